From an optimization exercise on the open Yosys and OpenROAD flow, aimed at small area, a short achievable clock period and few clock cycles; shortcuts taken in it are not production practice. At most, simulation tests tie the RTL to the original design; equivalence was not proved. Order is by start time. A run may have started before the one above it ended, and the first run may already hold edits. Some runs may be left out. An edit can pass the tests and still lose a function that they never use. Function not checked in runs 2 to 7, 10 to 15, 18 and 28 to 31: the RTL went through the layout flow alone. Power figures rest on the tool's default switching activity, not on a simulated workload.

==> design.v <==
package adbq_pkg;
	localparam int unsigned RING_SLOTS_DEF = 8;
	localparam int unsigned MAX_REPLY_DEF  = 24;
	localparam int unsigned MODE_W      = 2;
	localparam int unsigned BYTE_W      = 8;
	localparam int unsigned OUTCOME_W   = 3;
	localparam int unsigned DATA_IDX_W  = 5;
	localparam int unsigned MIN_PACKET  = 3;
	localparam logic [BYTE_W-1:0] PACKET_TYPE_DATA = 8'h00;
	typedef enum logic [MODE_W-1:0] {
		MODE_BYTE  = 2'd0,
		MODE_ABORT = 2'd1,
		MODE_POP   = 2'd2,
		MODE_NOP   = 2'd3
	} mode_t;
	typedef enum logic [OUTCOME_W-1:0] {
		OC_QUEUED    = 3'd0,
		OC_IGNORED   = 3'd1,
		OC_DROPPED   = 3'd2,
		OC_PACKET    = 3'd3,
		OC_EMPTY     = 3'd4,
		OC_DISCARDED = 3'd5
	} outcome_t;
	typedef enum logic [1:0] {
		PH_ATTN = 2'd0,
		PH_RECV = 2'd1,
		PH_OVER = 2'd2
	} rx_phase_t;
	typedef enum logic [2:0] {
		S_IDLE,
		S_BYTE,
		S_JUDGE,
		S_POP,
		S_RD1,
		S_RD2,
		S_DATA
	} seq_state_t;
	typedef struct packed {
		logic byte_we;
		logic len_we;
	} store_ctl_t;
endpackage
import adbq_pkg::*;
module adbq_store #(
	parameter int unsigned RING_SLOTS = RING_SLOTS_DEF,
	parameter int unsigned MAX_REPLY  = MAX_REPLY_DEF,
	localparam int unsigned PTR_W  = $clog2(RING_SLOTS),
	localparam int unsigned SLOT_W = MAX_REPLY - 1,
	localparam int unsigned OFF_W  = $clog2(SLOT_W),
	localparam int unsigned LEN_W  = $clog2(MAX_REPLY)
) (
	input  logic              clk,
	input  adbq_pkg::store_ctl_t ctl,
	input  logic [PTR_W-1:0]  wr_slot,
	input  logic [OFF_W-1:0]  wr_off,
	input  logic [BYTE_W-1:0] wr_byte,
	input  logic [LEN_W-1:0]  len_wr,
	input  logic [PTR_W-1:0]  rd_slot,
	input  logic [OFF_W-1:0]  rd_off,
	output logic [BYTE_W-1:0] rd_byte,
	output logic [LEN_W-1:0]  rd_len
);
	localparam int unsigned BYTE_DEPTH = RING_SLOTS * (2 ** OFF_W);
	logic [BYTE_W-1:0] byte_mem [BYTE_DEPTH];
	logic [LEN_W-1:0]  len_mem  [RING_SLOTS];
	logic [BYTE_W-1:0] rd_byte_q;
	logic [LEN_W-1:0]  rd_len_q;
	always_ff @(posedge clk) begin
		if (ctl.byte_we) begin
			byte_mem[{wr_slot, wr_off}] <= wr_byte;
		end
		rd_byte_q <= byte_mem[{rd_slot, rd_off}];
	end
	always_ff @(posedge clk) begin
		if (ctl.len_we) begin
			len_mem[wr_slot] <= len_wr;
		end
		rd_len_q <= len_mem[rd_slot];
	end
	assign rd_byte = rd_byte_q;
	assign rd_len  = rd_len_q;
endmodule
import adbq_pkg::*;
module adbq_seq #(
	parameter int unsigned RING_SLOTS = RING_SLOTS_DEF,
	parameter int unsigned MAX_REPLY  = MAX_REPLY_DEF,
	localparam int unsigned PTR_W  = $clog2(RING_SLOTS),
	localparam int unsigned SLOT_W = MAX_REPLY - 1,
	localparam int unsigned OFF_W  = $clog2(SLOT_W),
	localparam int unsigned LEN_W  = $clog2(MAX_REPLY)
) (
	input  logic              clk,
	input  logic              arst_n,
	input  logic              deliver_enable,
	input  logic              item_valid,
	output logic              item_ready,
	input  logic [MODE_W-1:0] item_mode,
	input  logic [BYTE_W-1:0] item_link_byte,
	input  logic              item_end_of_packet,
	output logic                  result_valid,
	input  logic                  result_ready,
	output logic [OUTCOME_W-1:0]  result_outcome,
	output logic [BYTE_W-1:0]     result_status_flags,
	output logic [BYTE_W-1:0]     result_echoed_command,
	output logic [BYTE_W-1:0]     result_data_byte,
	output logic [DATA_IDX_W-1:0] result_data_index,
	output logic                  result_has_data,
	output logic                  result_last,
	output adbq_pkg::store_ctl_t store_ctl,
	output logic [PTR_W-1:0]  wr_slot,
	output logic [OFF_W-1:0]  wr_off,
	output logic [BYTE_W-1:0] wr_byte,
	output logic [LEN_W-1:0]  len_wr,
	output logic [PTR_W-1:0]  rd_slot,
	output logic [OFF_W-1:0]  rd_off,
	input  logic [BYTE_W-1:0] rd_byte,
	input  logic [LEN_W-1:0]  rd_len
);
	localparam int unsigned CNT_W = $clog2(MAX_REPLY + 1);
	function automatic logic [PTR_W-1:0] ring_next(input logic [PTR_W-1:0] i);
		ring_next = (i == PTR_W'(RING_SLOTS - 1)) ? '0 : i + PTR_W'(1);
	endfunction
	adbq_pkg::seq_state_t        state_q, state_d;
	adbq_pkg::rx_phase_t         phase_q;
	logic [CNT_W-1:0]  count_q;
	logic [BYTE_W-1:0] type_q;
	logic [PTR_W-1:0]  head_q, tail_q, slot_q;
	logic [BYTE_W-1:0] byte_q, st_q, cmd_q;
	logic              eop_q;
	logic [LEN_W-1:0]  nd_q, idx_q;
	logic                  res_valid_q;
	adbq_pkg::outcome_t              res_outcome_q;
	logic [BYTE_W-1:0]     res_status_q, res_cmd_q, res_data_q;
	logic [DATA_IDX_W-1:0] res_index_q;
	logic                  res_has_q, res_last_q;
	logic                  load_ok, res_load, empty, full, last_now, has_now;
	adbq_pkg::outcome_t              judge, res_outcome_d;
	logic [BYTE_W-1:0]     res_status_d, res_cmd_d, res_data_d;
	logic [DATA_IDX_W-1:0] res_index_d;
	logic                  res_has_d, res_last_d;
	logic [CNT_W-1:0]      cnt_inc;
	logic [LEN_W-1:0]      len_c, nd_calc;
	assign load_ok  = !res_valid_q || result_ready;
	assign empty    = (head_q == tail_q);
	assign full     = (ring_next(tail_q) == head_q);
	assign cnt_inc  = count_q + CNT_W'(1);
	assign has_now  = (nd_q != '0);
	assign last_now = !has_now || ((idx_q + LEN_W'(1)) == nd_q);
	always_comb begin
		if (count_q < CNT_W'(MIN_PACKET) || type_q != PACKET_TYPE_DATA) begin
			judge = OC_IGNORED;
		end else if (full) begin
			judge = OC_DROPPED;
		end else begin
			judge = OC_QUEUED;
		end
	end
	always_comb begin
		if (rd_len > LEN_W'(SLOT_W)) begin
			len_c = LEN_W'(SLOT_W);
		end else if (rd_len < LEN_W'(2)) begin
			len_c = LEN_W'(2);
		end else begin
			len_c = rd_len;
		end
		nd_calc = len_c - LEN_W'(2);
	end
	always_comb begin
		state_d = state_q;
		unique case (state_q)
			S_IDLE: begin
				if (item_valid) begin
					unique case (item_mode)
						MODE_BYTE:  state_d = S_BYTE;
						MODE_ABORT: state_d = S_JUDGE;
						MODE_POP:   state_d = S_POP;
						MODE_NOP:   state_d = S_IDLE;
					endcase
				end
			end
			S_BYTE:  state_d = eop_q ? S_JUDGE : S_IDLE;
			S_JUDGE: state_d = load_ok ? S_IDLE : S_JUDGE;
			S_POP: begin
				if (empty || !deliver_enable) begin
					state_d = load_ok ? S_IDLE : S_POP;
				end else begin
					state_d = S_RD1;
				end
			end
			S_RD1:   state_d = S_RD2;
			S_RD2:   state_d = S_DATA;
			S_DATA:  state_d = (load_ok && last_now) ? S_IDLE : S_DATA;
			default: state_d = S_IDLE;
		endcase
	end
	always_comb begin
		item_ready    = (state_q == S_IDLE);
		store_ctl     = '0;
		wr_slot       = tail_q;
		wr_off        = OFF_W'(count_q - CNT_W'(1));
		wr_byte       = byte_q;
		len_wr        = LEN_W'(count_q - CNT_W'(1));
		rd_slot       = slot_q;
		rd_off        = '0;
		res_load      = 1'b0;
		res_outcome_d = OC_IGNORED;
		res_status_d  = '0;
		res_cmd_d     = '0;
		res_data_d    = '0;
		res_index_d   = '0;
		res_has_d     = 1'b0;
		res_last_d    = 1'b1;
		unique case (state_q)
			S_IDLE: ;
			S_BYTE: begin
				store_ctl.byte_we = (phase_q == PH_RECV) && (count_q != '0);
			end
			S_JUDGE: begin
				res_load         = load_ok;
				res_outcome_d    = judge;
				store_ctl.len_we = load_ok && (judge == OC_QUEUED);
			end
			S_POP: begin
				rd_slot = head_q;
				if (empty) begin
					res_load      = load_ok;
					res_outcome_d = OC_EMPTY;
				end else if (!deliver_enable) begin
					res_load      = load_ok;
					res_outcome_d = OC_DISCARDED;
				end
			end
			S_RD1: rd_off = OFF_W'(1);
			S_RD2: rd_off = OFF_W'(2);
			S_DATA: begin
				rd_off        = load_ok ? OFF_W'(idx_q + LEN_W'(3)) : OFF_W'(idx_q + LEN_W'(2));
				res_load      = load_ok;
				res_outcome_d = OC_PACKET;
				res_status_d  = st_q;
				res_cmd_d     = cmd_q;
				res_data_d    = has_now ? rd_byte : '0;
				res_index_d   = has_now ? DATA_IDX_W'(idx_q) : '0;
				res_has_d     = has_now;
				res_last_d    = last_now;
			end
			default: ;
		endcase
	end
	always_ff @(posedge clk or negedge arst_n) begin
		if (!arst_n) begin
			state_q     <= S_IDLE;
			phase_q     <= PH_ATTN;
			count_q     <= '0;
			type_q      <= '0;
			head_q      <= '0;
			tail_q      <= '0;
			res_valid_q <= 1'b0;
		end else begin
			state_q <= state_d;
			if (res_load) begin
				res_valid_q <= 1'b1;
			end else if (result_ready) begin
				res_valid_q <= 1'b0;
			end
			unique case (state_q)
				S_BYTE: begin
					case (phase_q)
						PH_RECV: begin
							if (count_q == '0) begin
								type_q <= byte_q;
							end
							count_q <= cnt_inc;
							if (cnt_inc >= CNT_W'(MAX_REPLY)) begin
								phase_q <= PH_OVER;
							end
						end
						PH_OVER: ;
						default: begin
							phase_q <= PH_RECV;
							count_q <= '0;
						end
					endcase
				end
				S_JUDGE: begin
					if (load_ok) begin
						phase_q <= PH_ATTN;
						count_q <= '0;
						if (judge == OC_QUEUED) begin
							tail_q <= ring_next(tail_q);
						end
					end
				end
				S_POP: begin
					if (!empty && (deliver_enable || load_ok)) begin
						head_q <= ring_next(head_q);
					end
				end
				default: ;
			endcase
		end
	end
	always_ff @(posedge clk) begin
		if (item_valid && item_ready) begin
			byte_q <= item_link_byte;
			eop_q  <= item_end_of_packet;
		end
		if (state_q == S_POP) begin
			slot_q <= head_q;
		end
		if (state_q == S_RD1) begin
			st_q <= rd_byte;
			nd_q <= nd_calc;
		end
		if (state_q == S_RD2) begin
			cmd_q <= rd_byte;
			idx_q <= '0;
		end
		if (state_q == S_DATA && load_ok) begin
			idx_q <= idx_q + LEN_W'(1);
		end
		if (res_load) begin
			res_outcome_q <= res_outcome_d;
			res_status_q  <= res_status_d;
			res_cmd_q     <= res_cmd_d;
			res_data_q    <= res_data_d;
			res_index_q   <= res_index_d;
			res_has_q     <= res_has_d;
			res_last_q    <= res_last_d;
		end
	end
	assign result_valid          = res_valid_q;
	assign result_outcome        = res_outcome_q;
	assign result_status_flags   = res_status_q;
	assign result_echoed_command = res_cmd_q;
	assign result_data_byte      = res_data_q;
	assign result_data_index     = res_index_q;
	assign result_has_data       = res_has_q;
	assign result_last           = res_last_q;
endmodule
import adbq_pkg::*;
module adb_packet_receive_queue_top #(
	parameter int unsigned RING_SLOTS = RING_SLOTS_DEF,
	parameter int unsigned MAX_REPLY  = MAX_REPLY_DEF
) (
	input  logic          clk,
	input  logic          arst_n,
	input  logic          cfg_we,
	input  logic          cfg_wdata,
	input  logic                  item_valid,
	output logic                  item_ready,
	input  logic [MODE_W-1:0]     item_mode,
	input  logic [BYTE_W-1:0]     item_link_byte,
	input  logic                  item_end_of_packet,
	output logic                  result_valid,
	input  logic                  result_ready,
	output logic [OUTCOME_W-1:0]  result_outcome,
	output logic [BYTE_W-1:0]     result_status_flags,
	output logic [BYTE_W-1:0]     result_echoed_command,
	output logic [BYTE_W-1:0]     result_data_byte,
	output logic [DATA_IDX_W-1:0] result_data_index,
	output logic                  result_has_data,
	output logic                  result_last
);
	localparam int unsigned PTR_W  = $clog2(RING_SLOTS);
	localparam int unsigned SLOT_W = MAX_REPLY - 1;
	localparam int unsigned OFF_W  = $clog2(SLOT_W);
	localparam int unsigned LEN_W  = $clog2(MAX_REPLY);
	logic              deliver_enable_q;
	adbq_pkg::store_ctl_t store_ctl;
	logic [PTR_W-1:0]  wr_slot, rd_slot;
	logic [OFF_W-1:0]  wr_off, rd_off;
	logic [BYTE_W-1:0] wr_byte, rd_byte;
	logic [LEN_W-1:0]  len_wr, rd_len;
	always_ff @(posedge clk or negedge arst_n) begin
		if (!arst_n) begin
			deliver_enable_q <= 1'b0;
		end else if (cfg_we) begin
			deliver_enable_q <= cfg_wdata;
		end
	end
	adbq_seq #(
		.RING_SLOTS (RING_SLOTS),
		.MAX_REPLY  (MAX_REPLY)
	) u_seq (
		.clk            (clk),
		.arst_n         (arst_n),
		.deliver_enable (deliver_enable_q),
		.item_valid            (item_valid),
		.item_ready            (item_ready),
		.item_mode             (item_mode),
		.item_link_byte        (item_link_byte),
		.item_end_of_packet    (item_end_of_packet),
		.result_valid          (result_valid),
		.result_ready          (result_ready),
		.result_outcome        (result_outcome),
		.result_status_flags   (result_status_flags),
		.result_echoed_command (result_echoed_command),
		.result_data_byte      (result_data_byte),
		.result_data_index     (result_data_index),
		.result_has_data       (result_has_data),
		.result_last           (result_last),
		.store_ctl      (store_ctl),
		.wr_slot        (wr_slot),
		.wr_off         (wr_off),
		.wr_byte        (wr_byte),
		.len_wr         (len_wr),
		.rd_slot        (rd_slot),
		.rd_off         (rd_off),
		.rd_byte        (rd_byte),
		.rd_len         (rd_len)
	);
	adbq_store #(
		.RING_SLOTS (RING_SLOTS),
		.MAX_REPLY  (MAX_REPLY)
	) u_store (
		.clk     (clk),
		.ctl     (store_ctl),
		.wr_slot (wr_slot),
		.wr_off  (wr_off),
		.wr_byte (wr_byte),
		.len_wr  (len_wr),
		.rd_slot (rd_slot),
		.rd_off  (rd_off),
		.rd_byte (rd_byte),
		.rd_len  (rd_len)
	);
endmodule
==> config.mk <==
export PLATFORM = sky130hd
export DESIGN_NAME = adb_packet_receive_queue_top
export DESIGN_NICKNAME = adb_packet_receive_queue_top
export VERILOG_FILES = /design/flow/design.v
export SDC_FILE = /design/flow/constraint.sdc
export NUM_CORES = 4
export LEC_CHECK = 0
export CAP_MARGIN = 20
export CORE_MARGIN = 2
export CORE_UTILIZATION = 40
export SLEW_MARGIN = 20
==> run.sh <==
#!/bin/bash
# synth_recipe.tcl (not shown) runs the flow's synth.tcl, then flattens the netlist and writes it again
# the make line also repeats each setting of config.mk as NAME=value (left out here)
make -C /OpenROAD-flow-scripts/flow DESIGN_CONFIG=/design/flow/config.mk WORK_HOME=/design/flow/orfs CLKGATE_MAP_FILE= SYNTH_SCRIPT=/design/flow/synth_recipe.tcl finish
==> constraint.sdc <==
create_clock -name core_clock -period 7.0 [get_ports {clk}]
set_input_delay 1.4000 -clock core_clock [delete_from_list [all_inputs] [get_ports {clk}]]
set_output_delay 1.4000 -clock core_clock [all_outputs]
set_load 0.01 [all_outputs]
==> summary.txt, run 1 <==
Cells and area
  • Non-filler cells, final: 9093
  • Share of cells above drive strength 1: 0.0801
  • P&R area growth vs syn: 11.9%
  • # nets final: 6075

Logic synthesis
  • Syn_nets: 6174
  • Ys async rst share: 0.0118
  • Mean area per synthesized cell: 14.3 um^2
  • Post-synth top area share: 0.736
  • EDFF count, synth: 2157
  • Most common cell in the synthesized netlist: edfxtp_1
  • Synth cell types: 53
  • Synth Register Bits: 2199
  • Main flop type after synthesis: edfxtp_1
  • Top cells by count, synth: edfxtp_1 (2157), nand2_1 (1109), and3_1 (536)
  • Synth area leaders: edfxtp_1 (74%), a311oi_1 (5.1%), nand2_1 (4.7%)
  • Synth warnings: 3
  • Synthesized instance count: 6140
  • Yosys top cell by area: edfxtp_1
  • Post-Syn Area: 88100 um^2
  • Sequential area share after synthesis: 0.747

Clocking
  • CTS Sinks: 2199
  • CTS clk-pin slew, worst paths: 0.06 ns
  • Post-cts gate resize count: 0
  • Setup Buffers After CTS: 0
  • CTS Hold Buffers Added: 0
  • Worst-Skew Late Latency: 0.86 ns
  • CTS H-Tree Depth: 4
  • Total CTS buffers: 220
  • CTS tree: built
  • Root buffer selected by CTS: clkbuf_16
  • Maximum clock path buffer count: 3

Setup path
  • Worst-path fanout max: 119
  • Crit-path cells: clkdlybuf4s50_1, nand2b_1, a211o_4, nand2_8, buf_12, buf_4, a211oi_1, a311oi_1, nor4_1, o22ai_1, o21ai_0, nand4_1
  • Crit Path Category: input port to register
  • Startpoint Class: input port
  • CP arrival: 6.78 ns
  • CP Capture Type: register
  • Required @ worst endpoint: 7.66 ns
  • Slowest cell on crit path: o21ai_0
  • Max incr delay on CP: 1.09 ns

Worst hold path
  • Hold Crit Class: register to register

Placed design
  • Detailed placer's ending HPWL: 139000 um
  • GPL Wtd Cong: 0.857
  • Dpl cells: 8689
  • # port buffers: 52

Detailed routing
  • Mean routed wirelength per cell: 27.0 um
  • DRT iter0 DRCs: 7306
  • Drt pass-1 iters: 8
  • Vias/cell: 6.01
  • Antenna viol nets, final: 0
  • Via count: 54624
  • DRC viols: 0
  • Total Routed Length: 246000 um

Power
  • Clock share of power: 0.338
  • Power share of the combinational group: 0.196
  • Worst vdd ir: 0.279 mV
  • P_leak: 31.5 nW
  • Sw frac: 0.300
  • Int Power: 0.0235 W
  • Total Power: 0.0336 W
  • Cell Pwr Density: 340 nW/um^2
  • Part of the power in registers: 0.466
  • Net Sw Power: 0.0101 W

STA
  • Post-route clock skew: 0.0275 ns
  • Pins Over Slew Limit: 0
  • RSZ-0062 raised after global routing: false
  • Max Clk Rate: 163 MHz
  • Minimum clock period: 6.12 ns
  • Hold Fails Final Rpt: 0
  • Fin Setup TNS: 0 ns
  • Final worst-path cycle share: 0.874
  • Slew margin rel.: 0.116
  • Actual slew at the worst max-slew pin: 1.31 ns
  • Final setup fails: 0

Die
  • Initial Utilization: 0.402
  • Die Y: 473 um
  • Die Area: 224000 um^2
  • Site row count: 172
  • DIE WIDTH: 473 um
  • Core area: 219000 um^2
  • Ports: 53

Global routing
  • First-pass GRT wire length: 358000 um
  • Largest net degree at the start of global routing: 179
  • Initial antenna violation count: 4
  • Total congestion overflow: 0
  • Total Routing Usage GR: 0.214
  • Vias in the first global route: 51568

Run
  • Max cap viols: 0

Outcome
  • Outcome: timing/DRC/antenna clean
[stage by stage]
stage                     hold slack (ns)  cell area, um^2   util  setup slack (ns)
after floorplan                     0.417            88100      -              2.94
after global placement              0.473            91700  0.418             0.263
after detailed placement            0.493            91700  0.418             0.344
after CTS                           0.506            98500  0.449              1.12
after global routing                0.520            98600  0.449             0.788
final                               0.505            98600  0.449             0.880
[sequential cells by signal, summed over array words and instances (netlist names), 2 cells and up]
register             flops
u_seq.res_data_q         8
u_store.rd_len_q         5
u_seq.st_q               8
u_seq.res_cmd_q          8
u_seq.tail_q             3
u_seq.nd_q               5
u_seq.phase_q            2
u_seq.state_q            3
u_seq.count_q            5
u_seq.res_outcome_q      3
u_seq.res_status_q       8
u_seq.cmd_q              8
u_seq.res_index_q        5
u_store.len_mem         40
u_seq.head_q             3
u_seq.idx_q              5
u_seq.byte_q             8
u_seq.type_q             8
u_store.rd_byte_q        8
u_seq.slot_q             3
u_store.byte_mem      2048
[cells in the final DEF (no fill, tap or decap), types with 9 or more instances in the layout]
master           Yosys  final
nor4_1             129    129
nand3_2              0     12
nand2_1           1109   1107
mux2_2              15     15
ha_1                17     17
clkbuf_16            0    221
xor2_1              10     10
and3_1             536    536
nor3_1              10      9
a211oi_1           514    514
o22ai_1             64     64
bufinv_16            0     14
o21ai_1             11     13
clkdlybuf4s50_1      0     52
edfxtp_1          2157   2157
a21oi_1              9      9
clkbuf_1           285     50
dfrtp_1             26     26
inv_1               17     17
xnor2_1             14     14
nand4_1              9      9
clkinv_2             0     36
buf_12               0     40
nand3_1             49     31
o21ai_0             36     34
a311oi_1           511    510
buf_4                9    107
clkinv_1             0     53
dfxtp_1             16     16
nor2_1             277    275
and2_1              22     21
[metal layers]
layer / share of wire / vias to the layer above / routed length [um] / track usage
met3: 0.086 / 365 / 21200 / 0.0364
met1: 0.42 / 27784 / 103000 / 0.308
met5: 0 / - / 0 / 0
met2: 0.46 / 2535 / 114000 / 0.331
li1: - / 23940 / - / -
met4: 0.029 / 0 / 7200 / 0.0677
[cell type report]
class / instances / area (um^2)
flip-flops and latches: 2199 / 65700
repair buffers: 201 / 2170
fillers: 18997 / 121000
multi-input cells: 3401 / 20100
diodes: 1 / 2.50
clock inverters: 125 / 1040
clock buffers: 277 / 5800
well taps: 2871 / 3590
inverters: 18 / 67.6
[power by group through the flow]
stage / registers [W] / logic [W] / clock network (W)
6_report: 0.0156 / 0.00658 / 0.0113
2_1_floorplan: 0.0163 / 0.00346 / 0
4_1_cts: 0.0156 / 0.00651 / 0.0114
5_1_grt: 0.0157 / 0.00699 / 0.0120
3_5_place_dp: 0.0159 / 0.00649 / 0
3_3_place_gp: 0.0159 / 0.00640 / 0
[final timing paths]
path,startpoint,cells past startpoint,slack [ns],endpoint
worst max-delay path,result_ready,12,0.88,u_store.rd_byte_q[4]$_DFF_P_
min in group asynchronous,arst_n,2,0.94,u_seq.count_q[1]$_DFFE_PN0P_
worst min-delay path,u_store.rd_byte_q[1]$_DFF_P_,0,0.50,u_seq.st_q[1]$_DFFE_PN_
worst min register to register,u_store.rd_byte_q[1]$_DFF_P_,0,0.50,u_seq.st_q[1]$_DFFE_PN_
max in group asynchronous,arst_n,2,5.78,u_seq.count_q[0]$_DFFE_PN0P_
worst max register to register,u_seq.state_q[2]$_DFFE_PN0P_,11,0.91,u_store.rd_byte_q[5]$_DFF_P_
[critical path, delay by kind of cell]
kind	cells	cell delay, ns
AOI/OAI and AO/OA	5	2.22
buffers and inverters	3	1.30
and+or+nand+nor	4	1.58
[logic make-up (layout without fill, tap and decap cells)]
kind of cell	Yosys count	count (layout)	synth area share
fa+ha+maj	17	17	0.00242
flops	2199	2199	0.747
other cells	0	1	0
mux	21	21	0.00260
simple gates	2171	2171	0.114
buf+inv	540	621	0.0270
compound gates	1168	1168	0.105
xor+xnor	24	24	0.00239
Testbench counts, summed over its fixed seeds: cycles 60,104.
==> run 2, diff against run 1 <==
==> design.v (replaced) <==
package adbq_pkg;
	localparam int unsigned RING_SLOTS_DEF = 8;
	localparam int unsigned MAX_REPLY_DEF  = 24;
	localparam int unsigned MODE_W      = 2;
	localparam int unsigned BYTE_W      = 8;
	localparam int unsigned OUTCOME_W   = 3;
	localparam int unsigned DATA_IDX_W  = 5;
	localparam int unsigned MIN_PACKET  = 3;
	localparam logic [BYTE_W-1:0] PACKET_TYPE_DATA = 8'h00;
	typedef enum logic [MODE_W-1:0] {
		MODE_BYTE  = 2'd0,
		MODE_ABORT = 2'd1,
		MODE_POP   = 2'd2,
		MODE_NOP   = 2'd3
	} mode_t;
	typedef enum logic [OUTCOME_W-1:0] {
		OC_QUEUED    = 3'd0,
		OC_IGNORED   = 3'd1,
		OC_DROPPED   = 3'd2,
		OC_PACKET    = 3'd3,
		OC_EMPTY     = 3'd4,
		OC_DISCARDED = 3'd5
	} outcome_t;
	typedef enum logic [1:0] {
		PH_ATTN = 2'd0,
		PH_RECV = 2'd1,
		PH_OVER = 2'd2
	} rx_phase_t;
	typedef enum logic [2:0] {
		S_IDLE,
		S_BYTE,
		S_JUDGE,
		S_POP,
		S_RD1,
		S_RD2,
		S_DATA
	} seq_state_t;
	typedef struct packed {
		logic byte_we;
		logic len_we;
	} store_ctl_t;
endpackage
import adbq_pkg::*;
module adbq_store #(
	parameter int unsigned RING_SLOTS = RING_SLOTS_DEF,
	parameter int unsigned MAX_REPLY  = MAX_REPLY_DEF,
	localparam int unsigned PTR_W  = $clog2(RING_SLOTS),
	localparam int unsigned SLOT_W = MAX_REPLY - 1,
	localparam int unsigned OFF_W  = $clog2(SLOT_W)
) (
	input  logic              clk,
	input  logic              we,
	input  logic [PTR_W-1:0]  wr_slot,
	input  logic [OFF_W-1:0]  wr_off,
	input  logic [BYTE_W-1:0] wr_byte,
	input  logic [PTR_W-1:0]  rd_slot,
	input  logic [OFF_W-1:0]  rd_idx,
	output logic [BYTE_W-1:0] rd_status,
	output logic [BYTE_W-1:0] rd_command,
	output logic [BYTE_W-1:0] rd_data
);
	logic [BYTE_W-1:0] mem [RING_SLOTS][SLOT_W];
	always_ff @(posedge clk) begin
		for (int s = 0; s < RING_SLOTS; s++) begin
			for (int o = 0; o < SLOT_W; o++) begin
				if (we && wr_slot == PTR_W'(s) && wr_off == OFF_W'(o)) begin
					mem[s][o] <= wr_byte;
				end
			end
		end
	end
	always_comb begin
		rd_status  = '0;
		rd_command = '0;
		rd_data    = '0;
		for (int s = 0; s < RING_SLOTS; s++) begin
			if (rd_slot == PTR_W'(s)) begin
				rd_status  = mem[s][0];
				rd_command = mem[s][1];
				for (int o = 2; o < SLOT_W; o++) begin
					if (rd_idx == OFF_W'(o - 2)) begin
						rd_data = mem[s][o];
					end
				end
			end
		end
	end
endmodule
import adbq_pkg::*;
module adbq_seq #(
	parameter int unsigned RING_SLOTS = RING_SLOTS_DEF,
	parameter int unsigned MAX_REPLY  = MAX_REPLY_DEF,
	parameter int unsigned RQ_DEPTH   = 4,
	localparam int unsigned PTR_W  = $clog2(RING_SLOTS),
	localparam int unsigned SLOT_W = MAX_REPLY - 1,
	localparam int unsigned OFF_W  = $clog2(SLOT_W),
	localparam int unsigned LEN_W  = $clog2(MAX_REPLY)
) (
	input  logic              clk,
	input  logic              arst_n,
	input  logic              deliver_enable,
	input  logic              item_valid,
	output logic              item_ready,
	input  logic [MODE_W-1:0] item_mode,
	input  logic [BYTE_W-1:0] item_link_byte,
	input  logic              item_end_of_packet,
	output logic                  result_valid,
	input  logic                  result_ready,
	output logic [OUTCOME_W-1:0]  result_outcome,
	output logic [BYTE_W-1:0]     result_status_flags,
	output logic [BYTE_W-1:0]     result_echoed_command,
	output logic [BYTE_W-1:0]     result_data_byte,
	output logic [DATA_IDX_W-1:0] result_data_index,
	output logic                  result_has_data,
	output logic                  result_last,
	output logic              wr_en,
	output logic [PTR_W-1:0]  wr_slot,
	output logic [OFF_W-1:0]  wr_off,
	output logic [BYTE_W-1:0] wr_byte,
	output logic [PTR_W-1:0]  rd_slot,
	output logic [OFF_W-1:0]  rd_idx,
	input  logic [BYTE_W-1:0] rd_status,
	input  logic [BYTE_W-1:0] rd_command,
	input  logic [BYTE_W-1:0] rd_data
);
	localparam int unsigned CNT_W = $clog2(MAX_REPLY + 1);
	localparam int unsigned RQ_W  = $clog2(RQ_DEPTH);
	localparam int unsigned ITEM_W = MODE_W + BYTE_W + 1;
	function automatic logic [PTR_W-1:0] ring_next(input logic [PTR_W-1:0] i);
		ring_next = (i == PTR_W'(RING_SLOTS - 1)) ? '0 : i + PTR_W'(1);
	endfunction
	logic              rdy_q, in_v, sk_v;
	logic [ITEM_W-1:0] in_d, sk_d, item_d;
	logic              take, consume, in_free;
	assign item_d  = {item_mode, item_link_byte, item_end_of_packet};
	assign take    = item_valid && rdy_q;
	assign in_free = !in_v || consume;
	assign item_ready = rdy_q;
	always_ff @(posedge clk or negedge arst_n) begin
		if (!arst_n) begin
			in_v  <= 1'b0;
			sk_v  <= 1'b0;
			rdy_q <= 1'b1;
		end else begin
			if (in_free) begin
				in_v  <= sk_v || take;
				sk_v  <= 1'b0;
				rdy_q <= 1'b1;
			end else begin
				sk_v  <= sk_v || take;
				rdy_q <= !(sk_v || take);
			end
		end
	end
	always_ff @(posedge clk) begin
		if (rdy_q) begin
			sk_d <= item_d;
		end
		if (in_free) begin
			in_d <= sk_v ? sk_d : item_d;
		end
	end
	logic [MODE_W-1:0] in_mode;
	logic [BYTE_W-1:0] in_byte;
	logic              in_eop;
	assign {in_mode, in_byte, in_eop} = in_d;
	adbq_pkg::rx_phase_t phase_q;
	logic [CNT_W-1:0]  count_q;
	logic              type0_q;
	logic [PTR_W-1:0]  head_q, tail_q;
	logic [RING_SLOTS-1:0] busy_q, busy_set, busy_clr;
	logic [LEN_W-1:0]  nd_mem [RING_SLOTS];
	logic is_byte, is_abort, is_pop, owes, stores, judging, judge_ok, stall;
	logic empty, full;
	logic [LEN_W-1:0] judge_nd;
	logic [OUTCOME_W-1:0] judge_oc;
	logic [RQ_DEPTH-1:0][3:0] rq_q;
	logic [RQ_W-1:0] rq_wp, rq_rp;
	logic [RQ_W:0]   rq_n;
	logic            rq_full, rq_push, rq_pop;
	logic [3:0]      rq_in, rq_head;
	assign is_byte  = (in_mode == MODE_BYTE);
	assign is_abort = (in_mode == MODE_ABORT);
	assign is_pop   = (in_mode == MODE_POP);
	assign owes     = (is_byte && in_eop) || is_abort || is_pop;
	assign stores   = is_byte && (phase_q == PH_RECV) && (count_q != '0);
	assign stall    = (owes && rq_full) || (stores && busy_q[tail_q] && !wr_safe);
	assign consume  = in_v && !stall;
	assign judging  = consume && ((is_byte && in_eop) || is_abort);
	assign empty = (head_q == tail_q);
	assign full  = (ring_next(tail_q) == head_q);
	always_comb begin
		if (is_byte) begin
			unique case (phase_q)
				PH_RECV: begin
					judge_ok = (count_q >= CNT_W'(MIN_PACKET - 1)) && type0_q;
					judge_nd = LEN_W'(count_q - CNT_W'(MIN_PACKET - 1));
				end
				PH_OVER: begin
					judge_ok = type0_q;
					judge_nd = LEN_W'(SLOT_W - 2);
				end
				default: begin
					judge_ok = 1'b0;
					judge_nd = '0;
				end
			endcase
		end else begin
			judge_ok = (phase_q != PH_ATTN) && (count_q >= CNT_W'(MIN_PACKET)) && type0_q;
			judge_nd = LEN_W'(count_q - CNT_W'(MIN_PACKET));
		end
		if (!judge_ok) begin
			judge_oc = OC_IGNORED;
		end else if (full) begin
			judge_oc = OC_DROPPED;
		end else begin
			judge_oc = OC_QUEUED;
		end
	end
	always_comb begin
		if (is_pop) begin
			if (empty) begin
				rq_in = {1'b0, OC_EMPTY};
			end else if (!deliver_enable) begin
				rq_in = {1'b0, OC_DISCARDED};
			end else begin
				rq_in = {1'b1, 3'(head_q)};
			end
		end else begin
			rq_in = {1'b0, judge_oc};
		end
	end
	assign rq_push  = consume && owes;
	assign busy_set = (consume && is_pop && !empty && deliver_enable) ?
		(RING_SLOTS'(1) << head_q) : '0;
	assign wr_en   = consume && stores;
	assign wr_slot = tail_q;
	assign wr_off  = OFF_W'(count_q - CNT_W'(1));
	assign wr_byte = in_byte;
	always_ff @(posedge clk or negedge arst_n) begin
		if (!arst_n) begin
			phase_q <= PH_ATTN;
			count_q <= '0;
			type0_q <= 1'b0;
			head_q  <= '0;
			tail_q  <= '0;
			busy_q  <= '0;
		end else begin
			busy_q <= (busy_q & ~busy_clr) | busy_set;
			if (consume) begin
				if (is_byte) begin
					unique case (phase_q)
						PH_RECV: begin
							if (count_q == '0) begin
								type0_q <= (in_byte == PACKET_TYPE_DATA);
							end
							count_q <= count_q + CNT_W'(1);
							if (count_q == CNT_W'(MAX_REPLY - 1)) begin
								phase_q <= PH_OVER;
							end
						end
						PH_OVER: ;
						default: begin
							phase_q <= PH_RECV;
							count_q <= '0;
						end
					endcase
				end
				if (judging) begin
					phase_q <= PH_ATTN;
					count_q <= '0;
					if (judge_oc == OC_QUEUED) begin
						tail_q <= ring_next(tail_q);
					end
				end
				if (is_pop && !empty) begin
					head_q <= ring_next(head_q);
				end
			end
		end
	end
	always_ff @(posedge clk) begin
		if (judging && judge_oc == OC_QUEUED) begin
			nd_mem[tail_q] <= judge_nd;
		end
	end
	assign rq_full = (rq_n == (RQ_W + 1)'(RQ_DEPTH));
	assign rq_head = rq_q[rq_rp];
	always_ff @(posedge clk or negedge arst_n) begin
		if (!arst_n) begin
			rq_wp <= '0;
			rq_rp <= '0;
			rq_n  <= '0;
		end else begin
			if (rq_push) begin
				rq_wp <= rq_wp + RQ_W'(1);
			end
			if (rq_pop) begin
				rq_rp <= rq_rp + RQ_W'(1);
			end
			rq_n <= rq_n + (RQ_W + 1)'(rq_push) - (RQ_W + 1)'(rq_pop);
		end
	end
	always_ff @(posedge clk) begin
		if (rq_push) begin
			rq_q[rq_wp] <= rq_in;
		end
	end
	logic                  e_act;
	logic [PTR_W-1:0]      e_slot;
	logic [LEN_W-1:0]      e_idx, e_nd;
	logic                  load_ok, e_has, e_last;
	logic                  res_valid_q;
	logic [OUTCOME_W-1:0]  res_outcome_q;
	logic [BYTE_W-1:0]     res_status_q, res_cmd_q, res_data_q;
	logic [DATA_IDX_W-1:0] res_index_q;
	logic                  res_has_q, res_last_q;
	logic                  emit_beat, emit_verdict, start;
	logic                  e_done, wr_safe;
	assign load_ok = !res_valid_q || result_ready;
	assign e_has   = (e_nd != '0);
	assign e_last  = !e_has || ((e_idx + LEN_W'(1)) == e_nd);
	assign rd_slot = e_slot;
	assign wr_safe = e_act && e_done && (e_slot == tail_q) &&
		(count_q <= CNT_W'(e_idx) + CNT_W'(2));
	assign rd_idx  = OFF_W'(e_idx);
	assign emit_beat    = e_act && load_ok;
	assign start        = !e_act && (rq_n != '0) && rq_head[3];
	assign emit_verdict = !e_act && (rq_n != '0) && !rq_head[3] && load_ok;
	assign rq_pop       = start || emit_verdict;
	assign busy_clr     = (emit_beat && e_last) ? (RING_SLOTS'(1) << e_slot) : '0;
	always_ff @(posedge clk or negedge arst_n) begin
		if (!arst_n) begin
			e_act       <= 1'b0;
			res_valid_q <= 1'b0;
		end else begin
			if (start) begin
				e_act <= 1'b1;
			end else if (emit_beat && e_last) begin
				e_act <= 1'b0;
			end
			if (emit_beat || emit_verdict) begin
				res_valid_q <= 1'b1;
			end else if (result_ready) begin
				res_valid_q <= 1'b0;
			end
		end
	end
	always_ff @(posedge clk) begin
		if (start) begin
			e_slot <= PTR_W'(rq_head[2:0]);
			e_idx  <= '0;
			e_done <= 1'b0;
			e_nd   <= nd_mem[PTR_W'(rq_head[2:0])];
		end else if (emit_beat) begin
			e_idx  <= e_idx + LEN_W'(1);
			e_done <= 1'b1;
		end
		if (emit_beat) begin
			res_outcome_q <= OC_PACKET;
			if (!e_done) begin
				res_status_q <= rd_status;
				res_cmd_q    <= rd_command;
			end
			res_data_q    <= e_has ? rd_data : '0;
			res_index_q   <= e_has ? DATA_IDX_W'(e_idx) : '0;
			res_has_q     <= e_has;
			res_last_q    <= e_last;
		end else if (emit_verdict) begin
			res_outcome_q <= rq_head[2:0];
			res_status_q  <= '0;
			res_cmd_q     <= '0;
			res_data_q    <= '0;
			res_index_q   <= '0;
			res_has_q     <= 1'b0;
			res_last_q    <= 1'b1;
		end
	end
	assign result_valid          = res_valid_q;
	assign result_outcome        = res_outcome_q;
	assign result_status_flags   = res_status_q;
	assign result_echoed_command = res_cmd_q;
	assign result_data_byte      = res_data_q;
	assign result_data_index     = res_index_q;
	assign result_has_data       = res_has_q;
	assign result_last           = res_last_q;
endmodule
import adbq_pkg::*;
module adb_packet_receive_queue_top #(
	parameter int unsigned RING_SLOTS = RING_SLOTS_DEF,
	parameter int unsigned MAX_REPLY  = MAX_REPLY_DEF
) (
	input  logic          clk,
	input  logic          arst_n,
	input  logic          cfg_we,
	input  logic          cfg_wdata,
	input  logic                  item_valid,
	output logic                  item_ready,
	input  logic [MODE_W-1:0]     item_mode,
	input  logic [BYTE_W-1:0]     item_link_byte,
	input  logic                  item_end_of_packet,
	output logic                  result_valid,
	input  logic                  result_ready,
	output logic [OUTCOME_W-1:0]  result_outcome,
	output logic [BYTE_W-1:0]     result_status_flags,
	output logic [BYTE_W-1:0]     result_echoed_command,
	output logic [BYTE_W-1:0]     result_data_byte,
	output logic [DATA_IDX_W-1:0] result_data_index,
	output logic                  result_has_data,
	output logic                  result_last
);
	localparam int unsigned PTR_W  = $clog2(RING_SLOTS);
	localparam int unsigned SLOT_W = MAX_REPLY - 1;
	localparam int unsigned OFF_W  = $clog2(SLOT_W);
	logic              deliver_enable_q;
	logic              wr_en;
	logic [PTR_W-1:0]  wr_slot, rd_slot;
	logic [OFF_W-1:0]  wr_off, rd_idx;
	logic [BYTE_W-1:0] wr_byte, rd_status, rd_command, rd_data;
	always_ff @(posedge clk or negedge arst_n) begin
		if (!arst_n) begin
			deliver_enable_q <= 1'b0;
		end else if (cfg_we) begin
			deliver_enable_q <= cfg_wdata;
		end
	end
	adbq_seq #(
		.RING_SLOTS (RING_SLOTS),
		.MAX_REPLY  (MAX_REPLY)
	) u_seq (
		.clk            (clk),
		.arst_n         (arst_n),
		.deliver_enable (deliver_enable_q),
		.item_valid            (item_valid),
		.item_ready            (item_ready),
		.item_mode             (item_mode),
		.item_link_byte        (item_link_byte),
		.item_end_of_packet    (item_end_of_packet),
		.result_valid          (result_valid),
		.result_ready          (result_ready),
		.result_outcome        (result_outcome),
		.result_status_flags   (result_status_flags),
		.result_echoed_command (result_echoed_command),
		.result_data_byte      (result_data_byte),
		.result_data_index     (result_data_index),
		.result_has_data       (result_has_data),
		.result_last           (result_last),
		.wr_en      (wr_en),
		.wr_slot    (wr_slot),
		.wr_off     (wr_off),
		.wr_byte    (wr_byte),
		.rd_slot    (rd_slot),
		.rd_idx     (rd_idx),
		.rd_status  (rd_status),
		.rd_command (rd_command),
		.rd_data    (rd_data)
	);
	adbq_store #(
		.RING_SLOTS (RING_SLOTS),
		.MAX_REPLY  (MAX_REPLY)
	) u_store (
		.clk        (clk),
		.we         (wr_en),
		.wr_slot    (wr_slot),
		.wr_off     (wr_off),
		.wr_byte    (wr_byte),
		.rd_slot    (rd_slot),
		.rd_idx     (rd_idx),
		.rd_status  (rd_status),
		.rd_command (rd_command),
		.rd_data    (rd_data)
	);
endmodule
==> run 2 against run 1 <==
Compared with the run above:
- still clean
- register-to-register slack improved by 0.13 ns
- wire length increased by 13%
- global-route usage increased by 11 points
- clock skew increased by 0.017 ns
- via count decreased by 12%
- first-iteration DRC count increased by 32%
- critical path type is now register to register
- critical endpoint is now u_seq.res_data_q[6]$_SDFFCE_PN0P_
- largest cell class unchanged
==> summary.txt, run 2 <==
Logic synthesis
  • Sequential area share after synthesis: 0.730 (-0.0165)
  • Top cells by count, synth: edfxtp_1 (1589), nor2_1 (499), nand2_1 (260)
  • Largest family of logic cells by synthesized area: compound AO/OA/AOI/OAI gates
  • Synth area leaders: edfxtp_1 (71%), nor2_1 (2.8%), o21ai_0 (1.7%)
  • Post-synthesis adder-cell area fraction: 0.00835 (+0.00594)
  • Yosys top cell by area: edfxtp_1
  • Synth cell types: 101 (+91%)
  • Synth Register Bits: 1633 (-26%)
  • Post-synthesis xor/xnor area fraction: 0.00433 (+0.00194)
  • Mean area per synthesized cell: 14.5 um^2 (+0.76%)
  • Post-Syn Area: 66800 um^2 (-24%)
  • Syn_nets: 4684 (-24%)
  • Most common cell in the synthesized netlist: edfxtp_1
  • Mux contribution to synthesized area: 0.0141 (+0.0115)
  • Simple-Gate Fraction of Synth Area: 0.0867 (-0.0277)
  • Synth warnings: 4 (+1)
  • Post-synthesis compound-gate area fraction: 0.135 (+0.0301)
  • Ys async rst share: 0.0214 (+0.00961)
  • Main flop type after synthesis: edfxtp_1
  • EDFF count, synth: 1589 (-26%)
  • Post-synth top area share: 0.714 (-0.0213)
  • Synthesized instance count: 4623 (-25%)

Cells and area
  • Largest register FFs: 1472 (-28%)
  • Largest Register: u_store.mem
  • P&R area growth vs syn: 14.5%
  • Number of fill cells in the layout: 14362 (-24%)
  • # nets final: 4844 (-20%)
  • Share of cells above drive strength 1: 0.119 (+0.0394)
  • Commonest non-fill, non-tap cell in the layout: edfxtp_1
  • Most frequent cells in the layout: edfxtp_1 (1589), nor2_1 (492), nand2_1 (259)
  • Largest registers: u_store.mem (1472), u_seq.nd_mem (40), u_seq.rq_q (16)

Detailed routing
  • Drt pass-1 iters: 6 (-2)
  • Antenna viol nets, final: 0 (unchanged)
  • Total Routed Length: 279000 um (+13%)
  • DRT iter0 DRCs: 9616 (+32%)
  • Via count: 48101 (-12%)
  • Vias/cell: 6.77 (+13%)
  • DRC viols: 0 (unchanged)
  • Mean routed wirelength per cell: 39.2 um (+45%)

Die
  • Die Y: 413 um (-13%)
  • Ports: 53 (unchanged)
  • DIE WIDTH: 413 um (-13%)
  • Die Area: 170000 um^2 (-24%)
  • Core area: 165000 um^2 (-25%)
  • Site row count: 149 (-13%)
  • Initial Utilization: 0.404 (+0.00243)

STA
  • RSZ-0062 raised after global routing: false
  • Final setup fails: 0 (unchanged)
  • Fin Setup TNS: 0 ns (unchanged)
  • Actual slew at the worst max-slew pin: 1.25 ns (-0.0616 ns)
  • Pins Over Slew Limit: 0 (unchanged)
  • Hold Fails Final Rpt: 0 (unchanged)
  • Final worst-path cycle share: 0.852 (-0.0224)
  • Minimum clock period: 5.96 ns (-0.157 ns)
  • Fin Hold WS: 0.478 ns (-0.0263 ns)
  • Max Clk Rate: 168 MHz (+2.6%)
  • Final WS setup: 1.04 ns (+0.157 ns)
  • Post-route clock skew: 0.0449 ns (+0.0174 ns)
  • Slew margin rel.: 0.158 (+0.0415)

Clocking
  • Post-cts gate resize count: 0 (unchanged)
  • Setup Buffers After CTS: 0 (unchanged)
  • Worst-Skew Late Latency: 0.85 ns (about the same)
  • CTS tree: built
  • CTS clk-pin slew, worst paths: 0.07 ns (about the same)
  • Maximum clock path buffer count: 3 (unchanged)
  • Total CTS buffers: 172 (-22%)
  • CTS Sinks: 1633 (-26%)
  • CTS H-Tree Depth: 4 (unchanged)
  • Root buffer selected by CTS: clkbuf_16
  • CTS Hold Buffers Added: 0 (unchanged)

Global routing
  • Total Routing Usage GR: 0.321 (+0.107)
  • Total congestion overflow: 0 (unchanged)
  • Initial antenna violation count: 11 (+7)
  • Vias in the first global route: 44695 (-13%)
  • First-pass GRT wire length: 375000 um (+4.7%)
  • Largest net degree at the start of global routing: 186 (+3.9%)

Placed design
  • # port buffers: 52 (unchanged)
  • Pre-CTS WS: 1.40 ns (+1.06 ns)
  • GPL Wtd Cong: 1.06 (+24%)
  • Detailed placer's ending HPWL: 190000 um (+37%)

Setup path
  • CP Capture Type: register
  • Crit path launch: u_seq.e_idx[0]$_SDFFE_PP0P_
  • Startpoint Class: register
  • Worst-path fanout max: 32 (-73%)
  • Required @ worst endpoint: 7.59 ns (-0.07 ns)
  • Critical R2R Launch: u_seq.e_idx[0]$_SDFFE_PP0P_
  • CP arrival: 6.55 ns (-0.23 ns)
  • Crit Path Category: register to register

Worst hold path
  • HP Start: u_seq.res_outcome_q[1]$_SDFFE_PP1P_
  • Hold Crit Class: register to register

Outcome
  • Outcome: timing/DRC/antenna clean

Power
  • Cell Pwr Density: 408 nW/um^2 (+20%)
  • Worst vdd ir: 0.300 mV (+7.2%)
  • P_leak: 24.3 nW (-23%)
  • Total Power: 0.0312 W (-6.9%)

Run
  • Max cap viols: 0 (unchanged)
[run 2: changes by cell type after synthesis, sizes merged, moves of 85 or more]
cell,previous run,this run
nand2,1110,263
edfxtp,2157,1589
and3,536,20
a311oi,511,6
a211oi,515,44
nor2,277,502
a21oi,10,218
o21ai,49,231
buf,237,97
o22ai,64,172
clkbuf,285,180
a221oi,2,100
nor4,129,34
a22oi,0,85
[run 2: cell type report]
cell class	instances	area (um^2)	area share
Tap cell	2189	2740	0.0358
Clock inverter	94	963	0.0126
Sequential cell	1633	48800	0.638
Multi-Input combinational cell	2645	16900	0.220
Clock buffer	210	4580	0.0599
Timing Repair Buffer	263	2300	0.0301
Inverter	68	255	0.00334
Antenna cell	4	10.0	0.000131
[run 2: worst max-delay path, stage by stage, from the launching register on]
cell       delay (ns)
dfxtp_1          0.51
inv_1            0.16
ha_2             0.57
nand4bb_2        0.30
buf_4            0.48
nor2_1           0.31
buf_4            0.30
a221o_1          0.43
nor3_1           0.65
o211ai_1         0.33
a32oi_1          0.44
nand4_1          0.16
a311oi_2         0.47
a31oi_1          0.18
or3_1            0.34
[run 2: metal layers]
layer,vias up,part of all wire,GRT usage
met4,10,0.071,0.188
met2,4360,0.43,0.470
li1,18791,-,-
met1,24154,0.37,0.432
met3,786,0.13,0.0837
met5,-,0.00022,0
[run 2: report_power, final]
| part | leakage, nW | switching (W) | internal [W] | total [W] |
|---|---|---|---|---|
| sequential | 14.9 | 0.000347 | 0.0114 | 0.0117 |
| combinational | 6.76 | 0.00756 | 0.00277 | 0.0103 |
| clock | 2.69 | 0.00398 | 0.00521 | 0.00919 |
| total | 24.3 | 0.0119 | 0.0193 | 0.0312 |
[run 2: worst paths after layout]
check                                                       to  slack, ns  depth (start not counted)
setup reg to reg             u_seq.res_data_q[6]$_SDFFCE_PN0P_       1.04                         14
hold reg to reg            u_seq.res_outcome_q[1]$_SDFFE_PP1P_       0.48                          2
min in group asynchronous              u_seq.rq_n[1]$_DFF_PN0_       0.69                          1
hold / removal             u_seq.res_outcome_q[1]$_SDFFE_PP1P_       0.48                          2
max in group asynchronous         u_seq.count_q[0]$_DFFE_PN0P_       5.74                          1
setup / recovery             u_seq.res_data_q[6]$_SDFFCE_PN0P_       1.04                         14
[run 2: kinds of logic (layout without fill, tap and decap cells)]
logic type               Yosys count  count (layout)
multiplexers                      71              71
AND/OR/NAND/NOR                 1203            1203
XOR/XNOR                          33              33
other                              0               4
AO/OA/AOI/OAI                   1294            1294
adder cells (fa/ha/maj)           44              44
buffers and inverters            345             635
flip-flops                      1633            1633
[run 2: metrics by stage]
| step | std cells | instance area, um^2 | util |
|---|---|---|---|
| 3_3_place_gp | 6793 | 70800 | 0.428 |
| 2_1_floorplan | 4623 | 66800 | - |
| 4_1_cts | 7099 | 76400 | 0.462 |
| 5_1_grt | 7102 | 76500 | 0.463 |
| 6_report | 7106 | 76500 | 0.463 |
| 3_5_place_dp | 6795 | 70900 | 0.428 |
==> run 3, diff against run 2 <==
--- a/design.v
+++ b/design.v
@@ -46,25 +46,37 @@
 	parameter int unsigned MAX_REPLY  = MAX_REPLY_DEF,
 	localparam int unsigned PTR_W  = $clog2(RING_SLOTS),
 	localparam int unsigned SLOT_W = MAX_REPLY - 1,
-	localparam int unsigned OFF_W  = $clog2(SLOT_W)
+	localparam int unsigned OFF_W  = $clog2(SLOT_W),
+	localparam int unsigned DATA_N = SLOT_W - 2
 ) (
 	input  logic              clk,
 	input  logic              we,
 	input  logic [PTR_W-1:0]  wr_slot,
 	input  logic [OFF_W-1:0]  wr_off,
 	input  logic [BYTE_W-1:0] wr_byte,
-	input  logic [PTR_W-1:0]  rd_slot,
-	input  logic [OFF_W-1:0]  rd_idx,
+	input  logic [RING_SLOTS-1:0] rd_slot_oh,
+	input  logic [DATA_N-1:0]     rd_data_oh,
 	output logic [BYTE_W-1:0] rd_status,
 	output logic [BYTE_W-1:0] rd_command,
 	output logic [BYTE_W-1:0] rd_data
 );
 	logic [BYTE_W-1:0] mem [RING_SLOTS][SLOT_W];
+	logic [BYTE_W-1:0] row [RING_SLOTS];
+	logic              wq_en;
+	logic [PTR_W-1:0]  wq_slot;
+	logic [OFF_W-1:0]  wq_off;
+	logic [BYTE_W-1:0] wq_byte;
+	always_ff @(posedge clk) begin
+		wq_en   <= we;
+		wq_slot <= wr_slot;
+		wq_off  <= wr_off;
+		wq_byte <= wr_byte;
+	end
 	always_ff @(posedge clk) begin
 		for (int s = 0; s < RING_SLOTS; s++) begin
 			for (int o = 0; o < SLOT_W; o++) begin
-				if (we && wr_slot == PTR_W'(s) && wr_off == OFF_W'(o)) begin
-					mem[s][o] <= wr_byte;
+				if (wq_en && wq_slot == PTR_W'(s) && wq_off == OFF_W'(o)) begin
+					mem[s][o] <= wq_byte;
 				end
 			end
 		end
@@ -74,15 +86,13 @@
 		rd_command = '0;
 		rd_data    = '0;
 		for (int s = 0; s < RING_SLOTS; s++) begin
-			if (rd_slot == PTR_W'(s)) begin
-				rd_status  = mem[s][0];
-				rd_command = mem[s][1];
-				for (int o = 2; o < SLOT_W; o++) begin
-					if (rd_idx == OFF_W'(o - 2)) begin
-						rd_data = mem[s][o];
-					end
-				end
+			row[s] = '0;
+			for (int o = 0; o < DATA_N; o++) begin
+				row[s] = row[s] | (mem[s][o + 2] & {BYTE_W{rd_data_oh[o]}});
 			end
+			rd_status  = rd_status  | (mem[s][0] & {BYTE_W{rd_slot_oh[s]}});
+			rd_command = rd_command | (mem[s][1] & {BYTE_W{rd_slot_oh[s]}});
+			rd_data    = rd_data    | (row[s]   & {BYTE_W{rd_slot_oh[s]}});
 		end
 	end
 endmodule
@@ -94,7 +104,8 @@
 	localparam int unsigned PTR_W  = $clog2(RING_SLOTS),
 	localparam int unsigned SLOT_W = MAX_REPLY - 1,
 	localparam int unsigned OFF_W  = $clog2(SLOT_W),
-	localparam int unsigned LEN_W  = $clog2(MAX_REPLY)
+	localparam int unsigned LEN_W  = $clog2(MAX_REPLY),
+	localparam int unsigned DATA_N = SLOT_W - 2
 ) (
 	input  logic              clk,
 	input  logic              arst_n,
@@ -117,8 +128,8 @@
 	output logic [PTR_W-1:0]  wr_slot,
 	output logic [OFF_W-1:0]  wr_off,
 	output logic [BYTE_W-1:0] wr_byte,
-	output logic [PTR_W-1:0]  rd_slot,
-	output logic [OFF_W-1:0]  rd_idx,
+	output logic [RING_SLOTS-1:0] rd_slot_oh,
+	output logic [DATA_N-1:0]     rd_data_oh,
 	input  logic [BYTE_W-1:0] rd_status,
 	input  logic [BYTE_W-1:0] rd_command,
 	input  logic [BYTE_W-1:0] rd_data
@@ -175,8 +186,7 @@
 	logic [LEN_W-1:0] judge_nd;
 	logic [OUTCOME_W-1:0] judge_oc;
 	logic [RQ_DEPTH-1:0][3:0] rq_q;
-	logic [RQ_W-1:0] rq_wp, rq_rp;
-	logic [RQ_W:0]   rq_n;
+	logic [RQ_DEPTH-1:0] rq_v;
 	logic            rq_full, rq_push, rq_pop;
 	logic [3:0]      rq_in, rq_head;
 	assign is_byte  = (in_mode == MODE_BYTE);
@@ -284,51 +294,54 @@
 			nd_mem[tail_q] <= judge_nd;
 		end
 	end
-	assign rq_full = (rq_n == (RQ_W + 1)'(RQ_DEPTH));
-	assign rq_head = rq_q[rq_rp];
+	assign rq_full = rq_v[RQ_DEPTH-1];
+	assign rq_head = rq_q[0];
 	always_ff @(posedge clk or negedge arst_n) begin
 		if (!arst_n) begin
-			rq_wp <= '0;
-			rq_rp <= '0;
-			rq_n  <= '0;
-		end else begin
-			if (rq_push) begin
-				rq_wp <= rq_wp + RQ_W'(1);
-			end
-			if (rq_pop) begin
-				rq_rp <= rq_rp + RQ_W'(1);
-			end
-			rq_n <= rq_n + (RQ_W + 1)'(rq_push) - (RQ_W + 1)'(rq_pop);
+			rq_v <= '0;
+		end else if (rq_push && !rq_pop) begin
+			rq_v <= {rq_v[RQ_DEPTH-2:0], 1'b1};
+		end else if (rq_pop && !rq_push) begin
+			rq_v <= {1'b0, rq_v[RQ_DEPTH-1:1]};
 		end
 	end
 	always_ff @(posedge clk) begin
-		if (rq_push) begin
-			rq_q[rq_wp] <= rq_in;
+		for (int i = 0; i < RQ_DEPTH; i++) begin
+			if (rq_pop) begin
+				if (rq_push && rq_v[i] && (i == RQ_DEPTH - 1 || !rq_v[i + 1])) begin
+					rq_q[i] <= rq_in;
+				end else if (i < RQ_DEPTH - 1) begin
+					rq_q[i] <= rq_q[i + 1];
+				end
+			end else if (rq_push && !rq_v[i] && (i == 0 || rq_v[i - 1])) begin
+				rq_q[i] <= rq_in;
+			end
 		end
 	end
-	logic                  e_act;
+	logic                  e_act, e_done, e_has;
 	logic [PTR_W-1:0]      e_slot;
-	logic [LEN_W-1:0]      e_idx, e_nd;
-	logic                  load_ok, e_has, e_last;
+	logic [RING_SLOTS-1:0] e_slot_oh;
+	logic [DATA_N-1:0]     e_data_oh;
+	logic [LEN_W-1:0]      e_idx, e_rem, s_nd;
+	logic                  load_ok, e_last, wr_safe;
 	logic                  res_valid_q;
 	logic [OUTCOME_W-1:0]  res_outcome_q;
 	logic [BYTE_W-1:0]     res_status_q, res_cmd_q, res_data_q;
 	logic [DATA_IDX_W-1:0] res_index_q;
 	logic                  res_has_q, res_last_q;
 	logic                  emit_beat, emit_verdict, start;
-	logic                  e_done, wr_safe;
-	assign load_ok = !res_valid_q || result_ready;
-	assign e_has   = (e_nd != '0);
-	assign e_last  = !e_has || ((e_idx + LEN_W'(1)) == e_nd);
-	assign rd_slot = e_slot;
+	assign load_ok    = !res_valid_q || result_ready;
+	assign e_last     = (e_rem == '0);
+	assign rd_slot_oh = e_slot_oh;
+	assign rd_data_oh = e_data_oh;
+	assign s_nd       = nd_mem[PTR_W'(rq_head[2:0])];
 	assign wr_safe = e_act && e_done && (e_slot == tail_q) &&
 		(count_q <= CNT_W'(e_idx) + CNT_W'(2));
-	assign rd_idx  = OFF_W'(e_idx);
 	assign emit_beat    = e_act && load_ok;
-	assign start        = !e_act && (rq_n != '0) && rq_head[3];
-	assign emit_verdict = !e_act && (rq_n != '0) && !rq_head[3] && load_ok;
+	assign start        = !e_act && rq_v[0] && rq_head[3];
+	assign emit_verdict = !e_act && rq_v[0] && !rq_head[3] && load_ok;
 	assign rq_pop       = start || emit_verdict;
-	assign busy_clr     = (emit_beat && e_last) ? (RING_SLOTS'(1) << e_slot) : '0;
+	assign busy_clr     = (emit_beat && e_last) ? e_slot_oh : '0;
 	always_ff @(posedge clk or negedge arst_n) begin
 		if (!arst_n) begin
 			e_act       <= 1'b0;
@@ -348,13 +361,18 @@
 	end
 	always_ff @(posedge clk) begin
 		if (start) begin
-			e_slot <= PTR_W'(rq_head[2:0]);
-			e_idx  <= '0;
-			e_done <= 1'b0;
-			e_nd   <= nd_mem[PTR_W'(rq_head[2:0])];
+			e_slot    <= PTR_W'(rq_head[2:0]);
+			e_slot_oh <= RING_SLOTS'(1) << rq_head[2:0];
+			e_idx     <= '0;
+			e_done    <= 1'b0;
+			e_has     <= (s_nd != '0);
+			e_rem     <= (s_nd != '0) ? s_nd - LEN_W'(1) : '0;
+			e_data_oh <= DATA_N'(s_nd != '0);
 		end else if (emit_beat) begin
-			e_idx  <= e_idx + LEN_W'(1);
-			e_done <= 1'b1;
+			e_idx     <= e_idx + LEN_W'(1);
+			e_rem     <= e_rem - LEN_W'(1);
+			e_done    <= 1'b1;
+			e_data_oh <= {e_data_oh[DATA_N-2:0], 1'b0};
 		end
 		if (emit_beat) begin
 			res_outcome_q <= OC_PACKET;
@@ -362,8 +380,8 @@
 				res_status_q <= rd_status;
 				res_cmd_q    <= rd_command;
 			end
-			res_data_q    <= e_has ? rd_data : '0;
-			res_index_q   <= e_has ? DATA_IDX_W'(e_idx) : '0;
+			res_data_q    <= rd_data;
+			res_index_q   <= DATA_IDX_W'(e_idx);
 			res_has_q     <= e_has;
 			res_last_q    <= e_last;
 		end else if (emit_verdict) begin
@@ -414,8 +432,10 @@
 	localparam int unsigned OFF_W  = $clog2(SLOT_W);
 	logic              deliver_enable_q;
 	logic              wr_en;
-	logic [PTR_W-1:0]  wr_slot, rd_slot;
-	logic [OFF_W-1:0]  wr_off, rd_idx;
+	logic [PTR_W-1:0]  wr_slot;
+	logic [OFF_W-1:0]  wr_off;
+	logic [RING_SLOTS-1:0] rd_slot_oh;
+	logic [SLOT_W-3:0] rd_data_oh;
 	logic [BYTE_W-1:0] wr_byte, rd_status, rd_command, rd_data;
 	always_ff @(posedge clk or negedge arst_n) begin
 		if (!arst_n) begin
@@ -449,8 +469,8 @@
 		.wr_slot    (wr_slot),
 		.wr_off     (wr_off),
 		.wr_byte    (wr_byte),
-		.rd_slot    (rd_slot),
-		.rd_idx     (rd_idx),
+		.rd_slot_oh (rd_slot_oh),
+		.rd_data_oh (rd_data_oh),
 		.rd_status  (rd_status),
 		.rd_command (rd_command),
 		.rd_data    (rd_data)
@@ -464,8 +484,8 @@
 		.wr_slot    (wr_slot),
 		.wr_off     (wr_off),
 		.wr_byte    (wr_byte),
-		.rd_slot    (rd_slot),
-		.rd_idx     (rd_idx),
+		.rd_slot_oh (rd_slot_oh),
+		.rd_data_oh (rd_data_oh),
 		.rd_status  (rd_status),
 		.rd_command (rd_command),
 		.rd_data    (rd_data)
==> run 3 against run 2 <==
Compared with the run above:
- critical endpoint is now u_seq.res_data_q[4]$_SDFFCE_PN0P_
- cell area fell by 8.1%
- still clean on timing, DRC and antenna
- register-to-register slack improved by 2.4 ns
- worst setup slack improved by 2.3 ns
==> summary.txt, run 3 <==
Setup path
  • Required @ worst endpoint: 7.30 ns (-0.29 ns)
  • Crit path top cell by count: nand2_1
  • Bufs and invs on worst path: 1 (-2)
  • R2R depth: 3 (-11)
  • R2r endpoint: u_store.mem[109][5]$_DFFE_PP_
  • Crit Path Category: input port to register
  • Crit-path cells: clkdlybuf4s50_1, nand2b_1, nand2_1, nand2_1
  • Critical R2R Launch: u_store.wq_off[3]$_DFF_P_
  • Top delay family on crit path: simple AND/OR/NAND/NOR gates
  • Worst path depth: 4 (-10)
  • Max incr delay on CP: 0.91 ns (+0.26 ns)
  • Worst-path fanout max: 23 (-28%)
  • CP Capture Type: register
  • CP arrival: 3.91 ns (-2.64 ns)
  • Worst reg2reg setup slack: 3.41 ns (+2.37 ns)
  • Crit path launch: result_ready
  • Startpoint Class: input port
  • Worst setup endpoint: u_seq.res_data_q[4]$_SDFFCE_PN0P_
  • Slowest cell on crit path: nand2_1

Detailed routing
  • DRC viols: 0 (unchanged)
  • Met1 WL: 73300 um (-28%)
  • Total Routed Length: 182000 um (-35%)
  • Antenna viol nets, final: 0 (unchanged)
  • Via count: 35427 (-26%)
  • Met2 routed WL: 85400 um (-28%)
  • Mean routed wirelength per cell: 31.7 um (-19%)
  • Top routing layer used: met5
  • Met3 wire len: 17700 um (-53%)
  • DRT iter0 DRCs: 5269 (-45%)
  • Vias/cell: 6.18 (-8.7%)
  • Drt pass-1 iters: 8 (+2)

Logic synthesis
  • Synth Register Bits: 1680 (+2.9%)
  • Top cells by count, synth: edfxtp_1 (1619), a22oi_1 (224), nor2_1 (217)
  • Synth warnings: 7 (+3)
  • Synth cell types: 80 (-21%)
  • Sequential area share after synthesis: 0.804 (+0.0740)
  • Post-synth top area share: 0.782 (+0.0676)
  • Ys async rst share: 0.0190 (-0.00239)
  • Synth area leaders: edfxtp_1 (78%), a22o_1 (3.0%), a221oi_1 (2.9%)
  • Most common cell in the synthesized netlist: edfxtp_1
  • EDFF count, synth: 1619 (+1.9%)
  • Syn_nets: 3516 (-25%)
  • Mean area per synthesized cell: 17.9 um^2 (+24%)
  • Post-Syn Area: 62200 um^2 (-6.9%)
  • Synthesized instance count: 3470 (-25%)
  • Main flop type after synthesis: edfxtp_1
  • Yosys top cell by area: edfxtp_1

Clocking
  • Total CTS buffers: 165 (-4.1%)
  • CTS H-Tree Depth: 4 (unchanged)
  • Worst-Skew Late Latency: 0.81 ns (-0.04 ns)
  • CTS Hold Buffers Added: 0 (unchanged)
  • Root buffer selected by CTS: clkbuf_16
  • CTS tree: built
  • CTS Sinks: 1680 (+2.9%)
  • CTS clk-pin slew, worst paths: 0.06 ns (about the same)
  • Setup Buffers After CTS: 0 (unchanged)
  • Post-cts gate resize count: 0 (unchanged)
  • Maximum clock path buffer count: 3 (unchanged)

Cells and area
  • Most frequent cells in the layout: edfxtp_1 (1619), a22oi_1 (224), a22o_1 (210)
  • Non-filler cells, final: 5732 (-19%)
  • P&R area growth vs syn: 13.1%
  • Number of fill cells in the layout: 13247 (-7.8%)
  • Largest register FFs: 1472 (unchanged)
  • Sequential cell area: 50000 um^2 (+2.6%)
  • Multi-input logic area: 11300 um^2 (-33%)
  • Commonest non-fill, non-tap cell in the layout: edfxtp_1
  • Largest registers: u_store.mem (1472), u_seq.nd_mem (40), u_seq.e_data_oh (21)
  • Largest Register: u_store.mem
  • # nets final: 3600 (-26%)
  • Share of cells above drive strength 1: 0.109 (-0.0108)

Power
  • P_leak: 22.0 nW (-9.7%)
  • Worst vdd ir: 0.329 mV (+9.9%)
  • Cell Pwr Density: 357 nW/um^2 (-13%)

STA
  • Slew margin rel.: 0.0842 (-0.0736)
  • Fin Hold WS: 0.376 ns (-0.102 ns)
  • Hold Fails Final Rpt: 0 (unchanged)
  • Final setup fails: 0 (unchanged)
  • RSZ-0062 raised after global routing: false
  • Fin Setup TNS: 0 ns (unchanged)
  • Actual slew at the worst max-slew pin: 1.37 ns (+0.120 ns)
  • Post-route clock skew: 0.0383 ns (-0.00659 ns)
  • Pins Over Slew Limit: 0 (unchanged)
  • Minimum clock period: 3.61 ns (-2.35 ns)
  • Final worst-path cycle share: 0.516 (-0.336)
  • Max Clk Rate: 277 MHz (+65%)

Global routing
  • Initial antenna violation count: 3 (-8)
  • Vias in the first global route: 34180 (-24%)
  • Largest net degree at the start of global routing: 99 (-47%)
  • Total Routing Usage GR: 0.226 (-0.0953)
  • First-pass GRT wire length: 255000 um (-32%)
  • Total congestion overflow: 0 (unchanged)

Die
  • Site row count: 144 (-3.4%)
  • Die Y: 398 um (-3.5%)
  • Core area: 154000 um^2 (-6.7%)
  • Die Area: 159000 um^2 (-6.9%)
  • Ports: 53 (unchanged)
  • DIE WIDTH: 398 um (-3.5%)
  • Initial Utilization: 0.403 (-0.000819)

Run
  • Max cap viols: 0 (unchanged)

Placed design
  • Detailed placer's ending HPWL: 104000 um (-45%)
  • GPL Wtd Cong: 0.846 (-21%)
  • # port buffers: 52 (unchanged)
  • Dpl cells: 5427 (-20%)

Outcome
  • Outcome: timing/DRC/antenna clean

Worst hold path
  • Hold Crit Class: register to register
-- run 3: report_power, final --
part | internal (W) | switching (W) | total, W
Combinational | 0.00147 | 0.00339 | 0.00485
Clock | 0.00473 | 0.00373 | 0.00847
Sequential | 0.0114 | 0.000356 | 0.0118
-- run 3: cell families (layout without fill, tap and decap cells) --
group / count (synthesis) / after routing / share of synthesized area
flip-flops: 1680 / 1680 / 0.804
AO/OA/AOI/OAI: 870 / 870 / 0.114
AND/OR/NAND/NOR: 569 / 569 / 0.0454
buffers and inverters: 243 / 455 / 0.0157
multiplexers: 54 / 54 / 0.0119
adder cells (fa/ha/maj): 29 / 29 / 0.00584
XOR/XNOR: 25 / 25 / 0.00352
other: 0 / 6 / 0
-- run 3: worst min path at each step --
stage / cells past startpoint / endpoint / startpoint / slack [ns]
2_1_floorplan: 0 / u_store.wq_byte[1]$_DFF_P_ / u_seq.in_d[2]$_DFFE_PP_ / 0.35
3_3_place_gp: 0 / u_store.wq_byte[6]$_DFF_P_ / u_seq.in_d[7]$_DFFE_PP_ / 0.36
3_5_place_dp: 0 / u_store.wq_byte[5]$_DFF_P_ / u_seq.in_d[6]$_DFFE_PP_ / 0.36
4_1_cts: 0 / u_store.wq_byte[5]$_DFF_P_ / u_seq.in_d[6]$_DFFE_PP_ / 0.38
5_1_grt: 0 / u_store.wq_byte[5]$_DFF_P_ / u_seq.in_d[6]$_DFFE_PP_ / 0.39
6_report: 0 / u_store.wq_byte[6]$_DFF_P_ / u_seq.in_d[7]$_DFFE_PP_ / 0.38
-- run 3: stage by stage --
| stage | cell area, um^2 | util | worst slack [ns] | total power (W) |
|---|---|---|---|---|
| 3_5_place_dp | 65100 | 0.422 | 2.45 | 0.0168 |
| 6_report | 70300 | 0.456 | 3.39 | 0.0251 |
| 2_1_floorplan | 62200 | - | 3.54 | 0.0146 |
| 3_3_place_gp | 65100 | 0.422 | 2.52 | 0.0168 |
| 4_1_cts | 70200 | 0.455 | 3.27 | 0.0251 |
| 5_1_grt | 70300 | 0.456 | 3.22 | 0.0258 |
-- run 3: layer usage --
metal  track usage  vias to the layer above
li1              -                    14625
met1         0.316                    18489
met2         0.357                     2015
met3        0.0451                      296
met4        0.0687                        2
met5             0                        -
-- run 3: area by class of cell --
type	count	share of cell area
antenna	6	0.000214
clock buffer	200	0.0616
clock inverter	95	0.0106
inverter	22	0.00117
multi-input combinational	1547	0.160
sequential	1680	0.711
tap	2044	0.0364
timing repair buffer	138	0.0183
==> run 4, diff against run 3 <==
--- a/design.v
+++ b/design.v
@@ -318,41 +318,41 @@
 			end
 		end
 	end
-	logic                  e_act, e_done, e_has;
-	logic [PTR_W-1:0]      e_slot;
-	logic [RING_SLOTS-1:0] e_slot_oh;
-	logic [DATA_N-1:0]     e_data_oh;
-	logic [LEN_W-1:0]      e_idx, e_rem, s_nd;
-	logic                  load_ok, e_last, wr_safe;
+	logic                  c_v, c_rep, c_done, c_has;
+	logic [OUTCOME_W-1:0]  c_code;
+	logic [PTR_W-1:0]      c_slot;
+	logic [RING_SLOTS-1:0] c_slot_oh;
+	logic [DATA_N-1:0]     c_data_oh;
+	logic [LEN_W-1:0]      c_idx, c_rem, q_nd;
+	logic                  load_ok, emit, c_last, c_fin, c_load, wr_safe;
 	logic                  res_valid_q;
 	logic [OUTCOME_W-1:0]  res_outcome_q;
 	logic [BYTE_W-1:0]     res_status_q, res_cmd_q, res_data_q;
 	logic [DATA_IDX_W-1:0] res_index_q;
 	logic                  res_has_q, res_last_q;
-	logic                  emit_beat, emit_verdict, start;
 	assign load_ok    = !res_valid_q || result_ready;
-	assign e_last     = (e_rem == '0);
-	assign rd_slot_oh = e_slot_oh;
-	assign rd_data_oh = e_data_oh;
-	assign s_nd       = nd_mem[PTR_W'(rq_head[2:0])];
-	assign wr_safe = e_act && e_done && (e_slot == tail_q) &&
-		(count_q <= CNT_W'(e_idx) + CNT_W'(2));
-	assign emit_beat    = e_act && load_ok;
-	assign start        = !e_act && rq_v[0] && rq_head[3];
-	assign emit_verdict = !e_act && rq_v[0] && !rq_head[3] && load_ok;
-	assign rq_pop       = start || emit_verdict;
-	assign busy_clr     = (emit_beat && e_last) ? e_slot_oh : '0;
+	assign emit       = c_v && load_ok;
+	assign c_last     = !c_rep || (c_rem == '0);
+	assign c_fin      = emit && c_last;
+	assign c_load     = (!c_v || c_fin) && rq_v[0];
+	assign rq_pop     = c_load;
+	assign rd_slot_oh = c_slot_oh;
+	assign rd_data_oh = c_data_oh;
+	assign q_nd       = nd_mem[PTR_W'(rq_head[2:0])];
+	assign busy_clr   = (c_fin && c_rep) ? c_slot_oh : '0;
+	assign wr_safe = c_v && c_rep && c_done && (c_slot == tail_q) &&
+		(count_q <= CNT_W'(c_idx) + CNT_W'(2));
 	always_ff @(posedge clk or negedge arst_n) begin
 		if (!arst_n) begin
-			e_act       <= 1'b0;
+			c_v         <= 1'b0;
 			res_valid_q <= 1'b0;
 		end else begin
-			if (start) begin
-				e_act <= 1'b1;
-			end else if (emit_beat && e_last) begin
-				e_act <= 1'b0;
+			if (c_load) begin
+				c_v <= 1'b1;
+			end else if (c_fin) begin
+				c_v <= 1'b0;
 			end
-			if (emit_beat || emit_verdict) begin
+			if (emit) begin
 				res_valid_q <= 1'b1;
 			end else if (result_ready) begin
 				res_valid_q <= 1'b0;
@@ -360,38 +360,42 @@
 		end
 	end
 	always_ff @(posedge clk) begin
-		if (start) begin
-			e_slot    <= PTR_W'(rq_head[2:0]);
-			e_slot_oh <= RING_SLOTS'(1) << rq_head[2:0];
-			e_idx     <= '0;
-			e_done    <= 1'b0;
-			e_has     <= (s_nd != '0);
-			e_rem     <= (s_nd != '0) ? s_nd - LEN_W'(1) : '0;
-			e_data_oh <= DATA_N'(s_nd != '0);
-		end else if (emit_beat) begin
-			e_idx     <= e_idx + LEN_W'(1);
-			e_rem     <= e_rem - LEN_W'(1);
-			e_done    <= 1'b1;
-			e_data_oh <= {e_data_oh[DATA_N-2:0], 1'b0};
+		if (c_load) begin
+			c_rep     <= rq_head[3];
+			c_code    <= rq_head[2:0];
+			c_slot    <= PTR_W'(rq_head[2:0]);
+			c_slot_oh <= RING_SLOTS'(1) << rq_head[2:0];
+			c_idx     <= '0;
+			c_done    <= 1'b0;
+			c_has     <= (q_nd != '0);
+			c_rem     <= (q_nd != '0) ? q_nd - LEN_W'(1) : '0;
+			c_data_oh <= DATA_N'(q_nd != '0);
+		end else if (emit) begin
+			c_idx     <= c_idx + LEN_W'(1);
+			c_rem     <= c_rem - LEN_W'(1);
+			c_done    <= 1'b1;
+			c_data_oh <= {c_data_oh[DATA_N-2:0], 1'b0};
 		end
-		if (emit_beat) begin
-			res_outcome_q <= OC_PACKET;
-			if (!e_done) begin
-				res_status_q <= rd_status;
-				res_cmd_q    <= rd_command;
+		if (emit) begin
+			if (c_rep) begin
+				res_outcome_q <= OC_PACKET;
+				if (!c_done) begin
+					res_status_q <= rd_status;
+					res_cmd_q    <= rd_command;
+				end
+				res_data_q  <= rd_data;
+				res_index_q <= DATA_IDX_W'(c_idx);
+				res_has_q   <= c_has;
+				res_last_q  <= c_last;
+			end else begin
+				res_outcome_q <= c_code;
+				res_status_q  <= '0;
+				res_cmd_q     <= '0;
+				res_data_q    <= '0;
+				res_index_q   <= '0;
+				res_has_q     <= 1'b0;
+				res_last_q    <= 1'b1;
 			end
-			res_data_q    <= rd_data;
-			res_index_q   <= DATA_IDX_W'(e_idx);
-			res_has_q     <= e_has;
-			res_last_q    <= e_last;
-		end else if (emit_verdict) begin
-			res_outcome_q <= rq_head[2:0];
-			res_status_q  <= '0;
-			res_cmd_q     <= '0;
-			res_data_q    <= '0;
-			res_index_q   <= '0;
-			res_has_q     <= 1'b0;
-			res_last_q    <= 1'b1;
 		end
 	end
 	assign result_valid          = res_valid_q;
--- a/config.mk
+++ b/config.mk
@@ -8,4 +8,5 @@
 export CAP_MARGIN = 20
 export CORE_MARGIN = 2
 export CORE_UTILIZATION = 40
+export SETUP_SLACK_MARGIN = 3.5
 export SLEW_MARGIN = 20
==> run 4 against run 3 <==
Compared with the run above:
- largest power group unchanged
- hold slack gained 0.0028 ns
- flip-flop and latch count grew 1
- clock skew shrank 0.0073 ns
- global-route usage grew 0.078 points
- utilization grew 0.13 points
- worst setup slack gained 0.093 ns
- first-iteration DRC count grew 5.2%
- total power grew 4.9%
- still clean on timing, DRC and antenna
- largest cell class unchanged
- non-clock buffer count grew 3
- register-to-register slack gained 0.07 ns
- synthesized area shrank 0.23%
- wire length grew 0.22%
==> summary.txt, run 4 <==
Outcome
  • Outcome: timing/DRC/antenna clean

STA
  • Post-route clock skew: 0.0310 ns (-0.00730 ns)
  • Hold Fails Final Rpt: 0 (unchanged)
  • RSZ-0062 raised after global routing: true
  • Slew margin rel.: 0.120 (+0.0362)
  • Fin Setup TNS: 0 ns (unchanged)
  • Final worst-path cycle share: 0.503 (-0.0132)
  • Minimum clock period: 3.52 ns (-0.0927 ns)
  • Actual slew at the worst max-slew pin: 1.32 ns (-0.0541 ns)
  • Final setup fails: 0 (unchanged)
  • Max Clk Rate: 284 MHz (+2.6%)
  • Pins Over Slew Limit: 0 (unchanged)

Logic synthesis
  • Synth area leaders: edfxtp_1 (79%), a22oi_1 (3.1%), a22o_1 (2.7%)
  • Ys async rst share: 0.0190 (about the same)
  • Syn_nets: 3499 (-0.48%)
  • Largest family of logic cells by synthesized area: compound AO/OA/AOI/OAI gates
  • Post-synthesis compound-gate area fraction: 0.114 (+0.000785)
  • Sequential area share after synthesis: 0.807 (+0.00282)
  • Yosys top cell by area: edfxtp_1
  • Top cells by count, synth: edfxtp_1 (1623), a22oi_1 (256), nor2_1 (210)
  • Post-synth top area share: 0.786 (+0.00373)
  • Simple-Gate Fraction of Synth Area: 0.0441 (-0.00127)
  • Synth cell types: 71 (-11%)
  • Most common cell in the synthesized netlist: edfxtp_1
  • Synth warnings: 7 (unchanged)
  • Post-synthesis adder-cell area fraction: 0.00585 (+0.0000134)
  • Mean area per synthesized cell: 18.0 um^2 (+0.26%)
  • Synthesized instance count: 3453 (-0.49%)
  • Mux contribution to synthesized area: 0.0108 (-0.00114)
  • Main flop type after synthesis: edfxtp_1
  • EDFF count, synth: 1623 (+0.25%)
  • Post-synthesis xor/xnor area fraction: 0.00367 (+0.000149)
  • Post-Syn Area: 62000 um^2 (-0.23%)
  • Synth Register Bits: 1681 (+0.060%)

Global routing
  • Vias in the first global route: 34091 (-0.26%)
  • Initial antenna violation count: 4 (+1)
  • Total congestion overflow: 0 (unchanged)
  • Total Routing Usage GR: 0.227 (+0.000782)
  • Largest net degree at the start of global routing: 112 (+13%)
  • First-pass GRT wire length: 256000 um (+0.36%)

Setup path
  • Worst-path fanout max: 10 (-57%)
  • Critical R2R Launch: u_store.wq_off[2]$_DFF_P_
  • Slowest cell on crit path: nor2_1
  • Max incr delay on CP: 1.14 ns (+0.23 ns)
  • CP Capture Type: register
  • Crit Path Category: register to register
  • Crit path launch: u_store.wq_off[2]$_DFF_P_
  • Startpoint Class: register
  • Crit-path cells: nor3b_1, nand3_1, nor2_1
  • Required @ worst endpoint: 7.41 ns (+0.11 ns)
  • CP arrival: 3.93 ns (+0.02 ns)

Power
  • Clock share of power: 0.329 (-0.008)
  • Sw frac: 0.313 (+0.0158)
  • Part of the power in registers: 0.452 (-0.018)
  • Total Power: 0.0263 W (+4.9%)
  • Worst vdd ir: 0.368 mV (+12%)
  • Net Sw Power: 0.00826 W (+10%)
  • Cell Pwr Density: 374 nW/um^2 (+4.7%)
  • P_leak: 21.9 nW (-0.25%)
  • Power share of the combinational group: 0.219 (+0.026)
  • Int Power: 0.0181 W (+2.5%)

Cells and area
  • Largest register FFs: 1472 (unchanged)
  • Largest registers: u_store.mem (1472), u_seq.nd_mem (40), u_seq.c_data_oh (21)
  • # nets final: 3597 (-0.083%)
  • Share of cells above drive strength 1: 0.107 (-0.00118)
  • Most frequent cells in the layout: edfxtp_1 (1623), a22oi_1 (256), a22o_1 (194)
  • P&R area growth vs syn: 13.5%
  • Commonest non-fill, non-tap cell in the layout: edfxtp_1
  • Largest Register: u_store.mem

Detailed routing
  • Via count: 35425 (-0.0056%)
  • DRT iter0 DRCs: 5542 (+5.2%)
  • Drt pass-1 iters: 6 (-2)
  • DRC viols: 0 (unchanged)
  • Mean routed wirelength per cell: 31.8 um (+0.39%)
  • Total Routed Length: 182000 um (+0.22%)
  • Vias/cell: 6.19 (+0.17%)
  • Antenna viol nets, final: 0 (unchanged)

Clocking
  • CTS tree: built
  • CTS clk-pin slew, worst paths: 0.06 ns (about the same)
  • Maximum clock path buffer count: 3 (unchanged)
  • CTS H-Tree Depth: 4 (unchanged)
  • Root buffer selected by CTS: clkbuf_16
  • CTS Hold Buffers Added: 0 (unchanged)
  • Total CTS buffers: 168 (+1.8%)
  • Worst-Skew Late Latency: 0.80 ns (about the same)
  • CTS Sinks: 1681 (+0.060%)

Die
  • DIE WIDTH: 398 um (-0.11%)
  • Initial Utilization: 0.403 (-0.000454)
  • Ports: 53 (unchanged)
  • Core area: 154000 um^2 (-0.12%)
  • Die Area: 158000 um^2 (-0.23%)
  • Die Y: 398 um (-0.11%)
  • Site row count: 144 (unchanged)

Worst hold path
  • Hold Crit Class: register to register
  • HP Start: u_seq.in_d[5]$_DFFE_PP_

Placed design
  • Detailed placer's ending HPWL: 105000 um (+1.0%)
  • # port buffers: 52 (unchanged)
  • GPL Wtd Cong: 0.874 (+3.3%)

Run
  • Max cap viols: 0 (unchanged)
-- run 4: cell types whose count changed in the layout (fill, tap and decap cells not counted), sizes merged, moves of 7 or more --
cell	change
nand3	-12
a22o	-16
nand4	+10
a22oi	+32
a31oi	-14
nand2	-9
clkbuf	+22
a221oi	-16
clkinv	-21
a41oi	+16
nor2	-7
-- run 4: worst paths after layout --
path	end	slack, ns	cells past startpoint
setup reg to reg	u_store.mem[136][1]$_DFFE_PP_	3.48	3
max in group asynchronous	u_seq.in_v$_DFFE_PN0P_	5.67	1
hold / removal	u_store.wq_byte[4]$_DFF_P_	0.38	0
hold reg to reg	u_store.wq_byte[4]$_DFF_P_	0.38	0
setup / recovery	u_store.mem[136][1]$_DFFE_PP_	3.48	3
min in group asynchronous	u_seq.res_valid_q$_DFFE_PN0P_	0.72	1
-- run 4: kinds of logic (layout without fill, tap and decap cells) --
| family | count (synthesis) | in the layout |
|---|---|---|
| muxes | 48 | 48 |
| DFF | 1681 | 1681 |
| buffers and inverters | 233 | 456 |
| xor gates and xnor gates | 26 | 26 |
| other | 0 | 2 |
| adders and majority gates | 29 | 29 |
| AOI/OAI and AO/OA | 883 | 883 |
| and+or+nand+nor | 553 | 553 |
-- run 4: layout make-up --
cell class | count | area [um^2]
Multi-Input combinational cell | 1539 | 11200
Tap cell | 2044 | 2560
Timing Repair Buffer | 141 | 1300
Fill cell | 13053 | 83600
Antenna cell | 2 | 5.00
Clock buffer | 222 | 4560
Inverter | 20 | 78.8
Sequential cell | 1681 | 50100
Clock inverter | 73 | 677
-- run 4: metal layers --
layer  share of wire  up-vias  global-route usage
met5         0.00012        -                   0
met4           0.024        4              0.0631
met3            0.11      293              0.0477
met2            0.46     2151               0.353
met1            0.40    18373               0.323
li1                -    14604                   -
-- run 4: worst max-delay path, delay by kind of cell, from the launching register on --
kind	cells	cell delay (ns)
simple gates	3	2.60
flops	1	0.51
-- run 4: repair_timing --
| action | in CTS | in global routing |
|---|---|---|
| setup endpoints to repair | 6 | 26 |
| hold endpoints to repair | 0 | 0 |
| gates cloned | 0 | 0 |
| setup buffers | 1 | 0 |
| gates resized for setup | 2 | 4 |
-- run 4: power by group through the flow --
stage / registers [W] / logic (W) / clock network (W)
after detailed placement: 0.0121 / 0.00566 / 0
after floorplan: 0.0120 / 0.00307 / 0
after CTS: 0.0119 / 0.00568 / 0.00873
after global placement: 0.0121 / 0.00562 / 0
after global routing: 0.0119 / 0.00600 / 0.00912
final: 0.0119 / 0.00578 / 0.00865
-- run 4: through the flow --
step           cells  hold slack, ns  cell area, um^2   util  worst slack [ns]
2_1_floorplan   3453           0.348            62000      -              3.78
3_3_place_gp    5420           0.365            65000  0.422              2.92
3_5_place_dp    5421           0.364            65100  0.422              2.93
4_1_cts         5717           0.377            70300  0.456              3.56
5_1_grt         5720           0.389            70400  0.457              3.49
6_report        5722           0.379            70400  0.457              3.48
==> run 5, diff against run 4 <==
--- a/config.mk
+++ b/config.mk
@@ -8,5 +8,5 @@
 export CAP_MARGIN = 20
 export CORE_MARGIN = 2
 export CORE_UTILIZATION = 40
-export SETUP_SLACK_MARGIN = 3.5
+export SETUP_SLACK_MARGIN = 4.2
 export SLEW_MARGIN = 20
==> run 5 against run 4 <==
Compared with the run above:
- still clean
- sequential share of layout area shrank 1.2 points
- synthesized cell count unchanged
- cell area up 1.8%
- combinational power increased by 7.6%
- die area did not move
- critical endpoint is now u_store.mem[22][5]$_DFFE_PP_
- largest cell class unchanged
==> summary.txt, run 5 <==
Detailed routing
  • Total Routed Length: 187000 um (+3.0%)
  • DRC viols: 0 (unchanged)
  • Met2 routed WL: 87000 um (+3.0%)
  • Drt pass-1 iters: 8 (+2)
  • Antenna viol nets, final: 0 (unchanged)
  • Top routing layer used: met5
  • Vias/cell: 6.22 (+0.42%)
  • Via count: 36035 (+1.7%)
  • Met1 WL: 73200 um (-0.37%)
  • Met3 wire len: 21700 um (+12%)
  • Mean routed wirelength per cell: 32.3 um (+1.7%)
  • DRT iter0 DRCs: 5496 (-0.83%)

STA
  • Pins Over Slew Limit: 0 (unchanged)
  • Fin Hold WS: 0.383 ns (+0.00419 ns)
  • Minimum clock period: 2.97 ns (-0.551 ns)
  • Slew margin rel.: 0.229 (+0.109)
  • Max Clk Rate: 337 MHz (+19%)
  • Actual slew at the worst max-slew pin: 1.15 ns (-0.164 ns)
  • Post-route clock skew: 0.0376 ns (+0.00657 ns)
  • Hold Fails Final Rpt: 0 (unchanged)
  • RSZ-0062 raised after global routing: true
  • Final setup fails: 0 (unchanged)
  • Fin Setup TNS: 0 ns (unchanged)
  • Final worst-path cycle share: 0.424 (-0.0787)

Die
  • Site row count: 144 (unchanged)
  • Die Area: 158000 um^2 (unchanged)
  • DIE WIDTH: 398 um (unchanged)
  • Core area: 154000 um^2 (unchanged)
  • Ports: 53 (unchanged)
  • Initial Utilization: 0.403 (unchanged)
  • Die Y: 398 um (unchanged)

Setup path
  • CP arrival: 3.40 ns (-0.53 ns)
  • Startpoint Class: register
  • Worst-path fanout max: 8 (-2)
  • R2R depth: 3 (unchanged)
  • Crit Path Category: register to register
  • CP Capture Type: register
  • Required @ worst endpoint: 7.43 ns (+0.02 ns)

Worst hold path
  • Hold Crit Class: register to register
  • Hold depth: 0 (unchanged)

Power
  • P_leak: 22.4 nW (+2.0%)
  • Int Power: 0.0181 W (-0.12%)
  • Sw frac: 0.320 (+0.00630)
  • Total Power: 0.0266 W (+0.80%)
  • Net Sw Power: 0.00849 W (+2.8%)
  • Worst vdd ir: 0.346 mV (-5.9%)
  • Power share of the combinational group: 0.234 (+0.015)
  • Cell Pwr Density: 370 nW/um^2 (-0.99%)
  • Part of the power in registers: 0.446 (-0.006)
  • Clock share of power: 0.320 (-0.009)

Clocking
  • Total CTS buffers: 164 (-2.4%)
  • Worst-Skew Late Latency: 0.81 ns (about the same)
  • CTS Sinks: 1681 (unchanged)
  • CTS Hold Buffers Added: 0 (unchanged)
  • CTS clk-pin slew, worst paths: 0.06 ns (about the same)
  • Maximum clock path buffer count: 3 (unchanged)
  • CTS H-Tree Depth: 4 (unchanged)
  • CTS tree: built
  • Root buffer selected by CTS: clkbuf_16

Global routing
  • First-pass GRT wire length: 262000 um (+2.3%)
  • Largest net degree at the start of global routing: 100 (-11%)
  • Total Routing Usage GR: 0.232 (+0.00543)
  • Vias in the first global route: 34703 (+1.8%)
  • Initial antenna violation count: 6 (+2)
  • Total congestion overflow: 0 (unchanged)

Placed design
  • GPL Wtd Cong: 0.869 (-0.63%)
  • Detailed placer's ending HPWL: 108000 um (+3.1%)
  • # port buffers: 52 (unchanged)

Logic synthesis
  • Post-Syn Area: 62000 um^2 (unchanged)
  • Synthesized instance count: 3453 (unchanged)
  • Yosys top cell by area: edfxtp_1
  • Most common cell in the synthesized netlist: edfxtp_1
  • Synth Register Bits: 1681 (unchanged)
  • Syn_nets: 3499 (unchanged)
  • EDFF count, synth: 1623 (unchanged)
  • Sequential area share after synthesis: 0.807 (unchanged)
  • Top cells by count, synth: edfxtp_1 (1623), a22oi_1 (256), nor2_1 (210)
  • Ys async rst share: 0.0190 (unchanged)
  • Mean area per synthesized cell: 18.0 um^2 (unchanged)
  • Post-synth top area share: 0.786 (unchanged)
  • Synth cell types: 71 (unchanged)
  • Main flop type after synthesis: edfxtp_1
  • Synth area leaders: edfxtp_1 (79%), a22oi_1 (3.1%), a22o_1 (2.7%)
  • Synth warnings: 7 (unchanged)

Cells and area
  • # nets final: 3665 (+1.9%)
  • P&R area growth vs syn: 15.6%
  • Largest Register: u_store.mem
  • Largest registers: u_store.mem (1472), u_seq.nd_mem (40), u_seq.c_data_oh (21)
  • Share of cells above drive strength 1: 0.187 (+0.0800)
  • Most frequent cells in the layout: edfxtp_1 (1623), a22oi_1 (256), a22o_1 (194)
  • Largest register FFs: 1472 (unchanged)
  • Commonest non-fill, non-tap cell in the layout: edfxtp_1

Run
  • Max cap viols: 0 (unchanged)

Outcome
  • Outcome: timing/DRC/antenna clean
## run 5: cell counts after synthesis
Identical to the previous run, type by type.
## run 5: final timing paths
| check | from | end | slack, ns |
|---|---|---|---|
| setup / recovery | u_store.wq_off[4]$_DFF_P_ | u_store.mem[22][5]$_DFFE_PP_ | 4.03 |
| hold / removal | u_seq.in_d[2]$_DFFE_PP_ | u_store.wq_byte[1]$_DFF_P_ | 0.38 |
| setup reg to reg | u_store.wq_off[4]$_DFF_P_ | u_store.mem[22][5]$_DFFE_PP_ | 4.03 |
| hold reg to reg | u_seq.in_d[2]$_DFFE_PP_ | u_store.wq_byte[1]$_DFF_P_ | 0.38 |
| max in group asynchronous | arst_n | u_seq.tail_q[0]$_DFFE_PN0P_ | 5.62 |
| min in group asynchronous | arst_n | deliver_enable_q$_DFFE_PN0P_ | 0.70 |
## run 5: final cells by class
| class | instances | area, um^2 |
|---|---|---|
| antenna | 1 | 2.50 |
| multi-input combinational | 1539 | 12100 |
| timing repair inverter | 1 | 5.00 |
| sequential | 1681 | 50100 |
| timing repair buffer | 212 | 1740 |
| clock buffer | 210 | 4370 |
| inverter | 20 | 82.6 |
| fill | 12962 | 82300 |
| clock inverter | 88 | 729 |
| tap | 2044 | 2560 |
## run 5: layer usage
metal / global-route usage / up-vias
met5: 0 / -
met4: 0.0737 / 8
met3: 0.0619 / 285
met2: 0.359 / 2298
met1: 0.320 / 18670
li1: - / 14774
## run 5: power groups by stage
stage,sequential (W),clock [W],combinational (W)
2_1_floorplan,0.0120,0,0.00308
3_3_place_gp,0.0122,0,0.00559
3_5_place_dp,0.0122,0,0.00561
4_1_cts,0.0119,0.00854,0.00598
5_1_grt,0.0119,0.00895,0.00642
6_report,0.0118,0.00849,0.00622
## run 5: per-stage QoR
stage | setup WS, ns | utilization | area, um^2 | instances
floorplan | 4.10 | - | 62100 | 3453
global placement | 2.93 | 0.423 | 65100 | 5430
detailed placement | 2.93 | 0.423 | 65100 | 5432
CTS | 3.88 | 0.461 | 71000 | 5778
global route | 4.00 | 0.465 | 71700 | 5796
finish | 4.03 | 0.465 | 71700 | 5796
## run 5: critical path: stages (launching register included)
cell and delay, ns:
dfxtp_1 0.45, nor2b_1 0.39, nand2_1 0.75, nor2_1 1.00
## run 5: timing repair
action	CTS	global route
gates resized for setup	353	133
setup buffers	47	14
gates cloned	1	0
pin swaps	19	14
endpoints found under the setup margin	1076	1016
## run 5: logic make-up (layout without fill, tap and decap cells)
logic type	count (synthesis)	in the layout	synth area share
flops	1681	1681	0.807
fa+ha+maj	29	29	0.00585
other cells	0	1	0
compound gates	883	883	0.114
mux	48	48	0.0108
buf+inv	233	531	0.0144
xor+xnor	26	26	0.00367
simple gates	553	553	0.0441
==> run 6, diff against run 5 <==
--- a/design.v
+++ b/design.v
@@ -62,20 +62,22 @@
 );
 	logic [BYTE_W-1:0] mem [RING_SLOTS][SLOT_W];
 	logic [BYTE_W-1:0] row [RING_SLOTS];
-	logic              wq_en;
-	logic [PTR_W-1:0]  wq_slot;
-	logic [OFF_W-1:0]  wq_off;
-	logic [BYTE_W-1:0] wq_byte;
+	logic [RING_SLOTS-1:0] wq_slot_n;
+	logic [SLOT_W-1:0]     wq_off_n;
+	logic [BYTE_W-1:0]     wq_byte;
 	always_ff @(posedge clk) begin
-		wq_en   <= we;
-		wq_slot <= wr_slot;
-		wq_off  <= wr_off;
+		for (int s = 0; s < RING_SLOTS; s++) begin
+			wq_slot_n[s] <= !(we && (wr_slot == PTR_W'(s)));
+		end
+		for (int o = 0; o < SLOT_W; o++) begin
+			wq_off_n[o] <= (wr_off != OFF_W'(o));
+		end
 		wq_byte <= wr_byte;
 	end
 	always_ff @(posedge clk) begin
 		for (int s = 0; s < RING_SLOTS; s++) begin
 			for (int o = 0; o < SLOT_W; o++) begin
-				if (wq_en && wq_slot == PTR_W'(s) && wq_off == OFF_W'(o)) begin
+				if (!(wq_slot_n[s] || wq_off_n[o])) begin
 					mem[s][o] <= wq_byte;
 				end
 			end
==> run 6 against run 5 <==
Compared with the run above:
- register-to-register slack gained 0.08 ns
- utilization down 0.71 points
- cell area decreased by 0.49%
- critical path depth decreased by 2
- worst setup slack improved by 0.046 ns
- sequential share of layout area up 0.96 points
- hold slack worse by 0.0086 ns
- global-route usage down 0.19 points
- critical path type is now register to primary output
==> summary.txt, run 6 <==
Outcome
  • Outcome: timing/DRC/antenna clean

Logic synthesis
  • Post-Syn Area: 62500 um^2 (+0.69%)
  • Synth cell types: 66 (-7.0%)
  • EDFF count, synth: 1623 (unchanged)
  • Top cells by count, synth: edfxtp_1 (1623), a22oi_1 (256), nor2_1 (211)
  • Yosys top cell by area: edfxtp_1
  • Synthesized instance count: 3489 (+1.0%)
  • Sequential area share after synthesis: 0.808 (+0.00149)
  • Post-synth top area share: 0.780 (-0.00541)
  • Syn_nets: 3541 (+1.2%)
  • Main flop type after synthesis: edfxtp_1
  • Most common cell in the synthesized netlist: edfxtp_1
  • Synth area leaders: edfxtp_1 (78%), a22oi_1 (3.1%), a22o_1 (2.8%)
  • Ys async rst share: 0.0188 (-0.000246)
  • Mean area per synthesized cell: 17.9 um^2 (-0.35%)
  • Synth warnings: 7 (unchanged)
  • Synth Register Bits: 1703 (+1.3%)

Worst hold path
  • Hold Crit Class: register to register
  • HP Start: u_seq.in_d[5]$_DFFE_PP_
  • Worst min-delay path endpoint: u_store.wq_byte[4]$_DFF_P_
  • Hold depth: 0 (unchanged)

Power
  • Cell Pwr Density: 376 nW/um^2 (+1.7%)
  • P_leak: 22.4 nW (about the same)
  • Part of the power in registers: 0.449 (+0.003)
  • Power share of the combinational group: 0.232 (-0.002)
  • Sw frac: 0.317 (-0.00295)
  • Net Sw Power: 0.00851 W (+0.23%)
  • Worst vdd ir: 0.370 mV (+6.8%)
  • Int Power: 0.0184 W (+1.6%)
  • Clock share of power: 0.318 (-0.002)

Setup path
  • Top delay family on crit path: flip-flops
  • Crit Path Category: register to primary output
  • Critical R2R Launch: u_seq.c_idx[2]$_SDFFE_PP0P_
  • Max incr delay on CP: 0.54 ns (-0.46 ns)
  • Slowest cell on crit path: edfxtp_1
  • Crit-path cells: buf_6
  • Worst reg2reg setup slack: 4.11 ns (+0.08 ns)
  • Bufs and invs on worst path: 1 (+1)
  • Worst-path fanout max: 1 (-7)
  • Startpoint Class: register
  • CP arrival: 1.52 ns (-1.88 ns)
  • Required @ worst endpoint: 5.60 ns (-1.83 ns)
  • R2R depth: 10 (+7)
  • CP Capture Type: primary output
  • R2r endpoint: u_seq.nd_mem[1][3]$_DFFE_PP_

Die
  • Core area: 156000 um^2 (+1.0%)
  • DIE WIDTH: 399 um (+0.34%)
  • Ports: 53 (unchanged)
  • Initial Utilization: 0.401 (-0.00141)
  • Die Y: 399 um (+0.34%)
  • Site row count: 145 (+0.69%)
  • Die Area: 159000 um^2 (+0.68%)

Cells and area
  • P&R area growth vs syn: 14.2%
  • Share of cells above drive strength 1: 0.140 (-0.0470)
  • # diodes: 0 (-1)
  • Final Util: 0.458 (-0.00707)
  • Sequential cell area: 50600 um^2 (+0.87%)
  • Multi-input logic area: 11500 um^2 (-4.8%)
  • Largest register FFs: 1472 (unchanged)
  • Number of fill cells in the layout: 13226 (+2.0%)
  • Largest Register: u_store.mem
  • Most frequent cells in the layout: edfxtp_1 (1623), a22oi_1 (256), a22o_1 (200)
  • # nets final: 3652 (-0.35%)
  • Largest registers: u_store.mem (1472), u_seq.nd_mem (40), u_store.wq_off_n (23)
  • Commonest non-fill, non-tap cell in the layout: edfxtp_1

Clocking
  • Total CTS buffers: 164 (unchanged)
  • Maximum clock path buffer count: 3 (unchanged)
  • CTS H-Tree Depth: 4 (unchanged)
  • Worst-Skew Late Latency: 0.81 ns (about the same)
  • Root buffer selected by CTS: clkbuf_16
  • CTS Hold Buffers Added: 0 (unchanged)
  • CTS clk-pin slew, worst paths: 0.06 ns (about the same)
  • CTS Sinks: 1703 (+1.3%)
  • CTS tree: built

Detailed routing
  • Total Routed Length: 185000 um (-1.2%)
  • Drt pass-1 iters: 8 (unchanged)
  • Antenna viol nets, final: 0 (unchanged)
  • DRT iter0 DRCs: 5243 (-4.6%)
  • Vias/cell: 6.14 (-1.2%)
  • Via count: 35520 (-1.4%)
  • DRC viols: 0 (unchanged)
  • Mean routed wirelength per cell: 32.0 um (-0.94%)

STA
  • Hold Fails Final Rpt: 0 (unchanged)
  • Minimum clock period: 2.92 ns (-0.0465 ns)
  • Actual slew at the worst max-slew pin: 1.27 ns (+0.114 ns)
  • Final worst-path cycle share: 0.418 (-0.00664)
  • Slew margin rel.: 0.153 (-0.0765)
  • Fin Setup TNS: 0 ns (unchanged)
  • RSZ-0062 raised after global routing: true
  • Pins Over Slew Limit: 0 (unchanged)
  • Post-route clock skew: 0.0294 ns (-0.00815 ns)
  • Max Clk Rate: 342 MHz (+1.6%)
  • Final setup fails: 0 (unchanged)

Global routing
  • Initial antenna violation count: 6 (unchanged)
  • Met1 Usage GRT: 0.329 (+0.00862)
  • First-pass GRT wire length: 260000 um (-0.53%)
  • Largest net degree at the start of global routing: 104 (+4.0%)
  • Total Routing Usage GR: 0.230 (-0.00193)
  • Most Crowded Layer GR: met2
  • Total congestion overflow: 0 (unchanged)
  • M3 GR Usage: 0.0482 (-0.0137)
  • Vias in the first global route: 34729 (+0.075%)
  • M2 GR Usage: 0.356 (-0.00291)

Run
  • Max cap viols: 0 (unchanged)

Placed design
  • Detailed placer's ending HPWL: 106000 um (-2.3%)
  • # port buffers: 52 (unchanged)
  • GPL Wtd Cong: 0.825 (-5.0%)
run 6: stage by stage:
step | instances | hold slack (ns) | setup WS [ns] | instance area, um^2 | power [W]
2_1_floorplan | 3489 | 0.348 | 3.96 | 62600 | 0.0153
3_3_place_gp | 5441 | 0.358 | 2.55 | 65400 | 0.0181
3_5_place_dp | 5444 | 0.364 | 2.48 | 65500 | 0.0182
4_1_cts | 5778 | 0.378 | 4.04 | 71100 | 0.0268
5_1_grt | 5783 | 0.391 | 4.00 | 71400 | 0.0276
6_report | 5783 | 0.374 | 4.08 | 71400 | 0.0269
run 6: power by group through the flow:
stage / combinational, W / sequential, W / clock, W
6_report: 0.00624 / 0.0121 / 0.00856
4_1_cts: 0.00608 / 0.0121 / 0.00861
3_3_place_gp: 0.00576 / 0.0124 / 0
2_1_floorplan: 0.00316 / 0.0122 / 0
3_5_place_dp: 0.00579 / 0.0124 / 0
5_1_grt: 0.00648 / 0.0121 / 0.00899
run 6: final cells by class:
class                   count  share of cell area
flip-flops and latches   1703               0.708
multi-input cells        1526               0.161
clock buffers             228              0.0639
well taps                2058              0.0361
repair buffers            174              0.0208
clock inverters            63             0.00747
inverters                  30             0.00175
repair inverters            1            0.000105
run 6: metal layers:
layer	vias up	wire (um)
met4	2	4670
li1	14665	-
met2	2075	85900
met3	269	19700
met5	-	12
met1	18509	75000
run 6: repair_timing:
| item | CTS | global route |
|---|---|---|
| endpoints found under the hold margin | 0 | 0 |
| gates resized for setup | 272 | 39 |
| setup buffers | 41 | 2 |
| endpoints found under the setup margin | 208 | 126 |
| pin swaps | 16 | 15 |
| gates cloned | 2 | 0 |
run 6: worst max path at each step:
stage / start / end / slack (ns) / cells after the start
finish: u_seq.res_data_q[5]$_SDFFCE_PN0P_ / result_data_byte[5] / 4.08 / 1
global route: u_seq.c_idx[1]$_SDFFE_PP0P_ / u_seq.nd_mem[1][3]$_DFFE_PP_ / 4.00 / 10
detailed placement: result_ready / u_seq.rq_q[9]$_DFFE_PP_ / 2.48 / 7
global placement: result_ready / u_seq.rq_q[7]$_DFFE_PP_ / 2.55 / 7
CTS: u_seq.c_idx[2]$_SDFFE_PP0P_ / u_seq.nd_mem[0][3]$_DFFE_PP_ / 4.04 / 10
floorplan: u_seq.c_idx[1]$_SDFFE_PP0P_ / u_seq.nd_mem[1][0]$_DFFE_PP_ / 3.96 / 10
run 6: cell families (layout without fill, tap and decap cells):
kind of cell	count (synthesis)	in the layout	synth area share
compound gates	871	871	0.112
simple gates	539	540	0.0409
buf+inv	261	496	0.0161
xor+xnor	27	27	0.00379
mux	53	53	0.0115
flops	1703	1703	0.808
fa+ha+maj	35	35	0.00701
==> run 7, diff against run 6 <==
--- a/config.mk
+++ b/config.mk
@@ -8,5 +8,5 @@
 export CAP_MARGIN = 20
 export CORE_MARGIN = 2
 export CORE_UTILIZATION = 40
-export SETUP_SLACK_MARGIN = 4.2
+export SETUP_SLACK_MARGIN = 4.6
 export SLEW_MARGIN = 20
==> run 7 against run 6 <==
Compared with the run above:
- still clean on timing, DRC and antenna
- via count rose by 4.4%
- non-clock buffer count is 79 higher
- first-iteration DRC count grew 18%
- synthesized cell count unchanged
- global-route usage increased by 1.0 points
- utilization rose by 1.5 points
- combinational power rose by 27%
- clock-buffer cell count down 13
- register-to-register slack got worse by 0.12 ns
- clock power is 2% higher
- cell count is 1.5% higher
- critical path type is now register to register
- critical endpoint is now u_seq.rq_q[1]$_DFFE_PN_
- largest cell class unchanged
==> summary.txt, run 7 <==
Outcome
  • Outcome: timing/DRC/antenna clean

Power
  • Net Sw Power: 0.00942 W (+11%)
  • Clock share of power: 0.304 (-0.014)
  • Sw frac: 0.328 (+0.0112)
  • Power share of the combinational group: 0.276 (+0.044)
  • P_leak: 23.3 nW (+4.4%)
  • Part of the power in registers: 0.420 (-0.029)
  • Cell Pwr Density: 390 nW/um^2 (+3.5%)
  • Int Power: 0.0193 W (+5.2%)
  • Total Power: 0.0287 W (+7.0%)
  • Worst vdd ir: 0.369 mV (-0.29%)

Setup path
  • Bufs and invs on worst path: 4 (+3)
  • CP Capture Type: register
  • Startpoint Class: register
  • Slowest cell on crit path: dfxtp_4
  • Crit-path cells: ha_4, xnor2_2, ha_1, nand4_1, buf_4, o21a_1, o211a_4, buf_4, buf_6, buf_6, o2111ai_4, nand2_4, mux2_4
  • CP arrival: 3.54 ns (+2.02 ns)
  • Worst-path fanout max: 4 (+3)
  • Max incr delay on CP: 0.37 ns (-0.17 ns)
  • Required @ worst endpoint: 7.53 ns (+1.93 ns)
  • Crit Path Category: register to register
  • Top delay family on crit path: compound AO/OA/AOI/OAI gates

Cells and area
  • Most frequent cells in the layout: edfxtp_1 (1623), a22oi_1 (254), a22o_1 (197)
  • Commonest non-fill, non-tap cell in the layout: edfxtp_1
  • # nets final: 3731 (+2.2%)
  • Design Area, Final: 73800 um^2 (+3.4%)
  • Share of cells above drive strength 1: 0.192 (+0.0519)
  • Largest Register: u_store.mem
  • Non-filler cells, final: 5870 (+1.5%)
  • Largest register FFs: 1472 (unchanged)
  • Final Util: 0.474 (+0.0155)
  • # diodes: 0 (unchanged)
  • Largest registers: u_store.mem (1472), u_seq.nd_mem (40), u_store.wq_off_n (23)
  • P&R area growth vs syn: 18.1%

Die
  • Die Y: 399 um (unchanged)
  • DIE WIDTH: 399 um (unchanged)
  • Core area: 156000 um^2 (unchanged)
  • Site row count: 145 (unchanged)
  • Ports: 53 (unchanged)
  • Initial Utilization: 0.401 (unchanged)
  • Die Area: 159000 um^2 (unchanged)

Detailed routing
  • Antenna viol nets, final: 0 (unchanged)
  • DRT iter0 DRCs: 6175 (+18%)
  • Drt pass-1 iters: 9 (+1)
  • DRC viols: 0 (unchanged)
  • Mean routed wirelength per cell: 34.0 um (+6.1%)
  • Total Routed Length: 199000 um (+7.7%)
  • Via count: 37072 (+4.4%)
  • Vias/cell: 6.32 (+2.8%)

STA
  • Final setup fails: 0 (unchanged)
  • RSZ-0062 raised after global routing: true
  • Hold Fails Final Rpt: 0 (unchanged)
  • Slew margin rel.: 0.121 (-0.0320)
  • Pins Over Slew Limit: 0 (unchanged)
  • Minimum clock period: 3.01 ns (+0.0863 ns)
  • Post-route clock skew: 0.0353 ns (+0.00586 ns)
  • Actual slew at the worst max-slew pin: 1.32 ns (+0.0508 ns)
  • Max Clk Rate: 332 MHz (-2.9%)
  • Fin Setup TNS: 0 ns (unchanged)
  • Final worst-path cycle share: 0.430 (+0.0123)

Logic synthesis
  • Mean area per synthesized cell: 17.9 um^2 (unchanged)
  • Synth Register Bits: 1703 (unchanged)
  • Ys async rst share: 0.0188 (unchanged)
  • EDFF count, synth: 1623 (unchanged)
  • Synth area leaders: edfxtp_1 (78%), a22oi_1 (3.1%), a22o_1 (2.8%)
  • Synthesized instance count: 3489 (unchanged)
  • Synth cell types: 66 (unchanged)
  • Main flop type after synthesis: edfxtp_1
  • Yosys top cell by area: edfxtp_1
  • Post-Syn Area: 62500 um^2 (unchanged)
  • Post-synth top area share: 0.780 (unchanged)
  • Top cells by count, synth: edfxtp_1 (1623), a22oi_1 (256), nor2_1 (211)
  • Synth warnings: 7 (unchanged)
  • Syn_nets: 3541 (unchanged)
  • Sequential area share after synthesis: 0.808 (unchanged)
  • Most common cell in the synthesized netlist: edfxtp_1

Placed design
  • # port buffers: 52 (unchanged)
  • GPL Wtd Cong: 0.869 (+5.4%)
  • Placed cell areas: 65700 um^2 (+0.42%)
  • Detailed placer's ending HPWL: 106000 um (-0.30%)
  • Dpl cells: 5445 (+0.018%)

Global routing
  • Largest net degree at the start of global routing: 110 (+5.8%)
  • First-pass GRT wire length: 270000 um (+3.9%)
  • Total congestion overflow: 0 (unchanged)
  • Vias in the first global route: 35192 (+1.3%)
  • Total Routing Usage GR: 0.240 (+0.0102)
  • Initial antenna violation count: 3 (-3)

Clocking
  • CTS clk-pin slew, worst paths: 0.07 ns (about the same)
  • CTS Sinks: 1703 (unchanged)
  • CTS tree: built
  • Worst-Skew Late Latency: 0.80 ns (about the same)
  • CTS H-Tree Depth: 4 (unchanged)
  • Total CTS buffers: 165 (+0.61%)
  • Maximum clock path buffer count: 3 (unchanged)
  • Root buffer selected by CTS: clkbuf_16

Worst hold path
  • Hold Crit Class: register to register

Run
  • Max cap viols: 0 (unchanged)
## run 7: cell types whose count changed in the layout (fill, tap and decap cells not counted), sizes merged
cell | previous run | this run
buf | 159 | 222
bufbuf | 0 | 6
bufinv | 7 | 11
clkbuf | 228 | 225
clkinv | 49 | 62
inv | 34 | 38
## run 7: routing by layer
| metal | wire, um | global-route usage |
|---|---|---|
| met1 | 76600 | 0.341 |
| met5 | 81 | 0 |
| met3 | 25200 | 0.0538 |
| met2 | 90200 | 0.369 |
| met4 | 7440 | 0.0784 |
## run 7: path summary, 6_finish.rpt
kind	from	to	slack [ns]	cells past startpoint
worst max-delay path	u_seq.c_idx[1]$_SDFFE_PP0P_	u_seq.rq_q[1]$_DFFE_PN_	3.99	13
worst min-delay path	u_seq.in_d[1]$_DFFE_PP_	u_store.wq_byte[0]$_DFF_P_	0.38	0
worst max register to register	u_seq.c_idx[1]$_SDFFE_PP0P_	u_seq.rq_q[1]$_DFFE_PN_	3.99	13
worst min register to register	u_seq.in_d[1]$_DFFE_PP_	u_store.wq_byte[0]$_DFF_P_	0.38	0
max in group asynchronous	arst_n	u_seq.tail_q[1]$_DFFE_PN0P_	5.64	1
min in group asynchronous	arst_n	u_seq.res_valid_q$_DFFE_PN0P_	0.72	1
## run 7: repair_timing
item / 4_1_cts / 5_1_grt
resized for setup: 402 / 113
endpoints found under the setup margin: 334 / 414
pin swaps: 83 / 87
setup buffers: 66 / 33
hold buffers: 0 / 0
cloned: 12 / 10
endpoints found under the hold margin: 0 / 0
## run 7: cells by family after synthesis
logic type / after synthesis / share of synthesized area
adders and majority gates: 35 / 0.00701
muxes: 53 / 0.0115
and+or+nand+nor: 539 / 0.0409
buffers and inverters: 261 / 0.0161
xor gates and xnor gates: 27 / 0.00379
AOI/OAI and AO/OA: 871 / 0.112
DFF: 1703 / 0.808
## run 7: power by group through the flow
stage,sequential [W],combinational (W),clock [W]
after global placement,0.0123,0.00599,0
final,0.0121,0.00793,0.00873
after global routing,0.0121,0.00810,0.00917
after detailed placement,0.0123,0.00600,0
after floorplan,0.0122,0.00327,0
after CTS,0.0121,0.00706,0.00876
## run 7: cell type report
| type | instances | area [um^2] |
|---|---|---|
| Clock buffer | 215 | 4460 |
| Sequential cell | 1703 | 50600 |
| Timing Repair Buffer | 253 | 2970 |
| Multi-Input combinational cell | 1526 | 12300 |
| Tap cell | 2058 | 2570 |
| Inverter | 30 | 139 |
| Clock inverter | 85 | 738 |
| Fill cell | 12906 | 81900 |
## run 7: stage by stage
stage | hold WS [ns] | setup WS [ns]
finish | 0.377 | 3.99
global route | 0.384 | 3.86
CTS | 0.380 | 4.04
detailed placement | 0.367 | 3.31
global placement | 0.360 | 3.33
floorplan | 0.348 | 3.96
## run 7: worst register-to-register path: cells and delay by family, from the launching register on
kind	cells	cell delay (ns)
mux	1	0.31
flops	1	0.37
fa+ha+maj	2	0.47
simple gates	2	0.27
buf+inv	4	0.54
compound gates	3	0.68
xor+xnor	1	0.13
==> run 8, diff against run 7 <==
--- a/design.v
+++ b/design.v
@@ -46,55 +46,76 @@
 	parameter int unsigned MAX_REPLY  = MAX_REPLY_DEF,
 	localparam int unsigned PTR_W  = $clog2(RING_SLOTS),
 	localparam int unsigned SLOT_W = MAX_REPLY - 1,
-	localparam int unsigned OFF_W  = $clog2(SLOT_W),
-	localparam int unsigned DATA_N = SLOT_W - 2
+	localparam int unsigned DATA_N = SLOT_W - 2,
+	localparam int unsigned POS_W  = $clog2(DATA_N)
 ) (
 	input  logic              clk,
+	input  logic              arst_n,
 	input  logic              we,
 	input  logic [PTR_W-1:0]  wr_slot,
-	input  logic [OFF_W-1:0]  wr_off,
+	input  logic [1:0]        wr_kind,       
 	input  logic [BYTE_W-1:0] wr_byte,
+	input  logic [PTR_W-1:0]  q_slot,
+	output logic [DATA_N-1:0] q_pos_oh,      
+	output logic [POS_W-1:0]  q_pos,
 	input  logic [RING_SLOTS-1:0] rd_slot_oh,
-	input  logic [DATA_N-1:0]     rd_data_oh,
+	input  logic [DATA_N-1:0]     rd_pos_oh,
 	output logic [BYTE_W-1:0] rd_status,
 	output logic [BYTE_W-1:0] rd_command,
 	output logic [BYTE_W-1:0] rd_data
 );
-	logic [BYTE_W-1:0] mem [RING_SLOTS][SLOT_W];
-	logic [BYTE_W-1:0] row [RING_SLOTS];
+	logic [BYTE_W-1:0] ring   [RING_SLOTS][DATA_N];
+	logic [BYTE_W-1:0] status [RING_SLOTS];
+	logic [BYTE_W-1:0] cmd    [RING_SLOTS];
+	logic [POS_W-1:0]  pos0   [RING_SLOTS];
+	logic [BYTE_W-1:0] row    [RING_SLOTS];
 	logic [RING_SLOTS-1:0] wq_slot_n;
-	logic [SLOT_W-1:0]     wq_off_n;
+	logic [1:0]            wq_kind;
 	logic [BYTE_W-1:0]     wq_byte;
 	always_ff @(posedge clk) begin
 		for (int s = 0; s < RING_SLOTS; s++) begin
 			wq_slot_n[s] <= !(we && (wr_slot == PTR_W'(s)));
 		end
-		for (int o = 0; o < SLOT_W; o++) begin
-			wq_off_n[o] <= (wr_off != OFF_W'(o));
-		end
+		wq_kind <= wr_kind;
 		wq_byte <= wr_byte;
 	end
 	always_ff @(posedge clk) begin
 		for (int s = 0; s < RING_SLOTS; s++) begin
-			for (int o = 0; o < SLOT_W; o++) begin
-				if (!(wq_slot_n[s] || wq_off_n[o])) begin
-					mem[s][o] <= wq_byte;
-				end
+			ring[s][0] <= (!wq_slot_n[s] && wq_kind[1]) ? wq_byte : ring[s][DATA_N-1];
+			for (int p = 1; p < DATA_N; p++) begin
+				ring[s][p] <= ring[s][p-1];
+			end
+			if (!wq_slot_n[s] && wq_kind == 2'd0) begin
+				status[s] <= wq_byte;
+			end
+			if (!wq_slot_n[s] && wq_kind == 2'd1) begin
+				cmd[s] <= wq_byte;
+			end
+			if (!wq_slot_n[s] && wq_kind == 2'd2) begin
+				pos0[s] <= POS_W'(1);
+			end else begin
+				pos0[s] <= (pos0[s] == POS_W'(DATA_N - 1)) ? '0 : pos0[s] + POS_W'(1);
 			end
 		end
 	end
 	always_comb begin
+		q_pos = pos0[q_slot];
+		for (int p = 0; p < DATA_N; p++) begin
+			q_pos_oh[p] = (q_pos == POS_W'(p));
+		end
+	end
+	always_comb begin
 		rd_status  = '0;
 		rd_command = '0;
 		rd_data    = '0;
 		for (int s = 0; s < RING_SLOTS; s++) begin
 			row[s] = '0;
-			for (int o = 0; o < DATA_N; o++) begin
-				row[s] = row[s] | (mem[s][o + 2] & {BYTE_W{rd_data_oh[o]}});
+			for (int p = 0; p < DATA_N; p++) begin
+				row[s] = row[s] | (ring[s][p] & {BYTE_W{rd_pos_oh[p]}});
 			end
-			rd_status  = rd_status  | (mem[s][0] & {BYTE_W{rd_slot_oh[s]}});
-			rd_command = rd_command | (mem[s][1] & {BYTE_W{rd_slot_oh[s]}});
-			rd_data    = rd_data    | (row[s]   & {BYTE_W{rd_slot_oh[s]}});
+			rd_status  = rd_status  | (status[s] & {BYTE_W{rd_slot_oh[s]}});
+			rd_command = rd_command | (cmd[s]    & {BYTE_W{rd_slot_oh[s]}});
+			rd_data    = rd_data    | (row[s]    & {BYTE_W{rd_slot_oh[s]}});
 		end
 	end
 endmodule
@@ -107,7 +128,8 @@
 	localparam int unsigned SLOT_W = MAX_REPLY - 1,
 	localparam int unsigned OFF_W  = $clog2(SLOT_W),
 	localparam int unsigned LEN_W  = $clog2(MAX_REPLY),
-	localparam int unsigned DATA_N = SLOT_W - 2
+	localparam int unsigned DATA_N = SLOT_W - 2,
+	localparam int unsigned POS_W  = $clog2(DATA_N)
 ) (
 	input  logic              clk,
 	input  logic              arst_n,
@@ -128,10 +150,13 @@
 	output logic                  result_last,
 	output logic              wr_en,
 	output logic [PTR_W-1:0]  wr_slot,
-	output logic [OFF_W-1:0]  wr_off,
+	output logic [1:0]        wr_kind,
 	output logic [BYTE_W-1:0] wr_byte,
+	output logic [PTR_W-1:0]  q_slot,
+	input  logic [DATA_N-1:0] q_pos_oh,
+	input  logic [POS_W-1:0]  q_pos,
 	output logic [RING_SLOTS-1:0] rd_slot_oh,
-	output logic [DATA_N-1:0]     rd_data_oh,
+	output logic [DATA_N-1:0]     rd_pos_oh,
 	input  logic [BYTE_W-1:0] rd_status,
 	input  logic [BYTE_W-1:0] rd_command,
 	input  logic [BYTE_W-1:0] rd_data
@@ -183,8 +208,10 @@
 	logic [PTR_W-1:0]  head_q, tail_q;
 	logic [RING_SLOTS-1:0] busy_q, busy_set, busy_clr;
 	logic [LEN_W-1:0]  nd_mem [RING_SLOTS];
-	logic is_byte, is_abort, is_pop, owes, stores, judging, judge_ok, stall;
-	logic empty, full;
+	logic is_byte, is_abort, is_pop, owes, stores, st_cmd, data, judging, judge_ok, stall;
+	logic empty, full, pend_v, aligned, busy_wait, cmd_safe, data_safe;
+	logic [POS_W-1:0] al_q;
+	logic [OUTCOME_W-1:0] pend_oc;
 	logic [LEN_W-1:0] judge_nd;
 	logic [OUTCOME_W-1:0] judge_oc;
 	logic [RQ_DEPTH-1:0][3:0] rq_q;
@@ -196,7 +223,11 @@
 	assign is_pop   = (in_mode == MODE_POP);
 	assign owes     = (is_byte && in_eop) || is_abort || is_pop;
 	assign stores   = is_byte && (phase_q == PH_RECV) && (count_q != '0);
-	assign stall    = (owes && rq_full) || (stores && busy_q[tail_q] && !wr_safe);
+	assign st_cmd   = stores && (count_q < CNT_W'(3));
+	assign data     = stores && (count_q >= CNT_W'(3));
+	assign aligned   = (count_q == CNT_W'(3)) || (al_q == '0);
+	assign busy_wait = busy_q[tail_q] && ((data && !data_safe) || (st_cmd && !cmd_safe));
+	assign stall    = pend_v || (is_pop && rq_full) || busy_wait || (data && !aligned);
 	assign consume  = in_v && !stall;
 	assign judging  = consume && ((is_byte && in_eop) || is_abort);
 	assign empty = (head_q == tail_q);
@@ -230,7 +261,9 @@
 		end
 	end
 	always_comb begin
-		if (is_pop) begin
+		if (pend_v) begin
+			rq_in = {1'b0, pend_oc};
+		end else if (is_pop) begin
 			if (empty) begin
 				rq_in = {1'b0, OC_EMPTY};
 			end else if (!deliver_enable) begin
@@ -242,12 +275,14 @@
 			rq_in = {1'b0, judge_oc};
 		end
 	end
-	assign rq_push  = consume && owes;
+	assign rq_push  = pend_v ? !rq_full : (consume && owes && !rq_full);
 	assign busy_set = (consume && is_pop && !empty && deliver_enable) ?
 		(RING_SLOTS'(1) << head_q) : '0;
 	assign wr_en   = consume && stores;
 	assign wr_slot = tail_q;
-	assign wr_off  = OFF_W'(count_q - CNT_W'(1));
+	assign wr_kind = (count_q == CNT_W'(1)) ? 2'd0 :
+	                 (count_q == CNT_W'(2)) ? 2'd1 :
+	                 (count_q == CNT_W'(3)) ? 2'd2 : 2'd3;
 	assign wr_byte = in_byte;
 	always_ff @(posedge clk or negedge arst_n) begin
 		if (!arst_n) begin
@@ -257,7 +292,19 @@
 			head_q  <= '0;
 			tail_q  <= '0;
 			busy_q  <= '0;
+			pend_v  <= 1'b0;
+			al_q    <= '0;
 		end else begin
+			if (consume && data) begin
+				al_q <= '0;
+			end else begin
+				al_q <= (al_q == POS_W'(DATA_N - 1)) ? '0 : al_q + POS_W'(1);
+			end
+			if (pend_v) begin
+				pend_v <= rq_full;
+			end else if (judging && rq_full) begin
+				pend_v <= 1'b1;
+			end
 			busy_q <= (busy_q & ~busy_clr) | busy_set;
 			if (consume) begin
 				if (is_byte) begin
@@ -295,6 +342,9 @@
 		if (judging && judge_oc == OC_QUEUED) begin
 			nd_mem[tail_q] <= judge_nd;
 		end
+		if (judging) begin
+			pend_oc <= judge_oc;
+		end
 	end
 	assign rq_full = rq_v[RQ_DEPTH-1];
 	assign rq_head = rq_q[0];
@@ -324,9 +374,11 @@
 	logic [OUTCOME_W-1:0]  c_code;
 	logic [PTR_W-1:0]      c_slot;
 	logic [RING_SLOTS-1:0] c_slot_oh;
-	logic [DATA_N-1:0]     c_data_oh;
-	logic [LEN_W-1:0]      c_idx, c_rem, q_nd;
-	logic                  load_ok, emit, c_last, c_fin, c_load, wr_safe;
+	logic [DATA_N-1:0]     c_pos_oh;
+	logic [LEN_W-1:0]      c_idx, c_rem, c_nd, q_nd;
+	logic [POS_W-1:0]      c_vict, c_vict_nx;
+	logic                  c_safe;
+	logic                  load_ok, emit, c_last, c_fin, c_load;
 	logic                  res_valid_q;
 	logic [OUTCOME_W-1:0]  res_outcome_q;
 	logic [BYTE_W-1:0]     res_status_q, res_cmd_q, res_data_q;
@@ -339,11 +391,12 @@
 	assign c_load     = (!c_v || c_fin) && rq_v[0];
 	assign rq_pop     = c_load;
 	assign rd_slot_oh = c_slot_oh;
-	assign rd_data_oh = c_data_oh;
+	assign rd_pos_oh  = c_pos_oh;
+	assign q_slot     = PTR_W'(rq_head[2:0]);
 	assign q_nd       = nd_mem[PTR_W'(rq_head[2:0])];
 	assign busy_clr   = (c_fin && c_rep) ? c_slot_oh : '0;
-	assign wr_safe = c_v && c_rep && c_done && (c_slot == tail_q) &&
-		(count_q <= CNT_W'(c_idx) + CNT_W'(2));
+	assign cmd_safe  = c_v && c_rep && c_done && (c_slot == tail_q);
+	assign data_safe = c_v && c_rep && c_safe && (c_slot == tail_q);
 	always_ff @(posedge clk or negedge arst_n) begin
 		if (!arst_n) begin
 			c_v         <= 1'b0;
@@ -361,8 +414,16 @@
 			end
 		end
 	end
+	assign c_vict_nx = (c_vict == POS_W'(DATA_N - 1)) ? '0 : c_vict + POS_W'(1);
 	always_ff @(posedge clk) begin
 		if (c_load) begin
+			c_vict <= (q_pos >= POS_W'(DATA_N - 2)) ? q_pos - POS_W'(DATA_N - 2) : q_pos + POS_W'(2);
+			c_safe <= 1'b0;
+		end else begin
+			c_vict <= c_vict_nx;
+			c_safe <= (LEN_W'(c_vict_nx) < c_idx) || (LEN_W'(c_vict_nx) >= c_nd);
+		end
+		if (c_load) begin
 			c_rep     <= rq_head[3];
 			c_code    <= rq_head[2:0];
 			c_slot    <= PTR_W'(rq_head[2:0]);
@@ -370,13 +431,15 @@
 			c_idx     <= '0;
 			c_done    <= 1'b0;
 			c_has     <= (q_nd != '0);
+			c_nd      <= q_nd;
 			c_rem     <= (q_nd != '0) ? q_nd - LEN_W'(1) : '0;
-			c_data_oh <= DATA_N'(q_nd != '0);
+			c_pos_oh  <= (q_nd != '0) ? q_pos_oh : '0;
 		end else if (emit) begin
 			c_idx     <= c_idx + LEN_W'(1);
 			c_rem     <= c_rem - LEN_W'(1);
 			c_done    <= 1'b1;
-			c_data_oh <= {c_data_oh[DATA_N-2:0], 1'b0};
+		end else begin
+			c_pos_oh  <= {c_pos_oh[DATA_N-2:0], c_pos_oh[DATA_N-1]};
 		end
 		if (emit) begin
 			if (c_rep) begin
@@ -438,10 +501,11 @@
 	localparam int unsigned OFF_W  = $clog2(SLOT_W);
 	logic              deliver_enable_q;
 	logic              wr_en;
-	logic [PTR_W-1:0]  wr_slot;
-	logic [OFF_W-1:0]  wr_off;
+	logic [PTR_W-1:0]  wr_slot, q_slot;
+	logic [1:0]        wr_kind;
+	logic [$clog2(SLOT_W-2)-1:0] q_pos;
 	logic [RING_SLOTS-1:0] rd_slot_oh;
-	logic [SLOT_W-3:0] rd_data_oh;
+	logic [SLOT_W-3:0] rd_pos_oh, q_pos_oh;
 	logic [BYTE_W-1:0] wr_byte, rd_status, rd_command, rd_data;
 	always_ff @(posedge clk or negedge arst_n) begin
 		if (!arst_n) begin
@@ -473,10 +537,13 @@
 		.result_last           (result_last),
 		.wr_en      (wr_en),
 		.wr_slot    (wr_slot),
-		.wr_off     (wr_off),
+		.wr_kind    (wr_kind),
 		.wr_byte    (wr_byte),
+		.q_slot     (q_slot),
+		.q_pos_oh   (q_pos_oh),
+		.q_pos      (q_pos),
 		.rd_slot_oh (rd_slot_oh),
-		.rd_data_oh (rd_data_oh),
+		.rd_pos_oh  (rd_pos_oh),
 		.rd_status  (rd_status),
 		.rd_command (rd_command),
 		.rd_data    (rd_data)
@@ -486,12 +553,16 @@
 		.MAX_REPLY  (MAX_REPLY)
 	) u_store (
 		.clk        (clk),
+		.arst_n     (arst_n),
 		.we         (wr_en),
 		.wr_slot    (wr_slot),
-		.wr_off     (wr_off),
+		.wr_kind    (wr_kind),
 		.wr_byte    (wr_byte),
+		.q_slot     (q_slot),
+		.q_pos_oh   (q_pos_oh),
+		.q_pos      (q_pos),
 		.rd_slot_oh (rd_slot_oh),
-		.rd_data_oh (rd_data_oh),
+		.rd_pos_oh  (rd_pos_oh),
 		.rd_status  (rd_status),
 		.rd_command (rd_command),
 		.rd_data    (rd_data)
--- a/config.mk
+++ b/config.mk
@@ -7,6 +7,6 @@
 export LEC_CHECK = 0
 export CAP_MARGIN = 20
 export CORE_MARGIN = 2
-export CORE_UTILIZATION = 40
-export SETUP_SLACK_MARGIN = 4.6
+export CORE_UTILIZATION = 65
+export SETUP_SLACK_MARGIN = 4.3
 export SLEW_MARGIN = 20
==> run 8 against run 7 <==
Compared with the run above:
- non-clock buffer count shrank 83
- synthesized cell count increased by 6.9%
- cell area fell by 18%
- wire length is 28% lower
- largest cell class unchanged
- largest power group unchanged
- highest routed layer is now met4
==> summary.txt, run 8 <==
Setup path
  • Max incr delay on CP: 0.57 ns (+0.20 ns)
  • CP arrival: 3.26 ns (-0.28 ns)
  • Crit Path Category: register to register
  • CP Capture Type: register
  • Worst-path fanout max: 5 (+1)
  • Startpoint Class: register
  • Required @ worst endpoint: 7.43 ns (-0.10 ns)
  • Slowest cell on crit path: or4_4
  • Crit-path cells: xor2_2, or4_4, o31a_1, o21a_4, nor4_4, buf_6, buf_12, and4_4

Power
  • Worst vdd ir: 0.516 mV (+40%)
  • P_leak: 23.1 nW (-0.90%)
  • Cell Pwr Density: 423 nW/um^2 (+8.6%)

Logic synthesis
  • Largest family of logic cells by synthesized area: compound AO/OA/AOI/OAI gates
  • Most common cell in the synthesized netlist: dfxtp_1
  • Sequential area share after synthesis: 0.732 (-0.0765)
  • Post-synthesis adder-cell area fraction: 0.0147 (+0.00773)
  • Yosys top cell by area: dfxtp_1
  • Main flop type after synthesis: dfxtp_1
  • Mux contribution to synthesized area: 0.0273 (+0.0158)
  • Synth area leaders: dfxtp_1 (55%), edfxtp_1 (17%), a22oi_1 (3.7%)
  • Mean area per synthesized cell: 13.9 um^2 (-22%)
  • Top cells by count, synth: dfxtp_1 (1417), edfxtp_1 (286), a22oi_1 (257)
  • Post-synthesis xor/xnor area fraction: 0.00812 (+0.00433)
  • Synthesized instance count: 3729 (+6.9%)
  • Syn_nets: 3807 (+7.5%)
  • Ys async rst share: 0.0218 (+0.00304)
  • Post-synthesis compound-gate area fraction: 0.147 (+0.0345)
  • Post-synth top area share: 0.548 (-0.232)
  • Simple-Gate Fraction of Synth Area: 0.0495 (+0.00858)
  • Synth Register Bits: 1741 (+2.2%)
  • Synth cell types: 75 (+14%)
  • Synth warnings: 10 (+3)
  • EDFF count, synth: 286 (-82%)
  • Post-Syn Area: 51800 um^2 (-17%)

Clocking
  • CTS H-Tree Depth: 4 (unchanged)
  • Worst-Skew Late Latency: 0.76 ns (-0.04 ns)
  • CTS tree: built
  • CTS Hold Buffers Added: 0 (unchanged)
  • CTS clk-pin slew, worst paths: 0.07 ns (about the same)
  • Maximum clock path buffer count: 3 (unchanged)
  • CTS Sinks: 1741 (+2.2%)
  • Root buffer selected by CTS: clkbuf_16
  • Total CTS buffers: 160 (-3.0%)

Cells and area
  • Design Area, Final: 60300 um^2 (-18%)
  • Most frequent cells in the layout: dfxtp_1 (1413), edfxtp_1 (286), a22oi_1 (256)
  • P&R area growth vs syn: 16.4%
  • # nets final: 3928 (+5.3%)
  • Largest Register: u_store.ring
  • Largest registers: u_store.ring (1344), u_store.cmd (64), u_store.status (64)
  • Share of cells above drive strength 1: 0.155 (-0.0376)
  • Largest register FFs: 1344 (-8.7%)
  • Commonest non-fill, non-tap cell in the layout: dfxtp_1

Detailed routing
  • Drt pass-1 iters: 8 (-1)
  • DRC viols: 0 (unchanged)
  • DRT iter0 DRCs: 3790 (-39%)
  • Antenna viol nets, final: 0 (unchanged)
  • Total Routed Length: 143000 um (-28%)
  • Via count: 33375 (-10%)
  • Mean routed wirelength per cell: 28.4 um (-16%)
  • Vias/cell: 6.64 (+5.1%)

STA
  • Final worst-path cycle share: 0.404 (-0.0255)
  • Max Clk Rate: 353 MHz (+6.3%)
  • Pins Over Slew Limit: 0 (unchanged)
  • Post-route clock skew: 0.0483 ns (+0.0130 ns)
  • RSZ-0062 raised after global routing: true
  • Actual slew at the worst max-slew pin: 1.18 ns (-0.135 ns)
  • Slew margin rel.: 0.213 (+0.0915)
  • Minimum clock period: 2.83 ns (-0.179 ns)
  • Fin Setup TNS: 0 ns (unchanged)
  • Final setup fails: 0 (unchanged)
  • Hold Fails Final Rpt: 0 (unchanged)

Die
  • Site row count: 103 (-29%)
  • Die Y: 286 um (-28%)
  • DIE WIDTH: 286 um (-28%)
  • Ports: 53 (unchanged)
  • Core area: 78900 um^2 (-49%)
  • Initial Utilization: 0.657 (+0.255)
  • Die Area: 82000 um^2 (-49%)

Global routing
  • Total Routing Usage GR: 0.342 (+0.102)
  • Largest net degree at the start of global routing: 66 (-40%)
  • Total congestion overflow: 0 (unchanged)
  • First-pass GRT wire length: 211000 um (-22%)
  • Vias in the first global route: 34085 (-3.1%)
  • Initial antenna violation count: 8 (+5)

Worst hold path
  • Hold Crit Class: register to register

Placed design
  • # port buffers: 52 (unchanged)
  • Detailed placer's ending HPWL: 75700 um (-28%)
  • Placed cell areas: 53500 um^2 (-19%)
  • GPL Wtd Cong: 0.892 (+2.6%)

Outcome
  • Outcome: timing/DRC/antenna clean

Run
  • Max cap viols: 0 (unchanged)
## run 8: changes by cell type after synthesis, sizes merged, moves of 29 or more
| cell | before | now |
|---|---|---|
| inv | 29 | 78 |
| o21ai | 78 | 128 |
| edfxtp | 1623 | 286 |
| nor2 | 211 | 92 |
| nand2 | 77 | 106 |
| dfxtp | 48 | 1417 |
| mux2 | 27 | 84 |
## run 8: routing by layer
metal / GRT usage / wire, um / vias to the layer above
li1: - / - / 14367
met1: 0.456 / 57000 / 16792
met2: 0.556 / 67300 / 1871
met3: 0.0610 / 12900 / 345
met4: 0.146 / 5580 / 0
met5: 0 / 0 / -
## run 8: cells by family (layout without fill, tap and decap cells)
group | after synthesis | count (layout)
flops | 1741 | 1741
buf+inv | 294 | 542
mux | 116 | 116
simple gates | 500 | 500
xor+xnor | 48 | 48
compound gates | 969 | 969
other cells | 0 | 1
fa+ha+maj | 61 | 61
## run 8: worst paths after layout
path	start	endpoint	slack (ns)	depth (start not counted)
max	u_seq.tail_q[0]$_DFFE_PN0P_	u_seq.nd_mem[3][4]$_DFFE_PP_	4.17	8
min	u_store.ring[97][5]$_DFF_P_	u_store.ring[98][5]$_DFF_P_	0.33	0
max reg2reg	u_seq.tail_q[0]$_DFFE_PN0P_	u_seq.nd_mem[3][4]$_DFFE_PP_	4.17	8
min reg2reg	u_store.ring[97][5]$_DFF_P_	u_store.ring[98][5]$_DFF_P_	0.33	0
max in group asynchronous	arst_n	u_seq.tail_q[0]$_DFFE_PN0P_	5.55	1
min in group asynchronous	arst_n	u_seq.count_q[2]$_DFFE_PN0P_	0.79	1
## run 8: through the flow
stage          hold slack, ns  power, W  worst slack (ns)  utilization  instances
2_1_floorplan           0.330    0.0136              4.11            -       3729
3_3_place_gp            0.332    0.0158              2.69        0.678       4670
3_5_place_dp            0.336    0.0159              2.63        0.678       4670
4_1_cts                 0.334    0.0250              4.18        0.755       4989
5_1_grt                 0.342    0.0261              4.12        0.764       5028
6_report                0.332    0.0255              4.17        0.764       5028
## run 8: layout make-up
class	count	area, um^2
Timing Repair inverter	3	31.3
Tap cell	1050	1310
Inverter	80	338
Multi-Input combinational cell	1694	13400
Clock inverter	59	972
Timing Repair Buffer	170	1660
Antenna cell	1	2.50
Fill cell	4778	18600
Clock buffer	230	4640
Sequential cell	1741	37900
## run 8: critical path, delay by kind of cell, from the launching register on
kind	cells	cell delay (ns)
simple gates	3	0.98
flops	1	0.54
xor+xnor	1	0.19
compound gates	2	0.54
buf+inv	2	0.29
## run 8: where the power goes
| part | internal (W) | switching, W | total [W] |
|---|---|---|---|
| combinational | 0.00138 | 0.00390 | 0.00528 |
| clock | 0.00535 | 0.00376 | 0.00911 |
| sequential | 0.0107 | 0.000413 | 0.0111 |
## run 8: timing repair
action / CTS / global route
resized for setup: 235 / 98
setup buffers: 28 / 32
pin swaps: 13 / 18
endpoints found under the setup margin: 253 / 165
cloned: 2 / 5
endpoints found under the hold margin: 0 / 0
Testbench counts for the RTL of run 8, summed over its fixed seeds: cycles 23,243.
==> run 9, diff against run 8 <==
--- a/config.mk
+++ b/config.mk
@@ -7,6 +7,6 @@
 export LEC_CHECK = 0
 export CAP_MARGIN = 20
 export CORE_MARGIN = 2
-export CORE_UTILIZATION = 65
+export CORE_UTILIZATION = 40
 export SETUP_SLACK_MARGIN = 4.3
 export SLEW_MARGIN = 20
==> run 9 against run 8 <==
Compared with the run above:
- still clean
- sequential power hardly changed
- hold slack hardly changed
- synthesized area did not move
- cell count increased by 14%
- synthesized cell count is the same
- flip-flop and latch count is the same
- wire length is 2.6% higher
- worst setup slack worse by 0.039 ns
- via count fell by 2.9%
- non-clock buffer count rose by 15
==> summary.txt, run 9 <==
Setup path
  • Top delay family on crit path: flip-flops
  • Worst reg2reg setup slack: 4.33 ns (+0.16 ns)
  • Max incr delay on CP: 0.49 ns (-0.08 ns)
  • CP Capture Type: primary output
  • R2R depth: 8 (unchanged)
  • Crit Path Category: register to primary output
  • Crit-path cells: buf_2
  • Startpoint Class: register
  • Required @ worst endpoint: 5.60 ns (-1.83 ns)
  • Critical R2R Launch: u_seq.tail_q[0]$_DFFE_PN0P_
  • Slowest cell on crit path: edfxtp_1
  • CP arrival: 1.47 ns (-1.79 ns)
  • Worst-path fanout max: 1 (-4)
  • Bufs and invs on worst path: 1 (-1)
  • R2r endpoint: u_seq.tail_q[0]$_DFFE_PN0P_

Placed design
  • Placed cell areas: 54400 um^2 (+1.6%)
  • GPL Wtd Cong: 0.828 (-7.2%)
  • Dpl cells: 5370 (+15%)
  • # port buffers: 52 (unchanged)
  • Detailed placer's ending HPWL: 78500 um (+3.7%)

Clocking
  • CTS clk-pin slew, worst paths: 0.06 ns (about the same)
  • CTS Hold Buffers Added: 0 (unchanged)
  • CTS Sinks: 1741 (unchanged)
  • CTS tree: built
  • CTS H-Tree Depth: 4 (unchanged)
  • Worst-Skew Late Latency: 0.80 ns (+0.04 ns)
  • Maximum clock path buffer count: 3 (unchanged)
  • Root buffer selected by CTS: clkbuf_16
  • Total CTS buffers: 159 (-0.63%)

Detailed routing
  • Vias/cell: 5.65 (-15%)
  • Via count: 32410 (-2.9%)
  • Antenna viol nets, final: 0 (unchanged)
  • Total Routed Length: 146000 um (+2.6%)
  • DRT iter0 DRCs: 3431 (-9.5%)
  • Drt pass-1 iters: 6 (-2)
  • Mean routed wirelength per cell: 25.5 um (-10%)
  • DRC viols: 0 (unchanged)

Worst hold path
  • Hold depth: 0 (unchanged)
  • HP Start: u_store.ring[89][6]$_DFF_P_
  • Worst min-delay path endpoint: u_store.ring[90][6]$_DFF_P_
  • Hold Crit Class: register to register

Logic synthesis
  • Syn_nets: 3807 (unchanged)
  • Synth Register Bits: 1741 (unchanged)
  • Most common cell in the synthesized netlist: dfxtp_1
  • Sequential area share after synthesis: 0.732 (unchanged)
  • Main flop type after synthesis: dfxtp_1
  • Mean area per synthesized cell: 13.9 um^2 (unchanged)
  • Synth warnings: 10 (unchanged)
  • Synthesized instance count: 3729 (unchanged)
  • Synth area leaders: dfxtp_1 (55%), edfxtp_1 (17%), a22oi_1 (3.7%)
  • EDFF count, synth: 286 (unchanged)
  • Ys async rst share: 0.0218 (unchanged)
  • Synth cell types: 75 (unchanged)
  • Yosys top cell by area: dfxtp_1
  • Post-Syn Area: 51800 um^2 (unchanged)
  • Post-synth top area share: 0.548 (unchanged)
  • Top cells by count, synth: dfxtp_1 (1417), edfxtp_1 (286), a22oi_1 (257)

STA
  • Pins Over Slew Limit: 0 (unchanged)
  • Slew margin rel.: 0.244 (+0.0315)
  • Hold Fails Final Rpt: 0 (unchanged)
  • Fin Setup TNS: 0 ns (unchanged)
  • Max Clk Rate: 348 MHz (-1.4%)
  • Post-route clock skew: 0.0350 ns (-0.0133 ns)
  • Minimum clock period: 2.87 ns (+0.0394 ns)
  • Actual slew at the worst max-slew pin: 1.13 ns (-0.0514 ns)
  • RSZ-0062 raised after global routing: true
  • Final worst-path cycle share: 0.410 (+0.00563)
  • Final setup fails: 0 (unchanged)

Die
  • Die Y: 364 um (+27%)
  • Core area: 129000 um^2 (+64%)
  • Initial Utilization: 0.402 (-0.255)
  • Ports: 53 (unchanged)
  • Die Area: 132000 um^2 (+62%)
  • Site row count: 132 (+28%)
  • DIE WIDTH: 364 um (+27%)

Outcome
  • Outcome: timing/DRC/antenna clean

Cells and area
  • # nets final: 3941 (+0.33%)
  • Design Area, Final: 61000 um^2 (+1.2%)
  • Most frequent cells in the layout: dfxtp_1 (1414), edfxtp_1 (286), a22oi_1 (256)
  • Largest register FFs: 1344 (unchanged)
  • P&R area growth vs syn: 17.7%
  • Multi-input logic area: 13300 um^2 (-0.67%)
  • Sequential cell area: 37900 um^2 (about the same)
  • Non-filler cells, final: 5735 (+14%)
  • Largest Register: u_store.ring
  • Commonest non-fill, non-tap cell in the layout: dfxtp_1
  • Share of cells above drive strength 1: 0.158 (+0.00293)
  • Number of fill cells in the layout: 11188 (+130%)
  • Largest registers: u_store.ring (1344), u_store.cmd (64), u_store.status (64)

Run
  • Max cap viols: 0 (unchanged)

Global routing
  • First-pass GRT wire length: 211000 um (about the same)
  • Vias in the first global route: 32287 (-5.3%)
  • Largest net degree at the start of global routing: 63 (-4.5%)
  • Initial antenna violation count: 9 (+1)
  • Total Routing Usage GR: 0.213 (-0.129)
  • Total congestion overflow: 0 (unchanged)

Power
  • Net Sw Power: 0.00822 W (+1.8%)
  • Part of the power in registers: 0.439 (+0.003)
  • Clock share of power: 0.351 (-0.006)
  • Int Power: 0.0172 W (-1.2%)
  • Cell Pwr Density: 417 nW/um^2 (-1.4%)
  • P_leak: 23.1 nW (about the same)
  • Worst vdd ir: 0.339 mV (-34%)
  • Sw frac: 0.323 (+0.00642)
  • Power share of the combinational group: 0.210 (+0.003)
-- run 9: worst max-delay path by stage --
| stage | start | endpoint | slack (ns) | depth (start not counted) |
|---|---|---|---|---|
| 2_1_floorplan | result_ready | u_seq.rq_q[8]$_DFFE_PP_ | 4.11 | 6 |
| 3_3_place_gp | result_ready | u_seq.rq_q[2]$_DFFE_PN_ | 2.57 | 8 |
| 3_5_place_dp | result_ready | u_seq.rq_q[3]$_DFFE_PN_ | 2.56 | 8 |
| 4_1_cts | u_seq.rdy_q$_DFF_PN1_ | item_ready | 4.09 | 1 |
| 5_1_grt | u_seq.res_index_q[0]$_SDFFCE_PN0P_ | result_data_index[0] | 4.10 | 1 |
| 6_report | u_seq.res_index_q[1]$_SDFFCE_PN0P_ | result_data_index[1] | 4.13 | 1 |
-- run 9: what timing repair did --
item | 4_1_cts | 5_1_grt
resized for setup | 241 | 80
endpoints found under the setup margin | 238 | 186
setup buffers | 37 | 27
pin swaps | 12 | 16
gates cloned | 3 | 7
-- run 9: power by group through the flow --
stage          clock [W]  sequential (W)  combinational (W)
3_3_place_gp           0          0.0115            0.00444
6_report         0.00893          0.0112            0.00534
5_1_grt          0.00943          0.0112            0.00552
2_1_floorplan          0          0.0111            0.00245
4_1_cts          0.00902          0.0112            0.00492
3_5_place_dp           0          0.0115            0.00445
-- run 9: final cells by class --
class,count,share of cell area
clock inverters,49,0.00876
repair buffers,185,0.0293
repair inverters,1,0.000144
inverters,80,0.00536
clock buffers,241,0.0806
diodes,1,0.0000410
multi-input cells,1695,0.218
well taps,1742,0.0357
flip-flops and latches,1741,0.622
-- run 9: metrics by stage --
step                       util  power, W  hold WS [ns]  setup slack (ns)
after CTS                 0.468    0.0251         0.331              4.09
final                     0.473    0.0254         0.332              4.13
after global routing      0.473    0.0261         0.340              4.10
after global placement    0.421    0.0160         0.332              2.57
after detailed placement  0.421    0.0160         0.336              2.56
after floorplan               -    0.0136         0.330              4.11
-- run 9: metal layers --
layer | global-route usage | vias to the layer above | wire [um]
met4 | 0.0628 | 0 | 3290
met3 | 0.0351 | 228 | 11200
met1 | 0.300 | 16378 | 65100
li1 | - | 14425 | -
met5 | 0 | - | 0
met2 | 0.337 | 1379 | 66800
-- run 9: logic make-up (layout without fill, tap and decap cells) --
logic type / count (synthesis) / after routing / share of synthesized area
flops: 1741 / 1741 / 0.732
xor+xnor: 48 / 48 / 0.00812
buf+inv: 294 / 556 / 0.0215
mux: 116 / 116 / 0.0273
compound gates: 969 / 970 / 0.147
simple gates: 500 / 500 / 0.0495
other cells: 0 / 1 / 0
fa+ha+maj: 61 / 61 / 0.0147
==> run 10, diff against run 9 <==
--- a/design.v
+++ b/design.v
@@ -178,7 +178,7 @@
 		if (!arst_n) begin
 			in_v  <= 1'b0;
 			sk_v  <= 1'b0;
-			rdy_q <= 1'b1;
+			rdy_q <= 1'b0;
 		end else begin
 			if (in_free) begin
 				in_v  <= sk_v || take;
@@ -206,6 +206,8 @@
 	logic [CNT_W-1:0]  count_q;
 	logic              type0_q;
 	logic [PTR_W-1:0]  head_q, tail_q;
+	logic [RING_SLOTS-1:0] tail_oh;    
+	logic [PTR_W-1:0]  occ_q;          
 	logic [RING_SLOTS-1:0] busy_q, busy_set, busy_clr;
 	logic [LEN_W-1:0]  nd_mem [RING_SLOTS];
 	logic is_byte, is_abort, is_pop, owes, stores, st_cmd, data, judging, judge_ok, stall;
@@ -226,12 +228,12 @@
 	assign st_cmd   = stores && (count_q < CNT_W'(3));
 	assign data     = stores && (count_q >= CNT_W'(3));
 	assign aligned   = (count_q == CNT_W'(3)) || (al_q == '0);
-	assign busy_wait = busy_q[tail_q] && ((data && !data_safe) || (st_cmd && !cmd_safe));
+	assign busy_wait = (|(busy_q & tail_oh)) && ((data && !data_safe) || (st_cmd && !cmd_safe));
 	assign stall    = pend_v || (is_pop && rq_full) || busy_wait || (data && !aligned);
 	assign consume  = in_v && !stall;
 	assign judging  = consume && ((is_byte && in_eop) || is_abort);
-	assign empty = (head_q == tail_q);
-	assign full  = (ring_next(tail_q) == head_q);
+	assign empty = (occ_q == '0);
+	assign full  = (occ_q == PTR_W'(RING_SLOTS - 1));
 	always_comb begin
 		if (is_byte) begin
 			unique case (phase_q)
@@ -291,6 +293,8 @@
 			type0_q <= 1'b0;
 			head_q  <= '0;
 			tail_q  <= '0;
+			tail_oh <= RING_SLOTS'(1);
+			occ_q   <= '0;
 			busy_q  <= '0;
 			pend_v  <= 1'b0;
 			al_q    <= '0;
@@ -329,18 +333,23 @@
 					phase_q <= PH_ATTN;
 					count_q <= '0;
 					if (judge_oc == OC_QUEUED) begin
-						tail_q <= ring_next(tail_q);
+						tail_q  <= ring_next(tail_q);
+						tail_oh <= {tail_oh[RING_SLOTS-2:0], tail_oh[RING_SLOTS-1]};
+						occ_q   <= occ_q + PTR_W'(1);
 					end
 				end
 				if (is_pop && !empty) begin
 					head_q <= ring_next(head_q);
+					occ_q  <= occ_q - PTR_W'(1);
 				end
 			end
 		end
 	end
 	always_ff @(posedge clk) begin
-		if (judging && judge_oc == OC_QUEUED) begin
-			nd_mem[tail_q] <= judge_nd;
+		for (int i = 0; i < RING_SLOTS; i++) begin
+			if (judging && judge_oc == OC_QUEUED && tail_oh[i]) begin
+				nd_mem[i] <= judge_nd;
+			end
 		end
 		if (judging) begin
 			pend_oc <= judge_oc;
@@ -395,8 +404,8 @@
 	assign q_slot     = PTR_W'(rq_head[2:0]);
 	assign q_nd       = nd_mem[PTR_W'(rq_head[2:0])];
 	assign busy_clr   = (c_fin && c_rep) ? c_slot_oh : '0;
-	assign cmd_safe  = c_v && c_rep && c_done && (c_slot == tail_q);
-	assign data_safe = c_v && c_rep && c_safe && (c_slot == tail_q);
+	assign cmd_safe  = c_v && c_rep && c_done && (|(c_slot_oh & tail_oh));
+	assign data_safe = c_v && c_rep && c_safe && (|(c_slot_oh & tail_oh));
 	always_ff @(posedge clk or negedge arst_n) begin
 		if (!arst_n) begin
 			c_v         <= 1'b0;
--- a/config.mk
+++ b/config.mk
@@ -7,6 +7,6 @@
 export LEC_CHECK = 0
 export CAP_MARGIN = 20
 export CORE_MARGIN = 2
-export CORE_UTILIZATION = 40
+export CORE_UTILIZATION = 65
 export SETUP_SLACK_MARGIN = 4.3
 export SLEW_MARGIN = 20
==> run 10 against run 9 <==
Compared with the run above:
- worst setup slack improved by 0.048 ns
- via count rose by 3.5%
- critical path type is now register to register
- clock-buffer cell count fell by 1
- critical endpoint is now u_seq.nd_mem[2][4]$_DFFE_PP_
==> summary.txt, run 10 <==
STA
  • Slew margin rel.: 0.237 (-0.00706)
  • Pins Over Slew Limit: 0 (unchanged)
  • Minimum clock period: 2.82 ns (-0.0479 ns)
  • RSZ-0062 raised after global routing: true
  • Final setup fails: 0 (unchanged)
  • Max Clk Rate: 354 MHz (+1.7%)
  • Fin Setup TNS: 0 ns (unchanged)
  • Final worst-path cycle share: 0.403 (-0.00685)
  • Post-route clock skew: 0.0509 ns (+0.0159 ns)
  • Actual slew at the worst max-slew pin: 1.14 ns (+0.0132 ns)
  • Hold Fails Final Rpt: 0 (unchanged)

Setup path
  • Critical R2R Launch: u_seq.phase_q[0]$_DFFE_PN0P_
  • Max incr delay on CP: 0.41 ns (-0.08 ns)
  • R2r endpoint: u_seq.nd_mem[2][4]$_DFFE_PP_
  • Slowest cell on crit path: or3b_4
  • Startpoint Class: register
  • Crit-path cells: inv_1, ha_1, or3b_4, a211oi_2, o21ai_2, nand2b_2, nor2_4, buf_12, buf_16, and2_4
  • Worst-path fanout max: 6 (+5)
  • CP arrival: 3.30 ns (+1.83 ns)
  • Crit Path Category: register to register
  • R2R depth: 10 (+2)
  • CP Capture Type: register
  • Worst reg2reg setup slack: 4.18 ns (-0.15 ns)
  • Required @ worst endpoint: 7.47 ns (+1.87 ns)

Clocking
  • CTS clk-pin slew, worst paths: 0.06 ns (about the same)
  • Maximum clock path buffer count: 3 (unchanged)
  • CTS tree: built
  • Root buffer selected by CTS: clkbuf_16
  • Worst-Skew Late Latency: 0.76 ns (-0.04 ns)
  • CTS H-Tree Depth: 4 (unchanged)
  • CTS Sinks: 1749 (+0.46%)
  • Total CTS buffers: 160 (+0.63%)

Cells and area
  • Multi-input logic area: 13500 um^2 (+1.6%)
  • P&R area growth vs syn: 16.0%
  • Most frequent cells in the layout: dfxtp_1 (1410), edfxtp_1 (286), a22oi_1 (262)
  • # nets final: 3952 (+0.28%)
  • Largest registers: u_store.ring (1344), u_store.cmd (64), u_store.status (64)
  • Largest Register: u_store.ring
  • Commonest non-fill, non-tap cell in the layout: dfxtp_1
  • Number of fill cells in the layout: 4862 (-57%)
  • Largest register FFs: 1344 (unchanged)
  • Sequential cell area: 38100 um^2 (+0.56%)
  • Share of cells above drive strength 1: 0.165 (+0.00789)
  • Non-filler cells, final: 5052 (-12%)

Logic synthesis
  • Largest family of logic cells by synthesized area: compound AO/OA/AOI/OAI gates
  • Syn_nets: 3807 (unchanged)
  • Yosys top cell by area: dfxtp_1
  • Simple-Gate Fraction of Synth Area: 0.0486 (-0.000918)
  • Synth cell types: 89 (+19%)
  • Synthesized instance count: 3727 (-0.054%)
  • Synth area leaders: dfxtp_1 (54%), edfxtp_1 (16%), a22oi_1 (3.8%)
  • Synth Register Bits: 1749 (+0.46%)
  • Post-synthesis adder-cell area fraction: 0.0152 (+0.000499)
  • EDFF count, synth: 286 (unchanged)
  • Post-Syn Area: 52200 um^2 (+0.85%)
  • Synth warnings: 11 (+1)
  • Top cells by count, synth: dfxtp_1 (1414), edfxtp_1 (286), a22oi_1 (262)
  • Post-synth top area share: 0.542 (-0.00574)
  • Main flop type after synthesis: dfxtp_1
  • Ys async rst share: 0.0280 (+0.00619)
  • Mux contribution to synthesized area: 0.0272 (-0.000110)
  • Most common cell in the synthesized netlist: dfxtp_1
  • Post-synthesis xor/xnor area fraction: 0.00688 (-0.00124)
  • Mean area per synthesized cell: 14.0 um^2 (+0.90%)
  • Sequential area share after synthesis: 0.730 (-0.00202)
  • Post-synthesis compound-gate area fraction: 0.150 (+0.00356)

Power
  • P_leak: 23.3 nW (+0.69%)
  • Power share of the combinational group: 0.190 (-0.020)
  • Worst vdd ir: 0.365 mV (+7.8%)
  • Int Power: 0.0166 W (-3.4%)
  • Cell Pwr Density: 399 nW/um^2 (-4.3%)
  • Part of the power in registers: 0.452 (+0.013)
  • Net Sw Power: 0.00755 W (-8.1%)
  • Sw frac: 0.312 (-0.0109)
  • Clock share of power: 0.359 (+0.008)

Worst hold path
  • Worst min-delay path endpoint: u_store.ring[158][1]$_DFF_P_
  • Hold Crit Class: register to register
  • Hold depth: 0 (unchanged)
  • HP Start: u_store.ring[157][1]$_DFF_P_

Global routing
  • Largest net degree at the start of global routing: 66 (+4.8%)
  • Total congestion overflow: 0 (unchanged)
  • First-pass GRT wire length: 213000 um (+1.0%)
  • Total Routing Usage GR: 0.346 (+0.133)
  • Vias in the first global route: 34220 (+6.0%)
  • Initial antenna violation count: 6 (-3)

Die
  • Core area: 79300 um^2 (-39%)
  • Die Area: 82600 um^2 (-38%)
  • Initial Utilization: 0.659 (+0.257)
  • Ports: 53 (unchanged)
  • DIE WIDTH: 287 um (-21%)
  • Die Y: 287 um (-21%)
  • Site row count: 103 (-22%)

Placed design
  • Dpl cells: 4673 (-13%)
  • GPL Wtd Cong: 0.861 (+4.0%)
  • Detailed placer's ending HPWL: 78300 um (-0.23%)
  • # port buffers: 52 (unchanged)

Detailed routing
  • Antenna viol nets, final: 0 (unchanged)
  • Total Routed Length: 145000 um (-1.1%)
  • Mean routed wirelength per cell: 28.7 um (+12%)
  • DRC viols: 0 (unchanged)
  • Drt pass-1 iters: 9 (+3)
  • Via count: 33550 (+3.5%)
  • Vias/cell: 6.64 (+18%)
  • DRT iter0 DRCs: 3727 (+8.6%)

Run
  • Max cap viols: 0 (unchanged)

Outcome
  • Outcome: timing/DRC/antenna clean
## run 10: layer usage
layer  global-route usage  share of wire  vias to the layer above
met5                    0        0.00011                        -
met4                0.161          0.043                        2
met3               0.0648          0.094                      406
met2                0.555           0.47                     1866
met1                0.457           0.39                    16816
li1                     -              -                    14460
## run 10: cell type report
| type | instances | share of cell area |
|---|---|---|
| sequential | 1749 | 0.629 |
| multi-input combinational | 1682 | 0.223 |
| clock buffer | 240 | 0.0782 |
| timing repair buffer | 197 | 0.0321 |
| tap | 1050 | 0.0217 |
| clock inverter | 51 | 0.00948 |
| inverter | 80 | 0.00568 |
| timing repair inverter | 2 | 0.000268 |
| antenna | 1 | 0.0000413 |
## run 10: stage by stage
stage | cell area, um^2 | setup slack, ns | hold WS (ns) | util | total power [W]
finish | 60600 | 4.18 | 0.337 | 0.764 | 0.0242
global placement | 53900 | 2.94 | 0.333 | 0.680 | 0.0151
global route | 60600 | 4.09 | 0.343 | 0.764 | 0.0247
floorplan | 52400 | 4.24 | 0.330 | - | 0.0130
CTS | 60100 | 4.18 | 0.334 | 0.758 | 0.0239
detailed placement | 53900 | 2.85 | 0.336 | 0.680 | 0.0151
## run 10: cells by family after synthesis
| kind of cell | count (synthesis) |
|---|---|
| AOI/OAI and AO/OA | 983 |
| xor gates and xnor gates | 41 |
| adders and majority gates | 63 |
| buffers and inverters | 296 |
| DFF | 1749 |
| muxes | 120 |
| and+or+nand+nor | 475 |
## run 10: what timing repair did
item | 4_1_cts | 5_1_grt
pin swaps | 21 | 17
endpoints found under the setup margin | 258 | 183
hold endpoints to repair | 0 | 0
setup buffers | 62 | 18
hold buffers | 0 | 0
cloned | 4 | 3
gates resized for setup | 261 | 82
## run 10: worst max path at each step
stage	slack, ns	start	cells past startpoint	to
floorplan	4.24	u_seq.count_q[2]$_DFFE_PN0P_	9	u_seq.rq_q[5]$_DFFE_PP_
global placement	2.94	result_ready	8	u_seq.rq_q[11]$_DFFE_PP_
detailed placement	2.85	result_ready	8	u_seq.rq_q[9]$_DFFE_PP_
CTS	4.18	u_seq.count_q[1]$_DFFE_PN0P_	10	u_seq.rq_q[7]$_DFFE_PP_
global route	4.09	u_seq.phase_q[0]$_DFFE_PN0P_	10	u_seq.nd_mem[2][1]$_DFFE_PP_
finish	4.18	u_seq.phase_q[0]$_DFFE_PN0P_	10	u_seq.nd_mem[2][4]$_DFFE_PP_
## run 10: critical path: cells and delay by family, from the launching register on
family,cells,cell delay (ns)
compound gates,2,0.45
buf+inv,3,0.34
fa+ha+maj,1,0.30
simple gates,4,1.05
flops,1,0.39
## run 10: power by group through the flow
stage	combinational [W]	sequential (W)	clock (W)
final	0.00459	0.0109	0.00868
after global routing	0.00465	0.0109	0.00915
after CTS	0.00427	0.0109	0.00871
after detailed placement	0.00394	0.0112	0
after global placement	0.00389	0.0112	0
after floorplan	0.00204	0.0110	0
==> run 11, diff against run 10 <==
--- a/config.mk
+++ b/config.mk
@@ -8,5 +8,8 @@
 export CAP_MARGIN = 20
 export CORE_MARGIN = 2
 export CORE_UTILIZATION = 65
+export CTS_BUF_LIST = sky130_fd_sc_hd__clkbuf_16
+export CTS_CLUSTER_DIAMETER = 45
+export CTS_CLUSTER_SIZE = 24
 export SETUP_SLACK_MARGIN = 4.3
 export SLEW_MARGIN = 20
==> run 11 against run 10 <==
Compared with the run above:
- register-to-register slack hardly changed
- total power decreased by 1.2%
- worst setup slack improved by 0.013 ns
- sequential share of layout area grew 0.33 points
- wire length is 0.84% lower
- fmax rose by 0.48%
- sequential power hardly changed
- hold slack got worse by 0.0048 ns
- clock skew fell by 0.014 ns
- largest cell class unchanged
- synthesized area did not move
- non-clock buffer count up 1
- cell area down 0.52%
==> summary.txt, run 11 <==
Outcome
  • Outcome: timing/DRC/antenna clean

Cells and area
  • Largest register FFs: 1344 (unchanged)
  • Share of cells above drive strength 1: 0.168 (+0.00263)
  • Most frequent cells in the layout: dfxtp_1 (1411), edfxtp_1 (286), a22oi_1 (261)
  • # diodes: 0 (-1)
  • Number of fill cells in the layout: 4900 (+0.78%)
  • # nets final: 3934 (-0.46%)
  • Largest Register: u_store.ring
  • P&R area growth vs syn: 15.4%
  • Design Area, Final: 60300 um^2 (-0.52%)
  • Largest registers: u_store.ring (1344), u_store.cmd (64), u_store.status (64)
  • Commonest non-fill, non-tap cell in the layout: dfxtp_1
  • Non-filler cells, final: 5024 (-0.55%)

Setup path
  • Crit Path Category: register to register
  • Critical R2R Launch: u_seq.count_q[0]$_DFFE_PN0P_
  • CP arrival: 3.29 ns (about the same)
  • Required @ worst endpoint: 7.48 ns (about the same)
  • CP Capture Type: register
  • Startpoint Class: register
  • R2R depth: 9 (-1)
  • Worst reg2reg setup slack: 4.19 ns (about the same)
  • Crit path launch: u_seq.count_q[0]$_DFFE_PN0P_
  • Worst-path fanout max: 9 (+3)
  • R2r endpoint: u_seq.rq_q[7]$_DFFE_PP_

Placed design
  • # port buffers: 52 (unchanged)
  • Dpl cells: 4673 (unchanged)
  • GPL Wtd Cong: 0.861 (unchanged)
  • Detailed placer's ending HPWL: 78300 um (unchanged)
  • Placed cell areas: 53900 um^2 (unchanged)

STA
  • Fin Setup TNS: 0 ns (unchanged)
  • Actual slew at the worst max-slew pin: 1.18 ns (+0.0403 ns)
  • Hold Fails Final Rpt: 0 (unchanged)
  • Max Clk Rate: 356 MHz (+0.48%)
  • Final setup fails: 0 (unchanged)
  • Slew margin rel.: 0.210 (-0.0269)
  • Final worst-path cycle share: 0.401 (-0.00192)
  • RSZ-0062 raised after global routing: true
  • Minimum clock period: 2.81 ns (-0.0135 ns)
  • Post-route clock skew: 0.0364 ns (-0.0145 ns)
  • Pins Over Slew Limit: 0 (unchanged)

Logic synthesis
  • Ys async rst share: 0.0280 (unchanged)
  • Main flop type after synthesis: dfxtp_1
  • Synth area leaders: dfxtp_1 (54%), edfxtp_1 (16%), a22oi_1 (3.8%)
  • Synthesized instance count: 3727 (unchanged)
  • Synth warnings: 11 (unchanged)
  • Top cells by count, synth: dfxtp_1 (1414), edfxtp_1 (286), a22oi_1 (262)
  • Post-Syn Area: 52200 um^2 (unchanged)
  • Yosys top cell by area: dfxtp_1
  • Post-synth top area share: 0.542 (unchanged)
  • Sequential area share after synthesis: 0.730 (unchanged)
  • Mean area per synthesized cell: 14.0 um^2 (unchanged)
  • Synth cell types: 89 (unchanged)
  • Syn_nets: 3807 (unchanged)
  • Synth Register Bits: 1749 (unchanged)
  • Most common cell in the synthesized netlist: dfxtp_1
  • EDFF count, synth: 286 (unchanged)

Global routing
  • M2 GR Usage: 0.555 (about the same)
  • M3 GR Usage: 0.0626 (-0.00222)
  • Largest net degree at the start of global routing: 66 (unchanged)
  • First-pass GRT wire length: 211000 um (-0.93%)
  • Total Routing Usage GR: 0.343 (-0.00301)
  • Met1 Usage GRT: 0.453 (-0.00380)
  • Total congestion overflow: 0 (unchanged)
  • Vias in the first global route: 33868 (-1.0%)
  • Initial antenna violation count: 5 (-1)
  • Most Crowded Layer GR: met2

Clocking
  • CTS H-Tree Depth: 4 (unchanged)
  • CTS clk-pin slew, worst paths: 0.09 ns (+0.03 ns)
  • CTS tree: built
  • Maximum clock path buffer count: 3 (unchanged)
  • Worst-Skew Late Latency: 0.75 ns (about the same)
  • CTS Sinks: 1749 (unchanged)
  • Root buffer selected by CTS: clkbuf_16
  • Total CTS buffers: 141 (-12%)

Power
  • Worst vdd ir: 0.388 mV (+6.3%)
  • Net Sw Power: 0.00772 W (+2.2%)
  • P_leak: 23.1 nW (-0.62%)
  • Clock share of power: 0.348 (-0.011)
  • Cell Pwr Density: 397 nW/um^2 (-0.65%)
  • Int Power: 0.0162 W (-2.7%)
  • Part of the power in registers: 0.457 (+0.005)
  • Power share of the combinational group: 0.195 (+0.005)
  • Sw frac: 0.323 (+0.0107)

Detailed routing
  • Mean routed wirelength per cell: 28.6 um (-0.29%)
  • Drt pass-1 iters: 8 (-1)
  • Vias/cell: 6.62 (-0.26%)
  • DRT iter0 DRCs: 3755 (+0.75%)
  • Antenna viol nets, final: 0 (unchanged)
  • Via count: 33278 (-0.81%)
  • DRC viols: 0 (unchanged)
  • Total Routed Length: 144000 um (-0.84%)

Die
  • Core area: 79300 um^2 (unchanged)
  • Site row count: 103 (unchanged)
  • Initial Utilization: 0.659 (unchanged)
  • Die Y: 287 um (unchanged)
  • Ports: 53 (unchanged)
  • DIE WIDTH: 287 um (unchanged)
  • Die Area: 82600 um^2 (unchanged)

Worst hold path
  • Hold Crit Class: register to register
  • HP Start: u_store.ring[106][2]$_DFF_P_
  • Worst min-delay path endpoint: u_store.ring[107][2]$_DFF_P_
  • Hold depth: 0 (unchanged)

Run
  • Max cap viols: 0 (unchanged)
run 11: cell counts after synthesis:
Identical to the previous run, type by type.
run 11: area by class of cell:
class | count | area (um^2) | area share
flip-flops and latches | 1749 | 38100 | 0.633
multi-input cells | 1682 | 13600 | 0.225
clock buffers | 149 | 3730 | 0.0619
repair buffers | 198 | 1950 | 0.0324
well taps | 1050 | 1310 | 0.0218
clock inverters | 114 | 1230 | 0.0204
inverters | 80 | 349 | 0.00579
repair inverters | 2 | 16.3 | 0.000270
run 11: worst max path at each step:
stage	to	slack, ns	cells after the start
3_3_place_gp	u_seq.rq_q[11]$_DFFE_PP_	2.94	8
2_1_floorplan	u_seq.rq_q[5]$_DFFE_PP_	4.24	9
5_1_grt	u_seq.rq_q[0]$_DFFE_PP_	4.12	8
6_report	u_seq.rq_q[7]$_DFFE_PP_	4.19	9
4_1_cts	u_seq.rq_q[7]$_DFFE_PP_	4.16	10
3_5_place_dp	u_seq.rq_q[9]$_DFFE_PP_	2.85	8
run 11: critical path, cell delays in order (launching register included):
cell	delay, ns
dfrtp_2	0.46
ha_2	0.28
a21oi_4	0.20
a211oi_4	0.08
buf_6	0.14
a221oi_4	0.35
a41oi_4	0.26
o41ai_4	0.25
buf_4	0.20
mux2_4	0.31
run 11: power by group through the flow:
stage / clock, W / combinational [W] / sequential (W)
floorplan: 0 / 0.00204 / 0.0110
CTS: 0.00839 / 0.00425 / 0.0109
global route: 0.00879 / 0.00471 / 0.0109
global placement: 0 / 0.00389 / 0.0112
detailed placement: 0 / 0.00394 / 0.0112
finish: 0.00833 / 0.00466 / 0.0109
run 11: through the flow:
stage	setup slack, ns	util	hold WS [ns]	power, W
2_1_floorplan	4.24	-	0.330	0.0130
3_3_place_gp	2.94	0.680	0.333	0.0151
3_5_place_dp	2.85	0.680	0.336	0.0151
4_1_cts	4.16	0.753	0.337	0.0236
5_1_grt	4.12	0.760	0.338	0.0244
6_report	4.19	0.760	0.332	0.0239
run 11: layer usage:
layer	wire length, um	part of all wire	vias up
met2	67500	0.47	1826
met1	57400	0.40	16652
li1	-	-	14416
met5	13	0.000091	-
met4	6000	0.042	2
met3	12700	0.088	382
run 11: what timing repair did:
| action | in CTS | in global routing |
|---|---|---|
| pin swaps | 14 | 29 |
| endpoints found under the hold margin | 0 | 0 |
| cloned | 5 | 3 |
| setup buffers | 57 | 23 |
| gates resized for setup | 258 | 89 |
| hold buffers | 0 | 0 |
| setup endpoints to repair | 254 | 183 |
run 11: kinds of logic (layout without fill, tap and decap cells):
group | Yosys count | count (layout) | share of synthesized area
compound gates | 983 | 983 | 0.150
xor+xnor | 41 | 41 | 0.00688
fa+ha+maj | 63 | 63 | 0.0152
buf+inv | 296 | 543 | 0.0218
flops | 1749 | 1749 | 0.730
mux | 120 | 120 | 0.0272
simple gates | 475 | 475 | 0.0486
==> run 12, diff against run 11 <==
--- a/design.v
+++ b/design.v
@@ -212,7 +212,10 @@
 	logic [LEN_W-1:0]  nd_mem [RING_SLOTS];
 	logic is_byte, is_abort, is_pop, owes, stores, st_cmd, data, judging, judge_ok, stall;
 	logic empty, full, pend_v, aligned, busy_wait, cmd_safe, data_safe;
-	logic [POS_W-1:0] al_q;
+	logic [POS_W-1:0] al_q, al_d;
+	logic [CNT_W-1:0] count_d;
+	adbq_pkg::rx_phase_t phase_d;
+	logic f_recv, f_over, f_nz, f_eq1, f_eq2, f_eq3, f_ge2, f_ge3, f_alz;
 	logic [OUTCOME_W-1:0] pend_oc;
 	logic [LEN_W-1:0] judge_nd;
 	logic [OUTCOME_W-1:0] judge_oc;
@@ -224,10 +227,10 @@
 	assign is_abort = (in_mode == MODE_ABORT);
 	assign is_pop   = (in_mode == MODE_POP);
 	assign owes     = (is_byte && in_eop) || is_abort || is_pop;
-	assign stores   = is_byte && (phase_q == PH_RECV) && (count_q != '0);
-	assign st_cmd   = stores && (count_q < CNT_W'(3));
-	assign data     = stores && (count_q >= CNT_W'(3));
-	assign aligned   = (count_q == CNT_W'(3)) || (al_q == '0);
+	assign stores   = is_byte && f_recv && f_nz;
+	assign st_cmd   = stores && !f_ge3;
+	assign data     = stores && f_ge3;
+	assign aligned   = f_eq3 || f_alz;
 	assign busy_wait = (|(busy_q & tail_oh)) && ((data && !data_safe) || (st_cmd && !cmd_safe));
 	assign stall    = pend_v || (is_pop && rq_full) || busy_wait || (data && !aligned);
 	assign consume  = in_v && !stall;
@@ -236,22 +239,10 @@
 	assign full  = (occ_q == PTR_W'(RING_SLOTS - 1));
 	always_comb begin
 		if (is_byte) begin
-			unique case (phase_q)
-				PH_RECV: begin
-					judge_ok = (count_q >= CNT_W'(MIN_PACKET - 1)) && type0_q;
-					judge_nd = LEN_W'(count_q - CNT_W'(MIN_PACKET - 1));
-				end
-				PH_OVER: begin
-					judge_ok = type0_q;
-					judge_nd = LEN_W'(SLOT_W - 2);
-				end
-				default: begin
-					judge_ok = 1'b0;
-					judge_nd = '0;
-				end
-			endcase
+			judge_ok = ((f_recv && f_ge2) || f_over) && type0_q;
+			judge_nd = f_over ? LEN_W'(SLOT_W - 2) : LEN_W'(count_q - CNT_W'(MIN_PACKET - 1));
 		end else begin
-			judge_ok = (phase_q != PH_ATTN) && (count_q >= CNT_W'(MIN_PACKET)) && type0_q;
+			judge_ok = f_ge3 && type0_q;
 			judge_nd = LEN_W'(count_q - CNT_W'(MIN_PACKET));
 		end
 		if (!judge_ok) begin
@@ -282,9 +273,33 @@
 		(RING_SLOTS'(1) << head_q) : '0;
 	assign wr_en   = consume && stores;
 	assign wr_slot = tail_q;
-	assign wr_kind = (count_q == CNT_W'(1)) ? 2'd0 :
-	                 (count_q == CNT_W'(2)) ? 2'd1 :
-	                 (count_q == CNT_W'(3)) ? 2'd2 : 2'd3;
+	assign wr_kind = f_eq1 ? 2'd0 : f_eq2 ? 2'd1 : f_eq3 ? 2'd2 : 2'd3;
+	always_comb begin
+		phase_d = phase_q;
+		count_d = count_q;
+		if (consume) begin
+			if (is_byte) begin
+				if (f_recv) begin
+					count_d = count_q + CNT_W'(1);
+					if (count_q == CNT_W'(MAX_REPLY - 1)) begin
+						phase_d = PH_OVER;
+					end
+				end else if (!f_over) begin
+					phase_d = PH_RECV;
+					count_d = '0;
+				end
+			end
+			if (judging) begin
+				phase_d = PH_ATTN;
+				count_d = '0;
+			end
+		end
+		if (consume && data) begin
+			al_d = '0;
+		end else begin
+			al_d = (al_q == POS_W'(DATA_N - 1)) ? '0 : al_q + POS_W'(1);
+		end
+	end
 	assign wr_byte = in_byte;
 	always_ff @(posedge clk or negedge arst_n) begin
 		if (!arst_n) begin
@@ -298,12 +313,21 @@
 			busy_q  <= '0;
 			pend_v  <= 1'b0;
 			al_q    <= '0;
+			{f_recv, f_over, f_nz, f_eq1, f_eq2, f_eq3, f_ge2, f_ge3} <= '0;
+			f_alz   <= 1'b1;
 		end else begin
-			if (consume && data) begin
-				al_q <= '0;
-			end else begin
-				al_q <= (al_q == POS_W'(DATA_N - 1)) ? '0 : al_q + POS_W'(1);
-			end
+			al_q    <= al_d;
+			f_alz   <= (al_d == '0);
+			phase_q <= phase_d;
+			count_q <= count_d;
+			f_recv  <= (phase_d == PH_RECV);
+			f_over  <= (phase_d == PH_OVER);
+			f_nz    <= (count_d != '0);
+			f_eq1   <= (count_d == CNT_W'(1));
+			f_eq2   <= (count_d == CNT_W'(2));
+			f_eq3   <= (count_d == CNT_W'(3));
+			f_ge2   <= (count_d >= CNT_W'(2));
+			f_ge3   <= (count_d >= CNT_W'(3));
 			if (pend_v) begin
 				pend_v <= rq_full;
 			end else if (judging && rq_full) begin
@@ -311,27 +335,10 @@
 			end
 			busy_q <= (busy_q & ~busy_clr) | busy_set;
 			if (consume) begin
-				if (is_byte) begin
-					unique case (phase_q)
-						PH_RECV: begin
-							if (count_q == '0) begin
-								type0_q <= (in_byte == PACKET_TYPE_DATA);
-							end
-							count_q <= count_q + CNT_W'(1);
-							if (count_q == CNT_W'(MAX_REPLY - 1)) begin
-								phase_q <= PH_OVER;
-							end
-						end
-						PH_OVER: ;
-						default: begin
-							phase_q <= PH_RECV;
-							count_q <= '0;
-						end
-					endcase
+				if (is_byte && f_recv && !f_nz) begin
+					type0_q <= (in_byte == PACKET_TYPE_DATA);
 				end
 				if (judging) begin
-					phase_q <= PH_ATTN;
-					count_q <= '0;
 					if (judge_oc == OC_QUEUED) begin
 						tail_q  <= ring_next(tail_q);
 						tail_oh <= {tail_oh[RING_SLOTS-2:0], tail_oh[RING_SLOTS-1]};
--- a/config.mk
+++ b/config.mk
@@ -8,8 +8,5 @@
 export CAP_MARGIN = 20
 export CORE_MARGIN = 2
 export CORE_UTILIZATION = 65
-export CTS_BUF_LIST = sky130_fd_sc_hd__clkbuf_16
-export CTS_CLUSTER_DIAMETER = 45
-export CTS_CLUSTER_SIZE = 24
-export SETUP_SLACK_MARGIN = 4.3
+export SETUP_SLACK_MARGIN = 4.4
 export SLEW_MARGIN = 20
==> run 12 against run 11 <==
Compared with the run above:
- synthesized area about the same
- non-clock buffer count is 9 lower
- still clean
- critical endpoint is now u_seq.c_pos_oh[3]$_DFFE_PP_
- sequential share of layout area decreased by 0.40 points
- largest power group unchanged
==> summary.txt, run 12 <==
Clocking
  • CTS H-Tree Depth: 4 (unchanged)
  • Total CTS buffers: 160 (+13%)
  • CTS Hold Buffers Added: 0 (unchanged)
  • Root buffer selected by CTS: clkbuf_16
  • CTS Sinks: 1758 (+0.51%)
  • CTS tree: built
  • Maximum clock path buffer count: 3 (unchanged)
  • Worst-Skew Late Latency: 0.75 ns (about the same)
  • CTS clk-pin slew, worst paths: 0.07 ns (-0.02 ns)

STA
  • Max Clk Rate: 355 MHz (-0.25%)
  • Slew margin rel.: 0.246 (+0.0361)
  • Final worst-path cycle share: 0.402 (+0.00102)
  • Minimum clock period: 2.82 ns (+0.00711 ns)
  • Hold Fails Final Rpt: 0 (unchanged)
  • Final setup fails: 0 (unchanged)
  • Final WS setup: 4.18 ns (-0.00711 ns)
  • Actual slew at the worst max-slew pin: 1.13 ns (-0.0541 ns)
  • Pins Over Slew Limit: 0 (unchanged)
  • Fin Setup TNS: 0 ns (unchanged)
  • RSZ-0062 raised after global routing: true
  • Post-route clock skew: 0.0384 ns (+0.00196 ns)

Worst hold path
  • Hold Crit Class: register to register
  • Worst min-delay path endpoint: u_store.ring[133][1]$_DFF_P_
  • Hold depth: 0 (unchanged)
  • HP Start: u_store.ring[132][1]$_DFF_P_

Logic synthesis
  • Yosys top cell by area: dfxtp_1
  • Post-synthesis xor/xnor area fraction: 0.00704 (+0.000165)
  • Post-Syn Area: 52300 um^2 (about the same)
  • Ys async rst share: 0.0330 (+0.00498)
  • Top cells by count, synth: dfxtp_1 (1414), edfxtp_1 (286), a22oi_1 (265)
  • Mux contribution to synthesized area: 0.0261 (-0.00114)
  • Mean area per synthesized cell: 14.0 um^2 (-0.15%)
  • Main flop type after synthesis: dfxtp_1
  • Synthesized instance count: 3734 (+0.19%)
  • Synth warnings: 11 (unchanged)
  • Largest family of logic cells by synthesized area: compound AO/OA/AOI/OAI gates
  • Synth Register Bits: 1758 (+0.51%)
  • Post-synth top area share: 0.542 (about the same)
  • Most common cell in the synthesized netlist: dfxtp_1
  • Syn_nets: 3808 (+0.026%)
  • EDFF count, synth: 286 (unchanged)
  • Sequential area share after synthesis: 0.734 (+0.00404)
  • Post-synthesis adder-cell area fraction: 0.0138 (-0.00144)
  • Synth cell types: 80 (-10%)
  • Synth area leaders: dfxtp_1 (54%), edfxtp_1 (16%), a22oi_1 (3.8%)
  • Post-synthesis compound-gate area fraction: 0.149 (-0.00143)
  • Simple-Gate Fraction of Synth Area: 0.0483 (-0.000355)

Setup path
  • Worst-path fanout max: 6 (-3)
  • CP Capture Type: register
  • Startpoint Class: register
  • Required @ worst endpoint: 7.48 ns (about the same)
  • Crit Path Category: register to register
  • CP arrival: 3.29 ns (about the same)
  • Worst reg2reg setup slack: 4.18 ns (about the same)
  • R2r endpoint: u_seq.c_pos_oh[3]$_DFFE_PP_
  • R2R depth: 10 (+1)
  • Critical R2R Launch: u_seq.rq_q[1]$_DFFE_PP_

Run
  • Max cap viols: 0 (unchanged)

Cells and area
  • Largest register FFs: 1344 (unchanged)
  • Largest Register: u_store.ring
  • # nets final: 3945 (+0.28%)
  • Commonest non-fill, non-tap cell in the layout: dfxtp_1
  • P&R area growth vs syn: 16.8%
  • Most frequent cells in the layout: dfxtp_1 (1411), edfxtp_1 (286), a22oi_1 (263)
  • Largest registers: u_store.ring (1344), u_store.cmd (64), u_store.status (64)
  • Sequential cell area: 38400 um^2 (+0.58%)
  • Final Util: 0.770 (+0.00925)
  • Number of fill cells in the layout: 4780 (-2.4%)
  • Multi-input logic area: 13200 um^2 (-2.5%)
  • Share of cells above drive strength 1: 0.158 (-0.00976)

Detailed routing
  • Drt pass-1 iters: 7 (-1)
  • Antenna viol nets, final: 0 (unchanged)
  • DRT iter0 DRCs: 4079 (+8.6%)
  • Vias/cell: 6.69 (+0.94%)
  • Mean routed wirelength per cell: 29.6 um (+3.5%)
  • Total Routed Length: 149000 um (+4.1%)
  • DRC viols: 0 (unchanged)
  • Via count: 33773 (+1.5%)

Global routing
  • First-pass GRT wire length: 217000 um (+2.7%)
  • Vias in the first global route: 34547 (+2.0%)
  • Largest net degree at the start of global routing: 66 (unchanged)
  • Total Routing Usage GR: 0.352 (+0.00904)
  • Initial antenna violation count: 6 (+1)
  • Total congestion overflow: 0 (unchanged)

Power
  • Cell Pwr Density: 428 nW/um^2 (+7.9%)
  • Power share of the combinational group: 0.230 (+0.035)
  • P_leak: 23.7 nW (+2.2%)
  • Sw frac: 0.322 (-0.00107)
  • Part of the power in registers: 0.425 (-0.032)
  • Net Sw Power: 0.00840 W (+8.9%)
  • Worst vdd ir: 0.420 mV (+8.2%)
  • Int Power: 0.0177 W (+9.4%)
  • Clock share of power: 0.345 (-0.003)

Outcome
  • Outcome: timing/DRC/antenna clean

Die
  • Core area: 79300 um^2 (unchanged)
  • Die Y: 288 um (about the same)
  • Die Area: 82700 um^2 (about the same)
  • DIE WIDTH: 288 um (about the same)
  • Site row count: 103 (unchanged)
  • Initial Utilization: 0.659 (about the same)
  • Ports: 53 (unchanged)

Placed design
  • Detailed placer's ending HPWL: 77200 um (-1.4%)
  • GPL Wtd Cong: 0.859 (-0.13%)
  • # port buffers: 52 (unchanged)
  • Pre-CTS WS: 2.44 ns (-0.411 ns)
-- run 12: cell types whose count changed after synthesis, sizes merged, moves of 6 or more --
| cell | delta |
|---|---|
| nor2 | +17 |
| buf | +15 |
| clkbuf | -12 |
| o31ai | -10 |
| a22o | +9 |
| dfrtp | +8 |
| nand2 | -8 |
| ha | -6 |
| mux4 | -6 |
-- run 12: repair_timing --
item / in CTS / in global routing
setup buffers: 31 / 25
gates resized for setup: 281 / 82
pin swaps: 11 / 15
cloned: 11 / 10
setup endpoints to repair: 243 / 162
-- run 12: cell families (layout without fill, tap and decap cells) --
| group | Yosys count | count (layout) |
|---|---|---|
| simple gates | 482 | 485 |
| compound gates | 980 | 980 |
| fa+ha+maj | 57 | 57 |
| other cells | 0 | 3 |
| xor+xnor | 42 | 42 |
| buf+inv | 294 | 555 |
| flops | 1758 | 1758 |
| mux | 121 | 121 |
-- run 12: layer usage --
layer | global-route usage | vias up | share of wire
li1 | - | 14456 | -
met1 | 0.469 | 17050 | 0.40
met2 | 0.577 | 1927 | 0.48
met3 | 0.0616 | 338 | 0.087
met4 | 0.136 | 2 | 0.035
met5 | 0 | - | 0.000067
-- run 12: power by group through the flow --
stage	Sequential, W	Combinational [W]	Clock [W]
after global placement	0.0112	0.00470	0
after global routing	0.0111	0.00609	0.00948
after detailed placement	0.0113	0.00478	0
final	0.0111	0.00600	0.00902
after floorplan	0.0112	0.00254	0
after CTS	0.0111	0.00542	0.00904
-- run 12: per-stage QoR --
| step | area, um^2 | total power [W] | instances | hold slack [ns] |
|---|---|---|---|---|
| floorplan | 52500 | 0.0137 | 3734 | 0.330 |
| global placement | 53900 | 0.0160 | 4682 | 0.333 |
| detailed placement | 53900 | 0.0160 | 4682 | 0.336 |
| CTS | 60300 | 0.0255 | 5013 | 0.322 |
| global route | 61000 | 0.0267 | 5048 | 0.322 |
| finish | 61000 | 0.0261 | 5051 | 0.320 |
-- run 12: worst max-delay path by stage --
stage	from	end
2_1_floorplan	u_seq.rq_q[1]$_DFFE_PP_	u_seq.c_pos_oh[16]$_DFFE_PP_
3_3_place_gp	result_ready	u_seq.rq_q[1]$_DFFE_PP_
3_5_place_dp	result_ready	u_seq.rq_q[0]$_DFFE_PP_
4_1_cts	u_seq.rq_q[1]$_DFFE_PP_	u_seq.c_pos_oh[3]$_DFFE_PP_
5_1_grt	u_seq.rq_q[2]$_DFFE_PP_	u_seq.c_pos_oh[15]$_DFFE_PP_
6_report	u_seq.rq_q[1]$_DFFE_PP_	u_seq.c_pos_oh[3]$_DFFE_PP_
-- run 12: area by class of cell --
type                       count  share of cell area
timing repair buffer         189              0.0367
multi-input combinational   1685               0.217
sequential                  1758               0.629
inverter                      75             0.00521
antenna                        3            0.000123
tap                         1050              0.0215
timing repair inverter         2            0.000287
clock buffer                 234              0.0782
clock inverter                55              0.0128
-- run 12: worst max-delay path, stage by stage, from the launching register on --
cell      delay, ns
edfxtp_1       0.40
buf_12         0.15
mux2_2         0.33
a221o_1        0.33
o21ai_1        0.10
a21o_1         0.15
ha_2           0.18
or4b_4         0.53
nand3_4        0.14
nor2_4         0.06
a22o_1         0.19
==> run 13, diff against run 12 <==
--- a/config.mk
+++ b/config.mk
@@ -8,5 +8,8 @@
 export CAP_MARGIN = 20
 export CORE_MARGIN = 2
 export CORE_UTILIZATION = 65
+export CTS_BUF_LIST = sky130_fd_sc_hd__clkbuf_8
+export CTS_CLUSTER_DIAMETER = 45
+export CTS_CLUSTER_SIZE = 20
 export SETUP_SLACK_MARGIN = 4.4
 export SLEW_MARGIN = 20
==> run 13 against run 12 <==
Compared with the run above:
- still clean
- clock skew rose by 0.025 ns
- clock power fell by 31%
- first-iteration DRC count fell by 4.6%
- via count fell by 0.78%
- critical endpoint is now result_data_byte[5]
- largest cell class unchanged
- highest routed layer unchanged
==> summary.txt, run 13 <==
Global routing
  • Largest net degree at the start of global routing: 66 (unchanged)
  • Initial antenna violation count: 5 (-1)
  • Total Routing Usage GR: 0.349 (-0.00242)
  • Total congestion overflow: 0 (unchanged)
  • First-pass GRT wire length: 214000 um (-1.2%)
  • Vias in the first global route: 33873 (-2.0%)

Placed design
  • Dpl cells: 4682 (unchanged)
  • Placed cell areas: 53900 um^2 (unchanged)
  • GPL Wtd Cong: 0.859 (unchanged)
  • Detailed placer's ending HPWL: 77200 um (unchanged)
  • # port buffers: 52 (unchanged)

Clocking
  • Total CTS buffers: 141 (-12%)
  • CTS tree: built
  • Maximum clock path buffer count: 3 (unchanged)
  • CTS Hold Buffers Added: 0 (unchanged)
  • Worst-Skew Late Latency: 0.85 ns (+0.10 ns)
  • CTS Sinks: 1758 (unchanged)
  • CTS clk-pin slew, worst paths: 0.11 ns (+0.04 ns)
  • CTS H-Tree Depth: 4 (unchanged)
  • Root buffer selected by CTS: clkbuf_8

Logic synthesis
  • Synth Register Bits: 1758 (unchanged)
  • Post-synth top area share: 0.542 (unchanged)
  • Most common cell in the synthesized netlist: dfxtp_1
  • Synth warnings: 11 (unchanged)
  • Mean area per synthesized cell: 14.0 um^2 (unchanged)
  • Yosys top cell by area: dfxtp_1
  • Synth area leaders: dfxtp_1 (54%), edfxtp_1 (16%), a22oi_1 (3.8%)
  • Ys async rst share: 0.0330 (unchanged)
  • Synth cell types: 80 (unchanged)
  • Syn_nets: 3808 (unchanged)
  • Synthesized instance count: 3734 (unchanged)
  • Top cells by count, synth: dfxtp_1 (1414), edfxtp_1 (286), a22oi_1 (265)
  • Main flop type after synthesis: dfxtp_1
  • Sequential area share after synthesis: 0.734 (unchanged)
  • EDFF count, synth: 286 (unchanged)
  • Post-Syn Area: 52300 um^2 (unchanged)

Setup path
  • Crit Path Category: register to primary output
  • Startpoint Class: register
  • Required @ worst endpoint: 5.60 ns (-1.88 ns)
  • Slowest cell on crit path: edfxtp_1
  • Bufs and invs on worst path: 1 (unchanged)
  • Max incr delay on CP: 0.49 ns (-0.04 ns)
  • Worst-path fanout max: 1 (-5)
  • Crit-path cells: buf_2
  • Top delay family on crit path: flip-flops
  • CP arrival: 1.49 ns (-1.80 ns)
  • CP Capture Type: primary output

Run
  • Max cap viols: 0 (unchanged)

Die
  • DIE WIDTH: 288 um (unchanged)
  • Die Y: 288 um (unchanged)
  • Site row count: 103 (unchanged)
  • Core area: 79300 um^2 (unchanged)
  • Initial Utilization: 0.659 (unchanged)
  • Die Area: 82700 um^2 (unchanged)
  • Ports: 53 (unchanged)

Cells and area
  • Non-filler cells, final: 5027 (-0.48%)
  • # nets final: 3934 (-0.28%)
  • Most frequent cells in the layout: dfxtp_1 (1411), edfxtp_1 (286), a22oi_1 (264)
  • Largest registers: u_store.ring (1344), u_store.cmd (64), u_store.status (64)
  • Largest register FFs: 1344 (unchanged)
  • Share of cells above drive strength 1: 0.159 (+0.000876)
  • Number of fill cells in the layout: 5116 (+7.0%)
  • Commonest non-fill, non-tap cell in the layout: dfxtp_1
  • P&R area growth vs syn: 12.8%
  • Design Area, Final: 58900 um^2 (-3.4%)
  • Largest Register: u_store.ring

STA
  • Final setup fails: 0 (unchanged)
  • Pins Over Slew Limit: 0 (unchanged)
  • Minimum clock period: 2.89 ns (+0.0777 ns)
  • Hold Fails Final Rpt: 0 (unchanged)
  • Max Clk Rate: 346 MHz (-2.7%)
  • Fin Hold WS: 0.320 ns (-0.000616 ns)
  • Final worst-path cycle share: 0.413 (+0.0111)
  • Post-route clock skew: 0.0635 ns (+0.0252 ns)
  • Fin Setup TNS: 0 ns (unchanged)
  • Actual slew at the worst max-slew pin: 1.09 ns (-0.0441 ns)
  • Slew margin rel.: 0.276 (+0.0294)
  • RSZ-0062 raised after global routing: true

Worst hold path
  • Hold Crit Class: register to register

Detailed routing
  • Drt pass-1 iters: 8 (+1)
  • Antenna viol nets, final: 0 (unchanged)
  • Total Routed Length: 148000 um (-0.64%)
  • Via count: 33508 (-0.78%)
  • Mean routed wirelength per cell: 29.5 um (-0.16%)
  • DRC viols: 0 (unchanged)
  • DRT iter0 DRCs: 3892 (-4.6%)
  • Vias/cell: 6.67 (-0.31%)

Power
  • P_leak: 22.7 nW (-4.0%)
  • Worst vdd ir: 0.434 mV (+3.5%)
  • Total Power: 0.0236 W (-9.7%)
  • Cell Pwr Density: 400 nW/um^2 (-6.5%)

Outcome
  • Outcome: timing/DRC/antenna clean
==> run 13: per-layer routing <==
layer / vias up / wire length, um / global-route usage
li1: 14409 / - / -
met1: 16845 / 59100 / 0.467
met2: 1868 / 69400 / 0.565
met3: 384 / 13900 / 0.0681
met4: 2 / 5980 / 0.138
met5: - / 11 / 0
==> run 13: stage by stage <==
stage                      util  setup slack [ns]
after CTS                 0.735              4.09
after global placement    0.680              2.55
after floorplan               -              4.21
after detailed placement  0.680              2.44
final                     0.744              4.11
after global routing      0.744              4.07
==> run 13: layout make-up <==
class                   instances  area (um^2)  area share
clock buffers                 156         2150      0.0364
repair buffers                197         2460      0.0417
well taps                    1050         1310      0.0223
flip-flops and latches       1758        38400       0.651
inverters                      75          323     0.00548
multi-input cells            1685        13200       0.224
diodes                          1         2.50   0.0000425
repair inverters                2         17.5    0.000297
clock inverters               103         1120      0.0191
==> run 13: report_power, final <==
group          switching (W)  leakage, nW  internal [W]  total [W]
Sequential          0.000334         14.9        0.0108     0.0111
Combinational        0.00436         6.19       0.00187    0.00623
Clock                0.00361         1.66       0.00265    0.00626
==> run 13: path summary, 6_finish.rpt <==
check | from | depth (start not counted) | to | slack (ns)
worst max register to register | u_seq.rq_q[1]$_DFFE_PP_ | 10 | u_seq.c_pos_oh[3]$_DFFE_PP_ | 4.17
worst min-delay path | u_store.ring[130][4]$_DFF_P_ | 0 | u_store.ring[131][4]$_DFF_P_ | 0.32
max in group asynchronous | arst_n | 2 | u_seq.tail_oh[2]$_DFFE_PN0P_ | 5.73
min in group asynchronous | arst_n | 2 | u_seq.sk_v$_DFF_PN0_ | 0.69
worst min register to register | u_store.ring[130][4]$_DFF_P_ | 0 | u_store.ring[131][4]$_DFF_P_ | 0.32
worst max-delay path | u_seq.res_data_q[5]$_SDFFCE_PN0P_ | 1 | result_data_byte[5] | 4.11
==> run 13: cell families after synthesis <==
logic type,Yosys count,share of synthesized area
multiplexers,121,0.0261
flip-flops,1758,0.734
AO/OA/AOI/OAI,980,0.149
AND/OR/NAND/NOR,482,0.0483
XOR/XNOR,42,0.00704
adder cells (fa/ha/maj),57,0.0138
buffers and inverters,294,0.0219
==> run 13: worst register-to-register path, cell delays in order, from the launching register on <==
cell	delay, ns
edfxtp_1	0.44
buf_12	0.17
mux2_4	0.29
a221o_1	0.33
o21ai_1	0.10
a21o_1	0.17
ha_2	0.18
or4b_4	0.54
nand3_4	0.17
nor2_4	0.06
a22o_1	0.20
==> run 13: repair_timing <==
action,in CTS,in global routing
resized for setup,300,72
setup buffers,30,31
pin swaps,11,19
endpoints found under the setup margin,243,125
gates cloned,15,9
==> run 14, diff against run 13 <==
--- a/design.v
+++ b/design.v
@@ -209,7 +209,8 @@
 	logic [RING_SLOTS-1:0] tail_oh;    
 	logic [PTR_W-1:0]  occ_q;          
 	logic [RING_SLOTS-1:0] busy_q, busy_set, busy_clr;
-	logic [LEN_W-1:0]  nd_mem [RING_SLOTS];
+	logic              has_mem [RING_SLOTS];
+	logic [LEN_W-1:0]  li_mem  [RING_SLOTS];
 	logic is_byte, is_abort, is_pop, owes, stores, st_cmd, data, judging, judge_ok, stall;
 	logic empty, full, pend_v, aligned, busy_wait, cmd_safe, data_safe;
 	logic [POS_W-1:0] al_q, al_d;
@@ -217,7 +218,7 @@
 	adbq_pkg::rx_phase_t phase_d;
 	logic f_recv, f_over, f_nz, f_eq1, f_eq2, f_eq3, f_ge2, f_ge3, f_alz;
 	logic [OUTCOME_W-1:0] pend_oc;
-	logic [LEN_W-1:0] judge_nd;
+	logic [LEN_W-1:0] judge_nd, judge_li;
 	logic [OUTCOME_W-1:0] judge_oc;
 	logic [RQ_DEPTH-1:0][3:0] rq_q;
 	logic [RQ_DEPTH-1:0] rq_v;
@@ -245,6 +246,7 @@
 			judge_ok = f_ge3 && type0_q;
 			judge_nd = LEN_W'(count_q - CNT_W'(MIN_PACKET));
 		end
+		judge_li = (judge_nd != '0) ? judge_nd - LEN_W'(1) : '0;
 		if (!judge_ok) begin
 			judge_oc = OC_IGNORED;
 		end else if (full) begin
@@ -355,7 +357,8 @@
 	always_ff @(posedge clk) begin
 		for (int i = 0; i < RING_SLOTS; i++) begin
 			if (judging && judge_oc == OC_QUEUED && tail_oh[i]) begin
-				nd_mem[i] <= judge_nd;
+				has_mem[i] <= (judge_nd != '0);
+				li_mem[i]  <= judge_li;
 			end
 		end
 		if (judging) begin
@@ -391,7 +394,8 @@
 	logic [PTR_W-1:0]      c_slot;
 	logic [RING_SLOTS-1:0] c_slot_oh;
 	logic [DATA_N-1:0]     c_pos_oh;
-	logic [LEN_W-1:0]      c_idx, c_rem, c_nd, q_nd;
+	logic [LEN_W-1:0]      c_idx, c_rem, c_li, q_li;
+	logic                  q_has;
 	logic [POS_W-1:0]      c_vict, c_vict_nx;
 	logic                  c_safe;
 	logic                  load_ok, emit, c_last, c_fin, c_load;
@@ -409,7 +413,8 @@
 	assign rd_slot_oh = c_slot_oh;
 	assign rd_pos_oh  = c_pos_oh;
 	assign q_slot     = PTR_W'(rq_head[2:0]);
-	assign q_nd       = nd_mem[PTR_W'(rq_head[2:0])];
+	assign q_has      = has_mem[PTR_W'(rq_head[2:0])];
+	assign q_li       = li_mem[PTR_W'(rq_head[2:0])];
 	assign busy_clr   = (c_fin && c_rep) ? c_slot_oh : '0;
 	assign cmd_safe  = c_v && c_rep && c_done && (|(c_slot_oh & tail_oh));
 	assign data_safe = c_v && c_rep && c_safe && (|(c_slot_oh & tail_oh));
@@ -437,7 +442,7 @@
 			c_safe <= 1'b0;
 		end else begin
 			c_vict <= c_vict_nx;
-			c_safe <= (LEN_W'(c_vict_nx) < c_idx) || (LEN_W'(c_vict_nx) >= c_nd);
+			c_safe <= (LEN_W'(c_vict_nx) < c_idx) || !c_has || (LEN_W'(c_vict_nx) > c_li);
 		end
 		if (c_load) begin
 			c_rep     <= rq_head[3];
@@ -446,10 +451,10 @@
 			c_slot_oh <= RING_SLOTS'(1) << rq_head[2:0];
 			c_idx     <= '0;
 			c_done    <= 1'b0;
-			c_has     <= (q_nd != '0);
-			c_nd      <= q_nd;
-			c_rem     <= (q_nd != '0) ? q_nd - LEN_W'(1) : '0;
-			c_pos_oh  <= (q_nd != '0) ? q_pos_oh : '0;
+			c_has     <= q_has;
+			c_li      <= q_li;
+			c_rem     <= q_li;
+			c_pos_oh  <= q_has ? q_pos_oh : '0;
 		end else if (emit) begin
 			c_idx     <= c_idx + LEN_W'(1);
 			c_rem     <= c_rem - LEN_W'(1);
==> run 14 against run 13 <==
Compared with the run above:
- cell area down 0.29%
- synthesized area up 0.44%
- worst setup slack worse by 0.046 ns
- largest cell class unchanged
==> summary.txt, run 14 <==
Clocking
  • Root buffer selected by CTS: clkbuf_8
  • CTS tree: built
  • CTS Hold Buffers Added: 0 (unchanged)
  • Total CTS buffers: 144 (+2.1%)
  • CTS H-Tree Depth: 4 (unchanged)
  • CTS Sinks: 1766 (+0.46%)
  • CTS clk-pin slew, worst paths: 0.11 ns (about the same)
  • Worst-Skew Late Latency: 0.86 ns (about the same)
  • Maximum clock path buffer count: 3 (unchanged)

Logic synthesis
  • Synth Register Bits: 1766 (+0.46%)
  • Most common cell in the synthesized netlist: dfxtp_1
  • Synthesized instance count: 3745 (+0.29%)
  • Ys async rst share: 0.0328 (-0.000149)
  • Post-Syn Area: 52500 um^2 (+0.44%)
  • Sequential area share after synthesis: 0.735 (+0.00138)
  • Top cells by count, synth: dfxtp_1 (1414), edfxtp_1 (294), a22oi_1 (267)
  • Synth warnings: 12 (+1)
  • Main flop type after synthesis: dfxtp_1
  • Yosys top cell by area: dfxtp_1
  • Synth area leaders: dfxtp_1 (54%), edfxtp_1 (17%), a22oi_1 (3.8%)
  • Synth cell types: 76 (-5.0%)
  • Mean area per synthesized cell: 14.0 um^2 (+0.14%)
  • Post-synth top area share: 0.539 (-0.00236)
  • EDFF count, synth: 294 (+2.8%)
  • Syn_nets: 3818 (+0.26%)

Power
  • Cell Pwr Density: 379 nW/um^2 (-5.2%)
  • Part of the power in registers: 0.497 (+0.027)
  • Clock share of power: 0.278 (+0.012)
  • Total Power: 0.0223 W (-5.5%)
  • Int Power: 0.0146 W (-4.1%)
  • Worst vdd ir: 0.462 mV (+6.4%)
  • P_leak: 22.6 nW (-0.44%)
  • Net Sw Power: 0.00764 W (-8.1%)
  • Sw frac: 0.343 (-0.00953)
  • Power share of the combinational group: 0.225 (-0.039)

Die
  • Site row count: 104 (+0.97%)
  • Ports: 53 (unchanged)
  • DIE WIDTH: 288 um (+0.22%)
  • Core area: 80300 um^2 (+1.3%)
  • Die Area: 83000 um^2 (+0.43%)
  • Die Y: 288 um (+0.22%)
  • Initial Utilization: 0.654 (-0.00560)

Detailed routing
  • DRC viols: 0 (unchanged)
  • Met2 routed WL: 68400 um (-1.5%)
  • Top routing layer used: met5
  • Met1 WL: 57400 um (-2.9%)
  • Mean routed wirelength per cell: 28.7 um (-2.9%)
  • Total Routed Length: 145000 um (-2.6%)
  • Antenna viol nets, final: 0 (unchanged)
  • Via count: 33177 (-0.99%)
  • Vias/cell: 6.58 (-1.3%)
  • DRT iter0 DRCs: 3604 (-7.4%)
  • Met3 wire len: 12600 um (-9.5%)
  • Drt pass-1 iters: 6 (-2)

STA
  • Final worst-path cycle share: 0.420 (+0.00651)
  • Final setup fails: 0 (unchanged)
  • Actual slew at the worst max-slew pin: 1.13 ns (+0.0467 ns)
  • Hold Fails Final Rpt: 0 (unchanged)
  • Post-route clock skew: 0.0678 ns (+0.00426 ns)
  • RSZ-0062 raised after global routing: true
  • Fin Setup TNS: 0 ns (unchanged)
  • Max Clk Rate: 340 MHz (-1.6%)
  • Minimum clock period: 2.94 ns (+0.0456 ns)
  • Slew margin rel.: 0.244 (-0.0312)
  • Final WS setup: 4.06 ns (-0.0456 ns)
  • Pins Over Slew Limit: 0 (unchanged)

Setup path
  • Bufs and invs on worst path: 1 (unchanged)
  • Worst reg2reg setup slack: 4.39 ns (+0.22 ns)
  • R2R depth: 8 (-2)
  • Max incr delay on CP: 0.52 ns (+0.03 ns)
  • Top delay family on crit path: flip-flops
  • Slowest cell on crit path: edfxtp_1
  • CP arrival: 1.54 ns (+0.05 ns)
  • Crit-path cells: buf_2
  • Startpoint Class: register
  • Worst-path fanout max: 1 (unchanged)
  • Crit Path Category: register to primary output
  • CP Capture Type: primary output
  • Required @ worst endpoint: 5.60 ns (about the same)
  • Worst path depth: 1 (unchanged)

Global routing
  • Total congestion overflow: 0 (unchanged)
  • First-pass GRT wire length: 210000 um (-2.0%)
  • Largest net degree at the start of global routing: 66 (unchanged)
  • Total Routing Usage GR: 0.341 (-0.00855)
  • Vias in the first global route: 33510 (-1.1%)
  • Initial antenna violation count: 10 (+5)

Cells and area
  • Largest Register: u_store.ring
  • # nets final: 3938 (+0.10%)
  • Non-filler cells, final: 5043 (+0.32%)
  • Largest registers: u_store.ring (1344), u_store.cmd (64), u_store.status (64)
  • Final Util: 0.732 (-0.0117)
  • Share of cells above drive strength 1: 0.156 (-0.00271)
  • Largest register FFs: 1344 (unchanged)
  • P&R area growth vs syn: 12.0%
  • Most frequent cells in the layout: dfxtp_1 (1413), edfxtp_1 (294), a22oi_1 (267)
  • Commonest non-fill, non-tap cell in the layout: dfxtp_1

Placed design
  • Pre-CTS WS: 2.35 ns (-0.0859 ns)
  • GPL Wtd Cong: 0.901 (+4.9%)
  • # port buffers: 52 (unchanged)
  • Detailed placer's ending HPWL: 77300 um (+0.12%)
  • Dpl cells: 4700 (+0.38%)

Run
  • Max cap viols: 0 (unchanged)

Worst hold path
  • Hold Crit Class: register to register
  • Hold depth: 0 (unchanged)

Outcome
  • Outcome: timing/DRC/antenna clean
## run 14: cell types whose count changed after synthesis, sizes merged, moves of 5 or more
cell,before,now
a211oi,4,10
a21o,7,14
a221oi,198,205
a22o,222,205
a32o,3,25
clkbuf,142,147
edfxtp,286,294
mux2,102,93
o21ai,116,110
o31ai,7,2
## run 14: cells by family (layout without fill, tap and decap cells)
logic type	count (synthesis)	in the layout	synth area share
AND/OR/NAND/NOR	483	485	0.0479
flip-flops	1766	1766	0.735
AO/OA/AOI/OAI	991	991	0.150
XOR/XNOR	42	42	0.00701
multiplexers	110	110	0.0239
other	0	2	0
buffers and inverters	297	531	0.0221
adder cells (fa/ha/maj)	56	56	0.0135
## run 14: cell type report
type | instances | area (um^2)
clock buffers | 157 | 2160
flip-flops and latches | 1766 | 38600
inverters | 77 | 349
multi-input cells | 1684 | 13300
fillers | 5171 | 21500
diodes | 2 | 5.00
well taps | 1060 | 1330
clock inverters | 105 | 1080
repair buffers | 188 | 1930
repair inverters | 4 | 36.3
## run 14: worst paths after layout
check,start,end
worst min-delay path,u_store.ring[14][5]$_DFF_P_,u_store.ring[15][5]$_DFF_P_
min in group asynchronous,arst_n,u_seq.rdy_q$_DFF_PN0_
max in group asynchronous,arst_n,u_seq.f_recv$_DFF_PN0_
worst max-delay path,u_seq.res_data_q[6]$_SDFFCE_PN0P_,result_data_byte[6]
worst max register to register,u_seq.tail_oh[0]$_DFFE_PN1P_,u_seq.rq_q[5]$_DFFE_PP_
worst min register to register,u_store.ring[14][5]$_DFF_P_,u_store.ring[15][5]$_DFF_P_
## run 14: power groups by stage
stage | Combinational (W) | Clock (W) | Sequential (W)
finish | 0.00502 | 0.00620 | 0.0111
global route | 0.00511 | 0.00663 | 0.0111
CTS | 0.00454 | 0.00624 | 0.0110
detailed placement | 0.00410 | 0 | 0.0113
global placement | 0.00406 | 0 | 0.0113
floorplan | 0.00216 | 0 | 0.0112
## run 14: through the flow
step                hold WS (ns)  area [um^2]
floorplan                  0.330        52700
global placement           0.333        54100
detailed placement         0.335        54100
CTS                        0.323        58000
global route               0.331        58800
finish                     0.331        58800
## run 14: per-layer routing
metal,global-route usage,up-vias
li1,-,14415
met3,0.0663,383
met2,0.557,1779
met5,0,-
met4,0.141,2
met1,0.449,16598
## run 14: what timing repair did
item,in CTS,in global routing
pin swaps,7,20
setup buffers,34,32
endpoints found under the setup margin,280,189
cloned,8,5
resized for setup,246,101
## run 14: worst reg2reg max path, delay by kind of cell, from the launching register on
| family | cells | cell delay [ns] |
|---|---|---|
| AOI/OAI and AO/OA | 3 | 0.44 |
| buffers and inverters | 1 | 0.14 |
| DFF | 1 | 0.55 |
| muxes | 1 | 0.31 |
| and+or+nand+nor | 3 | 0.88 |
==> run 15, diff against run 14 <==
--- a/config.mk
+++ b/config.mk
@@ -11,5 +11,5 @@
 export CTS_BUF_LIST = sky130_fd_sc_hd__clkbuf_8
 export CTS_CLUSTER_DIAMETER = 45
 export CTS_CLUSTER_SIZE = 20
-export SETUP_SLACK_MARGIN = 4.4
+export SETUP_SLACK_MARGIN = 4.15
 export SLEW_MARGIN = 20
==> run 15 against run 14 <==
Compared with the run above:
- flip-flop and latch count stayed put
- non-clock buffer count fell by 50
- critical endpoint is now result_data_byte[1]
- global-route usage fell by 0.54 points
- clock-buffer cell count is 7 lower
- utilization down 1.5 points
- cell area decreased by 2.0%
==> summary.txt, run 15 <==
Die
  • Initial Utilization: 0.654 (unchanged)
  • Die Y: 288 um (unchanged)
  • DIE WIDTH: 288 um (unchanged)
  • Core area: 80300 um^2 (unchanged)
  • Die Area: 83000 um^2 (unchanged)
  • Ports: 53 (unchanged)
  • Site row count: 104 (unchanged)

Logic synthesis
  • Top cells by count, synth: dfxtp_1 (1414), edfxtp_1 (294), a22oi_1 (267)
  • Sequential area share after synthesis: 0.735 (unchanged)
  • Synth area leaders: dfxtp_1 (54%), edfxtp_1 (17%), a22oi_1 (3.8%)
  • Synth Register Bits: 1766 (unchanged)
  • Yosys top cell by area: dfxtp_1
  • Syn_nets: 3818 (unchanged)
  • Ys async rst share: 0.0328 (unchanged)
  • Post-synth top area share: 0.539 (unchanged)
  • Synthesized instance count: 3745 (unchanged)
  • Most common cell in the synthesized netlist: dfxtp_1
  • Synth cell types: 76 (unchanged)
  • Post-Syn Area: 52500 um^2 (unchanged)
  • Main flop type after synthesis: dfxtp_1
  • EDFF count, synth: 294 (unchanged)
  • Synth warnings: 12 (unchanged)
  • Mean area per synthesized cell: 14.0 um^2 (unchanged)

Detailed routing
  • DRT iter0 DRCs: 3527 (-2.1%)
  • Via count: 32946 (-0.70%)
  • Vias/cell: 6.61 (+0.42%)
  • Antenna viol nets, final: 0 (unchanged)
  • DRC viols: 0 (unchanged)
  • Total Routed Length: 140000 um (-2.8%)
  • Mean routed wirelength per cell: 28.2 um (-1.7%)
  • Drt pass-1 iters: 9 (+3)

Power
  • Int Power: 0.0142 W (-2.9%)
  • Cell Pwr Density: 375 nW/um^2 (-1.1%)
  • Net Sw Power: 0.00737 W (-3.5%)
  • Sw frac: 0.341 (-0.00145)
  • Power share of the combinational group: 0.205 (-0.020)
  • Part of the power in registers: 0.513 (+0.016)
  • Worst vdd ir: 0.441 mV (-4.7%)
  • Clock share of power: 0.281 (+0.003)
  • P_leak: 22.0 nW (-2.5%)

STA
  • Minimum clock period: 2.89 ns (-0.0537 ns)
  • Final setup fails: 0 (unchanged)
  • Actual slew at the worst max-slew pin: 1.14 ns (+0.0112 ns)
  • Post-route clock skew: 0.0490 ns (-0.0188 ns)
  • Fin Hold WS: 0.315 ns (-0.0161 ns)
  • Max Clk Rate: 347 MHz (+1.9%)
  • Final WS setup: 4.11 ns (+0.0537 ns)
  • Fin Setup TNS: 0 ns (unchanged)
  • RSZ-0062 raised after global routing: true
  • Pins Over Slew Limit: 0 (unchanged)
  • Slew margin rel.: 0.237 (-0.00749)
  • Hold Fails Final Rpt: 0 (unchanged)
  • Final worst-path cycle share: 0.412 (-0.00768)

Clocking
  • Total CTS buffers: 140 (-2.8%)
  • CTS H-Tree Depth: 4 (unchanged)
  • CTS clk-pin slew, worst paths: 0.11 ns (about the same)
  • Maximum clock path buffer count: 3 (unchanged)
  • CTS Hold Buffers Added: 0 (unchanged)
  • Worst-Skew Late Latency: 0.86 ns (about the same)
  • CTS Sinks: 1766 (unchanged)
  • CTS tree: built
  • Root buffer selected by CTS: clkbuf_8

Global routing
  • Largest net degree at the start of global routing: 59 (-11%)
  • Vias in the first global route: 33326 (-0.55%)
  • Total congestion overflow: 0 (unchanged)
  • First-pass GRT wire length: 208000 um (-1.1%)
  • Total Routing Usage GR: 0.335 (-0.00539)
  • Initial antenna violation count: 8 (-2)

Setup path
  • Crit Path Category: register to primary output
  • Top delay family on crit path: flip-flops
  • CP arrival: 1.49 ns (-0.05 ns)
  • Bufs and invs on worst path: 1 (unchanged)
  • CP Capture Type: primary output
  • Startpoint Class: register
  • Crit-path cells: buf_2
  • Required @ worst endpoint: 5.60 ns (about the same)
  • Worst-path fanout max: 1 (unchanged)
  • Slowest cell on crit path: edfxtp_1
  • Max incr delay on CP: 0.48 ns (-0.04 ns)

Placed design
  • # port buffers: 52 (unchanged)
  • GPL Wtd Cong: 0.866 (-3.9%)
  • Pre-CTS WS: 2.04 ns (-0.315 ns)
  • Detailed placer's ending HPWL: 78600 um (+1.7%)

Cells and area
  • P&R area growth vs syn: 9.70%
  • Largest registers: u_store.ring (1344), u_store.cmd (64), u_store.status (64)
  • # nets final: 3881 (-1.4%)
  • Share of cells above drive strength 1: 0.132 (-0.0245)
  • Largest Register: u_store.ring
  • Most frequent cells in the layout: dfxtp_1 (1413), edfxtp_1 (294), a22oi_1 (267)
  • Largest register FFs: 1344 (unchanged)
  • Commonest non-fill, non-tap cell in the layout: dfxtp_1

Outcome
  • Outcome: timing/DRC/antenna clean

Run
  • Max cap viols: 0 (unchanged)

Worst hold path
  • Hold Crit Class: register to register
run 15: cell counts after synthesis:
No cell type changed its count.
run 15: cell families after synthesis:
kind of cell / after synthesis / synth area share
adder cells (fa/ha/maj): 56 / 0.0135
buffers and inverters: 297 / 0.0221
multiplexers: 110 / 0.0239
AO/OA/AOI/OAI: 991 / 0.150
flip-flops: 1766 / 0.735
AND/OR/NAND/NOR: 483 / 0.0479
XOR/XNOR: 42 / 0.00701
run 15: worst paths after layout:
kind | to | depth (start not counted) | start | slack (ns)
worst max register to register | u_seq.res_data_q[6]$_SDFFCE_PN0P_ | 7 | u_seq.c_pos_oh[13]$_DFFE_PP_ | 4.19
worst min-delay path | u_store.ring[36][2]$_DFF_P_ | 0 | u_store.ring[35][2]$_DFF_P_ | 0.31
min in group asynchronous | u_seq.sk_v$_DFF_PN0_ | 2 | arst_n | 0.70
worst max-delay path | result_data_byte[1] | 1 | u_seq.res_data_q[1]$_SDFFCE_PN0P_ | 4.11
max in group asynchronous | u_seq.rq_v[3]$_DFFE_PN0P_ | 2 | arst_n | 5.75
worst min register to register | u_store.ring[36][2]$_DFF_P_ | 0 | u_store.ring[35][2]$_DFF_P_ | 0.31
run 15: layout make-up:
cell class	count	area (um^2)
Tap cell	1060	1330
Fill cell	5316	22700
Multi-Input combinational cell	1684	12900
Antenna cell	4	10.0
Inverter	77	309
Sequential cell	1766	38600
Clock inverter	107	1080
Clock buffer	150	2060
Timing Repair inverter	1	8.76
Timing Repair Buffer	138	1250
run 15: what timing repair did:
item	in CTS	in global routing
setup endpoints to repair	223	152
pin swaps	5	2
setup buffers	13	9
gates resized for setup	186	29
cloned	4	2
run 15: stage by stage:
step / area (um^2) / instances / power [W] / utilization
2_1_floorplan: 52500 / 3745 / 0.0133 / -
3_3_place_gp: 54000 / 4698 / 0.0154 / 0.673
3_5_place_dp: 54000 / 4698 / 0.0154 / 0.673
4_1_cts: 57300 / 4972 / 0.0214 / 0.714
5_1_grt: 57600 / 4985 / 0.0221 / 0.717
6_report: 57600 / 4987 / 0.0216 / 0.717
run 15: power by group through the flow:
stage / registers, W / clock network [W] / logic (W)
after global routing: 0.0111 / 0.00651 / 0.00452
final: 0.0111 / 0.00607 / 0.00444
after floorplan: 0.0112 / 0 / 0.00212
after global placement: 0.0114 / 0 / 0.00397
after CTS: 0.0111 / 0.00613 / 0.00416
after detailed placement: 0.0114 / 0 / 0.00401
run 15: routing by layer:
| layer | vias to the layer above | global-route usage | wire [um] |
|---|---|---|---|
| li1 | 14316 | - | - |
| met4 | 0 | 0.143 | 5260 |
| met3 | 312 | 0.0623 | 11700 |
| met5 | - | 0 | 0 |
| met2 | 1707 | 0.541 | 66200 |
| met1 | 16611 | 0.448 | 57300 |
==> run 16, diff against run 15 <==
--- a/design.v
+++ b/design.v
@@ -123,7 +123,7 @@
 module adbq_seq #(
 	parameter int unsigned RING_SLOTS = RING_SLOTS_DEF,
 	parameter int unsigned MAX_REPLY  = MAX_REPLY_DEF,
-	parameter int unsigned RQ_DEPTH   = 4,
+	parameter int unsigned RQ_DEPTH   = 6,
 	localparam int unsigned PTR_W  = $clog2(RING_SLOTS),
 	localparam int unsigned SLOT_W = MAX_REPLY - 1,
 	localparam int unsigned OFF_W  = $clog2(SLOT_W),
--- a/config.mk
+++ b/config.mk
@@ -11,5 +11,5 @@
 export CTS_BUF_LIST = sky130_fd_sc_hd__clkbuf_8
 export CTS_CLUSTER_DIAMETER = 45
 export CTS_CLUSTER_SIZE = 20
-export SETUP_SLACK_MARGIN = 4.15
+export SETUP_SLACK_MARGIN = 4.4
 export SLEW_MARGIN = 20
==> run 16 against run 15 <==
Compared with the run above:
- sequential share of layout area is 1.4 points lower
- critical path depth stayed put
- cell count is 1.8% higher
- synthesized area is 0.90% higher
- clock skew is 0.0022 ns higher
- via count is 1.9% higher
- non-clock buffer count is 40 higher
- global-route usage is 0.29 points higher
- hold slack better by 0.023 ns
- combinational power is 31% higher
- worst setup slack better by 0.019 ns
- critical endpoint is now result_data_byte[0]
==> summary.txt, run 16 <==
Run
  • Max cap viols: 0 (unchanged)

Logic synthesis
  • Main flop type after synthesis: dfxtp_1
  • Synth cell types: 83 (+9.2%)
  • Post-synth top area share: 0.535 (-0.00480)
  • Synth area leaders: dfxtp_1 (53%), edfxtp_1 (17%), a22oi_1 (3.8%)
  • EDFF count, synth: 302 (+2.7%)
  • Sequential area share after synthesis: 0.734 (-0.00107)
  • Syn_nets: 3879 (+1.6%)
  • Ys async rst share: 0.0338 (+0.000941)
  • Yosys top cell by area: dfxtp_1
  • Top cells by count, synth: dfxtp_1 (1414), edfxtp_1 (302), a22oi_1 (270)
  • Post-Syn Area: 53000 um^2 (+0.90%)
  • Most common cell in the synthesized netlist: dfxtp_1
  • Synth Register Bits: 1776 (+0.57%)
  • Mean area per synthesized cell: 13.9 um^2 (-0.72%)
  • Synthesized instance count: 3806 (+1.6%)
  • Synth warnings: 12 (unchanged)

Cells and area
  • Most frequent cells in the layout: dfxtp_1 (1411), edfxtp_1 (302), a22oi_1 (269)
  • Largest registers: u_store.ring (1344), u_store.cmd (64), u_store.status (64)
  • Largest register FFs: 1344 (unchanged)
  • Commonest non-fill, non-tap cell in the layout: dfxtp_1
  • Share of cells above drive strength 1: 0.152 (+0.0203)
  • Number of fill cells in the layout: 5195 (-2.3%)
  • Largest Register: u_store.ring
  • P&R area growth vs syn: 11.8%
  • # nets final: 3981 (+2.6%)

Worst hold path
  • Hold Crit Class: register to register
  • Hold depth: 0 (unchanged)
  • Worst min-delay path endpoint: u_store.ring[54][7]$_DFF_P_
  • HP Start: u_store.ring[53][7]$_DFF_P_

Clocking
  • Root buffer selected by CTS: clkbuf_8
  • CTS Hold Buffers Added: 0 (unchanged)
  • CTS tree: built
  • CTS H-Tree Depth: 4 (unchanged)
  • CTS Sinks: 1776 (+0.57%)
  • Total CTS buffers: 141 (+0.71%)
  • Maximum clock path buffer count: 3 (unchanged)
  • Worst-Skew Late Latency: 0.84 ns (-0.02 ns)
  • CTS clk-pin slew, worst paths: 0.11 ns (about the same)

STA
  • Minimum clock period: 2.87 ns (-0.0185 ns)
  • Fin Setup TNS: 0 ns (unchanged)
  • Pins Over Slew Limit: 0 (unchanged)
  • Slew margin rel.: 0.200 (-0.0371)
  • Actual slew at the worst max-slew pin: 1.20 ns (+0.0555 ns)
  • Post-route clock skew: 0.0511 ns (+0.00217 ns)
  • Max Clk Rate: 349 MHz (+0.65%)
  • Final WS setup: 4.13 ns (+0.0185 ns)
  • Hold Fails Final Rpt: 0 (unchanged)
  • RSZ-0062 raised after global routing: true
  • Fin Hold WS: 0.338 ns (+0.0233 ns)
  • Final worst-path cycle share: 0.410 (-0.00265)
  • Final setup fails: 0 (unchanged)

Setup path
  • Crit path launch: u_seq.res_data_q[0]$_SDFFCE_PN0P_
  • R2R depth: 8 (+1)
  • Slowest cell on crit path: edfxtp_1
  • Crit-path cells: buf_2
  • R2r endpoint: u_seq.res_data_q[4]$_SDFFCE_PN0P_
  • Max incr delay on CP: 0.46 ns (-0.02 ns)
  • Worst-path fanout max: 1 (unchanged)
  • Worst reg2reg setup slack: 4.39 ns (+0.20 ns)
  • Critical R2R Launch: u_seq.c_pos_oh[15]$_DFFE_PP_
  • CP Capture Type: primary output
  • Top delay family on crit path: flip-flops
  • Required @ worst endpoint: 5.60 ns (about the same)
  • Crit Path Category: register to primary output
  • Startpoint Class: register
  • Bufs and invs on worst path: 1 (unchanged)
  • CP arrival: 1.47 ns (-0.02 ns)

Detailed routing
  • Via count: 33557 (+1.9%)
  • Top routing layer used: met5
  • Antenna viol nets, final: 0 (unchanged)
  • DRT iter0 DRCs: 3776 (+7.1%)
  • Met3 wire len: 13400 um (+14%)
  • Mean routed wirelength per cell: 29.1 um (+3.4%)
  • Met2 routed WL: 69800 um (+5.5%)
  • Drt pass-1 iters: 6 (-3)
  • Vias/cell: 6.61 (about the same)
  • Total Routed Length: 148000 um (+5.3%)
  • Met1 WL: 58900 um (+2.8%)
  • DRC viols: 0 (unchanged)

Power
  • Worst vdd ir: 0.367 mV (-17%)
  • P_leak: 22.7 nW (+3.1%)
  • Cell Pwr Density: 390 nW/um^2 (+4.1%)

Die
  • Die Area: 83800 um^2 (+0.89%)
  • Site row count: 104 (unchanged)
  • Ports: 53 (unchanged)
  • Core area: 80500 um^2 (+0.32%)
  • DIE WIDTH: 289 um (+0.44%)
  • Initial Utilization: 0.657 (+0.00374)
  • Die Y: 289 um (+0.44%)

Global routing
  • First-pass GRT wire length: 210000 um (+1.1%)
  • Initial antenna violation count: 10 (+2)
  • Total congestion overflow: 0 (unchanged)
  • Largest net degree at the start of global routing: 66 (+12%)
  • Total Routing Usage GR: 0.338 (+0.00291)
  • Vias in the first global route: 33571 (+0.74%)

Placed design
  • GPL Wtd Cong: 0.849 (-2.0%)
  • # port buffers: 52 (unchanged)
  • Pre-CTS WS: 2.78 ns (+0.746 ns)
  • Detailed placer's ending HPWL: 77300 um (-1.6%)

Outcome
  • Outcome: timing/DRC/antenna clean
-- run 16: layer usage --
layer | up-vias | track usage
met4 | 6 | 0.139
met2 | 1833 | 0.552
met1 | 16728 | 0.452
met3 | 377 | 0.0563
met5 | - | 0
li1 | 14613 | -
-- run 16: worst max-delay path by stage --
stage                             endpoint  slack (ns)  cells after the start
2_1_floorplan    u_seq.rq_v[1]$_DFFE_PN0P_        4.29                     10
3_3_place_gp   u_seq.c_pos_oh[1]$_DFFE_PP_        2.86                     11
3_5_place_dp   u_seq.c_pos_oh[8]$_DFFE_PP_        2.78                     11
4_1_cts               result_data_index[0]        4.07                      1
5_1_grt               result_data_index[0]        4.09                      1
6_report               result_data_byte[0]        4.13                      1
-- run 16: what timing repair did --
action / 4_1_cts / 5_1_grt
resized for setup: 289 / 101
pin swaps: 8 / 14
setup buffers: 19 / 28
setup endpoints to repair: 280 / 248
cloned: 8 / 15
-- run 16: cell type report --
class | instances | area (um^2) | share of cell area
repair buffers | 178 | 2240 | 0.0379
clock buffers | 154 | 2120 | 0.0358
clock inverters | 99 | 966 | 0.0163
flip-flops and latches | 1776 | 38900 | 0.657
inverters | 80 | 349 | 0.00590
diodes | 1 | 2.50 | 0.0000423
well taps | 1060 | 1330 | 0.0224
multi-input cells | 1730 | 13300 | 0.225
repair inverters | 1 | 5.00 | 0.0000845
-- run 16: cell families (layout without fill, tap and decap cells) --
kind of cell    Yosys count  count (layout)  share of synthesized area
compound gates         1012            1012                      0.151
xor+xnor                 39              39                    0.00645
fa+ha+maj                56              56                     0.0134
buf+inv                 302             512                     0.0220
flops                  1776            1776                      0.734
mux                     107             107                     0.0233
other cells               0               1                          0
simple gates            514             516                     0.0500
-- run 16: metrics by stage --
| step | util | area [um^2] | power (W) | cells |
|---|---|---|---|---|
| floorplan | - | 53100 | 0.0137 | 3806 |
| global placement | 0.677 | 54500 | 0.0159 | 4755 |
| detailed placement | 0.677 | 54500 | 0.0160 | 4755 |
| CTS | 0.724 | 58300 | 0.0224 | 5035 |
| global route | 0.735 | 59200 | 0.0237 | 5079 |
| finish | 0.735 | 59200 | 0.0231 | 5079 |
-- run 16: power breakdown --
group | total, W | internal [W] | switching [W] | leakage (nW)
Clock | 0.00603 | 0.00249 | 0.00354 | 1.59
Sequential | 0.0113 | 0.0109 | 0.000351 | 15.1
Combinational | 0.00583 | 0.00166 | 0.00417 | 6.07
Testbench counts for the RTL of run 16, summed over its fixed seeds: cycles 23,032.
==> run 17, diff against run 16 <==
--- a/design.v
+++ b/design.v
@@ -394,6 +394,8 @@
 	logic [PTR_W-1:0]      c_slot;
 	logic [RING_SLOTS-1:0] c_slot_oh;
 	logic [DATA_N-1:0]     c_pos_oh;
+	localparam logic [DATA_N-1:0] TAPS = DATA_N'(21'h11111);
+	logic                  c_at, c_at_rot;
 	logic [LEN_W-1:0]      c_idx, c_rem, c_li, q_li;
 	logic                  q_has;
 	logic [POS_W-1:0]      c_vict, c_vict_nx;
@@ -405,13 +407,14 @@
 	logic [DATA_IDX_W-1:0] res_index_q;
 	logic                  res_has_q, res_last_q;
 	assign load_ok    = !res_valid_q || result_ready;
-	assign emit       = c_v && load_ok;
+	assign emit       = c_v && load_ok && c_at;
+	assign c_at_rot   = |({c_pos_oh[DATA_N-2:0], c_pos_oh[DATA_N-1]} & TAPS);
 	assign c_last     = !c_rep || (c_rem == '0);
 	assign c_fin      = emit && c_last;
 	assign c_load     = (!c_v || c_fin) && rq_v[0];
 	assign rq_pop     = c_load;
 	assign rd_slot_oh = c_slot_oh;
-	assign rd_pos_oh  = c_pos_oh;
+	assign rd_pos_oh  = c_pos_oh & TAPS;
 	assign q_slot     = PTR_W'(rq_head[2:0]);
 	assign q_has      = has_mem[PTR_W'(rq_head[2:0])];
 	assign q_li       = li_mem[PTR_W'(rq_head[2:0])];
@@ -455,12 +458,14 @@
 			c_li      <= q_li;
 			c_rem     <= q_li;
 			c_pos_oh  <= q_has ? q_pos_oh : '0;
+			c_at      <= !rq_head[3] || !q_has || (|(q_pos_oh & TAPS));
 		end else if (emit) begin
 			c_idx     <= c_idx + LEN_W'(1);
 			c_rem     <= c_rem - LEN_W'(1);
 			c_done    <= 1'b1;
 		end else begin
 			c_pos_oh  <= {c_pos_oh[DATA_N-2:0], c_pos_oh[DATA_N-1]};
+			c_at      <= !c_rep || !c_has || c_at_rot;
 		end
 		if (emit) begin
 			if (c_rep) begin
--- a/config.mk
+++ b/config.mk
@@ -11,5 +11,5 @@
 export CTS_BUF_LIST = sky130_fd_sc_hd__clkbuf_8
 export CTS_CLUSTER_DIAMETER = 45
 export CTS_CLUSTER_SIZE = 20
-export SETUP_SLACK_MARGIN = 4.4
+export SETUP_SLACK_MARGIN = 4.15
 export SLEW_MARGIN = 20
==> run 17 against run 16 <==
Compared with the run above:
- still clean on timing, DRC and antenna
- sequential power hardly changed
- combinational power down 48%
- first-iteration DRC count shrank 46%
- die area fell by 9.8%
- flip-flop and latch count grew 1
- critical path depth unchanged
- synthesized cell count decreased by 20%
- critical path type unchanged
==> summary.txt, run 17 <==
Die
  • Core area: 72800 um^2 (-9.6%)
  • DIE WIDTH: 275 um (-5.0%)
  • Ports: 53 (unchanged)
  • Die Y: 275 um (-5.0%)
  • Die Area: 75600 um^2 (-9.8%)
  • Site row count: 99 (-4.8%)
  • Initial Utilization: 0.655 (-0.00264)

Setup path
  • Crit Path Category: register to primary output
  • CP arrival: 1.52 ns (+0.05 ns)
  • Max incr delay on CP: 0.51 ns (+0.05 ns)
  • Top delay family on crit path: flip-flops
  • Worst reg2reg setup slack: 4.28 ns (-0.11 ns)
  • Crit path launch: u_seq.res_data_q[7]$_SDFFCE_PN0P_
  • Worst path depth: 1 (unchanged)
  • Crit-path cells: buf_2
  • Slowest cell on crit path: edfxtp_1
  • CP Capture Type: primary output
  • Bufs and invs on worst path: 1 (unchanged)
  • R2R depth: 8 (unchanged)
  • R2r endpoint: u_seq.rq_q[5]$_DFFE_PP_
  • Required @ worst endpoint: 5.60 ns (about the same)
  • Worst-path fanout max: 1 (unchanged)
  • Critical R2R Launch: u_seq.f_ge3$_DFF_PN0_
  • Worst setup endpoint: result_data_byte[7]
  • Startpoint Class: register

STA
  • Pins Over Slew Limit: 0 (unchanged)
  • Actual slew at the worst max-slew pin: 1.12 ns (-0.0739 ns)
  • RSZ-0062 raised after global routing: true
  • Minimum clock period: 2.92 ns (+0.0519 ns)
  • Fin Hold WS: 0.300 ns (-0.0375 ns)
  • Max Clk Rate: 343 MHz (-1.8%)
  • Final worst-path cycle share: 0.417 (+0.00741)
  • Post-route clock skew: 0.0455 ns (-0.00565 ns)
  • Hold Fails Final Rpt: 0 (unchanged)
  • Final setup fails: 0 (unchanged)
  • Fin Setup TNS: 0 ns (unchanged)
  • Slew margin rel.: 0.250 (+0.0504)

Detailed routing
  • Vias/cell: 5.55 (-16%)
  • DRT iter0 DRCs: 2051 (-46%)
  • DRC viols: 0 (unchanged)
  • Drt pass-1 iters: 6 (unchanged)
  • Mean routed wirelength per cell: 22.3 um (-23%)
  • Via count: 23680 (-29%)
  • Total Routed Length: 95300 um (-36%)
  • Antenna viol nets, final: 0 (unchanged)

Global routing
  • Initial antenna violation count: 3 (-7)
  • Vias in the first global route: 23983 (-29%)
  • Largest net degree at the start of global routing: 65 (-1.5%)
  • Total congestion overflow: 0 (unchanged)
  • Total Routing Usage GR: 0.254 (-0.0843)
  • First-pass GRT wire length: 143000 um (-32%)

Logic synthesis
  • Largest family of logic cells by synthesized area: compound AO/OA/AOI/OAI gates
  • Post-synthesis adder-cell area fraction: 0.0148 (+0.00148)
  • Post-synthesis compound-gate area fraction: 0.0738 (-0.0769)
  • Main flop type after synthesis: dfxtp_1
  • Top cells by count, synth: dfxtp_1 (1414), edfxtp_1 (303), a22oi_1 (171)
  • Syn_nets: 3135 (-19%)
  • Simple-Gate Fraction of Synth Area: 0.0415 (-0.00855)
  • Synth Register Bits: 1777 (+0.056%)
  • Post-Syn Area: 47700 um^2 (-9.9%)
  • Synth warnings: 12 (unchanged)
  • Most common cell in the synthesized netlist: dfxtp_1
  • Mean area per synthesized cell: 15.6 um^2 (+12%)
  • Post-synthesis xor/xnor area fraction: 0.00826 (+0.00181)
  • Synth cell types: 88 (+6.0%)
  • EDFF count, synth: 303 (+0.33%)
  • Ys async rst share: 0.0338 (about the same)
  • Post-synth top area share: 0.594 (+0.0590)
  • Synth area leaders: dfxtp_1 (59%), edfxtp_1 (19%), dfrtp_1 (3.0%)
  • Sequential area share after synthesis: 0.816 (+0.0817)
  • Yosys top cell by area: dfxtp_1
  • Mux contribution to synthesized area: 0.0298 (+0.00650)
  • Synthesized instance count: 3062 (-20%)

Clocking
  • CTS H-Tree Depth: 4 (unchanged)
  • CTS clk-pin slew, worst paths: 0.11 ns (about the same)
  • CTS Sinks: 1777 (+0.056%)
  • Worst-Skew Late Latency: 0.83 ns (about the same)
  • CTS tree: built
  • Root buffer selected by CTS: clkbuf_8
  • Maximum clock path buffer count: 3 (unchanged)
  • Total CTS buffers: 137 (-2.8%)

Run
  • Max cap viols: 0 (unchanged)

Outcome
  • Outcome: timing/DRC/antenna clean

Power
  • Cell Pwr Density: 385 nW/um^2 (-1.4%)
  • P_leak: 20.8 nW (-8.5%)
  • Worst vdd ir: 0.262 mV (-28%)

Placed design
  • Detailed placer's ending HPWL: 55300 um (-28%)
  • GPL Wtd Cong: 0.877 (+3.3%)
  • # port buffers: 52 (unchanged)

Cells and area
  • Largest register FFs: 1344 (unchanged)
  • Commonest non-fill, non-tap cell in the layout: dfxtp_1
  • Largest registers: u_store.ring (1344), u_store.cmd (64), u_store.status (64)
  • Most frequent cells in the layout: dfxtp_1 (1412), edfxtp_1 (303), a22oi_1 (171)
  • # nets final: 3275 (-18%)
  • P&R area growth vs syn: 10.5%
  • Share of cells above drive strength 1: 0.151 (-0.00129)
  • Final Util: 0.723 (-0.0117)
  • Largest Register: u_store.ring

Worst hold path
  • Hold Crit Class: register to register
-- run 17: cell types whose count changed after synthesis, sizes merged, moves of 10 or more --
| cell | change |
|---|---|
| a221oi | -192 |
| buf | -39 |
| nand3 | -60 |
| a221o | -12 |
| a21oi | -12 |
| mux2i | +12 |
| o21ai | -63 |
| nor2 | +14 |
| a22oi | -99 |
| clkbuf | -81 |
| nand2 | +52 |
| a22o | -191 |
| nand4 | -87 |
| mux2 | +10 |
-- run 17: final cells by class --
| cell class | count | area, um^2 |
|---|---|---|
| fillers | 4746 | 20100 |
| repair buffers | 100 | 788 |
| inverters | 87 | 358 |
| clock buffers | 152 | 2090 |
| diodes | 2 | 5.00 |
| flip-flops and latches | 1777 | 38900 |
| multi-input cells | 1098 | 8320 |
| well taps | 959 | 1200 |
| repair inverters | 1 | 8.76 |
| clock inverters | 89 | 1010 |
-- run 17: repair_timing --
item | 4_1_cts | 5_1_grt
endpoints found under the setup margin | 177 | 132
gates cloned | 2 | 2
hold buffers | 0 | 0
gates resized for setup | 172 | 25
pin swaps | 1 | 3
setup buffers | 7 | 8
-- run 17: cells by family (layout without fill, tap and decap cells) --
logic type | after synthesis | count (layout)
AO/OA/AOI/OAI | 447 | 447
flip-flops | 1777 | 1777
buffers and inverters | 189 | 429
adder cells (fa/ha/maj) | 56 | 56
multiplexers | 127 | 127
AND/OR/NAND/NOR | 421 | 423
XOR/XNOR | 45 | 45
other | 0 | 2
-- run 17: power by group --
part | leakage [nW] | switching (W) | internal, W
clock network | 1.60 | 0.00332 | 0.00267
logic | 4.12 | 0.00207 | 0.000934
registers | 15.1 | 0.000355 | 0.0109
-- run 17: worst min-delay path by stage --
stage	startpoint	end	slack, ns	cells past startpoint
after floorplan	u_store.ring[99][0]$_DFF_P_	u_store.ring[100][0]$_DFF_P_	0.31	0
after global placement	u_store.ring[114][1]$_DFF_P_	u_store.ring[115][1]$_DFF_P_	0.31	0
after detailed placement	u_store.ring[99][6]$_DFF_P_	u_store.ring[100][6]$_DFF_P_	0.31	0
after CTS	u_store.ring[158][3]$_DFF_P_	u_store.ring[159][3]$_DFF_P_	0.30	0
after global routing	u_store.ring[158][3]$_DFF_P_	u_store.ring[159][3]$_DFF_P_	0.30	0
final	u_store.ring[149][7]$_DFF_P_	u_store.ring[150][7]$_DFF_P_	0.30	0
-- run 17: per-layer routing --
| metal | up-vias | wire length, um | global-route usage |
|---|---|---|---|
| met4 | 2 | 2350 | 0.0868 |
| met2 | 788 | 42300 | 0.383 |
| met3 | 149 | 6310 | 0.0483 |
| met5 | - | 13 | 0 |
| met1 | 11731 | 44300 | 0.374 |
| li1 | 11010 | - | - |
-- run 17: stage by stage --
stage | setup WS, ns | total power, W | area (um^2) | cells
3_5_place_dp | 3.02 | 0.0143 | 49300 | 4002
6_report | 4.08 | 0.0203 | 52700 | 4265
3_3_place_gp | 3.08 | 0.0142 | 49300 | 4002
2_1_floorplan | 4.04 | 0.0131 | 47800 | 3062
4_1_cts | 4.00 | 0.0203 | 52500 | 4252
5_1_grt | 4.01 | 0.0210 | 52700 | 4265
Testbench counts for the RTL of run 17, summed over its fixed seeds: cycles 23,510.
==> run 18, diff against run 17 <==
--- a/design.v
+++ b/design.v
@@ -394,7 +394,7 @@
 	logic [PTR_W-1:0]      c_slot;
 	logic [RING_SLOTS-1:0] c_slot_oh;
 	logic [DATA_N-1:0]     c_pos_oh;
-	localparam logic [DATA_N-1:0] TAPS = DATA_N'(21'h11111);
+	localparam logic [DATA_N-1:0] TAPS = DATA_N'(21'h49249);
 	logic                  c_at, c_at_rot;
 	logic [LEN_W-1:0]      c_idx, c_rem, c_li, q_li;
 	logic                  q_has;
==> run 18 against run 17 <==
Compared with the run above:
- clock power shrank 2%
- hold slack gained 0.017 ns
- critical path depth did not move
- sequential power about the same
- non-clock buffer count is 6 higher
- utilization rose by 0.28 points
- largest cell class unchanged
- critical endpoint is now result_status_flags[2]
- flip-flop and latch count stayed put
- via count rose by 4.2%
- cell count up 1.8%
- first-iteration DRC count up 7.7%
- clock-buffer cell count down 1
- wire length is 4.1% higher
==> summary.txt, run 18 <==
Outcome
  • Outcome: timing/DRC/antenna clean

Logic synthesis
  • Synth Register Bits: 1777 (unchanged)
  • Synth area leaders: dfxtp_1 (59%), edfxtp_1 (19%), a22oi_1 (3.6%)
  • Top cells by count, synth: dfxtp_1 (1414), edfxtp_1 (303), a22oi_1 (234)
  • Mean area per synthesized cell: 15.4 um^2 (-1.3%)
  • Synth warnings: 12 (unchanged)
  • Synthesized instance count: 3143 (+2.6%)
  • Ys async rst share: 0.0338 (unchanged)
  • Synth cell types: 87 (-1.1%)
  • Yosys top cell by area: dfxtp_1
  • Syn_nets: 3216 (+2.6%)
  • Post-synth top area share: 0.586 (-0.00761)
  • Sequential area share after synthesis: 0.805 (-0.0105)
  • Main flop type after synthesis: dfxtp_1
  • Most common cell in the synthesized netlist: dfxtp_1
  • EDFF count, synth: 303 (unchanged)
  • Post-Syn Area: 48300 um^2 (+1.3%)

Global routing
  • Largest net degree at the start of global routing: 66 (+1.5%)
  • Initial antenna violation count: 1 (-2)
  • Vias in the first global route: 25242 (+5.2%)
  • Total congestion overflow: 0 (unchanged)
  • Total Routing Usage GR: 0.261 (+0.00654)
  • First-pass GRT wire length: 152000 um (+5.7%)

Worst hold path
  • Hold Crit Class: register to register
  • Hold depth: 0 (unchanged)
  • Worst min-delay path endpoint: u_store.ring[38][7]$_DFF_P_
  • HP Start: u_store.ring[37][7]$_DFF_P_

Setup path
  • Startpoint Class: register
  • Critical R2R Launch: u_seq.rq_q[0]$_DFFE_PP_
  • Worst-path fanout max: 1 (unchanged)
  • Max incr delay on CP: 0.53 ns (+0.02 ns)
  • Crit Path Category: register to primary output
  • Top delay family on crit path: flip-flops
  • Slowest cell on crit path: edfxtp_1
  • CP arrival: 1.51 ns (about the same)
  • R2R depth: 12 (+4)
  • Crit-path cells: buf_6
  • Worst reg2reg setup slack: 4.17 ns (-0.11 ns)
  • CP Capture Type: primary output
  • Bufs and invs on worst path: 1 (unchanged)
  • R2r endpoint: u_seq.c_vict[1]$_DFF_P_
  • Required @ worst endpoint: 5.60 ns (about the same)

Cells and area
  • Share of cells above drive strength 1: 0.150 (-0.000689)
  • Commonest non-fill, non-tap cell in the layout: dfxtp_1
  • P&R area growth vs syn: 10.2%
  • Largest Register: u_store.ring
  • Largest register FFs: 1344 (unchanged)
  • Largest registers: u_store.ring (1344), u_store.cmd (64), u_store.status (64)
  • # nets final: 3346 (+2.2%)
  • Non-filler cells, final: 4340 (+1.8%)
  • Most frequent cells in the layout: dfxtp_1 (1409), edfxtp_1 (303), a22oi_1 (234)

Placed design
  • Detailed placer's ending HPWL: 55500 um (+0.22%)
  • Pre-CTS WS: 2.33 ns (-0.684 ns)
  • # port buffers: 52 (unchanged)
  • GPL Wtd Cong: 0.831 (-5.3%)
  • Dpl cells: 4066 (+1.6%)

STA
  • Final setup fails: 0 (unchanged)
  • Post-route clock skew: 0.0454 ns (-0.0000795 ns)
  • Minimum clock period: 2.91 ns (-0.00972 ns)
  • Actual slew at the worst max-slew pin: 1.13 ns (+0.00278 ns)
  • Fin Setup TNS: 0 ns (unchanged)
  • Fin Hold WS: 0.317 ns (+0.0171 ns)
  • Final WS setup: 4.09 ns (+0.00972 ns)
  • Max Clk Rate: 344 MHz (+0.33%)
  • Pins Over Slew Limit: 0 (unchanged)
  • Hold Fails Final Rpt: 0 (unchanged)
  • Slew margin rel.: 0.247 (-0.00288)
  • RSZ-0062 raised after global routing: true
  • Final worst-path cycle share: 0.416 (-0.00139)

Detailed routing
  • DRC viols: 0 (unchanged)
  • Vias/cell: 5.68 (+2.4%)
  • Antenna viol nets, final: 0 (unchanged)
  • Via count: 24669 (+4.2%)
  • DRT iter0 DRCs: 2208 (+7.7%)
  • Drt pass-1 iters: 8 (+2)
  • Mean routed wirelength per cell: 22.9 um (+2.3%)
  • Total Routed Length: 99200 um (+4.1%)

Die
  • Ports: 53 (unchanged)
  • Core area: 73300 um^2 (+0.68%)
  • Initial Utilization: 0.659 (+0.00402)
  • Die Area: 76500 um^2 (+1.3%)
  • Die Y: 277 um (+0.64%)
  • Site row count: 99 (unchanged)
  • DIE WIDTH: 277 um (+0.64%)

Clocking
  • CTS tree: built
  • Root buffer selected by CTS: clkbuf_8
  • CTS H-Tree Depth: 4 (unchanged)
  • Worst-Skew Late Latency: 0.82 ns (about the same)
  • Maximum clock path buffer count: 3 (unchanged)
  • CTS Sinks: 1777 (unchanged)
  • Total CTS buffers: 136 (-0.73%)
  • CTS clk-pin slew, worst paths: 0.10 ns (about the same)
  • CTS Hold Buffers Added: 0 (unchanged)

Power
  • P_leak: 20.7 nW (-0.24%)
  • Worst vdd ir: 0.343 mV (+31%)
  • Cell Pwr Density: 370 nW/um^2 (-3.9%)

Run
  • Max cap viols: 0 (unchanged)
-- run 18: changes by cell type after synthesis, sizes merged, moves of 3 or more --
cell / change
nand4: +3
inv: -11
a31oi: -3
mux4: +3
nand3: +66
o21ai: -4
a22oi: +63
mux2i: -9
a32oi: -3
mux2: +3
nand2b: -3
nand2: -57
clkbuf: +17
nor3: +8
-- run 18: metal layers --
| metal | share of wire | vias to the layer above | GRT usage |
|---|---|---|---|
| met5 | 0 | - | 0 |
| met4 | 0.026 | 0 | 0.0860 |
| met3 | 0.051 | 151 | 0.0402 |
| met2 | 0.47 | 698 | 0.418 |
| met1 | 0.45 | 12380 | 0.368 |
| li1 | - | 11440 | - |
-- run 18: what timing repair did --
item,in CTS,in global routing
resized for setup,191,11
setup buffers,17,7
pin swaps,5,7
endpoints found under the setup margin,198,97
cloned,4,0
-- run 18: worst max-delay path by stage --
stage,start,end,slack (ns),cells after the start
2_1_floorplan,result_ready,u_seq.rq_v[4]$_DFFE_PN0P_,4.04,11
3_3_place_gp,result_ready,u_seq.rq_q[16]$_DFFE_PP_,2.41,9
3_5_place_dp,result_ready,u_seq.rq_q[18]$_DFFE_PP_,2.33,9
4_1_cts,u_seq.res_status_q[2]$_SDFFCE_PN0P_,result_status_flags[2],4.04,1
5_1_grt,u_seq.rq_q[0]$_DFFE_PP_,u_seq.c_vict[1]$_DFF_P_,4.02,12
6_report,u_seq.res_status_q[2]$_SDFFCE_PN0P_,result_status_flags[2],4.09,1
-- run 18: metrics by stage --
stage                     cell area [um^2]  total power (W)  utilization
after floorplan                      48500           0.0128            -
after global routing                 53200           0.0204        0.726
after detailed placement             49900           0.0139        0.681
after CTS                            53200           0.0197        0.725
final                                53300           0.0197        0.726
after global placement               49900           0.0138        0.681
-- run 18: kinds of logic (layout without fill, tap and decap cells) --
kind of cell | after synthesis | count (layout) | synth area share
AO/OA/AOI/OAI | 509 | 509 | 0.0819
buffers and inverters | 193 | 427 | 0.0155
AND/OR/NAND/NOR | 441 | 443 | 0.0450
multiplexers | 124 | 124 | 0.0296
flip-flops | 1777 | 1777 | 0.805
XOR/XNOR | 43 | 43 | 0.00780
other | 0 | 2 | 0
adder cells (fa/ha/maj) | 56 | 56 | 0.0147
-- run 18: cell type report --
type / instances / area, um^2
antenna: 2 / 5.00
timing repair buffer: 106 / 898
inverter: 76 / 330
multi-input combinational: 1175 / 8870
tap: 959 / 1200
timing repair inverter: 1 / 8.76
sequential: 1777 / 38900
fill: 4703 / 20100
clock buffer: 151 / 2080
clock inverter: 93 / 945
-- run 18: worst reg2reg max path, delay by kind of cell (launching register included) --
family / cells / cell delay, ns
AO/OA/AOI/OAI: 3 / 0.73
adder cells (fa/ha/maj): 1 / 0.21
buffers and inverters: 3 / 0.40
flip-flops: 1 / 0.44
multiplexers: 2 / 0.62
AND/OR/NAND/NOR: 3 / 0.37
-- run 18: where the power goes --
group | internal (W) | switching [W]
combinational | 0.000820 | 0.00189
sequential | 0.0108 | 0.000296
clock | 0.00252 | 0.00333
==> run 19, diff against run 18 <==
--- a/design.v
+++ b/design.v
@@ -394,7 +394,7 @@
 	logic [PTR_W-1:0]      c_slot;
 	logic [RING_SLOTS-1:0] c_slot_oh;
 	logic [DATA_N-1:0]     c_pos_oh;
-	localparam logic [DATA_N-1:0] TAPS = DATA_N'(21'h49249);
+	localparam logic [DATA_N-1:0] TAPS = DATA_N'(21'h11111);
 	logic                  c_at, c_at_rot;
 	logic [LEN_W-1:0]      c_idx, c_rem, c_li, q_li;
 	logic                  q_has;
@@ -402,10 +402,12 @@
 	logic                  c_safe;
 	logic                  load_ok, emit, c_last, c_fin, c_load;
 	logic                  res_valid_q;
-	logic [OUTCOME_W-1:0]  res_outcome_q;
-	logic [BYTE_W-1:0]     res_status_q, res_cmd_q, res_data_q;
-	logic [DATA_IDX_W-1:0] res_index_q;
-	logic                  res_has_q, res_last_q;
+	localparam int unsigned RES_W = OUTCOME_W + 3 * BYTE_W + DATA_IDX_W + 2;
+	logic [RES_W-1:0]      res_new, res_hold_q, res_out_q;
+	logic [OUTCOME_W-1:0]  hold_outcome;
+	logic [BYTE_W-1:0]     hold_status, hold_cmd, hold_data;
+	logic [DATA_IDX_W-1:0] hold_index;
+	logic                  hold_has, hold_last;
 	assign load_ok    = !res_valid_q || result_ready;
 	assign emit       = c_v && load_ok && c_at;
 	assign c_at_rot   = |({c_pos_oh[DATA_N-2:0], c_pos_oh[DATA_N-1]} & TAPS);
@@ -468,35 +470,23 @@
 			c_at      <= !c_rep || !c_has || c_at_rot;
 		end
 		if (emit) begin
-			if (c_rep) begin
-				res_outcome_q <= OC_PACKET;
-				if (!c_done) begin
-					res_status_q <= rd_status;
-					res_cmd_q    <= rd_command;
-				end
-				res_data_q  <= rd_data;
-				res_index_q <= DATA_IDX_W'(c_idx);
-				res_has_q   <= c_has;
-				res_last_q  <= c_last;
-			end else begin
-				res_outcome_q <= c_code;
-				res_status_q  <= '0;
-				res_cmd_q     <= '0;
-				res_data_q    <= '0;
-				res_index_q   <= '0;
-				res_has_q     <= 1'b0;
-				res_last_q    <= 1'b1;
-			end
+			res_hold_q <= res_new;
+		end
+		res_out_q <= (res_new & {RES_W{emit}}) | (res_hold_q & {RES_W{!emit}});
+	end
+	assign {hold_outcome, hold_status, hold_cmd, hold_data, hold_index, hold_has, hold_last} =
+		res_hold_q;
+	always_comb begin
+		if (c_rep) begin
+			res_new = {OC_PACKET, c_done ? hold_status : rd_status, c_done ? hold_cmd : rd_command,
+				rd_data, DATA_IDX_W'(c_idx), c_has, c_last};
+		end else begin
+			res_new = {c_code, {(3 * BYTE_W + DATA_IDX_W + 1){1'b0}}, 1'b1};
 		end
 	end
 	assign result_valid          = res_valid_q;
-	assign result_outcome        = res_outcome_q;
-	assign result_status_flags   = res_status_q;
-	assign result_echoed_command = res_cmd_q;
-	assign result_data_byte      = res_data_q;
-	assign result_data_index     = res_index_q;
-	assign result_has_data       = res_has_q;
-	assign result_last           = res_last_q;
+	assign {result_outcome, result_status_flags, result_echoed_command, result_data_byte,
+		result_data_index, result_has_data, result_last} = res_out_q;
 endmodule
 import adbq_pkg::*;
 module adb_packet_receive_queue_top #(
--- a/config.mk
+++ b/config.mk
@@ -11,5 +11,5 @@
 export CTS_BUF_LIST = sky130_fd_sc_hd__clkbuf_8
 export CTS_CLUSTER_DIAMETER = 45
 export CTS_CLUSTER_SIZE = 20
-export SETUP_SLACK_MARGIN = 4.15
+export SETUP_SLACK_MARGIN = 4.35
 export SLEW_MARGIN = 20
==> run 19 against run 18 <==
Compared with the run above:
- still clean
- first-iteration DRC count rose by 20%
- sequential power rose by 5%
- cell count rose by 2.4%
- global-route usage fell by 0.17 points
==> summary.txt, run 19 <==
Logic synthesis
  • Synth warnings: 12 (unchanged)
  • EDFF count, synth: 303 (unchanged)
  • Most common cell in the synthesized netlist: dfxtp_1
  • Syn_nets: 3274 (+1.8%)
  • Synth Register Bits: 1811 (+1.9%)
  • Synthesized instance count: 3201 (+1.8%)
  • Post-synth top area share: 0.594 (+0.00774)
  • Main flop type after synthesis: dfxtp_1
  • Mean area per synthesized cell: 15.3 um^2 (-0.76%)
  • Synth cell types: 79 (-9.2%)
  • Post-Syn Area: 48800 um^2 (+1.1%)
  • Ys async rst share: 0.0331 (-0.000634)
  • Yosys top cell by area: dfxtp_1
  • Synth area leaders: dfxtp_1 (59%), edfxtp_1 (19%), dfrtp_1 (3.0%)
  • Top cells by count, synth: dfxtp_1 (1448), edfxtp_1 (303), nand2_1 (216)
  • Sequential area share after synthesis: 0.811 (+0.00542)

STA
  • Post-route clock skew: 0.0549 ns (+0.00955 ns)
  • Final worst-path cycle share: 0.392 (-0.0240)
  • Slew margin rel.: 0.191 (-0.0567)
  • Final setup fails: 0 (unchanged)
  • Max Clk Rate: 365 MHz (+6.1%)
  • RSZ-0062 raised after global routing: true
  • Pins Over Slew Limit: 0 (unchanged)
  • Hold Fails Final Rpt: 0 (unchanged)
  • Minimum clock period: 2.74 ns (-0.168 ns)
  • Fin Setup TNS: 0 ns (unchanged)
  • Actual slew at the worst max-slew pin: 1.21 ns (+0.0865 ns)
  • Final WS setup: 4.26 ns (+0.168 ns)

Detailed routing
  • Drt pass-1 iters: 9 (+1)
  • Antenna viol nets, final: 0 (unchanged)
  • Met3 wire len: 7430 um (+47%)
  • Total Routed Length: 100000 um (+0.81%)
  • Met1 WL: 44900 um (-0.17%)
  • Met2 routed WL: 44800 um (-3.9%)
  • DRC viols: 0 (unchanged)
  • Mean routed wirelength per cell: 22.5 um (-1.6%)
  • Via count: 24976 (+1.2%)
  • DRT iter0 DRCs: 2656 (+20%)
  • Vias/cell: 5.62 (-1.1%)
  • Top routing layer used: met4

Placed design
  • Pre-CTS WS: 2.46 ns (+0.127 ns)
  • # port buffers: 52 (unchanged)
  • Detailed placer's ending HPWL: 56000 um (+0.97%)
  • Placed cell areas: 50500 um^2 (+1.1%)
  • GPL Wtd Cong: 0.859 (+3.4%)

Cells and area
  • Number of fill cells in the layout: 4735 (+0.68%)
  • Share of cells above drive strength 1: 0.172 (+0.0215)
  • Design Area, Final: 54700 um^2 (+2.7%)
  • Largest Register: u_store.ring
  • Commonest non-fill, non-tap cell in the layout: dfxtp_1
  • Largest registers: u_store.ring (1344), u_store.cmd (64), u_store.status (64)
  • Largest register FFs: 1344 (unchanged)
  • P&R area growth vs syn: 12.0%
  • # nets final: 3446 (+3.0%)
  • Most frequent cells in the layout: dfxtp_1 (1415), edfxtp_1 (303), nand2_1 (214)

Die
  • Site row count: 100 (+1.0%)
  • Die Y: 278 um (+0.53%)
  • Die Area: 77300 um^2 (+1.1%)
  • Ports: 53 (unchanged)
  • DIE WIDTH: 278 um (+0.53%)
  • Initial Utilization: 0.656 (-0.00294)
  • Core area: 74400 um^2 (+1.5%)

Power
  • Cell Pwr Density: 378 nW/um^2 (+2.2%)
  • Worst vdd ir: 0.310 mV (-9.6%)
  • Sw frac: 0.281 (+0.000374)
  • Power share of the combinational group: 0.154 (+0.017)
  • Net Sw Power: 0.00580 W (+5.1%)
  • Total Power: 0.0207 W (+5.0%)
  • Clock share of power: 0.285 (-0.012)
  • P_leak: 21.7 nW (+4.6%)
  • Int Power: 0.0149 W (+4.9%)
  • Part of the power in registers: 0.561 (-0.004)

Worst hold path
  • Hold Crit Class: register to register
  • HP Start: u_store.ring[101][3]$_DFF_P_

Setup path
  • Slowest cell on crit path: dfrtp_2
  • Worst-path fanout max: 2 (+1)
  • Crit Path Category: register to primary output
  • Crit-path cells: buf_6
  • CP Capture Type: primary output
  • Bufs and invs on worst path: 1 (unchanged)
  • Startpoint Class: register
  • CP arrival: 1.34 ns (-0.17 ns)
  • Critical R2R Launch: u_seq.rq_q[1]$_DFFE_PP_
  • Max incr delay on CP: 0.42 ns (-0.11 ns)
  • Top delay family on crit path: flip-flops
  • Crit path launch: u_seq.rdy_q$_DFF_PN0_
  • Required @ worst endpoint: 5.60 ns (about the same)
  • Worst reg2reg setup slack: 4.36 ns (+0.19 ns)

Global routing
  • Vias in the first global route: 25092 (-0.59%)
  • First-pass GRT wire length: 150000 um (-0.87%)
  • Total Routing Usage GR: 0.259 (-0.00167)
  • Largest net degree at the start of global routing: 66 (unchanged)
  • Total congestion overflow: 0 (unchanged)
  • Initial antenna violation count: 2 (+1)

Clocking
  • Worst-Skew Late Latency: 0.83 ns (about the same)
  • Maximum clock path buffer count: 3 (unchanged)
  • CTS Sinks: 1811 (+1.9%)
  • Total CTS buffers: 141 (+3.7%)
  • Root buffer selected by CTS: clkbuf_8
  • CTS H-Tree Depth: 4 (unchanged)
  • CTS clk-pin slew, worst paths: 0.11 ns (about the same)
  • CTS Hold Buffers Added: 0 (unchanged)
  • CTS tree: built

Run
  • Max cap viols: 0 (unchanged)

Outcome
  • Outcome: timing/DRC/antenna clean
-- run 19: cell families after synthesis --
| family | Yosys count | share of synthesized area |
|---|---|---|
| compound gates | 458 | 0.0726 |
| fa+ha+maj | 56 | 0.0145 |
| flops | 1811 | 0.811 |
| buf+inv | 192 | 0.0154 |
| simple gates | 500 | 0.0463 |
| mux | 143 | 0.0330 |
| xor+xnor | 41 | 0.00735 |
-- run 19: per-stage QoR --
stage / hold WS (ns) / std cells / utilization
floorplan: 0.310 / 3201 / -
global placement: 0.310 / 4141 / 0.678
detailed placement: 0.312 / 4141 / 0.678
CTS: 0.312 / 4429 / 0.730
global route: 0.321 / 4445 / 0.735
finish: 0.313 / 4445 / 0.735
-- run 19: worst paths after layout --
kind | endpoint | cells after the start
worst max-delay path | item_ready | 1
worst min-delay path | u_store.ring[102][3]$_DFF_P_ | 0
worst max register to register | u_seq.c_vict[1]$_DFF_P_ | 11
worst min register to register | u_store.ring[102][3]$_DFF_P_ | 0
max in group asynchronous | u_seq.rdy_q$_DFF_PN0_ | 2
min in group asynchronous | deliver_enable_q$_DFFE_PN0P_ | 2
-- run 19: area by class of cell --
class | instances | area (um^2) | area share
Clock inverter | 90 | 892 | 0.0163
Sequential cell | 1811 | 39700 | 0.725
Timing Repair inverter | 2 | 17.5 | 0.000320
Tap cell | 969 | 1210 | 0.0222
Clock buffer | 155 | 2130 | 0.0390
Antenna cell | 1 | 2.50 | 0.0000457
Inverter | 78 | 325 | 0.00595
Timing Repair Buffer | 137 | 1490 | 0.0273
Multi-Input combinational cell | 1202 | 8950 | 0.164
-- run 19: metal layers --
layer / vias to the layer above / global-route usage
li1: 11579 / -
met1: 12372 / 0.369
met2: 833 / 0.392
met3: 192 / 0.0628
met4: 0 / 0.0891
met5: - / 0
-- run 19: timing repair --
item,CTS,global route
setup buffers,32,15
gates resized for setup,294,55
endpoints found under the setup margin,338,188
gates cloned,11,0
pin swaps,9,12
-- run 19: power groups by stage --
stage | clock network [W] | logic (W) | registers [W]
2_1_floorplan | 0 | 0.00166 | 0.0116
4_1_cts | 0.00600 | 0.00301 | 0.0116
6_report | 0.00589 | 0.00317 | 0.0116
3_5_place_dp | 0 | 0.00272 | 0.0117
5_1_grt | 0.00639 | 0.00338 | 0.0116
3_3_place_gp | 0 | 0.00263 | 0.0117
Testbench counts for the RTL of run 19, summed over its fixed seeds: cycles 23,510.
==> run 20, diff against run 19 <==
--- a/config.mk
+++ b/config.mk
@@ -11,5 +11,5 @@
 export CTS_BUF_LIST = sky130_fd_sc_hd__clkbuf_8
 export CTS_CLUSTER_DIAMETER = 45
 export CTS_CLUSTER_SIZE = 20
-export SETUP_SLACK_MARGIN = 4.35
+export SETUP_SLACK_MARGIN = 4.15
 export SLEW_MARGIN = 20
==> run 20 against run 19 <==
Compared with the run above:
- still clean
- first-iteration DRC count decreased by 10%
- cell count decreased by 0.58%
- cell area decreased by 1.2%
- sequential share of layout area increased by 0.78 points
- hold slack got worse by 0.0057 ns
- via count decreased by 0.58%
- flip-flop and latch count unchanged
- critical path type is now input port to register
==> summary.txt, run 20 <==
Outcome
  • Outcome: timing/DRC/antenna clean

Setup path
  • Critical R2R Launch: u_seq.c_slot_oh[0]$_SDFFCE_PP0P_
  • Worst reg2reg setup slack: 4.21 ns (-0.15 ns)
  • CP Capture Type: register
  • Slowest cell on crit path: clkdlybuf4s50_1
  • Required @ worst endpoint: 7.52 ns (+1.92 ns)
  • Startpoint Class: input port
  • CP arrival: 3.37 ns (+2.03 ns)
  • Top delay family on crit path: buffers and inverters
  • Max incr delay on CP: 0.45 ns (+0.03 ns)
  • Bufs and invs on worst path: 3 (+2)
  • Crit Path Category: input port to register
  • Crit-path cells: clkdlybuf4s50_1, nand2b_4, nand3_4, inv_4, a21bo_4, nand2_8, buf_4, a21oi_2, mux2_2
  • Crit path launch: result_ready
  • Worst-path fanout max: 9 (+7)

Cells and area
  • Commonest non-fill, non-tap cell in the layout: dfxtp_1
  • Design Area, Final: 54100 um^2 (-1.2%)
  • Share of cells above drive strength 1: 0.151 (-0.0213)
  • Most frequent cells in the layout: dfxtp_1 (1422), edfxtp_1 (303), nand2_1 (214)
  • P&R area growth vs syn: 10.7%
  • Number of fill cells in the layout: 4819 (+1.8%)
  • Largest Register: u_store.ring
  • # nets final: 3418 (-0.81%)
  • Largest register FFs: 1344 (unchanged)
  • Final Util: 0.726 (-0.00869)
  • Largest registers: u_store.ring (1344), u_store.cmd (64), u_store.status (64)

Logic synthesis
  • Post-synthesis adder-cell area fraction: 0.0145 (unchanged)
  • Sequential area share after synthesis: 0.811 (unchanged)
  • Synth Register Bits: 1811 (unchanged)
  • Most common cell in the synthesized netlist: dfxtp_1
  • Mean area per synthesized cell: 15.3 um^2 (unchanged)
  • Post-Syn Area: 48800 um^2 (unchanged)
  • Main flop type after synthesis: dfxtp_1
  • Top cells by count, synth: dfxtp_1 (1448), edfxtp_1 (303), nand2_1 (216)
  • Synth area leaders: dfxtp_1 (59%), edfxtp_1 (19%), dfrtp_1 (3.0%)
  • Synth cell types: 79 (unchanged)
  • Yosys top cell by area: dfxtp_1
  • Largest family of logic cells by synthesized area: compound AO/OA/AOI/OAI gates
  • Synthesized instance count: 3201 (unchanged)
  • Syn_nets: 3274 (unchanged)
  • EDFF count, synth: 303 (unchanged)
  • Post-synth top area share: 0.594 (unchanged)
  • Mux contribution to synthesized area: 0.0330 (unchanged)
  • Synth warnings: 12 (unchanged)
  • Ys async rst share: 0.0331 (unchanged)
  • Post-synthesis xor/xnor area fraction: 0.00735 (unchanged)
  • Post-synthesis compound-gate area fraction: 0.0726 (unchanged)
  • Simple-Gate Fraction of Synth Area: 0.0463 (unchanged)

Global routing
  • Total Routing Usage GR: 0.259 (+0.000557)
  • Initial antenna violation count: 3 (+1)
  • First-pass GRT wire length: 151000 um (+0.58%)
  • Largest net degree at the start of global routing: 74 (+12%)
  • Total congestion overflow: 0 (unchanged)
  • Vias in the first global route: 24978 (-0.45%)

Worst hold path
  • HP Start: u_store.ring[102][4]$_DFF_P_
  • Hold Crit Class: register to register

Die
  • Site row count: 100 (unchanged)
  • Initial Utilization: 0.656 (unchanged)
  • Die Y: 278 um (unchanged)
  • Ports: 53 (unchanged)
  • Core area: 74400 um^2 (unchanged)
  • Die Area: 77300 um^2 (unchanged)
  • DIE WIDTH: 278 um (unchanged)

Detailed routing
  • DRC viols: 0 (unchanged)
  • Total Routed Length: 99600 um (-0.42%)
  • Via count: 24830 (-0.58%)
  • Antenna viol nets, final: 0 (unchanged)
  • Mean routed wirelength per cell: 22.5 um (+0.17%)
  • Vias/cell: 5.62 (about the same)
  • Drt pass-1 iters: 8 (-1)
  • DRT iter0 DRCs: 2380 (-10%)

Placed design
  • Placed cell areas: 50400 um^2 (-0.13%)
  • Detailed placer's ending HPWL: 57000 um (+1.8%)
  • GPL Wtd Cong: 0.886 (+3.1%)
  • # port buffers: 52 (unchanged)

Clocking
  • Total CTS buffers: 144 (+2.1%)
  • Worst-Skew Late Latency: 0.81 ns (-0.02 ns)
  • CTS tree: built
  • Maximum clock path buffer count: 3 (unchanged)
  • CTS clk-pin slew, worst paths: 0.10 ns (about the same)
  • CTS H-Tree Depth: 4 (unchanged)
  • Root buffer selected by CTS: clkbuf_8
  • CTS Sinks: 1811 (unchanged)
  • CTS Hold Buffers Added: 0 (unchanged)

STA
  • Final worst-path cycle share: 0.407 (+0.0158)
  • Final setup fails: 0 (unchanged)
  • Minimum clock period: 2.85 ns (+0.110 ns)
  • Max Clk Rate: 351 MHz (-3.9%)
  • Actual slew at the worst max-slew pin: 1.18 ns (-0.0378 ns)
  • Fin Setup TNS: 0 ns (unchanged)
  • Hold Fails Final Rpt: 0 (unchanged)
  • Slew margin rel.: 0.215 (+0.0242)
  • RSZ-0062 raised after global routing: true
  • Fin Hold WS: 0.307 ns (-0.00569 ns)
  • Post-route clock skew: 0.0532 ns (-0.00173 ns)
  • Pins Over Slew Limit: 0 (unchanged)

Run
  • Max cap viols: 0 (unchanged)

Power
  • P_leak: 21.4 nW (-1.5%)
  • Worst vdd ir: 0.351 mV (+13%)
  • Cell Pwr Density: 379 nW/um^2 (+0.30%)
-- run 20: cell counts after synthesis --
Identical to the previous run, type by type.
-- run 20: layer usage --
layer	track usage	vias to the layer above	routed length, um
met5	0	-	0
met3	0.0441	159	6300
met4	0.0693	0	1840
li1	-	11517	-
met2	0.409	778	46100
met1	0.377	12376	45300
-- run 20: logic make-up (layout without fill, tap and decap cells) --
logic type,after synthesis,after routing
XOR/XNOR,41,41
other,0,2
AO/OA/AOI/OAI,458,458
flip-flops,1811,1811
adder cells (fa/ha/maj),56,56
multiplexers,143,143
AND/OR/NAND/NOR,500,503
buffers and inverters,192,436
-- run 20: report_power, final --
group          switching [W]  internal, W  total [W]
combinational        0.00190     0.000933    0.00284
sequential          0.000416       0.0112     0.0116
clock                0.00341      0.00266    0.00606
total                0.00573       0.0148     0.0205
-- run 20: area by class of cell --
type / count / area [um^2] / area share
Sequential cell: 1811 / 39600 / 0.733
Antenna cell: 2 / 5.00 / 0.0000926
Clock buffer: 155 / 2130 / 0.0395
Inverter: 78 / 322 / 0.00595
Timing Repair Buffer: 109 / 1040 / 0.0192
Clock inverter: 94 / 1010 / 0.0187
Multi-Input combinational cell: 1201 / 8700 / 0.161
Tap cell: 969 / 1210 / 0.0224
-- run 20: worst register-to-register path, delay by kind of cell, from the launching register on --
family / cells / cell delay, ns
AO/OA/AOI/OAI: 5 / 1.00
buffers and inverters: 3 / 0.54
multiplexers: 1 / 0.36
AND/OR/NAND/NOR: 1 / 0.23
flip-flops: 1 / 0.39
-- run 20: through the flow --
step                power, W  std cells  setup slack [ns]
floorplan             0.0132       3201              4.03
global placement      0.0144       4139              2.25
detailed placement    0.0145       4139              2.14
CTS                   0.0205       4400              4.15
global route          0.0212       4418              4.10
finish                0.0205       4419              4.15
-- run 20: path summary, 6_finish.rpt --
path                                           endpoint  cells past startpoint
max                             u_seq.rq_q[1]$_DFFE_PP_                      9
min                        u_store.ring[103][4]$_DFF_P_                      0
max reg2reg                    u_seq.rq_q[13]$_DFFE_PP_                     10
min reg2reg                u_store.ring[103][4]$_DFF_P_                      0
max in group asynchronous   u_seq.head_q[1]$_DFFE_PN0P_                      2
min in group asynchronous    u_seq.count_q[2]$_DFF_PN0_                      2
-- run 20: what timing repair did --
item / CTS / global route
setup endpoints to repair: 309 / 141
pin swaps: 4 / 5
setup buffers: 10 / 15
gates resized for setup: 159 / 21
cloned: 2 / 2
==> run 21, diff against run 20 <==
--- a/config.mk
+++ b/config.mk
@@ -11,5 +11,5 @@
 export CTS_BUF_LIST = sky130_fd_sc_hd__clkbuf_8
 export CTS_CLUSTER_DIAMETER = 45
 export CTS_CLUSTER_SIZE = 20
-export SETUP_SLACK_MARGIN = 4.15
+export SETUP_SLACK_MARGIN = 4.5
 export SLEW_MARGIN = 20
==> run 21 against run 20 <==
Compared with the run above:
- still clean
- fmax up 3.1%
- wire length up 2.1%
- hold slack better by 0.0074 ns
- via count up 1.5%
- largest cell class unchanged
==> summary.txt, run 21 <==
Setup path
  • R2R depth: 11 (+1)
  • Worst-path fanout max: 2 (-7)
  • Slowest cell on crit path: dfrtp_2
  • CP arrival: 1.36 ns (-2.01 ns)
  • Worst path depth: 1 (-8)
  • CP Capture Type: primary output
  • Max incr delay on CP: 0.43 ns (-0.02 ns)
  • Crit Path Category: register to primary output
  • Required @ worst endpoint: 5.60 ns (-1.92 ns)
  • Top delay family on crit path: flip-flops
  • Crit-path cells: buf_6
  • Startpoint Class: register
  • Bufs and invs on worst path: 1 (-2)

STA
  • Fin Setup TNS: 0 ns (unchanged)
  • Final worst-path cycle share: 0.395 (-0.0124)
  • Actual slew at the worst max-slew pin: 1.13 ns (-0.0460 ns)
  • Final setup fails: 0 (unchanged)
  • Minimum clock period: 2.76 ns (-0.0871 ns)
  • Max Clk Rate: 362 MHz (+3.1%)
  • Slew margin rel.: 0.246 (+0.0307)
  • Post-route clock skew: 0.0353 ns (-0.0179 ns)
  • RSZ-0062 raised after global routing: true
  • Pins Over Slew Limit: 0 (unchanged)
  • Hold Fails Final Rpt: 0 (unchanged)

Outcome
  • Outcome: timing/DRC/antenna clean

Cells and area
  • Largest registers: u_store.ring (1344), u_store.cmd (64), u_store.status (64)
  • Share of cells above drive strength 1: 0.189 (+0.0386)
  • Commonest non-fill, non-tap cell in the layout: dfxtp_1
  • P&R area growth vs syn: 13.4%
  • Sequential cell area: 39700 um^2 (+0.11%)
  • Design Area, Final: 55400 um^2 (+2.5%)
  • Final Util: 0.744 (+0.0178)
  • Largest Register: u_store.ring
  • Largest register FFs: 1344 (unchanged)
  • Non-filler cells, final: 4472 (+1.2%)
  • Number of fill cells in the layout: 4610 (-4.3%)
  • Multi-input logic area: 9160 um^2 (+5.3%)
  • Most frequent cells in the layout: dfxtp_1 (1414), edfxtp_1 (303), nand2_1 (212)
  • # nets final: 3473 (+1.6%)

Detailed routing
  • DRC viols: 0 (unchanged)
  • DRT iter0 DRCs: 2386 (+0.25%)
  • Vias/cell: 5.64 (+0.33%)
  • Total Routed Length: 102000 um (+2.1%)
  • Via count: 25210 (+1.5%)
  • Mean routed wirelength per cell: 22.8 um (+0.93%)
  • Drt pass-1 iters: 6 (-2)
  • Antenna viol nets, final: 0 (unchanged)

Logic synthesis
  • Post-synth top area share: 0.594 (unchanged)
  • Synth Register Bits: 1811 (unchanged)
  • Sequential area share after synthesis: 0.811 (unchanged)
  • Top cells by count, synth: dfxtp_1 (1448), edfxtp_1 (303), nand2_1 (216)
  • Synth warnings: 12 (unchanged)
  • Ys async rst share: 0.0331 (unchanged)
  • Mean area per synthesized cell: 15.3 um^2 (unchanged)
  • Synthesized instance count: 3201 (unchanged)
  • Post-Syn Area: 48800 um^2 (unchanged)
  • Synth area leaders: dfxtp_1 (59%), edfxtp_1 (19%), dfrtp_1 (3.0%)
  • Syn_nets: 3274 (unchanged)
  • Most common cell in the synthesized netlist: dfxtp_1
  • Yosys top cell by area: dfxtp_1
  • EDFF count, synth: 303 (unchanged)
  • Main flop type after synthesis: dfxtp_1
  • Synth cell types: 79 (unchanged)

Run
  • Max cap viols: 0 (unchanged)

Clocking
  • CTS clk-pin slew, worst paths: 0.11 ns (about the same)
  • CTS Hold Buffers Added: 0 (unchanged)
  • CTS Sinks: 1811 (unchanged)
  • CTS H-Tree Depth: 4 (unchanged)
  • Total CTS buffers: 140 (-2.8%)
  • Root buffer selected by CTS: clkbuf_8
  • Maximum clock path buffer count: 3 (unchanged)
  • Worst-Skew Late Latency: 0.82 ns (about the same)
  • CTS tree: built

Global routing
  • Vias in the first global route: 24992 (+0.056%)
  • Largest net degree at the start of global routing: 66 (-11%)
  • First-pass GRT wire length: 152000 um (+0.81%)
  • Total congestion overflow: 0 (unchanged)
  • Initial antenna violation count: 4 (+1)
  • Total Routing Usage GR: 0.262 (+0.00239)

Die
  • DIE WIDTH: 278 um (unchanged)
  • Initial Utilization: 0.656 (unchanged)
  • Ports: 53 (unchanged)
  • Core area: 74400 um^2 (unchanged)
  • Die Area: 77300 um^2 (unchanged)
  • Die Y: 278 um (unchanged)
  • Site row count: 100 (unchanged)

Worst hold path
  • Hold depth: 0 (unchanged)
  • Hold Crit Class: register to register

Placed design
  • Dpl cells: 4139 (unchanged)
  • Detailed placer's ending HPWL: 56100 um (-1.5%)
  • # port buffers: 52 (unchanged)
  • Placed cell areas: 50500 um^2 (+0.23%)
  • GPL Wtd Cong: 0.886 (about the same)

Power
  • Worst vdd ir: 0.306 mV (-13%)
  • Cell Pwr Density: 378 nW/um^2 (-0.28%)
  • P_leak: 21.9 nW (+2.6%)
[run 21: cell counts after synthesis]
No cell type changed its count.
[run 21: cell type report]
cell class	instances	area share
Timing Repair Buffer	166	0.0341
Antenna cell	2	0.0000904
Inverter	78	0.00587
Tap cell	969	0.0219
Multi-Input combinational cell	1202	0.165
Sequential cell	1811	0.716
Timing Repair inverter	1	0.000158
Clock inverter	83	0.0162
Clock buffer	160	0.0398
[run 21: per-layer routing]
layer  up-vias  track usage  wire (um)
li1      11632            -          -
met1     12484        0.382      46300
met2       913        0.403      45900
met3       181       0.0486       7280
met4         0       0.0798       2300
met5         -            0          0
[run 21: where the power goes]
| group | switching (W) | internal, W | total (W) |
|---|---|---|---|
| Combinational | 0.00207 | 0.00126 | 0.00333 |
| Sequential | 0.000416 | 0.0112 | 0.0116 |
| Clock | 0.00344 | 0.00255 | 0.00599 |
| Total | 0.00593 | 0.0150 | 0.0209 |
[run 21: cells by family after synthesis]
family                   synth area share
adder cells (fa/ha/maj)            0.0145
multiplexers                       0.0330
AO/OA/AOI/OAI                      0.0726
AND/OR/NAND/NOR                    0.0463
XOR/XNOR                          0.00735
flip-flops                          0.811
buffers and inverters              0.0154
[run 21: path summary, 6_finish.rpt]
| kind | start | slack [ns] | end |
|---|---|---|---|
| worst max-delay path | u_seq.rdy_q$_DFF_PN0_ | 4.24 | item_ready |
| worst min-delay path | u_store.ring[93][2]$_DFF_P_ | 0.31 | u_store.ring[94][2]$_DFF_P_ |
| worst max register to register | u_seq.rq_q[1]$_DFFE_PP_ | 4.31 | u_seq.c_vict[1]$_DFF_P_ |
| worst min register to register | u_store.ring[93][2]$_DFF_P_ | 0.31 | u_store.ring[94][2]$_DFF_P_ |
| max in group asynchronous | arst_n | 5.67 | u_seq.tail_oh[2]$_DFFE_PN0P_ |
| min in group asynchronous | arst_n | 0.76 | u_seq.sk_v$_DFF_PN0_ |
[run 21: stage by stage]
stage               setup WS, ns  hold slack [ns]  total power [W]
floorplan                   4.04            0.310           0.0133
global placement            2.70            0.310           0.0143
detailed placement          2.61            0.312           0.0145
CTS                         4.16            0.309           0.0208
global route                4.17            0.322           0.0217
finish                      4.24            0.314           0.0209
[run 21: what timing repair did]
action / 4_1_cts / 5_1_grt
endpoints found under the setup margin: 363 / 241
pin swaps: 16 / 27
resized for setup: 308 / 82
setup buffers: 47 / 25
cloned: 14 / 2
==> run 22, diff against run 21 <==
==> design.v: back to that of run 17 <==
--- a/config.mk
+++ b/config.mk
@@ -11,5 +11,5 @@
 export CTS_BUF_LIST = sky130_fd_sc_hd__clkbuf_8
 export CTS_CLUSTER_DIAMETER = 45
 export CTS_CLUSTER_SIZE = 20
-export SETUP_SLACK_MARGIN = 4.5
+export SETUP_SLACK_MARGIN = 4.25
 export SLEW_MARGIN = 20
==> run 22 against run 21 <==
Compared with the run above:
- still clean
- clock-buffer cell count fell by 8
- combinational power fell by 9.6%
- global-route usage fell by 0.69 points
==> summary.txt, run 22 <==
Outcome
  • Outcome: timing/DRC/antenna clean

Global routing
  • Total Routing Usage GR: 0.255 (-0.00692)
  • Largest net degree at the start of global routing: 65 (-1.5%)
  • First-pass GRT wire length: 145000 um (-5.1%)
  • Vias in the first global route: 24190 (-3.2%)
  • Initial antenna violation count: 2 (-2)
  • Total congestion overflow: 0 (unchanged)

Setup path
  • Crit-path cells: buf_2
  • Worst-path fanout max: 1 (-1)
  • Critical R2R Launch: u_seq.c_pos_oh[12]$_DFFE_PP_
  • Required @ worst endpoint: 5.60 ns (about the same)
  • CP Capture Type: primary output
  • Crit Path Category: register to primary output
  • R2r endpoint: u_seq.res_data_q[4]$_SDFFCE_PN0P_
  • Max incr delay on CP: 0.48 ns (+0.05 ns)
  • CP arrival: 1.49 ns (+0.13 ns)
  • Top delay family on crit path: flip-flops
  • Worst reg2reg setup slack: 4.32 ns (about the same)
  • Bufs and invs on worst path: 1 (unchanged)
  • R2R depth: 6 (-5)
  • Slowest cell on crit path: edfxtp_1
  • Startpoint Class: register

Run
  • Max cap viols: 0 (unchanged)

Detailed routing
  • Antenna viol nets, final: 0 (unchanged)
  • Mean routed wirelength per cell: 22.2 um (-2.4%)
  • DRC viols: 0 (unchanged)
  • Drt pass-1 iters: 6 (unchanged)
  • Vias/cell: 5.55 (-1.5%)
  • Via count: 23742 (-5.8%)
  • DRT iter0 DRCs: 2153 (-9.8%)
  • Total Routed Length: 95000 um (-6.7%)

Logic synthesis
  • Syn_nets: 3135 (-4.2%)
  • EDFF count, synth: 303 (unchanged)
  • Ys async rst share: 0.0338 (+0.000634)
  • Post-Syn Area: 47700 um^2 (-2.3%)
  • Main flop type after synthesis: dfxtp_1
  • Synth area leaders: dfxtp_1 (59%), edfxtp_1 (19%), dfrtp_1 (3.0%)
  • Mean area per synthesized cell: 15.6 um^2 (+2.1%)
  • Post-synth top area share: 0.594 (about the same)
  • Synth cell types: 88 (+11%)
  • Most common cell in the synthesized netlist: dfxtp_1
  • Yosys top cell by area: dfxtp_1
  • Synth warnings: 12 (unchanged)
  • Synth Register Bits: 1777 (-1.9%)
  • Top cells by count, synth: dfxtp_1 (1414), edfxtp_1 (303), a22oi_1 (171)
  • Sequential area share after synthesis: 0.816 (+0.00504)
  • Synthesized instance count: 3062 (-4.3%)

Cells and area
  • # nets final: 3286 (-5.4%)
  • Largest registers: u_store.ring (1344), u_store.cmd (64), u_store.status (64)
  • Share of cells above drive strength 1: 0.157 (-0.0323)
  • P&R area growth vs syn: 11.2%
  • Commonest non-fill, non-tap cell in the layout: dfxtp_1
  • Largest register FFs: 1344 (unchanged)
  • Number of fill cells in the layout: 4693 (+1.8%)
  • Largest Register: u_store.ring
  • Most frequent cells in the layout: dfxtp_1 (1412), edfxtp_1 (303), a22oi_1 (171)
  • Design Area, Final: 53000 um^2 (-4.3%)

Die
  • Die Y: 275 um (-1.2%)
  • Site row count: 99 (-1.0%)
  • Core area: 72800 um^2 (-2.2%)
  • Initial Utilization: 0.655 (-0.00109)
  • Die Area: 75600 um^2 (-2.3%)
  • Ports: 53 (unchanged)
  • DIE WIDTH: 275 um (-1.2%)

STA
  • Final WS setup: 4.11 ns (-0.128 ns)
  • Slew margin rel.: 0.241 (-0.00447)
  • Minimum clock period: 2.89 ns (+0.128 ns)
  • Max Clk Rate: 346 MHz (-4.4%)
  • Actual slew at the worst max-slew pin: 1.14 ns (+0.00670 ns)
  • Hold Fails Final Rpt: 0 (unchanged)
  • Fin Setup TNS: 0 ns (unchanged)
  • RSZ-0062 raised after global routing: true
  • Post-route clock skew: 0.0372 ns (+0.00189 ns)
  • Final worst-path cycle share: 0.413 (+0.0183)
  • Pins Over Slew Limit: 0 (unchanged)
  • Final setup fails: 0 (unchanged)

Clocking
  • Maximum clock path buffer count: 3 (unchanged)
  • Root buffer selected by CTS: clkbuf_8
  • CTS tree: built
  • CTS Hold Buffers Added: 0 (unchanged)
  • CTS H-Tree Depth: 4 (unchanged)
  • CTS Sinks: 1777 (-1.9%)
  • Total CTS buffers: 135 (-3.6%)
  • Worst-Skew Late Latency: 0.83 ns (about the same)
  • CTS clk-pin slew, worst paths: 0.12 ns (about the same)

Worst hold path
  • Worst min-delay path endpoint: u_store.ring[117][3]$_DFF_P_
  • HP Start: u_store.ring[116][3]$_DFF_P_
  • Hold depth: 0 (unchanged)
  • Hold Crit Class: register to register

Power
  • P_leak: 21.0 nW (-4.3%)
  • Worst vdd ir: 0.312 mV (+2.1%)
  • Cell Pwr Density: 387 nW/um^2 (+2.3%)

Placed design
  • # port buffers: 52 (unchanged)
  • Detailed placer's ending HPWL: 54700 um (-2.5%)
  • Pre-CTS WS: 3.06 ns (+0.450 ns)
  • Placed cell areas: 49400 um^2 (-2.3%)
  • GPL Wtd Cong: 0.865 (-2.3%)
[run 22: changes by cell type after synthesis, sizes merged, moves of 17 or more]
cell	change
nand2	-61
a221oi	-17
a22oi	+65
a21oi	-28
dfxtp	-34
a32o	-17
mux2	-21
[run 22: layout make-up]
class	instances	area (um^2)	area share
flip-flops and latches	1777	38900	0.734
multi-input cells	1098	8380	0.158
clock buffers	152	2090	0.0395
well taps	959	1200	0.0226
clock inverters	88	1130	0.0213
repair buffers	113	930	0.0175
inverters	87	350	0.00661
repair inverters	1	8.76	0.000165
diodes	2	5.00	0.0000944
[run 22: cells by family (layout without fill, tap and decap cells)]
| logic type | Yosys count | count (layout) | synth area share |
|---|---|---|---|
| AOI/OAI and AO/OA | 447 | 447 | 0.0738 |
| xor gates and xnor gates | 45 | 45 | 0.00826 |
| adders and majority gates | 56 | 56 | 0.0148 |
| buffers and inverters | 189 | 441 | 0.0160 |
| DFF | 1777 | 1777 | 0.816 |
| muxes | 127 | 127 | 0.0298 |
| other | 0 | 2 | 0 |
| and+or+nand+nor | 421 | 423 | 0.0415 |
[run 22: through the flow]
stage	cells	hold slack, ns	total power [W]	utilization
final	4277	0.308	0.0205	0.728
after global routing	4277	0.310	0.0213	0.728
after CTS	4246	0.310	0.0204	0.723
after detailed placement	3999	0.312	0.0143	0.678
after global placement	3999	0.310	0.0142	0.678
after floorplan	3062	0.310	0.0132	-
[run 22: repair_timing]
action	CTS	global route
setup endpoints to repair	201	174
pin swaps	0	6
setup buffers	5	28
hold endpoints to repair	0	0
gates cloned	2	1
gates resized for setup	180	33
[run 22: worst max path at each step]
| stage | slack, ns | depth (start not counted) | start | endpoint |
|---|---|---|---|---|
| after floorplan | 4.04 | 12 | result_ready | u_seq.rq_v[2]$_DFFE_PN0P_ |
| after global placement | 3.13 | 12 | result_ready | u_seq.c_vict[3]$_DFF_P_ |
| after detailed placement | 3.06 | 12 | result_ready | u_seq.c_vict[3]$_DFF_P_ |
| after CTS | 4.04 | 1 | u_seq.res_cmd_q[6]$_SDFFCE_PN0P_ | result_echoed_command[6] |
| after global routing | 4.07 | 1 | u_seq.res_data_q[5]$_SDFFCE_PN0P_ | result_data_byte[5] |
| final | 4.11 | 1 | u_seq.res_data_q[5]$_SDFFCE_PN0P_ | result_data_byte[5] |
[run 22: routing by layer]
layer / wire (um) / part of all wire / GRT usage
met5: 13 / 0.00014 / 0
met4: 1850 / 0.019 / 0.0745
met3: 5310 / 0.056 / 0.0394
met2: 43600 / 0.46 / 0.399
met1: 44200 / 0.47 / 0.373
[run 22: power breakdown]
part / switching, W / total (W) / internal, W / leakage (nW)
sequential: 0.000374 / 0.0113 / 0.0109 / 15.1
combinational: 0.00202 / 0.00301 / 0.000988 / 4.25
clock: 0.00340 / 0.00618 / 0.00278 / 1.66
total: 0.00579 / 0.0205 / 0.0147 / 21.0
Testbench counts for the RTL of run 22, summed over its fixed seeds: cycles 23,510.
==> run 23, diff against run 22 <==
--- a/design.v
+++ b/design.v
@@ -52,7 +52,7 @@
 	input  logic              clk,
 	input  logic              arst_n,
 	input  logic              we,
-	input  logic [PTR_W-1:0]  wr_slot,
+	input  logic [RING_SLOTS-1:0] wr_slot_oh,
 	input  logic [1:0]        wr_kind,       
 	input  logic [BYTE_W-1:0] wr_byte,
 	input  logic [PTR_W-1:0]  q_slot,
@@ -74,7 +74,7 @@
 	logic [BYTE_W-1:0]     wq_byte;
 	always_ff @(posedge clk) begin
 		for (int s = 0; s < RING_SLOTS; s++) begin
-			wq_slot_n[s] <= !(we && (wr_slot == PTR_W'(s)));
+			wq_slot_n[s] <= !(we && wr_slot_oh[s]);
 		end
 		wq_kind <= wr_kind;
 		wq_byte <= wr_byte;
@@ -149,7 +149,7 @@
 	output logic                  result_has_data,
 	output logic                  result_last,
 	output logic              wr_en,
-	output logic [PTR_W-1:0]  wr_slot,
+	output logic [RING_SLOTS-1:0] wr_slot_oh,
 	output logic [1:0]        wr_kind,
 	output logic [BYTE_W-1:0] wr_byte,
 	output logic [PTR_W-1:0]  q_slot,
@@ -205,7 +205,7 @@
 	adbq_pkg::rx_phase_t phase_q;
 	logic [CNT_W-1:0]  count_q;
 	logic              type0_q;
-	logic [PTR_W-1:0]  head_q, tail_q;
+	logic [PTR_W-1:0]  head_q;
 	logic [RING_SLOTS-1:0] tail_oh;    
 	logic [PTR_W-1:0]  occ_q;          
 	logic [RING_SLOTS-1:0] busy_q, busy_set, busy_clr;
@@ -274,7 +274,7 @@
 	assign busy_set = (consume && is_pop && !empty && deliver_enable) ?
 		(RING_SLOTS'(1) << head_q) : '0;
 	assign wr_en   = consume && stores;
-	assign wr_slot = tail_q;
+	assign wr_slot_oh = tail_oh;
 	assign wr_kind = f_eq1 ? 2'd0 : f_eq2 ? 2'd1 : f_eq3 ? 2'd2 : 2'd3;
 	always_comb begin
 		phase_d = phase_q;
@@ -309,7 +309,6 @@
 			count_q <= '0;
 			type0_q <= 1'b0;
 			head_q  <= '0;
-			tail_q  <= '0;
 			tail_oh <= RING_SLOTS'(1);
 			occ_q   <= '0;
 			busy_q  <= '0;
@@ -342,7 +341,6 @@
 				end
 				if (judging) begin
 					if (judge_oc == OC_QUEUED) begin
-						tail_q  <= ring_next(tail_q);
 						tail_oh <= {tail_oh[RING_SLOTS-2:0], tail_oh[RING_SLOTS-1]};
 						occ_q   <= occ_q + PTR_W'(1);
 					end
@@ -393,7 +391,8 @@
 	logic [OUTCOME_W-1:0]  c_code;
 	logic [PTR_W-1:0]      c_slot;
 	logic [RING_SLOTS-1:0] c_slot_oh;
-	logic [DATA_N-1:0]     c_pos_oh;
+	logic [POS_W-1:0]      c_pos, c_pos_nx;
+	logic [DATA_N-1:0]     c_tsel, c_tsel_nx;
 	localparam logic [DATA_N-1:0] TAPS = DATA_N'(21'h11111);
 	logic                  c_at, c_at_rot;
 	logic [LEN_W-1:0]      c_idx, c_rem, c_li, q_li;
@@ -408,13 +407,19 @@
 	logic                  res_has_q, res_last_q;
 	assign load_ok    = !res_valid_q || result_ready;
 	assign emit       = c_v && load_ok && c_at;
-	assign c_at_rot   = |({c_pos_oh[DATA_N-2:0], c_pos_oh[DATA_N-1]} & TAPS);
+	assign c_pos_nx   = (c_pos == POS_W'(DATA_N - 1)) ? '0 : c_pos + POS_W'(1);
+	always_comb begin
+		for (int p = 0; p < DATA_N; p++) begin
+			c_tsel_nx[p] = TAPS[p] && (c_pos_nx == POS_W'(p));
+		end
+	end
+	assign c_at_rot   = |c_tsel_nx;
 	assign c_last     = !c_rep || (c_rem == '0);
 	assign c_fin      = emit && c_last;
 	assign c_load     = (!c_v || c_fin) && rq_v[0];
 	assign rq_pop     = c_load;
 	assign rd_slot_oh = c_slot_oh;
-	assign rd_pos_oh  = c_pos_oh & TAPS;
+	assign rd_pos_oh  = c_tsel;
 	assign q_slot     = PTR_W'(rq_head[2:0]);
 	assign q_has      = has_mem[PTR_W'(rq_head[2:0])];
 	assign q_li       = li_mem[PTR_W'(rq_head[2:0])];
@@ -457,14 +462,16 @@
 			c_has     <= q_has;
 			c_li      <= q_li;
 			c_rem     <= q_li;
-			c_pos_oh  <= q_has ? q_pos_oh : '0;
+			c_pos     <= q_pos;
+			c_tsel    <= q_has ? (q_pos_oh & TAPS) : '0;
 			c_at      <= !rq_head[3] || !q_has || (|(q_pos_oh & TAPS));
 		end else if (emit) begin
 			c_idx     <= c_idx + LEN_W'(1);
 			c_rem     <= c_rem - LEN_W'(1);
 			c_done    <= 1'b1;
 		end else begin
-			c_pos_oh  <= {c_pos_oh[DATA_N-2:0], c_pos_oh[DATA_N-1]};
+			c_pos     <= c_pos_nx;
+			c_tsel    <= c_has ? c_tsel_nx : '0;
 			c_at      <= !c_rep || !c_has || c_at_rot;
 		end
 		if (emit) begin
@@ -527,7 +534,8 @@
 	localparam int unsigned OFF_W  = $clog2(SLOT_W);
 	logic              deliver_enable_q;
 	logic              wr_en;
-	logic [PTR_W-1:0]  wr_slot, q_slot;
+	logic [PTR_W-1:0]  q_slot;
+	logic [RING_SLOTS-1:0] wr_slot_oh;
 	logic [1:0]        wr_kind;
 	logic [$clog2(SLOT_W-2)-1:0] q_pos;
 	logic [RING_SLOTS-1:0] rd_slot_oh;
@@ -562,7 +570,7 @@
 		.result_has_data       (result_has_data),
 		.result_last           (result_last),
 		.wr_en      (wr_en),
-		.wr_slot    (wr_slot),
+		.wr_slot_oh (wr_slot_oh),
 		.wr_kind    (wr_kind),
 		.wr_byte    (wr_byte),
 		.q_slot     (q_slot),
@@ -581,7 +589,7 @@
 		.clk        (clk),
 		.arst_n     (arst_n),
 		.we         (wr_en),
-		.wr_slot    (wr_slot),
+		.wr_slot_oh (wr_slot_oh),
 		.wr_kind    (wr_kind),
 		.wr_byte    (wr_byte),
 		.q_slot     (q_slot),
--- a/config.mk
+++ b/config.mk
@@ -11,5 +11,5 @@
 export CTS_BUF_LIST = sky130_fd_sc_hd__clkbuf_8
 export CTS_CLUSTER_DIAMETER = 45
 export CTS_CLUSTER_SIZE = 20
-export SETUP_SLACK_MARGIN = 4.25
+export SETUP_SLACK_MARGIN = 4.2
 export SLEW_MARGIN = 20
==> run 23 against run 22 <==
Compared with the run above:
- still clean
- synthesized area down 1.1%
- register-to-register slack worse by 0.12 ns
- flip-flop and latch count down 14
- die area down 1.1%
- critical path depth unchanged
- sequential share of layout area up 0.28 points
- non-clock buffer count up 6
- sequential power down 4%
- critical path type unchanged
- largest cell class unchanged
==> summary.txt, run 23 <==
Outcome
  • Outcome: timing/DRC/antenna clean

Logic synthesis
  • Synth area leaders: dfxtp_1 (60%), edfxtp_1 (19%), dfrtp_1 (2.9%)
  • Sequential area share after synthesis: 0.816 (about the same)
  • Synth warnings: 12 (unchanged)
  • Synthesized instance count: 3025 (-1.2%)
  • Ys async rst share: 0.0323 (-0.00143)
  • Post-synth top area share: 0.600 (+0.00655)
  • Synth Register Bits: 1763 (-0.79%)
  • Main flop type after synthesis: dfxtp_1
  • Synth cell types: 92 (+4.5%)
  • Most common cell in the synthesized netlist: dfxtp_1
  • Yosys top cell by area: dfxtp_1
  • Post-Syn Area: 47200 um^2 (-1.1%)
  • EDFF count, synth: 292 (-3.6%)
  • Top cells by count, synth: dfxtp_1 (1414), edfxtp_1 (292), a22oi_1 (172)
  • Mean area per synthesized cell: 15.6 um^2 (+0.12%)
  • Syn_nets: 3092 (-1.4%)

Detailed routing
  • DRT iter0 DRCs: 2031 (-5.7%)
  • Vias/cell: 5.53 (-0.33%)
  • Mean routed wirelength per cell: 22.0 um (-1.1%)
  • Antenna viol nets, final: 0 (unchanged)
  • DRC viols: 0 (unchanged)
  • Drt pass-1 iters: 6 (unchanged)
  • Total Routed Length: 93100 um (-2.0%)
  • Via count: 23447 (-1.2%)

Clocking
  • CTS H-Tree Depth: 4 (unchanged)
  • Worst-Skew Late Latency: 0.80 ns (-0.03 ns)
  • Total CTS buffers: 138 (+2.2%)
  • CTS Hold Buffers Added: 0 (unchanged)
  • CTS clk-pin slew, worst paths: 0.11 ns (about the same)
  • Root buffer selected by CTS: clkbuf_8
  • Maximum clock path buffer count: 3 (unchanged)
  • CTS Sinks: 1763 (-0.79%)
  • CTS tree: built

Global routing
  • First-pass GRT wire length: 142000 um (-1.9%)
  • Total Routing Usage GR: 0.252 (-0.00308)
  • Total congestion overflow: 0 (unchanged)
  • Largest net degree at the start of global routing: 58 (-11%)
  • Initial antenna violation count: 4 (+2)
  • Vias in the first global route: 23783 (-1.7%)

Placed design
  • # port buffers: 52 (unchanged)
  • GPL Wtd Cong: 0.845 (-2.3%)
  • Detailed placer's ending HPWL: 53500 um (-2.2%)
  • Dpl cells: 3953 (-1.2%)
  • Pre-CTS WS: 2.85 ns (-0.214 ns)

Worst hold path
  • Hold Crit Class: register to register
  • HP Start: u_store.ring[133][0]$_DFF_P_

STA
  • Fin Setup TNS: 0 ns (unchanged)
  • Minimum clock period: 2.87 ns (-0.0224 ns)
  • Pins Over Slew Limit: 0 (unchanged)
  • Fin Hold WS: 0.298 ns (-0.0101 ns)
  • Max Clk Rate: 348 MHz (+0.78%)
  • Final worst-path cycle share: 0.410 (-0.00319)
  • Hold Fails Final Rpt: 0 (unchanged)
  • Slew margin rel.: 0.249 (+0.00805)
  • Final WS setup: 4.13 ns (+0.0224 ns)
  • Post-route clock skew: 0.0424 ns (+0.00526 ns)
  • RSZ-0062 raised after global routing: true
  • Actual slew at the worst max-slew pin: 1.13 ns (-0.0105 ns)
  • Final setup fails: 0 (unchanged)

Power
  • P_leak: 20.5 nW (-2.4%)
  • Worst vdd ir: 0.276 mV (-12%)
  • Total Power: 0.0188 W (-8.2%)
  • Cell Pwr Density: 360 nW/um^2 (-6.9%)

Die
  • DIE WIDTH: 273 um (-0.54%)
  • Site row count: 98 (-1.0%)
  • Core area: 71600 um^2 (-1.7%)
  • Die Area: 74700 um^2 (-1.1%)
  • Die Y: 273 um (-0.54%)
  • Initial Utilization: 0.659 (+0.00394)
  • Ports: 53 (unchanged)

Cells and area
  • Largest Register: u_store.ring
  • Largest registers: u_store.ring (1344), u_store.cmd (64), u_store.status (64)
  • Commonest non-fill, non-tap cell in the layout: dfxtp_1
  • Largest register FFs: 1344 (unchanged)
  • P&R area growth vs syn: 10.8%
  • Non-filler cells, final: 4238 (-0.91%)
  • # nets final: 3251 (-1.1%)
  • Share of cells above drive strength 1: 0.153 (-0.00405)
  • Most frequent cells in the layout: dfxtp_1 (1411), edfxtp_1 (292), a22oi_1 (172)

Setup path
  • Startpoint Class: register
  • Crit-path cells: buf_6
  • Slowest cell on crit path: edfxtp_1
  • Crit path launch: u_seq.res_data_q[1]$_SDFFCE_PN0P_
  • Max incr delay on CP: 0.50 ns (+0.02 ns)
  • Worst-path fanout max: 1 (unchanged)
  • Top delay family on crit path: flip-flops
  • Critical R2R Launch: u_seq.rq_q[2]$_DFFE_PP_
  • Required @ worst endpoint: 5.60 ns (about the same)
  • Bufs and invs on worst path: 1 (unchanged)
  • CP Capture Type: primary output
  • CP arrival: 1.47 ns (-0.02 ns)
  • Crit Path Category: register to primary output

Run
  • Max cap viols: 0 (unchanged)
[run 23: cell count changes after synthesis, sizes merged, moves of 10 or more]
cell and change:
mux2 +10, o21ai -11, edfxtp -11, inv -12, nand2 -13, mux2i -10
a21o -11
[run 23: timing repair]
action                     in CTS  in global routing
setup buffers                  26                 10
pin swaps                       5                  6
gates resized for setup       192                 30
setup endpoints to repair     200                183
cloned                          4                  1
[run 23: worst paths after layout]
path	to	slack (ns)	cells past startpoint
setup / recovery	result_data_byte[1]	4.13	1
hold / removal	u_store.ring[134][0]$_DFF_P_	0.30	0
setup reg to reg	u_seq.c_vict[1]$_DFF_P_	4.20	13
hold reg to reg	u_store.ring[134][0]$_DFF_P_	0.30	0
max in group asynchronous	u_seq.rdy_q$_DFF_PN0_	5.72	2
min in group asynchronous	u_seq.f_ge2$_DFF_PN0_	0.77	2
[run 23: final cells by class]
class | instances | area (um^2)
Sequential cell | 1763 | 38500
Fill cell | 4591 | 19300
Multi-Input combinational cell | 1085 | 8170
Clock buffer | 155 | 2130
Tap cell | 950 | 1190
Timing Repair Buffer | 119 | 1060
Clock inverter | 87 | 858
Inverter | 75 | 319
Timing Repair inverter | 2 | 17.5
Antenna cell | 2 | 5.00
[run 23: cells by family (layout without fill, tap and decap cells)]
logic type,after synthesis,count (layout),synth area share
flops,1763,1763,0.816
fa+ha+maj,50,50,0.0134
xor+xnor,43,43,0.00798
simple gates,423,424,0.0428
mux,128,128,0.0308
buf+inv,178,438,0.0150
compound gates,440,440,0.0736
other cells,0,2,0
[run 23: per-stage QoR]
| stage | instance area (um^2) | utilization |
|---|---|---|
| finish | 52300 | 0.730 |
| global route | 52300 | 0.730 |
| CTS | 52100 | 0.727 |
| detailed placement | 48700 | 0.681 |
| global placement | 48700 | 0.681 |
| floorplan | 47300 | - |
[run 23: per-layer routing]
layer	track usage	vias up	part of all wire	routed length, um
li1	-	10965	-	-
met1	0.374	11669	0.47	43400
met2	0.390	690	0.45	42300
met3	0.0390	123	0.059	5510
met4	0.0689	0	0.019	1770
met5	0	-	0	0
[run 23: power by group]
part,total [W],switching [W],internal (W)
Sequential,0.0109,0.000243,0.0106
Clock,0.00577,0.00328,0.00249
Combinational,0.00216,0.00142,0.000732
Testbench counts for the RTL of run 23, summed over its fixed seeds: cycles 23,510.
==> run 24, diff against run 23 <==
--- a/config.mk
+++ b/config.mk
@@ -5,11 +5,11 @@
 export SDC_FILE = /design/flow/constraint.sdc
 export NUM_CORES = 4
 export LEC_CHECK = 0
-export CAP_MARGIN = 20
+export CAP_MARGIN = 0
 export CORE_MARGIN = 2
 export CORE_UTILIZATION = 65
 export CTS_BUF_LIST = sky130_fd_sc_hd__clkbuf_8
 export CTS_CLUSTER_DIAMETER = 45
 export CTS_CLUSTER_SIZE = 20
 export SETUP_SLACK_MARGIN = 4.2
-export SLEW_MARGIN = 20
+export SLEW_MARGIN = 0
==> run 24 against run 23 <==
Compared with the run above:
- wire length hardly changed
- clock skew did not move
- via count hardly changed
- worst setup slack barely moved
- fmax about the same
- critical path depth unchanged
- clock-buffer cell count stayed put
- global-route usage did not move
- combinational power about the same
- critical endpoint unchanged
- highest routed layer unchanged
==> summary.txt, run 24 <==
Detailed routing
  • Antenna viol nets, final: 0 (unchanged)
  • Vias/cell: 5.53 (about the same)
  • Total Routed Length: 93100 um (about the same)
  • Drt pass-1 iters: 6 (unchanged)
  • DRT iter0 DRCs: 2030 (-0.049%)
  • DRC viols: 0 (unchanged)
  • Mean routed wirelength per cell: 22.0 um (about the same)
  • Via count: 23452 (+0.021%)

Global routing
  • Initial antenna violation count: 4 (unchanged)
  • Total Routing Usage GR: 0.252 (unchanged)
  • Vias in the first global route: 23783 (unchanged)
  • Total congestion overflow: 0 (unchanged)
  • Largest net degree at the start of global routing: 58 (unchanged)
  • First-pass GRT wire length: 142000 um (unchanged)

Clocking
  • Maximum clock path buffer count: 3 (unchanged)
  • CTS clk-pin slew, worst paths: 0.11 ns (about the same)
  • Worst-Skew Late Latency: 0.80 ns (about the same)
  • CTS Sinks: 1763 (unchanged)
  • Root buffer selected by CTS: clkbuf_8
  • Total CTS buffers: 138 (unchanged)
  • CTS H-Tree Depth: 4 (unchanged)
  • CTS tree: built

Logic synthesis
  • Syn_nets: 3092 (unchanged)
  • Top cells by count, synth: dfxtp_1 (1414), edfxtp_1 (292), a22oi_1 (172)
  • Ys async rst share: 0.0323 (unchanged)
  • Synth cell types: 92 (unchanged)
  • Yosys top cell by area: dfxtp_1
  • EDFF count, synth: 292 (unchanged)
  • Synth area leaders: dfxtp_1 (60%), edfxtp_1 (19%), dfrtp_1 (2.9%)
  • Sequential area share after synthesis: 0.816 (unchanged)
  • Synth Register Bits: 1763 (unchanged)
  • Synth warnings: 12 (unchanged)
  • Synthesized instance count: 3025 (unchanged)
  • Most common cell in the synthesized netlist: dfxtp_1
  • Post-synth top area share: 0.600 (unchanged)
  • Mean area per synthesized cell: 15.6 um^2 (unchanged)
  • Main flop type after synthesis: dfxtp_1
  • Post-Syn Area: 47200 um^2 (unchanged)

Cells and area
  • Commonest non-fill, non-tap cell in the layout: dfxtp_1
  • Most frequent cells in the layout: dfxtp_1 (1414), edfxtp_1 (292), a22oi_1 (172)
  • Largest registers: u_store.ring (1344), u_store.cmd (64), u_store.status (64)
  • # nets final: 3251 (unchanged)
  • Share of cells above drive strength 1: 0.152 (-0.000913)
  • P&R area growth vs syn: 10.8% (about the same)
  • Largest Register: u_store.ring
  • Largest register FFs: 1344 (unchanged)
  • Final Util: 0.730 (about the same)

STA
  • Final setup fails: 0 (unchanged)
  • RSZ-0062 raised after global routing: true
  • Minimum clock period: 2.87 ns (+0.0000400 ns)
  • Pins Over Slew Limit: 0 (unchanged)
  • Final WS setup: 4.13 ns (-0.0000400 ns)
  • Hold Fails Final Rpt: 0 (unchanged)
  • Slew margin rel.: 0.242 (-0.00724)
  • Post-route clock skew: 0.0424 ns (unchanged)
  • Fin Setup TNS: 0 ns (unchanged)
  • Actual slew at the worst max-slew pin: 1.14 ns (+0.00931 ns)
  • Final worst-path cycle share: 0.410 (about the same)
  • Max Clk Rate: 348 MHz (about the same)

Power
  • P_leak: 20.5 nW (unchanged)
  • Worst vdd ir: 0.276 mV (about the same)
  • Cell Pwr Density: 360 nW/um^2 (about the same)

Setup path
  • Bufs and invs on worst path: 1 (unchanged)
  • Required @ worst endpoint: 5.60 ns (about the same)
  • Worst-path fanout max: 1 (unchanged)
  • Startpoint Class: register
  • Crit-path cells: buf_6
  • CP Capture Type: primary output
  • Crit Path Category: register to primary output
  • Slowest cell on crit path: edfxtp_1
  • Top delay family on crit path: flip-flops
  • CP arrival: 1.47 ns (about the same)
  • Max incr delay on CP: 0.50 ns (about the same)

Die
  • Ports: 53 (unchanged)
  • Site row count: 98 (unchanged)
  • Core area: 71600 um^2 (unchanged)
  • DIE WIDTH: 273 um (unchanged)
  • Die Area: 74700 um^2 (unchanged)
  • Initial Utilization: 0.659 (unchanged)
  • Die Y: 273 um (unchanged)

Placed design
  • Detailed placer's ending HPWL: 53500 um (unchanged)
  • Pre-CTS WS: 2.85 ns (unchanged)
  • GPL Wtd Cong: 0.845 (unchanged)
  • # port buffers: 52 (unchanged)

Outcome
  • Outcome: timing/DRC/antenna clean

Worst hold path
  • Hold Crit Class: register to register

Run
  • Max cap viols: 0 (unchanged)
-- run 24: cell counts after synthesis --
Identical to the previous run, type by type.
-- run 24: repair_timing --
action	4_1_cts	5_1_grt
hold buffers	0	0
gates cloned	4	1
setup buffers	26	10
pin swaps	5	6
hold endpoints to repair	0	0
endpoints found under the setup margin	200	183
gates resized for setup	192	30
-- run 24: per-stage QoR --
step | total power, W | hold slack, ns | cells | instance area (um^2)
2_1_floorplan | 0.0122 | 0.310 | 3025 | 47300
3_3_place_gp | 0.0130 | 0.310 | 3953 | 48700
3_5_place_dp | 0.0131 | 0.312 | 3953 | 48700
4_1_cts | 0.0188 | 0.296 | 4225 | 52100
5_1_grt | 0.0195 | 0.294 | 4237 | 52300
6_report | 0.0188 | 0.298 | 4238 | 52300
-- run 24: final timing paths --
path	end	from	cells after the start	slack, ns
setup / recovery	result_data_byte[1]	u_seq.res_data_q[1]$_SDFFCE_PN0P_	1	4.13
hold / removal	u_store.ring[134][0]$_DFF_P_	u_store.ring[133][0]$_DFF_P_	0	0.30
setup reg to reg	u_seq.c_vict[1]$_DFF_P_	u_seq.rq_q[2]$_DFFE_PP_	13	4.20
hold reg to reg	u_store.ring[134][0]$_DFF_P_	u_store.ring[133][0]$_DFF_P_	0	0.30
max in group asynchronous	u_seq.rdy_q$_DFF_PN0_	arst_n	2	5.72
min in group asynchronous	u_seq.f_ge2$_DFF_PN0_	arst_n	2	0.77
-- run 24: layout make-up --
cell class,instances,area [um^2]
clock buffers,155,2130
diodes,2,5.00
inverters,75,319
multi-input cells,1085,8170
repair buffers,119,1060
clock inverters,87,858
repair inverters,2,17.5
fillers,4591,19400
well taps,950,1190
flip-flops and latches,1763,38500
-- run 24: layer usage --
layer	track usage	vias to the layer above	wire, um
met5	0	-	0
met4	0.0689	0	1770
met3	0.0390	123	5570
met2	0.390	693	42300
met1	0.374	11671	43400
li1	-	10965	-
-- run 24: cells by family (layout without fill, tap and decap cells) --
| group | Yosys count | count (layout) | synth area share |
|---|---|---|---|
| mux | 128 | 128 | 0.0308 |
| simple gates | 423 | 424 | 0.0428 |
| other cells | 0 | 2 | 0 |
| xor+xnor | 43 | 43 | 0.00798 |
| buf+inv | 178 | 438 | 0.0150 |
| compound gates | 440 | 440 | 0.0736 |
| fa+ha+maj | 50 | 50 | 0.0134 |
| flops | 1763 | 1763 | 0.816 |
-- run 24: report_power, final --
group | switching [W] | internal (W) | leakage (nW)
clock | 0.00328 | 0.00249 | 1.55
combinational | 0.00142 | 0.000732 | 4.04
sequential | 0.000242 | 0.0106 | 14.9
==> run 25, diff against run 24 <==
==> design.v: back to that of run 17 <==
==> run 25 against run 24 <==
Compared with the run above:
- largest power group unchanged
- critical path type unchanged
- highest routed layer unchanged
- clock skew hardly changed
- still clean on timing, DRC and antenna
- hold slack improved by 0.0019 ns
- sequential power is 4% higher
- cell count rose by 0.50%
- worst setup slack gained 0.029 ns
==> summary.txt, run 25 <==
Outcome
  • Outcome: timing/DRC/antenna clean

Logic synthesis
  • Synthesized instance count: 3062 (+1.2%)
  • Sequential area share after synthesis: 0.816 (about the same)
  • EDFF count, synth: 303 (+3.8%)
  • Yosys top cell by area: dfxtp_1
  • Mean area per synthesized cell: 15.6 um^2 (-0.12%)
  • Main flop type after synthesis: dfxtp_1
  • Ys async rst share: 0.0338 (+0.00143)
  • Top cells by count, synth: dfxtp_1 (1414), edfxtp_1 (303), a22oi_1 (171)
  • Most common cell in the synthesized netlist: dfxtp_1
  • Synth Register Bits: 1777 (+0.79%)
  • Synth cell types: 88 (-4.3%)
  • Synth warnings: 12 (unchanged)
  • Synth area leaders: dfxtp_1 (59%), edfxtp_1 (19%), dfrtp_1 (3.0%)
  • Syn_nets: 3135 (+1.4%)
  • Post-Syn Area: 47700 um^2 (+1.1%)
  • Post-synth top area share: 0.594 (-0.00655)

Cells and area
  • Largest registers: u_store.ring (1344), u_store.cmd (64), u_store.status (64)
  • Number of fill cells in the layout: 4668 (+1.7%)
  • # nets final: 3275 (+0.74%)
  • Largest register FFs: 1344 (unchanged)
  • Sequential cell area: 38900 um^2 (+1.0%)
  • Non-filler cells, final: 4259 (+0.50%)
  • Commonest non-fill, non-tap cell in the layout: dfxtp_1
  • P&R area growth vs syn: 10.2%
  • Most frequent cells in the layout: dfxtp_1 (1414), edfxtp_1 (303), a22oi_1 (171)
  • Multi-input logic area: 8330 um^2 (+1.9%)
  • Largest Register: u_store.ring
  • Share of cells above drive strength 1: 0.147 (-0.00454)

Global routing
  • Largest net degree at the start of global routing: 66 (+14%)
  • Vias in the first global route: 23879 (+0.40%)
  • Total Routing Usage GR: 0.248 (-0.00351)
  • Total congestion overflow: 0 (unchanged)
  • Initial antenna violation count: 2 (-2)
  • First-pass GRT wire length: 141000 um (-0.37%)

Power
  • Cell Pwr Density: 380 nW/um^2 (+5.5%)
  • P_leak: 20.8 nW (+1.4%)
  • Worst vdd ir: 0.313 mV (+13%)

STA
  • Post-route clock skew: 0.0429 ns (+0.000424 ns)
  • Actual slew at the worst max-slew pin: 1.30 ns (+0.164 ns)
  • Final worst-path cycle share: 0.406 (-0.00416)
  • Pins Over Slew Limit: 0 (unchanged)
  • Max Clk Rate: 352 MHz (+1.0%)
  • RSZ-0062 raised after global routing: true
  • Hold Fails Final Rpt: 0 (unchanged)
  • Fin Hold WS: 0.300 ns (+0.00194 ns)
  • Final setup fails: 0 (unchanged)
  • Slew margin rel.: 0.133 (-0.109)
  • Fin Setup TNS: 0 ns (unchanged)
  • Minimum clock period: 2.84 ns (-0.0291 ns)

Setup path
  • Bufs and invs on worst path: 1 (unchanged)
  • Crit Path Category: register to primary output
  • Max incr delay on CP: 0.52 ns (+0.02 ns)
  • Required @ worst endpoint: 5.60 ns (about the same)
  • Slowest cell on crit path: edfxtp_1
  • Critical R2R Launch: u_seq.rq_q[1]$_DFFE_PP_
  • CP arrival: 1.44 ns (-0.03 ns)
  • Worst-path fanout max: 1 (unchanged)
  • Crit-path cells: buf_6
  • Startpoint Class: register
  • Worst reg2reg setup slack: 4.26 ns (+0.06 ns)
  • R2r endpoint: u_seq.c_vict[2]$_DFF_P_
  • CP Capture Type: primary output
  • Top delay family on crit path: flip-flops
  • R2R depth: 10 (-3)

Detailed routing
  • Via count: 23585 (+0.57%)
  • DRT iter0 DRCs: 1965 (-3.2%)
  • Antenna viol nets, final: 0 (unchanged)
  • Total Routed Length: 93000 um (about the same)
  • Drt pass-1 iters: 7 (+1)
  • DRC viols: 0 (unchanged)
  • Vias/cell: 5.54 (about the same)
  • Mean routed wirelength per cell: 21.8 um (-0.57%)

Clocking
  • CTS tree: built
  • Root buffer selected by CTS: clkbuf_8
  • CTS H-Tree Depth: 4 (unchanged)
  • CTS Hold Buffers Added: 0 (unchanged)
  • Maximum clock path buffer count: 3 (unchanged)
  • Total CTS buffers: 136 (-1.4%)
  • CTS clk-pin slew, worst paths: 0.11 ns (about the same)
  • CTS Sinks: 1777 (+0.79%)
  • Worst-Skew Late Latency: 0.79 ns (about the same)

Die
  • DIE WIDTH: 275 um (+0.54%)
  • Initial Utilization: 0.655 (-0.00394)
  • Core area: 72800 um^2 (+1.7%)
  • Die Area: 75600 um^2 (+1.1%)
  • Die Y: 275 um (+0.54%)
  • Site row count: 99 (+1.0%)
  • Ports: 53 (unchanged)

Worst hold path
  • HP Start: u_store.ring[86][3]$_DFF_P_
  • Worst min-delay path endpoint: u_store.ring[87][3]$_DFF_P_
  • Hold depth: 0 (unchanged)
  • Hold Crit Class: register to register

Placed design
  • Detailed placer's ending HPWL: 54000 um (+0.92%)
  • GPL Wtd Cong: 0.839 (-0.69%)
  • Dpl cells: 4000 (+1.2%)
  • # port buffers: 52 (unchanged)

Run
  • Max cap viols: 0 (unchanged)
## run 25: cell types whose count changed after synthesis, sizes merged, moves of 11 or more
cell    before  now
nand2      143  156
inv         74   86
a21o         3   14
edfxtp     292  303
o21ai       56   67
## run 25: timing repair
item | CTS | global route
gates resized for setup | 190 | 22
pin swaps | 2 | 2
setup buffers | 4 | 16
endpoints found under the setup margin | 208 | 141
cloned | 3 | 0
## run 25: logic make-up after synthesis
kind of cell,synth area share
adders and majority gates,0.0148
and+or+nand+nor,0.0415
AOI/OAI and AO/OA,0.0738
buffers and inverters,0.0160
muxes,0.0298
DFF,0.816
xor gates and xnor gates,0.00826
## run 25: worst max-delay path by stage
stage,start,to,slack (ns),cells past startpoint
after global routing,u_seq.rq_q[1]$_DFFE_PP_,u_seq.c_vict[2]$_DFF_P_,4.10,10
after detailed placement,result_ready,u_seq.c_vict[3]$_DFF_P_,2.75,12
final,u_seq.res_status_q[3]$_SDFFCE_PN0P_,result_status_flags[3],4.16,1
after global placement,result_ready,u_seq.c_vict[3]$_DFF_P_,2.80,12
after floorplan,result_ready,u_seq.rq_v[2]$_DFFE_PN0P_,4.04,12
after CTS,u_seq.res_cmd_q[6]$_SDFFCE_PN0P_,result_echoed_command[6],4.09,1
## run 25: through the flow
stage,setup WS (ns),area (um^2),utilization,total power [W]
3_5_place_dp,2.75,49400,0.678,0.0143
4_1_cts,4.09,52400,0.719,0.0200
2_1_floorplan,4.04,47900,-,0.0132
3_3_place_gp,2.80,49400,0.678,0.0142
6_report,4.16,52500,0.721,0.0199
5_1_grt,4.10,52500,0.721,0.0207
## run 25: report_power, final
group / switching, W / internal [W]
clock: 0.00327 / 0.00242
combinational: 0.00204 / 0.000969
sequential: 0.000332 / 0.0109
total: 0.00564 / 0.0143
## run 25: routing by layer
layer	GRT usage	wire [um]	up-vias
met2	0.387	42200	660
met1	0.356	43200	11756
met4	0.0822	2310	0
met5	0	0	-
met3	0.0452	5320	177
li1	-	-	10992
## run 25: final cells by class
type | count | area share
Sequential cell | 1777 | 0.740
Clock buffer | 150 | 0.0393
Timing Repair inverter | 1 | 0.000167
Timing Repair Buffer | 101 | 0.0162
Tap cell | 959 | 0.0228
Antenna cell | 1 | 0.0000476
Inverter | 87 | 0.00676
Clock inverter | 85 | 0.0158
Multi-Input combinational cell | 1098 | 0.158
Testbench counts for the RTL of run 25, summed over its fixed seeds: cycles 23,510.
==> run 26, diff against run 25 <==
==> design.v: back to that of run 23 <==
--- a/config.mk
+++ b/config.mk
@@ -11,5 +11,6 @@
 export CTS_BUF_LIST = sky130_fd_sc_hd__clkbuf_8
 export CTS_CLUSTER_DIAMETER = 45
 export CTS_CLUSTER_SIZE = 20
+export GPL_ROUTABILITY_DRIVEN = 0
 export SETUP_SLACK_MARGIN = 4.2
 export SLEW_MARGIN = 0
==> run 26 against run 25 <==
Compared with the run above:
- still clean
- combinational power is 28% lower
- sequential share of layout area shrank 0.36 points
- via count decreased by 0.56%
- critical path type unchanged
- largest power group unchanged
- highest routed layer unchanged
==> summary.txt, run 26 <==
Clocking
  • Worst-Skew Late Latency: 0.80 ns (about the same)
  • CTS H-Tree Depth: 4 (unchanged)
  • Total CTS buffers: 138 (+1.5%)
  • CTS tree: built
  • Root buffer selected by CTS: clkbuf_8
  • Maximum clock path buffer count: 3 (unchanged)
  • CTS clk-pin slew, worst paths: 0.11 ns (about the same)
  • CTS Hold Buffers Added: 0 (unchanged)
  • CTS Sinks: 1763 (-0.79%)

STA
  • Pins Over Slew Limit: 0 (unchanged)
  • Max Clk Rate: 348 MHz (-1.0%)
  • Actual slew at the worst max-slew pin: 1.14 ns (-0.164 ns)
  • Fin Setup TNS: 0 ns (unchanged)
  • Final WS setup: 4.13 ns (-0.0291 ns)
  • Final setup fails: 0 (unchanged)
  • Post-route clock skew: 0.0424 ns (-0.000424 ns)
  • Minimum clock period: 2.87 ns (+0.0291 ns)
  • RSZ-0062 raised after global routing: true
  • Final worst-path cycle share: 0.410 (+0.00416)
  • Slew margin rel.: 0.242 (+0.109)
  • Hold Fails Final Rpt: 0 (unchanged)

Logic synthesis
  • Synth area leaders: dfxtp_1 (60%), edfxtp_1 (19%), dfrtp_1 (2.9%)
  • Post-synth top area share: 0.600 (+0.00655)
  • Sequential area share after synthesis: 0.816 (about the same)
  • Syn_nets: 3092 (-1.4%)
  • Most common cell in the synthesized netlist: dfxtp_1
  • Ys async rst share: 0.0323 (-0.00143)
  • Yosys top cell by area: dfxtp_1
  • Synth Register Bits: 1763 (-0.79%)
  • Top cells by count, synth: dfxtp_1 (1414), edfxtp_1 (292), a22oi_1 (172)
  • Main flop type after synthesis: dfxtp_1
  • Mean area per synthesized cell: 15.6 um^2 (+0.12%)
  • Post-Syn Area: 47200 um^2 (-1.1%)
  • Synth cell types: 92 (+4.5%)
  • Synth warnings: 12 (unchanged)
  • EDFF count, synth: 292 (-3.6%)
  • Synthesized instance count: 3025 (-1.2%)

Placed design
  • Detailed placer's ending HPWL: 53500 um (-0.92%)
  • Placed cell areas: 48700 um^2 (-1.3%)
  • # port buffers: 52 (unchanged)
  • Pre-CTS WS: 2.85 ns (+0.0956 ns)

Cells and area
  • Number of fill cells in the layout: 4591 (-1.6%)
  • Largest registers: u_store.ring (1344), u_store.cmd (64), u_store.status (64)
  • Design Area, Final: 52300 um^2 (-0.56%)
  • P&R area growth vs syn: 10.8%
  • Largest Register: u_store.ring
  • Most frequent cells in the layout: dfxtp_1 (1414), edfxtp_1 (292), a22oi_1 (172)
  • # nets final: 3251 (-0.73%)
  • Share of cells above drive strength 1: 0.152 (+0.00454)
  • Largest register FFs: 1344 (unchanged)
  • Multi-input logic area: 8170 um^2 (-1.9%)
  • Commonest non-fill, non-tap cell in the layout: dfxtp_1
  • Sequential cell area: 38500 um^2 (-1.0%)
  • Final Util: 0.730 (+0.00825)

Setup path
  • Top delay family on crit path: flip-flops
  • Slowest cell on crit path: edfxtp_1
  • Worst reg2reg setup slack: 4.20 ns (-0.06 ns)
  • Startpoint Class: register
  • R2r endpoint: u_seq.c_vict[1]$_DFF_P_
  • CP Capture Type: primary output
  • Crit path launch: u_seq.res_data_q[1]$_SDFFCE_PN0P_
  • Worst setup endpoint: result_data_byte[1]
  • R2R depth: 13 (+3)
  • Crit Path Category: register to primary output
  • Crit-path cells: buf_6
  • Bufs and invs on worst path: 1 (unchanged)
  • Worst-path fanout max: 1 (unchanged)
  • Required @ worst endpoint: 5.60 ns (about the same)
  • Worst path depth: 1 (unchanged)
  • Critical R2R Launch: u_seq.rq_q[2]$_DFFE_PP_
  • CP arrival: 1.47 ns (+0.03 ns)
  • Max incr delay on CP: 0.50 ns (-0.02 ns)

Die
  • Core area: 71600 um^2 (-1.7%)
  • Initial Utilization: 0.659 (+0.00394)
  • DIE WIDTH: 273 um (-0.54%)
  • Die Area: 74700 um^2 (-1.1%)
  • Die Y: 273 um (-0.54%)
  • Ports: 53 (unchanged)
  • Site row count: 98 (-1.0%)

Detailed routing
  • Vias/cell: 5.53 (about the same)
  • DRC viols: 0 (unchanged)
  • Drt pass-1 iters: 6 (-1)
  • Total Routed Length: 93100 um (about the same)
  • Via count: 23452 (-0.56%)
  • Antenna viol nets, final: 0 (unchanged)
  • Mean routed wirelength per cell: 22.0 um (+0.57%)
  • DRT iter0 DRCs: 2030 (+3.3%)

Global routing
  • Initial antenna violation count: 4 (+2)
  • Total congestion overflow: 0 (unchanged)
  • First-pass GRT wire length: 142000 um (+0.37%)
  • Vias in the first global route: 23783 (-0.40%)
  • Total Routing Usage GR: 0.252 (+0.00351)
  • Largest net degree at the start of global routing: 58 (-12%)

Run
  • Max cap viols: 0 (unchanged)

Power
  • P_leak: 20.5 nW (-1.4%)
  • Cell Pwr Density: 360 nW/um^2 (-5.2%)
  • Total Power: 0.0188 W (-5.7%)
  • Worst vdd ir: 0.276 mV (-12%)

Worst hold path
  • Hold Crit Class: register to register

Outcome
  • Outcome: timing/DRC/antenna clean
## run 26: cell count changes in the layout (fill, tap and decap cells not counted), moves of 6 or more
cell | previous run | this run
mux2_1 | 0 | 16
a21o_1 | 14 | 3
edfxtp_1 | 303 | 292
and2_1 | 5 | 14
o21ai_0 | 59 | 51
ha_1 | 54 | 46
mux2_2 | 86 | 92
and2_2 | 9 | 1
nand2_1 | 151 | 142
buf_4 | 37 | 51
inv_1 | 96 | 82
mux2_4 | 12 | 0
mux2i_1 | 27 | 17
## run 26: area by class of cell
cell class | count | area share
flip-flops and latches | 1763 | 0.737
multi-input cells | 1085 | 0.156
clock buffers | 155 | 0.0408
well taps | 950 | 0.0227
repair buffers | 119 | 0.0202
clock inverters | 87 | 0.0164
inverters | 75 | 0.00611
repair inverters | 2 | 0.000335
diodes | 2 | 0.0000958
## run 26: worst min path at each step
stage / start / end / slack (ns) / cells past startpoint
3_3_place_gp: u_store.ring[60][6]$_DFF_P_ / u_store.ring[61][6]$_DFF_P_ / 0.31 / 0
3_5_place_dp: u_store.ring[120][4]$_DFF_P_ / u_store.ring[121][4]$_DFF_P_ / 0.31 / 0
6_report: u_store.ring[133][0]$_DFF_P_ / u_store.ring[134][0]$_DFF_P_ / 0.30 / 0
4_1_cts: u_store.ring[133][0]$_DFF_P_ / u_store.ring[134][0]$_DFF_P_ / 0.30 / 0
2_1_floorplan: u_store.ring[99][0]$_DFF_P_ / u_store.ring[100][0]$_DFF_P_ / 0.31 / 0
5_1_grt: u_store.ring[133][0]$_DFF_P_ / u_store.ring[134][0]$_DFF_P_ / 0.29 / 0
## run 26: cell families after synthesis
logic type	count (synthesis)	share of synthesized area
fa+ha+maj	50	0.0134
simple gates	423	0.0428
mux	128	0.0308
compound gates	440	0.0736
flops	1763	0.816
xor+xnor	43	0.00798
buf+inv	178	0.0150
## run 26: report_power, final
group / total, W / leakage, nW / internal [W] / switching, W
Sequential: 0.0109 / 14.9 / 0.0106 / 0.000242
Clock: 0.00577 / 1.55 / 0.00249 / 0.00328
Combinational: 0.00216 / 4.04 / 0.000732 / 0.00142
Total: 0.0188 / 20.5 / 0.0139 / 0.00495
## run 26: timing repair
item                       in CTS  in global routing
pin swaps                       5                  6
setup buffers                  26                 10
resized for setup             192                 30
gates cloned                    4                  1
setup endpoints to repair     200                183
hold endpoints to repair        0                  0
## run 26: per-stage QoR
stage / std cells / hold WS (ns)
after floorplan: 3025 / 0.310
after global placement: 3953 / 0.310
after detailed placement: 3953 / 0.312
after CTS: 4225 / 0.296
after global routing: 4237 / 0.294
final: 4238 / 0.298
## run 26: layer usage
layer | global-route usage | vias to the layer above | routed length, um
met4 | 0.0689 | 0 | 1770
met2 | 0.390 | 693 | 42300
met5 | 0 | - | 0
met3 | 0.0390 | 123 | 5570
met1 | 0.374 | 11671 | 43400
li1 | - | 10965 | -
Testbench counts for the RTL of run 26, summed over its fixed seeds: cycles 23,510.
==> run 27, diff against run 26 <==
--- a/config.mk
+++ b/config.mk
@@ -7,10 +7,10 @@
 export LEC_CHECK = 0
 export CAP_MARGIN = 0
 export CORE_MARGIN = 2
-export CORE_UTILIZATION = 65
+export CORE_UTILIZATION = 70
 export CTS_BUF_LIST = sky130_fd_sc_hd__clkbuf_8
 export CTS_CLUSTER_DIAMETER = 45
 export CTS_CLUSTER_SIZE = 20
-export GPL_ROUTABILITY_DRIVEN = 0
+export PLACE_DENSITY = 0.78
 export SETUP_SLACK_MARGIN = 4.2
 export SLEW_MARGIN = 0
==> run 27 against run 26 <==
Compared with the run above:
- die area is 7.0% lower
- utilization is 4.7 points higher
- cell area down 0.56%
- clock power shrank 3%
- worst setup slack got worse by 0.058 ns
- critical path type unchanged
- still clean
- synthesized cell count is the same
- critical endpoint is now result_data_byte[3]
- via count rose by 2.6%
==> summary.txt, run 27 <==
Setup path
  • CP arrival: 1.53 ns (+0.06 ns)
  • Crit Path Category: register to primary output
  • Top delay family on crit path: flip-flops
  • Crit-path cells: buf_2
  • Worst-path fanout max: 1 (unchanged)
  • CP Capture Type: primary output
  • Required @ worst endpoint: 5.60 ns (about the same)
  • Slowest cell on crit path: edfxtp_1
  • Bufs and invs on worst path: 1 (unchanged)
  • Max incr delay on CP: 0.51 ns (about the same)
  • Startpoint Class: register

Logic synthesis
  • Yosys top cell by area: dfxtp_1
  • Post-synth top area share: 0.600 (unchanged)
  • EDFF count, synth: 292 (unchanged)
  • Synth Register Bits: 1763 (unchanged)
  • Most common cell in the synthesized netlist: dfxtp_1
  • Synthesized instance count: 3025 (unchanged)
  • Post-Syn Area: 47200 um^2 (unchanged)
  • Syn_nets: 3092 (unchanged)
  • Synth cell types: 92 (unchanged)
  • Synth warnings: 12 (unchanged)
  • Mean area per synthesized cell: 15.6 um^2 (unchanged)
  • Top cells by count, synth: dfxtp_1 (1414), edfxtp_1 (292), a22oi_1 (172)
  • Sequential area share after synthesis: 0.816 (unchanged)
  • Synth area leaders: dfxtp_1 (60%), edfxtp_1 (19%), dfrtp_1 (2.9%)
  • Main flop type after synthesis: dfxtp_1
  • Ys async rst share: 0.0323 (unchanged)

Detailed routing
  • Antenna viol nets, final: 0 (unchanged)
  • Vias/cell: 5.82 (+5.1%)
  • Mean routed wirelength per cell: 23.0 um (+4.5%)
  • Via count: 24063 (+2.6%)
  • DRT iter0 DRCs: 2253 (+11%)
  • Total Routed Length: 95000 um (+2.1%)
  • Drt pass-1 iters: 6 (unchanged)
  • DRC viols: 0 (unchanged)

STA
  • Hold Fails Final Rpt: 0 (unchanged)
  • Post-route clock skew: 0.0481 ns (+0.00569 ns)
  • Fin Setup TNS: 0 ns (unchanged)
  • Actual slew at the worst max-slew pin: 1.30 ns (+0.167 ns)
  • Max Clk Rate: 342 MHz (-2.0%)
  • RSZ-0062 raised after global routing: true
  • Final setup fails: 0 (unchanged)
  • Slew margin rel.: 0.131 (-0.111)
  • Final WS setup: 4.07 ns (-0.0577 ns)
  • Final worst-path cycle share: 0.418 (+0.00825)
  • Minimum clock period: 2.93 ns (+0.0577 ns)
  • Pins Over Slew Limit: 0 (unchanged)

Cells and area
  • Largest register FFs: 1344 (unchanged)
  • # nets final: 3237 (-0.43%)
  • Most frequent cells in the layout: dfxtp_1 (1414), edfxtp_1 (292), a22oi_1 (172)
  • Non-filler cells, final: 4137 (-2.4%)
  • Largest registers: u_store.ring (1344), u_store.cmd (64), u_store.status (64)
  • Design Area, Final: 52000 um^2 (-0.56%)
  • P&R area growth vs syn: 10.2%
  • Commonest non-fill, non-tap cell in the layout: dfxtp_1
  • Largest Register: u_store.ring
  • Share of cells above drive strength 1: 0.146 (-0.00537)

Placed design
  • # port buffers: 52 (unchanged)
  • Placed cell areas: 48600 um^2 (-0.19%)
  • GPL Wtd Cong: 0.838
  • Detailed placer's ending HPWL: 54800 um (+2.4%)
  • Pre-CTS WS: 2.92 ns (+0.0664 ns)
  • Dpl cells: 3875 (-2.0%)

Global routing
  • Initial antenna violation count: 2 (-2)
  • Largest net degree at the start of global routing: 65 (+12%)
  • First-pass GRT wire length: 145000 um (+2.0%)
  • Total Routing Usage GR: 0.275 (+0.0229)
  • Vias in the first global route: 24606 (+3.5%)
  • Total congestion overflow: 0 (unchanged)

Clocking
  • Total CTS buffers: 132 (-4.3%)
  • CTS clk-pin slew, worst paths: 0.11 ns (about the same)
  • CTS H-Tree Depth: 4 (unchanged)
  • Maximum clock path buffer count: 3 (unchanged)
  • CTS tree: built
  • Worst-Skew Late Latency: 0.84 ns (+0.04 ns)
  • Root buffer selected by CTS: clkbuf_8
  • CTS Sinks: 1763 (unchanged)

Power
  • P_leak: 20.4 nW (-0.61%)
  • Int Power: 0.0137 W (-1.4%)
  • Net Sw Power: 0.00500 W (+1.0%)
  • Clock share of power: 0.300 (-0.007)
  • Worst vdd ir: 0.291 mV (+5.5%)
  • Cell Pwr Density: 359 nW/um^2 (-0.17%)
  • Sw frac: 0.268 (+0.00464)
  • Part of the power in registers: 0.584 (+0.005)
  • Power share of the combinational group: 0.116 (about the same)

Worst hold path
  • Hold Crit Class: register to register

Die
  • Die Y: 264 um (-3.6%)
  • Ports: 53 (unchanged)
  • Initial Utilization: 0.705 (+0.0461)
  • Die Area: 69500 um^2 (-7.0%)
  • DIE WIDTH: 264 um (-3.6%)
  • Site row count: 95 (-3.1%)
  • Core area: 66900 um^2 (-6.5%)

Run
  • Max cap viols: 0 (unchanged)

Outcome
  • Outcome: timing/DRC/antenna clean
[run 27: cell counts after synthesis]
Identical to the previous run, type by type.
[run 27: path summary, 6_finish.rpt]
path                       depth (start not counted)                     endpoint                              start  slack [ns]
max                                                1          result_data_byte[3]  u_seq.res_data_q[3]$_SDFFCE_PN0P_        4.07
max in group asynchronous                          2        u_seq.rdy_q$_DFF_PN0_                             arst_n        5.75
min reg2reg                                        0  u_store.ring[10][7]$_DFF_P_         u_store.ring[9][7]$_DFF_P_        0.31
min in group asynchronous                          2      u_seq.al_q[4]$_DFF_PN0_                             arst_n        0.74
max reg2reg                                       12      u_seq.c_vict[1]$_DFF_P_            u_seq.rq_q[2]$_DFFE_PP_        4.14
min                                                0  u_store.ring[10][7]$_DFF_P_         u_store.ring[9][7]$_DFF_P_        0.31
[run 27: cell type report]
| type | instances | area (um^2) |
|---|---|---|
| flip-flops and latches | 1763 | 38500 |
| fillers | 3737 | 15000 |
| multi-input cells | 1085 | 8190 |
| clock buffers | 144 | 1980 |
| well taps | 873 | 1090 |
| repair buffers | 111 | 1020 |
| clock inverters | 83 | 835 |
| inverters | 75 | 319 |
| repair inverters | 2 | 17.5 |
| diodes | 1 | 2.50 |
[run 27: per-stage QoR]
stage	total power, W	hold WS, ns	util
finish	0.0187	0.306	0.777
global route	0.0193	0.317	0.777
CTS	0.0186	0.305	0.772
detailed placement	0.0130	0.312	0.727
global placement	0.0130	0.310	0.727
floorplan	0.0122	0.310	-
[run 27: cells by family after synthesis]
group                      share of synthesized area
and+or+nand+nor                               0.0428
AOI/OAI and AO/OA                             0.0736
muxes                                         0.0308
DFF                                            0.816
buffers and inverters                         0.0150
adders and majority gates                     0.0134
xor gates and xnor gates                     0.00798
[run 27: what timing repair did]
action / 4_1_cts / 5_1_grt
setup buffers: 14 / 15
hold buffers: 0 / 0
gates resized for setup: 187 / 34
gates cloned: 4 / 1
pin swaps: 5 / 10
endpoints found under the setup margin: 213 / 169
[run 27: layer usage]
metal | up-vias | part of all wire | global-route usage
met3 | 191 | 0.077 | 0.0565
met5 | - | 0 | 0
met1 | 11937 | 0.44 | 0.394
li1 | 10928 | - | -
met2 | 1007 | 0.46 | 0.423
met4 | 0 | 0.028 | 0.0951
[run 27: power by group through the flow]
stage	Clock, W	Combinational, W	Sequential, W
6_report	0.00560	0.00217	0.0109
5_1_grt	0.00603	0.00231	0.0109
4_1_cts	0.00568	0.00204	0.0109
3_5_place_dp	0	0.00195	0.0111
3_3_place_gp	0	0.00188	0.0111
2_1_floorplan	0	0.00119	0.0110
==> run 28, diff against run 27 <==
--- a/design.v
+++ b/design.v
@@ -395,7 +395,8 @@
 	logic [DATA_N-1:0]     c_tsel, c_tsel_nx;
 	localparam logic [DATA_N-1:0] TAPS = DATA_N'(21'h11111);
 	logic                  c_at, c_at_rot;
-	logic [LEN_W-1:0]      c_idx, c_rem, c_li, q_li;
+	logic [LEN_W-1:0]      c_idx, c_li, q_li;
+	logic                  c_end;      
 	logic                  q_has;
 	logic [POS_W-1:0]      c_vict, c_vict_nx;
 	logic                  c_safe;
@@ -414,7 +415,7 @@
 		end
 	end
 	assign c_at_rot   = |c_tsel_nx;
-	assign c_last     = !c_rep || (c_rem == '0);
+	assign c_last     = !c_rep || c_end;
 	assign c_fin      = emit && c_last;
 	assign c_load     = (!c_v || c_fin) && rq_v[0];
 	assign rq_pop     = c_load;
@@ -461,13 +462,13 @@
 			c_done    <= 1'b0;
 			c_has     <= q_has;
 			c_li      <= q_li;
-			c_rem     <= q_li;
+			c_end     <= (q_li == '0);
 			c_pos     <= q_pos;
 			c_tsel    <= q_has ? (q_pos_oh & TAPS) : '0;
 			c_at      <= !rq_head[3] || !q_has || (|(q_pos_oh & TAPS));
 		end else if (emit) begin
 			c_idx     <= c_idx + LEN_W'(1);
-			c_rem     <= c_rem - LEN_W'(1);
+			c_end     <= (c_idx + LEN_W'(1) == c_li);
 			c_done    <= 1'b1;
 		end else begin
 			c_pos     <= c_pos_nx;
--- a/config.mk
+++ b/config.mk
@@ -7,10 +7,9 @@
 export LEC_CHECK = 0
 export CAP_MARGIN = 0
 export CORE_MARGIN = 2
-export CORE_UTILIZATION = 70
+export CORE_UTILIZATION = 65
 export CTS_BUF_LIST = sky130_fd_sc_hd__clkbuf_8
 export CTS_CLUSTER_DIAMETER = 45
 export CTS_CLUSTER_SIZE = 20
-export PLACE_DENSITY = 0.78
 export SETUP_SLACK_MARGIN = 4.2
 export SLEW_MARGIN = 0
==> run 28 against run 27 <==
Compared with the run above:
- wire length shrank 4.3%
- clock skew grew 0.0016 ns
- fmax grew 1.8%
- critical endpoint is now result_status_flags[2]
- largest cell class unchanged
- largest power group unchanged
==> summary.txt, run 28 <==
Global routing
  • Total Routing Usage GR: 0.248 (-0.0269)
  • Largest net degree at the start of global routing: 65 (unchanged)
  • Total congestion overflow: 0 (unchanged)
  • Initial antenna violation count: 3 (+1)
  • Vias in the first global route: 23874 (-3.0%)
  • First-pass GRT wire length: 140000 um (-3.3%)

STA
  • Pins Over Slew Limit: 0 (unchanged)
  • Post-route clock skew: 0.0498 ns (+0.00163 ns)
  • RSZ-0062 raised after global routing: true
  • Final setup fails: 0 (unchanged)
  • Max Clk Rate: 348 MHz (+1.8%)
  • Final worst-path cycle share: 0.411 (-0.00732)
  • Hold Fails Final Rpt: 0 (unchanged)
  • Fin Setup TNS: 0 ns (unchanged)
  • Actual slew at the worst max-slew pin: 1.19 ns (-0.108 ns)
  • Slew margin rel.: 0.203 (+0.0720)
  • Minimum clock period: 2.88 ns (-0.0513 ns)

Outcome
  • Outcome: timing/DRC/antenna clean

Logic synthesis
  • Main flop type after synthesis: dfxtp_1
  • Sequential area share after synthesis: 0.818 (+0.00162)
  • Ys async rst share: 0.0324 (+0.0000735)
  • Synthesized instance count: 3017 (-0.26%)
  • Top cells by count, synth: dfxtp_1 (1414), edfxtp_1 (288), a22oi_1 (169)
  • Post-synth top area share: 0.603 (+0.00307)
  • Syn_nets: 3083 (-0.29%)
  • Synth warnings: 12 (unchanged)
  • Yosys top cell by area: dfxtp_1
  • Most common cell in the synthesized netlist: dfxtp_1
  • Synth area leaders: dfxtp_1 (60%), edfxtp_1 (18%), dfrtp_1 (2.9%)
  • Synth Register Bits: 1759 (-0.23%)
  • Post-Syn Area: 46900 um^2 (-0.51%)
  • Mean area per synthesized cell: 15.6 um^2 (-0.25%)
  • Synth cell types: 79 (-14%)
  • EDFF count, synth: 288 (-1.4%)

Setup path
  • Worst-path fanout max: 1 (unchanged)
  • Crit Path Category: register to primary output
  • Required @ worst endpoint: 5.60 ns (about the same)
  • Worst path depth: 1 (unchanged)
  • CP Capture Type: primary output
  • Worst setup endpoint: result_status_flags[2]
  • Crit path launch: u_seq.res_status_q[2]$_SDFFCE_PN0P_
  • Crit-path cells: buf_2
  • Top delay family on crit path: flip-flops
  • Critical R2R Launch: u_seq.in_d[10]$_DFFE_PP_
  • Bufs and invs on worst path: 1 (unchanged)
  • CP arrival: 1.48 ns (-0.05 ns)
  • Startpoint Class: register
  • R2r endpoint: u_seq.rq_q[9]$_DFFE_PP_
  • R2R depth: 6 (-6)
  • Slowest cell on crit path: edfxtp_1
  • Max incr delay on CP: 0.49 ns (-0.02 ns)
  • Worst reg2reg setup slack: 4.28 ns (+0.14 ns)

Cells and area
  • Share of cells above drive strength 1: 0.146 (about the same)
  • Largest registers: u_store.ring (1344), u_store.cmd (64), u_store.status (64)
  • Most frequent cells in the layout: dfxtp_1 (1414), edfxtp_1 (288), a22oi_1 (169)
  • Largest register FFs: 1344 (unchanged)
  • Final Util: 0.724 (-0.0523)
  • P&R area growth vs syn: 10.3%
  • Number of fill cells in the layout: 4633 (+24%)
  • Commonest non-fill, non-tap cell in the layout: dfxtp_1
  • Largest Register: u_store.ring
  • # nets final: 3225 (-0.37%)

Detailed routing
  • Via count: 23235 (-3.4%)
  • Vias/cell: 5.51 (-5.3%)
  • DRC viols: 0 (unchanged)
  • Total Routed Length: 90900 um (-4.3%)
  • DRT iter0 DRCs: 2057 (-8.7%)
  • Drt pass-1 iters: 7 (+1)
  • Mean routed wirelength per cell: 21.6 um (-6.1%)
  • Antenna viol nets, final: 0 (unchanged)

Clocking
  • Root buffer selected by CTS: clkbuf_8
  • CTS Sinks: 1759 (-0.23%)
  • Total CTS buffers: 140 (+6.1%)
  • CTS clk-pin slew, worst paths: 0.10 ns (about the same)
  • CTS H-Tree Depth: 4 (unchanged)
  • Maximum clock path buffer count: 3 (unchanged)
  • CTS tree: built
  • Worst-Skew Late Latency: 0.82 ns (-0.02 ns)

Power
  • Sw frac: 0.265 (-0.00222)
  • Net Sw Power: 0.00506 W (+1.2%)
  • Worst vdd ir: 0.289 mV (-0.80%)
  • Clock share of power: 0.307 (+0.007)
  • Int Power: 0.0140 W (+2.4%)
  • P_leak: 20.4 nW (about the same)
  • Cell Pwr Density: 368 nW/um^2 (+2.5%)
  • Power share of the combinational group: 0.120 (+0.004)
  • Part of the power in registers: 0.573 (-0.011)

Die
  • Die Y: 273 um (+3.5%)
  • Site row count: 98 (+3.2%)
  • Die Area: 74400 um^2 (+7.0%)
  • Core area: 71500 um^2 (+6.8%)
  • Initial Utilization: 0.656 (-0.0484)
  • Ports: 53 (unchanged)
  • DIE WIDTH: 273 um (+3.5%)

Placed design
  • # port buffers: 52 (unchanged)
  • Detailed placer's ending HPWL: 52200 um (-4.8%)
  • GPL Wtd Cong: 0.847 (+0.99%)

Worst hold path
  • Hold Crit Class: register to register

Run
  • Max cap viols: 0 (unchanged)
## run 28: cell types whose count changed after synthesis, sizes merged, moves of 4 or more
| cell | before | now |
|---|---|---|
| nand2b | 25 | 21 |
| nand2 | 143 | 150 |
| edfxtp | 292 | 288 |
| o211ai | 7 | 3 |
| a22o | 12 | 20 |
| xor2 | 21 | 25 |
| nor2b | 15 | 10 |
| mux2i | 17 | 22 |
| o21ai | 56 | 70 |
| a21boi | 4 | 0 |
| nor2 | 119 | 113 |
## run 28: kinds of logic (layout without fill, tap and decap cells)
kind of cell	after synthesis	count (layout)	share of synthesized area
xor+xnor	50	50	0.00933
simple gates	420	421	0.0425
buf+inv	171	419	0.0146
fa+ha+maj	49	49	0.0132
mux	129	129	0.0308
other cells	0	1	0
flops	1759	1759	0.818
compound gates	439	439	0.0716
## run 28: worst min-delay path by stage
stage / depth (start not counted) / to / from
detailed placement: 0 / u_store.ring[37][0]$_DFF_P_ / u_store.ring[36][0]$_DFF_P_
global route: 0 / u_store.ring[144][4]$_DFF_P_ / u_store.ring[143][4]$_DFF_P_
finish: 0 / u_store.ring[12][4]$_DFF_P_ / u_store.ring[11][4]$_DFF_P_
global placement: 0 / u_store.ring[157][3]$_DFF_P_ / u_store.ring[156][3]$_DFF_P_
CTS: 0 / u_store.ring[12][4]$_DFF_P_ / u_store.ring[11][4]$_DFF_P_
floorplan: 0 / u_store.ring[100][0]$_DFF_P_ / u_store.ring[99][0]$_DFF_P_
## run 28: per-layer routing
metal | part of all wire | global-route usage | vias up | wire (um)
met5 | 0 | 0 | - | 0
met4 | 0.023 | 0.0868 | 0 | 2120
met3 | 0.061 | 0.0452 | 136 | 5530
met2 | 0.45 | 0.378 | 695 | 41200
met1 | 0.46 | 0.361 | 11521 | 42000
li1 | - | - | 10883 | -
## run 28: power by group through the flow
stage / logic, W / registers (W) / clock network, W
floorplan: 0.00134 / 0.0111 / 0
global placement: 0.00212 / 0.0111 / 0
detailed placement: 0.00218 / 0.0111 / 0
CTS: 0.00222 / 0.0109 / 0.00597
global route: 0.00246 / 0.0110 / 0.00636
finish: 0.00228 / 0.0109 / 0.00586
## run 28: stage by stage
| step | std cells | hold WS [ns] | setup WS, ns | total power, W | instance area (um^2) |
|---|---|---|---|---|---|
| floorplan | 3017 | 0.310 | 4.21 | 0.0124 | 47000 |
| global placement | 3944 | 0.310 | 2.49 | 0.0132 | 48500 |
| detailed placement | 3944 | 0.312 | 2.41 | 0.0133 | 48500 |
| CTS | 4204 | 0.303 | 4.06 | 0.0191 | 51600 |
| global route | 4217 | 0.312 | 4.07 | 0.0198 | 51800 |
| finish | 4217 | 0.306 | 4.12 | 0.0191 | 51800 |
## run 28: layout make-up
class	count	area [um^2]	area share
clock buffers	158	2170	0.0420
diodes	1	2.50	0.0000483
well taps	950	1190	0.0230
multi-input cells	1088	7980	0.154
inverters	72	285	0.00551
clock inverters	91	900	0.0174
flip-flops and latches	1759	38400	0.741
repair buffers	98	858	0.0166
## run 28: repair_timing
item | 4_1_cts | 5_1_grt
pin swaps | 3 | 3
hold buffers | 0 | 0
setup buffers | 10 | 11
resized for setup | 184 | 22
cloned | 1 | 1
setup endpoints to repair | 254 | 102
==> run 29, diff against run 28 <==
--- a/config.mk
+++ b/config.mk
@@ -11,5 +11,5 @@
 export CTS_BUF_LIST = sky130_fd_sc_hd__clkbuf_8
 export CTS_CLUSTER_DIAMETER = 45
 export CTS_CLUSTER_SIZE = 20
-export SETUP_SLACK_MARGIN = 4.2
+export SETUP_SLACK_MARGIN = 4.3
 export SLEW_MARGIN = 0
==> run 29 against run 28 <==
Compared with the run above:
- still clean
- sequential share of layout area is 0.36 points lower
- first-iteration DRC count shrank 9.6%
- clock-buffer cell count down 2
- hold slack improved by 0.0090 ns
- utilization is 0.35 points higher
- sequential power about the same
- combinational power up 4%
- critical path type unchanged
- largest power group unchanged
- highest routed layer is now met5
==> summary.txt, run 29 <==
Outcome
  • Outcome: timing/DRC/antenna clean

Cells and area
  • Most frequent cells in the layout: dfxtp_1 (1414), edfxtp_1 (288), a22oi_1 (169)
  • Largest register FFs: 1344 (unchanged)
  • Commonest non-fill, non-tap cell in the layout: dfxtp_1
  • Number of fill cells in the layout: 4551 (-1.8%)
  • Non-filler cells, final: 4231 (+0.33%)
  • Share of cells above drive strength 1: 0.156 (+0.0100)
  • Largest Register: u_store.ring
  • Largest registers: u_store.ring (1344), u_store.cmd (64), u_store.status (64)
  • # nets final: 3243 (+0.56%)
  • P&R area growth vs syn: 10.9%

Setup path
  • Required @ worst endpoint: 5.60 ns (about the same)
  • Bufs and invs on worst path: 1 (unchanged)
  • Worst reg2reg setup slack: 4.30 ns (+0.02 ns)
  • R2R depth: 10 (+4)
  • CP Capture Type: primary output
  • Critical R2R Launch: u_seq.c_slot_oh[4]$_SDFFCE_PN0P_
  • Worst-path fanout max: 1 (unchanged)
  • Crit Path Category: register to primary output
  • CP arrival: 1.55 ns (+0.07 ns)
  • Max incr delay on CP: 0.54 ns (+0.05 ns)
  • Slowest cell on crit path: edfxtp_1
  • Crit-path cells: buf_2
  • Startpoint Class: register
  • R2r endpoint: u_seq.tail_oh[6]$_DFFE_PN0P_
  • Top delay family on crit path: flip-flops

Worst hold path
  • Hold depth: 0 (unchanged)
  • Hold Crit Class: register to register
  • HP Start: u_store.ring[119][1]$_DFF_P_
  • Worst min-delay path endpoint: u_store.ring[120][1]$_DFF_P_

STA
  • RSZ-0062 raised after global routing: true
  • Pins Over Slew Limit: 0 (unchanged)
  • Slew margin rel.: 0.237 (+0.0333)
  • Fin Setup TNS: 0 ns (unchanged)
  • Max Clk Rate: 339 MHz (-2.6%)
  • Actual slew at the worst max-slew pin: 1.14 ns (-0.0515 ns)
  • Final setup fails: 0 (unchanged)
  • Minimum clock period: 2.95 ns (+0.0774 ns)
  • Post-route clock skew: 0.0520 ns (+0.00222 ns)
  • Hold Fails Final Rpt: 0 (unchanged)
  • Final WS setup: 4.05 ns (-0.0774 ns)
  • Final worst-path cycle share: 0.422 (+0.0111)
  • Fin Hold WS: 0.315 ns (+0.00904 ns)

Clocking
  • Root buffer selected by CTS: clkbuf_8
  • CTS Sinks: 1759 (unchanged)
  • CTS H-Tree Depth: 4 (unchanged)
  • CTS tree: built
  • Maximum clock path buffer count: 3 (unchanged)
  • CTS clk-pin slew, worst paths: 0.11 ns (about the same)
  • Total CTS buffers: 139 (-0.71%)
  • Worst-Skew Late Latency: 0.83 ns (about the same)
  • CTS Hold Buffers Added: 0 (unchanged)

Die
  • Initial Utilization: 0.656 (unchanged)
  • Ports: 53 (unchanged)
  • Site row count: 98 (unchanged)
  • Die Y: 273 um (unchanged)
  • DIE WIDTH: 273 um (unchanged)
  • Die Area: 74400 um^2 (unchanged)
  • Core area: 71500 um^2 (unchanged)

Power
  • P_leak: 20.5 nW (+0.74%)
  • Worst vdd ir: 0.258 mV (-10%)
  • Cell Pwr Density: 371 nW/um^2 (+0.69%)

Logic synthesis
  • Post-synth top area share: 0.603 (unchanged)
  • Most common cell in the synthesized netlist: dfxtp_1
  • Sequential area share after synthesis: 0.818 (unchanged)
  • Synth Register Bits: 1759 (unchanged)
  • Mean area per synthesized cell: 15.6 um^2 (unchanged)
  • Syn_nets: 3083 (unchanged)
  • Synth cell types: 79 (unchanged)
  • Ys async rst share: 0.0324 (unchanged)
  • Main flop type after synthesis: dfxtp_1
  • Post-Syn Area: 46900 um^2 (unchanged)
  • Synth area leaders: dfxtp_1 (60%), edfxtp_1 (18%), dfrtp_1 (2.9%)
  • EDFF count, synth: 288 (unchanged)
  • Synth warnings: 12 (unchanged)
  • Yosys top cell by area: dfxtp_1
  • Synthesized instance count: 3017 (unchanged)
  • Top cells by count, synth: dfxtp_1 (1414), edfxtp_1 (288), a22oi_1 (169)

Global routing
  • Vias in the first global route: 23654 (-0.92%)
  • Total Routing Usage GR: 0.250 (+0.00227)
  • Largest net degree at the start of global routing: 58 (-11%)
  • Initial antenna violation count: 4 (+1)
  • Total congestion overflow: 0 (unchanged)
  • First-pass GRT wire length: 141000 um (+0.59%)

Detailed routing
  • Top routing layer used: met5
  • Met2 routed WL: 42900 um (+4.2%)
  • Drt pass-1 iters: 5 (-2)
  • Met3 wire len: 5150 um (-6.7%)
  • Total Routed Length: 93200 um (+2.5%)
  • Mean routed wirelength per cell: 22.0 um (+2.2%)
  • Via count: 23543 (+1.3%)
  • Vias/cell: 5.56 (+0.99%)
  • DRC viols: 0 (unchanged)
  • DRT iter0 DRCs: 1859 (-9.6%)
  • Antenna viol nets, final: 0 (unchanged)
  • Met1 WL: 42800 um (+1.7%)

Placed design
  • # port buffers: 52 (unchanged)
  • Pre-CTS WS: 2.23 ns (-0.178 ns)
  • GPL Wtd Cong: 0.889 (+5.0%)
  • Dpl cells: 3951 (+0.18%)
  • Detailed placer's ending HPWL: 53700 um (+2.8%)

Run
  • Max cap viols: 0 (unchanged)
[run 29: routing by layer]
layer,track usage,vias up
met3,0.0413,159
met1,0.359,11745
met4,0.0800,2
li1,-,10904
met5,0,-
met2,0.394,733
[run 29: power by group]
part | switching (W) | internal (W)
logic | 0.00158 | 0.000796
clock network | 0.00337 | 0.00261
registers | 0.000283 | 0.0107
[run 29: worst max-delay path by stage]
stage                                              from                       end  cells past startpoint
floorplan                                  result_ready   u_seq.rq_q[0]$_DFFE_PP_                      8
global placement                           result_ready  u_seq.rq_q[17]$_DFFE_PP_                      7
detailed placement                         result_ready   u_seq.rq_q[6]$_DFFE_PP_                      7
CTS                 u_seq.res_status_q[5]$_SDFFCE_PN0P_    result_status_flags[5]                      1
global route        u_seq.res_status_q[5]$_SDFFCE_PN0P_    result_status_flags[5]                      1
finish              u_seq.res_status_q[5]$_SDFFCE_PN0P_    result_status_flags[5]                      1
[run 29: logic make-up (layout without fill, tap and decap cells)]
kind of cell / count (synthesis) / count (layout) / share of synthesized area
buffers and inverters: 171 / 433 / 0.0146
and+or+nand+nor: 420 / 421 / 0.0425
DFF: 1759 / 1759 / 0.818
xor gates and xnor gates: 50 / 50 / 0.00933
other: 0 / 1 / 0
adders and majority gates: 49 / 49 / 0.0132
muxes: 129 / 129 / 0.0308
AOI/OAI and AO/OA: 439 / 439 / 0.0716
[run 29: area by class of cell]
cell class	instances	area [um^2]	area share
sequential	1759	38400	0.738
multi-input combinational	1088	8050	0.155
clock buffer	156	2150	0.0413
tap	950	1190	0.0228
clock inverter	88	980	0.0188
timing repair buffer	117	977	0.0188
inverter	72	297	0.00570
antenna	1	2.50	0.0000481
[run 29: repair_timing]
| item | 4_1_cts | 5_1_grt |
|---|---|---|
| pin swaps | 4 | 7 |
| setup buffers | 16 | 15 |
| cloned | 1 | 3 |
| resized for setup | 181 | 32 |
| endpoints found under the setup margin | 262 | 134 |
[run 29: stage by stage]
| step | util | area, um^2 | total power [W] |
|---|---|---|---|
| final | 0.728 | 52000 | 0.0193 |
| after global placement | 0.678 | 48500 | 0.0133 |
| after global routing | 0.728 | 52000 | 0.0200 |
| after floorplan | - | 47000 | 0.0124 |
| after detailed placement | 0.678 | 48500 | 0.0133 |
| after CTS | 0.723 | 51700 | 0.0192 |
==> run 30, diff against run 29 <==
--- a/config.mk
+++ b/config.mk
@@ -11,5 +11,5 @@
 export CTS_BUF_LIST = sky130_fd_sc_hd__clkbuf_8
 export CTS_CLUSTER_DIAMETER = 45
 export CTS_CLUSTER_SIZE = 20
-export SETUP_SLACK_MARGIN = 4.3
+export SETUP_SLACK_MARGIN = 4.1
 export SLEW_MARGIN = 0
==> run 30 against run 29 <==
Compared with the run above:
- still clean on timing, DRC and antenna
- sequential share of layout area up 0.55 points
- synthesized cell count unchanged
- combinational power down 7%
- synthesized area unchanged
- wire length down 0.59%
- clock skew down 0.0039 ns
- clock-buffer cell count up 3
- die area unchanged
- critical path depth unchanged
- total power down 1.5%
- critical endpoint unchanged
==> summary.txt, run 30 <==
Outcome
  • Outcome: timing/DRC/antenna clean

Logic synthesis
  • Synth Register Bits: 1759 (unchanged)
  • Sequential area share after synthesis: 0.818 (unchanged)
  • Top cells by count, synth: dfxtp_1 (1414), edfxtp_1 (288), a22oi_1 (169)
  • Synth cell types: 79 (unchanged)
  • Post-synthesis adder-cell area fraction: 0.0132 (unchanged)
  • Post-synthesis xor/xnor area fraction: 0.00933 (unchanged)
  • Largest family of logic cells by synthesized area: compound AO/OA/AOI/OAI gates
  • Post-Syn Area: 46900 um^2 (unchanged)
  • Syn_nets: 3083 (unchanged)
  • Synth warnings: 12 (unchanged)
  • Post-synth top area share: 0.603 (unchanged)
  • Post-synthesis compound-gate area fraction: 0.0716 (unchanged)
  • Mean area per synthesized cell: 15.6 um^2 (unchanged)
  • Yosys top cell by area: dfxtp_1
  • Most common cell in the synthesized netlist: dfxtp_1
  • Main flop type after synthesis: dfxtp_1
  • Simple-Gate Fraction of Synth Area: 0.0425 (unchanged)
  • Mux contribution to synthesized area: 0.0308 (unchanged)
  • Ys async rst share: 0.0324 (unchanged)
  • Synth area leaders: dfxtp_1 (60%), edfxtp_1 (18%), dfrtp_1 (2.9%)
  • Synthesized instance count: 3017 (unchanged)
  • EDFF count, synth: 288 (unchanged)

STA
  • Hold Fails Final Rpt: 0 (unchanged)
  • Final setup fails: 0 (unchanged)
  • Pins Over Slew Limit: 0 (unchanged)
  • RSZ-0062 raised after global routing: true
  • Fin Setup TNS: 0 ns (unchanged)
  • Post-route clock skew: 0.0480 ns (-0.00394 ns)
  • Slew margin rel.: 0.198 (-0.0388)
  • Max Clk Rate: 345 MHz (+1.9%)
  • Final worst-path cycle share: 0.414 (-0.00767)
  • Minimum clock period: 2.90 ns (-0.0537 ns)
  • Actual slew at the worst max-slew pin: 1.20 ns (+0.0581 ns)

Clocking
  • Maximum clock path buffer count: 3 (unchanged)
  • Worst-Skew Late Latency: 0.82 ns (about the same)
  • CTS H-Tree Depth: 4 (unchanged)
  • CTS clk-pin slew, worst paths: 0.10 ns (about the same)
  • CTS Sinks: 1759 (unchanged)
  • CTS Hold Buffers Added: 0 (unchanged)
  • Total CTS buffers: 136 (-2.2%)
  • CTS tree: built
  • Root buffer selected by CTS: clkbuf_8

Placed design
  • GPL Wtd Cong: 0.862 (-3.1%)
  • # port buffers: 52 (unchanged)
  • Detailed placer's ending HPWL: 53600 um (about the same)

Cells and area
  • Number of fill cells in the layout: 4672 (+2.7%)
  • Final Util: 0.722 (-0.00534)
  • Largest Register: u_store.ring
  • Largest registers: u_store.ring (1344), u_store.cmd (64), u_store.status (64)
  • # nets final: 3219 (-0.74%)
  • Largest register FFs: 1344 (unchanged)
  • P&R area growth vs syn: 10.0%
  • Share of cells above drive strength 1: 0.142 (-0.0149)
  • Commonest non-fill, non-tap cell in the layout: dfxtp_1
  • Most frequent cells in the layout: dfxtp_1 (1414), edfxtp_1 (288), a22oi_1 (169)

Global routing
  • Largest net degree at the start of global routing: 65 (+12%)
  • Vias in the first global route: 23511 (-0.60%)
  • Total congestion overflow: 0 (unchanged)
  • First-pass GRT wire length: 140000 um (-0.35%)
  • Initial antenna violation count: 2 (-2)
  • Total Routing Usage GR: 0.252 (+0.00181)

Detailed routing
  • Vias/cell: 5.49 (-1.3%)
  • Via count: 23119 (-1.8%)
  • DRT iter0 DRCs: 2070 (+11%)
  • Mean routed wirelength per cell: 22.0 um (about the same)
  • Drt pass-1 iters: 6 (+1)
  • DRC viols: 0 (unchanged)
  • Antenna viol nets, final: 0 (unchanged)
  • Total Routed Length: 92600 um (-0.59%)

Setup path
  • CP arrival: 1.50 ns (-0.05 ns)
  • Bufs and invs on worst path: 1 (unchanged)
  • Top delay family on crit path: flip-flops
  • Slowest cell on crit path: edfxtp_1
  • Startpoint Class: register
  • Crit-path cells: buf_2
  • Required @ worst endpoint: 5.60 ns (about the same)
  • Worst-path fanout max: 1 (unchanged)
  • Crit Path Category: register to primary output
  • Max incr delay on CP: 0.52 ns (-0.02 ns)
  • CP Capture Type: primary output

Power
  • P_leak: 20.3 nW (-1.2%)
  • Worst vdd ir: 0.254 mV (-1.6%)
  • Cell Pwr Density: 368 nW/um^2 (-0.79%)

Worst hold path
  • Hold Crit Class: register to register

Die
  • Die Area: 74400 um^2 (unchanged)
  • Initial Utilization: 0.656 (unchanged)
  • Ports: 53 (unchanged)
  • DIE WIDTH: 273 um (unchanged)
  • Die Y: 273 um (unchanged)
  • Site row count: 98 (unchanged)
  • Core area: 71500 um^2 (unchanged)

Run
  • Max cap viols: 0 (unchanged)
## run 30: cell counts after synthesis
Identical to the previous run, type by type.
## run 30: final timing paths
path | start | end | slack [ns] | cells after the start
setup / recovery | u_seq.res_status_q[5]$_SDFFCE_PN0P_ | result_status_flags[5] | 4.10 | 1
hold / removal | u_store.ring[137][0]$_DFF_P_ | u_store.ring[138][0]$_DFF_P_ | 0.29 | 0
setup reg to reg | u_seq.rq_q[1]$_DFFE_PP_ | u_seq.c_vict[2]$_DFF_P_ | 4.15 | 12
hold reg to reg | u_store.ring[137][0]$_DFF_P_ | u_store.ring[138][0]$_DFF_P_ | 0.29 | 0
max in group asynchronous | arst_n | u_seq.rdy_q$_DFF_PN0_ | 5.73 | 2
min in group asynchronous | arst_n | u_seq.rq_v[3]$_DFFE_PN0P_ | 0.75 | 2
## run 30: final cells by class
| cell class | instances | area [um^2] | area share |
|---|---|---|---|
| Inverter | 72 | 288 | 0.00557 |
| Multi-Input combinational cell | 1088 | 7920 | 0.153 |
| Sequential cell | 1759 | 38400 | 0.743 |
| Antenna cell | 1 | 2.50 | 0.0000485 |
| Clock inverter | 83 | 861 | 0.0167 |
| Timing Repair Buffer | 96 | 806 | 0.0156 |
| Clock buffer | 159 | 2190 | 0.0424 |
| Tap cell | 950 | 1190 | 0.0230 |
## run 30: what timing repair did
item,in CTS,in global routing
gates cloned,1,0
setup endpoints to repair,206,89
hold endpoints to repair,0,0
pin swaps,2,3
setup buffers,11,5
resized for setup,138,18
## run 30: through the flow
step	cell area, um^2	power (W)	hold slack [ns]	setup slack (ns)	cells
CTS	51500	0.0191	0.284	4.04	4202
floorplan	47000	0.0124	0.310	4.11	3017
global placement	48500	0.0133	0.310	2.39	3948
finish	51600	0.0190	0.289	4.10	4208
detailed placement	48500	0.0133	0.312	2.29	3948
global route	51600	0.0197	0.287	4.04	4208
## run 30: layer usage
metal,vias to the layer above,track usage,share of wire
met4,0,0.0810,0.022
li1,10864,-,-
met3,133,0.0493,0.060
met1,11490,0.358,0.45
met2,632,0.395,0.46
met5,-,0,0
## run 30: kinds of logic after synthesis
kind of cell               after synthesis
DFF                                   1759
xor gates and xnor gates                50
buffers and inverters                  171
muxes                                  129
adders and majority gates               49
AOI/OAI and AO/OA                      439
and+or+nand+nor                        420
## run 30: power by group
part / switching (W) / leakage (nW) / total [W] / internal [W]
combinational: 0.00150 / 3.84 / 0.00221 / 0.000706
sequential: 0.000291 / 14.9 / 0.0110 / 0.0107
clock: 0.00329 / 1.56 / 0.00583 / 0.00254
==> run 31, diff against run 30 <==
--- a/config.mk
+++ b/config.mk
@@ -7,9 +7,9 @@
 export LEC_CHECK = 0
 export CAP_MARGIN = 0
 export CORE_MARGIN = 2
-export CORE_UTILIZATION = 65
+export CORE_UTILIZATION = 60
 export CTS_BUF_LIST = sky130_fd_sc_hd__clkbuf_8
-export CTS_CLUSTER_DIAMETER = 45
-export CTS_CLUSTER_SIZE = 20
-export SETUP_SLACK_MARGIN = 4.1
+export CTS_CLUSTER_DIAMETER = 40
+export CTS_CLUSTER_SIZE = 18
+export SETUP_SLACK_MARGIN = 4.2
 export SLEW_MARGIN = 0
==> run 31 against run 30 <==
Compared with the run above:
- total power rose by 2.3%
- fmax fell by 0.76%
- worst setup slack got worse by 0.022 ns
- combinational power rose by 5%
- first-iteration DRC count fell by 1.5%
- synthesized cell count did not move
- hold slack improved by 0.0089 ns
- clock skew fell by 0.0028 ns
- critical path depth did not move
- cell count rose by 3.0%
- global-route usage fell by 2.1 points
- highest routed layer unchanged
==> summary.txt, run 31 <==
Outcome
  • Outcome: timing/DRC/antenna clean

Setup path
  • Bufs and invs on worst path: 1 (unchanged)
  • Top delay family on crit path: flip-flops
  • Required @ worst endpoint: 5.60 ns (about the same)
  • CP arrival: 1.52 ns (+0.02 ns)
  • Max incr delay on CP: 0.51 ns (about the same)
  • Worst-path fanout max: 1 (unchanged)
  • Slowest cell on crit path: edfxtp_1
  • Worst setup endpoint: result_data_byte[4]
  • R2r endpoint: u_seq.res_data_q[5]$_SDFFCE_PN0P_
  • Worst path depth: 1 (unchanged)
  • Crit Path Category: register to primary output
  • CP Capture Type: primary output
  • Crit path launch: u_seq.res_data_q[4]$_SDFFCE_PN0P_
  • Crit-path cells: buf_2
  • R2R depth: 6 (-6)
  • Startpoint Class: register
  • Worst reg2reg setup slack: 4.29 ns (+0.14 ns)
  • Critical R2R Launch: u_seq.c_tsel[4]$_DFFE_PP_

Power
  • Net Sw Power: 0.00522 W (+2.6%)
  • Power share of the combinational group: 0.119 (+0.003)
  • Int Power: 0.0142 W (+2.2%)
  • Clock share of power: 0.318 (+0.011)
  • Worst vdd ir: 0.261 mV (+2.5%)
  • Part of the power in registers: 0.563 (-0.014)
  • Cell Pwr Density: 372 nW/um^2 (+1.2%)
  • Sw frac: 0.269 (+0.000892)
  • P_leak: 20.6 nW (+1.4%)

Logic synthesis
  • Top cells by count, synth: dfxtp_1 (1414), edfxtp_1 (288), a22oi_1 (169)
  • Synth warnings: 12 (unchanged)
  • Post-synth top area share: 0.603 (unchanged)
  • Syn_nets: 3083 (unchanged)
  • Synth cell types: 79 (unchanged)
  • Synthesized instance count: 3017 (unchanged)
  • EDFF count, synth: 288 (unchanged)
  • Synth area leaders: dfxtp_1 (60%), edfxtp_1 (18%), dfrtp_1 (2.9%)
  • Post-Syn Area: 46900 um^2 (unchanged)
  • Most common cell in the synthesized netlist: dfxtp_1
  • Ys async rst share: 0.0324 (unchanged)
  • Mean area per synthesized cell: 15.6 um^2 (unchanged)
  • Sequential area share after synthesis: 0.818 (unchanged)
  • Yosys top cell by area: dfxtp_1
  • Main flop type after synthesis: dfxtp_1
  • Synth Register Bits: 1759 (unchanged)

Detailed routing
  • DRT iter0 DRCs: 2039 (-1.5%)
  • DRC viols: 0 (unchanged)
  • Total Routed Length: 92600 um (about the same)
  • Antenna viol nets, final: 0 (unchanged)
  • Mean routed wirelength per cell: 21.4 um (-3.0%)
  • Vias/cell: 5.38 (-2.1%)
  • Via count: 23315 (+0.85%)
  • Drt pass-1 iters: 8 (+2)

Clocking
  • Root buffer selected by CTS: clkbuf_8
  • CTS Sinks: 1759 (unchanged)
  • Total CTS buffers: 153 (+13%)
  • CTS H-Tree Depth: 4 (unchanged)
  • Maximum clock path buffer count: 3 (unchanged)
  • CTS clk-pin slew, worst paths: 0.10 ns (about the same)
  • Worst-Skew Late Latency: 0.81 ns (about the same)
  • CTS Hold Buffers Added: 0 (unchanged)
  • CTS tree: built

Die
  • Die Y: 284 um (+4.0%)
  • Site row count: 102 (+4.1%)
  • Core area: 77500 um^2 (+8.4%)
  • DIE WIDTH: 284 um (+4.0%)
  • Initial Utilization: 0.606 (-0.0507)
  • Die Area: 80500 um^2 (+8.2%)
  • Ports: 53 (unchanged)

STA
  • Final WS setup: 4.08 ns (-0.0223 ns)
  • Final worst-path cycle share: 0.417 (+0.00319)
  • Fin Setup TNS: 0 ns (unchanged)
  • Minimum clock period: 2.92 ns (+0.0223 ns)
  • Slew margin rel.: 0.203 (+0.00502)
  • Hold Fails Final Rpt: 0 (unchanged)
  • Max Clk Rate: 342 MHz (-0.76%)
  • RSZ-0062 raised after global routing: true
  • Final setup fails: 0 (unchanged)
  • Actual slew at the worst max-slew pin: 1.19 ns (-0.00752 ns)
  • Pins Over Slew Limit: 0 (unchanged)
  • Post-route clock skew: 0.0453 ns (-0.00277 ns)
  • Fin Hold WS: 0.298 ns (+0.00892 ns)

Cells and area
  • Most frequent cells in the layout: dfxtp_1 (1414), edfxtp_1 (288), a22oi_1 (169)
  • Largest Register: u_store.ring
  • Largest registers: u_store.ring (1344), u_store.cmd (64), u_store.status (64)
  • P&R area growth vs syn: 11.2%
  • Commonest non-fill, non-tap cell in the layout: dfxtp_1
  • Final Util: 0.674 (-0.0486)
  • Share of cells above drive strength 1: 0.155 (+0.0139)
  • Number of fill cells in the layout: 5477 (+17%)
  • Largest register FFs: 1344 (unchanged)
  • Non-filler cells, final: 4335 (+3.0%)
  • # nets final: 3245 (+0.81%)

Run
  • Max cap viols: 0 (unchanged)

Global routing
  • Largest net degree at the start of global routing: 58 (-11%)
  • Vias in the first global route: 23896 (+1.6%)
  • Total Routing Usage GR: 0.231 (-0.0206)
  • First-pass GRT wire length: 142000 um (+1.3%)
  • Total congestion overflow: 0 (unchanged)
  • Initial antenna violation count: 3 (+1)

Placed design
  • GPL Wtd Cong: 0.834 (-3.2%)
  • Dpl cells: 4036 (+2.2%)
  • Detailed placer's ending HPWL: 53200 um (-0.81%)
  • # port buffers: 52 (unchanged)
  • Pre-CTS WS: 2.33 ns (+0.0432 ns)

Worst hold path
  • Hold Crit Class: register to register
## run 31: cell counts after synthesis
Identical to the previous run, type by type.
## run 31: cell families (layout without fill, tap and decap cells)
group	after synthesis	in the layout	synth area share
xor gates and xnor gates	50	50	0.00933
buffers and inverters	171	447	0.0146
AOI/OAI and AO/OA	439	439	0.0716
other	0	1	0
DFF	1759	1759	0.818
adders and majority gates	49	49	0.0132
muxes	129	129	0.0308
and+or+nand+nor	420	421	0.0425
## run 31: per-stage QoR
| stage | cell area [um^2] | power, W |
|---|---|---|
| after detailed placement | 48600 | 0.0134 |
| after global routing | 52200 | 0.0202 |
| after global placement | 48600 | 0.0133 |
| after floorplan | 47000 | 0.0124 |
| final | 52200 | 0.0194 |
| after CTS | 52000 | 0.0195 |
## run 31: repair_timing
item,4_1_cts,5_1_grt
cloned,0,1
setup buffers,14,13
hold endpoints to repair,0,0
endpoints found under the setup margin,247,109
resized for setup,180,29
pin swaps,3,3
## run 31: routing by layer
metal | up-vias | track usage | wire length [um]
met5 | - | 0 | 0
met4 | 0 | 0.0775 | 2030
met3 | 158 | 0.0430 | 5190
met2 | 674 | 0.356 | 42000
met1 | 11560 | 0.333 | 43400
li1 | 10923 | - | -
## run 31: layout make-up
cell class / instances / area (um^2) / area share
Sequential cell: 1759 / 38400 / 0.735
Multi-Input combinational cell: 1088 / 8010 / 0.153
Clock buffer: 164 / 2260 / 0.0432
Tap cell: 1040 / 1300 / 0.0249
Clock inverter: 106 / 1090 / 0.0209
Timing Repair Buffer: 105 / 851 / 0.0163
Inverter: 72 / 303 / 0.00580
Antenna cell: 1 / 2.50 / 0.0000479
## run 31: worst min path at each step
| stage | cells past startpoint | from | end |
|---|---|---|---|
| 5_1_grt | 0 | u_store.ring[123][0]$_DFF_P_ | u_store.ring[124][0]$_DFF_P_ |
| 6_report | 0 | u_store.ring[119][0]$_DFF_P_ | u_store.ring[120][0]$_DFF_P_ |
| 3_5_place_dp | 0 | u_store.ring[23][0]$_DFF_P_ | u_store.ring[24][0]$_DFF_P_ |
| 4_1_cts | 0 | u_store.ring[119][0]$_DFF_P_ | u_store.ring[120][0]$_DFF_P_ |
| 2_1_floorplan | 0 | u_store.ring[99][0]$_DFF_P_ | u_store.ring[100][0]$_DFF_P_ |
| 3_3_place_gp | 0 | u_store.ring[39][6]$_DFF_P_ | u_store.ring[40][6]$_DFF_P_ |
## run 31: power groups by stage
stage / Combinational, W / Sequential, W / Clock, W
5_1_grt: 0.00249 / 0.0110 / 0.00674
4_1_cts: 0.00219 / 0.0110 / 0.00634
6_report: 0.00231 / 0.0109 / 0.00618
3_3_place_gp: 0.00210 / 0.0112 / 0
2_1_floorplan: 0.00134 / 0.0111 / 0
3_5_place_dp: 0.00216 / 0.0112 / 0
==> run 32, diff against run 31 <==
--- a/design.v
+++ b/design.v
@@ -402,10 +402,12 @@
 	logic                  c_safe;
 	logic                  load_ok, emit, c_last, c_fin, c_load;
 	logic                  res_valid_q;
-	logic [OUTCOME_W-1:0]  res_outcome_q;
-	logic [BYTE_W-1:0]     res_status_q, res_cmd_q, res_data_q;
-	logic [DATA_IDX_W-1:0] res_index_q;
-	logic                  res_has_q, res_last_q;
+	localparam int unsigned RES_W = OUTCOME_W + 3 * BYTE_W + DATA_IDX_W + 2;
+	logic [RES_W-1:0]      res_new, res_hold_q, res_out_q;
+	logic [OUTCOME_W-1:0]  hold_outcome;
+	logic [BYTE_W-1:0]     hold_status, hold_cmd, hold_data;
+	logic [DATA_IDX_W-1:0] hold_index;
+	logic                  hold_has, hold_last;
 	assign load_ok    = !res_valid_q || result_ready;
 	assign emit       = c_v && load_ok && c_at;
 	assign c_pos_nx   = (c_pos == POS_W'(DATA_N - 1)) ? '0 : c_pos + POS_W'(1);
@@ -476,35 +478,23 @@
 			c_at      <= !c_rep || !c_has || c_at_rot;
 		end
 		if (emit) begin
-			if (c_rep) begin
-				res_outcome_q <= OC_PACKET;
-				if (!c_done) begin
-					res_status_q <= rd_status;
-					res_cmd_q    <= rd_command;
-				end
-				res_data_q  <= rd_data;
-				res_index_q <= DATA_IDX_W'(c_idx);
-				res_has_q   <= c_has;
-				res_last_q  <= c_last;
-			end else begin
-				res_outcome_q <= c_code;
-				res_status_q  <= '0;
-				res_cmd_q     <= '0;
-				res_data_q    <= '0;
-				res_index_q   <= '0;
-				res_has_q     <= 1'b0;
-				res_last_q    <= 1'b1;
-			end
+			res_hold_q <= res_new;
+		end
+		res_out_q <= (res_new & {RES_W{emit}}) | (res_hold_q & {RES_W{!emit}});
+	end
+	assign {hold_outcome, hold_status, hold_cmd, hold_data, hold_index, hold_has, hold_last} =
+		res_hold_q;
+	always_comb begin
+		if (c_rep) begin
+			res_new = {OC_PACKET, c_done ? hold_status : rd_status, c_done ? hold_cmd : rd_command,
+				rd_data, DATA_IDX_W'(c_idx), c_has, c_last};
+		end else begin
+			res_new = {c_code, {(3 * BYTE_W + DATA_IDX_W + 1){1'b0}}, 1'b1};
 		end
 	end
 	assign result_valid          = res_valid_q;
-	assign result_outcome        = res_outcome_q;
-	assign result_status_flags   = res_status_q;
-	assign result_echoed_command = res_cmd_q;
-	assign result_data_byte      = res_data_q;
-	assign result_data_index     = res_index_q;
-	assign result_has_data       = res_has_q;
-	assign result_last           = res_last_q;
+	assign {result_outcome, result_status_flags, result_echoed_command, result_data_byte,
+		result_data_index, result_has_data, result_last} = res_out_q;
 endmodule
 import adbq_pkg::*;
 module adb_packet_receive_queue_top #(
--- a/config.mk
+++ b/config.mk
@@ -7,9 +7,9 @@
 export LEC_CHECK = 0
 export CAP_MARGIN = 0
 export CORE_MARGIN = 2
-export CORE_UTILIZATION = 60
+export CORE_UTILIZATION = 65
 export CTS_BUF_LIST = sky130_fd_sc_hd__clkbuf_8
-export CTS_CLUSTER_DIAMETER = 40
-export CTS_CLUSTER_SIZE = 18
-export SETUP_SLACK_MARGIN = 4.2
+export CTS_CLUSTER_DIAMETER = 45
+export CTS_CLUSTER_SIZE = 20
+export SETUP_SLACK_MARGIN = 4.5
 export SLEW_MARGIN = 0
==> run 32 against run 31 <==
Compared with the run above:
- flip-flop and latch count up 34
- clock skew up 0.015 ns
- sequential share of layout area shrank 1.4 points
- synthesized area rose by 2.8%
- clock-buffer cell count fell by 21
- wire length rose by 7.8%
- total power is 2.9% higher
- synthesized cell count increased by 5.2%
- utilization increased by 6.7 points
- hold slack gained 0.0079 ns
- first-iteration DRC count up 17%
- highest routed layer unchanged
==> summary.txt, run 32 <==
Run
  • Max cap viols: 0 (unchanged)

STA
  • Slew margin rel.: 0.214 (+0.0111)
  • Final worst-path cycle share: 0.398 (-0.0196)
  • Fin Setup TNS: 0 ns (unchanged)
  • Pins Over Slew Limit: 0 (unchanged)
  • Minimum clock period: 2.79 ns (-0.137 ns)
  • Max Clk Rate: 359 MHz (+4.9%)
  • RSZ-0062 raised after global routing: true
  • Final setup fails: 0 (unchanged)
  • Post-route clock skew: 0.0607 ns (+0.0154 ns)
  • Hold Fails Final Rpt: 0 (unchanged)
  • Final WS setup: 4.21 ns (+0.137 ns)
  • Actual slew at the worst max-slew pin: 1.18 ns (-0.0150 ns)

Cells and area
  • Non-filler cells, final: 4403 (+1.6%)
  • Multi-input logic area: 9010 um^2 (+13%)
  • Most frequent cells in the layout: dfxtp_1 (1418), edfxtp_1 (288), nand2_1 (222)
  • Design Area, Final: 54200 um^2 (+3.9%)
  • # nets final: 3421 (+5.4%)
  • Commonest non-fill, non-tap cell in the layout: dfxtp_1
  • Sequential cell area: 39100 um^2 (+2.0%)
  • Largest register FFs: 1344 (unchanged)
  • Largest registers: u_store.ring (1344), u_store.cmd (64), u_store.status (64)
  • Number of fill cells in the layout: 4571 (-17%)
  • P&R area growth vs syn: 12.4%
  • Share of cells above drive strength 1: 0.181 (+0.0258)
  • Largest Register: u_store.ring

Die
  • Initial Utilization: 0.659 (+0.0532)
  • DIE WIDTH: 276 um (-2.6%)
  • Die Area: 76400 um^2 (-5.0%)
  • Core area: 73200 um^2 (-5.5%)
  • Die Y: 276 um (-2.6%)
  • Ports: 53 (unchanged)
  • Site row count: 99 (-2.9%)

Detailed routing
  • DRT iter0 DRCs: 2387 (+17%)
  • Via count: 24739 (+6.1%)
  • Total Routed Length: 99800 um (+7.8%)
  • Mean routed wirelength per cell: 22.7 um (+6.1%)
  • Vias/cell: 5.62 (+4.5%)
  • Met1 WL: 44100 um (+1.7%)
  • Met3 wire len: 6710 um (+29%)
  • Antenna viol nets, final: 0 (unchanged)
  • Met2 routed WL: 45800 um (+9.2%)
  • Top routing layer used: met4
  • DRC viols: 0 (unchanged)
  • Drt pass-1 iters: 8 (unchanged)

Worst hold path
  • Hold Crit Class: register to register
  • Hold depth: 0 (unchanged)

Logic synthesis
  • Post-synth top area share: 0.601 (-0.00232)
  • Synthesized instance count: 3173 (+5.2%)
  • Syn_nets: 3239 (+5.1%)
  • Synth area leaders: dfxtp_1 (60%), edfxtp_1 (18%), dfrtp_1 (2.9%)
  • Synth cell types: 79 (unchanged)
  • Top cells by count, synth: dfxtp_1 (1448), edfxtp_1 (288), nand2_1 (227)
  • EDFF count, synth: 288 (unchanged)
  • Synth warnings: 12 (unchanged)
  • Ys async rst share: 0.0318 (-0.000614)
  • Sequential area share after synthesis: 0.810 (-0.00817)
  • Most common cell in the synthesized netlist: dfxtp_1
  • Mean area per synthesized cell: 15.2 um^2 (-2.3%)
  • Yosys top cell by area: dfxtp_1
  • Main flop type after synthesis: dfxtp_1
  • Synth Register Bits: 1793 (+1.9%)
  • Post-Syn Area: 48200 um^2 (+2.8%)

Setup path
  • CP Capture Type: primary output
  • Startpoint Class: register
  • Worst-path fanout max: 2 (+1)
  • Crit-path cells: buf_6
  • Required @ worst endpoint: 5.60 ns (about the same)
  • Top delay family on crit path: flip-flops
  • Slowest cell on crit path: dfrtp_2
  • Bufs and invs on worst path: 1 (unchanged)
  • Crit Path Category: register to primary output
  • Max incr delay on CP: 0.45 ns (-0.06 ns)
  • Worst path depth: 1 (unchanged)
  • R2R depth: 11 (+5)
  • CP arrival: 1.39 ns (-0.13 ns)

Placed design
  • Dpl cells: 4101 (+1.6%)
  • # port buffers: 52 (unchanged)
  • Pre-CTS WS: 2.84 ns (+0.510 ns)
  • GPL Wtd Cong: 0.865 (+3.7%)
  • Placed cell areas: 49800 um^2 (+2.5%)
  • Detailed placer's ending HPWL: 56200 um (+5.7%)

Clocking
  • CTS clk-pin slew, worst paths: 0.11 ns (about the same)
  • CTS Sinks: 1793 (+1.9%)
  • CTS tree: built
  • Total CTS buffers: 133 (-13%)
  • CTS H-Tree Depth: 4 (unchanged)
  • Root buffer selected by CTS: clkbuf_8
  • Worst-Skew Late Latency: 0.83 ns (+0.02 ns)
  • CTS Hold Buffers Added: 0 (unchanged)
  • Maximum clock path buffer count: 3 (unchanged)

Outcome
  • Outcome: timing/DRC/antenna clean

Global routing
  • Total congestion overflow: 0 (unchanged)
  • Largest net degree at the start of global routing: 58 (unchanged)
  • Vias in the first global route: 24906 (+4.2%)
  • Total Routing Usage GR: 0.253 (+0.0214)
  • First-pass GRT wire length: 147000 um (+3.7%)
  • Initial antenna violation count: 4 (+1)

Power
  • P_leak: 21.4 nW (+4.2%)
  • Total Power: 0.0200 W (+2.9%)
  • Cell Pwr Density: 369 nW/um^2 (-0.96%)
  • Worst vdd ir: 0.247 mV (-5.4%)
## run 32: what timing repair did
item	in CTS	in global routing
setup endpoints to repair	337	238
gates resized for setup	310	112
hold endpoints to repair	0	0
setup buffers	32	33
pin swaps	16	29
cloned	4	9
## run 32: cells by family (layout without fill, tap and decap cells)
group           after synthesis  in the layout  synth area share
other cells                   0              1                 0
fa+ha+maj                    49             49            0.0129
mux                         141            141            0.0336
xor+xnor                     50             50           0.00908
flops                      1793           1793             0.810
compound gates              446            447            0.0710
simple gates                503            504            0.0478
buf+inv                     191            459            0.0160
## run 32: path summary, 6_finish.rpt
path                                                to  slack [ns]                        start
max                                         item_ready        4.21        u_seq.rdy_q$_DFF_PN0_
min                        u_store.ring[81][6]$_DFF_P_        0.31  u_store.ring[80][6]$_DFF_P_
max reg2reg                  u_seq.c_tsel[4]$_DFFE_PP_        4.40      u_seq.rq_q[2]$_DFFE_PP_
min reg2reg                u_store.ring[81][6]$_DFF_P_        0.31  u_store.ring[80][6]$_DFF_P_
max in group asynchronous        u_seq.rdy_q$_DFF_PN0_        5.68                       arst_n
min in group asynchronous    u_seq.rq_v[5]$_DFFE_PN0P_        0.75                       arst_n
## run 32: cell type report
cell class / count / area share
Inverter: 76 / 0.00602
Tap cell: 959 / 0.0221
Sequential cell: 1793 / 0.722
Clock buffer: 143 / 0.0363
Multi-Input combinational cell: 1191 / 0.166
Clock inverter: 80 / 0.0158
Timing Repair Buffer: 158 / 0.0316
Timing Repair inverter: 2 / 0.000346
Antenna cell: 1 / 0.0000461
## run 32: where the power goes
group,internal (W),switching (W)
sequential,0.0110,0.000327
combinational,0.00117,0.00190
clock,0.00240,0.00326
## run 32: per-stage QoR
stage / utilization / hold WS (ns)
after floorplan: - / 0.310
after CTS: 0.729 / 0.308
final: 0.741 / 0.306
after global placement: 0.680 / 0.310
after global routing: 0.741 / 0.317
after detailed placement: 0.680 / 0.312
## run 32: routing by layer
layer | GRT usage | vias up
met1 | 0.355 | 12261
li1 | - | 11472
met5 | 0 | -
met3 | 0.0479 | 181
met4 | 0.0902 | 0
met2 | 0.397 | 825
Testbench counts for the RTL of run 32, summed over its fixed seeds: cycles 23,510.
==> run 33, diff against run 32 <==
--- a/config.mk
+++ b/config.mk
@@ -11,5 +11,5 @@
 export CTS_BUF_LIST = sky130_fd_sc_hd__clkbuf_8
 export CTS_CLUSTER_DIAMETER = 45
 export CTS_CLUSTER_SIZE = 20
-export SETUP_SLACK_MARGIN = 4.5
+export SETUP_SLACK_MARGIN = 4.4
 export SLEW_MARGIN = 0
==> run 33 against run 32 <==
Compared with the run above:
- still clean
- total power decreased by 1.3%
- cell count decreased by 0.73%
- combinational power decreased by about 10%
- wire length shrank 3.9%
- utilization is 1.1 points lower
- flip-flop and latch count unchanged
- critical endpoint is now result_valid
==> summary.txt, run 33 <==
Worst hold path
  • Hold depth: 0 (unchanged)
  • Hold Crit Class: register to register
  • Worst min-delay path endpoint: u_store.ring[117][7]$_DFF_P_
  • HP Start: u_store.ring[116][7]$_DFF_P_

Clocking
  • CTS Sinks: 1793 (unchanged)
  • Root buffer selected by CTS: clkbuf_8
  • Worst-Skew Late Latency: 0.82 ns (about the same)
  • CTS Hold Buffers Added: 0 (unchanged)
  • CTS tree: built
  • CTS clk-pin slew, worst paths: 0.11 ns (about the same)
  • Maximum clock path buffer count: 3 (unchanged)
  • CTS H-Tree Depth: 4 (unchanged)
  • Total CTS buffers: 136 (+2.3%)

Power
  • Cell Pwr Density: 369 nW/um^2 (+0.17%)
  • Total Power: 0.0197 W (-1.3%)
  • P_leak: 21.1 nW (-1.3%)
  • Worst vdd ir: 0.326 mV (+32%)

Logic synthesis
  • Post-Syn Area: 48200 um^2 (unchanged)
  • Largest family of logic cells by synthesized area: compound AO/OA/AOI/OAI gates
  • Synth area leaders: dfxtp_1 (60%), edfxtp_1 (18%), dfrtp_1 (2.9%)
  • Post-synthesis xor/xnor area fraction: 0.00908 (unchanged)
  • Mean area per synthesized cell: 15.2 um^2 (unchanged)
  • Post-synthesis adder-cell area fraction: 0.0129 (unchanged)
  • Ys async rst share: 0.0318 (unchanged)
  • Syn_nets: 3239 (unchanged)
  • Simple-Gate Fraction of Synth Area: 0.0478 (unchanged)
  • Sequential area share after synthesis: 0.810 (unchanged)
  • Synth Register Bits: 1793 (unchanged)
  • Mux contribution to synthesized area: 0.0336 (unchanged)
  • Post-synth top area share: 0.601 (unchanged)
  • Most common cell in the synthesized netlist: dfxtp_1
  • EDFF count, synth: 288 (unchanged)
  • Post-synthesis compound-gate area fraction: 0.0710 (unchanged)
  • Yosys top cell by area: dfxtp_1
  • Synth cell types: 79 (unchanged)
  • Main flop type after synthesis: dfxtp_1
  • Synthesized instance count: 3173 (unchanged)
  • Synth warnings: 12 (unchanged)
  • Top cells by count, synth: dfxtp_1 (1448), edfxtp_1 (288), nand2_1 (227)

Global routing
  • Total congestion overflow: 0 (unchanged)
  • Initial antenna violation count: 4 (unchanged)
  • First-pass GRT wire length: 146000 um (-0.88%)
  • Vias in the first global route: 24725 (-0.73%)
  • Largest net degree at the start of global routing: 72 (+24%)
  • Total Routing Usage GR: 0.251 (-0.00220)

Detailed routing
  • Vias/cell: 5.61 (-0.13%)
  • Via count: 24527 (-0.86%)
  • Total Routed Length: 95900 um (-3.9%)
  • DRC viols: 0 (unchanged)
  • Drt pass-1 iters: 6 (-2)
  • DRT iter0 DRCs: 2080 (-13%)
  • Antenna viol nets, final: 0 (unchanged)
  • Mean routed wirelength per cell: 21.9 um (-3.2%)

STA
  • RSZ-0062 raised after global routing: true
  • Post-route clock skew: 0.0532 ns (-0.00747 ns)
  • Final setup fails: 0 (unchanged)
  • Slew margin rel.: 0.212 (-0.00185)
  • Hold Fails Final Rpt: 0 (unchanged)
  • Minimum clock period: 2.78 ns (-0.00285 ns)
  • Fin Hold WS: 0.309 ns (+0.00327 ns)
  • Max Clk Rate: 359 MHz (+0.10%)
  • Final worst-path cycle share: 0.398 (-0.000407)
  • Pins Over Slew Limit: 0 (unchanged)
  • Fin Setup TNS: 0 ns (unchanged)
  • Actual slew at the worst max-slew pin: 1.18 ns (+0.00116 ns)

Setup path
  • Crit Path Category: register to primary output
  • R2R depth: 11 (unchanged)
  • CP arrival: 1.38 ns (about the same)
  • Required @ worst endpoint: 5.60 ns (about the same)
  • Critical R2R Launch: u_seq.rq_q[2]$_DFFE_PP_
  • Crit path launch: u_seq.res_valid_q$_DFFE_PN0P_
  • Bufs and invs on worst path: 1 (unchanged)
  • Slowest cell on crit path: dfrtp_2
  • CP Capture Type: primary output
  • R2r endpoint: u_seq.c_vict[2]$_DFF_P_
  • Worst-path fanout max: 2 (unchanged)
  • Startpoint Class: register
  • Top delay family on crit path: flip-flops
  • Max incr delay on CP: 0.45 ns (about the same)
  • Crit-path cells: buf_6
  • Worst reg2reg setup slack: 4.43 ns (+0.03 ns)

Placed design
  • GPL Wtd Cong: 0.868 (+0.29%)
  • # port buffers: 52 (unchanged)
  • Detailed placer's ending HPWL: 56900 um (+1.2%)
  • Placed cell areas: 49800 um^2 (about the same)

Cells and area
  • Final Util: 0.730 (-0.0106)
  • Most frequent cells in the layout: dfxtp_1 (1419), edfxtp_1 (288), nand2_1 (224)
  • Commonest non-fill, non-tap cell in the layout: dfxtp_1
  • Largest Register: u_store.ring
  • Share of cells above drive strength 1: 0.160 (-0.0212)
  • # nets final: 3387 (-0.99%)
  • Design Area, Final: 53500 um^2 (-1.4%)
  • Largest registers: u_store.ring (1344), u_store.cmd (64), u_store.status (64)
  • P&R area growth vs syn: 10.8%
  • Largest register FFs: 1344 (unchanged)

Die
  • Site row count: 99 (unchanged)
  • Core area: 73200 um^2 (unchanged)
  • Ports: 53 (unchanged)
  • Die Area: 76400 um^2 (unchanged)
  • Die Y: 276 um (unchanged)
  • DIE WIDTH: 276 um (unchanged)
  • Initial Utilization: 0.659 (unchanged)

Run
  • Max cap viols: 0 (unchanged)

Outcome
  • Outcome: timing/DRC/antenna clean
==> run 33: logic make-up after synthesis <==
logic type | Yosys count
AND/OR/NAND/NOR | 503
AO/OA/AOI/OAI | 446
multiplexers | 141
XOR/XNOR | 50
flip-flops | 1793
buffers and inverters | 191
adder cells (fa/ha/maj) | 49
==> run 33: worst max path at each step <==
stage | end | slack (ns) | depth (start not counted)
5_1_grt | result_valid | 4.17 | 1
2_1_floorplan | u_seq.rq_v[1]$_DFFE_PN0P_ | 4.24 | 9
3_5_place_dp | u_seq.c_vict[3]$_DFF_P_ | 2.97 | 7
6_report | result_valid | 4.22 | 1
4_1_cts | result_valid | 4.16 | 1
3_3_place_gp | u_seq.c_vict[3]$_DFF_P_ | 2.99 | 7
==> run 33: timing repair <==
action,CTS,global route
setup buffers,20,18
cloned,3,0
pin swaps,3,16
resized for setup,265,49
setup endpoints to repair,325,210
endpoints found under the hold margin,0,0
==> run 33: per-stage QoR <==
step	cells	setup WS, ns
3_5_place_dp	4101	2.97
2_1_floorplan	3173	4.24
3_3_place_gp	4101	2.99
6_report	4371	4.22
5_1_grt	4371	4.17
4_1_cts	4352	4.16
==> run 33: layer usage <==
metal	GRT usage	vias up	routed length, um
li1	-	11399	-
met1	0.361	12248	43800
met2	0.389	740	43800
met3	0.0426	140	5840
met4	0.0862	0	2480
met5	0	-	0
==> run 33: cell type report <==
cell class	instances	area (um^2)
Tap cell	959	1200
Inverter	76	293
Sequential cell	1793	39100
Clock inverter	81	857
Fill cell	4713	19700
Clock buffer	147	2020
Timing Repair Buffer	124	1250
Multi-Input combinational cell	1189	8680
Antenna cell	1	2.50
Timing Repair inverter	1	7.51
==> run 33: power breakdown <==
group | switching, W | internal (W) | total, W | leakage (nW)
Clock | 0.00333 | 0.00240 | 0.00573 | 1.51
Sequential | 0.000320 | 0.0110 | 0.0113 | 15.2
Combinational | 0.00174 | 0.00100 | 0.00275 | 4.45
Total | 0.00539 | 0.0144 | 0.0197 | 21.1

[afterwards: timing with drivers on the ports]
Ports are ideal in the flow. The routed layouts listed here were re-timed in OpenROAD. Step 1 (the two cells are an assumption about what drives the block):
set clk [get_ports {clk}]
set_driving_cell -lib_cell sky130_fd_sc_hd__clkbuf_16 $clk
set_driving_cell -lib_cell sky130_fd_sc_hd__buf_2 [delete_from_list [all_inputs] $clk]
Step 2 moves the port delays by t, midway between the first and last clock arrival at a register: inputs arrive t later, outputs are due t later. That takes back most of the time a late clock gives input paths. Three values: ideal ports, drivers, drivers and shift; two values: the first two.
run | t, ns | slack for setup (ns) | worst setup path at the end
run 1 | 0.938 | 0.880 / 0.907 / 0.005 | input to register
run 2 | 0.903 | 1.037 / 1.037 / 1.037 | register to register
run 3 | 0.865 | 3.386 / 3.399 / 2.579 | input to register
run 4 | 0.866 | 3.479 / 3.479 / 2.982 | input to register
run 5 | 0.874 | 4.030 / 3.950 / 3.464 | input to register
run 6 | 0.873 | 4.076 / 3.998 / 3.480 | input to register
run 7 | 0.863 | 3.990 / 3.990 / 3.419 | input to register
run 8 | 0.800 | 4.169 / 4.140 / 3.700 | input to register
run 9 | 0.847 | 4.129 / 4.062 / 3.625 | input to register
run 10 | 0.803 | 4.177 / 4.156 / 3.491 | input to register
run 11 | 0.802 | 4.191 / 4.158 / 3.511 | input to register
run 12 | 0.793 | 4.184 / 4.142 / 3.680 | input to register
run 13 | 0.881 | 4.106 / 4.044 / 3.581 | input to register
run 14 | 0.895 | 4.060 / 3.993 / 3.844 | input to register
run 15 | 0.894 | 4.114 / 4.047 / 3.329 | input to register
run 16 | 0.877 | 4.133 / 4.075 / 3.582 | input to register
run 17 | 0.866 | 4.081 / 4.019 / 3.361 | input to register
run 18 | 0.861 | 4.090 / 4.025 / 3.358 | input to register
run 19 | 0.863 | 4.259 / 4.197 / 3.457 | input to register
run 20 | 0.844 | 4.148 / 4.135 / 3.345 | input to register
run 21 | 0.870 | 4.235 / 4.169 / 3.902 | input to register
run 22 | 0.871 | 4.108 / 4.048 / 3.509 | input to register
run 23 | 0.842 | 4.130 / 4.070 / 3.451 | input to register
run 24 | 0.842 | 4.130 / 4.070 / 3.451 | input to register
run 25 | 0.835 | 4.159 / 4.095 / 3.484 | input to register
run 26 | 0.842 | 4.130 / 4.070 / 3.451 | input to register
run 27 | 0.881 | 4.072 / 4.005 / 3.399 | input to register
run 28 | 0.856 | 4.124 / 4.059 / 3.422 | input to register
run 29 | 0.867 | 4.046 / 3.981 / 3.552 | input to register
run 30 | 0.859 | 4.100 / 4.035 / 3.405 | input to register
run 31 | 0.847 | 4.078 / 4.016 / 3.428 | input to register
run 32 | 0.871 | 4.215 / 4.145 / 3.667 | input to register
run 33 | 0.854 | 4.217 / 4.159 / 3.656 | input to register
After both steps setup and hold are still met in every run listed. The setup slack of run 1, which loses most, moves by +0.027 ns with the drivers and by -0.875 ns with both steps.
